Context: an optimization exercise on an open-source flow, tuned for small area, a short achievable clock period and few clock cycles per item. The choices shown serve that exercise and are no tape-out recipe. Where RTL was checked, it was by simulation tests only, not by an equivalence proof against the original. The runs stand in the order in which they began. Some may have run side by side, so a run need not build on the results above it, and the first need not be the original design. Not every run is shown, and edits may drop behaviour that the tests do not exercise. Function not checked in runs 2 to 5, 9, 25 and 27: the RTL went through the layout flow alone.

File: flow/design.v
package aesPkg;
    typedef logic [7:0]               byteT;
    typedef logic [32-1:0]   wordT;
    typedef logic [127:0]             stateT;
    typedef logic [3:0]               roundT;
    typedef logic [8-1:0]   apbAddrT;
    typedef logic [6:0]               segT;   
    typedef logic [4*3-1:0] bcdT;
    typedef enum logic {
        IDLE,
        RUN
    } engineStateE;
    function automatic byteT xtime(byteT b);
        xtime = {b[6:0], 1'b0} ^ (b[7] ? 8'h1b : 8'h00);
    endfunction
endpackage
`timescale 1ns/1ps
module aesSbox (
    input  aesPkg::byteT in,
    output aesPkg::byteT out
);
    localparam logic [2047:0] sBoxTable = {
        128'h637c777bf26b6fc53001672bfed7ab76,
        128'hca82c97dfa5947f0add4a2af9ca472c0,
        128'hb7fd9326363ff7cc34a5e5f171d83115,
        128'h04c723c31896059a071280e2eb27b275,
        128'h09832c1a1b6e5aa0523bd6b329e32f84,
        128'h53d100ed20fcb15b6acbbe394a4c58cf,
        128'hd0efaafb434d338545f9027f503c9fa8,
        128'h51a3408f929d38f5bcb6da2110fff3d2,
        128'hcd0c13ec5f974417c4a77e3d645d1973,
        128'h60814fdc222a908846eeb814de5e0bdb,
        128'he0323a0a4906245cc2d3ac629195e479,
        128'he7c8376d8dd54ea96c56f4ea657aae08,
        128'hba78252e1ca6b4c6e8dd741f4bbd8b8a,
        128'h703eb5664803f60e613557b986c11d9e,
        128'he1f8981169d98e949b1e87e9ce5528df,
        128'h8ca1890dbfe6426841992d0fb054bb16
    };
    assign out = sBoxTable[2047 - 8*in -: 8];
endmodule
`timescale 1ns/1ps
module aesKeySchedule (
    input  logic  clk,
    input  logic  rstN,
    input  logic  load,
    input  logic  step,
    input  aesPkg::stateT cipherKey,
    output aesPkg::stateT roundKey
);
    aesPkg::stateT keyReg;
    aesPkg::stateT baseKey;
    aesPkg::stateT nextKey;
    aesPkg::byteT  rcon;
    aesPkg::byteT  rconUse;
    aesPkg::wordT  rotW;
    aesPkg::wordT  subW;
    assign baseKey = load ? cipherKey : keyReg;
    assign rconUse = load ? 8'h01 : rcon;
    assign rotW    = {baseKey[23:0], baseKey[31:24]};
    for (genvar i = 0; i < 4; i++) begin : gSubWord
        aesSbox uSbox (
            .in  (rotW[8*i +: 8]),
            .out (subW[8*i +: 8])
        );
    end
    assign nextKey[127:96] = baseKey[127:96] ^ subW ^ {rconUse, 24'h0};
    assign nextKey[95:64]  = baseKey[95:64] ^ nextKey[127:96];
    assign nextKey[63:32]  = baseKey[63:32] ^ nextKey[95:64];
    assign nextKey[31:0]   = baseKey[31:0] ^ nextKey[63:32];
    always_ff @(posedge clk or negedge rstN) begin
        if (!rstN)
            rcon <= 8'h01;
        else if (load)
            rcon <= 8'h02;
        else if (step)
            rcon <= aesPkg::xtime(rcon);
    end
    always_ff @(posedge clk) begin
        if (load || step)
            keyReg <= nextKey;
    end
    assign roundKey = keyReg;
endmodule
`timescale 1ns/1ps
module aesRoundEngine (
    input  logic  clk,
    input  logic  rstN,
    input  logic  coreStart,
    input  aesPkg::stateT coreKey,
    input  aesPkg::stateT coreBlock,
    output logic  coreBusy,
    output logic  coreDone,
    output aesPkg::stateT coreResult
);
    aesPkg::engineStateE engState;
    aesPkg::roundT       round;
    aesPkg::stateT       stateReg;
    aesPkg::stateT       shifted;
    aesPkg::stateT       mixed;
    aesPkg::stateT       nextState;
    aesPkg::stateT       roundKey;
    aesPkg::byteT        subB [16];
    logic        loadKey;
    logic        lastRound;
    logic        doneQ;
    function automatic aesPkg::wordT mixColumn(aesPkg::wordT col);
        aesPkg::byteT b0, b1, b2, b3;
        aesPkg::byteT m0, m1, m2, m3;
        b0 = col[31:24];
        b1 = col[23:16];
        b2 = col[15:8];
        b3 = col[7:0];
        m0 = aesPkg::xtime(b0);
        m1 = aesPkg::xtime(b1);
        m2 = aesPkg::xtime(b2);
        m3 = aesPkg::xtime(b3);
        mixColumn = {m0 ^ m1 ^ b1 ^ b2 ^ b3,
                b0 ^ m1 ^ m2 ^ b2 ^ b3,
                b0 ^ b1 ^ m2 ^ m3 ^ b3,
                m0 ^ b0 ^ b1 ^ b2 ^ m3};
    endfunction
    assign loadKey   = engState == aesPkg::IDLE && coreStart;
    assign lastRound = round == aesPkg::roundT'(10);
    aesKeySchedule uKeySched (
        .clk       (clk),
        .rstN      (rstN),
        .load      (loadKey),
        .step      (engState == aesPkg::RUN),
        .cipherKey (coreKey),
        .roundKey  (roundKey)
    );
    for (genvar i = 0; i < 16; i++) begin : gSubShift
        aesSbox uSbox (
            .in  (stateReg[127-8*i -: 8]),
            .out (subB[i])
        );
        assign shifted[127-8*i -: 8] = subB[(i % 4) + 4 * (((i / 4) + (i % 4)) % 4)];
    end
    for (genvar c = 0; c < 4; c++) begin : gMix
        assign mixed[127-32*c -: 32] = mixColumn(shifted[127-32*c -: 32]);
    end
    assign nextState = (lastRound ? shifted : mixed) ^ roundKey;  
    always_ff @(posedge clk or negedge rstN) begin
        if (!rstN) begin
            engState <= aesPkg::IDLE;
            round    <= '0;
            doneQ    <= 1'b0;
        end else begin
            doneQ <= 1'b0;
            case (engState)
                aesPkg::IDLE: begin
                    if (coreStart) begin
                        engState <= aesPkg::RUN;
                        round    <= aesPkg::roundT'(1);
                    end
                end
                aesPkg::RUN: begin
                    if (lastRound) begin
                        engState <= aesPkg::IDLE;
                        doneQ    <= 1'b1;
                    end else begin
                        round <= round + 1'b1;
                    end
                end
                default: engState <= aesPkg::IDLE;
            endcase
        end
    end
    always_ff @(posedge clk) begin
        if (loadKey)
            stateReg <= coreBlock ^ coreKey;  
        else if (engState == aesPkg::RUN)
            stateReg <= nextState;
    end
    assign coreBusy   = engState == aesPkg::RUN;
    assign coreDone   = doneQ;
    assign coreResult = stateReg;
endmodule
`timescale 1ns/1ps
module aesApbRegs (
    input  logic    clk,
    input  logic    rstN,
    input  aesPkg::apbAddrT paddr,
    input  logic    psel,
    input  logic    penable,
    input  logic    pwrite,
    input  aesPkg::wordT    pwdata,
    output aesPkg::wordT    prdata,
    output logic    pready,
    output logic    pslverr,
    output logic    coreStart,
    output aesPkg::stateT   coreKey,
    output aesPkg::stateT   coreBlock,
    input  logic    coreBusy,
    input  logic    coreDone,
    input  aesPkg::stateT   coreResult,
    output aesPkg::byteT    resultByte
);
    aesPkg::stateT      keyReg;
    aesPkg::stateT      blockReg;
    aesPkg::stateT      resultReg;
    logic       doneBit;
    logic       startPulse;
    logic       access;
    logic       err;
    logic       wrOk;
    logic       startAcc;
    logic       hitCtrl, hitStatus, hitKey, hitBlock, hitResult;
    aesPkg::apbAddrT    groupAddr;
    logic [6:0] wordLsb;
    assign access    = psel && penable;
    assign pready    = 1'b1;  
    assign groupAddr = {paddr[8-1:4], 4'h0};
    assign wordLsb   = {~paddr[3:2], 5'd0};  
    assign hitCtrl   = paddr == 8'h00;
    assign hitStatus = paddr == 8'h04;
    assign hitKey    = paddr[1:0] == 2'b00 && groupAddr == 8'h10;
    assign hitBlock  = paddr[1:0] == 2'b00 && groupAddr == 8'h20;
    assign hitResult = paddr[1:0] == 2'b00 && groupAddr == 8'h30;
    always_comb begin
        err = 1'b0;
        if (!(hitCtrl || hitStatus || hitKey || hitBlock || hitResult))
            err = 1'b1;
        else if (pwrite && (hitStatus || hitResult))
            err = 1'b1;  
        else if (pwrite && coreBusy && (hitCtrl || hitKey || hitBlock))
            err = 1'b1;  
    end
    assign pslverr  = access && err;
    assign wrOk     = access && pwrite && !err;
    assign startAcc = wrOk && hitCtrl && pwdata[0];
    always_comb begin
        prdata = '0;
        if (access && !pwrite && !err) begin
            if (hitStatus)
                prdata = {{(32-2){1'b0}}, doneBit, coreBusy};
            else if (hitKey)
                prdata = keyReg[wordLsb +: 32];
            else if (hitBlock)
                prdata = blockReg[wordLsb +: 32];
            else if (hitResult)
                prdata = resultReg[wordLsb +: 32];
        end
    end
    always_ff @(posedge clk or negedge rstN) begin
        if (!rstN) begin
            keyReg     <= '0;
            blockReg   <= '0;
            resultReg  <= '0;
            doneBit    <= 1'b0;
            startPulse <= 1'b0;
        end else begin
            startPulse <= startAcc;
            if (wrOk && hitKey)
                keyReg[wordLsb +: 32] <= pwdata;
            if (wrOk && hitBlock)
                blockReg[wordLsb +: 32] <= pwdata;
            if (coreDone)
                resultReg <= coreResult;
            if (startAcc)
                doneBit <= 1'b0;
            else if (coreDone)
                doneBit <= 1'b1;  
        end
    end
    assign coreStart = startPulse;
    assign coreKey   = keyReg;
    assign coreBlock = blockReg;
    assign resultByte = resultReg[7:0];
endmodule
`timescale 1ns/1ps
module aesSegDisplay (
    input  aesPkg::byteT                        value,
    output logic [3*7-1:0]    segOut
);
    aesPkg::bcdT bcd;
    always_comb begin
        bcd = '0;
        for (int i = 7; i >= 0; i--) begin
            for (int d = 0; d < 3; d++) begin
                if (bcd[4*d +: 4] >= 4'd5)
                    bcd[4*d +: 4] = bcd[4*d +: 4] + 4'd3;
            end
            bcd = {bcd[4*3-2:0], value[i]};
        end
    end
    for (genvar d = 0; d < 3; d++) begin : gDigit
        aesPkg::segT seg;
        always_comb begin
            case (bcd[4*d +: 4])
                4'd0:    seg = 7'b1000000;
                4'd1:    seg = 7'b1111001;
                4'd2:    seg = 7'b0100100;
                4'd3:    seg = 7'b0110000;
                4'd4:    seg = 7'b0011001;
                4'd5:    seg = 7'b0010010;
                4'd6:    seg = 7'b0000010;
                4'd7:    seg = 7'b1111000;
                4'd8:    seg = 7'b0000000;
                4'd9:    seg = 7'b0010000;
                default: seg = 7'b1111111;  
            endcase
        end
        assign segOut[7*d +: 7] = seg;
    end
endmodule
`timescale 1ns/1ps
module aesTop (
    input  logic        clk,
    input  logic        rstN,
    input  aesPkg::apbAddrT     paddr,
    input  logic        psel,
    input  logic        penable,
    input  logic        pwrite,
    input  aesPkg::wordT        pwdata,
    output aesPkg::wordT        prdata,
    output logic        pready,
    output logic        pslverr,
    output logic [20:0] segOut
);
    aesPkg::byteT resultByte;
    logic  coreStart;
    aesPkg::stateT coreKey;
    aesPkg::stateT coreBlock;
    logic  coreBusy;
    logic  coreDone;
    aesPkg::stateT coreResult;
    aesApbRegs uRegs (
        .clk        (clk),
        .rstN       (rstN),
        .paddr      (paddr),
        .psel       (psel),
        .penable    (penable),
        .pwrite     (pwrite),
        .pwdata     (pwdata),
        .prdata     (prdata),
        .pready     (pready),
        .pslverr    (pslverr),
        .coreStart  (coreStart),
        .coreKey    (coreKey),
        .coreBlock  (coreBlock),
        .coreBusy   (coreBusy),
        .coreDone   (coreDone),
        .coreResult (coreResult),
        .resultByte (resultByte)
    );
    aesRoundEngine uEngine (
        .clk  (clk),
        .rstN (rstN),
        .coreStart  (coreStart),
        .coreKey    (coreKey),
        .coreBlock  (coreBlock),
        .coreBusy   (coreBusy),
        .coreDone   (coreDone),
        .coreResult (coreResult)
    );
    aesSegDisplay uDisplay (
        .value  (resultByte),
        .segOut (segOut)
    );
endmodule
File: flow/run.sh
#!/bin/bash
# synth_recipe.tcl (not shown) runs the flow's synth.tcl, then flattens the netlist and writes it again
# the make line also repeats each setting of config.mk as NAME=value (left out here)
make -C /OpenROAD-flow-scripts/flow DESIGN_CONFIG=/design/flow/config.mk WORK_HOME=/design/flow/orfs CLKGATE_MAP_FILE= SYNTH_SCRIPT=/design/flow/synth_recipe.tcl finish
File: flow/config.mk
export PLATFORM = sky130hd
export DESIGN_NAME = aesTop
export DESIGN_NICKNAME = aesTop
export VERILOG_FILES = /design/flow/design.v
export SDC_FILE = /design/flow/constraint.sdc
export NUM_CORES = 4
export LEC_CHECK = 0
export CAP_MARGIN = 20
export CELL_PAD_IN_SITES_DETAIL_PLACEMENT = 2
export CELL_PAD_IN_SITES_GLOBAL_PLACEMENT = 2
export CORE_MARGIN = 2
export CORE_UTILIZATION = 25
export PLACE_DENSITY = 0.3
export SLEW_MARGIN = 20
File: flow/constraint.sdc
create_clock -name core_clock -period 8.0 [get_ports {clk}]
set_input_delay 1.6000 -clock core_clock [delete_from_list [all_inputs] [get_ports {clk}]]
set_output_delay 1.6000 -clock core_clock [all_outputs]
set_load 0.01 [all_outputs]
==> results of run 1 <==
[cell type report]
type / count / share of cell area, %
inverter: 244 / 0.693
antenna: 25 / 0.0470
timing repair buffer: 1067 / 6.49
clock inverter: 46 / 0.460
multi-input combinational: 14000 / 71.2
tap: 6400 / 6.01
clock buffer: 119 / 1.86
sequential: 656 / 13.3
[stage by stage]
| stage | instance area (sq um) | utilization [%] | TNS (ns) |
|---|---|---|---|
| floorplan | 120000 | - | 0 |
| global placement | 130000 | 27.1 | 0 |
| detailed placement | 130000 | 27.1 | 0 |
| CTS | 133000 | 27.8 | 0 |
| global route | 133000 | 27.8 | -0.115 |
| finish | 133000 | 27.8 | 0 |
[registers in the layout, summed over array words and instances, names as in the netlist]
| signal | count |
|---|---|
| uEngine.round | 4 |
| uRegs.keyReg | 128 |
| uRegs.doneBit | 1 |
| uEngine.engState | 1 |
| uEngine.uKeySched.keyReg | 128 |
| uRegs.blockReg | 128 |
| uRegs.resultReg | 128 |
| uEngine.uKeySched.rcon | 8 |
| uRegs.startPulse | 1 |
| uEngine.doneQ | 1 |
| uEngine.stateReg | 128 |
[critical path, delay by kind of cell (launching register included)]
kind / cells / cell delay [ns]
AOI/OAI and AO/OA: 8 / 1.64
xor gates and xnor gates: 1 / 0.18
adders and majority gates: 5 / 0.98
buffers and inverters: 7 / 0.78
DFF: 1 / 0.39
muxes: 1 / 0.15
and+or+nand+nor: 7 / 1.25
[cell usage after synthesis, drive strengths merged, types with 69 or more instances]
cell type | n | area share [%]
a22oi | 149 | 0.94
nand4 | 117 | 0.61
o21a | 69 | 0.43
or2 | 81 | 0.42
xor2 | 324 | 2.4
nor2 | 1285 | 4.0
nand2b | 214 | 1.1
a22o | 289 | 2.1
o211ai | 429 | 2.7
inv | 202 | 0.63
or3 | 150 | 0.80
mux4 | 121 | 2.3
o2111ai | 147 | 1.1
a211o | 90 | 0.66
o21ai | 1604 | 6.7
xnor2 | 696 | 5.2
nor3 | 592 | 2.5
o22ai | 190 | 1.0
and3 | 107 | 0.56
nor4 | 120 | 0.78
a211oi | 347 | 2.2
o221ai | 178 | 1.3
edfxtp | 256 | 6.4
and2 | 106 | 0.55
dfrtp | 399 | 8.3
a2111oi | 101 | 0.74
nor2b | 178 | 0.93
a31oi | 323 | 1.7
nand3 | 558 | 2.3
nand2 | 1341 | 4.2
a221oi | 240 | 1.8
mux2 | 187 | 1.8
mux2i | 189 | 1.6
buf | 717 | 2.9
a311oi | 225 | 1.7
ha | 301 | 3.1
o311ai | 247 | 1.8
a21oi | 1488 | 6.2
o31ai | 160 | 1.1
clkbuf | 1249 | 3.9
[per-layer routing]
metal,track usage (%),vias to the layer above,part of all wire (%)
met4,13.0,32,4.3
met3,4.33,1380,6.3
met2,56.3,6544,45
met5,0,-,0.023
li1,-,63100,-
met1,47.9,79500,44
[final timing paths]
path	start	end	slack, ns	cells after the start
min in group asynchronous	rstN	uRegs.blockReg[3]	0.82	1
max in group asynchronous	rstN	uRegs.keyReg[18]	5.08	3
min reg2reg	uEngine.round[3]	uEngine.round[3]	0.50	1
min	uEngine.round[3]	uEngine.round[3]	0.50	1
max	uRegs.resultReg[6]	segOut[13]	0.27	29
max reg2reg	uEngine.stateReg[40]	uEngine.stateReg[107]	0.74	17
[logic make-up after synthesis]
group / synth area share (%)
AO/OA/AOI/OAI: 40.1
AND/OR/NAND/NOR: 20.4
buffers and inverters: 7.57
XOR/XNOR: 8.43
flip-flops: 14.7
multiplexers: 5.60
adder cells (fa/ha/maj): 3.14
other: 0.00625
[what timing repair did]
| item | in CTS | in global routing |
|---|---|---|
| pin swaps | 2 | 11 |
| setup buffers | 2 | 2 |
| gates resized for setup | 17 | 32 |
| gates cloned | 0 | 0 |
| endpoints found under the setup margin | 7 | 14 |
==> reports/summary.md, run 1 <==
The count of input and output buffers was 97; the final-report hold violation count was 0. Yosys printed 5 warnings. The tools report the type of destination of the critical path as an output pin.

Measured along the y axis, the die boundary spans 697 um. The share of layout cells above drive strength 1 works out to 12.2%. The routed layout has 151k vias. The first detailed-routing pass ran for 6 iterations.

The placeable core area is 479,000 sq um, and the final cell count without fillers is 22.5k. Once the floorplan was initialized, standard cells occupied 25.1% of the core. The library cell used most frequently in the layout, excluding fill and tap cells, is o21ai_0. Number of distinct library cells after synthesis: 148. For this design, the slowest cell found on the critical path is or3b_2. Each instance of the synthesized netlist takes up on average 7.14 sq um. The layout has 55.8k filler cells. For the max-slew violation total from the final report, the log shows 0. The final critical path time including I/O delays and setup was 7.73 ns; the post-route clock skew was 0.0877 ns. Data arrives at the worst endpoint at 6.13 ns. Counting every instance in the synthesized netlist gives 16.8k. The largest incremental delay on the critical path was 0.47 ns; the remaining design rule violation count was 0. The number of ports placed on the die boundary was 100. The width of the die works out to 697 um. At the pin with the least slew margin, the transition time is 1.37 ns. The routed design has 895,000 um of wire.

The run gives 0 as the global-route congestion overflow total. The via count of the first global-routing pass was 153k; the post-layout worst setup margin was 0.269 ns. After clock tree synthesis, the flow added hold-fix buffers numbering 0.

The detail-routed net length per standard cell is 39.7 um. STA classifies the critical path startpoint as a register. The initialized floorplan defines 254 standard-cell rows. In this run the remaining antenna-violating nets after routing total 0. The tree is rooted in a clkbuf_16. The maximum buffer depth of the clock tree is 3, and the clock-pin slew of the registers on the worst-case setup and hold paths is 0.06 ns. Across the run, the number of max-cap violations was 0.

Clock tree synthesis inserted a total of 88 buffers. The die covers 486,000 sq um. Sequential elements use 14.7% of the synthesized area. At the later pin of the worst-skew pair, clock insertion delay measures 0.80 ns. Commonest register cell after synthesis: dfrtp_1.

For the worst setup path, the data required time is 6.40 ns. The area added between synthesis and finish came out at 10.8%. Summing all multi-input logic gate instances after layout gives 94,800 sq um.

TritonCTS built the clock tree. The class of the worst hold path is reg -> reg. The synthesized design contains 656 register bits.

The number of placed instances, taps included, is 22.3k. In the final layout, flip-flops and latches occupy 17,700 sq um. Clock tree synthesis found a total of 656 sinks.

The relative slew slack is 8.61%, and the initial antenna violation count is 59. Before CTS, the worst setup slack after placement is 0.320 ns. The number of synthesized flops with an enable pin came out at 256. The clock tree synthesis step divided the H-tree into 3 levels. Critical path class: reg -> out. Derived from the worst setup path, the maximum achievable clock frequency is 129 MHz. The final critical path takes up 96.6% of the cycle.

The setup-violating endpoint count in the final report was 0; the net count reported at finish was 16.4k. The sum of net half-perimeters after detailed placement is 658,000 um, and the proportion of synthesized flip-flops having asynchronous set or reset is 61.0%. Entering global routing, the biggest net connects 132 pins.

The final RePlAce weighted congestion is 0.957, and the count of routing violations after the opening detailed-route iteration is 16.8k. In the layout the commonest cells are o21ai_0, a21oi_1, nand2_1, nor2_1, buf_4. Setup repair after global routing could not meet its margin everywhere. The first global-routing pass estimated 1,260,000 um of wire.

For the total global routing track utilization, the log shows 35.1%. The tools report the worst-case hold slack as 0.498 ns. The run finished with no timing, DRC or antenna violations. The maximum fanout encountered on the critical timing path was 5. The total standard cell area after synthesis was 120,000 sq um; the mean number of vias per cell was 6.68.
Testbench counts, summed over its fixed seeds: cycles 12,672, blocks 384.
Power of run 1 is not shown: the default activity estimate is doubtful for this run.
==> run 2: changes to the inputs <==
==> flow/design.v (replaced) <==
package aesPkg;
    typedef logic [7:0]               byteT;
    typedef logic [32-1:0]   wordT;
    typedef logic [127:0]             stateT;
    typedef logic [3:0]               roundT;
    typedef logic [8-1:0]   apbAddrT;
    typedef logic [6:0]               segT;   
    typedef logic [4*3-1:0] bcdT;
    function automatic byteT xtime(byteT b);
        xtime = {b[6:0], 1'b0} ^ (b[7] ? 8'h1b : 8'h00);
    endfunction
    function automatic byteT rconFor(roundT n);
        case (n)
            4'd0:    rconFor = 8'h01;
            4'd1:    rconFor = 8'h02;
            4'd2:    rconFor = 8'h04;
            4'd3:    rconFor = 8'h08;
            4'd4:    rconFor = 8'h10;
            4'd5:    rconFor = 8'h20;
            4'd6:    rconFor = 8'h40;
            4'd7:    rconFor = 8'h80;
            4'd8:    rconFor = 8'h1b;
            default: rconFor = 8'h36;
        endcase
    endfunction
endpackage
`timescale 1ns/1ps
module aesSbox (
    input  aesPkg::byteT in,
    output aesPkg::byteT out
);
    logic U0, U1, U2, U3, U4, U5, U6, U7;
    logic S0, S1, S2, S3, S4, S5, S6, S7;
    logic T1, T2, T3, T4, T5, T6, T7, T8, T9, T10, T11, T12;
    logic T13, T14, T15, T16, T17, T18, T19, T20, T21, T22, T23, T24;
    logic T25, T26, T27, M1, M2, M3, M4, M5, M6, M7, M8, M9;
    logic M10, M11, M12, M13, M14, M15, M16, M17, M18, M19, M20, M21;
    logic M22, M23, M24, M25, M26, M27, M28, M29, M30, M32, M33, M35;
    logic M36, M37, M38, M39, M40, M41, M42, M43, M44, M45, M46, M47;
    logic M48, M49, M50, M51, M52, M53, M54, M55, M56, M57, M58, M59;
    logic M60, M61, M62, M63, L0, L1, L2, L3, L4, L5, L6, L7;
    logic L8, L9, L10, L11, L12, L13, L14, L15, L16, L17, L18, L19;
    logic L20, L21, L22, L23, L24, L25, L26, L27, L28, L29;
    assign {U0, U1, U2, U3, U4, U5, U6, U7} = in;
    assign out = {S0, S1, S2, S3, S4, S5, S6, S7};
    aesXor2 uT1 (.a(U0), .b(U3), .y(T1));
    aesXor2 uT2 (.a(U0), .b(U5), .y(T2));
    aesXor2 uT3 (.a(U0), .b(U6), .y(T3));
    aesXor2 uT4 (.a(U3), .b(U5), .y(T4));
    aesXor2 uT5 (.a(U4), .b(U6), .y(T5));
    aesXor2 uT6 (.a(T1), .b(T5), .y(T6));
    aesXor2 uT7 (.a(U1), .b(U2), .y(T7));
    aesXor2 uT8 (.a(U7), .b(T6), .y(T8));
    aesXor2 uT9 (.a(U7), .b(T7), .y(T9));
    aesXor2 uT10 (.a(T6), .b(T7), .y(T10));
    aesXor2 uT11 (.a(U1), .b(U5), .y(T11));
    aesXor2 uT12 (.a(U2), .b(U5), .y(T12));
    aesXor2 uT13 (.a(T3), .b(T4), .y(T13));
    aesXor2 uT14 (.a(T6), .b(T11), .y(T14));
    aesXor2 uT15 (.a(T5), .b(T11), .y(T15));
    aesXor2 uT16 (.a(T5), .b(T12), .y(T16));
    aesXor2 uT17 (.a(T9), .b(T16), .y(T17));
    aesXor2 uT18 (.a(U3), .b(U7), .y(T18));
    aesXor2 uT19 (.a(T7), .b(T18), .y(T19));
    aesXor2 uT20 (.a(T1), .b(T19), .y(T20));
    aesXor2 uT21 (.a(U6), .b(U7), .y(T21));
    aesXor2 uT22 (.a(T7), .b(T21), .y(T22));
    aesXor2 uT23 (.a(T2), .b(T22), .y(T23));
    aesXor2 uT24 (.a(T2), .b(T10), .y(T24));
    aesXor2 uT25 (.a(T20), .b(T17), .y(T25));
    aesXor2 uT26 (.a(T3), .b(T16), .y(T26));
    aesXor2 uT27 (.a(T1), .b(T12), .y(T27));
    aesNand2 uM1 (.a(T13), .b(T6), .y(M1));
    aesNand2 uM2 (.a(T23), .b(T8), .y(M2));
    aesXnor2 uM3 (.a(T14), .b(M1), .y(M3));
    aesNand2 uM4 (.a(T19), .b(U7), .y(M4));
    aesXor2 uM5 (.a(M4), .b(M1), .y(M5));
    aesNand2 uM6 (.a(T3), .b(T16), .y(M6));
    aesNand2 uM7 (.a(T22), .b(T9), .y(M7));
    aesXnor2 uM8 (.a(T26), .b(M6), .y(M8));
    aesNand2 uM9 (.a(T20), .b(T17), .y(M9));
    aesXor2 uM10 (.a(M9), .b(M6), .y(M10));
    aesNand2 uM11 (.a(T1), .b(T15), .y(M11));
    aesNand2 uM12 (.a(T4), .b(T27), .y(M12));
    aesXor2 uM13 (.a(M12), .b(M11), .y(M13));
    aesNand2 uM14 (.a(T2), .b(T10), .y(M14));
    aesXor2 uM15 (.a(M14), .b(M11), .y(M15));
    aesXnor2 uM16 (.a(M3), .b(M2), .y(M16));
    aesXor2 uM17 (.a(M5), .b(T24), .y(M17));
    aesXnor2 uM18 (.a(M8), .b(M7), .y(M18));
    aesXor2 uM19 (.a(M10), .b(M15), .y(M19));
    aesXor2 uM20 (.a(M16), .b(M13), .y(M20));
    aesXor2 uM21 (.a(M17), .b(M15), .y(M21));
    aesXor2 uM22 (.a(M18), .b(M13), .y(M22));
    aesXor2 uM23 (.a(M19), .b(T25), .y(M23));
    aesXor2 uM24 (.a(M22), .b(M23), .y(M24));
    aesNand2 uM25 (.a(M22), .b(M20), .y(M25));
    aesXnor2 uM26 (.a(M21), .b(M25), .y(M26));
    aesXor2 uM27 (.a(M20), .b(M21), .y(M27));
    aesXnor2 uM28 (.a(M23), .b(M25), .y(M28));
    aesNand2 uM29 (.a(M28), .b(M27), .y(M29));
    aesNand2 uM30 (.a(M26), .b(M24), .y(M30));
    aesNand3 uM32 (.a(M27), .b(M20), .c(M23), .y(M32));
    aesXnor2 uM33 (.a(M27), .b(M25), .y(M33));
    aesNand3 uM35 (.a(M24), .b(M21), .c(M22), .y(M35));
    aesXnor2 uM36 (.a(M24), .b(M25), .y(M36));
    aesXnor2 uM37 (.a(M21), .b(M29), .y(M37));
    aesXnor2 uM38 (.a(M32), .b(M33), .y(M38));
    aesXnor2 uM39 (.a(M23), .b(M30), .y(M39));
    aesXnor2 uM40 (.a(M35), .b(M36), .y(M40));
    aesXor2 uM41 (.a(M38), .b(M40), .y(M41));
    aesXor2 uM42 (.a(M37), .b(M39), .y(M42));
    aesXor2 uM43 (.a(M37), .b(M38), .y(M43));
    aesXor2 uM44 (.a(M39), .b(M40), .y(M44));
    aesXor2 uM45 (.a(M42), .b(M41), .y(M45));
    aesNand2 uM46 (.a(M44), .b(T6), .y(M46));
    aesNand2 uM47 (.a(M40), .b(T8), .y(M47));
    aesNand2 uM48 (.a(M39), .b(U7), .y(M48));
    aesNand2 uM49 (.a(M43), .b(T16), .y(M49));
    aesNand2 uM50 (.a(M38), .b(T9), .y(M50));
    aesNand2 uM51 (.a(M37), .b(T17), .y(M51));
    aesNand2 uM52 (.a(M42), .b(T15), .y(M52));
    aesNand2 uM53 (.a(M45), .b(T27), .y(M53));
    aesNand2 uM54 (.a(M41), .b(T10), .y(M54));
    aesNand2 uM55 (.a(M44), .b(T13), .y(M55));
    aesNand2 uM56 (.a(M40), .b(T23), .y(M56));
    aesNand2 uM57 (.a(M39), .b(T19), .y(M57));
    aesNand2 uM58 (.a(M43), .b(T3), .y(M58));
    aesNand2 uM59 (.a(M38), .b(T22), .y(M59));
    aesNand2 uM60 (.a(M37), .b(T20), .y(M60));
    aesNand2 uM61 (.a(M42), .b(T1), .y(M61));
    aesNand2 uM62 (.a(M45), .b(T4), .y(M62));
    aesNand2 uM63 (.a(M41), .b(T2), .y(M63));
    aesXor2 uL0 (.a(M61), .b(M62), .y(L0));
    aesXor2 uL1 (.a(M50), .b(M56), .y(L1));
    aesXor2 uL2 (.a(M46), .b(M48), .y(L2));
    aesXor2 uL3 (.a(M47), .b(M55), .y(L3));
    aesXor2 uL4 (.a(M54), .b(M58), .y(L4));
    aesXor2 uL5 (.a(M49), .b(M61), .y(L5));
    aesXnor2 uL6 (.a(M62), .b(L5), .y(L6));
    aesXnor2 uL7 (.a(M46), .b(L3), .y(L7));
    aesXor2 uL8 (.a(M51), .b(M59), .y(L8));
    aesXor2 uL9 (.a(M52), .b(M53), .y(L9));
    aesXnor2 uL10 (.a(M53), .b(L4), .y(L10));
    aesXnor2 uL11 (.a(M60), .b(L2), .y(L11));
    aesXor2 uL12 (.a(M48), .b(M51), .y(L12));
    aesXnor2 uL13 (.a(M50), .b(L0), .y(L13));
    aesXor2 uL14 (.a(M52), .b(M61), .y(L14));
    aesXnor2 uL15 (.a(M55), .b(L1), .y(L15));
    aesXnor2 uL16 (.a(M56), .b(L0), .y(L16));
    aesXnor2 uL17 (.a(M57), .b(L1), .y(L17));
    aesXnor2 uL18 (.a(M58), .b(L8), .y(L18));
    aesXnor2 uL19 (.a(M63), .b(L4), .y(L19));
    aesXor2 uL20 (.a(L0), .b(L1), .y(L20));
    aesXor2 uL21 (.a(L1), .b(L7), .y(L21));
    aesXor2 uL22 (.a(L3), .b(L12), .y(L22));
    aesXor2 uL23 (.a(L18), .b(L2), .y(L23));
    aesXor2 uL24 (.a(L15), .b(L9), .y(L24));
    aesXor2 uL25 (.a(L6), .b(L10), .y(L25));
    aesXor2 uL26 (.a(L7), .b(L9), .y(L26));
    aesXor2 uL27 (.a(L8), .b(L10), .y(L27));
    aesXor2 uL28 (.a(L11), .b(L14), .y(L28));
    aesXor2 uL29 (.a(L11), .b(L17), .y(L29));
    aesXor2 uS0 (.a(L6), .b(L24), .y(S0));
    aesXnor2 uS1 (.a(L16), .b(L26), .y(S1));
    aesXnor2 uS2 (.a(L19), .b(L28), .y(S2));
    aesXor2 uS3 (.a(L6), .b(L21), .y(S3));
    aesXor2 uS4 (.a(L20), .b(L22), .y(S4));
    aesXor2 uS5 (.a(L25), .b(L29), .y(S5));
    aesXnor2 uS6 (.a(L13), .b(L27), .y(S6));
    aesXnor2 uS7 (.a(L6), .b(L23), .y(S7));
endmodule
module aesXor2 (
    input  logic a,
    input  logic b,
    output logic y
);
    assign y = a ^ b;
endmodule
module aesXnor2 (
    input  logic a,
    input  logic b,
    output logic y
);
    assign y = ~(a ^ b);
endmodule
module aesNand2 (
    input  logic a,
    input  logic b,
    output logic y
);
    assign y = ~(a & b);
endmodule
module aesNor2 (
    input  logic a,
    input  logic b,
    output logic y
);
    assign y = ~(a | b);
endmodule
module aesNand3 (
    input  logic a,
    input  logic b,
    input  logic c,
    output logic y
);
    assign y = ~(a & b & c);
endmodule
module aesXorW #(parameter int W = 8) (
    input  logic [W-1:0] a,
    input  logic [W-1:0] b,
    output logic [W-1:0] y
);
    assign y = a ^ b;
endmodule
`timescale 1ns/1ps
module aesKeySchedule (
    input  aesPkg::stateT key,
    input  aesPkg::byteT  rcon,
    output aesPkg::stateT nextKey
);
    aesPkg::wordT rotW;
    aesPkg::wordT subW;
    assign rotW = {key[23:0], key[31:24]};
    for (genvar i = 0; i < 4; i++) begin : gSubWord
        aesSbox uSbox (
            .in  (rotW[8*i +: 8]),
            .out (subW[8*i +: 8])
        );
    end
    assign nextKey[127:96] = key[127:96] ^ subW ^ {rcon, 24'h0};
    assign nextKey[95:64]  = key[95:64] ^ nextKey[127:96];
    assign nextKey[63:32]  = key[63:32] ^ nextKey[95:64];
    assign nextKey[31:0]   = key[31:0] ^ nextKey[63:32];
endmodule
`timescale 1ns/1ps
module aesRoundEngine (
    input  logic          clk,
    input  logic          rstN,
    input  logic          load,
    input  aesPkg::stateT loadKey,
    input  aesPkg::stateT loadBlock,
    output logic          lastRound,
    output logic          idle,
    output aesPkg::stateT finalOut
);
    aesPkg::roundT round;
    aesPkg::stateT stateReg;
    aesPkg::stateT keyReg;
    aesPkg::stateT addKey;
    aesPkg::stateT shifted;
    aesPkg::stateT mixed;
    aesPkg::stateT nextKey;
    aesPkg::byteT  subB [16];
    function automatic aesPkg::wordT mixColumn(aesPkg::wordT col);
        aesPkg::byteT b0, b1, b2, b3, t;
        b0 = col[31:24];
        b1 = col[23:16];
        b2 = col[15:8];
        b3 = col[7:0];
        t  = b0 ^ b1 ^ b2 ^ b3;
        mixColumn = {b0 ^ t ^ aesPkg::xtime(b0 ^ b1),
                     b1 ^ t ^ aesPkg::xtime(b1 ^ b2),
                     b2 ^ t ^ aesPkg::xtime(b2 ^ b3),
                     b3 ^ t ^ aesPkg::xtime(b3 ^ b0)};
    endfunction
    assign lastRound = round == 4'd9;
    assign idle      = round == 4'd10;
    aesKeySchedule uKeySched (
        .key     (keyReg),
        .rcon    (aesPkg::rconFor(round)),
        .nextKey (nextKey)
    );
    assign addKey = stateReg ^ keyReg;
    for (genvar i = 0; i < 16; i++) begin : gSubShift
        aesSbox uSbox (
            .in  (addKey[127-8*i -: 8]),
            .out (subB[i])
        );
        assign shifted[127-8*i -: 8] = subB[(i % 4) + 4 * (((i / 4) + (i % 4)) % 4)];
    end
    for (genvar c = 0; c < 4; c++) begin : gMix
        assign mixed[127-32*c -: 32] = mixColumn(shifted[127-32*c -: 32]);
    end
    assign finalOut = shifted ^ nextKey;  
    always_ff @(posedge clk or negedge rstN) begin
        if (!rstN)
            round <= 4'd10;
        else if (load)
            round <= '0;
        else if (!idle)
            round <= round + 1'b1;
    end
    always_ff @(posedge clk) begin
        if (load) begin
            stateReg <= loadBlock;
            keyReg   <= loadKey;
        end else begin
            stateReg <= mixed;
            keyReg   <= nextKey;
        end
    end
endmodule
`timescale 1ns/1ps
module aesApbRegs (
    input  logic    clk,
    input  logic    rstN,
    input  aesPkg::apbAddrT paddr,
    input  logic    psel,
    input  logic    penable,
    input  logic    pwrite,
    input  aesPkg::wordT    pwdata,
    output aesPkg::wordT    prdata,
    output logic    pready,
    output logic    pslverr,
    output logic    coreLoad,
    output aesPkg::stateT   coreKey,
    output aesPkg::stateT   coreBlock,
    input  logic    coreLast,
    input  logic    coreIdle,
    input  aesPkg::stateT   coreResult,
    output aesPkg::byteT    resultByte
);
    aesPkg::stateT      keyReg;
    aesPkg::stateT      blockReg;
    aesPkg::stateT      resultReg;
    logic       doneBit;
    logic       busy;        
    logic       pend;        
    logic       access;
    logic       err;
    logic       wrOk;
    logic       startAcc;
    logic       finish;
    logic       merge;       
    logic       wrKB;        
    logic       hitCtrl, hitStatus, hitKey, hitBlock, hitResult;
    logic [1:0] word;
    assign access    = psel && penable;
    assign pready    = 1'b1;  
    assign word      = paddr[3:2];  
    assign hitCtrl   = paddr == 8'h00;
    assign hitStatus = paddr == 8'h04;
    assign hitKey    = paddr[1:0] == 2'b00 && paddr[7:4] == 4'h1;
    assign hitBlock  = paddr[1:0] == 2'b00 && paddr[7:4] == 4'h2;
    assign hitResult = paddr[1:0] == 2'b00 && paddr[7:4] == 4'h3;
    always_comb begin
        err = 1'b0;
        if (!(hitCtrl || hitStatus || hitKey || hitBlock || hitResult))
            err = 1'b1;
        else if (pwrite && (hitStatus || hitResult))
            err = 1'b1;  
        else if (pwrite && busy && (hitCtrl || hitKey || hitBlock))
            err = 1'b1;  
    end
    assign pslverr  = access && err;
    assign wrOk     = access && pwrite && !err;
    assign startAcc = wrOk && hitCtrl && pwdata[0];
    assign merge    = psel && pwrite && !busy && (hitKey || hitBlock);
    assign wrKB     = merge && penable;
    assign finish   = coreLast && (busy || startAcc);
    for (genvar w = 0; w < 4; w++) begin : gMerge
        assign coreKey[127-32*w -: 32]   = merge && hitKey && word == 2'(w) ?
                                           pwdata : keyReg[127-32*w -: 32];
        assign coreBlock[127-32*w -: 32] = merge && hitBlock && word == 2'(w) ?
                                           pwdata : blockReg[127-32*w -: 32];
    end
    assign coreLoad = (merge && !penable) || (wrKB != pend) || (startAcc && coreIdle);
    always_comb begin
        prdata = '0;
        case (paddr[5:4])
            2'd0: prdata[1:0] = paddr[2] ? {doneBit, busy} : 2'b00;
            2'd1: prdata = keyReg[127-32*word -: 32];
            2'd2: prdata = blockReg[127-32*word -: 32];
            default: prdata = resultReg[127-32*word -: 32];
        endcase
    end
    always_ff @(posedge clk or negedge rstN) begin
        if (!rstN) begin
            keyReg     <= '0;
            blockReg   <= '0;
            resultReg  <= '0;
            doneBit    <= 1'b0;
            busy       <= 1'b0;
            pend       <= 1'b0;
        end else begin
            pend <= merge && !penable;
            if (wrKB) begin
                keyReg   <= coreKey;
                blockReg <= coreBlock;
            end
            if (finish)
                resultReg <= coreResult;
            if (finish) begin
                doneBit <= 1'b1;
                busy    <= 1'b0;
            end else if (startAcc) begin
                doneBit <= 1'b0;
                busy    <= 1'b1;
            end
        end
    end
    assign resultByte = resultReg[7:0];
endmodule
`timescale 1ns/1ps
module aesSegDisplay (
    input  aesPkg::byteT                        value,
    output logic [3*7-1:0]    segOut
);
    aesPkg::bcdT bcd;
    always_comb begin
        bcd = '0;
        for (int i = 7; i >= 0; i--) begin
            for (int d = 0; d < 3; d++) begin
                if (bcd[4*d +: 4] >= 4'd5)
                    bcd[4*d +: 4] = bcd[4*d +: 4] + 4'd3;
            end
            bcd = {bcd[4*3-2:0], value[i]};
        end
    end
    for (genvar d = 0; d < 3; d++) begin : gDigit
        aesPkg::segT seg;
        always_comb begin
            case (bcd[4*d +: 4])
                4'd0:    seg = 7'b1000000;
                4'd1:    seg = 7'b1111001;
                4'd2:    seg = 7'b0100100;
                4'd3:    seg = 7'b0110000;
                4'd4:    seg = 7'b0011001;
                4'd5:    seg = 7'b0010010;
                4'd6:    seg = 7'b0000010;
                4'd7:    seg = 7'b1111000;
                4'd8:    seg = 7'b0000000;
                4'd9:    seg = 7'b0010000;
                default: seg = 7'b1111111;  
            endcase
        end
        assign segOut[7*d +: 7] = seg;
    end
endmodule
`timescale 1ns/1ps
module aesTop (
    input  logic        clk,
    input  logic        rstN,
    input  aesPkg::apbAddrT     paddr,
    input  logic        psel,
    input  logic        penable,
    input  logic        pwrite,
    input  aesPkg::wordT        pwdata,
    output aesPkg::wordT        prdata,
    output logic        pready,
    output logic        pslverr,
    output logic [20:0] segOut
);
    aesPkg::byteT resultByte;
    logic  coreLoad;
    aesPkg::stateT coreKey;
    aesPkg::stateT coreBlock;
    logic  coreLast;
    logic  coreIdle;
    aesPkg::stateT coreResult;
    aesApbRegs uRegs (
        .clk        (clk),
        .rstN       (rstN),
        .paddr      (paddr),
        .psel       (psel),
        .penable    (penable),
        .pwrite     (pwrite),
        .pwdata     (pwdata),
        .prdata     (prdata),
        .pready     (pready),
        .pslverr    (pslverr),
        .coreLoad   (coreLoad),
        .coreKey    (coreKey),
        .coreBlock  (coreBlock),
        .coreLast   (coreLast),
        .coreIdle   (coreIdle),
        .coreResult (coreResult),
        .resultByte (resultByte)
    );
    aesRoundEngine uEngine (
        .clk       (clk),
        .rstN      (rstN),
        .load      (coreLoad),
        .loadKey   (coreKey),
        .loadBlock (coreBlock),
        .lastRound (coreLast),
        .idle      (coreIdle),
        .finalOut  (coreResult)
    );
    aesSegDisplay uDisplay (
        .value  (resultByte),
        .segOut (segOut)
    );
endmodule
--- a/flow/config.mk
+++ b/flow/config.mk
@@ -12,3 +12,4 @@
 export CORE_UTILIZATION = 25
 export PLACE_DENSITY = 0.3
 export SLEW_MARGIN = 20
+export SYNTH_HIERARCHICAL = 1
==> run 2 against run 1 <==
Against the previous run:
- routed wire length down 67%
- hold slack better by 0.0025 ns
- synthesized area down 50%
- setup slack worse by 0.19 ns
- design area down 47%
- largest cell class unchanged
==> reports/summary.md, run 2 <==
Counting the buffers created by CTS gives 87. In this design, the stage delay of the slowest critical-path cell is 0.54 ns. Setup repair after global routing could not meet its margin everywhere. The library cells used most frequently in the layout, excluding fill and tap cells, are xor2_1, nand2_1, mux2_2, xnor2_1, buf_4. The clock reaches the later pin of the worst-skew pair after 0.74 ns.

The via count of the first global-routing pass was 48.6k. Among all flip-flop cells after synthesis, the most frequent one is dfrtp_1. The first detailed-routing pass took 6 iterations.

Dividing the final minimum period by the clock period gives 99.0%. The dominant cell by count in the synthesized netlist is xor2_1. At the pin with the least slew margin, the transition time is 1.18 ns. The netlist uses 94 different library cells.

By startpoint and endpoint, the worst setup path is classified as reg -> out. Summing all placed instances gives a cell area of 67,000 sq um. Area share of the largest cell type after synthesis: 25.8%. Area of the die: 246,000 sq um. The pin count of the biggest net entering global routing is 126, and the width of the die is 496 um. The library cell used most frequently in the layout, excluding fill and tap cells, is xor2_1.

The tools report the total negative slack for setup checks as 0 ns. In the synthesized netlist the async set-or-reset flop fraction comes to 60.4%. The worst setup path is captured at an output pin. The area growth from synthesis to layout is 16.7%.

Summed over all layers, the routed wires come to 293,000 um. The post-route clock skew was 0.0371 ns; the initial antenna violation count was 40. Total standard cell area after synthesis: 60,400 sq um.

The cell sitting at the root of the clock tree is a clkbuf_16. The core region is 241,000 sq um. STA puts the critical path data arrival time at 6.32 ns.

For this run, the register share of the synthesized area comes to 24.7%. The cell count of the worst hold path came out at 1. Yosys attributes the largest share of cell area to xor2_1, dfrtp_1, mux2_2. Global routing consumed, over all layers together, 23.5% of the routing resources. The run gives 0 as the global-route congestion overflow total.

The launch point of the worst reg-to-reg path was uEngine.keyReg[54]. The capture point of the worst reg-to-reg path is uEngine.stateReg[95]. On the final layout, the worst hold slack is 0.500 ns. Cell accounting for the most synthesized area: xor2_1. The run gives 100 as the number of ports placed on the die boundary. The Yosys step of the flow raised 10 warnings. The detailed router placed 44.2k vias in this run. Total of flip-flops plus latches after synthesis: 647. Cells with a size suffix above 1 make up 24.8% of the layout. The tools report the cell area after layout as 70,600 sq um. The detail route stage leaves a number of antenna-violating nets equal to 0. Dividing the detail-routed wire length by the instance count gives 30.7 um. The tool flagged a number of max-cap violations equal to 0. The final-report hold violation count is 0.

After the first detailed-routing iteration, the DRC count stood at 2,191. The mean number of vias per cell was 4.63; the cell row count was 180. After clock tree synthesis, the clock-pin slew on the worst setup and hold paths is 0.06 ns. The setup check on the worst reg-to-reg path leaves a slack of 0.46 ns. For the global-route wire length before repair, the log shows 405,000 um. The maximum achievable frequency came out at 126 MHz. Die height: 496 um. Sorting the synthesized cells by how often they occur yields xor2_1, nand2_1, mux2_2, xnor2_1, dfrtp_1. Counting every instance in the synthesized netlist gives 6,019.

The tools report the final RePlAce weighted congestion as 0.791. For this design, the sink count on the clock tree is 647. Measured against its own limit, the worst slew margin works out to 20.5%. Net count reported at finish: 6,350. TritonCTS built the clock tree.

After detailed routing, the number of remaining DRC violations is 0. For the starting utilization of the core area, the log shows 25.1%. For the post-layout worst setup margin, the log shows 0.0776 ns. For hold timing, the worst endpoint is uRegs.resultReg[112]. Maximum fanout encountered on the critical timing path: 6. Setup violations remaining at the end of the flow were counted as 0. The count of input and output buffers was 97. In this run the worst hold path is classified as reg -> reg. The logs give 3 for the maximum buffer depth of the clock tree and -0.189 ns for the worst setup slack after placement. Start point of the worst hold path: uRegs.resultReg[112].

Each instance of the synthesized netlist takes up on average 10.0 sq um. The flow ran to the end and the layout has no timing, DRC or antenna violations. The max-slew violation total from the final report is 0.

The synthesized design contains 0 enable-type register cells. The slowest stage of the critical path belongs to the cell or4_4. Measured in cells, the most critical reg-to-reg path has a length of 20. The final critical path time including I/O delays and setup is 7.92 ns. The worst setup path is launched from a register. The wire-length estimate of the detail-placed layout is 228,000 um.

The data required time of the critical path was 6.40 ns; the level count of the clock H-tree was 3.
[run 2: routing by layer]
metal	GRT usage, %	up-vias	share of wire, %
li1	-	20400	-
met5	0	-	0.029
met2	38.8	603	47
met4	3.96	12	1.6
met3	2.15	166	2.7
met1	33.5	23000	49
[run 2: worst max path at each step]
stage | from | to | slack [ns] | cells after the start
global placement | uRegs.resultReg[5] | segOut[13] | -0.04 | 32
CTS | uRegs.resultReg[5] | segOut[10] | -0.03 | 30
finish | uRegs.resultReg[5] | segOut[10] | 0.08 | 32
global route | uRegs.resultReg[5] | segOut[10] | -0.21 | 32
detailed placement | uRegs.resultReg[6] | segOut[10] | -0.19 | 30
floorplan | uRegs.resultReg[5] | segOut[10] | 0.004 | 31
[run 2: Yosys stat by module (local to each module, per instance), excerpt]
module	cell area, sq um	cells inside
aesApbRegs	21300	1620
aesRoundEngine	15600	1291
aesSegDisplay	1780	253
aesKeySchedule	1550	175
aesSbox	60.1	8
aesXnor2	8.76	1
aesXor2	8.76	1
aesNand3	5.00	1
aesNand2	3.75	1
[run 2: cell families after synthesis]
kind of cell               count (synthesis)  share of synthesized area, %
AOI/OAI and AO/OA                        470                          5.23
DFF                                      647                          24.7
buffers and inverters                    450                          4.23
other                                      2                        0.0124
muxes                                    882                          16.9
xor gates and xnor gates                2601                          42.0
and+or+nand+nor                          943                          6.46
adders and majority gates                 24                         0.493
[run 2: worst max-delay path, delay by kind of cell (launching register included)]
kind	cells	cell delay [ns]
xor gates and xnor gates	2	0.34
AOI/OAI and AO/OA	6	0.95
DFF	1	0.40
buffers and inverters	11	1.09
adders and majority gates	4	0.59
and+or+nand+nor	9	2.26
[run 2: per-stage QoR]
| stage | utilization (%) | cells |
|---|---|---|
| finish | 29.3 | 9548 |
| detailed placement | 27.9 | 9356 |
| CTS | 29.2 | 9533 |
| floorplan | - | 6019 |
| global placement | 27.8 | 9354 |
| global route | 29.3 | 9541 |
[run 2: layout make-up]
| cell class | instances | area, sq um |
|---|---|---|
| Inverter | 33 | 126 |
| Tap cell | 3185 | 3990 |
| Antenna cell | 8 | 20.0 |
| Multi-Input combinational cell | 4922 | 43500 |
| Clock buffer | 141 | 2690 |
| Timing Repair Buffer | 591 | 4980 |
| Sequential cell | 647 | 14900 |
| Clock inverter | 21 | 327 |
| Fill cell | 26400 | 170000 |
[run 2: repair_timing]
action	in CTS	in global routing
hold buffers	0	0
gates resized for setup	89	42
setup buffers	15	7
pin swaps	22	15
endpoints found under the setup margin	19	20
cloned	1	0
Power of run 2 is left out: the tool's default activity adds up to more than one toggle a clock period on the data nets, which glitch-free logic cannot reach.
==> run 3: changes to the inputs <==
--- a/flow/design.v
+++ b/flow/design.v
@@ -30,7 +30,6 @@
     output aesPkg::byteT out
 );
     logic U0, U1, U2, U3, U4, U5, U6, U7;
-    logic S0, S1, S2, S3, S4, S5, S6, S7;
     logic T1, T2, T3, T4, T5, T6, T7, T8, T9, T10, T11, T12;
     logic T13, T14, T15, T16, T17, T18, T19, T20, T21, T22, T23, T24;
     logic T25, T26, T27, M1, M2, M3, M4, M5, M6, M7, M8, M9;
@@ -42,7 +41,6 @@
     logic L8, L9, L10, L11, L12, L13, L14, L15, L16, L17, L18, L19;
     logic L20, L21, L22, L23, L24, L25, L26, L27, L28, L29;
     assign {U0, U1, U2, U3, U4, U5, U6, U7} = in;
-    assign out = {S0, S1, S2, S3, S4, S5, S6, S7};
     aesXor2 uT1 (.a(U0), .b(U3), .y(T1));
     aesXor2 uT2 (.a(U0), .b(U5), .y(T2));
     aesXor2 uT3 (.a(U0), .b(U6), .y(T3));
@@ -161,14 +159,14 @@
     aesXor2 uL27 (.a(L8), .b(L10), .y(L27));
     aesXor2 uL28 (.a(L11), .b(L14), .y(L28));
     aesXor2 uL29 (.a(L11), .b(L17), .y(L29));
-    aesXor2 uS0 (.a(L6), .b(L24), .y(S0));
-    aesXnor2 uS1 (.a(L16), .b(L26), .y(S1));
-    aesXnor2 uS2 (.a(L19), .b(L28), .y(S2));
-    aesXor2 uS3 (.a(L6), .b(L21), .y(S3));
-    aesXor2 uS4 (.a(L20), .b(L22), .y(S4));
-    aesXor2 uS5 (.a(L25), .b(L29), .y(S5));
-    aesXnor2 uS6 (.a(L13), .b(L27), .y(S6));
-    aesXnor2 uS7 (.a(L6), .b(L23), .y(S7));
+    aesXor2 uS0 (.a(L6), .b(L24), .y(out[7]));
+    aesXnor2 uS1 (.a(L16), .b(L26), .y(out[6]));
+    aesXnor2 uS2 (.a(L19), .b(L28), .y(out[5]));
+    aesXor2 uS3 (.a(L6), .b(L21), .y(out[4]));
+    aesXor2 uS4 (.a(L20), .b(L22), .y(out[3]));
+    aesXor2 uS5 (.a(L25), .b(L29), .y(out[2]));
+    aesXnor2 uS6 (.a(L13), .b(L27), .y(out[1]));
+    aesXnor2 uS7 (.a(L6), .b(L23), .y(out[0]));
 endmodule
 module aesXor2 (
     input  logic a,
@@ -228,10 +226,14 @@
             .out (subW[8*i +: 8])
         );
     end
-    assign nextKey[127:96] = key[127:96] ^ subW ^ {rcon, 24'h0};
-    assign nextKey[95:64]  = key[95:64] ^ nextKey[127:96];
-    assign nextKey[63:32]  = key[63:32] ^ nextKey[95:64];
-    assign nextKey[31:0]   = key[31:0] ^ nextKey[63:32];
+    aesPkg::wordT pre [4];
+    aesXorW #(.W(32)) uPre0 (.a(key[127:96]), .b({rcon, 24'h0}), .y(pre[0]));
+    aesXorW #(.W(32)) uPre1 (.a(key[95:64]),  .b(pre[0]),        .y(pre[1]));
+    aesXorW #(.W(32)) uPre2 (.a(key[63:32]),  .b(pre[1]),        .y(pre[2]));
+    aesXorW #(.W(32)) uPre3 (.a(key[31:0]),   .b(pre[2]),        .y(pre[3]));
+    for (genvar i = 0; i < 4; i++) begin : gWord
+        aesXorW #(.W(32)) uW (.a(subW), .b(pre[i]), .y(nextKey[127-32*i -: 32]));
+    end
 endmodule
 `timescale 1ns/1ps
 module aesRoundEngine (
@@ -252,18 +254,6 @@
     aesPkg::stateT mixed;
     aesPkg::stateT nextKey;
     aesPkg::byteT  subB [16];
-    function automatic aesPkg::wordT mixColumn(aesPkg::wordT col);
-        aesPkg::byteT b0, b1, b2, b3, t;
-        b0 = col[31:24];
-        b1 = col[23:16];
-        b2 = col[15:8];
-        b3 = col[7:0];
-        t  = b0 ^ b1 ^ b2 ^ b3;
-        mixColumn = {b0 ^ t ^ aesPkg::xtime(b0 ^ b1),
-                     b1 ^ t ^ aesPkg::xtime(b1 ^ b2),
-                     b2 ^ t ^ aesPkg::xtime(b2 ^ b3),
-                     b3 ^ t ^ aesPkg::xtime(b3 ^ b0)};
-    endfunction
     assign lastRound = round == 4'd9;
     assign idle      = round == 4'd10;
     aesKeySchedule uKeySched (
@@ -271,7 +261,7 @@
         .rcon    (aesPkg::rconFor(round)),
         .nextKey (nextKey)
     );
-    assign addKey = stateReg ^ keyReg;
+    aesXorW #(.W(128)) uAddKey (.a(stateReg), .b(keyReg), .y(addKey));
     for (genvar i = 0; i < 16; i++) begin : gSubShift
         aesSbox uSbox (
             .in  (addKey[127-8*i -: 8]),
@@ -280,9 +270,9 @@
         assign shifted[127-8*i -: 8] = subB[(i % 4) + 4 * (((i / 4) + (i % 4)) % 4)];
     end
     for (genvar c = 0; c < 4; c++) begin : gMix
-        assign mixed[127-32*c -: 32] = mixColumn(shifted[127-32*c -: 32]);
+        aesMixColumn uMix (.col(shifted[127-32*c -: 32]), .mixed(mixed[127-32*c -: 32]));
     end
-    assign finalOut = shifted ^ nextKey;  
+    aesXorW #(.W(128)) uFinal (.a(shifted), .b(nextKey), .y(finalOut));
     always_ff @(posedge clk or negedge rstN) begin
         if (!rstN)
             round <= 4'd10;
@@ -301,6 +291,26 @@
         end
     end
 endmodule
+module aesMixColumn (
+    input  aesPkg::wordT col,
+    output aesPkg::wordT mixed
+);
+    aesPkg::byteT b [4];
+    aesPkg::byteT p [4];    
+    aesPkg::byteT q [4];    
+    aesPkg::byteT x [4];    
+    logic [2:0]   xr [4];
+    for (genvar i = 0; i < 4; i++) begin : gByte
+        assign b[i] = col[31-8*i -: 8];
+    end
+    for (genvar i = 0; i < 4; i++) begin : gCol
+        aesXorW #(.W(8)) uP (.a(b[i]), .b(b[(i+1)%4]), .y(p[i]));
+        aesXorW #(.W(8)) uQ (.a(p[(i+1)%4]), .b(b[(i+3)%4]), .y(q[i]));
+        aesXorW #(.W(3)) uX (.a({p[i][3], p[i][2], p[i][0]}), .b({3{p[i][7]}}), .y(xr[i]));
+        assign x[i] = {p[i][6:4], xr[i][2:1], p[i][1], xr[i][0], p[i][7]};
+        aesXorW #(.W(8)) uO (.a(q[i]), .b(x[i]), .y(mixed[31-8*i -: 8]));
+    end
+endmodule
 `timescale 1ns/1ps
 module aesApbRegs (
     input  logic    clk,
@@ -359,11 +369,13 @@
     assign merge    = psel && pwrite && !busy && (hitKey || hitBlock);
     assign wrKB     = merge && penable;
     assign finish   = coreLast && (busy || startAcc);
+    aesPkg::wordT wdata;
+    assign wdata = rstN ? pwdata : '0;
     for (genvar w = 0; w < 4; w++) begin : gMerge
-        assign coreKey[127-32*w -: 32]   = merge && hitKey && word == 2'(w) ?
-                                           pwdata : keyReg[127-32*w -: 32];
-        assign coreBlock[127-32*w -: 32] = merge && hitBlock && word == 2'(w) ?
-                                           pwdata : blockReg[127-32*w -: 32];
+        assign coreKey[127-32*w -: 32]   = !rstN || (merge && hitKey && word == 2'(w)) ?
+                                           wdata : keyReg[127-32*w -: 32];
+        assign coreBlock[127-32*w -: 32] = !rstN || (merge && hitBlock && word == 2'(w)) ?
+                                           wdata : blockReg[127-32*w -: 32];
     end
     assign coreLoad = (merge && !penable) || (wrKB != pend) || (startAcc && coreIdle);
     always_comb begin
@@ -375,20 +387,18 @@
             default: prdata = resultReg[127-32*word -: 32];
         endcase
     end
+    always_ff @(posedge clk) begin
+        keyReg   <= coreKey;
+        blockReg <= coreBlock;
+    end
     always_ff @(posedge clk or negedge rstN) begin
         if (!rstN) begin
-            keyReg     <= '0;
-            blockReg   <= '0;
             resultReg  <= '0;
             doneBit    <= 1'b0;
             busy       <= 1'b0;
             pend       <= 1'b0;
         end else begin
             pend <= merge && !penable;
-            if (wrKB) begin
-                keyReg   <= coreKey;
-                blockReg <= coreBlock;
-            end
             if (finish)
                 resultReg <= coreResult;
             if (finish) begin
@@ -404,39 +414,75 @@
 endmodule
 `timescale 1ns/1ps
 module aesSegDisplay (
-    input  aesPkg::byteT                        value,
-    output logic [3*7-1:0]    segOut
+    input  aesPkg::byteT                 value,
+    output logic [3*7-1:0]     segOut
 );
-    aesPkg::bcdT bcd;
-    always_comb begin
-        bcd = '0;
-        for (int i = 7; i >= 0; i--) begin
-            for (int d = 0; d < 3; d++) begin
-                if (bcd[4*d +: 4] >= 4'd5)
-                    bcd[4*d +: 4] = bcd[4*d +: 4] + 4'd3;
-            end
-            bcd = {bcd[4*3-2:0], value[i]};
-        end
-    end
-    for (genvar d = 0; d < 3; d++) begin : gDigit
-        aesPkg::segT seg;
-        always_comb begin
-            case (bcd[4*d +: 4])
-                4'd0:    seg = 7'b1000000;
-                4'd1:    seg = 7'b1111001;
-                4'd2:    seg = 7'b0100100;
-                4'd3:    seg = 7'b0110000;
-                4'd4:    seg = 7'b0011001;
-                4'd5:    seg = 7'b0010010;
-                4'd6:    seg = 7'b0000010;
-                4'd7:    seg = 7'b1111000;
-                4'd8:    seg = 7'b0000000;
-                4'd9:    seg = 7'b0010000;
-                default: seg = 7'b1111111;  
-            endcase
-        end
-        assign segOut[7*d +: 7] = seg;
-    end
+    function automatic logic [3:0] add3(logic [3:0] a);
+        logic t00, t01, t02, t03, t04, t05, t06, t07, t08, t09, t10, t11;
+        logic [3:0] y;
+        t11 = a[2] & ~(a[0]);
+        t00 = a[3] | t11;
+        t01 = a[0] | ~(a[3]);
+        t02 = a[1] & ~(a[3]);
+        t03 = t01 & ~(t02);
+        y[2] = t00 & t03;
+        t04 = t11 | ~(t02);
+        y[1] = ~(t01 & t04);
+        t05 = a[2] | ~(a[0]);
+        t06 = a[3] | t05;
+        t07 = ~(t11 & t02);
+        t08 = t06 & t07;
+        y[0] = ~(t01 & t08);
+        t09 = a[0] | a[1];
+        t10 = a[2] & t09;
+        y[3] = a[3] | t10;
+        add3 = y;
+    endfunction
+    function automatic logic [6:0] seg7(logic [3:0] a);
+        logic t00, t01, t02, t03, t04, t05, t06, t07, t08, t09, t10, t11, t12;
+        logic [6:0] y;
+        t00 = a[1] | a[0];
+        t01 = a[2] & ~(a[1]);
+        t02 = ~(a[1] & a[0]);
+        t03 = a[2] & t02;
+        t04 = ~(a[3] | t03);
+        y[5] = t00 & t04;
+        t05 = t01 & ~(a[3]);
+        y[4] = a[0] | t05;
+        t06 = ~(a[2] & t00);
+        t07 = ~(t00 & t03);
+        t08 = a[2] | ~(a[1]);
+        t09 = ~(a[2] | a[0]);
+        t10 = ~(a[3] | t09);
+        t11 = t08 & t10;
+        y[3] = t07 & t11;
+        t12 = a[0] | a[3];
+        y[2] = ~(t08 | t12);
+        y[1] = ~(a[3] | t07);
+        y[0] = t06 & t11;
+        y[6] = t04 & t08;
+        seg7 = y;
+    endfunction
+    function automatic logic [6:0] seg3(logic [1:0] a);
+        logic [6:0] y;
+        y[2] = a[1] & ~(a[0]);
+        y[6] = a[0] | ~(a[1]);
+        y[0] = a[0] & ~(a[1]);
+        y[5] = a[0] ^ a[1];
+        { y[4:3], y[1] } = { y[0], y[0], 1'h0 };
+        seg3 = y;
+    endfunction
+    logic [3:0] c1, c2, c3, c4, c5, c6, c7;
+    assign c1 = add3({1'b0, value[7:5]});
+    assign c2 = add3({c1[2:0], value[4]});
+    assign c3 = add3({c2[2:0], value[3]});
+    assign c4 = add3({c3[2:0], value[2]});
+    assign c5 = add3({c4[2:0], value[1]});
+    assign c6 = add3({1'b0, c1[3], c2[3], c3[3]});
+    assign c7 = add3({c6[2:0], c4[3]});
+    assign segOut[20:14] = seg3({c6[3], c7[3]});
+    assign segOut[13:7]  = seg7({c7[2:0], c5[3]});
+    assign segOut[6:0]   = seg7({c5[2:0], value[0]});
 endmodule
 `timescale 1ns/1ps
 module aesTop (
--- a/flow/config.mk
+++ b/flow/config.mk
@@ -9,7 +9,8 @@
 export CELL_PAD_IN_SITES_DETAIL_PLACEMENT = 2
 export CELL_PAD_IN_SITES_GLOBAL_PLACEMENT = 2
 export CORE_MARGIN = 2
-export CORE_UTILIZATION = 25
-export PLACE_DENSITY = 0.3
+export CORE_UTILIZATION = 35
+export PLACE_DENSITY = 0.45
+export SETUP_SLACK_MARGIN = 0
 export SLEW_MARGIN = 20
 export SYNTH_HIERARCHICAL = 1
==> run 3 against run 2 <==
Against the previous run:
- count of clock-buffer cells in the layout fell by 8
- global-route usage rose by 6.4 points
- first-iteration DRC count rose by 3.6%
- utilization rose by 11 points
- synthesized cell count fell by 3.5%
- design area fell by 12%
- setup slack improved by 0.42 ns
- hold slack improved by 0.0031 ns
- critical path type is now reg -> reg
==> reports/summary.md, run 3 <==
The run gives 35.2% as the starting utilization of the core area. TritonCTS built the clock tree. Cells fill 40.2% of the core in the end.

The cell count after synthesis came out at 5,811. Counting along the longest clock path gives a buffer depth of 3. For the number of ports placed on the die boundary, the log shows 100. The worst hold path begins at uRegs.keyReg[127]. The sum of buffers and inverters on the critical path was 2; the placeable core area was 154,000 sq um.

Clock tree synthesis found a total of 647 sinks. The cell area that synthesis handed to floorplanning was 54,200 sq um. Synthesis inferred 647 register bits. Data arrives at the worst endpoint at 8.15 ns. For this block, the via count after detailed routing is 42.6k. Yosys attributes the largest share of cell area to xor2_1, dfxtp_1, xnor2_1.

Post-detailed-route count of antenna-violating nets: 0. The width of the die came out at 397 um. Setup repair after global routing left no endpoint under its margin. The first global-routing pass estimated 343,000 um of wire. The most numerous cell type found on the critical path is xor2_1. In the finished design, the share of the clock period the worst path needs comes to 93.8%.

For the length of the first detailed-routing pass in iterations, the log shows 6. The tool flagged a number of max-cap violations equal to 0. The class of the worst hold path is reg -> reg.

Counting cells, the worst reg-to-reg path comes to 22. For the sequential cell area fraction in the yosys report, the log shows 25.2%. The tools report the total setup buffers inserted after CTS as 0.

Across all register-to-register paths, the minimum setup slack is 0.49 ns. The global-route congestion overflow total is 0, and the area added between synthesis and finish is 14.2%. The critical path in this run is classified as reg -> reg. The setup-violating endpoint count in the final report was 0; the level count of the clock H-tree was 3. Based on the critical path, the design can be clocked at up to 133 MHz. The clock-pin slew of the registers on the worst-case setup and hold paths works out to 0.06 ns. The maximum fanout encountered on the critical timing path is 5.

The number of synthesized flops with an enable pin works out to 0. The cell sitting at the root of the clock tree is a clkbuf_16. The clock reaches the later pin of the worst-skew pair after 0.72 ns. In this run the tightest slew margin relative to its limit is 15.0%.

The proportion of synthesized flip-flops having asynchronous set or reset was 20.9%; the cts-stage hold buffer count was 0. After routing the design area is 61,900 sq um. The hold-critical path endpoint is uRegs.keyReg[127]. From bottom edge to top edge, the die measures 397 um.

In the final layout, the share of cells above drive strength 1 is 14.0%. The run gives 0 ns as the total negative slack for setup checks. The filler cells instantiated in the layout total 16.8k. The kind of cell with the highest combined delay along the critical path is XOR/XNOR gates.

For this run, the slowest stage of the critical path takes 0.57 ns. The count of routing violations after the opening detailed-route iteration came out at 2,270. The logs give 103 for the pin count of the biggest net entering global routing and 12 for the initial antenna violation count. The max-slew violation total from the final report was 0.

xor2_1 is the most common cell in the netlist. The floorplan step defined a die boundary enclosing 158,000 sq um. The worst path in the final design needs a cycle of 7.51 ns, including I/O delays and setup. The area share of the largest cell type after synthesis was 37.3%.

For the number of distinct library cells after synthesis, the log shows 75. The total wire length came out at 240,000 um. The worst register-to-register path begins at uEngine.keyReg[36].

The biggest area contributor in the post-synthesis netlist is xor2_1. For the number of buffers added by the clock tree synthesis step, the log shows 83. The library cells used most frequently in the layout, excluding fill and tap cells, are xor2_1, nand2_1, xnor2_1, dfxtp_1, nand3_1.

The tools report the capture point of the worst reg-to-reg path as uEngine.stateReg[15]. The post-route clock skew is 0.0436 ns. The congestion estimate from routability-driven global placement came to 0.888. The total number of yosys warnings was 20; the cell row count was 144. The repair_antennas step left the layout with diodes totalling 0.

The mean number of vias per cell was 5.19. The via count of the first global-routing pass is 46.0k, and the count of input and output buffers is 97. The slowest cell on the critical path is xor2_1. The kind of start point of the critical path was a register. Final-report hold violation count: 0.

In the synthesized netlist the dominant register cell turns out to be dfxtp_1. Counting instances, the worst hold path has a depth of 2. Counting instances in the post-synthesis netlist gives the leading cell types as xor2_1, nand2_1, xnor2_1, dfxtp_1, nand3_1.

The flow ran to the end and the layout has no timing, DRC or antenna violations. STA puts the critical path data required time at 8.64 ns. For the worst-case hold slack, the log shows 0.504 ns. The type of destination of the critical path was a register. The transition time of the tightest slew-check pin came out at 1.27 ns.

The run gives 0 as the remaining design rule violation count. The library cell used most frequently in the layout, excluding fill and tap cells, is xor2_1. The signal on the critical path passes through xor2_1, xor2_1, buf_4, xor2_1, xor2_1, nand2_1, xor2_1, xor2_1, xor2_1, xor2_1, nand3_1, xnor2_1, xor2_1, xor2_1, nand2_1, xnor2_1, xor2_1, buf_4, xor2_2, xor2_1, xor2_2, mux2_4. After the last flow step, the layout net total stands at 6,143.

For the sum of net half-perimeters after detailed placement, the log shows 188,000 um. Average size of a mapped cell: 9.32 sq um. After detailed routing, the average wire length per cell comes to 29.3 um.

Across every metal layer, demand over resource in global routing totals 29.9%. The run gives 58,900 sq um as the placed cell area.
-- run 3: cell types whose count changed after synthesis, sizes merged, moves of 59 or more --
cell / change
mux2: -427
nand3: +249
dfxtp: +256
xor2: +520
clkbuf: -59
xnor2: -114
xnor3: -159
buf: -140
dfrtp: -256
o21ai: +117
nand2: -124
-- run 3: worst register-to-register path, delay by kind of cell, from the launching register on --
family                    cells  cell delay, ns
and+or+nand+nor               3            0.38
muxes                         1            0.30
xor gates and xnor gates     16            5.96
DFF                           1            0.35
buffers and inverters         2            0.45
-- run 3: cells by family after synthesis --
kind of cell | synth area share (%)
AOI/OAI and AO/OA | 6.28
xor gates and xnor gates | 45.8
adders and majority gates | 0.277
buffers and inverters | 2.52
DFF | 25.2
muxes | 11.4
other | 0.0208
and+or+nand+nor | 8.58
-- run 3: worst max-delay path by stage --
stage,endpoint,slack [ns],start,depth (start not counted)
2_1_floorplan,uEngine.stateReg[4],2.18,uEngine.keyReg[28],20
6_report,uEngine.stateReg[15],0.49,uEngine.keyReg[36],22
5_1_grt,uEngine.stateReg[119],0.04,uEngine.keyReg[7],20
3_5_place_dp,uEngine.stateReg[15],-0.06,uEngine.keyReg[31],20
3_3_place_gp,uEngine.stateReg[15],0.04,uEngine.keyReg[25],20
4_1_cts,uEngine.stateReg[15],0.04,uEngine.keyReg[25],20
-- run 3: timing repair --
action,4_1_cts,5_1_grt
endpoints found under the setup margin,1,13
hold endpoints to repair,0,0
cloned,0,0
gates resized for setup,1,9
-- run 3: cell type report --
| cell class | instances | area (sq um) | share of cell area (%) |
|---|---|---|---|
| multi-input cells | 4951 | 39500 | 63.9 |
| flip-flops and latches | 647 | 13600 | 22.0 |
| repair buffers | 385 | 3240 | 5.24 |
| well taps | 2044 | 2560 | 4.13 |
| clock buffers | 133 | 2540 | 4.11 |
| clock inverters | 23 | 299 | 0.483 |
| inverters | 18 | 67.6 | 0.109 |
-- run 3: metal layers --
layer  routed length (um)  track usage, %  part of all wire (%)
met5                   69               0                 0.029
met4                 6510            7.70                   2.7
met3                 8580            3.40                   3.6
met2               112000            49.6                    47
met1               113000            41.0                    47
-- run 3: per-module statistics from Yosys, one instance, submodules excluded, a selection --
| module | area [sq um] | copies in the design | cells | flip-flops and latches |
|---|---|---|---|---|
| aesApbRegs | 17000 | 1 | 1613 | 387 |
| aesNand3 | 5.00 | 40 | 1 | 0 |
| aesXnor2 | 8.76 | 520 | 1 | 0 |
| aesRoundEngine | 9020 | 1 | 581 | 260 |
| aesXor2 | 8.76 | 1360 | 1 | 0 |
| aesKeySchedule | 3.75 | 1 | 1 | 0 |
| aesSegDisplay | 967 | 1 | 152 | 0 |
| aesNand2 | 3.75 | 600 | 1 | 0 |
-- run 3: stage by stage --
stage,std cells,setup WS [ns]
3_3_place_gp,8045,0.0440
3_5_place_dp,8045,-0.0612
2_1_floorplan,5834,2.18
4_1_cts,8201,0.0409
5_1_grt,8201,0.0367
6_report,8201,0.495
Power of run 3 is left out for the same reason.
==> run 4: changes to the inputs <==
--- a/flow/config.mk
+++ b/flow/config.mk
@@ -11,6 +11,6 @@
 export CORE_MARGIN = 2
 export CORE_UTILIZATION = 35
 export PLACE_DENSITY = 0.45
-export SETUP_SLACK_MARGIN = 0
+export SETUP_SLACK_MARGIN = 1
 export SLEW_MARGIN = 20
 export SYNTH_HIERARCHICAL = 1
==> run 4 against run 3 <==
Against the previous run:
- first-iteration DRC count grew 6.1%
- routed wire length grew 0.75%
- synthesized cell count unchanged
- final cell count grew 0.33%
- clock skew shrank 0.0034 ns
- critical path type is now in -> out
- largest cell class unchanged
- highest routed layer unchanged
==> reports/summary.md, run 4 <==
The dominant cell by count in the synthesized netlist is xor2_1. The synthesized netlist devotes 6.28% of its cell area to compound gates. The remaining design rule violation count was 0. The tightest min-delay check is of the reg -> reg type.

After the first detailed-routing iteration, the DRC count stood at 2,409. Of the total synthesized cell area, the portion taken by AND, OR, NAND and NOR gates is 8.58%. By count the netlist is led by xor2_1, nand2_1, xnor2_1, dfxtp_1, nand3_1. In the layout the commonest cells are xor2_1, nand2_1, dfxtp_1, xnor2_1, nand3_1.

The detail-routed net length per standard cell was 29.4 um. Maximum buffer depth of the clock tree: 3. Yosys mapped a number of flops with a built-in enable equal to 0.

The total number of yosys warnings came out at 20. The logs give 25.2% for the sequential cell area fraction in the yosys report and 46.2k for the via count of the first global-routing pass. The area share of the largest cell type after synthesis is 37.3%, and the xor/xnor cell area share of the yosys netlist is 45.8%. In the global route stage, overall resource usage came out at 30.0%. The logs give 0 for the final-report hold violation count and 0 for the reported max-cap violation count. The flow ran to the end and the layout has no timing, DRC or antenna violations.

The tools report the sum of met2 wire segment lengths after detailed routing as 114,000 um. The initialized floorplan defines 144 standard-cell rows. After synthesis, the share of flip-flops with an asynchronous set or reset is 20.9%. The tools report the initial antenna violation count as 11. The kind of start point of the critical path is an input pin. The post-route netlist has 18.2% of its cells at a drive strength greater than 1. Summing all non-filler instances in the final layout gives an area of 64,200 sq um.

The fraction of synthesized area in multiplexers works out to 11.4%. The run gives 343,000 um as the global-route wire length before repair. After synthesis the netlist holds a flip-flop and latch count of 647.

The width of the die is 397 um. The final critical path time including I/O delays and setup is 6.87 ns, and the area added between synthesis and finish is 18.5%. The dominant combinational cell family by area after synthesis was XOR/XNOR gates. The wire-length estimate of the detail-placed layout is 188,000 um. The tools report the post-route clock skew as 0.0402 ns. The cell accounting for the most synthesized area is xor2_1. After detailed routing, the number of vias per cell comes to 5.21. The clock tree synthesis step divided the H-tree into 3 levels. The detailed-route wire length on metal 1 is 112,000 um, and the post-detailed-route count of antenna-violating nets is 0.

The most common cell after layout, fill and taps aside is xor2_1. The logs give 158,000 sq um for the area of the die and 75 for the number of distinct library cells after synthesis. The length of the first detailed-routing pass in iterations was 5. Maximum fanout encountered on the critical timing path: 24.

Data on the critical path is required at its endpoint by 6.40 ns. The placed cell area is 58,900 sq um. In the synthesized netlist, the number of instances is 5,811. Counting the buffers created by CTS gives 83.

The cell sitting at the root of the clock tree is a clkbuf_16. The most used flip-flop cell after synthesis is dfxtp_1. The congestion estimate from routability-driven global placement came to 0.888. 100 I/O pins were placed. After detailed routing, no signal wire sits above met5. The worst setup path is captured at an output pin.

The tools report the net count reported at finish as 6,168. The critical path class is in -> out. After global routing the overflow that remains totals 0.

The pin count of the biggest net entering global routing came out at 103. The max-slew violation total from the final report is 0, and the adder-cell share of the synthesized area is 0.277%. In this run the standard cell core region covers 154,000 sq um. Setup violations remaining at the end of the flow were counted as 0. The initial utilization of the core area, before any placement, comes to 35.2%. The worst-skew pair later-pin latency came out at 0.72 ns. By area the synthesized netlist is led by xor2_1, dfxtp_1, xnor2_1. The tools report the maximum achievable frequency as 146 MHz. Setup repair after global routing could not meet its margin everywhere. A synthesized cell averages 9.32 sq um. The tools report the detailed-route via count as 42.9k. The relative slew slack came out at 23.2%. The logs give 9240 um for the wire length on met3 and 5.27 ns for the arrival time of the worst setup path. For the pin with the worst max-slew slack, the measured transition is 1.15 ns. For this block, the routed nets add up to 242,000 um of wire. The die height was 397 um. In this run the tool buffered the top-level ports with 97 buffer cells. Clock tree synthesis found a total of 647 sinks.

TritonCTS built the clock tree. Clock-pin slew was measured on the worst setup and hold paths at 0.06 ns. The final critical path takes up 85.9% of the cycle.

The run gives 54,200 sq um as the total standard cell area after synthesis.
[run 4: cell counts after synthesis]
Identical to the previous run, type by type.
[run 4: path summary, 6_finish.rpt]
kind | from | cells past startpoint | endpoint | slack (ns)
min in group asynchronous | rstN | 1 | uRegs.resultReg[104] | 0.87
worst max register to register | uEngine.keyReg[27] | 22 | uEngine.stateReg[15] | 1.16
worst min-delay path | uRegs.keyReg[95] | 2 | uRegs.keyReg[95] | 0.51
worst max-delay path | paddr[3] | 9 | prdata[30] | 1.13
max in group asynchronous | rstN | 3 | uRegs.resultReg[28] | 5.47
worst min register to register | uRegs.keyReg[95] | 2 | uRegs.keyReg[95] | 0.51
[run 4: what timing repair did]
action	in CTS	in global routing
gates resized for setup	86	197
hold buffers	0	0
gates cloned	0	0
setup endpoints to repair	110	199
setup buffers	0	25
pin swaps	1	14
endpoints found under the hold margin	0	0
[run 4: through the flow]
stage	TNS, ns	hold slack, ns	setup slack, ns	utilization [%]	instances
3_3_place_gp	0	0.473	0.0440	38.3	8045
5_1_grt	0	0.522	0.767	41.7	8226
6_report	0	0.506	1.13	41.7	8228
4_1_cts	0	0.505	0.906	40.6	8201
3_5_place_dp	-0.0612	0.494	-0.0612	38.3	8045
2_1_floorplan	0	0.455	2.18	-	5834
[run 4: kinds of logic after synthesis]
logic type,Yosys count
buffers and inverters,236
AO/OA/AOI/OAI,543
AND/OR/NAND/NOR,1053
flip-flops,647
adder cells (fa/ha/maj),12
other,3
XOR/XNOR,2830
multiplexers,487
[run 4: final cells by class]
type                            count  area (sq um)
Fill cell                       16600         89700
Antenna cell                        2          5.00
Clock inverter                     23           299
Timing Repair Buffer              410          3460
Tap cell                         2044          2560
Clock buffer                      133          2540
Inverter                           18          67.6
Multi-Input combinational cell   4951         41600
Sequential cell                   647         13600
[run 4: modules after synthesis, one instance, submodules excluded, a selection]
module / cell area (sq um) / flops+latches
aesApbRegs: 17000 / 387
aesRoundEngine: 9020 / 260
aesSegDisplay: 967 / 0
aesXnor2: 8.76 / 0
aesXor2: 8.76 / 0
aesNand3: 5.00 / 0
aesKeySchedule: 3.75 / 0
aesNand2: 3.75 / 0
[run 4: worst max-delay path: stages]
cell             delay, ns
clkdlybuf4s50_1       0.57
inv_1                 0.12
ha_4                  0.75
buf_6                 0.49
mux2i_1               0.15
o2bb2ai_1             0.17
a221oi_1              0.11
a31oi_1               0.57
clkdlybuf4s50_1       0.67
[run 4: per-layer routing]
layer	up-vias	global-route usage (%)
li1	19600	-
met1	22300	41.1
met2	806	49.7
met3	243	3.26
met4	12	8.17
met5	-	0
Power of run 4 is left out for the same reason.
==> run 5: changes to the inputs <==
--- a/flow/config.mk
+++ b/flow/config.mk
@@ -11,6 +11,6 @@
 export CORE_MARGIN = 2
 export CORE_UTILIZATION = 35
 export PLACE_DENSITY = 0.45
-export SETUP_SLACK_MARGIN = 1
+export SETUP_SLACK_MARGIN = 2
 export SLEW_MARGIN = 20
 export SYNTH_HIERARCHICAL = 1
==> run 5 against run 4 <==
Against the previous run:
- fmax is 9.5% higher
- count of clock-buffer cells in the layout is the same
- critical path depth grew 17
- hold slack lost 0.0024 ns
==> reports/summary.md, run 5 <==
The core region is 154,000 sq um. TritonCTS built the clock tree. In this run the number of H-tree levels came out at 3. Routability-driven placement finished with a final weighted congestion of 0.888. The floorplan step defined a die boundary enclosing 158,000 sq um. The clock-pin slew of the registers on the worst-case setup and hold paths is 0.06 ns. The flow ran to the end and the layout has no timing, DRC or antenna violations. The worst register-to-register path ends at uEngine.stateReg[49]. The logs give 80,700 sq um for the cell area after layout and 0 for the post-detailed-route count of antenna-violating nets. Summed over its instances, the top area cell type makes up 37.3% of the synthesized netlist area. The run gives 0 as the final-report hold violation count. Fill cells in the final layout number 15.1k.

The critical path is of the reg -> reg type. The logs give 6.85 ns for the arrival time of the worst setup path and 0 for the setup-violating endpoint count in the final report. The count of routing violations after the opening detailed-route iteration is 2,772. The tools report the global-route wire length before repair as 359,000 um. The length of the first detailed-routing pass in iterations is 5. The tree is rooted in a clkbuf_16.

Sequential elements use 25.2% of the synthesized area. The clock reaches the later pin of the worst-skew pair after 0.72 ns. The clock drives 647 sinks. In the post-synthesis netlist, the biggest area contributors are xor2_1, dfxtp_1, xnor2_1.

Setup repair after global routing could not meet its margin everywhere. The path with the worst hold slack has its endpoint at uRegs.keyReg[63]. For this run, design rule violations remaining after detail routing come to 0. The top cell types in the final layout, fill and taps aside, are xor2_1, buf_4, xor2_2, nand2_1, dfxtp_1. The logs give 13,800 sq um for the area of all sequential standard cells and 1.72 ns for the setup slack of the worst register-to-register path.

In this run the worst path has a maximum fanout of 4. The via count of the first global-routing pass was 48.1k; the total number of yosys warnings was 20. Counting instances, the worst hold path has a depth of 2. Of the cells placed in the final design, the portion with a size suffix greater than 1 is 41.3%. For this configuration, the core starts out at a cell density of 35.2%. Hold repair after CTS inserted 0 buffers. The multi-input combinational cell area was 52,500 sq um; the mean number of vias per cell was 5.28. The most common cell after layout, fill and taps aside was xor2_1. Depth of the worst register-to-register path: 26.

Max-cap violations in this run came to 0. The width of the die was 397 um; the relative slew slack was 23.3%. The final cell count without fillers is 8,806.

The routed layout has 46.5k vias. The count of input and output buffers was 97; the number of buffers added by the clock tree synthesis step was 83. After detailed routing, the average wire length per cell comes to 32.3 um. The clock passes through at most 3 buffers. The run gives 54,200 sq um as the total standard cell area after synthesis.

The run gives 7 as the initial antenna violation count. The synthesized design spends more area on one cell type than any other, namely xor2_1. Maximum achievable frequency: 159 MHz. The start point of the worst hold path was uRegs.keyReg[63].

Core utilization of the finished layout: 52.4%. For this run, the total global-route usage over all layers was measured as 31.4%. Yosys mapped a number of flops with a built-in enable equal to 0. The area added between synthesis and finish was 49.0%; the number of distinct library cells after synthesis was 75. At the worst endpoint, the required time is 8.57 ns.

STA classifies the critical path startpoint as a register. The routed design has 284,000 um of wire. The proportion of synthesized flip-flops having asynchronous set or reset was 20.9%. The largest incremental delay on the critical path was 0.42 ns; the number of instances in the synthesized netlist was 5,811. The tools report the type of destination of the critical path as a register. By count the netlist is led by xor2_1, nand2_1, xnor2_1, dfxtp_1, nand3_1. During I/O placement, the number of pins put on the boundary was 100. Instance count after placement with tap cells included: 8,045. Dominant cell by count in the synthesized netlist: xor2_1. The max-slew violation total from the final report is 0, and the pin count of the biggest net entering global routing is 103. Slowest cell on the critical path: dfxtp_1. The HPWL after detailed placement is 188,000 um. Subtracting the final worst setup slack from the clock period gives 6.28 ns. The initialized floorplan defines 144 standard-cell rows. Of the available clock period, the critical path in the final layout requires 78.4%. The transition time of the tightest slew-check pin was 1.14 ns; the die height was 397 um. The worst register-to-register path begins at uEngine.stateReg[105]. Hold timing on the final database bottoms out at a slack of 0.504 ns. The logs give 0.0520 ns for the post-route clock skew and 0 for the global-route congestion overflow total. Total of flip-flops plus latches after synthesis: 647. The placed instances occupy a cell area of 58,900 sq um. A synthesized cell averages 9.32 sq um. The net count reported at finish is 6,746.

The commonest register cell after synthesis was dfxtp_1. The min-delay analysis places its worst path in the category reg -> reg. Cell seen most often among critical-path stages: xor2_2.
run 5: cell counts after synthesis:
No cell type changed its count.
run 5: per-layer routing:
metal,GRT usage (%),routed length (um)
met5,0,37
met4,8.56,13500
met3,2.92,11000
met2,52.9,138000
met1,42.7,121000
run 5: final cells by class:
class                           count  share of cell area [%]
Clock inverter                     23                   0.371
Antenna cell                        2                 0.00620
Timing Repair Buffer              988                    11.0
Sequential cell                   647                    17.1
Inverter                           18                  0.0838
Multi-Input combinational cell   4951                    65.1
Tap cell                         2044                    3.17
Clock buffer                      133                    3.15
run 5: timing repair:
action / 4_1_cts / 5_1_grt
resized for setup: 824 / 1004
endpoints found under the setup margin: 406 / 406
gates cloned: 2 / 1
setup buffers: 180 / 420
pin swaps: 160 / 376
run 5: worst max-delay path by stage:
stage          slack (ns)             startpoint                     to  cells past startpoint
6_report             1.72  uEngine.stateReg[105]   uEngine.stateReg[49]                     26
5_1_grt              1.41     uEngine.keyReg[84]  uEngine.stateReg[126]                     26
4_1_cts              1.79     uEngine.keyReg[20]    uRegs.resultReg[26]                     21
3_5_place_dp        -0.06     uEngine.keyReg[31]   uEngine.stateReg[15]                     20
3_3_place_gp         0.04     uEngine.keyReg[25]   uEngine.stateReg[15]                     20
2_1_floorplan        2.18     uEngine.keyReg[28]    uEngine.stateReg[4]                     20
run 5: through the flow:
step           setup slack [ns]  setup TNS, ns
4_1_cts                    1.79              0
3_5_place_dp            -0.0612        -0.0612
3_3_place_gp             0.0440              0
5_1_grt                    1.41              0
2_1_floorplan              2.18              0
6_report                   1.72              0
run 5: critical path, delay by kind of cell (launching register included):
kind | cells | cell delay (ns)
muxes | 1 | 0.27
DFF | 1 | 0.42
and+or+nand+nor | 3 | 0.48
buffers and inverters | 6 | 1.10
xor gates and xnor gates | 16 | 3.87
run 5: cell families after synthesis:
kind of cell,count (synthesis),synth area share [%]
adders and majority gates,12,0.277
AOI/OAI and AO/OA,543,6.28
muxes,487,11.4
xor gates and xnor gates,2830,45.8
DFF,647,25.2
and+or+nand+nor,1053,8.58
other,3,0.0208
buffers and inverters,236,2.52
run 5: per-module statistics from Yosys, one instance, submodules excluded, a selection:
module / area, sq um / cells / times used / flops+latches
aesApbRegs: 17000 / 1613 / 1 / 387
aesKeySchedule: 3.75 / 1 / 1 / 0
aesNand2: 3.75 / 1 / 600 / 0
aesNand3: 5.00 / 1 / 40 / 0
aesRoundEngine: 9020 / 581 / 1 / 260
aesXnor2: 8.76 / 1 / 520 / 0
aesXor2: 8.76 / 1 / 1360 / 0
Power of run 5 is left out for the same reason.
==> run 6: changes to the inputs <==
--- a/flow/design.v
+++ b/flow/design.v
@@ -226,14 +226,13 @@
             .out (subW[8*i +: 8])
         );
     end
-    aesPkg::wordT pre [4];
-    aesXorW #(.W(32)) uPre0 (.a(key[127:96]), .b({rcon, 24'h0}), .y(pre[0]));
-    aesXorW #(.W(32)) uPre1 (.a(key[95:64]),  .b(pre[0]),        .y(pre[1]));
-    aesXorW #(.W(32)) uPre2 (.a(key[63:32]),  .b(pre[1]),        .y(pre[2]));
-    aesXorW #(.W(32)) uPre3 (.a(key[31:0]),   .b(pre[2]),        .y(pre[3]));
-    for (genvar i = 0; i < 4; i++) begin : gWord
-        aesXorW #(.W(32)) uW (.a(subW), .b(pre[i]), .y(nextKey[127-32*i -: 32]));
-    end
+    aesPkg::wordT subR;
+    aesXorW #(.W(8))  uRcon (.a(subW[31:24]), .b(rcon), .y(subR[31:24]));
+    assign subR[23:0] = subW[23:0];
+    aesXorW #(.W(32)) uW0 (.a(key[127:96]), .b(subR),            .y(nextKey[127:96]));
+    aesXorW #(.W(32)) uW1 (.a(key[95:64]),  .b(nextKey[127:96]), .y(nextKey[95:64]));
+    aesXorW #(.W(32)) uW2 (.a(key[63:32]),  .b(nextKey[95:64]),  .y(nextKey[63:32]));
+    aesXorW #(.W(32)) uW3 (.a(key[31:0]),   .b(nextKey[63:32]),  .y(nextKey[31:0]));
 endmodule
 `timescale 1ns/1ps
 module aesRoundEngine (
@@ -378,13 +377,35 @@
                                            wdata : blockReg[127-32*w -: 32];
     end
     assign coreLoad = (merge && !penable) || (wrKB != pend) || (startAcc && coreIdle);
+    aesPkg::wordT keyWord, blockWord, resultWord;
     always_comb begin
-        prdata = '0;
+        case (word)
+            2'd0: begin
+                keyWord    = keyReg[127:96];
+                blockWord  = blockReg[127:96];
+                resultWord = resultReg[127:96];
+            end
+            2'd1: begin
+                keyWord    = keyReg[95:64];
+                blockWord  = blockReg[95:64];
+                resultWord = resultReg[95:64];
+            end
+            2'd2: begin
+                keyWord    = keyReg[63:32];
+                blockWord  = blockReg[63:32];
+                resultWord = resultReg[63:32];
+            end
+            default: begin
+                keyWord    = keyReg[31:0];
+                blockWord  = blockReg[31:0];
+                resultWord = resultReg[31:0];
+            end
+        endcase
         case (paddr[5:4])
-            2'd0: prdata[1:0] = paddr[2] ? {doneBit, busy} : 2'b00;
-            2'd1: prdata = keyReg[127-32*word -: 32];
-            2'd2: prdata = blockReg[127-32*word -: 32];
-            default: prdata = resultReg[127-32*word -: 32];
+            2'd0:    prdata = {30'd0, paddr[2] ? {doneBit, busy} : 2'b00};
+            2'd1:    prdata = keyWord;
+            2'd2:    prdata = blockWord;
+            default: prdata = resultWord;
         endcase
     end
     always_ff @(posedge clk) begin
--- a/flow/config.mk
+++ b/flow/config.mk
@@ -11,6 +11,6 @@
 export CORE_MARGIN = 2
 export CORE_UTILIZATION = 35
 export PLACE_DENSITY = 0.45
-export SETUP_SLACK_MARGIN = 2
+export SETUP_SLACK_MARGIN = 1
 export SLEW_MARGIN = 20
 export SYNTH_HIERARCHICAL = 1
==> run 6 against run 5 <==
Against the previous run:
- highest routed layer is now met4
- largest cell class unchanged
- flip-flop and latch count unchanged
- final cell count fell by 9.8%
- global-route usage shrank 3.0 points
- still clean
- critical endpoint is now uRegs.resultReg[31]
==> reports/summary.md, run 6 <==
The flow ran to the end and the layout has no timing, DRC or antenna violations. The initial antenna violation count was 8; the final critical path time including I/O delays and setup was 6.72 ns. Class of the worst hold path: reg -> reg. Counting flops with an async set or reset pin after synthesis yields a share of 20.9%.

Wires add up to 223,000 um. Before antenna repair, the detailed router went through 5 iterations. The net count reported at finish is 5,908.

In this run, post-CTS hold repair placed 0 buffers. The mean number of vias per cell is 5.06. The initialized floorplan defines 142 standard-cell rows.

Synthesis inferred 647 register bits. The total negative slack for setup checks was 0 ns; the area share of the largest cell type after synthesis was 36.2%. Setup repair after global routing could not meet its margin everywhere. For the pin with the worst max-slew slack, the measured transition is 1.22 ns. In this run the count of I/O pins placed on the die edge is 100. The first global-routing pass estimated 319,000 um of wire. The initial utilization of the core area, before any placement, comes to 35.3%. The commonest register cell after synthesis was dfxtp_1. The finished cells cover 63,400 sq um.

The dominant cell by count in the synthesized netlist was xor2_1. The worst setup path is launched from a register. The core utilization of the finished layout came out at 42.3%.

At the worst endpoint, the required time is 8.53 ns. The via count of the first global-routing pass was 43.6k; the remaining design rule violation count was 0. After synthesis, the most frequently instantiated cells are xor2_1, nand2_1, xnor2_1, dfxtp_1, nand3_1. For this run, the slowest stage of the critical path takes 0.50 ns. The worst-skew pair later-pin latency was 0.68 ns; the share of layout cells above drive strength 1 was 21.5%. For this run, the number of Yosys warnings is 18. STA classifies the critical path endpoint as a register. The maximum fanout encountered on the critical timing path is 5, and the detail-routed net length per standard cell is 28.1 um. In the post-synthesis netlist, the biggest area contributors are xor2_1, dfxtp_1, xnor2_1.

The worst path meets setup with 1.28 ns of slack. Sequential cell area fraction in the yosys report: 25.8%. The maximum buffer depth of the clock tree came out at 3. The congestion estimate from routability-driven global placement came to 0.876.

Global routing consumed, over all layers together, 28.4% of the routing resources. The placed cell area was 57,600 sq um. The die is 393 um tall. The biggest area contributor in the post-synthesis netlist is xor2_1. The global-route congestion overflow total is 0, and the maximum achievable frequency is 149 MHz.

The slowest stage of the critical path is the dfxtp_2 cell. The area added between synthesis and finish is 19.9%. The setup-violating endpoint count in the final report was 0; the final-report hold violation count was 0.

The critical path is of the reg -> reg type. The tools report the total standard cell area after synthesis as 52,900 sq um. The portion of the clock cycle consumed by the worst path in the final layout is 84.0%, and the post-detailed-route count of antenna-violating nets is 0. In this run the tool buffered the top-level ports with 97 buffer cells. CTS saw 647 sinks. In this run the tightest slew margin relative to its limit is 18.7%. The number of synthesized flops with an enable pin came out at 0. Synthesis produced 5,581 cells. The HPWL after detailed placement is 177,000 um. The arrival time of the worst setup path is 7.25 ns. The width of the die came out at 393 um. The worst setup slack after placement was 0.284 ns; the clock-pin slew of the registers on the worst-case setup and hold paths was 0.06 ns.

TritonCTS built the clock tree. The area of the die came out at 154,000 sq um. The pin count of the biggest net entering global routing is 100, and the number of buffers added by the clock tree synthesis step is 81. The detailed-route via count is 40.2k. In this run the number of H-tree levels came out at 3. A synthesized cell averages 9.47 sq um. Count of routing violations after the opening detailed-route iteration: 2,015. The run gives 0 as the reported max-cap violation count. The core region is 150,000 sq um.

Synthesis instantiated 70 different standard cells from the library. By instance count, the cell type seen most on the critical path is xor2_1. In the layout the commonest cells are xor2_1, nand2_1, dfxtp_1, xnor2_1, nand3_1. The tree is rooted in a clkbuf_16. For the final database, setup skew stands at 0.0326 ns. The max-slew violation total from the final report came out at 0. The most common cell after layout, fill and taps aside is xor2_1.
run 6: routing by layer:
metal  GRT usage [%]  vias to the layer above  share of wire (%)
met5               0                        -                  0
met4            6.99                        0                2.5
met3            2.08                      171                2.6
met2            46.7                      536                 47
met1            40.3                    20900                 48
li1                -                    18600                  -
run 6: timing repair:
action                                  4_1_cts  5_1_grt
setup buffers                                 1        6
pin swaps                                     2       18
resized for setup                            94      305
endpoints found under the setup margin      146      222
run 6: Yosys stat by module, one instance, submodules excluded, excerpt:
module / cell area (sq um) / cells inside / copies in the design
aesNand3: 5.00 / 1 / 40
aesNand2: 3.75 / 1 / 600
aesSegDisplay: 967 / 152 / 1
aesRoundEngine: 9020 / 581 / 1
aesXor2: 8.76 / 1 / 1360
aesApbRegs: 16700 / 1504 / 1
run 6: worst paths after layout:
| kind | from | end | slack (ns) | cells past startpoint |
|---|---|---|---|---|
| setup / recovery | uEngine.keyReg[20] | uRegs.resultReg[31] | 1.28 | 25 |
| hold / removal | uRegs.resultReg[125] | uRegs.resultReg[125] | 0.50 | 1 |
| setup reg to reg | uEngine.keyReg[20] | uRegs.resultReg[31] | 1.28 | 25 |
| hold reg to reg | uRegs.resultReg[125] | uRegs.resultReg[125] | 0.50 | 1 |
| max in group asynchronous | rstN | uRegs.resultReg[119] | 5.92 | 2 |
| min in group asynchronous | rstN | uRegs.resultReg[51] | 0.93 | 1 |
run 6: final cells by class:
class / instances / area, sq um
clock inverter: 22 / 246
antenna: 2 / 5.00
sequential: 647 / 13700
multi-input combinational: 4718 / 41200
fill: 15900 / 86600
clock buffer: 130 / 2430
tap: 2016 / 2520
timing repair buffer: 386 / 3290
inverter: 21 / 78.8
run 6: critical path: cells and delay by family, from the launching register on:
family	cells	cell delay [ns]
and+or+nand+nor	3	0.38
DFF	1	0.50
muxes	1	0.27
xor gates and xnor gates	19	5.08
buffers and inverters	2	0.34
run 6: cells by family after synthesis:
group | synth area share [%]
DFF | 25.8
other | 0.0142
and+or+nand+nor | 9.17
adders and majority gates | 0.189
muxes | 13.3
xor gates and xnor gates | 44.9
buffers and inverters | 2.26
AOI/OAI and AO/OA | 4.37
run 6: metrics by stage:
stage          cells  hold slack [ns]
2_1_floorplan   5581            0.459
3_5_place_dp    7781            0.490
5_1_grt         7940            0.516
6_report        7942            0.501
4_1_cts         7934            0.506
3_3_place_gp    7781            0.480
Testbench counts for the RTL of run 6, summed over its fixed seeds: cycles 10,368, blocks 384.
Power of run 6 is left out for the same reason.
==> run 7: changes to the inputs <==
--- a/flow/config.mk
+++ b/flow/config.mk
@@ -11,6 +11,6 @@
 export CORE_MARGIN = 2
 export CORE_UTILIZATION = 35
 export PLACE_DENSITY = 0.45
-export SETUP_SLACK_MARGIN = 1
+export SETUP_SLACK_MARGIN = 1.5
 export SLEW_MARGIN = 20
 export SYNTH_HIERARCHICAL = 1
==> run 7 against run 6 <==
Against the previous run:
- routed wire length is 4.0% higher
- setup slack better by 0.33 ns
- count of clock-buffer cells in the layout stayed put
- sequential share of layout area is 1.9 points lower
- flip-flop and latch count stayed put
- die area stayed put
- critical path depth is 2 lower
- hold slack hardly changed
- synthesized cell count stayed put
- design area is 10% higher
- first-iteration DRC count is 4.8% higher
- utilization is 4.4 points higher
- critical endpoint is now uEngine.stateReg[57]
- highest routed layer unchanged
==> reports/summary.md, run 7 <==
For this configuration, the core starts out at a cell density of 35.3%. The largest individual stage delay along the critical path comes from the cell xnor2_2. The area of the die was 154,000 sq um; the cell row count was 142.

In this run the critical register-to-register path is launched from uEngine.keyReg[19]. The path with the worst hold slack has its endpoint at uRegs.resultReg[125]. Global routing consumed, over all layers together, 28.8% of the routing resources. In this run the deepest clock path goes through 3 buffers. The run finished with no timing, DRC or antenna violations.

The number of filler instances in the final layout is 15.3k, and the die height is 393 um. The share of synthesized area in the top cell type comes to 36.2%. For the cts-stage hold buffer count, the log shows 0. The maximum fanout encountered on the critical timing path was 5; the via count of the first global-routing pass was 44.0k. The remaining design rule violation count was 0. The share of the Yosys chip area taken by registers is 25.8%. For the number of instances in the synthesized netlist, the log shows 5,581. The core region is 150,000 sq um.

The kind of start point of the critical path was a register. The HPWL after detailed placement is 177,000 um. In this run, distinct cell masters in the synthesized netlist total 70. The library cells used most frequently in the layout, excluding fill and tap cells, are xor2_1, nand2_1, xor2_2, dfxtp_1, buf_4. The logs give 3 for the level count of the clock H-tree and 0 for the max-slew violation total from the final report. The tool flagged a number of max-cap violations equal to 0. The area added between synthesis and finish was 32.4%.

For this block, the routed nets add up to 232,000 um of wire. The logs give 1.62 ns for the post-layout worst setup margin and 0 for the setup-violating endpoint count in the final report. Setup repair after global routing could not meet its margin everywhere. The sum of buffers and inverters on the critical path is 3. The critical path goes through xor2_2, xor2_4, buf_12, xor2_4, xor2_2, nand2_1, xor2_2, xor2_1, xor2_2, buf_4, xnor2_1, nand2_1, xnor2_4, xor2_2, nand2_1, xor2_2, xnor2_4, buf_4, xnor2_2, xor2_1, xor2_1, xor2_1, mux2_4.

The die is 393 um wide. The critical path's top delay family was XOR/XNOR gates. The synthesized design contains 0 enable-type register cells.

The average size of a mapped cell came out at 9.47 sq um. The routed design could run at a clock period as short as 6.38 ns. The cell count of the worst hold path came out at 1.

The endpoint identified for the worst register-to-register timing path is uEngine.stateReg[57]. The tools report the cell at the root of the clock tree as clkbuf_16. The critical path in this run is classified as reg -> reg. The proportion of synthesized flip-flops having asynchronous set or reset works out to 20.9%. The start point of the worst hold path was uRegs.resultReg[125]. In this run the tightest slew margin relative to its limit is 25.5%.

CTS saw 647 sinks. The length of the first detailed-routing pass in iterations came out at 5. Cell accounting for the most synthesized area: xor2_1. Yosys printed 18 warnings.

The initial antenna violation count was 10. The post-route netlist has 30.9% of its cells at a drive strength greater than 1. The final RePlAce weighted congestion is 0.876, and the clock-pin slew of the registers on the worst-case setup and hold paths is 0.06 ns.

The first global-routing pass estimated 322,000 um of wire. Setup slack of the worst register-to-register path: 1.62 ns. For this run, the leading register cell type out of synthesis is dfxtp_1. The tools report the worst-skew pair later-pin latency as 0.68 ns. Entering global routing, the biggest net connects 100 pins. The commonest cells after synthesis are xor2_1, nand2_1, xnor2_1, dfxtp_1, nand3_1. The mean number of vias per cell came out at 5.08. The worst setup path is captured at a register. For the worst-case hold slack, the log shows 0.501 ns.

xor2_1 is the most common cell in the netlist. Timing would allow up to 157 MHz. The post-route clock skew was 0.0310 ns; the number of ports placed on the die boundary was 100. The cell seen most often among critical-path stages is xor2_2. For the final routed database, the setup TNS stands at 0 ns. In this run, CTS created clock tree buffers numbering 81. The transition time of the tightest slew-check pin is 1.12 ns, and the total standard cell area after synthesis is 52,900 sq um.

The depth of the worst register-to-register path works out to 23. Portion of the clock cycle consumed by the worst path in the final layout: 79.8%. The count of routing violations after the opening detailed-route iteration was 2,112; the net count reported at finish was 6,080. Most common cell after layout, fill and taps aside: xor2_1. After detailed routing, the average wire length per cell comes to 28.6 um.

Timing analysis after detailed placement gives a worst setup slack of 0.284 ns. TritonCTS built the clock tree. In this run the remaining antenna-violating nets after routing total 0.

The count of input and output buffers was 97; the total of flip-flops plus latches after synthesis was 647. The tools report the data required time of the critical path as 8.61 ns. The tightest min-delay check is of the reg -> reg type.

STA puts the critical path data arrival time at 7.00 ns. The final-report hold violation count is 0. By area the synthesized netlist is led by xor2_1, dfxtp_1, xnor2_1. For this run the aggregate overflow at the end of global routing stands at 0. The largest incremental delay on the critical path was 0.73 ns; the detailed-route via count was 41.2k.
[run 7: changes by cell type in the layout (fill, tap and decap cells not counted), moves of 15 or more]
cell	before	now
xor2_1	1913	1556
xor2_2	242	478
xor2_4	29	150
dfxtp_1	491	476
xnor2_1	446	391
dfxtp_4	0	15
xnor2_4	6	57
buf_4	278	435
[run 7: worst max path at each step]
| stage | from | endpoint | slack (ns) | depth (start not counted) |
|---|---|---|---|---|
| CTS | uEngine.keyReg[11] | uRegs.resultReg[23] | 1.43 | 24 |
| global placement | uEngine.keyReg[11] | uRegs.resultReg[23] | 0.32 | 23 |
| finish | uEngine.keyReg[19] | uEngine.stateReg[57] | 1.62 | 23 |
| detailed placement | uEngine.keyReg[11] | uRegs.resultReg[23] | 0.28 | 23 |
| floorplan | uEngine.keyReg[20] | uRegs.resultReg[26] | 1.92 | 23 |
| global route | uEngine.keyReg[30] | uEngine.stateReg[28] | 1.22 | 26 |
[run 7: cells by family (layout without fill, tap and decap cells)]
kind of cell               after synthesis  count (layout)  synth area share, %
and+or+nand+nor                       1106            1106                 9.17
DFF                                    647             647                 25.8
AOI/OAI and AO/OA                      414             414                 4.37
buffers and inverters                  216             731                 2.26
adders and majority gates                8               8                0.189
muxes                                  479             479                 13.3
xor gates and xnor gates              2709            2709                 44.9
other                                    2               5               0.0142
[run 7: stage by stage]
step,cells,util [%],cell area (sq um)
2_1_floorplan,5581,-,52900
3_3_place_gp,7781,38.4,57600
3_5_place_dp,7781,38.4,57600
4_1_cts,7950,42.5,63700
5_1_grt,8112,46.7,70000
6_report,8115,46.7,70000
[run 7: per-layer routing]
metal | GRT usage [%] | part of all wire (%) | vias to the layer above
met2 | 47.7 | 48 | 704
met4 | 6.32 | 2.5 | 0
li1 | - | - | 18600
met3 | 2.33 | 3.2 | 212
met1 | 40.6 | 46 | 21700
met5 | 0 | 0 | -
[run 7: area by class of cell]
| type | instances | area (sq um) | share of cell area (%) |
|---|---|---|---|
| Tap cell | 2016 | 2520 | 3.60 |
| Multi-Input combinational cell | 4718 | 46200 | 66.1 |
| Clock buffer | 130 | 2430 | 3.48 |
| Inverter | 21 | 78.8 | 0.113 |
| Sequential cell | 647 | 13700 | 19.6 |
| Antenna cell | 3 | 7.51 | 0.0107 |
| Timing Repair Buffer | 558 | 4750 | 6.79 |
| Clock inverter | 22 | 246 | 0.352 |
[run 7: modules after synthesis, one instance, submodules excluded, a selection]
| module | flip-flops and latches | times used | cells | cell area [sq um] |
|---|---|---|---|---|
| aesApbRegs | 387 | 1 | 1504 | 16700 |
| aesRoundEngine | 260 | 1 | 581 | 9020 |
| aesSegDisplay | 0 | 1 | 152 | 967 |
| aesXnor2 | 0 | 520 | 1 | 8.76 |
| aesXor2 | 0 | 1360 | 1 | 8.76 |
| aesNand3 | 0 | 40 | 1 | 5.00 |
| aesNand2 | 0 | 600 | 1 | 3.75 |
[run 7: timing repair]
item	4_1_cts	5_1_grt
endpoints found under the setup margin	280	241
resized for setup	428	595
setup buffers	17	162
pin swaps	44	167
[run 7: worst register-to-register path, stage by stage, from the launching register on]
cell     delay, ns
dfxtp_2       0.46
xor2_2        0.37
xor2_4        0.19
buf_12        0.14
xor2_4        0.24
xor2_2        0.22
nand2_1       0.14
xor2_2        0.28
xor2_1        0.28
xor2_2        0.31
buf_4         0.19
xnor2_1       0.13
nand2_1       0.16
xnor2_4       0.29
xor2_2        0.29
nand2_1       0.24
xor2_2        0.32
xnor2_4       0.12
buf_4         0.16
xnor2_2       0.74
xor2_1        0.33
xor2_1        0.21
xor2_1        0.32
mux2_4        0.21
Power of run 7 is left out for the same reason.
==> run 8: changes to the inputs <==
==> flow/config.mk (replaced) <==
export PLATFORM = sky130hd
export DESIGN_NAME = aesTop
export DESIGN_NICKNAME = aesTop
export VERILOG_FILES = /design/flow/design.v
export SDC_FILE = /design/flow/constraint.sdc
export NUM_CORES = 4
export LEC_CHECK = 0
export CAP_MARGIN = 20
export CELL_PAD_IN_SITES_DETAIL_PLACEMENT = 1
export CELL_PAD_IN_SITES_GLOBAL_PLACEMENT = 1
export CORE_MARGIN = 2
export CORE_UTILIZATION = 45
export PLACE_DENSITY = 0.55
export SETUP_SLACK_MARGIN = 1
export SLEW_MARGIN = 20
export SYNTH_HIERARCHICAL = 1
==> run 8 against run 7 <==
Against the previous run:
- fmax shrank 7.3%
- first-iteration DRC count grew 29%
- count of clock-buffer cells in the layout shrank 11
- critical endpoint is now uEngine.stateReg[100]
- largest cell class unchanged
==> reports/summary.md, run 8 <==
The run finished with no timing, DRC or antenna violations. The top cell types in the final layout, fill and taps aside, are xor2_1, nand2_1, dfxtp_1, xnor2_1, nand3_1. Routability-driven placement finished with a final weighted congestion of 0.950.

The number of ports placed on the die boundary came out at 100. The clock-pin slew of the registers on the worst-case setup and hold paths came out at 0.06 ns. The number of instances in the synthesized netlist is 5,581, and the proportion of synthesized flip-flops having asynchronous set or reset is 20.9%. In the post-synthesis netlist, the biggest area contributors are xor2_1, dfxtp_1, xnor2_1.

Adding up every negative setup slack in the final design gives 0 ns. The tools report the starting utilization of the core area as 45.4%. Summed over its instances, the top area cell type makes up 36.2% of the synthesized netlist area. After synthesis the netlist holds a flip-flop and latch count of 647. The logs give 290,000 um for the global-route wire length before repair and 120,000 sq um for the area of the die.

Max-cap violations in this run came to 0. The final-report hold violation count is 0, and the sum of met2 wire segment lengths after detailed routing is 91,800 um. The cell accounting for the most synthesized area was xor2_1.

Once placement completed, the tool counted placed cells totaling 7,241. Of the cells placed in the final design, the portion with a size suffix greater than 1 is 20.0%. The level count of the clock H-tree came out at 3.

The class of the worst hold path is reg -> reg. Compared with the post-synthesis result, the final layout area differs by 17.1%. The synthesized design contains 0 enable-type register cells. In the routed layout, each cell is associated on average with a via count of 5.45. Across all register-to-register paths, the minimum setup slack is 1.11 ns. In this run the clock root is driven by a clkbuf_16. The detailed router used layers up to and including met5. The post-detailed-route count of antenna-violating nets came out at 0. The critical path goes through xor2_2, xor2_2, xor2_2, xor2_1, nand2_1, xor2_1, xor2_1, xor2_2, xor2_1, nand2_1, xnor2_2, xor2_1, xor2_1, nand2_1, xor2_1, xor2_1, xor2_2, buf_4, xor2_2, xor2_1, xor2_2, mux2_2. Along the worst path, the maximum fanout reaches 5.

The sequential cell area fraction in the yosys report came out at 25.8%. At the pin with the least slew margin, the transition time is 1.17 ns. By startpoint and endpoint, the worst setup path is classified as reg -> reg. Placeable core area: 116,000 sq um.

0 antenna diodes ended up in the layout. The portion of the clock cycle consumed by the worst path in the final layout was 86.1%; the pin count of the biggest net entering global routing was 117. The detail-routed net length per standard cell works out to 27.3 um. The initial antenna violation count is 12.

The run gives 2,721 as the count of routing violations after the opening detailed-route iteration. The largest individual stage delay along the critical path comes from the cell dfxtp_2. After detailed routing, the number of remaining DRC violations is 0. Kind of start point of the critical path: a register.

Data on the critical path arrives at its endpoint at 7.43 ns. The type of destination of the critical path was a register. Summed over all layers, the global routing overflow is 0. For the data required time of the critical path, the log shows 8.55 ns. Dividing the synthesized area by the synthesized cell count gives 9.47 sq um. Measured along the y axis, the die boundary spans 347 um.

Most common cell after layout, fill and taps aside: xor2_1. The relative slew slack came out at 22.0%. The final critical path time including I/O delays and setup was 6.89 ns. Timing would allow up to 145 MHz.

The commonest register cell after synthesis was dfxtp_1. No sink is reached through more buffers than the 3 on the longest clock path. Clock latency on the worst-skew pair, taken at its later pin, is 0.68 ns.

Across every metal layer, demand over resource in global routing totals 32.6%. Measured along the x axis, the die boundary spans 347 um. Summed over all nets, the half-perimeter wirelength after detailed placement is 159,000 um. The tools report the detailed-route via count as 40.3k. The max-slew violation total from the final report came out at 0. TritonCTS built the clock tree. Wire segments on met3 add up to 10,200 um in the final route. The tools report the via count of the first global-routing pass as 41.8k. Before antenna repair, the detailed router went through 7 iterations.

The post-route clock skew was 0.0503 ns; the total wire length was 202,000 um. Yosys instantiated no cell more often than xor2_1. In this design, the stage delay of the slowest critical-path cell is 0.50 ns. The net count of the finished layout is 5,860. The final cell count without fillers came out at 7,397. The number of clock buffers added by TritonCTS is 79. For the detailed-route wire length on metal 1, the log shows 92,900 um. The count of input and output buffers works out to 97. For this run, the number of Yosys warnings is 18. In the synthesized netlist, the cells that appear most often are xor2_1, nand2_1, xnor2_1, dfxtp_1, nand3_1. The synthesized netlist occupies a cell area of 52,900 sq um. After floorplanning, the core was divided into 125 placement rows.

The clock net in this run drives a total of 647 sinks. Setup repair after global routing could not meet its margin everywhere. The setup-violating endpoint count in the final report was 0. By instance count, the cell type seen most on the critical path is xor2_1. Counting distinct cell types in the post-synthesis netlist gives 70.
run 8: changes by cell type in the layout (fill, tap and decap cells not counted), sizes merged:
cell / delta
clkinvlp: +3
clkdlybuf4s50: +1
clkinv: +2
buf: -218
bufinv: +3
inv: -2
diode: -3
clkbuf: -12
run 8: layer usage:
metal | GRT usage [%] | vias up
met4 | 9.70 | 4
met5 | 0 | -
met2 | 52.1 | 1036
met1 | 46.2 | 20600
li1 | - | 18500
met3 | 3.43 | 239
run 8: timing repair:
item	in CTS	in global routing
hold buffers	0	0
setup buffers	2	7
gates resized for setup	65	260
hold endpoints to repair	0	0
pin swaps	1	12
setup endpoints to repair	102	222
run 8: Yosys stat by module, one instance, submodules excluded, excerpt:
module          area (sq um)  flip-flops and latches  copies in the design  cells inside
aesRoundEngine          9020                     260                     1           581
aesNand2                3.75                       0                   600             1
aesXor2                 8.76                       0                  1360             1
aesNand3                5.00                       0                    40             1
aesApbRegs             16700                     387                     1          1504
aesSegDisplay            967                       0                     1           152
aesXnor2                8.76                       0                   520             1
run 8: metrics by stage:
stage / instance area [sq um] / hold slack [ns] / util [%] / setup WS, ns
after detailed placement: 56600 / 0.489 / 48.7 / 0.396
after global routing: 61900 / 0.517 / 53.2 / 0.869
after CTS: 59900 / 0.502 / 51.5 / 0.972
after floorplan: 52900 / 0.459 / - / 1.92
after global placement: 56600 / 0.480 / 48.7 / 0.480
final: 61900 / 0.505 / 53.2 / 1.11
run 8: final timing paths:
kind,from,end,cells past startpoint
min,uRegs.resultReg[14],uRegs.resultReg[14],1
max,uEngine.keyReg[1],uEngine.stateReg[100],22
max reg2reg,uEngine.keyReg[1],uEngine.stateReg[100],22
min in group asynchronous,rstN,uRegs.resultReg[115],1
min reg2reg,uRegs.resultReg[14],uRegs.resultReg[14],1
max in group asynchronous,rstN,uRegs.resultReg[27],3
run 8: cell type report:
type,count,area (sq um)
sequential,647,13700
clock inverter,28,414
clock buffer,119,2360
tap,1524,1910
inverter,21,78.8
timing repair buffer,340,2930
multi-input combinational,4718,40600
fill,12900,54500
run 8: kinds of logic (layout without fill, tap and decap cells):
family	count (synthesis)	in the layout	share of synthesized area [%]
xor gates and xnor gates	2709	2709	44.9
AOI/OAI and AO/OA	414	414	4.37
buffers and inverters	216	508	2.26
other	2	2	0.0142
adders and majority gates	8	8	0.189
DFF	647	647	25.8
and+or+nand+nor	1106	1106	9.17
muxes	479	479	13.3
run 8: worst max-delay path, delay by kind of cell (launching register included):
| kind | cells | cell delay (ns) |
|---|---|---|
| xor gates and xnor gates | 17 | 5.28 |
| DFF | 1 | 0.50 |
| buffers and inverters | 1 | 0.25 |
| muxes | 1 | 0.33 |
| and+or+nand+nor | 3 | 0.37 |
Power of run 8 is left out for the same reason.
==> run 9: changes to the inputs <==
--- a/flow/design.v
+++ b/flow/design.v
@@ -226,13 +226,15 @@
             .out (subW[8*i +: 8])
         );
     end
-    aesPkg::wordT subR;
-    aesXorW #(.W(8))  uRcon (.a(subW[31:24]), .b(rcon), .y(subR[31:24]));
-    assign subR[23:0] = subW[23:0];
-    aesXorW #(.W(32)) uW0 (.a(key[127:96]), .b(subR),            .y(nextKey[127:96]));
-    aesXorW #(.W(32)) uW1 (.a(key[95:64]),  .b(nextKey[127:96]), .y(nextKey[95:64]));
-    aesXorW #(.W(32)) uW2 (.a(key[63:32]),  .b(nextKey[95:64]),  .y(nextKey[63:32]));
-    aesXorW #(.W(32)) uW3 (.a(key[31:0]),   .b(nextKey[63:32]),  .y(nextKey[31:0]));
+    aesPkg::wordT pre [4];
+    aesXorW #(.W(8)) uRcon (.a(key[127:120]), .b(rcon), .y(pre[0][31:24]));
+    assign pre[0][23:0] = key[119:96];
+    aesXorW #(.W(32)) uPre1 (.a(key[95:64]), .b(pre[0]), .y(pre[1]));
+    aesXorW #(.W(32)) uPre2 (.a(key[63:32]), .b(pre[1]), .y(pre[2]));
+    aesXorW #(.W(32)) uPre3 (.a(key[31:0]),  .b(pre[2]), .y(pre[3]));
+    for (genvar i = 0; i < 4; i++) begin : gWord
+        aesXorW #(.W(32)) uW (.a(subW), .b(pre[i]), .y(nextKey[127-32*i -: 32]));
+    end
 endmodule
 `timescale 1ns/1ps
 module aesRoundEngine (
==> flow/config.mk (replaced) <==
export PLATFORM = sky130hd
export DESIGN_NAME = aesTop
export DESIGN_NICKNAME = aesTop
export VERILOG_FILES = /design/flow/design.v
export SDC_FILE = /design/flow/constraint.sdc
export NUM_CORES = 4
export LEC_CHECK = 0
export CAP_MARGIN = 20
export CELL_PAD_IN_SITES_DETAIL_PLACEMENT = 2
export CELL_PAD_IN_SITES_GLOBAL_PLACEMENT = 2
export CORE_MARGIN = 2
export CORE_UTILIZATION = 35
export PLACE_DENSITY = 0.45
export SETUP_SLACK_MARGIN = 1
export SLEW_MARGIN = 20
export SYNTH_HIERARCHICAL = 1
==> run 9 against run 8 <==
Against the previous run:
- still clean
- setup slack better by 0.12 ns
- via count up 1.5%
- sequential share of layout area down 0.74 points
- critical path type unchanged
==> reports/summary.md, run 9 <==
The number of ports placed on the die boundary was 100. Leaving out fill and tap cells, the most frequent cells in the layout are xor2_1, nand2_1, dfxtp_1, xnor2_1, nand3_1. STA classifies the critical path endpoint as a register. During synthesis, Yosys emitted a total of 21 warnings. In this run, synthesis produced a sequential element count of 647. Among all stages on the critical path, the largest delay is contributed by dfxtp_1. The final RePlAce weighted congestion is 0.885.

In this run the cell area of the synthesized design comes to 53,700 sq um. The starting utilization of the core area is 35.3%, and the cell row count is 143. The max-slew violation total from the final report was 0; the number of buffers added by the clock tree synthesis step was 82.

The average size of a mapped cell works out to 9.46 sq um. The critical path goes through xor2_1, xor2_2, buf_4, xor2_2, xor2_2, nand2_1, xor2_1, xor2_1, xor2_2, xor2_1, nand2_1, xnor2_2, xor2_1, nand2_1, xor2_2, xnor2_4, xor2_1, xor2_2, buf_4, xor2_1, xor2_1, xor2_1, mux2_4. The tools report the level count of the clock H-tree as 3. The area growth from synthesis to layout is 19.2%. Global routing used 28.8% of the available tracks across all layers.

The net count reported at finish came out at 6,002. The setup path with the least slack is of type reg -> reg. The cell count after synthesis came out at 5,677.

The worst pin sits at a relative slew slack of 28.5%. In the final layout, the share of cells above drive strength 1 is 20.1%. In the final layout, flip-flops and latches occupy 13,600 sq um. The commonest cells after synthesis are xor2_1, nand2_1, xnor2_1, dfxtp_1, nand3_1. For the initial antenna violation count, the log shows 5. The first element of the critical path was uEngine.keyReg[29].

Maximum buffer depth of the clock tree: 3. Grouping stages by cell kind, the critical path spends the most delay in XOR/XNOR gates. The first detailed-routing pass took 5 iterations. Clock latency on the worst-skew pair, taken at its later pin, is 0.71 ns. For the pin with the worst max-slew slack, the measured transition is 1.07 ns. The logs give 102 for the pin count of the biggest net entering global routing and 41,700 sq um for the multi-input combinational cell area. In this run the remaining antenna-violating nets after routing total 0. In this run the tool buffered the top-level ports with 97 buffer cells. Dividing the final minimum period by the clock period gives 84.6%. The via count of the first global-routing pass was 44.5k; the post-route clock skew was 0.0351 ns. The clock-pin slew of the registers on the worst-case setup and hold paths works out to 0.06 ns. By area the synthesized netlist is led by xor2_1, dfxtp_1, xnor2_1. The flow ran to the end and the layout has no timing, DRC or antenna violations. Setup repair after global routing could not meet its margin everywhere. The sum of buffers and inverters on the critical path was 2. The tools report the launch point of the worst reg-to-reg path as uEngine.keyReg[29].

The tools report the maximum achievable frequency as 148 MHz. The run gives 70 as the number of distinct library cells after synthesis. The final-report hold violation count is 0, and the final critical path time including I/O delays and setup is 6.76 ns. In the synthesized netlist the dominant register cell turns out to be dfxtp_1. The startpoint identified for the worst hold timing path is uRegs.resultReg[124]. STA classifies the critical path startpoint as a register. The final route contains 40.9k vias. In the routed design, unresolved DRC markers number 0. After the first detailed-routing iteration, the DRC count stood at 2,128.

The global-route congestion overflow total was 0. The run gives 230,000 um as the total wire length. The width of the die was 396 um; the total negative slack for setup checks was 0 ns. The largest total area in the synthesized netlist belongs to xor2_1.

The total area inside the core boundary comes to 152,000 sq um. The dominant cell by count in the synthesized netlist is xor2_1. The area of the die came out at 157,000 sq um. The first global-routing pass estimated 328,000 um of wire. The cell that appears most often on the critical path is xor2_1. The synthesized design devotes to its leading area cell type 37.2% of total area.

The sum of net half-perimeters after detailed placement was 183,000 um. The data required time of the critical path is 8.62 ns. Counting the fill cells in the layout gives 16.2k.

Leaving out fill and tap cells, the most frequent cell in the layout is xor2_1. The synthesized design contains 0 enable-type register cells. Of the synthesized area, sequential elements account for 25.4%. Max-cap violations in this run came to 0. At the worst endpoint, the arrival time is 7.39 ns. The proportion of synthesized flip-flops having asynchronous set or reset is 20.9%, and the worst-case hold slack is 0.494 ns. Counting every sink on the clock net gives 647. For the cts-stage hold buffer count, the log shows 0. Cell at the root of the clock tree: clkbuf_16. The detail-routed net length per standard cell is 28.5 um, and the maximum fanout encountered on the critical timing path is 4. The largest incremental delay on the critical path is 0.51 ns, and the die height is 396 um. Using the TritonRoute via totals, the vias-per-cell ratio works out to 5.08. The setup-violating endpoint count in the final report is 0. Class of the worst hold path: reg -> reg. TritonCTS built the clock tree.
## run 9: changes by cell type after synthesis
cell and delta:
xor2_1 +96
## run 9: per-layer routing
| metal | up-vias | wire (um) | track usage (%) | part of all wire [%] |
|---|---|---|---|---|
| met5 | - | 0 | 0 | 0 |
| met4 | 0 | 5510 | 7.29 | 2.4 |
| met3 | 185 | 7070 | 2.85 | 3.1 |
| met2 | 623 | 108000 | 47.2 | 47 |
| met1 | 21300 | 109000 | 40.2 | 48 |
| li1 | 18900 | - | - | - |
## run 9: area by class of cell
cell class,instances,share of cell area [%]
diodes,3,0.0117
clock buffers,130,3.87
clock inverters,24,0.424
inverters,21,0.123
multi-input cells,4814,65.2
flip-flops and latches,647,21.3
well taps,2030,3.97
repair buffers,383,5.13
## run 9: final timing paths
path | slack [ns] | depth (start not counted) | endpoint
max | 1.24 | 23 | uEngine.stateReg[10]
min | 0.49 | 1 | uRegs.resultReg[124]
max reg2reg | 1.24 | 23 | uEngine.stateReg[10]
min reg2reg | 0.49 | 1 | uRegs.resultReg[124]
max in group asynchronous | 5.63 | 3 | uRegs.resultReg[94]
min in group asynchronous | 0.90 | 1 | uRegs.resultReg[3]
## run 9: repair_timing
item,CTS,global route
gates cloned,0,0
endpoints found under the setup margin,103,207
pin swaps,1,21
resized for setup,91,247
setup buffers,0,20
## run 9: Yosys stat by module (local to each module, per instance), a selection
module	cells	flops+latches	times used	cell area, sq um
aesNand3	1	0	40	5.00
aesSegDisplay	152	0	1	967
aesRoundEngine	581	260	1	9020
aesApbRegs	1504	387	1	16700
aesNand2	1	0	600	3.75
aesXor2	1	0	1360	8.76
aesXnor2	1	0	520	8.76
## run 9: logic make-up after synthesis
| family | share of synthesized area (%) |
|---|---|
| flops | 25.4 |
| fa+ha+maj | 0.186 |
| compound gates | 4.30 |
| xor+xnor | 45.7 |
| simple gates | 9.02 |
| buf+inv | 2.23 |
| other cells | 0.0140 |
| mux | 13.1 |
## run 9: stage by stage
step	cell area, sq um	instances	setup slack [ns]	utilization [%]
floorplan	53700	5677	2.18	-
global placement	58400	7875	0.477	38.4
detailed placement	58400	7875	0.330	38.4
CTS	61800	8029	0.985	40.6
global route	64000	8049	0.880	42.1
finish	64000	8052	1.24	42.1
Power of run 9 is left out for the same reason.
==> run 10: changes to the inputs <==
--- a/flow/design.v
+++ b/flow/design.v
@@ -226,15 +226,13 @@
             .out (subW[8*i +: 8])
         );
     end
-    aesPkg::wordT pre [4];
-    aesXorW #(.W(8)) uRcon (.a(key[127:120]), .b(rcon), .y(pre[0][31:24]));
-    assign pre[0][23:0] = key[119:96];
-    aesXorW #(.W(32)) uPre1 (.a(key[95:64]), .b(pre[0]), .y(pre[1]));
-    aesXorW #(.W(32)) uPre2 (.a(key[63:32]), .b(pre[1]), .y(pre[2]));
-    aesXorW #(.W(32)) uPre3 (.a(key[31:0]),  .b(pre[2]), .y(pre[3]));
-    for (genvar i = 0; i < 4; i++) begin : gWord
-        aesXorW #(.W(32)) uW (.a(subW), .b(pre[i]), .y(nextKey[127-32*i -: 32]));
-    end
+    aesPkg::wordT subR;
+    aesXorW #(.W(8))  uRcon (.a(subW[31:24]), .b(rcon), .y(subR[31:24]));
+    assign subR[23:0] = subW[23:0];
+    aesXorW #(.W(32)) uW0 (.a(key[127:96]), .b(subR),            .y(nextKey[127:96]));
+    aesXorW #(.W(32)) uW1 (.a(key[95:64]),  .b(nextKey[127:96]), .y(nextKey[95:64]));
+    aesXorW #(.W(32)) uW2 (.a(key[63:32]),  .b(nextKey[95:64]),  .y(nextKey[63:32]));
+    aesXorW #(.W(32)) uW3 (.a(key[31:0]),   .b(nextKey[63:32]),  .y(nextKey[31:0]));
 endmodule
 `timescale 1ns/1ps
 module aesRoundEngine (
==> flow/config.mk (replaced) <==
export PLATFORM = sky130hd
export DESIGN_NAME = aesTop
export DESIGN_NICKNAME = aesTop
export VERILOG_FILES = /design/flow/design.v
export SDC_FILE = /design/flow/constraint.sdc
export NUM_CORES = 4
export LEC_CHECK = 0
export CAP_MARGIN = 20
export CELL_PAD_IN_SITES_DETAIL_PLACEMENT = 1
export CELL_PAD_IN_SITES_GLOBAL_PLACEMENT = 1
export CORE_MARGIN = 2
export CORE_UTILIZATION = 55
export PLACE_DENSITY = 0.65
export SETUP_SLACK_MARGIN = 1
export SLEW_MARGIN = 20
export SYNTH_HIERARCHICAL = 1
==> run 10 against run 9 <==
Against the previous run:
- clock skew fell by 0.0081 ns
- first-iteration DRC count rose by 68%
- setup slack got worse by 0.29 ns
- still clean
- fmax fell by 4.1%
- critical endpoint is now uRegs.resultReg[9]
==> reports/summary.md, run 10 <==
The tightest min-delay check is of the reg -> reg type. The floorplan step defined a die boundary enclosing 98,600 sq um. The proportion of synthesized flip-flops having asynchronous set or reset was 20.9%; the total of flip-flops plus latches after synthesis was 647. CTS built an H-tree with a depth of 3.

The total negative slack for setup checks came out at 0 ns. Compared with the post-synthesis result, the final layout area differs by 15.5%. The maximum buffer depth of the clock tree was 3.

After clock tree synthesis, the clock-pin slew on the worst setup and hold paths is 0.06 ns. The critical path class was reg -> reg. Counting instances in the post-synthesis netlist gives the leading cell types as xor2_1, nand2_1, xnor2_1, dfxtp_1, nand3_1. For the finished layout, the period the worst path requires is 7.05 ns. The die is 314 um wide.

From bottom edge to top edge, the die measures 314 um. The first global-routing pass estimated 284,000 um of wire. The run finished with no timing, DRC or antenna violations. The transition time of the tightest slew-check pin came out at 1.23 ns.

The average size of a mapped cell was 9.47 sq um. Summed over all nets, the half-perimeter wirelength after detailed placement is 149,000 um. For the cell area after layout, the log shows 61,000 sq um.

By instance count, the leading cell after synthesis is xor2_1. Post-detailed-route count of antenna-violating nets: 0. On the final layout, the worst clock skew is 0.0270 ns. The total standard cell area after synthesis is 52,900 sq um, and the final RePlAce weighted congestion is 1.00. The global-route congestion overflow total was 0.

In the synthesized netlist the dominant register cell turns out to be dfxtp_1. Of the synthesized area, sequential elements account for 25.8%. STA puts the critical path data required time at 8.51 ns.

The via count of the first global-routing pass came out at 43.0k. The total global routing track utilization was 38.4%. Entering global routing, the biggest net connects 159 pins. The number of distinct library cells after synthesis was 70. In the routed layout, each cell is associated on average with a via count of 5.89.

Wires add up to 198,000 um. The placeable core area was 95,200 sq um. The tools report the setup-violating endpoint count in the final report as 0.

The worst-case hold slack is 0.507 ns, and the number of buffers added by the clock tree synthesis step is 70. The tools report the type of destination of the critical path as a register. The cell count of the worst hold path came out at 2. Sorting the synthesized cells by area gives the leading types as xor2_1, dfxtp_1, xnor2_1. The tools report the kind of start point of the critical path as a register. The first detailed-routing pass took 5 iterations.

The count of input and output buffers is 97, and the starting utilization of the core area is 55.6%. For the worst setup path, the data arrival time is 7.56 ns. The logs give 3,571 for the count of routing violations after the opening detailed-route iteration and 5,581 for the number of instances in the synthesized netlist. Setup repair after global routing could not meet its margin everywhere.

Measured against its own limit, the worst slew margin works out to 17.3%. Across all layers, the routed design uses 41.7k vias. Of the cells placed in the final design, the portion with a size suffix greater than 1 is 19.8%. Maximum achievable frequency: 142 MHz.

Yosys mapped a number of flops with a built-in enable equal to 0. For this run, the post-layout net count is 5,803. For this run, the number of Yosys warnings is 18. The maximum fanout encountered on the critical timing path is 4, and the worst-skew pair later-pin latency is 0.65 ns.

The logs give 0 for the remaining design rule violation count and 55,900 sq um for the placed cell area. Cell accounting for the most synthesized area: xor2_1. For the max-slew violation total from the final report, the log shows 0. After layout, the worst path uses 88.1% of the clock period. Cell at the root of the clock tree: clkbuf_16. The library cell used most frequently in the layout, excluding fill and tap cells, is xor2_1. In the layout the commonest cells are xor2_1, nand2_1, dfxtp_1, xnor2_1, nand3_1. In this run the biggest area consumer among cell types represents 36.2% of the synthesized area.

The cell row count was 113; the detail-routed net length per standard cell was 28.0 um. The reported max-cap violation count was 0; the cts-stage hold buffer count was 0. The clock drives 647 sinks. The setup slack of the worst register-to-register path was 0.95 ns; the depth of the worst register-to-register path was 22.

100 I/O pins were placed. TritonCTS built the clock tree. The final-report hold violation count was 0. The run gives 12 as the initial antenna violation count.
run 10: changes by cell type after synthesis:
cell | before | now
xor2_1 | 2280 | 2184
run 10: critical path: stages, from the launching register on:
cell,delay [ns]
dfxtp_2,0.50
xor2_2,0.33
xor2_1,0.35
xor2_1,0.36
nand2_1,0.12
xor2_1,0.17
xor2_1,0.26
xor2_2,0.33
xor2_1,0.31
nand3_1,0.18
xnor2_2,0.29
xor2_1,0.48
xor2_1,0.30
nand2_1,0.23
xor2_2,0.34
xnor2_1,0.15
xnor2_1,0.36
xor2_2,0.35
xor2_2,0.30
xor2_1,0.40
xor2_1,0.37
xor2_1,0.14
mux2_2,0.29
run 10: cell families after synthesis:
family	synth area share, %
multiplexers	13.3
AO/OA/AOI/OAI	4.37
other	0.0142
adder cells (fa/ha/maj)	0.189
AND/OR/NAND/NOR	9.17
buffers and inverters	2.26
flip-flops	25.8
XOR/XNOR	44.9
run 10: cell type report:
cell class / count / area (sq um)
antenna: 4 / 10.0
clock buffer: 106 / 2030
clock inverter: 23 / 307
fill: 10400 / 34100
inverter: 21 / 78.8
multi-input combinational: 4718 / 40900
sequential: 647 / 13700
tap: 1265 / 1580
timing repair buffer: 292 / 2520
run 10: metrics by stage:
stage	std cells	worst slack, ns	util, %
after floorplan	5581	1.92	-
after global placement	6937	0.666	58.8
after detailed placement	6937	0.594	58.8
after CTS	7066	0.857	61.8
after global routing	7072	0.638	64.1
final	7076	0.950	64.2
run 10: worst paths after layout:
path / startpoint / endpoint
hold reg to reg: uRegs.keyReg[60] / uRegs.keyReg[60]
setup / recovery: uEngine.keyReg[5] / uRegs.resultReg[9]
max in group asynchronous: rstN / uRegs.resultReg[32]
min in group asynchronous: rstN / uRegs.resultReg[108]
hold / removal: uRegs.keyReg[60] / uRegs.keyReg[60]
setup reg to reg: uEngine.keyReg[5] / uRegs.resultReg[9]
run 10: layer usage:
metal  global-route usage [%]  share of wire (%)  routed length, um
met5                        0              0.036                 71
met4                     17.4                5.8              11600
met3                     7.79                8.0              15800
met2                     60.8                 45              89400
met1                     50.4                 41              81300
run 10: repair_timing:
item	4_1_cts	5_1_grt
gates resized for setup	71	304
setup buffers	0	5
pin swaps	0	17
setup endpoints to repair	104	218
run 10: modules after synthesis, one instance, submodules excluded, a selection:
module | cells inside | area [sq um] | times used | flip-flops and latches
aesApbRegs | 1504 | 16700 | 1 | 387
aesRoundEngine | 581 | 9020 | 1 | 260
aesSegDisplay | 152 | 967 | 1 | 0
aesXnor2 | 1 | 8.76 | 520 | 0
aesXor2 | 1 | 8.76 | 1360 | 0
aesNand3 | 1 | 5.00 | 40 | 0
aesNand2 | 1 | 3.75 | 600 | 0
Testbench counts for the RTL of run 10, summed over its fixed seeds: cycles 10,368, blocks 384.
Power of run 10 is left out for the same reason.
==> run 11: changes to the inputs <==
--- a/flow/config.mk
+++ b/flow/config.mk
@@ -9,8 +9,9 @@
 export CELL_PAD_IN_SITES_DETAIL_PLACEMENT = 1
 export CELL_PAD_IN_SITES_GLOBAL_PLACEMENT = 1
 export CORE_MARGIN = 2
-export CORE_UTILIZATION = 55
-export PLACE_DENSITY = 0.65
+export CORE_UTILIZATION = 45
+export CTS_BUF_LIST = sky130_fd_sc_hd__clkbuf_4 sky130_fd_sc_hd__clkbuf_8
+export PLACE_DENSITY = 0.55
 export SETUP_SLACK_MARGIN = 1
 export SLEW_MARGIN = 20
 export SYNTH_HIERARCHICAL = 1
==> run 11 against run 10 <==
Against the previous run:
- highest routed layer unchanged
- die area up 22%
- setup slack better by 0.21 ns
- global-route usage down 5.8 points
- via count down 2.6%
- fmax up 3.1%
- hold slack worse by 0.0084 ns
- flip-flop and latch count unchanged
- sequential share of layout area down 0.37 points
- count of clock-buffer cells in the layout up 90
==> reports/summary.md, run 11 <==
In this run the critical register-to-register path is captured at uEngine.stateReg[105]. Row generation in the floorplan step produced 125 rows. After filler insertion, the fill cell instance count of the layout stands at 12.9k. After layout, the worst setup slack is 1.16 ns. The pin count of the biggest net entering global routing came out at 117.

Sequential cell area fraction in the yosys report: 25.8%. The final critical path time including I/O delays and setup is 6.84 ns. The net count reported at finish is 5,899. The capture point of the critical path is uEngine.stateReg[105]. In this run the clock root is driven by a clkbuf_8. The synthesized netlist contains 70 unique library cells. The area of the die is 120,000 sq um, and the post-detailed-route count of antenna-violating nets is 0. The final RePlAce weighted congestion is 0.950, and the total negative slack for setup checks is 0 ns. In this run the tightest slew margin relative to its limit is 21.7%. STA classifies the critical path startpoint as a register. Timing would allow up to 146 MHz. Leaving out fill and tap cells, the most frequent cells in the layout are xor2_1, nand2_1, dfxtp_1, xnor2_1, nand3_1. Global routing finished with a remaining overflow of 0.

The worst setup path is of the reg -> reg kind. Placeable core area: 116,000 sq um. In this run the most critical hold path is launched from uRegs.resultReg[124]. STA classifies the critical path endpoint as a register. Setup violations remaining at the end of the flow were counted as 0. The most common cell after layout, fill and taps aside was xor2_1. Yosys attributes the largest share of cell area to xor2_1, dfxtp_1, xnor2_1. The routed layout has 40.6k vias. The level count of the clock H-tree was 3. Relative to the synthesized area, the layout overhead comes to 17.4%. The dominant combinational cell family by area after synthesis was XOR/XNOR gates.

Dividing the final minimum period by the clock period gives 85.4%. Counting flops with an async set or reset pin after synthesis yields a share of 20.9%. In the routed design, unresolved DRC markers number 0.

The clock-pin slew of the registers on the worst-case setup and hold paths came out at 0.07 ns. For this design the top-level I/O count stands at 100. The number of synthesized flops with an enable pin is 0. The logs give 18 for the total number of yosys warnings and 5,581 for the number of instances in the synthesized netlist. After detailed routing, the total wire length is 202,000 um.

The worst setup slack after placement came out at 0.396 ns. From left edge to right edge, the die measures 347 um. The critical path starts at uEngine.keyReg[1].

The initial antenna violation count was 14; the maximum buffer depth of the clock tree was 3. The logs give 0 for the final-report hold violation count and 1.16 ns for the setup slack of the worst register-to-register path. The fraction of the mapped netlist area in compound gates works out to 4.37%. In the global route stage, overall resource usage came out at 32.6%. For the placed cell area, the log shows 56,600 sq um. The die height works out to 347 um.

In this run the critical register-to-register path is launched from uEngine.keyReg[1]. The commonest register cell after synthesis was dfxtp_1. The share of synthesized cell area in and, or, nand and nor gates was 9.17%. The total of flip-flops plus latches after synthesis is 647, and the share of layout cells above drive strength 1 is 21.3%.

For the post-route clock skew, the log shows 0.0612 ns. Summing the areas of all fa, ha and maj instances in the mapped netlist gives 0.189% of the synthesized area. During placement, the flow inserted port buffers numbering 97.

Summed over all nets, the half-perimeter wirelength after detailed placement is 159,000 um. The cell area after layout is 62,000 sq um, and the worst-skew pair later-pin latency is 0.83 ns. The number of buffers added by the clock tree synthesis step was 118; the total standard cell area after synthesis was 52,900 sq um. The dominant cell by count in the synthesized netlist is xor2_1. The count of routing violations after the opening detailed-route iteration was 2,697. Dividing the detail-routed wire length by the instance count gives 27.1 um.

Ranked by instance count, the synthesized netlist is headed by xor2_1, nand2_1, xnor2_1, dfxtp_1, nand3_1. Setup repair after global routing could not meet its margin everywhere. The biggest area contributor in the post-synthesis netlist is xor2_1. The xor/xnor cell area share of the yosys netlist is 44.9%. TritonCTS built the clock tree.

The class of the worst hold path is reg -> reg. The via count of the first global-routing pass is 41.9k. For this run, the detailed router's first-pass iteration total came to 5. The arrival time of the worst setup path was 7.56 ns; the number of clock sinks seen by CTS was 647.

At the pin with the least slew margin, the transition time is 1.18 ns. The first global-routing pass estimated 290,000 um of wire. The average size of a mapped cell was 9.47 sq um. The maximum fanout encountered on the critical timing path was 5.

The tools report the reported max-cap violation count as 0. Mean number of vias per cell: 5.43. The tools report the max-slew violation total from the final report as 0. Starting utilization of the core area: 45.4%. In this run the biggest area consumer among cell types represents 36.2% of the synthesized area. For the worst flop-to-flop path, the logic depth is 22.

Measured against the total synthesized area, the mux share comes to 13.3%. The run finished with no timing, DRC or antenna violations. The tools report the data required time of the critical path as 8.72 ns.
run 11: cell counts after synthesis:
Identical to the previous run, type by type.
run 11: layout make-up:
type,count,area (sq um),area share [%]
Clock buffer,196,2410,3.88
Sequential cell,647,13700,22.0
Inverter,21,78.8,0.127
Timing Repair Buffer,340,2930,4.73
Clock inverter,27,428,0.690
Multi-Input combinational cell,4718,40600,65.5
Antenna cell,3,7.51,0.0121
Tap cell,1524,1910,3.07
run 11: logic make-up (layout without fill, tap and decap cells):
logic type	Yosys count	after routing
compound gates	414	414
simple gates	1106	1106
mux	479	479
flops	647	647
other cells	2	5
buf+inv	216	584
xor+xnor	2709	2709
fa+ha+maj	8	8
run 11: worst min-delay path by stage:
stage,depth (start not counted),endpoint,slack [ns]
3_3_place_gp,2,uRegs.blockReg[120],0.48
2_1_floorplan,1,uRegs.resultReg[124],0.46
3_5_place_dp,1,uRegs.resultReg[124],0.49
6_report,1,uRegs.resultReg[124],0.50
5_1_grt,1,uRegs.resultReg[37],0.52
4_1_cts,1,uRegs.resultReg[124],0.50
run 11: timing repair:
item,in CTS,in global routing
pin swaps,1,11
hold buffers,0,0
setup buffers,2,7
setup endpoints to repair,95,229
gates resized for setup,66,264
run 11: modules after synthesis (local to each module, per instance), a selection:
| module | copies in the design | cells | flops+latches |
|---|---|---|---|
| aesSegDisplay | 1 | 152 | 0 |
| aesRoundEngine | 1 | 581 | 260 |
| aesXor2 | 1360 | 1 | 0 |
| aesNand2 | 600 | 1 | 0 |
| aesNand3 | 40 | 1 | 0 |
| aesXnor2 | 520 | 1 | 0 |
| aesApbRegs | 1 | 1504 | 387 |
run 11: per-layer routing:
metal	up-vias	track usage, %	part of all wire [%]
met3	261	3.91	5.2
met4	12	10.4	3.6
li1	18600	-	-
met1	20700	46.2	46
met2	1097	51.3	45
met5	-	0	0.039
run 11: worst max-delay path, cell delays in order, from the launching register on:
cell     delay [ns]
dfxtp_2        0.51
xor2_2         0.34
xor2_2         0.35
xor2_2         0.33
xor2_1         0.33
nand2_1        0.11
xor2_1         0.32
xor2_1         0.26
xor2_2         0.33
xor2_1         0.30
nand2_1        0.14
xnor2_2        0.30
xor2_1         0.35
xor2_1         0.22
nand2_1        0.12
xor2_1         0.32
xor2_1         0.33
xor2_2         0.35
buf_4          0.28
xor2_4         0.27
xor2_1         0.30
xor2_2         0.33
mux2_2         0.23
run 11: per-stage QoR:
step / cells / util, % / hold WS [ns]
final: 7476 / 53.3 / 0.498
after global routing: 7474 / 53.3 / 0.519
after CTS: 7466 / 51.6 / 0.503
after detailed placement: 7241 / 48.7 / 0.489
after global placement: 7241 / 48.7 / 0.480
after floorplan: 5581 / - / 0.459
Power of run 11 is left out for the same reason.
==> run 12: changes to the inputs <==
--- a/flow/design.v
+++ b/flow/design.v
@@ -204,6 +204,22 @@
 );
     assign y = ~(a & b & c);
 endmodule
+module aesXnorW #(parameter int W = 8) (
+    input  logic [W-1:0] a,
+    input  logic [W-1:0] b,
+    output logic [W-1:0] y
+);
+    assign y = ~(a ^ b);
+endmodule
+module aesOai22 (
+    input  logic a1,
+    input  logic a2,
+    input  logic b1,
+    input  logic b2,
+    output logic y
+);
+    assign y = ~((a1 | a2) & (b1 | b2));
+endmodule
 module aesXorW #(parameter int W = 8) (
     input  logic [W-1:0] a,
     input  logic [W-1:0] b,
@@ -213,26 +229,30 @@
 endmodule
 `timescale 1ns/1ps
 module aesKeySchedule (
-    input  aesPkg::stateT key,
+    input  aesPkg::stateT keyN,
     input  aesPkg::byteT  rcon,
     output aesPkg::stateT nextKey
 );
     aesPkg::wordT rotW;
     aesPkg::wordT subW;
-    assign rotW = {key[23:0], key[31:24]};
+    aesPkg::wordT p0N;    
+    aesPkg::wordT p1;     
+    aesPkg::wordT w23;    
+    assign rotW = ~{keyN[23:0], keyN[31:24]};
     for (genvar i = 0; i < 4; i++) begin : gSubWord
         aesSbox uSbox (
             .in  (rotW[8*i +: 8]),
             .out (subW[8*i +: 8])
         );
     end
-    aesPkg::wordT subR;
-    aesXorW #(.W(8))  uRcon (.a(subW[31:24]), .b(rcon), .y(subR[31:24]));
-    assign subR[23:0] = subW[23:0];
-    aesXorW #(.W(32)) uW0 (.a(key[127:96]), .b(subR),            .y(nextKey[127:96]));
-    aesXorW #(.W(32)) uW1 (.a(key[95:64]),  .b(nextKey[127:96]), .y(nextKey[95:64]));
-    aesXorW #(.W(32)) uW2 (.a(key[63:32]),  .b(nextKey[95:64]),  .y(nextKey[63:32]));
-    aesXorW #(.W(32)) uW3 (.a(key[31:0]),   .b(nextKey[63:32]),  .y(nextKey[31:0]));
+    aesXorW #(.W(8))  uRcon (.a(keyN[127:120]), .b(rcon), .y(p0N[31:24]));
+    assign p0N[23:0] = keyN[119:96];
+    aesXorW #(.W(32)) uP1  (.a(p0N), .b(keyN[95:64]), .y(p1));
+    aesXorW #(.W(32)) uW23 (.a(keyN[63:32]), .b(keyN[31:0]), .y(w23));
+    aesXnorW #(.W(32)) uW0 (.a(subW), .b(p0N), .y(nextKey[127:96]));
+    aesXorW  #(.W(32)) uW1 (.a(subW), .b(p1),  .y(nextKey[95:64]));
+    aesXnorW #(.W(32)) uW2 (.a(nextKey[95:64]), .b(keyN[63:32]), .y(nextKey[63:32]));
+    aesXorW  #(.W(32)) uW3 (.a(nextKey[95:64]), .b(w23), .y(nextKey[31:0]));
 endmodule
 `timescale 1ns/1ps
 module aesRoundEngine (
@@ -246,8 +266,11 @@
     output aesPkg::stateT finalOut
 );
     aesPkg::roundT round;
-    aesPkg::stateT stateReg;
-    aesPkg::stateT keyReg;
+    aesPkg::stateT stateRegN;
+    aesPkg::stateT keyRegN;
+    aesPkg::stateT stateNextN;
+    aesPkg::stateT keyNextN;
+    logic          loadN;
     aesPkg::stateT addKey;
     aesPkg::stateT shifted;
     aesPkg::stateT mixed;
@@ -256,11 +279,11 @@
     assign lastRound = round == 4'd9;
     assign idle      = round == 4'd10;
     aesKeySchedule uKeySched (
-        .key     (keyReg),
+        .keyN    (keyRegN),
         .rcon    (aesPkg::rconFor(round)),
         .nextKey (nextKey)
     );
-    aesXorW #(.W(128)) uAddKey (.a(stateReg), .b(keyReg), .y(addKey));
+    aesXorW #(.W(128)) uAddKey (.a(stateRegN), .b(keyRegN), .y(addKey));
     for (genvar i = 0; i < 16; i++) begin : gSubShift
         aesSbox uSbox (
             .in  (addKey[127-8*i -: 8]),
@@ -280,14 +303,16 @@
         else if (!idle)
             round <= round + 1'b1;
     end
+    assign loadN = ~load;
+    for (genvar i = 0; i < 128; i++) begin : gNext
+        aesOai22 uStateMux (.a1(mixed[i]), .a2(load), .b1(loadBlock[i]), .b2(loadN),
+                            .y(stateNextN[i]));
+        aesOai22 uKeyMux (.a1(nextKey[i]), .a2(load), .b1(loadKey[i]), .b2(loadN),
+                          .y(keyNextN[i]));
+    end
     always_ff @(posedge clk) begin
-        if (load) begin
-            stateReg <= loadBlock;
-            keyReg   <= loadKey;
-        end else begin
-            stateReg <= mixed;
-            keyReg   <= nextKey;
-        end
+        stateRegN <= stateNextN;
+        keyRegN   <= keyNextN;
     end
 endmodule
 module aesMixColumn (
==> flow/config.mk (replaced) <==
export PLATFORM = sky130hd
export DESIGN_NAME = aesTop
export DESIGN_NICKNAME = aesTop
export VERILOG_FILES = /design/flow/design.v
export SDC_FILE = /design/flow/constraint.sdc
export NUM_CORES = 4
export LEC_CHECK = 0
export CAP_MARGIN = 20
export CELL_PAD_IN_SITES_DETAIL_PLACEMENT = 2
export CELL_PAD_IN_SITES_GLOBAL_PLACEMENT = 2
export CORE_MARGIN = 2
export CORE_UTILIZATION = 35
export PLACE_DENSITY = 0.45
export SETUP_SLACK_MARGIN = 1
export SLEW_MARGIN = 20
export SYNTH_HIERARCHICAL = 1
==> run 12 against run 11 <==
Against the previous run:
- still clean
- utilization shrank 11 points
- flip-flop and latch count is the same
- non-clock buffer count grew 28
- critical endpoint is now uEngine.stateRegN[12]
- highest routed layer unchanged
==> reports/summary.md, run 12 <==
The via count of the first global-routing pass was 45.5k; the proportion of synthesized flip-flops having asynchronous set or reset was 20.9%. After clock tree synthesis, the clock-pin slew on the worst setup and hold paths is 0.06 ns. The capture point of the critical path is uEngine.stateRegN[12].

In the post-synthesis netlist, the biggest area contributors are xor2_1, dfxtp_1, xnor2_1. TritonCTS built the clock tree. The number of antenna cells inserted was 0; the setup slack of the worst register-to-register path was 1.13 ns. The critical path goes through xor2_1, xor2_2, xor2_1, xor2_1, nand2_1, xor2_1, xor2_1, xor2_2, xor2_1, nand3_1, xnor2_4, xor2_1, nand2_1, xor2_1, xnor2_1, xor2_1, xor2_1, buf_4, xor2_1, xor2_1, xor2_1, o22ai_1.

The fraction of synthesized area in multiplexers works out to 7.34%. The share of layout cells above drive strength 1 is 16.5%. The type of destination of the critical path was a register. The worst pin sits at a relative slew slack of 21.7%. Buffers placed on the I/O ports in this run total 97.

In this run, synthesis produced a sequential element count of 647. Width of the die: 388 um. The first global-routing pass estimated 335,000 um of wire. After synthesis, the largest area contributor takes up 37.1% of total cell area.

The length of the first detailed-routing pass in iterations came out at 5. The die covers 151,000 sq um. The number of buffers added by the clock tree synthesis step is 82, and the level count of the clock H-tree is 3. The run finished with no timing, DRC or antenna violations. The worst register-to-register path has a depth of 22. Net count reported at finish: 5,988. The worst setup path is launched from a register. In the layout the commonest cells are xor2_1, nand2_1, dfxtp_1, xnor2_1, nand3_1. The worst-skew pair later-pin latency is 0.71 ns, and the mean number of vias per cell is 5.32. The logs give 0 for the reported max-cap violation count and 42.2k for the detailed-route via count. The largest total area in the synthesized netlist belongs to xor2_1. Counting stages on the worst path, the most repeated cell is xor2_1. The tools report the setup-violating endpoint count in the final report as 0. The number of ports placed on the die boundary came out at 100. The slowest stage of the critical path belongs to the cell dfxtp_1.

The transition time of the tightest slew-check pin is 1.16 ns. Data arrives at the worst endpoint at 7.41 ns. The commonest cells after synthesis are xor2_1, nand2_1, xnor2_1, dfxtp_1, nand3_1.

Among all cell types in the netlist, the one instantiated most often is xor2_1. Entering global routing, the biggest net connects 147 pins. At the end of routability-driven placement, the weighted congestion stood at 0.897. For this run, the number of Yosys warnings is 18.

The library cell used most frequently in the layout, excluding fill and tap cells, is xor2_1. Dividing the detail-routed wire length by the instance count gives 29.6 um. The worst-case hold slack is 0.507 ns, and the maximum buffer depth of the clock tree is 3. The run gives 146 MHz as the maximum achievable frequency. In this run the remaining antenna-violating nets after routing total 0. The run gives 5,649 as the number of instances in the synthesized netlist. The largest incremental delay on the critical path is 0.53 ns.

On the final layout, the worst clock skew is 0.0409 ns. The total standard cell area after synthesis is 51,600 sq um. Launch point of the worst reg-to-reg path: uEngine.stateRegN[37].

Setup total negative slack on the finished layout was measured at 0 ns. The logs give 0 for the final-report hold violation count and 140 for the cell row count. The die height was 388 um. Initial antenna violation count: 8. In this run the critical register-to-register path is captured at uEngine.stateRegN[12].

After synthesis, flip-flops and latches occupy 26.4% of the total area. The tree built by TritonCTS fans out to 647 sinks. Counting flops with a built-in enable in the synthesized netlist gives 0. Max-slew violation total from the final report: 0. Among all flip-flop cells after synthesis, the most frequent one is dfxtp_1.

Counting the fill cells in the layout gives 15.7k. The cell at the root of the clock tree is clkbuf_16. The logs give 35.3% for the starting utilization of the core area and 0 for the global-route congestion overflow total.

The remaining design rule violation count was 0. The final critical path takes up 85.9% of the cycle. Summing the areas of all compound-gate instances in the mapped netlist gives 7.57% of the synthesized area. The critical path class is reg -> reg.

The tools report the number of distinct library cells after synthesis as 69. Along the worst path, the maximum fanout reaches 4. Setup repair after global routing could not meet its margin everywhere. For the worst setup path, the data required time is 8.54 ns.

Each instance of the synthesized netlist takes up on average 9.14 sq um. The final critical path time including I/O delays and setup was 6.87 ns. Detailed placement finished with a half-perimeter wire length of 184,000 um.

The area added between synthesis and finish came out at 20.9%. The placeable core area was 146,000 sq um; the share of synthesized cell area in and, or, nand and nor gates was 9.39%. The xor/xnor cell area share of the yosys netlist is 47.1%. The tightest min-delay check is of the reg -> reg type. For this block, the routed nets add up to 235,000 um of wire.

The most critical setup path has its startpoint at uEngine.stateRegN[37]. After synthesis, the largest family of logic cells by area is XOR/XNOR gates. The synthesized netlist devotes 0.194% of its cell area to adder and majority cells.

For this run, the total global-route usage over all layers was measured as 30.4%. After the first detailed-routing iteration, the DRC count stood at 2,579.
## run 12: cell count changes in the layout (fill, tap and decap cells not counted), moves of 18 or more
cell and change:
o22ai_1 +251, mux2_4 -100, xnor2_1 +49, clkbuf_4 -46
clkbuf_8 -129, xor2_1 -27, inv_1 +32, clkbuf_1 +18
mux2_2 -156, buf_4 +27, clkbuf_16 +84
## run 12: logic make-up after synthesis
family / Yosys count
compound gates: 670
xor+xnor: 2773
fa+ha+maj: 8
buf+inv: 220
flops: 647
mux: 223
other cells: 2
simple gates: 1106
## run 12: layout make-up
class	count	area, sq um	area share [%]
multi-input combinational	4782	40100	64.3
inverter	54	206	0.331
tap	1917	2400	3.84
clock inverter	31	425	0.682
timing repair buffer	368	3150	5.05
clock buffer	122	2440	3.92
sequential	647	13600	21.9
## run 12: repair_timing
item | CTS | global route
pin swaps | 5 | 15
gates resized for setup | 93 | 284
setup buffers | 7 | 11
setup endpoints to repair | 113 | 243
hold buffers | 0 | 0
## run 12: how the worst min path moves through the flow
stage | startpoint | endpoint | slack (ns) | cells past startpoint
CTS | uRegs.resultReg[14] | uRegs.resultReg[14] | 0.51 | 1
floorplan | uRegs.resultReg[124] | uRegs.resultReg[124] | 0.46 | 1
finish | uRegs.resultReg[14] | uRegs.resultReg[14] | 0.51 | 1
global placement | uRegs.resultReg[11] | uRegs.resultReg[11] | 0.48 | 1
detailed placement | uRegs.resultReg[14] | uRegs.resultReg[14] | 0.49 | 1
global route | uRegs.resultReg[64] | uRegs.resultReg[64] | 0.52 | 1
## run 12: per-layer routing
| layer | vias to the layer above | GRT usage [%] | wire length, um | part of all wire, % |
|---|---|---|---|---|
| li1 | 19100 | - | - | - |
| met1 | 22100 | 41.7 | 108000 | 46 |
| met2 | 819 | 50.8 | 112000 | 48 |
| met3 | 212 | 2.77 | 8460 | 3.6 |
| met4 | 4 | 8.07 | 6490 | 2.8 |
| met5 | - | 0 | 25 | 0.011 |
## run 12: worst max-delay path, delay by kind of cell, from the launching register on
family                 cells  cell delay, ns
flip-flops                 1            0.53
XOR/XNOR                  17            5.25
buffers and inverters      1            0.24
AO/OA/AOI/OAI              1            0.19
AND/OR/NAND/NOR            3            0.51
## run 12: stage by stage
step,cell area (sq um),util (%),cells,setup WS (ns)
2_1_floorplan,51600,-,5649,1.26
3_3_place_gp,56400,38.6,7750,0.0829
3_5_place_dp,56400,38.6,7750,0.0142
4_1_cts,60100,41.1,7910,0.895
5_1_grt,62400,42.7,7921,0.848
6_report,62400,42.7,7921,1.13
## run 12: per-module statistics from Yosys (local to each module, per instance), excerpt
module	area, sq um	cells inside
aesRoundEngine	5500	297
aesKeySchedule	120	32
aesNand3	5.00	1
aesOai22	6.26	1
aesXor2	8.76	1
aesXnor2	8.76	1
aesApbRegs	16700	1504
aesSegDisplay	967	152
Testbench counts for the RTL of run 12, summed over its fixed seeds: cycles 10,368, blocks 384.
Power of run 12 is left out for the same reason.
==> run 13: changes to the inputs <==
--- a/flow/config.mk
+++ b/flow/config.mk
@@ -11,6 +11,6 @@
 export CORE_MARGIN = 2
 export CORE_UTILIZATION = 35
 export PLACE_DENSITY = 0.45
-export SETUP_SLACK_MARGIN = 1
+export SETUP_SLACK_MARGIN = 1.25
 export SLEW_MARGIN = 20
 export SYNTH_HIERARCHICAL = 1
==> run 13 against run 12 <==
Against the previous run:
- critical endpoint is now uEngine.stateRegN[18]
- synthesized area unchanged
- clock skew is essentially flat
- global-route usage rose by 0.13 points
- sequential share of layout area decreased by 0.70 points
- still clean
- design area up 3.4%
- die area is the same
- synthesized cell count is the same
- flip-flop and latch count is the same
==> reports/summary.md, run 13 <==
The flow ran to the end and the layout has no timing, DRC or antenna violations. At the pin with the least slew margin, the transition time is 1.16 ns. By area, the combinational part of the netlist is dominated by XOR/XNOR gates. The width of the die works out to 388 um.

Starting utilization of the core area: 35.3%. TritonCTS built the clock tree. The final route contains 42.4k vias.

The tools report the setup-violating endpoint count in the final report as 0. The worst setup path is of the reg -> reg kind. The congestion estimate from routability-driven global placement came to 0.897.

The sum of net half-perimeters after detailed placement is 184,000 um. CTS built an H-tree with a depth of 3. The net count of the finished layout is 6,038. The setup slack of the worst register-to-register path was 1.41 ns; the pin count of the biggest net entering global routing was 147. Of the cells placed in the final design, the portion with a size suffix greater than 1 is 19.7%. Of the post-synthesis cell area, the part taken by muxes is 7.34%. Leaving out fill and tap cells, the most frequent cells in the layout are xor2_1, nand2_1, dfxtp_1, xnor2_1, buf_4. Between clock sinks in the finished design, the worst skew comes to 0.0413 ns. The adder-cell share of the synthesized area works out to 0.194%.

Setup repair after global routing could not meet its margin everywhere. The remaining design rule violation count is 0. The number of clock buffers added by TritonCTS is 82. The floorplan has 140 rows. After technology mapping, the gate count stands at 5,649. The library cell used most frequently in the layout, excluding fill and tap cells, is xor2_1. The placeable core area is 146,000 sq um.

The number of clock sinks seen by CTS was 647. The tools report the number of ports placed on the die boundary as 100. The first detailed-routing pass ran for 5 iterations.

In this run the worst hold path is classified as reg -> reg. Traced cell by cell, the critical path runs through xor2_1, xor2_1, xor2_2, xor2_1, nand2_1, xor2_1, xor2_1, xor2_2, buf_4, xnor2_1, nand2_1, xnor2_2, xor2_1, nand2_1, xor2_1, xnor2_1, xor2_1, xor2_2, buf_4, xor2_1, xor2_1, xor2_1, o22ai_1. In this run, distinct cell masters in the synthesized netlist total 69.

Yosys instantiated no cell more often than xor2_1. The depth of the worst register-to-register path was 23. The tree is rooted in a clkbuf_16. In the synthesized netlist, the cells that appear most often are xor2_1, nand2_1, xnor2_1, dfxtp_1, nand3_1. For the worst-skew pair, the clock arrives at the later sink with an insertion delay of 0.71 ns. The via count of the first global-routing pass is 45.6k. Cell count of the worst hold path: 1. The mean number of vias per cell was 5.32; the detail-routed net length per standard cell was 29.7 um. Summed over all layers, the global routing overflow is 0. The logs give 0 for the reported max-cap violation count and 3 for the maximum buffer depth of the clock tree. For the worst setup path, the data arrival time is 7.09 ns. The first global-routing pass estimated 336,000 um of wire.

Counting flops and latches in the post-synthesis netlist gives 647. The area growth from synthesis to layout is 25.0%. Final-report hold violation count: 0.

Summing the areas of all compound-gate instances in the mapped netlist gives 7.57% of the synthesized area. Summing the areas of all xor and xnor instances in the mapped netlist gives 47.1% of the synthesized area. The share of synthesized cell area in and, or, nand and nor gates was 9.39%. xor2_1 takes more of the synthesized area than any other cell. For this design, the CTS-stage hold fixing added 0 buffers. The count of input and output buffers is 97.

Die height: 388 um. Counting stages on the worst path, the most repeated cell is xor2_1. The startpoint identified for the worst register-to-register timing path is uEngine.keyRegN[37]. The most used flip-flop cell after synthesis is dfxtp_1. In this run the critical register-to-register path is captured at uEngine.stateRegN[18]. Clock-pin slew was measured on the worst setup and hold paths at 0.06 ns. The logs give 51,600 sq um for the total standard cell area after synthesis and 8.51 ns for the data required time of the critical path.

The detailed router finished its first iteration with 2,587 violations. Summed over its instances, the top area cell type makes up 37.1% of the synthesized netlist area. In this run the worst path has a maximum fanout of 4.

The smallest clock period supported by the final layout is computed as 6.59 ns. Derived from the worst setup path, the maximum achievable clock frequency is 152 MHz. The floorplan step defined a die boundary enclosing 151,000 sq um. The initial antenna violation count is 12, and the total number of yosys warnings is 18.

For this run, the register share of the synthesized area comes to 26.4%. Of the available clock period, the critical path in the final layout requires 82.4%. Headroom to the max-slew limit came out at 22.0%. The total negative slack for setup checks was 0 ns. The worst hold path terminates at uRegs.resultReg[14].

The routed design has 237,000 um of wire. STA classifies the critical path endpoint as a register. The start point of the worst hold path was uRegs.resultReg[14]. Counting flops with a built-in enable in the synthesized netlist gives 0. The slowest cell on the critical path is dfxtp_1. The total global routing track utilization is 30.5%. After synthesis, the cell types taking the most area are xor2_1, dfxtp_1, xnor2_1. The tools report the max-slew violation total from the final report as 0. The kind of start point of the critical path was a register.

For this run, the slowest stage of the critical path takes 0.53 ns. Once detail routing completed, the nets flagged for antenna violations numbered 0. The proportion of synthesized flip-flops having asynchronous set or reset came out at 20.9%.

The average size of a mapped cell works out to 9.14 sq um.
-- run 13: worst max-delay path by stage --
stage / start / end / slack, ns / cells after the start
final: uEngine.keyRegN[37] / uEngine.stateRegN[18] / 1.41 / 23
after global placement: uEngine.keyRegN[36] / uEngine.stateRegN[4] / 0.08 / 20
after CTS: uEngine.keyRegN[10] / uEngine.stateRegN[95] / 1.13 / 22
after floorplan: paddr[2] / uEngine.keyRegN[0] / 1.26 / 8
after global routing: uEngine.keyRegN[29] / uEngine.stateRegN[10] / 1.09 / 22
after detailed placement: uEngine.keyRegN[36] / uEngine.stateRegN[4] / 0.01 / 20
-- run 13: worst max-delay path: cells and delay by family, from the launching register on --
kind            cells  cell delay (ns)
compound gates      1             0.18
flops               1             0.53
simple gates        3             0.42
buf+inv             2             0.35
xor+xnor           17             4.91
-- run 13: cell families (layout without fill, tap and decap cells) --
family | after synthesis | after routing
multiplexers | 223 | 223
other | 2 | 5
AND/OR/NAND/NOR | 1106 | 1106
buffers and inverters | 220 | 625
AO/OA/AOI/OAI | 670 | 670
flip-flops | 647 | 647
adder cells (fa/ha/maj) | 8 | 8
XOR/XNOR | 2773 | 2773
-- run 13: per-stage QoR --
| step | util, % | hold WS (ns) | cells | setup slack, ns | area (sq um) |
|---|---|---|---|---|---|
| 4_1_cts | 41.9 | 0.506 | 7918 | 1.13 | 61100 |
| 6_report | 44.2 | 0.508 | 7974 | 1.41 | 64500 |
| 3_5_place_dp | 38.6 | 0.493 | 7750 | 0.0142 | 56400 |
| 2_1_floorplan | - | 0.459 | 5649 | 1.26 | 51600 |
| 5_1_grt | 44.1 | 0.519 | 7971 | 1.09 | 64500 |
| 3_3_place_gp | 38.6 | 0.484 | 7750 | 0.0829 | 56400 |
-- run 13: final cells by class --
cell class                      instances  area (sq um)
Antenna cell                            3          7.51
Clock buffer                          122          2440
Clock inverter                         31           425
Fill cell                           15600         81600
Inverter                               54           206
Multi-Input combinational cell       4782         41800
Sequential cell                       647         13600
Tap cell                             1917          2400
Timing Repair Buffer                  418          3580
-- run 13: repair_timing --
item                       CTS  global route
pin swaps                   10            44
setup buffers               15            53
gates resized for setup    225           356
setup endpoints to repair  188           265
hold endpoints to repair     0             0
-- run 13: per-layer routing --
metal  global-route usage (%)  up-vias  routed length [um]
met5                        0        -                  32
met1                     41.7    22200              107000
met4                     7.89        4                7030
met3                     3.12      244               10100
li1                         -    19100                   -
met2                     51.1      914              113000
-- run 13: Yosys stat by module (local to each module, per instance), a selection --
| module | times used | cells inside | flops+latches |
|---|---|---|---|
| aesSegDisplay | 1 | 152 | 0 |
| aesXnor2 | 520 | 1 | 0 |
| aesXor2 | 1360 | 1 | 0 |
| aesNand3 | 40 | 1 | 0 |
| aesKeySchedule | 1 | 32 | 0 |
| aesOai22 | 256 | 1 | 0 |
| aesRoundEngine | 1 | 297 | 260 |
Power of run 13 is left out for the same reason.
==> run 14: changes to the inputs <==
--- a/flow/design.v
+++ b/flow/design.v
@@ -220,6 +220,35 @@
 );
     assign y = ~((a1 | a2) & (b1 | b2));
 endmodule
+module aesAo22 (
+    input  logic a1,
+    input  logic a2,
+    input  logic b1,
+    input  logic b2,
+    output logic y
+);
+    assign y = a1 & a2 | b1 & b2;
+endmodule
+module aesAoi222 (
+    input  logic a1,
+    input  logic a2,
+    input  logic b1,
+    input  logic b2,
+    input  logic c1,
+    input  logic c2,
+    output logic y
+);
+    assign y = ~(a1 & a2 | b1 & b2 | c1 & c2);
+endmodule
+module aesNand4 (
+    input  logic a,
+    input  logic b,
+    input  logic c,
+    input  logic d,
+    output logic y
+);
+    assign y = ~(a & b & c & d);
+endmodule
 module aesXorW #(parameter int W = 8) (
     input  logic [W-1:0] a,
     input  logic [W-1:0] b,
@@ -395,58 +424,71 @@
     assign finish   = coreLast && (busy || startAcc);
     aesPkg::wordT wdata;
     assign wdata = rstN ? pwdata : '0;
+    logic [3:0] selKey, selKeyN, selBlock, selBlockN;
     for (genvar w = 0; w < 4; w++) begin : gMerge
-        assign coreKey[127-32*w -: 32]   = !rstN || (merge && hitKey && word == 2'(w)) ?
-                                           wdata : keyReg[127-32*w -: 32];
-        assign coreBlock[127-32*w -: 32] = !rstN || (merge && hitBlock && word == 2'(w)) ?
-                                           wdata : blockReg[127-32*w -: 32];
+        assign selKey[w]    = !rstN || (merge && hitKey && word == 2'(w));
+        assign selBlock[w]  = !rstN || (merge && hitBlock && word == 2'(w));
+        assign selKeyN[w]   = ~selKey[w];
+        assign selBlockN[w] = ~selBlock[w];
+        for (genvar j = 0; j < 32; j++) begin : gBit
+            aesAo22 uKey (.a1(wdata[31-j]), .a2(selKey[w]), .b1(keyReg[127-32*w-j]),
+                          .b2(selKeyN[w]), .y(coreKey[127-32*w-j]));
+            aesAo22 uBlock (.a1(wdata[31-j]), .a2(selBlock[w]), .b1(blockReg[127-32*w-j]),
+                            .b2(selBlockN[w]), .y(coreBlock[127-32*w-j]));
+        end
     end
     assign coreLoad = (merge && !penable) || (wrKB != pend) || (startAcc && coreIdle);
-    aesPkg::wordT keyWord, blockWord, resultWord;
-    always_comb begin
-        case (word)
-            2'd0: begin
-                keyWord    = keyReg[127:96];
-                blockWord  = blockReg[127:96];
-                resultWord = resultReg[127:96];
-            end
-            2'd1: begin
-                keyWord    = keyReg[95:64];
-                blockWord  = blockReg[95:64];
-                resultWord = resultReg[95:64];
-            end
-            2'd2: begin
-                keyWord    = keyReg[63:32];
-                blockWord  = blockReg[63:32];
-                resultWord = resultReg[63:32];
-            end
-            default: begin
-                keyWord    = keyReg[31:0];
-                blockWord  = blockReg[31:0];
-                resultWord = resultReg[31:0];
-            end
-        endcase
-        case (paddr[5:4])
-            2'd0:    prdata = {30'd0, paddr[2] ? {doneBit, busy} : 2'b00};
-            2'd1:    prdata = keyWord;
-            2'd2:    prdata = blockWord;
-            default: prdata = resultWord;
-        endcase
+    logic [3:0]   selRdK, selRdB, selRdR;
+    logic         selRdS;
+    logic [3:0]   rdG [32];
+    logic [1:0]   status;
+    logic [1:0]   statusG;
+    logic [1:0]   rdLow;
+    for (genvar w = 0; w < 4; w++) begin : gRdSel
+        assign selRdK[w] = paddr[5:4] == 2'd1 && word == 2'(w);
+        assign selRdB[w] = paddr[5:4] == 2'd2 && word == 2'(w);
+        assign selRdR[w] = paddr[5:4] == 2'd3 && word == 2'(w);
+    end
+    assign selRdS = paddr[5:4] == 2'd0 && paddr[2];
+    assign status = {doneBit, busy};
+    for (genvar j = 0; j < 32; j++) begin : gRd
+        aesAoi222 uG0 (.a1(keyReg[127-j]),    .a2(selRdK[0]), .b1(keyReg[95-j]),     .b2(selRdK[1]),
+                       .c1(keyReg[63-j]),     .c2(selRdK[2]), .y(rdG[j][0]));
+        aesAoi222 uG1 (.a1(keyReg[31-j]),     .a2(selRdK[3]), .b1(blockReg[127-j]),  .b2(selRdB[0]),
+                       .c1(blockReg[95-j]),   .c2(selRdB[1]), .y(rdG[j][1]));
+        aesAoi222 uG2 (.a1(blockReg[63-j]),   .a2(selRdB[2]), .b1(blockReg[31-j]),   .b2(selRdB[3]),
+                       .c1(resultReg[127-j]), .c2(selRdR[0]), .y(rdG[j][2]));
+        aesAoi222 uG3 (.a1(resultReg[95-j]),  .a2(selRdR[1]), .b1(resultReg[63-j]),  .b2(selRdR[2]),
+                       .c1(resultReg[31-j]),  .c2(selRdR[3]), .y(rdG[j][3]));
+        if (j < 30) begin : gHigh
+            aesNand4 uOr (.a(rdG[j][0]), .b(rdG[j][1]), .c(rdG[j][2]), .d(rdG[j][3]),
+                          .y(prdata[31-j]));
+        end else begin : gLow
+            assign statusG[31-j] = ~(status[31-j] && selRdS);
+            assign rdLow[31-j]   = rdG[j][0] && rdG[j][1] && rdG[j][2] && rdG[j][3];
+            assign prdata[31-j]  = ~(rdLow[31-j] && statusG[31-j]);
+        end
+    end
+    aesPkg::stateT resultNext;
+    logic          resLoad, resHold;
+    assign resLoad = rstN && finish;
+    assign resHold = rstN && !finish;
+    for (genvar j = 0; j < 128; j++) begin : gRes
+        aesAo22 uRes (.a1(coreResult[j]), .a2(resLoad), .b1(resultReg[j]), .b2(resHold),
+                      .y(resultNext[j]));
     end
     always_ff @(posedge clk) begin
-        keyReg   <= coreKey;
-        blockReg <= coreBlock;
+        keyReg    <= coreKey;
+        blockReg  <= coreBlock;
+        resultReg <= resultNext;
     end
     always_ff @(posedge clk or negedge rstN) begin
         if (!rstN) begin
-            resultReg  <= '0;
             doneBit    <= 1'b0;
             busy       <= 1'b0;
             pend       <= 1'b0;
         end else begin
             pend <= merge && !penable;
-            if (finish)
-                resultReg <= coreResult;
             if (finish) begin
                 doneBit <= 1'b1;
                 busy    <= 1'b0;
--- a/flow/config.mk
+++ b/flow/config.mk
@@ -11,6 +11,6 @@
 export CORE_MARGIN = 2
 export CORE_UTILIZATION = 35
 export PLACE_DENSITY = 0.45
-export SETUP_SLACK_MARGIN = 1.25
+export SETUP_SLACK_MARGIN = 1
 export SLEW_MARGIN = 20
 export SYNTH_HIERARCHICAL = 1
==> run 14 against run 13 <==
Against the previous run:
- die area fell by 6.3%
- via count fell by 3.3%
- routed wire length fell by 6.1%
- critical path depth fell by 16
- register-to-register slack got worse by 0.13 ns
- design area fell by 8.5%
- critical endpoint is now prdata[28]
- still clean on timing, DRC and antenna
- sequential share of layout area rose by 0.87 points
==> reports/summary.md, run 14 <==
In this design, the critical path's most frequently occurring cell is clkdlybuf4s50_1. After detailed routing, the number of vias per cell comes to 5.50. Clock tree synthesis inserted a total of 78 buffers. The die covers 141,000 sq um. Cts-stage hold buffer count: 0.

In the final layout, the share of cells above drive strength 1 is 13.3%. Summing the areas of all fa, ha and maj instances in the mapped netlist gives 0.207% of the synthesized area. The portion of the clock cycle consumed by the worst path in the final layout came out at 85.6%. The floorplan step defined a core boundary enclosing 137,000 sq um.

The run finished with no timing, DRC or antenna violations. Summed over all instances, the cell type with the most area after synthesis is xor2_1. The count of input and output buffers works out to 97.

Summed over its instances, the top area cell type makes up 39.6% of the synthesized netlist area. Setup violations remaining at the end of the flow were counted as 0. Max-cap violations in this run came to 0. Transition time of the tightest slew-check pin: 1.17 ns. The startpoint identified for the worst hold timing path is uRegs.resultReg[32]. The synthesized design contains 647 register bits.

The kind of cell with the highest combined delay along the critical path is simple AND/OR/NAND/NOR gates. The die height came out at 376 um. TritonCTS built the clock tree.

After synthesis, the mean cell area works out to 9.29 sq um. The number of synthesized flops with an enable pin is 0. The detail-routed net length per standard cell was 29.8 um; the number of ports placed on the die boundary was 100.

The clock period could shrink to 6.85 ns. The initial utilization of the core area, before any placement, comes to 35.2%. The most common cell after layout, fill and taps aside was xor2_1. The first element of the critical path was paddr[2].

The congestion estimate from routability-driven global placement came to 0.897. The relative slew slack is 21.5%. The count of routing violations after the opening detailed-route iteration came out at 3,212. The synthesized netlist devotes 14.2% of its cell area to compound gates.

The total number of yosys warnings is 19. The number of distinct library cells after synthesis was 76; the instance count after placement with tap cells included was 7,307. Compared with the post-synthesis result, the final layout area differs by 22.1%. Ranked by instance count, the synthesized netlist is headed by xor2_1, dfxtp_1, nand2_1, xnor2_1, a22o_1. The initial antenna violation count is 6, and the max-slew violation total from the final report is 0.

The worst setup path is captured at an output pin. In the post-synthesis netlist, the cell with the most instances is xor2_1. Of the post-synthesis cell area, the part taken by muxes is 0.0958%. The signal on the critical path passes through clkdlybuf4s50_1, nand2b_1, nor2_4, buf_4, a222oi_1, nand4_1, clkdlybuf4s50_1. The clock-pin slew of the registers on the worst-case setup and hold paths is 0.05 ns, and the maximum buffer depth of the clock tree is 3.

The detailed-route via count is 41.0k, and the remaining design rule violation count is 0. For this run the aggregate overflow at the end of global routing stands at 0. The critical path class is in -> out. For the final database, setup skew stands at 0.0401 ns. In the layout the commonest cells are xor2_1, dfxtp_1, nand2_1, xnor2_1, a22o_1. The root buffer cell chosen for the clock tree is clkbuf_16. The level count of the clock H-tree was 3; the sequential cell area fraction in the yosys report was 26.9%. The commonest register cell after synthesis is dfxtp_1. The run gives 222,000 um as the total wire length.

The share of synthesized cell area in and, or, nand and nor gates is 7.38%. The xor/xnor cell area share of the yosys netlist was 50.3%; the pin count of the biggest net entering global routing was 169. The post-detailed-route count of antenna-violating nets is 0. The dominant combinational cell family by area after synthesis was XOR/XNOR gates.

For this run, the slowest stage of the critical path takes 0.81 ns. Setup repair after global routing could not meet its margin everywhere. The worst setup slack after placement was 0.499 ns; the proportion of synthesized flip-flops having asynchronous set or reset was 1.08%. The tools report the data required time of the critical path as 6.40 ns. The number of buffers and inverters on the critical path is 3.

The net count reported at finish is 5,663. The die is 376 um wide. In this run the worst hold path is classified as reg -> reg. The clock net in this run drives a total of 647 sinks.

The worst-case hold slack is 0.479 ns, and the final cell count without fillers is 7,465. The run gives 0.67 ns as the worst-skew pair later-pin latency. The tools report the kind of start point of the critical path as an input pin.

The first detailed-routing pass ran for 7 iterations. Global routing consumed, over all layers together, 30.7% of the routing resources. The post-layout worst setup margin is 1.15 ns. Data on the critical path arrives at its endpoint at 5.25 ns. Global-route wire length before repair: 319,000 um. The synthesized netlist occupies a cell area of 48,300 sq um. The final-report hold violation count was 0. The launch point of the worst reg-to-reg path is uEngine.keyRegN[122]. Detailed placement ended at an HPWL of 169,000 um.

For this run, the top clock speed supported by timing is 146 MHz. The slowest cell on the critical path was nor2_4. Ranked by total cell area, the synthesized netlist is headed by xor2_1, dfxtp_1, xnor2_1. The cell row count was 136.

In this run the worst path has a maximum fanout of 17. Synthesis handed over a netlist of 5,202 instances. The tools report the via count of the first global-routing pass as 44.0k.
## run 14: worst reg2reg max path: stages, from the launching register on
cell and delay (ns):
dfxtp_1 0.36, xor2_1 0.54, xor2_1 0.41, xor2_2 0.35
xor2_1 0.32, nand2_1 0.11, xor2_1 0.18, xor2_1 0.25
xor2_2 0.35, xor2_1 0.30, nand3_1 0.17, xnor2_2 0.30
xor2_1 0.39, xor2_1 0.26, nand2_1 0.14, xor2_1 0.29
xor2_1 0.21, xor2_1 0.17, buf_4 0.23, xor2_1 0.16
buf_4 0.19, xor2_1 0.18, xor2_1 0.43, o22ai_1 0.24
## run 14: worst paths after layout
kind	depth (start not counted)	to	slack (ns)
max	7	prdata[28]	1.15
min	1	uRegs.resultReg[32]	0.48
max reg2reg	23	uEngine.stateRegN[121]	1.28
min reg2reg	1	uRegs.resultReg[32]	0.48
max in group asynchronous	2	uRegs.pend	6.11
min in group asynchronous	2	uEngine.round[2]	1.50
## run 14: repair_timing
action | in CTS | in global routing
resized for setup | 76 | 263
setup buffers | 0 | 17
pin swaps | 0 | 15
endpoints found under the hold margin | 0 | 0
setup endpoints to repair | 99 | 233
## run 14: layer usage
metal | routed length, um | share of wire, % | track usage, % | up-vias
met5 | 41 | 0.018 | 0 | -
li1 | - | - | - | 18400
met2 | 104000 | 47 | 50.7 | 1092
met1 | 101000 | 45 | 41.8 | 21200
met3 | 10700 | 4.8 | 3.52 | 263
met4 | 7280 | 3.3 | 8.99 | 6
## run 14: stage by stage
stage | utilization, % | TNS (ns) | instance area, sq um
after floorplan | - | -886.96 | 48300
after global placement | 39.0 | 0 | 53500
after detailed placement | 39.0 | 0 | 53500
after CTS | 41.4 | 0 | 56800
after global routing | 43.0 | 0 | 59000
final | 43.0 | 0 | 59000
## run 14: cell families (layout without fill, tap and decap cells)
| group | count (synthesis) | in the layout |
|---|---|---|
| AO/OA/AOI/OAI | 849 | 849 |
| XOR/XNOR | 2775 | 2775 |
| adder cells (fa/ha/maj) | 8 | 8 |
| buffers and inverters | 87 | 555 |
| flip-flops | 647 | 647 |
| multiplexers | 4 | 4 |
| other | 2 | 3 |
| AND/OR/NAND/NOR | 830 | 830 |
## run 14: per-module statistics from Yosys, one instance, submodules excluded, excerpt
module / cells / copies in the design
aesApbRegs: 508 / 1
aesAo22: 1 / 384
aesAoi222: 1 / 128
aesKeySchedule: 32 / 1
aesOai22: 1 / 256
aesNand3: 1 / 40
aesSegDisplay: 159 / 1
aesNand4: 1 / 30
aesNand2: 1 / 600
aesXnor2: 1 / 520
aesXor2: 1 / 1360
aesRoundEngine: 297 / 1
## run 14: layout make-up
cell class / instances / area [sq um]
clock buffers: 117 / 2350
diodes: 1 / 2.50
fillers: 14700 / 78300
multi-input cells: 4468 / 37800
inverters: 49 / 191
repair buffers: 366 / 3080
clock inverters: 23 / 348
well taps: 1794 / 2240
flip-flops and latches: 647 / 13000
Testbench counts for the RTL of run 14, summed over its fixed seeds: cycles 10,368, blocks 384.
Power of run 14 is left out for the same reason.
==> run 15: changes to the inputs <==
--- a/flow/config.mk
+++ b/flow/config.mk
@@ -11,6 +11,6 @@
 export CORE_MARGIN = 2
 export CORE_UTILIZATION = 35
 export PLACE_DENSITY = 0.45
-export SETUP_SLACK_MARGIN = 1
+export SETUP_SLACK_MARGIN = 1.3
 export SLEW_MARGIN = 20
 export SYNTH_HIERARCHICAL = 1
==> run 15 against run 14 <==
Against the previous run:
- critical path type is now reg -> reg
- fmax up 4.1%
- sequential share of layout area fell by 1.1 points
- synthesized area stayed put
- flip-flop and latch count unchanged
- global-route usage rose by 0.35 points
- die area is the same
- final cell count rose by 1.1%
- routed wire length up 2.9%
- synthesized cell count did not move
- largest cell class unchanged
- non-clock buffer count rose by 77
- critical path depth is 17 higher
==> reports/summary.md, run 15 <==
The run finished with no timing, DRC or antenna violations. The max-slew violation total from the final report came out at 0. The worst register-to-register path has a setup slack of 1.42 ns.

STA puts the critical path data arrival time at 7.02 ns. The dominant cell by count in the synthesized netlist is xor2_1. After synthesis, the largest family of logic cells by area is XOR/XNOR gates. For this design, the sink count on the clock tree is 647. The die height is 376 um, and the via count of the first global-routing pass is 44.3k. STA classifies the critical path startpoint as a register.

The routed layout has 41.8k vias. The global-route wire length before repair is 322,000 um, and the adder-cell share of the synthesized area is 0.207%. A synthesized cell averages 9.29 sq um. The instance count after placement with tap cells included was 7,307; the detail-routed net length per standard cell was 30.3 um. The clock-pin slew of the registers on the worst-case setup and hold paths is 0.06 ns.

Counting distinct cell types in the post-synthesis netlist gives 76. In the routed design, unresolved DRC markers number 0. The worst-case hold slack is 0.479 ns. Setup-violating endpoint count in the final report: 0. 100 I/O pins were placed. The filler cells instantiated in the layout total 14.4k. The logs give 35.2% for the starting utilization of the core area and 0.0366 ns for the post-route clock skew. For the length of the first detailed-routing pass in iterations, the log shows 10. For the worst-skew pair, the clock arrives at the later sink with an insertion delay of 0.67 ns. Once detail routing completed, the nets flagged for antenna violations numbered 0. After Yosys synthesis, XOR and XNOR cells account for 50.3% of the synthesized area. The total global routing track utilization was 31.0%. The worst path needs 6.58 ns of the cycle, external delays included. The run gives 8 as the initial antenna violation count.

The net count reported at finish came out at 5,742. The library cells used most frequently in the layout, excluding fill and tap cells, are xor2_1, dfxtp_1, nand2_1, xnor2_1, a22o_1. After synthesis, the most frequently instantiated cells are xor2_1, dfxtp_1, nand2_1, xnor2_1, a22o_1. The placeable core area was 137,000 sq um; the fraction of the mapped netlist area in compound gates was 14.2%. Number of synthesized flops with an enable pin: 0. The wire-length estimate of the detail-placed layout is 169,000 um. The tightest min-delay check is of the reg -> reg type. Sequential elements use 26.9% of the synthesized area. The synthesized netlist occupies a cell area of 48,300 sq um. Cell at the root of the clock tree: clkbuf_16. Setup repair after global routing could not meet its margin everywhere. The type of destination of the critical path is a register.

After synthesis, the largest area contributor takes up 39.6% of total cell area. Yosys printed 19 warnings. Across the run, the number of max-cap violations was 0. In the synthesized netlist, mux cells make up 0.0958% of the area.

The congestion estimate from routability-driven global placement came to 0.897. The logs give 152 MHz for the maximum achievable frequency and 3 for the level count of the clock H-tree. The biggest area contributor in the post-synthesis netlist is xor2_1. From left edge to right edge, the die measures 376 um. The die covers 141,000 sq um. The final-report hold violation count is 0. Mean number of vias per cell: 5.54. Entering global routing, the biggest net connects 169 pins. Input and output buffers added on the ports amount to 97. Summing all placed instances gives a cell area of 53,500 sq um.

The proportion of synthesized flip-flops having asynchronous set or reset is 1.08%, and the share of synthesized cell area in and, or, nand and nor gates is 7.38%. The library cell used most frequently in the layout, excluding fill and tap cells, is xor2_1. Cells fill 45.2% of the core in the end. The initialized floorplan defines 136 standard-cell rows. Among all flip-flop cells after synthesis, the most frequent one is dfxtp_1.

Count of routing violations after the opening detailed-route iteration: 3,408. Excluding fillers, the count of instances in the completed layout stands at 7,545. Summing all non-filler instances in the final layout gives an area of 62,100 sq um.

TritonCTS built the clock tree. The total of flip-flops plus latches after synthesis came out at 647. Global routing finished with a remaining overflow of 0. Yosys attributes the largest share of cell area to xor2_1, dfxtp_1, xnor2_1.

The logs give 8.44 ns for the data required time of the critical path and 5,202 for the number of instances in the synthesized netlist. The maximum fanout encountered on the critical timing path works out to 5. In this run the critical register-to-register path is launched from uEngine.keyRegN[125]. In this run the deepest clock path goes through 3 buffers. The critical path is of the reg -> reg type. After detailed routing, the total wire length is 229,000 um.

For the number of buffers added by the clock tree synthesis step, the log shows 78. For the pin with the worst max-slew slack, the measured transition is 1.17 ns. From synthesis to final layout, the design area changed by 28.6%. The critical path starts at uEngine.keyRegN[125].

The worst hold path begins at uRegs.resultReg[22]. Measured against its own limit, the worst slew margin works out to 21.5%. In the final layout, the share of cells above drive strength 1 is 18.1%.

Portion of the clock cycle consumed by the worst path in the final layout: 82.2%.
[run 15: cell types whose count changed in the layout (fill, tap and decap cells not counted), moves of 6 or more]
cell     previous run  this run
xor2_1           1962      1801
xor2_2            200       297
buf_4             263       334
xor2_4             24        88
xnor2_1           511       476
xnor2_4            10        32
xnor2_2            68        81
dfxtp_1           635       626
dfxtp_2             5        13
buf_12              7        13
[run 15: cells by family (layout without fill, tap and decap cells)]
kind of cell             count (synthesis)  count (layout)
buffers and inverters                   87             632
flip-flops                             647             647
AO/OA/AOI/OAI                          849             849
AND/OR/NAND/NOR                        830             832
adder cells (fa/ha/maj)                  8               8
other                                    2               4
XOR/XNOR                              2775            2775
multiplexers                             4               4
[run 15: modules after synthesis, one instance, submodules excluded, a selection]
module | cells inside | times used
aesApbRegs | 508 | 1
aesRoundEngine | 297 | 1
aesSegDisplay | 159 | 1
aesKeySchedule | 32 | 1
aesAoi222 | 1 | 128
aesAo22 | 1 | 384
aesXnor2 | 1 | 520
aesXor2 | 1 | 1360
aesNand4 | 1 | 30
aesOai22 | 1 | 256
aesNand3 | 1 | 40
aesNand2 | 1 | 600
[run 15: per-layer routing]
metal | track usage, % | vias to the layer above | share of wire (%)
met2 | 51.3 | 1200 | 47
met1 | 42.2 | 21800 | 45
met4 | 9.24 | 4 | 3.3
met5 | 0 | - | 0.014
met3 | 3.55 | 266 | 4.8
li1 | - | 18500 | -
[run 15: metrics by stage]
stage | TNS (ns) | setup WS, ns
2_1_floorplan | -886.96 | -3.46
3_3_place_gp | 0 | 0.597
3_5_place_dp | 0 | 0.499
4_1_cts | 0 | 1.19
5_1_grt | 0 | 1.03
6_report | 0 | 1.42
[run 15: what timing repair did]
action | 4_1_cts | 5_1_grt
resized for setup | 220 | 414
setup buffers | 8 | 86
hold buffers | 0 | 0
pin swaps | 6 | 56
gates cloned | 2 | 0
setup endpoints to repair | 194 | 294
[run 15: worst max-delay path, stage by stage, from the launching register on]
cell and delay (ns):
dfxtp_1 0.36, xor2_1 0.33, xor2_1 0.55, xor2_1 0.33
xor2_1 0.37, nand2_1 0.14, xor2_1 0.24, xor2_1 0.29
xor2_2 0.32, buf_4 0.17, xnor2_1 0.11, nand2_1 0.11
xnor2_2 0.33, xor2_1 0.32, xor2_1 0.23, nand2_1 0.13
xor2_1 0.29, xor2_1 0.21, xor2_1 0.16, buf_4 0.23
xor2_1 0.16, buf_4 0.19, xor2_1 0.25, xor2_2 0.30
o22ai_1 0.21
[run 15: final cells by class]
class | count | area, sq um | share of cell area, %
Antenna cell | 2 | 5.00 | 0.00806
Clock buffer | 117 | 2350 | 3.79
Clock inverter | 23 | 348 | 0.560
Inverter | 49 | 191 | 0.308
Multi-Input combinational cell | 4470 | 40200 | 64.8
Sequential cell | 647 | 13000 | 20.9
Tap cell | 1794 | 2240 | 3.61
Timing Repair Buffer | 443 | 3730 | 6.00
[run 15: final timing paths]
kind                                          end  cells after the start
max in group asynchronous              uRegs.pend                      2
max                        uEngine.stateRegN[121]                     24
min                           uRegs.resultReg[22]                      1
min in group asynchronous        uEngine.round[2]                      2
min reg2reg                   uRegs.resultReg[22]                      1
max reg2reg                uEngine.stateRegN[121]                     24
Power of run 15 is left out for the same reason.
==> run 16: changes to the inputs <==
--- a/flow/config.mk
+++ b/flow/config.mk
@@ -11,6 +11,6 @@
 export CORE_MARGIN = 2
 export CORE_UTILIZATION = 35
 export PLACE_DENSITY = 0.45
-export SETUP_SLACK_MARGIN = 1.3
+export SETUP_SLACK_MARGIN = 0.8
 export SLEW_MARGIN = 20
 export SYNTH_HIERARCHICAL = 1
==> run 16 against run 15 <==
Against the previous run:
- still clean on timing, DRC and antenna
- sequential share of layout area grew 1.5 points
- hold slack worse by 0.00066 ns
- via count down 1.5%
- final cell count is 1.3% lower
- design area decreased by 6.9%
- global-route usage fell by 0.40 points
- die area is the same
- synthesized area unchanged
- count of clock-buffer cells in the layout unchanged
- critical path type unchanged
==> reports/summary.md, run 16 <==
The run finished with no timing, DRC or antenna violations. The reported max-cap violation count was 0; the cell area after layout was 57,800 sq um. The cell count of the worst hold path was 1; the count of input and output buffers was 97.

In the final layout, the share of cells above drive strength 1 is 11.1%. The final RePlAce weighted congestion was 0.897; the data required time of the critical path was 8.43 ns. Dividing the detail-routed wire length by the instance count gives 29.8 um.

Row generation in the floorplan step produced 136 rows. At the later pin of the worst-skew pair, clock insertion delay measures 0.67 ns. For the remaining design rule violation count, the log shows 0. The run gives 0 as the global-route congestion overflow total. By instance count, the cell type seen most on the critical path is xor2_1. Arrival time of the worst setup path: 7.44 ns. The detailed-route via count came out at 41.1k. The via count of the first global-routing pass is 44.0k. The final critical path time including I/O delays and setup was 7.00 ns; the max-slew violation total from the final report was 0. Setup violations remaining at the end of the flow were counted as 0. The portion of the clock cycle consumed by the worst path in the final layout came out at 87.5%.

For the maximum buffer depth of the clock tree, the log shows 3. Area added between synthesis and finish: 19.7%. The global-route met3 utilization came out at 3.56%. The level count of the clock H-tree came out at 3. The library cell used most frequently in the layout, excluding fill and tap cells, is xor2_1. For this run, the leading register cell type out of synthesis is dfxtp_1. For this run, the top clock speed supported by timing is 143 MHz. The commonest cells after synthesis are xor2_1, dfxtp_1, nand2_1, xnor2_1, a22o_1. In this run, CTS created clock tree buffers numbering 78. The cell accounting for the most synthesized area was xor2_1.

From left edge to right edge, the die measures 376 um. The number of ports placed on the die boundary was 100. The largest individual stage delay along the critical path comes from the cell xor2_1. In the layout the commonest cells are xor2_1, dfxtp_1, nand2_1, xnor2_1, a22o_1. The depth of the worst register-to-register path is 22, and the length of the first detailed-routing pass in iterations is 10. The tools report the hold-critical path endpoint as uRegs.resultReg[53]. In this run the worst setup path begins at uEngine.keyRegN[46].

Global routing used 50.8% of the available met2 tracks. Ranked by total cell area, the synthesized netlist is headed by xor2_1, dfxtp_1, xnor2_1. The class of the worst hold path is reg -> reg.

The first global-routing pass estimated 319,000 um of wire. The run gives 0 as the final-report hold violation count. Setup slack on the worst reg-to-reg path comes out at 1.0 ns. The tools report the launch point of the worst reg-to-reg path as uEngine.keyRegN[46].

The start point of the worst hold path is uRegs.resultReg[53]. The critical path class was reg -> reg. Total of flip-flops plus latches after synthesis: 647.

STA classifies the critical path startpoint as a register. CTS placed an instance of clkbuf_16 at the clock tree root. The floorplan step defined a core boundary enclosing 137,000 sq um.

After the last flow step, the layout net total stands at 5,646. The HPWL after detailed placement is 169,000 um. Average size of a mapped cell: 9.29 sq um. Global routing used 41.6% of the available met1 tracks.

The largest single stage delay on the critical path is 0.45 ns. The mapped netlist covers 48,300 sq um. The global-route layer with the greatest usage was met2.

The mean number of vias per cell is 5.52. The run gives 0 as the post-detailed-route count of antenna-violating nets. The capture point of the worst reg-to-reg path was uEngine.stateRegN[121].

Post-CTS timing repair inserted 0 buffers for setup. Clock-pin slew of the registers on the worst-case setup and hold paths: 0.06 ns. The clock net in this run drives a total of 647 sinks. The relative slew slack came out at 21.8%.

The die covers 141,000 sq um. Fill cells in the final layout number 14.8k. After synthesis, the share of flip-flops with an asynchronous set or reset is 1.08%. For this run, the number of Yosys warnings is 19. The area share of the largest cell type after synthesis was 39.6%.

Summed over all failing endpoints, the final setup total negative slack is 0 ns. The type of destination of the critical path was a register. Setup repair after global routing could not meet its margin everywhere.

Entering global routing, the biggest net connects 169 pins. The logs give 30.6% for the total global routing track utilization and 222,000 um for the total wire length. After technology mapping, the gate count stands at 5,202. Once placement finished, the instance area stood at 53,500 sq um. Between clock sinks in the finished design, the worst skew comes to 0.0406 ns.

Traced cell by cell, the critical path runs through xor2_1, xor2_2, xor2_1, xor2_1, nand2_1, xor2_1, xor2_1, xor2_1, xor2_1, nand2_1, xnor2_1, xor2_1, xor2_1, nand2_1, xor2_1, xnor2_1, xnor2_2, buf_4, xor2_1, xor2_1, xor2_1, o22ai_1. The die height is 376 um. For this block, the initial DRC count from the detailed router was 3,072. For the pin with the worst max-slew slack, the measured transition is 1.17 ns. After synthesis, the netlist uses 76 different library cells. The maximum fanout encountered on the critical timing path came out at 4.

Yosys mapped a number of flops with a built-in enable equal to 0. The starting utilization of the core area was 35.2%; the sequential cell area fraction in the yosys report was 26.9%. TritonCTS built the clock tree.

The initial antenna violation count is 6. xor2_1 is the most common cell in the netlist.
[run 16: cell families after synthesis]
group	Yosys count	share of synthesized area, %
buffers and inverters	87	0.888
AO/OA/AOI/OAI	849	14.2
adder cells (fa/ha/maj)	8	0.207
XOR/XNOR	2775	50.3
multiplexers	4	0.0958
flip-flops	647	26.9
AND/OR/NAND/NOR	830	7.38
other	2	0.0155
[run 16: worst max-delay path: cells and delay by family (launching register included)]
family                    cells  cell delay [ns]
AOI/OAI and AO/OA             1             0.25
xor gates and xnor gates     17             5.48
buffers and inverters         1             0.22
DFF                           1             0.42
and+or+nand+nor               3             0.38
[run 16: per-module statistics from Yosys (local to each module, per instance), excerpt]
module | flip-flops and latches | area, sq um
aesAo22 | 0 | 8.76
aesApbRegs | 387 | 8490
aesNand2 | 0 | 3.75
aesNand3 | 0 | 5.00
aesOai22 | 0 | 6.26
aesRoundEngine | 260 | 5500
aesSegDisplay | 0 | 1070
aesXnor2 | 0 | 8.76
aesXor2 | 0 | 8.76
[run 16: worst max-delay path by stage]
| stage | to | slack, ns | depth (start not counted) |
|---|---|---|---|
| finish | uEngine.stateRegN[121] | 1.0 | 22 |
| global route | uEngine.stateRegN[121] | 0.67 | 23 |
| global placement | uEngine.stateRegN[121] | 0.60 | 21 |
| detailed placement | uEngine.stateRegN[92] | 0.50 | 22 |
| CTS | uEngine.stateRegN[121] | 0.59 | 22 |
| floorplan | uEngine.keyRegN[0] | -3.46 | 5 |
[run 16: final cells by class]
cell class / count / area, sq um / share of cell area [%]
Inverter: 49 / 191 / 0.331
Clock inverter: 23 / 348 / 0.602
Tap cell: 1794 / 2240 / 3.88
Sequential cell: 647 / 13000 / 22.5
Timing Repair Buffer: 349 / 2950 / 5.10
Clock buffer: 117 / 2350 / 4.07
Antenna cell: 3 / 7.51 / 0.0130
Multi-Input combinational cell: 4468 / 36700 / 63.5
[run 16: timing repair]
item	in CTS	in global routing
setup endpoints to repair	44	180
resized for setup	31	176
hold buffers	0	0
pin swaps	0	1
[run 16: per-layer routing]
layer  vias to the layer above  routed length [um]
li1                      18500                   -
met3                       258               11500
met4                         6                6920
met2                      1150              104000
met1                     21300               99600
met5                         -                  46
[run 16: through the flow]
stage	utilization [%]	hold WS (ns)	instances	worst slack [ns]
after CTS	41.1	0.476	7447	0.589
after detailed placement	39.0	0.458	7307	0.499
after global placement	39.0	0.456	7307	0.597
after floorplan	-	0.442	5202	-3.46
after global routing	42.1	0.497	7447	0.673
final	42.1	0.478	7450	0.997
Power of run 16 is left out for the same reason.
==> run 17: changes to the inputs <==
==> flow/config.mk (replaced) <==
export PLATFORM = sky130hd
export DESIGN_NAME = aesTop
export DESIGN_NICKNAME = aesTop
export VERILOG_FILES = /design/flow/design.v
export SDC_FILE = /design/flow/constraint.sdc
export NUM_CORES = 4
export LEC_CHECK = 0
export CAP_MARGIN = 20
export CELL_PAD_IN_SITES_DETAIL_PLACEMENT = 1
export CELL_PAD_IN_SITES_GLOBAL_PLACEMENT = 1
export CORE_MARGIN = 2
export CORE_UTILIZATION = 45
export PLACE_DENSITY = 0.55
export SETUP_SLACK_MARGIN = 1
export SLEW_MARGIN = 20
export SYNTH_HIERARCHICAL = 1
==> run 17 against run 16 <==
Against the previous run:
- still clean on timing, DRC and antenna
- synthesized cell count did not move
- sequential share of layout area up 0.10 points
- hold slack improved by 0.0027 ns
- register-to-register slack gained 0.13 ns
- critical path depth unchanged
- setup slack gained 0.13 ns
- clock skew down 0.0091 ns
- synthesized area unchanged
- utilization grew 12 points
==> reports/summary.md, run 17 <==
The flow ran to the end and the layout has no timing, DRC or antenna violations. The data required time of the critical path was 8.47 ns. The setup-violating endpoint count in the final report is 0.

The critical path class was reg -> reg. The cell row count is 120. By area, the combinational part of the netlist is dominated by XOR/XNOR gates. Cell accounting for the most synthesized area: xor2_1. The die is 332 um wide. The core region is 107,000 sq um. Leaving out fill and tap cells, the most frequent cell in the layout is xor2_1. The length of the first detailed-routing pass in iterations was 10. The via count of the first global-routing pass was 41.9k.

Detailed placement ended at an HPWL of 153,000 um. The global-route wire length before repair was 291,000 um; the arrival time of the worst setup path was 7.35 ns. The share of the Yosys chip area taken by registers is 26.9%. The reported max-cap violation count came out at 0.

The share of layout cells above drive strength 1 came out at 11.7%. In this run the count of I/O pins placed on the die edge is 100. During synthesis, Yosys emitted a total of 19 warnings. The adder-cell share of the synthesized area came out at 0.207%. By count the netlist is led by xor2_1, dfxtp_1, nand2_1, xnor2_1, a22o_1. In this run the clock root is driven by a clkbuf_16.

The detailed-route via count is 40.9k. Setup repair after global routing could not meet its margin everywhere. Yosys instantiated no cell more often than xor2_1. For the cts-stage hold buffer count, the log shows 0. The top cell types in the final layout, fill and taps aside, are xor2_1, dfxtp_1, nand2_1, xnor2_1, a22o_1.

The count of input and output buffers works out to 97. For the initial antenna violation count, the log shows 4. The area share of the largest cell type after synthesis is 39.6%, and the detail-routed net length per standard cell is 29.0 um. The run gives 0 as the global-route congestion overflow total. The run gives 0 as the final-report hold violation count.

By area the synthesized netlist is led by xor2_1, dfxtp_1, xnor2_1. On the final layout, the worst clock skew is 0.0315 ns. The total standard cell area after synthesis was 48,300 sq um. The min-delay analysis places its worst path in the category reg -> reg. Final cell count without fillers: 6,998. After layout, the minimum clock period comes to 6.88 ns. The commonest register cell after synthesis is dfxtp_1. The die is 332 um tall. The count of routing violations after the opening detailed-route iteration came out at 4,210.

The cell count of the worst hold path came out at 1. The tools report the starting utilization of the core area as 45.3%. Multiplexer cells account for 0.0958% of the synthesized area. Once detail routing completed, the nets flagged for antenna violations numbered 0.

TritonCTS built the clock tree. Maximum fanout encountered on the critical timing path: 5. The level count of the clock H-tree is 3, and the proportion of synthesized flip-flops having asynchronous set or reset is 1.08%. The fraction of the mapped netlist area in compound gates is 14.2%. Counting the buffers created by CTS gives 74.

For this design, the sink count on the clock tree is 647. The synthesized design contains 0 enable-type register cells. The clock-pin slew of the registers on the worst-case setup and hold paths came out at 0.06 ns. The average size of a mapped cell is 9.29 sq um.

Derived from the worst setup path, the maximum achievable clock frequency is 145 MHz. After synthesis the netlist holds a flip-flop and latch count of 647. The logs give 76 for the number of distinct library cells after synthesis and 3 for the maximum buffer depth of the clock tree. In this run the tightest slew margin relative to its limit is 22.8%.

After Yosys synthesis, XOR and XNOR cells account for 50.3% of the synthesized area. Using the TritonRoute via totals, the vias-per-cell ratio works out to 5.85. The worst-skew pair later-pin latency is 0.64 ns, and the net count reported at finish is 5,596. Global routing used 35.3% of the available tracks. Counting every instance in the synthesized netlist gives 5,202. The portion of the clock cycle consumed by the worst path in the final layout was 86.0%. STA classifies the critical path startpoint as a register.

The logs give 0 for the remaining design rule violation count and 110,000 sq um for the area of the die. For the pin with the worst max-slew slack, the measured transition is 1.15 ns. The pin count of the biggest net entering global routing was 164; the instance count after placement with tap cells included was 6,853. Type of destination of the critical path: a register. For the max-slew violation total from the final report, the log shows 0. The area added between synthesis and finish is 19.2%, and the final RePlAce weighted congestion is 0.989. The tools report the total wire length as 203,000 um. Measured in cells, the most critical reg-to-reg path has a length of 22. After Yosys synthesis, and, or, nand and nor cells account for 7.38% of the synthesized area.
[run 17: cell counts after synthesis]
No cell type changed its count.
[run 17: cells by family (layout without fill, tap and decap cells)]
family	after synthesis	count (layout)
mux	4	4
other cells	2	3
buf+inv	87	479
fa+ha+maj	8	8
simple gates	830	830
xor+xnor	2775	2775
flops	647	647
compound gates	849	849
[run 17: cell type report]
type | instances | area, sq um
clock inverters | 27 | 424
fillers | 11900 | 49200
diodes | 1 | 2.50
flip-flops and latches | 647 | 13000
well taps | 1403 | 1760
multi-input cells | 4468 | 37400
repair buffers | 303 | 2680
clock buffers | 100 | 2100
inverters | 49 | 191
[run 17: stage by stage]
step	area (sq um)	TNS, ns	setup slack, ns	utilization [%]	hold WS [ns]
4_1_cts	55500	0	0.876	52.0	0.476
6_report	57600	0	1.12	53.9	0.481
2_1_floorplan	48300	-886.96	-3.46	-	0.442
5_1_grt	57600	0	0.768	53.9	0.491
3_3_place_gp	52600	0	0.288	49.3	0.456
3_5_place_dp	52600	0	0.215	49.3	0.460
[run 17: worst max-delay path, cell delays in order, from the launching register on]
cell,delay (ns)
dfxtp_1,0.39
xor2_1,0.41
xor2_2,0.36
xor2_2,0.32
xor2_1,0.28
nand2_1,0.10
xor2_1,0.36
xor2_1,0.21
xor2_1,0.43
xor2_1,0.33
nand2_1,0.11
xnor2_1,0.39
xor2_1,0.32
nand2_1,0.22
xor2_1,0.24
xnor2_2,0.35
xor2_1,0.24
xor2_1,0.20
buf_4,0.22
xor2_1,0.37
xor2_1,0.23
xor2_1,0.45
o22ai_1,0.15
[run 17: routing by layer]
layer  global-route usage (%)  vias up  wire, um
met1                     46.6    20600     85600
met4                     15.3        6      9980
met5                        0        -       103
li1                         -    18300         -
met3                     6.12      387     15100
met2                     56.5     1652     91800
[run 17: worst paths after layout]
path                                     start  slack (ns)                     to
min reg2reg                uRegs.resultReg[22]        0.48    uRegs.resultReg[22]
min in group asynchronous                 rstN        0.95             uRegs.busy
max in group asynchronous                 rstN        6.19       uEngine.round[3]
max                        uEngine.keyRegN[68]        1.12  uEngine.stateRegN[42]
min                        uRegs.resultReg[22]        0.48    uRegs.resultReg[22]
max reg2reg                uEngine.keyRegN[68]        1.12  uEngine.stateRegN[42]
[run 17: modules after synthesis, one instance, submodules excluded, excerpt]
module          area (sq um)  cells  times used
aesOai22                6.26      1         256
aesAoi222               10.0      1         128
aesXnor2                8.76      1         520
aesNand4                6.26      1          30
aesNand2                3.75      1         600
aesRoundEngine          5500    297           1
aesAo22                 8.76      1         384
aesNand3                5.00      1          40
[run 17: repair_timing]
action,4_1_cts,5_1_grt
resized for setup,54,241
setup endpoints to repair,86,240
pin swaps,0,15
setup buffers,0,17
hold endpoints to repair,0,0
Power of run 17 is left out for the same reason.
==> run 18: changes to the inputs <==
==> flow/config.mk (replaced) <==
export PLATFORM = sky130hd
export DESIGN_NAME = aesTop
export DESIGN_NICKNAME = aesTop
export VERILOG_FILES = /design/flow/design.v
export SDC_FILE = /design/flow/constraint.sdc
export NUM_CORES = 4
export LEC_CHECK = 0
export CAP_MARGIN = 5
export CELL_PAD_IN_SITES_DETAIL_PLACEMENT = 2
export CELL_PAD_IN_SITES_GLOBAL_PLACEMENT = 2
export CORE_MARGIN = 2
export CORE_UTILIZATION = 35
export PLACE_DENSITY = 0.45
export SETUP_SLACK_MARGIN = 1
export SLEW_MARGIN = 5
export SYNTH_HIERARCHICAL = 1
==> run 18 against run 17 <==
Against the previous run:
- critical path depth is 15 lower
- die area up 28%
- utilization fell by 11 points
- register-to-register slack better by 0.16 ns
- flip-flop and latch count unchanged
- synthesized area stayed put
- synthesized cell count is the same
- count of clock-buffer cells in the layout up 17
- global-route usage shrank 4.6 points
==> reports/summary.md, run 18 <==
The number of ports placed on the die boundary came out at 100. TritonCTS built the clock tree. The mean number of vias per cell was 5.50. From bottom edge to top edge, the die measures 376 um.

The run gives 26.9% as the sequential cell area fraction in the yosys report. The commonest register cell after synthesis is dfxtp_1. For the worst flop-to-flop path, the logic depth is 23. By count the netlist is led by xor2_1, dfxtp_1, nand2_1, xnor2_1, a22o_1.

Cells with a size suffix above 1 make up 13.3% of the layout. With fillers left out, the area of the finished cells amounts to 59,000 sq um. In this run the critical register-to-register path is captured at uEngine.stateRegN[121].

The initial antenna violation count came out at 6. For the sum of net half-perimeters after detailed placement, the log shows 169,000 um. The setup-violating endpoint count in the final report was 0; the total wire length was 222,000 um.

The setup slack of the worst register-to-register path was 1.28 ns. The root buffer cell chosen for the clock tree is clkbuf_16. Setup repair after global routing could not meet its margin everywhere. The number of instances in the synthesized netlist is 5,202.

During placement, the flow inserted port buffers numbering 97. The total number of yosys warnings came out at 19. The area added between synthesis and finish is 22.1%. The floorplan step defined a die boundary enclosing 141,000 sq um. Multi-input combinational cell area: 37,800 sq um. Yosys instantiated no cell more often than xor2_1. The number of buffers added by the clock tree synthesis step is 78.

The longest clock path from root to sink contains 3 buffers. For the maximum achievable frequency, the log shows 146 MHz. Each instance of the synthesized netlist takes up on average 9.29 sq um. The placed instances occupy a cell area of 53,500 sq um. The cell accounting for the most synthesized area is xor2_1. Once layout is complete, the utilization of the core stands at 43.0%. The run gives 0.897 as the final RePlAce weighted congestion. Clock-pin slew was measured on the worst setup and hold paths at 0.05 ns. The run gives 7 as the length of the first detailed-routing pass in iterations.

The worst setup path is captured at an output pin. The path class of the tightest hold or removal check is reg -> reg. The transition time of the tightest slew-check pin was 1.17 ns. By area the synthesized netlist is led by xor2_1, dfxtp_1, xnor2_1.

Net count reported at finish: 5,663. The logs give 30.7% for the total global routing track utilization and 0 for the remaining design rule violation count. For the via count of the first global-routing pass, the log shows 44.0k. The post-route clock skew was 0.0401 ns; the data required time of the critical path was 6.40 ns.

In the layout the commonest cells are xor2_1, dfxtp_1, nand2_1, xnor2_1, a22o_1. The max-slew violation total from the final report is 0, and the area share of the largest cell type after synthesis is 39.6%. The first global-routing pass estimated 319,000 um of wire. The launch point of the worst reg-to-reg path was uEngine.keyRegN[122]. The detail-routed net length per standard cell works out to 29.8 um. The width of the die came out at 376 um. The final-report hold violation count came out at 0. The tools report the kind of start point of the critical path as an input pin.

Once detail routing completed, the nets flagged for antenna violations numbered 0. The total area inside the core boundary comes to 137,000 sq um. Leaving out fill and tap cells, the most frequent cell in the layout is xor2_1. The first element of the critical path was paddr[2]. The tools report the start point of the worst hold path as uRegs.resultReg[32].

The area of all sequential standard cells was 13,000 sq um; the number of synthesized flops with an enable pin was 0. The critical path ends at prdata[28]. The maximum fanout encountered on the critical timing path was 17; the total negative slack for setup checks was 0 ns. The tools report the worst-skew pair later-pin latency as 0.67 ns.

The tools report the number of distinct library cells after synthesis as 76. The first routing iteration left 3,212 violations. Data on the critical path arrives at its endpoint at 5.25 ns. The tools report the starting utilization of the core area as 35.2%.

CTS built an H-tree with a depth of 3. Final hold analysis gives a worst-case slack of 0.479 ns. The cell row count is 136, and the global-route congestion overflow total is 0.

For the pin count of the biggest net entering global routing, the log shows 169. In this run the tightest slew margin relative to its limit is 21.5%. Detailed routing inserted a total of 41.0k vias.

The clock drives 647 sinks. Max-cap violations in this run came to 0. The portion of the clock cycle consumed by the worst path in the final layout came out at 85.6%. Total of flip-flops plus latches after synthesis: 647. Proportion of synthesized flip-flops having asynchronous set or reset: 1.08%.

The clock period could shrink to 6.85 ns. The run finished with no timing, DRC or antenna violations. The critical path class is in -> out. The synthesized netlist occupies a cell area of 48,300 sq um. Number of filler instances in the final layout: 14.7k.
run 18: changes by cell type in the layout (fill, tap and decap cells not counted), moves of 5 or more:
cell       previous run  this run
xor2_2              190       200
xor2_4               14        24
clkbuf_8             13        19
buf_12               13         7
buf_4               194       263
xor2_1             1982      1962
clkbuf_16            75        81
clkbuf_1             12        17
run 18: area by class of cell:
| class | instances | area share (%) |
|---|---|---|
| Antenna cell | 1 | 0.00424 |
| Tap cell | 1794 | 3.80 |
| Inverter | 49 | 0.325 |
| Timing Repair Buffer | 366 | 5.21 |
| Multi-Input combinational cell | 4468 | 64.0 |
| Clock inverter | 23 | 0.590 |
| Clock buffer | 117 | 3.99 |
| Sequential cell | 647 | 22.0 |
run 18: how the worst min path moves through the flow:
stage,depth (start not counted),end
global route,1,uRegs.resultReg[53]
floorplan,1,uRegs.resultReg[64]
finish,1,uRegs.resultReg[32]
CTS,1,uRegs.resultReg[34]
global placement,1,uRegs.resultReg[66]
detailed placement,1,uRegs.resultReg[34]
run 18: cell families (layout without fill, tap and decap cells):
family / after synthesis / count (layout) / share of synthesized area (%)
muxes: 4 / 4 / 0.0958
buffers and inverters: 87 / 555 / 0.888
AOI/OAI and AO/OA: 849 / 849 / 14.2
and+or+nand+nor: 830 / 830 / 7.38
xor gates and xnor gates: 2775 / 2775 / 50.3
adders and majority gates: 8 / 8 / 0.207
DFF: 647 / 647 / 26.9
other: 2 / 3 / 0.0155
run 18: Yosys stat by module, one instance, submodules excluded, a selection:
module          cell area (sq um)  flip-flops and latches  cells  times used
aesKeySchedule                120                       0     32           1
aesApbRegs                   8490                     387    508           1
aesAoi222                    10.0                       0      1         128
aesOai22                     6.26                       0      1         256
aesNand4                     6.26                       0      1          30
aesNand3                     5.00                       0      1          40
aesRoundEngine               5500                     260    297           1
aesAo22                      8.76                       0      1         384
aesSegDisplay                1070                       0    159           1
aesNand2                     3.75                       0      1         600
run 18: critical path, stage by stage:
cell and delay (ns):
clkdlybuf4s50_1 0.56, nand2b_1 0.53, nor2_4 0.81, buf_4 0.54, a222oi_1 0.18, nand4_1 0.39
clkdlybuf4s50_1 0.62
run 18: metrics by stage:
| stage | instances | worst slack (ns) |
|---|---|---|
| 2_1_floorplan | 5202 | -3.46 |
| 3_3_place_gp | 7307 | 0.597 |
| 3_5_place_dp | 7307 | 0.499 |
| 4_1_cts | 7447 | 0.867 |
| 5_1_grt | 7464 | 0.832 |
| 6_report | 7465 | 1.15 |
run 18: repair_timing:
action                                  4_1_cts  5_1_grt
pin swaps                                     0       15
hold buffers                                  0        0
resized for setup                            76      263
setup buffers                                 0       17
endpoints found under the setup margin       99      233
run 18: metal layers:
metal / track usage, % / share of wire (%) / vias up
met4: 8.99 / 3.3 / 6
li1: - / - / 18400
met2: 50.7 / 47 / 1092
met3: 3.52 / 4.8 / 263
met1: 41.8 / 45 / 21200
met5: 0 / 0.018 / -
Power of run 18 is left out for the same reason.
==> run 19: changes to the inputs <==
--- a/flow/config.mk
+++ b/flow/config.mk
@@ -5,12 +5,14 @@
 export SDC_FILE = /design/flow/constraint.sdc
 export NUM_CORES = 4
 export LEC_CHECK = 0
-export CAP_MARGIN = 5
+export CAP_MARGIN = 20
 export CELL_PAD_IN_SITES_DETAIL_PLACEMENT = 2
 export CELL_PAD_IN_SITES_GLOBAL_PLACEMENT = 2
 export CORE_MARGIN = 2
 export CORE_UTILIZATION = 35
+export CTS_CLUSTER_DIAMETER = 100
+export CTS_CLUSTER_SIZE = 20
 export PLACE_DENSITY = 0.45
 export SETUP_SLACK_MARGIN = 1
-export SLEW_MARGIN = 5
+export SLEW_MARGIN = 20
 export SYNTH_HIERARCHICAL = 1
==> run 19 against run 18 <==
Against the previous run:
- clock skew increased by 0.017 ns
- setup slack worse by 0.034 ns
- count of clock-buffer cells in the layout shrank 72
- design area fell by 2.6%
- critical path depth unchanged
- final cell count shrank 1.2%
- via count down 0.82%
- highest routed layer unchanged
- non-clock buffer count decreased by 5
- synthesized cell count is the same
- global-route usage fell by 0.24 points
- routed wire length shrank 0.54%
==> reports/summary.md, run 19 <==
Static timing analysis puts the maximum clock frequency at 145 MHz. Dividing the final minimum period by the clock period gives 86.1%. Global-route congestion overflow total: 0. During synthesis, Yosys emitted a total of 19 warnings. Clock-pin slew was measured on the worst setup and hold paths at 0.09 ns. Commonest register cell after synthesis: dfxtp_1.

Each instance of the synthesized netlist takes up on average 9.29 sq um. The remaining design rule violation count is 0, and the total global routing track utilization is 30.4%. The run gives 137,000 sq um as the placeable core area. The max-slew violation total from the final report is 0. Clock tree synthesis selected as its root buffer the cell clkbuf_16. The number of instances in the synthesized netlist was 5,202; the initial antenna violation count was 10.

The starting utilization of the core area came out at 35.2%. The count of routing violations after the opening detailed-route iteration came out at 3,453. The clock passes through at most 3 buffers. Data on the critical path arrives at its endpoint at 5.28 ns.

Synthesis instantiated 76 different standard cells from the library. After detailed routing, the number of vias per cell comes to 5.52. The first global-routing pass estimated 317,000 um of wire.

Once detail routing completed, the nets flagged for antenna violations numbered 0. The total negative slack for setup checks was 0 ns. Ranked by instance count, the synthesized netlist is headed by xor2_1, dfxtp_1, nand2_1, xnor2_1, a22o_1. The cell accounting for the most synthesized area was xor2_1.

The critical path class is in -> out. The worst setup slack after placement was 0.499 ns; the level count of the clock H-tree was 2. The area of the die is 141,000 sq um, and the final-report hold violation count is 0. Entering global routing, the biggest net connects 169 pins. The detail-routed net length per standard cell came out at 30.0 um. TritonCTS built the clock tree. The via count of the first global-routing pass is 43.6k, and the sequential cell area fraction in the yosys report is 26.9%.

Global routing used 3.12% of the available met3 tracks. For the pin with the worst max-slew slack, the measured transition is 1.12 ns. The number of synthesized flops with an enable pin came out at 0.

The global routing stage identified its most utilized layer as met2. The number of clock buffers added by TritonCTS is 42. In this run the count of I/O pins placed on the die edge is 100.

Before antenna repair, the detailed router went through 8 iterations. Total standard cell area after synthesis: 48,300 sq um. The worst setup path is captured at an output pin.

For this block, the via count after detailed routing is 40.7k. The run finished with no timing, DRC or antenna violations. Routability-driven placement finished with a final weighted congestion of 0.897. The area share of the largest cell type after synthesis came out at 39.6%. The dominant cell by count in the synthesized netlist was xor2_1. The die height works out to 376 um. Setup violations remaining at the end of the flow were counted as 0. Compared with the post-synthesis result, the final layout area differs by 19.0%. Global routing used 50.6% of the available met2 tracks.

The worst-case hold slack came out at 0.487 ns. Headroom to the max-slew limit came out at 24.9%. The total of flip-flops plus latches after synthesis is 647.

Clock tree synthesis found a total of 647 sinks. The library cell used most frequently in the layout, excluding fill and tap cells, is xor2_1. On the final layout, the worst clock skew is 0.0576 ns.

The worst-skew pair later-pin latency was 0.66 ns. The sum of net half-perimeters after detailed placement came out at 169,000 um. Of all flip-flops after synthesis, the portion carrying an async set or reset was 1.08%.

Across all setup checks in the final design, the least slack found is 1.12 ns. The post-route netlist has 12.3% of its cells at a drive strength greater than 1. Buffers inserted to repair hold after CTS numbered 0. In the layout the commonest cells are xor2_1, dfxtp_1, nand2_1, xnor2_1, a22o_1. Once layout is complete, the utilization of the core stands at 41.9%.

Net count reported at finish: 5,622. The run gives 136 as the cell row count. STA classifies the critical path startpoint as an input pin. In the post-synthesis netlist, the biggest area contributors are xor2_1, dfxtp_1, xnor2_1.

In this run the worst path has a maximum fanout of 17. The total wire length came out at 221,000 um. The die is 376 um wide. The final critical path time including I/O delays and setup works out to 6.88 ns. Port buffering added 97 buffers. The min-delay analysis places its worst path in the category reg -> reg. The filler cells instantiated in the layout total 14.8k. Max-cap violations in this run came to 0.

Data on the critical path is required at its endpoint by 6.40 ns. For met1 alone, demand over resource in global routing was 41.6%. Setup repair after global routing could not meet its margin everywhere.
==> run 19: cell counts after synthesis <==
No cell type changed its count.
==> run 19: metrics by stage <==
step	std cells	instance area, sq um
2_1_floorplan	5202	48300
3_3_place_gp	7307	53500
3_5_place_dp	7307	53500
4_1_cts	7364	55400
5_1_grt	7377	57500
6_report	7377	57500
==> run 19: metal layers <==
| metal | wire (um) | vias up | part of all wire, % |
|---|---|---|---|
| li1 | - | 18300 | - |
| met1 | 101000 | 21100 | 46 |
| met2 | 104000 | 1012 | 47 |
| met3 | 9870 | 232 | 4.5 |
| met4 | 6540 | 8 | 3.0 |
| met5 | 52 | - | 0.024 |
==> run 19: cell families after synthesis <==
kind of cell | count (synthesis) | synth area share (%)
other | 2 | 0.0155
buffers and inverters | 87 | 0.888
flip-flops | 647 | 26.9
adder cells (fa/ha/maj) | 8 | 0.207
multiplexers | 4 | 0.0958
AO/OA/AOI/OAI | 849 | 14.2
XOR/XNOR | 2775 | 50.3
AND/OR/NAND/NOR | 830 | 7.38
==> run 19: final cells by class <==
class / instances / area [sq um] / area share [%]
multi-input cells: 4468 / 37800 / 65.7
flip-flops and latches: 647 / 13000 / 22.6
repair buffers: 361 / 3040 / 5.29
well taps: 1794 / 2240 / 3.91
clock buffers: 45 / 1080 / 1.88
inverters: 49 / 191 / 0.333
clock inverters: 12 / 141 / 0.246
diodes: 1 / 2.50 / 0.00435
==> run 19: critical path: stages <==
cell and delay [ns]:
clkdlybuf4s50_1 0.56, nand2b_1 0.52, nor2_4 0.82, buf_4 0.55, a222oi_1 0.19, nand4_1 0.39, clkdlybuf4s50_1 0.62
==> run 19: per-module statistics from Yosys (local to each module, per instance), a selection <==
module	cell area, sq um	times used	flip-flops and latches
aesNand2	3.75	600	0
aesSegDisplay	1070	1	0
aesRoundEngine	5500	1	260
aesXnor2	8.76	520	0
aesAoi222	10.0	128	0
aesNand4	6.26	30	0
aesAo22	8.76	384	0
aesApbRegs	8490	1	387
aesXor2	8.76	1360	0
==> run 19: worst paths after layout <==
check | from | end | slack (ns) | cells after the start
max | paddr[2] | prdata[28] | 1.12 | 7
min | uRegs.resultReg[22] | uRegs.resultReg[22] | 0.49 | 1
max reg2reg | uEngine.keyRegN[1] | uEngine.stateRegN[116] | 1.27 | 21
min reg2reg | uRegs.resultReg[22] | uRegs.resultReg[22] | 0.49 | 1
max in group asynchronous | rstN | uRegs.pend | 6.10 | 2
min in group asynchronous | rstN | uEngine.round[2] | 1.51 | 2
==> run 19: what timing repair did <==
item	CTS	global route
setup buffers	0	12
resized for setup	81	261
setup endpoints to repair	108	224
pin swaps	0	15
Power of run 19 is left out for the same reason.
==> run 20: changes to the inputs <==
--- a/flow/config.mk
+++ b/flow/config.mk
@@ -10,8 +10,8 @@
 export CELL_PAD_IN_SITES_GLOBAL_PLACEMENT = 2
 export CORE_MARGIN = 2
 export CORE_UTILIZATION = 35
-export CTS_CLUSTER_DIAMETER = 100
-export CTS_CLUSTER_SIZE = 20
+export CTS_CLUSTER_DIAMETER = 80
+export CTS_CLUSTER_SIZE = 16
 export PLACE_DENSITY = 0.45
 export SETUP_SLACK_MARGIN = 1
 export SLEW_MARGIN = 20
==> run 20 against run 19 <==
Against the previous run:
- flip-flop and latch count unchanged
- global-route usage about the same
- via count increased by 0.29%
- critical endpoint unchanged
- design area increased by 0.74%
- sequential share of layout area decreased by 0.17 points
- setup slack improved by 0.019 ns
==> reports/summary.md, run 20 <==
In the layout the commonest cells are xor2_1, dfxtp_1, nand2_1, xnor2_1, a22o_1. The finished layout holds 7,395 standard cells, fillers aside. In the post-synthesis netlist, the cell with the most instances is xor2_1. After synthesis, the share of flip-flops with an asynchronous set or reset is 1.08%. The worst setup path is launched from an input pin. The core region is 137,000 sq um. The area share of the largest cell type after synthesis was 39.6%.

Setup violations remaining at the end of the flow were counted as 0. The data required time of the critical path is 6.40 ns. The depth of the worst register-to-register path was 23.

For the relative slew slack, the log shows 21.8%. The share of the Yosys chip area taken by registers is 26.9%. After technology mapping, the gate count stands at 5,202. Cell count of the worst hold path: 1. The number of distinct library cells after synthesis is 76, and the maximum buffer depth of the clock tree is 3. Across the run, the number of max-cap violations was 0.

For the post-route clock skew, the log shows 0.0403 ns. The tools report the total number of yosys warnings as 19. The flow ran to the end and the layout has no timing, DRC or antenna violations.

The worst-skew pair later-pin latency is 0.67 ns. The routed layout has 40.8k vias. The tools report the total standard cell area after synthesis as 48,300 sq um. The start point of the worst hold path is uRegs.resultReg[22].

At the end of routability-driven placement, the weighted congestion stood at 0.897. Setup repair after global routing could not meet its margin everywhere. The net count of the finished layout is 5,634. Global routing used 30.4% of the available tracks across all layers.

By startpoint and endpoint, the worst setup path is classified as in -> out. For this block, wires on met1 add up to 99,800 um. In this run, the number of DRC markers left after iteration 0 of detailed routing was 3,081. The width of the die is 376 um. By count the netlist is led by xor2_1, dfxtp_1, nand2_1, xnor2_1, a22o_1. The cell row count is 136. During placement, the flow inserted port buffers numbering 97. The setup slack of the worst register-to-register path is 1.27 ns, and the global-route wire length before repair is 317,000 um. The total wire length was 221,000 um. The total of flip-flops plus latches after synthesis was 647; the number of synthesized flops with an enable pin was 0. Signal routing reaches up to met5. The tree is rooted in a clkbuf_16.

The length of the first detailed-routing pass in iterations came out at 7. For this design, the CTS-stage hold fixing added 0 buffers. The average size of a mapped cell is 9.29 sq um.

The tightest min-delay check is of the reg -> reg type. The max-slew violation total from the final report was 0. The cell accounting for the most synthesized area was xor2_1.

TritonCTS built the clock tree. The instance count after placement with tap cells included was 7,307; the detail-routed net length per standard cell was 29.9 um. In the final layout, the share of cells above drive strength 1 is 12.5%.

Detailed placement ended at an HPWL of 169,000 um. The via count of the first global-routing pass was 43.6k. The starting utilization of the core area was 35.2%. The die is 376 um tall. The worst hold path terminates at uRegs.resultReg[22].

In this run the critical register-to-register path is launched from uEngine.keyRegN[25]. The library cell used most frequently in the layout, excluding fill and tap cells, is xor2_1. For the arrival time of the worst setup path, the log shows 5.27 ns. In the synthesized netlist the dominant register cell turns out to be dfxtp_1.

After layout, the minimum clock period comes to 6.87 ns. The run gives 0 as the remaining design rule violation count. The worst register-to-register path ends at uEngine.stateRegN[9]. After clock tree synthesis, the clock-pin slew on the worst setup and hold paths is 0.06 ns.

Ranked by total cell area, the synthesized netlist is headed by xor2_1, dfxtp_1, xnor2_1. Dividing the final minimum period by the clock period gives 85.8%. Global routing finished with a remaining overflow of 0.

Once detail routing completed, the nets flagged for antenna violations numbered 0. The wire length on met3 was 10,800 um; the number of ports placed on the die boundary was 100. The transition time of the tightest slew-check pin works out to 1.17 ns. Along the worst path, the maximum fanout reaches 17. The tools report the initial antenna violation count as 6. Detailed routing placed a total of 103,000 um of wire on met2. The number of buffers added by the clock tree synthesis step is 51, and the number of clock sinks seen by CTS is 647. The logs give 146 MHz for the maximum achievable frequency and 2 for the level count of the clock H-tree.

The type of destination of the critical path is an output pin. In the final timing run, aggregate negative setup slack is 0 ns. The area added between synthesis and finish is 19.9%, and the final-report hold violation count is 0. The run gives 141,000 sq um as the area of the die. For the pin count of the biggest net entering global routing, the log shows 169. The mean number of vias per cell was 5.52.
==> run 20: changes by cell type in the layout (fill, tap and decap cells not counted), sizes merged <==
cell | previous run | this run
buf | 265 | 268
diode | 1 | 3
clkinv | 4 | 7
bufinv | 0 | 3
clkbuf | 45 | 54
inv | 57 | 53
clkinvlp | 0 | 2
==> run 20: worst max path at each step <==
stage	cells past startpoint	slack, ns	end	startpoint
6_report	7	1.13	prdata[28]	paddr[2]
5_1_grt	23	0.86	uEngine.stateRegN[9]	uEngine.keyRegN[25]
4_1_cts	22	0.90	uEngine.stateRegN[92]	uEngine.keyRegN[92]
3_5_place_dp	22	0.50	uEngine.stateRegN[92]	uEngine.keyRegN[92]
3_3_place_gp	21	0.60	uEngine.stateRegN[121]	uEngine.stateRegN[4]
2_1_floorplan	5	-3.46	uEngine.keyRegN[0]	paddr[1]
==> run 20: layout make-up <==
class                           count  area [sq um]
Tap cell                         1794          2240
Inverter                           49           191
Fill cell                       14800         79400
Timing Repair Buffer              364          3090
Sequential cell                   647         13000
Clock inverter                     16           215
Clock buffer                       54          1330
Multi-Input combinational cell   4468         37800
Antenna cell                        3          7.51
==> run 20: modules after synthesis (local to each module, per instance), a selection <==
module / cells inside / copies in the design
aesApbRegs: 508 / 1
aesSegDisplay: 159 / 1
aesAo22: 1 / 384
aesAoi222: 1 / 128
aesXnor2: 1 / 520
aesXor2: 1 / 1360
aesNand3: 1 / 40
aesKeySchedule: 32 / 1
aesNand2: 1 / 600
aesOai22: 1 / 256
==> run 20: logic make-up (layout without fill, tap and decap cells) <==
group / Yosys count / count (layout) / synth area share (%)
flops: 647 / 647 / 26.9
other cells: 2 / 5 / 0.0155
fa+ha+maj: 8 / 8 / 0.207
buf+inv: 87 / 483 / 0.888
mux: 4 / 4 / 0.0958
compound gates: 849 / 849 / 14.2
simple gates: 830 / 830 / 7.38
xor+xnor: 2775 / 2775 / 50.3
==> run 20: worst max-delay path, cell delays in order <==
cell,delay (ns)
clkdlybuf4s50_1,0.56
nand2b_1,0.53
nor2_4,0.80
buf_4,0.54
a222oi_1,0.19
nand4_1,0.39
clkdlybuf4s50_1,0.62
==> run 20: through the flow <==
step	setup WS, ns	hold slack [ns]	utilization, %	cell area [sq um]
2_1_floorplan	-3.46	0.442	-	48300
3_3_place_gp	0.597	0.456	39.0	53500
3_5_place_dp	0.499	0.458	39.0	53500
4_1_cts	0.895	0.481	40.6	55700
5_1_grt	0.855	0.499	42.2	57900
6_report	1.13	0.483	42.2	57900
==> run 20: metal layers <==
layer / track usage, % / up-vias
met1: 41.7 / 21100
met5: 0 / -
met3: 2.90 / 272
li1: - / 18300
met2: 50.8 / 1106
met4: 8.16 / 6
==> run 20: timing repair <==
item / in CTS / in global routing
pin swaps: 0 / 19
setup buffers: 0 / 15
setup endpoints to repair: 105 / 223
resized for setup: 82 / 263
Power of run 20 is left out for the same reason.
==> run 21: changes to the inputs <==
--- a/flow/config.mk
+++ b/flow/config.mk
@@ -10,8 +10,8 @@
 export CELL_PAD_IN_SITES_GLOBAL_PLACEMENT = 2
 export CORE_MARGIN = 2
 export CORE_UTILIZATION = 35
-export CTS_CLUSTER_DIAMETER = 80
-export CTS_CLUSTER_SIZE = 16
+export CTS_CLUSTER_DIAMETER = 110
+export CTS_CLUSTER_SIZE = 24
 export PLACE_DENSITY = 0.45
 export SETUP_SLACK_MARGIN = 1
 export SLEW_MARGIN = 20
==> run 21 against run 20 <==
Against the previous run:
- clock skew decreased by 0.0028 ns
- first-iteration DRC count increased by 3.3%
- fmax fell by 0.17%
- synthesized cell count did not move
- register-to-register slack worse by 0.06 ns
- setup slack lost 0.012 ns
- flip-flop and latch count is the same
- final cell count shrank 0.28%
- via count barely moved
- critical path type unchanged
- non-clock buffer count increased by 1
==> reports/summary.md, run 21 <==
The flow ran to the end and the layout has no timing, DRC or antenna violations. Detailed routing placed a total of 103,000 um of wire on met2. By area the synthesized netlist is led by xor2_1, dfxtp_1, xnor2_1. The slowest cell on the critical path was nor2_4. In this run the deepest clock path goes through 3 buffers. Starting utilization of the core area: 35.2%. The kind of cell with the highest combined delay along the critical path is simple AND/OR/NAND/NOR gates.

TritonCTS created 35 clock buffers. The logs give 5,202 for the number of instances in the synthesized netlist and 169,000 um for the sum of net half-perimeters after detailed placement. The class of the worst hold path was reg -> reg. The post-detailed-route count of antenna-violating nets is 0, and the global-route wire length before repair is 317,000 um. The portion of the clock cycle consumed by the worst path in the final layout was 86.0%; the relative slew slack was 19.1%. The logs give 7,307 for the instance count after placement with tap cells included and 0.64 ns for the worst-skew pair later-pin latency.

The cell row count was 136. The final layout contains 5,619 nets. Type of destination of the critical path: an output pin.

The finished layout holds 7,374 standard cells, fillers aside. The detailed router finished its first iteration with 3,182 violations. For the initial antenna violation count, the log shows 5.

Leaving out fill and tap cells, the most frequent cell in the layout is xor2_1. Clock-pin slew was measured on the worst setup and hold paths at 0.10 ns. The tools report the total standard cell area after synthesis as 48,300 sq um. By startpoint and endpoint, the worst setup path is classified as in -> out. Setup violations remaining at the end of the flow were counted as 0.

The number of distinct library cells after synthesis is 76, and the proportion of synthesized flip-flops having asynchronous set or reset is 1.08%. The total number of yosys warnings is 19, and the final critical path time including I/O delays and setup is 6.88 ns. Pin count of the biggest net entering global routing: 169. Data on the critical path arrives at its endpoint at 5.28 ns. TritonCTS built the clock tree. During I/O placement, the number of pins put on the boundary was 100. Timing would allow up to 145 MHz. For the detailed-route wire length on metal 1, the log shows 100,000 um. The die covers 141,000 sq um.

The sum of buffers and inverters on the critical path was 3; the wire length on met3 was 10,700 um. The remaining design rule violation count was 0. In this run, synthesis produced a sequential element count of 647. The total overflow left after global routing is 0.

The run gives 0.897 as the final RePlAce weighted congestion. Prior to clock tree synthesis, the placed netlist has a worst setup slack of 0.499 ns. For the number of filler instances in the final layout, the log shows 14.9k. The detail-routed net length per standard cell is 30.0 um. At the worst endpoint, the required time is 6.40 ns. In the routed layout, each cell is associated on average with a via count of 5.53.

The width of the die came out at 376 um. Placed cell area: 53,500 sq um. In this run the mean area of a mapped cell was 9.29 sq um. Compared with the post-synthesis result, the final layout area differs by 18.9%. Among all cell types in the netlist, the one instantiated most often is xor2_1.

The uppermost metal layer occupied by signal nets is met5. The largest incremental delay on the critical path is 0.83 ns. In this run the standard cell core region covers 137,000 sq um. The count of input and output buffers is 97, and the level count of the clock H-tree is 2. The tool flagged a number of max-cap violations equal to 0. The maximum fanout encountered on the critical timing path came out at 17. Commonest register cell after synthesis: dfxtp_1.

In this design, the critical path's most frequently occurring cell is clkdlybuf4s50_1. The detailed-route via count was 40.8k. The final-report hold violation count is 0, and the cts-stage hold buffer count is 0. By count the netlist is led by xor2_1, dfxtp_1, nand2_1, xnor2_1, a22o_1. For this run, the register share of the synthesized area comes to 26.9%.

The clock arrives with 0.0375 ns of skew. The run gives 0 as the max-slew violation total from the final report. The area share of the largest cell type after synthesis works out to 39.6%. In the layout the commonest cells are xor2_1, dfxtp_1, nand2_1, xnor2_1, a22o_1. Across all setup checks in the final design, the least slack found is 1.12 ns.

The die height works out to 376 um. Walking the worst path, the cells encountered are clkdlybuf4s50_1, nand2b_1, nor2_4, buf_4, a222oi_1, nand4_1, clkdlybuf4s50_1. The run gives 647 as the number of clock sinks seen by CTS. Yosys mapped a number of flops with a built-in enable equal to 0. The total wire length was 221,000 um. The tools report the kind of start point of the critical path as an input pin. For the pin with the worst max-slew slack, the measured transition is 1.21 ns. The finished cells cover 57,400 sq um. Global routing used 30.4% of the available tracks across all layers.

xor2_1 takes more of the synthesized area than any other cell. Setup repair after global routing could not meet its margin everywhere. The share of layout cells above drive strength 1 is 12.3%, and the length of the first detailed-routing pass in iterations is 7.

CTS placed an instance of clkbuf_16 at the clock tree root. For the via count of the first global-routing pass, the log shows 43.5k.
[run 21: per-layer routing]
metal,up-vias,global-route usage (%)
met4,4,8.07
met1,21200,41.6
met5,-,0
li1,18300,-
met3,239,3.24
met2,1072,50.7
[run 21: per-module statistics from Yosys (local to each module, per instance), a selection]
| module | copies in the design | cells inside | area [sq um] | flops+latches |
|---|---|---|---|---|
| aesSegDisplay | 1 | 159 | 1070 | 0 |
| aesAo22 | 384 | 1 | 8.76 | 0 |
| aesOai22 | 256 | 1 | 6.26 | 0 |
| aesNand2 | 600 | 1 | 3.75 | 0 |
| aesXnor2 | 520 | 1 | 8.76 | 0 |
| aesRoundEngine | 1 | 297 | 5500 | 260 |
| aesAoi222 | 128 | 1 | 10.0 | 0 |
| aesKeySchedule | 1 | 32 | 120 | 0 |
| aesXor2 | 1360 | 1 | 8.76 | 0 |
| aesApbRegs | 1 | 508 | 8490 | 387 |
| aesNand3 | 40 | 1 | 5.00 | 0 |
| aesNand4 | 30 | 1 | 6.26 | 0 |
[run 21: repair_timing]
action | 4_1_cts | 5_1_grt
setup buffers | 0 | 16
setup endpoints to repair | 107 | 225
gates resized for setup | 83 | 269
pin swaps | 0 | 15
cloned | 0 | 0
[run 21: layout make-up]
type / count / area [sq um] / share of cell area, %
multi-input combinational: 4468 / 37900 / 65.9
sequential: 647 / 13000 / 22.6
antenna: 2 / 5.00 / 0.00872
clock buffer: 38 / 897 / 1.56
timing repair buffer: 365 / 3080 / 5.36
inverter: 49 / 191 / 0.333
tap: 1794 / 2240 / 3.91
clock inverter: 11 / 136 / 0.237
[run 21: per-stage QoR]
stage	util, %	setup TNS [ns]	hold slack, ns
after CTS	40.2	0	0.486
after global placement	39.0	0	0.456
after global routing	41.8	0	0.508
final	41.8	0	0.489
after floorplan	-	-886.96	0.442
after detailed placement	39.0	0	0.458
[run 21: path summary, 6_finish.rpt]
path,from,end,slack (ns),cells after the start
setup / recovery,paddr[2],prdata[28],1.12,7
hold / removal,uRegs.resultReg[22],uRegs.resultReg[22],0.49,1
setup reg to reg,uEngine.keyRegN[57],uEngine.stateRegN[35],1.21,20
hold reg to reg,uRegs.resultReg[22],uRegs.resultReg[22],0.49,1
max in group asynchronous,rstN,uRegs.pend,6.05,2
min in group asynchronous,rstN,uEngine.round[2],1.55,2
[run 21: cells by family (layout without fill, tap and decap cells)]
kind of cell	Yosys count	after routing	share of synthesized area, %
AOI/OAI and AO/OA	849	849	14.2
xor gates and xnor gates	2775	2775	50.3
buffers and inverters	87	463	0.888
and+or+nand+nor	830	830	7.38
adders and majority gates	8	8	0.207
other	2	4	0.0155
muxes	4	4	0.0958
DFF	647	647	26.9
Power of run 21 is left out for the same reason.
==> run 22: changes to the inputs <==
==> flow/config.mk (replaced) <==
export PLATFORM = sky130hd
export DESIGN_NAME = aesTop
export DESIGN_NICKNAME = aesTop
export VERILOG_FILES = /design/flow/design.v
export SDC_FILE = /design/flow/constraint.sdc
export NUM_CORES = 4
export LEC_CHECK = 0
export CAP_MARGIN = 20
export CELL_PAD_IN_SITES_DETAIL_PLACEMENT = 1
export CELL_PAD_IN_SITES_GLOBAL_PLACEMENT = 1
export CORE_MARGIN = 2
export CORE_UTILIZATION = 45
export CTS_CLUSTER_DIAMETER = 100
export CTS_CLUSTER_SIZE = 20
export PLACE_DENSITY = 0.55
export SETUP_SLACK_MARGIN = 1
export SLEW_MARGIN = 20
export SYNTH_HIERARCHICAL = 1
==> run 22 against run 21 <==
Against the previous run:
- sequential share of layout area rose by 0.52 points
- largest cell class unchanged
- clock skew down 0.0051 ns
- critical path depth grew 15
- final cell count fell by 6.3%
- still clean on timing, DRC and antenna
- non-clock buffer count decreased by 72
- count of clock-buffer cells in the layout grew 5
- register-to-register slack barely moved
- hold slack worse by 0.0051 ns
- design area down 2.3%
- fmax increased by 1.2%
==> reports/summary.md, run 22 <==
The core utilization of the finished layout is 52.6%. The H-tree generated during clock tree synthesis spans 2 levels. After detailed routing, the number of vias per cell comes to 5.84. For this run, the leading register cell type out of synthesis is dfxtp_1. Global routing finished with a remaining overflow of 0. At the end of routability-driven placement, the weighted congestion stood at 0.989. A synthesized cell averages 9.29 sq um.

Setup repair after global routing could not meet its margin everywhere. Portion of the clock cycle consumed by the worst path in the final layout: 85.0%. Critical path's top delay family: XOR/XNOR gates. The tools report the post-detailed-route count of antenna-violating nets as 0. The most common cell after layout, fill and taps aside was xor2_1. The slowest cell on the critical path is dfxtp_1. The tools report the worst-skew pair later-pin latency as 0.62 ns. The cts-stage hold buffer count came out at 0. Class of the worst hold path: reg -> reg.

For the number of buffers added by the clock tree synthesis step, the log shows 40. The maximum buffer depth of the clock tree is 3. Measured against the total synthesized area, the mux share comes to 0.0958%. The sum of buffers and inverters on the critical path works out to 2. The initialized floorplan defines 120 standard-cell rows. CTS saw 647 sinks. The die covers 110,000 sq um.

The startpoint identified for the worst register-to-register timing path is uEngine.stateRegN[92]. The arrival time of the worst setup path came out at 7.22 ns. After synthesis, the most frequently instantiated cells are xor2_1, dfxtp_1, nand2_1, xnor2_1, a22o_1.

The critical path starts at uEngine.stateRegN[92]. From synthesis to final layout, the design area changed by 16.1%. After synthesis, the largest family of logic cells by area is XOR/XNOR gates. The flow ran to the end and the layout has no timing, DRC or antenna violations.

Dividing the detail-routed wire length by the instance count gives 29.1 um. STA classifies the critical path endpoint as a register. The critical path goes through xor2_4, xor2_2, xor2_2, xor2_1, nand2_1, xor2_1, xor2_1, xor2_2, xor2_1, nand3_1, xnor2_2, xor2_1, xor2_1, nand2_1, xnor2_2, buf_12, xor2_2, buf_4, xor2_1, xor2_1, xor2_1, o22ai_1. The first global-routing pass estimated 289,000 um of wire. The remaining design rule violation count was 0. For the pin with the worst max-slew slack, the measured transition is 1.13 ns. The tools report the post-route clock skew as 0.0324 ns. The largest single stage delay on the critical path is 0.50 ns.

The worst path needs 6.80 ns of the cycle, external delays included. The number of ports placed on the die boundary was 100; the number of synthesized flops with an enable pin was 0. Critical path class: reg -> reg.

The total of flip-flops plus latches after synthesis is 647. TritonCTS built the clock tree. The die is 332 um wide.

The cell count after synthesis came out at 5,202. Cell accounting for the most synthesized area: xor2_1. In this run the clock root is driven by a clkbuf_16. Length of the first detailed-routing pass in iterations: 8. The count of routing violations after the opening detailed-route iteration is 3,984, and the reported max-cap violation count is 0.

During synthesis, Yosys emitted a total of 19 warnings. Clock-pin slew of the registers on the worst-case setup and hold paths: 0.09 ns. Ranked by total cell area, the synthesized netlist is headed by xor2_1, dfxtp_1, xnor2_1. At the worst endpoint, the required time is 8.42 ns. Xor/xnor cell area share of the yosys netlist: 50.3%. The number of filler instances in the final layout is 12.0k. Timing analysis after detailed placement gives a worst setup slack of 0.215 ns. In this run the most critical hold path is launched from uRegs.resultReg[10].

Static timing analysis puts the maximum clock frequency at 147 MHz. Buffers placed on the I/O ports in this run total 97. Counting flops with an async set or reset pin after synthesis yields a share of 1.08%. After Yosys synthesis, full adders, half adders and majority gates account for 0.207% of the synthesized area. For the sequential cell area fraction in the yosys report, the log shows 26.9%. The tools report the number of distinct library cells after synthesis as 76. The max-slew violation total from the final report is 0. For the total negative slack for setup checks, the log shows 0 ns. Headroom to the max-slew limit came out at 24.6%. The die is 332 um tall. The pin count of the biggest net entering global routing is 164, and the setup-violating endpoint count in the final report is 0.

The maximum fanout encountered on the critical timing path works out to 5. In the post-route analysis, the smallest setup slack over all paths is 1.20 ns. The top cell types in the final layout, fill and taps aside, are xor2_1, dfxtp_1, nand2_1, xnor2_1, a22o_1.

The worst-case hold slack is 0.484 ns, and the via count of the first global-routing pass is 41.5k. The tools report the total wire length as 201,000 um. The final-report hold violation count is 0, and the fraction of the mapped netlist area in compound gates is 14.2%. The worst setup path is launched from a register. Of the total synthesized cell area, the portion taken by AND, OR, NAND and NOR gates is 7.38%. The total global routing track utilization was 35.1%. The post-route netlist has 10.6% of its cells at a drive strength greater than 1. The share of synthesized area in the top cell type comes to 39.6%.

Detailed-route via count: 40.4k. The net count reported at finish was 5,552. The tools report the total standard cell area after synthesis as 48,300 sq um. The wire-length estimate of the detail-placed layout is 153,000 um. The tools report the starting utilization of the core area as 45.3%. The cell seen most often among critical-path stages was xor2_1. By instance count, the leading cell after synthesis is xor2_1.

The placeable core area is 107,000 sq um, and the initial antenna violation count is 5.
## run 22: worst register-to-register path: cells and delay by family (launching register included)
family          cells  cell delay, ns
flops               1            0.50
compound gates      1            0.23
xor+xnor           16            4.97
simple gates        3            0.47
buf+inv             2            0.40
## run 22: worst paths after layout
kind,to,cells after the start,slack [ns]
worst max-delay path,uEngine.stateRegN[68],22,1.20
worst min-delay path,uRegs.resultReg[10],1,0.48
worst max register to register,uEngine.stateRegN[68],22,1.20
worst min register to register,uRegs.resultReg[10],1,0.48
max in group asynchronous,uEngine.round[3],2,6.14
min in group asynchronous,uRegs.doneBit,1,0.98
## run 22: cell type report
class | instances | area [sq um] | area share [%]
Antenna cell | 1 | 2.50 | 0.00446
Clock buffer | 43 | 1040 | 1.86
Clock inverter | 6 | 87.6 | 0.156
Inverter | 49 | 191 | 0.341
Multi-Input combinational cell | 4468 | 37400 | 66.7
Sequential cell | 647 | 13000 | 23.2
Tap cell | 1403 | 1760 | 3.13
Timing Repair Buffer | 293 | 2590 | 4.62
## run 22: cell families after synthesis
| family | Yosys count |
|---|---|
| mux | 4 |
| xor+xnor | 2775 |
| simple gates | 830 |
| buf+inv | 87 |
| flops | 647 |
| fa+ha+maj | 8 |
| compound gates | 849 |
| other cells | 2 |
## run 22: through the flow
step,cells,cell area (sq um)
3_5_place_dp,6853,52600
4_1_cts,6902,54200
3_3_place_gp,6853,52600
2_1_floorplan,5202,48300
5_1_grt,6909,56100
6_report,6910,56100
## run 22: routing by layer
layer / vias up / global-route usage [%] / routed length (um)
met3: 355 / 6.44 / 14500
met2: 1494 / 56.1 / 90700
met1: 20400 / 46.1 / 85700
met4: 4 / 15.5 / 10300
met5: - / 0 / 92
li1: 18200 / - / -
## run 22: per-module statistics from Yosys (local to each module, per instance), excerpt
module / flops+latches / cells
aesAoi222: 0 / 1
aesKeySchedule: 0 / 32
aesNand4: 0 / 1
aesXnor2: 0 / 1
aesOai22: 0 / 1
aesSegDisplay: 0 / 159
aesAo22: 0 / 1
aesNand2: 0 / 1
aesRoundEngine: 260 / 297
## run 22: timing repair
action | 4_1_cts | 5_1_grt
pin swaps | 0 | 9
gates cloned | 0 | 0
setup buffers | 0 | 7
setup endpoints to repair | 85 | 244
gates resized for setup | 56 | 243
hold endpoints to repair | 0 | 0
Power of run 22 is left out for the same reason.
==> run 23: changes to the inputs <==
--- a/flow/config.mk
+++ b/flow/config.mk
@@ -9,10 +9,10 @@
 export CELL_PAD_IN_SITES_DETAIL_PLACEMENT = 1
 export CELL_PAD_IN_SITES_GLOBAL_PLACEMENT = 1
 export CORE_MARGIN = 2
-export CORE_UTILIZATION = 45
+export CORE_UTILIZATION = 55
 export CTS_CLUSTER_DIAMETER = 100
 export CTS_CLUSTER_SIZE = 20
-export PLACE_DENSITY = 0.55
+export PLACE_DENSITY = 0.65
 export SETUP_SLACK_MARGIN = 1
 export SLEW_MARGIN = 20
 export SYNTH_HIERARCHICAL = 1
==> run 23 against run 22 <==
Against the previous run:
- setup slack worse by 0.12 ns
- die area fell by 18%
- non-clock buffer count fell by 16
- fmax is 1.7% lower
- clock skew is essentially flat
- first-iteration DRC count increased by 31%
- utilization rose by 11 points
- routed wire length shrank 1.9%
- via count increased by 3.9%
- global-route usage up 6.4 points
- critical path type unchanged
- largest cell class unchanged
- highest routed layer unchanged
==> reports/summary.md, run 23 <==
The run finished with no timing, DRC or antenna violations. In this run the core area contains 108 standard-cell rows. In the synthesized netlist, the cells that appear most often are xor2_1, dfxtp_1, nand2_1, xnor2_1, a22o_1.

The count of routing violations after the opening detailed-route iteration was 5,220; the reported max-cap violation count was 0. TritonCTS built the clock tree. The total number of yosys warnings was 19. The die is 300 um wide. The proportion of synthesized flip-flops having asynchronous set or reset was 1.08%. The worst setup path is captured at a register. The cell count after synthesis came out at 5,202. In this run, synthesis produced a sequential element count of 647. After synthesis, the largest area contributor takes up 39.6% of total cell area. During placement, the flow inserted port buffers numbering 97.

After layout, the minimum clock period comes to 6.91 ns. The via count of the first global-routing pass came out at 43.1k. Before antenna repair, the detailed router went through 9 iterations. The most common cell after layout, fill and taps aside is xor2_1. The top cell types in the final layout, fill and taps aside, are xor2_1, dfxtp_1, nand2_1, xnor2_1, a22o_1. Kind of start point of the critical path: a register.

The run gives 0 as the max-slew violation total from the final report. The run gives 5,534 as the net count reported at finish. The congestion estimate from routability-driven global placement came to 0.991.

Headroom to the max-slew limit came out at 19.1%. The fraction of synthesized area in multiplexers works out to 0.0958%. For the worst setup path, the data arrival time is 7.29 ns. After detailed routing, the number of vias per cell comes to 6.32. The detail route stage leaves a number of antenna-violating nets equal to 0. CTS placed an instance of clkbuf_16 at the clock tree root. At the pin with the least slew margin, the transition time is 1.21 ns. The total negative slack for setup checks is 0 ns, and the number of synthesized flops with an enable pin is 0.

The initial antenna violation count was 1. The die covers 90,200 sq um. Setup repair after global routing could not meet its margin everywhere. Setup violations remaining at the end of the flow were counted as 0.

Entering global routing, the biggest net connects 129 pins. For this run the aggregate overflow at the end of global routing stands at 0. Of the total synthesized cell area, the portion taken by XOR and XNOR cells is 50.3%. Summing the areas of all fa, ha and maj instances in the mapped netlist gives 0.207% of the synthesized area.

The run gives 86,900 sq um as the placeable core area. The worst path uses 86.4% of the clock period. The maximum buffer depth of the clock tree was 3; the worst setup slack after placement was 0.375 ns. The dominant combinational cell family by area after synthesis is XOR/XNOR gates. Among all cell types in the netlist, the one instantiated most often is xor2_1. Summing over every cut layer, the via total after detailed routing is 42.0k.

Wires add up to 197,000 um. In this run, placement finished with an instance count of 6,582. The tools report the data required time of the critical path as 8.37 ns. The worst setup path is of the reg -> reg kind.

The initial utilization of the core area, before any placement, comes to 55.6%. The run gives 282,000 um as the global-route wire length before repair. The tree built by TritonCTS fans out to 647 sinks. The share of the Yosys chip area taken by registers is 26.9%. The final-report hold violation count is 0, and the number of antenna cells inserted is 0.

Cell accounting for the most synthesized area: xor2_1. For the post-layout worst setup margin, the log shows 1.09 ns. After Yosys synthesis, and, or, nand and nor cells account for 7.38% of the synthesized area. Counting distinct cell types in the post-synthesis netlist gives 76. By area the synthesized netlist is led by xor2_1, dfxtp_1, xnor2_1. The area added between synthesis and finish was 14.5%; the final cell count without fillers was 6,641. Of the cells placed in the final design, the portion with a size suffix greater than 1 is 9.79%. The remaining design rule violation count came out at 0.

100 I/O pins were placed. In this run, CTS created clock tree buffers numbering 38. After clock tree synthesis, the clock-pin slew on the worst setup and hold paths is 0.09 ns. Once detailed placement completed, the half-perimeter wirelength came to 144,000 um.

For this run, the top clock speed supported by timing is 145 MHz. The post-route clock skew is 0.0324 ns. Measured along the y axis, the die boundary spans 300 um. Commonest register cell after synthesis: dfxtp_1. The clock tree synthesis step divided the H-tree into 2 levels. The later pin in the worst-skew pair is clocked with a latency of 0.61 ns. After detailed routing, the average wire length per cell comes to 29.7 um. The fraction of the mapped netlist area in compound gates is 14.2%, and the total standard cell area after synthesis is 48,300 sq um. A synthesized cell averages 9.29 sq um. In this run the worst path has a maximum fanout of 5. Global routing used 41.5% of the available tracks across all layers. Cells fill 63.7% of the core in the end.

The worst hold path belongs to the class reg -> reg.
## run 23: timing repair
action                     in CTS  in global routing
gates resized for setup        60                223
setup endpoints to repair      82                217
pin swaps                       3                  6
hold endpoints to repair        0                  0
cloned                          0                  0
setup buffers                   4                 10
hold buffers                    0                  0
## run 23: cells by family after synthesis
family	after synthesis
AOI/OAI and AO/OA	849
adders and majority gates	8
and+or+nand+nor	830
other	2
muxes	4
xor gates and xnor gates	2775
DFF	647
buffers and inverters	87
## run 23: critical path: stages (launching register included)
cell and delay (ns):
dfxtp_1 0.45, xor2_2 0.35, xor2_2 0.39, xor2_2 0.36, xor2_1 0.31, nand2_1 0.12
xor2_1 0.28, xor2_1 0.28, xor2_2 0.32, xor2_1 0.29, nand3_1 0.17, xnor2_2 0.29
xor2_1 0.32, xor2_1 0.29, nand2_1 0.20, xor2_1 0.44, xor2_1 0.22, xor2_1 0.17
buf_4 0.23, xor2_1 0.31, xor2_1 0.27, xor2_2 0.34, o22ai_1 0.26
## run 23: area by class of cell
| type | instances | area [sq um] |
|---|---|---|
| Clock buffer | 43 | 991 |
| Clock inverter | 2 | 20.0 |
| Fill cell | 9691 | 31600 |
| Inverter | 49 | 191 |
| Multi-Input combinational cell | 4468 | 37300 |
| Sequential cell | 647 | 13000 |
| Tap cell | 1155 | 1450 |
| Timing Repair Buffer | 277 | 2390 |
## run 23: worst paths after layout
kind,start,endpoint,slack (ns),cells after the start
min,uRegs.resultReg[93],uRegs.resultReg[93],0.48,1
max reg2reg,uEngine.stateRegN[113],uEngine.stateRegN[20],1.09,22
min reg2reg,uRegs.resultReg[93],uRegs.resultReg[93],0.48,1
max in group asynchronous,rstN,uRegs.doneBit,5.92,2
max,uEngine.stateRegN[113],uEngine.stateRegN[20],1.09,22
min in group asynchronous,rstN,uRegs.pend,1.62,2
## run 23: metal layers
metal | wire (um) | vias to the layer above | global-route usage (%)
met5 | 12 | - | 0
met4 | 14100 | 2 | 23.8
met3 | 19500 | 657 | 9.47
met2 | 86500 | 2318 | 64.3
met1 | 77400 | 20900 | 53.1
li1 | - | 18100 | -
## run 23: per-module statistics from Yosys, one instance, submodules excluded, excerpt
module,flip-flops and latches,cells,cell area [sq um]
aesApbRegs,387,508,8490
aesKeySchedule,0,32,120
aesNand3,0,1,5.00
aesNand4,0,1,6.26
aesRoundEngine,260,297,5500
aesSegDisplay,0,159,1070
aesXor2,0,1,8.76
## run 23: metrics by stage
step	hold slack, ns	instance area (sq um)
finish	0.484	55300
global route	0.499	55300
CTS	0.484	53500
detailed placement	0.456	52000
global placement	0.456	52000
floorplan	0.442	48300
Power of run 23 is left out for the same reason.
==> run 24: changes to the inputs <==
--- a/flow/config.mk
+++ b/flow/config.mk
@@ -9,10 +9,10 @@
 export CELL_PAD_IN_SITES_DETAIL_PLACEMENT = 1
 export CELL_PAD_IN_SITES_GLOBAL_PLACEMENT = 1
 export CORE_MARGIN = 2
-export CORE_UTILIZATION = 55
+export CORE_UTILIZATION = 45
 export CTS_CLUSTER_DIAMETER = 100
 export CTS_CLUSTER_SIZE = 20
-export PLACE_DENSITY = 0.65
-export SETUP_SLACK_MARGIN = 1
+export PLACE_DENSITY = 0.55
+export SETUP_SLACK_MARGIN = 0.9
 export SLEW_MARGIN = 20
 export SYNTH_HIERARCHICAL = 1
==> run 24 against run 23 <==
Against the previous run:
- register-to-register slack is essentially flat
- design area grew 0.62%
- setup slack lost 0.013 ns
- die area grew 22%
- still clean on timing, DRC and antenna
- sequential share of layout area shrank 0.14 points
- critical path depth is the same
- clock skew shrank 0.0011 ns
- first-iteration DRC count shrank 22%
==> reports/summary.md, run 24 <==
The run finished with no timing, DRC or antenna violations. After synthesis the cells add up to 48,300 sq um. The tools report the cts-stage hold buffer count as 0. In the post-synthesis netlist, the cell with the most instances is xor2_1. The max-slew violation total from the final report was 0; the post-route clock skew was 0.0313 ns.

The final-report hold violation count came out at 0. Setup repair after global routing could not meet its margin everywhere. The floorplan step set the die width to 332 um. The total overflow left after global routing is 0. The dominant combinational cell family by area after synthesis was XOR/XNOR gates. The number of different library cells used by synthesis comes to 76. The total of flip-flops plus latches after synthesis was 647.

Pin count of the biggest net entering global routing: 164. The tools report the maximum buffer depth of the clock tree as 3. Tracing the worst setup path back leads to its startpoint at uEngine.stateRegN[126]. Summed over all instances, the cell type with the most area after synthesis is xor2_1.

The count of routing violations after the opening detailed-route iteration was 4,094. The logs give 0 for the setup-violating endpoint count in the final report and 120 for the cell row count. The data required time of the critical path was 8.39 ns; the cell area after layout was 55,700 sq um. The initial antenna violation count is 5. The class of the worst hold path is reg -> reg.

The cell count of the worst hold path came out at 1. In the finished design, the share of the clock period the worst path needs comes to 86.6%. The depth of the worst register-to-register path was 22. The kind of start point of the critical path is a register.

The tools report the total number of yosys warnings as 19. After detailed routing, the number of remaining DRC violations is 0. Detailed placement finished with a half-perimeter wire length of 153,000 um. The fraction of synthesized area in multiplexers works out to 0.0958%. The worst setup path is captured at a register. The proportion of synthesized flip-flops having asynchronous set or reset was 1.08%; the number of filler instances in the final layout was 12.0k. For the pin with the worst max-slew slack, the measured transition is 1.14 ns. At the worst endpoint, the arrival time is 7.32 ns.

Core utilization of the finished layout: 52.1%. The routed layout has 40.3k vias. The critical path class is reg -> reg.

Global routing used 35.1% of the available tracks. The most common cell after layout, fill and taps aside was xor2_1. For the maximum achievable frequency, the log shows 144 MHz. The commonest register cell after synthesis is dfxtp_1. The launch point of the worst reg-to-reg path is uEngine.stateRegN[126]. The tools report the cell at the root of the clock tree as clkbuf_16. For this design the top-level I/O count stands at 100. The floorplan step set the die height to 332 um. Start point of the worst hold path: uRegs.resultReg[10].

The H-tree was split into 2 levels. The die covers 110,000 sq um. In this run the worst path has a maximum fanout of 4.

The clock period could shrink to 6.93 ns. Across the run, the number of max-cap violations was 0. The logs give 5,202 for the number of instances in the synthesized netlist and 40 for the number of buffers added by the clock tree synthesis step. The share of synthesized cell area in and, or, nand and nor gates is 7.38%, and the global-route wire length before repair is 289,000 um.

Average size of a mapped cell: 9.29 sq um. The mean number of vias per cell is 5.83. Clock-pin slew was measured on the worst setup and hold paths at 0.10 ns. The starting utilization of the core area is 45.3%. The final layout contains 5,549 nets. In the post-synthesis netlist, the biggest area contributors are xor2_1, dfxtp_1, xnor2_1. After Yosys synthesis, XOR and XNOR cells account for 50.3% of the synthesized area. The routed design has 201,000 um of wire. TritonCTS built the clock tree.

Measured against its own limit, the worst slew margin works out to 23.4%. Port buffering added 97 buffers. The via count of the first global-routing pass is 41.5k. The length of the first detailed-routing pass in iterations is 10, and the area added between synthesis and finish is 15.2%. Once layout is complete, the cells apart from fillers number 6,907. Routability-driven placement finished with a final weighted congestion of 0.989. Fraction of the mapped netlist area in compound gates: 14.2%.

After detailed routing, the average wire length per cell comes to 29.0 um. Clock latency on the worst-skew pair, taken at its later pin, is 0.62 ns. After synthesis, the most frequently instantiated cells are xor2_1, dfxtp_1, nand2_1, xnor2_1, a22o_1.

The number of synthesized flops with an enable pin was 0. CTS saw 647 sinks. Once detail routing completed, the nets flagged for antenna violations numbered 0. The logs give 6,853 for the instance count after placement with tap cells included and 52,600 sq um for the placed cell area.

After synthesis, the largest area contributor takes up 39.6% of total cell area. Total negative slack for setup checks: 0 ns. In the final layout, the share of cells above drive strength 1 is 9.78%. The placeable core area came out at 107,000 sq um. After synthesis, flip-flops and latches occupy 26.9% of the total area. In the layout the commonest cells are xor2_1, dfxtp_1, nand2_1, xnor2_1, a22o_1. The adder-cell share of the synthesized area works out to 0.207%.
run 24: worst max-delay path: stages (launching register included):
cell and delay, ns:
dfxtp_1 0.53, xor2_1 0.43, xor2_2 0.35, xor2_1 0.45
xor2_1 0.37, nand2_1 0.12, xor2_1 0.17, xor2_1 0.26
xor2_2 0.34, xor2_1 0.30, nand3_1 0.20, xnor2_2 0.32
xor2_1 0.31, xor2_1 0.24, nand2_1 0.16, xor2_1 0.38
xor2_1 0.21, xor2_1 0.18, buf_4 0.23, xor2_1 0.27
xor2_1 0.21, xor2_1 0.39, o22ai_1 0.28
run 24: timing repair:
action,CTS,global route
setup buffers,0,4
setup endpoints to repair,56,212
pin swaps,0,8
gates resized for setup,36,215
run 24: area by class of cell:
class	instances	area, sq um	share of cell area [%]
multi-input cells	4468	37100	66.6
flip-flops and latches	647	13000	23.3
inverters	49	191	0.344
clock inverters	6	87.6	0.157
well taps	1403	1760	3.15
clock buffers	43	1040	1.87
diodes	1	2.50	0.00450
repair buffers	290	2530	4.55
run 24: per-stage QoR:
step,hold WS [ns],worst slack [ns]
detailed placement,0.460,0.215
CTS,0.483,0.860
finish,0.485,1.07
global route,0.499,0.778
floorplan,0.442,-3.46
global placement,0.456,0.288
run 24: path summary, 6_finish.rpt:
check                                              end  slack (ns)
worst min-delay path               uRegs.resultReg[10]        0.48
worst max-delay path            uEngine.stateRegN[124]        1.07
worst min register to register     uRegs.resultReg[10]        0.48
worst max register to register  uEngine.stateRegN[124]        1.07
max in group asynchronous             uEngine.round[3]        6.14
min in group asynchronous                uRegs.doneBit        0.98
run 24: layer usage:
metal | share of wire (%) | vias to the layer above | routed length, um | global-route usage, %
li1 | - | 18200 | - | -
met1 | 43 | 20300 | 85700 | 46.0
met2 | 45 | 1457 | 90300 | 56.1
met3 | 7.0 | 360 | 14000 | 6.52
met4 | 5.2 | 4 | 10400 | 15.4
met5 | 0.045 | - | 91 | 0
run 24: modules after synthesis (local to each module, per instance), excerpt:
module | cells | flops+latches
aesApbRegs | 508 | 387
aesRoundEngine | 297 | 260
aesSegDisplay | 159 | 0
aesKeySchedule | 32 | 0
aesNand4 | 1 | 0
aesNand2 | 1 | 0
run 24: kinds of logic after synthesis:
kind of cell               after synthesis
DFF                                    647
muxes                                    4
and+or+nand+nor                        830
AOI/OAI and AO/OA                      849
adders and majority gates                8
xor gates and xnor gates              2775
buffers and inverters                   87
other                                    2
Power of run 24 is left out for the same reason.
==> run 25: changes to the inputs <==
--- a/flow/design.v
+++ b/flow/design.v
@@ -168,6 +168,149 @@
     aesXnor2 uS6 (.a(L13), .b(L27), .y(out[1]));
     aesXnor2 uS7 (.a(L6), .b(L23), .y(out[0]));
 endmodule
+module aesSboxN (
+    input  aesPkg::byteT in,
+    output aesPkg::byteT out
+);
+    logic U0, U1, U2, U3, U4, U5, U6, U7;
+    logic T1, T2, T3, T4, T5, T6, T7, T8, T9, T10, T11, T12;
+    logic T13, T14, T15, T16, T17, T18, T19, T20, T21, T22, T23, T24;
+    logic T25, T26, T27, M1, M2, M3, M4, M5, M6, M7, M8, M9;
+    logic M10, M11, M12, M13, M14, M15, M16, M17, M18, M19, M20, M21;
+    logic M22, M23, M24, M25, M26, M27, M28, M29, M30, M32, M33, M35;
+    logic M36, M37, M38, M39, M40, M41, M42, M43, M44, M45, M46, M47;
+    logic M48, M49, M50, M51, M52, M53, M54, M55, M56, M57, M58, M59;
+    logic M60, M61, M62, M63, L0, L1, L2, L3, L4, L5, L6, L7;
+    logic L8, L9, L10, L11, L12, L13, L14, L15, L16, L17, L18, L19;
+    logic L20, L21, L22, L23, L24, L25, L26, L27, L28, L29;
+    assign {U0, U1, U2, U3, U4, U5, U6, U7} = in;
+    aesXor2 uT1 (.a(U0), .b(U3), .y(T1));
+    aesXor2 uT2 (.a(U0), .b(U5), .y(T2));
+    aesXor2 uT3 (.a(U0), .b(U6), .y(T3));
+    aesXor2 uT4 (.a(U3), .b(U5), .y(T4));
+    aesXor2 uT5 (.a(U4), .b(U6), .y(T5));
+    aesXor2 uT6 (.a(T1), .b(T5), .y(T6));
+    aesXor2 uT7 (.a(U1), .b(U2), .y(T7));
+    aesXnor2 uT8 (.a(U7), .b(T6), .y(T8));
+    aesXnor2 uT9 (.a(U7), .b(T7), .y(T9));
+    aesXor2 uT10 (.a(T6), .b(T7), .y(T10));
+    aesXor2 uT11 (.a(U1), .b(U5), .y(T11));
+    aesXor2 uT12 (.a(U2), .b(U5), .y(T12));
+    aesXor2 uT13 (.a(T3), .b(T4), .y(T13));
+    aesXor2 uT14 (.a(T6), .b(T11), .y(T14));
+    aesXor2 uT15 (.a(T5), .b(T11), .y(T15));
+    aesXor2 uT16 (.a(T5), .b(T12), .y(T16));
+    aesXor2 uT17 (.a(T9), .b(T16), .y(T17));
+    aesXor2 uT18 (.a(U3), .b(U7), .y(T18));
+    aesXnor2 uT19 (.a(T7), .b(T18), .y(T19));
+    aesXnor2 uT20 (.a(T1), .b(T19), .y(T20));
+    aesXor2 uT21 (.a(U6), .b(U7), .y(T21));
+    aesXor2 uT22 (.a(T7), .b(T21), .y(T22));
+    aesXor2 uT23 (.a(T2), .b(T22), .y(T23));
+    aesXor2 uT24 (.a(T2), .b(T10), .y(T24));
+    aesXor2 uT25 (.a(T20), .b(T17), .y(T25));
+    aesXor2 uT26 (.a(T3), .b(T16), .y(T26));
+    aesXor2 uT27 (.a(T1), .b(T12), .y(T27));
+    aesNand2 uM1 (.a(T13), .b(T6), .y(M1));
+    aesNand2 uM2 (.a(T23), .b(T8), .y(M2));
+    aesXnor2 uM3 (.a(T14), .b(M1), .y(M3));
+    aesNor2 uM4 (.a(T19), .b(U7), .y(M4));
+    aesXnor2 uM5 (.a(M4), .b(M1), .y(M5));
+    aesNand2 uM6 (.a(T3), .b(T16), .y(M6));
+    aesNand2 uM7 (.a(T22), .b(T9), .y(M7));
+    aesXnor2 uM8 (.a(T26), .b(M6), .y(M8));
+    aesNand2 uM9 (.a(T20), .b(T17), .y(M9));
+    aesXor2 uM10 (.a(M9), .b(M6), .y(M10));
+    aesNand2 uM11 (.a(T1), .b(T15), .y(M11));
+    aesNand2 uM12 (.a(T4), .b(T27), .y(M12));
+    aesXor2 uM13 (.a(M12), .b(M11), .y(M13));
+    aesNand2 uM14 (.a(T2), .b(T10), .y(M14));
+    aesXor2 uM15 (.a(M14), .b(M11), .y(M15));
+    aesXnor2 uM16 (.a(M3), .b(M2), .y(M16));
+    aesXor2 uM17 (.a(M5), .b(T24), .y(M17));
+    aesXnor2 uM18 (.a(M8), .b(M7), .y(M18));
+    aesXor2 uM19 (.a(M10), .b(M15), .y(M19));
+    aesXor2 uM20 (.a(M16), .b(M13), .y(M20));
+    aesXor2 uM21 (.a(M17), .b(M15), .y(M21));
+    aesXor2 uM22 (.a(M18), .b(M13), .y(M22));
+    aesXor2 uM23 (.a(M19), .b(T25), .y(M23));
+    aesXor2 uM24 (.a(M22), .b(M23), .y(M24));
+    aesNand2 uM25 (.a(M22), .b(M20), .y(M25));
+    aesXnor2 uM26 (.a(M21), .b(M25), .y(M26));
+    aesXor2 uM27 (.a(M20), .b(M21), .y(M27));
+    aesXnor2 uM28 (.a(M23), .b(M25), .y(M28));
+    aesNand2 uM29 (.a(M28), .b(M27), .y(M29));
+    aesNand2 uM30 (.a(M26), .b(M24), .y(M30));
+    aesNand3 uM32 (.a(M27), .b(M20), .c(M23), .y(M32));
+    aesXnor2 uM33 (.a(M27), .b(M25), .y(M33));
+    aesNand3 uM35 (.a(M24), .b(M21), .c(M22), .y(M35));
+    aesXnor2 uM36 (.a(M24), .b(M25), .y(M36));
+    aesXnor2 uM37 (.a(M21), .b(M29), .y(M37));
+    aesXnor2 uM38 (.a(M32), .b(M33), .y(M38));
+    aesXor2 uM39 (.a(M23), .b(M30), .y(M39));
+    aesXnor2 uM40 (.a(M35), .b(M36), .y(M40));
+    aesXor2 uM41 (.a(M38), .b(M40), .y(M41));
+    aesXnor2 uM42 (.a(M37), .b(M39), .y(M42));
+    aesXor2 uM43 (.a(M37), .b(M38), .y(M43));
+    aesXnor2 uM44 (.a(M39), .b(M40), .y(M44));
+    aesXor2 uM45 (.a(M42), .b(M41), .y(M45));
+    aesNand2 uM46 (.a(M44), .b(T6), .y(M46));
+    aesNand2 uM47 (.a(M40), .b(T8), .y(M47));
+    aesNor2 uM48 (.a(M39), .b(U7), .y(M48));
+    aesNand2 uM49 (.a(M43), .b(T16), .y(M49));
+    aesNand2 uM50 (.a(M38), .b(T9), .y(M50));
+    aesNand2 uM51 (.a(M37), .b(T17), .y(M51));
+    aesNand2 uM52 (.a(M42), .b(T15), .y(M52));
+    aesNand2 uM53 (.a(M45), .b(T27), .y(M53));
+    aesNand2 uM54 (.a(M41), .b(T10), .y(M54));
+    aesNand2 uM55 (.a(M44), .b(T13), .y(M55));
+    aesNand2 uM56 (.a(M40), .b(T23), .y(M56));
+    aesNor2 uM57 (.a(M39), .b(T19), .y(M57));
+    aesNand2 uM58 (.a(M43), .b(T3), .y(M58));
+    aesNand2 uM59 (.a(M38), .b(T22), .y(M59));
+    aesNand2 uM60 (.a(M37), .b(T20), .y(M60));
+    aesNand2 uM61 (.a(M42), .b(T1), .y(M61));
+    aesNand2 uM62 (.a(M45), .b(T4), .y(M62));
+    aesNand2 uM63 (.a(M41), .b(T2), .y(M63));
+    aesXor2 uL0 (.a(M61), .b(M62), .y(L0));
+    aesXor2 uL1 (.a(M50), .b(M56), .y(L1));
+    aesXnor2 uL2 (.a(M46), .b(M48), .y(L2));
+    aesXor2 uL3 (.a(M47), .b(M55), .y(L3));
+    aesXor2 uL4 (.a(M54), .b(M58), .y(L4));
+    aesXor2 uL5 (.a(M49), .b(M61), .y(L5));
+    aesXnor2 uL6 (.a(M62), .b(L5), .y(L6));
+    aesXnor2 uL7 (.a(M46), .b(L3), .y(L7));
+    aesXor2 uL8 (.a(M51), .b(M59), .y(L8));
+    aesXor2 uL9 (.a(M52), .b(M53), .y(L9));
+    aesXnor2 uL10 (.a(M53), .b(L4), .y(L10));
+    aesXnor2 uL11 (.a(M60), .b(L2), .y(L11));
+    aesXnor2 uL12 (.a(M48), .b(M51), .y(L12));
+    aesXnor2 uL13 (.a(M50), .b(L0), .y(L13));
+    aesXor2 uL14 (.a(M52), .b(M61), .y(L14));
+    aesXnor2 uL15 (.a(M55), .b(L1), .y(L15));
+    aesXnor2 uL16 (.a(M56), .b(L0), .y(L16));
+    aesXor2 uL17 (.a(M57), .b(L1), .y(L17));
+    aesXnor2 uL18 (.a(M58), .b(L8), .y(L18));
+    aesXnor2 uL19 (.a(M63), .b(L4), .y(L19));
+    aesXor2 uL20 (.a(L0), .b(L1), .y(L20));
+    aesXor2 uL21 (.a(L1), .b(L7), .y(L21));
+    aesXor2 uL22 (.a(L3), .b(L12), .y(L22));
+    aesXor2 uL23 (.a(L18), .b(L2), .y(L23));
+    aesXor2 uL24 (.a(L15), .b(L9), .y(L24));
+    aesXor2 uL25 (.a(L6), .b(L10), .y(L25));
+    aesXor2 uL26 (.a(L7), .b(L9), .y(L26));
+    aesXor2 uL27 (.a(L8), .b(L10), .y(L27));
+    aesXor2 uL28 (.a(L11), .b(L14), .y(L28));
+    aesXor2 uL29 (.a(L11), .b(L17), .y(L29));
+    aesXor2 uS0 (.a(L6), .b(L24), .y(out[7]));
+    aesXnor2 uS1 (.a(L16), .b(L26), .y(out[6]));
+    aesXnor2 uS2 (.a(L19), .b(L28), .y(out[5]));
+    aesXor2 uS3 (.a(L6), .b(L21), .y(out[4]));
+    aesXor2 uS4 (.a(L20), .b(L22), .y(out[3]));
+    aesXor2 uS5 (.a(L25), .b(L29), .y(out[2]));
+    aesXnor2 uS6 (.a(L13), .b(L27), .y(out[1]));
+    aesXnor2 uS7 (.a(L6), .b(L23), .y(out[0]));
+endmodule
 module aesXor2 (
     input  logic a,
     input  logic b,
@@ -267,9 +410,9 @@
     aesPkg::wordT p0N;    
     aesPkg::wordT p1;     
     aesPkg::wordT w23;    
-    assign rotW = ~{keyN[23:0], keyN[31:24]};
+    assign rotW = {keyN[23:0], keyN[31:24]};  
     for (genvar i = 0; i < 4; i++) begin : gSubWord
-        aesSbox uSbox (
+        aesSboxN uSbox (
             .in  (rotW[8*i +: 8]),
             .out (subW[8*i +: 8])
         );
--- a/flow/config.mk
+++ b/flow/config.mk
@@ -13,6 +13,6 @@
 export CTS_CLUSTER_DIAMETER = 100
 export CTS_CLUSTER_SIZE = 20
 export PLACE_DENSITY = 0.55
-export SETUP_SLACK_MARGIN = 0.9
+export SETUP_SLACK_MARGIN = 1
 export SLEW_MARGIN = 20
 export SYNTH_HIERARCHICAL = 1
==> run 25 against run 24 <==
Against the previous run:
- synthesized area shrank 0.25%
- final cell count is essentially flat
- utilization grew 0.44 points
==> reports/summary.md, run 25 <==
At the placement stage, the worst setup path has a slack of 0.358 ns. By count the netlist is led by xor2_1, dfxtp_1, xnor2_1, nand2_1, a22o_1. The area share of the largest cell type after synthesis came out at 39.2%. After clock tree synthesis, the clock-pin slew on the worst setup and hold paths is 0.09 ns. The net count reported at finish is 5,548. Dividing the detail-routed wire length by the instance count gives 29.5 um. The die is 331 um tall. Setup repair after global routing could not meet its margin everywhere. On the final layout, the worst hold slack is 0.486 ns.

The detailed-route via count is 40.7k. The data required time of the critical path was 8.43 ns. In the routed design, unresolved DRC markers number 0.

The clock tree synthesis step divided the H-tree into 2 levels. After layout, the worst setup slack is 1.17 ns. The library cell used most frequently in the layout, excluding fill and tap cells, is xor2_1. The floorplan step defined a die boundary enclosing 110,000 sq um. In this run the deepest clock path goes through 3 buffers.

In this run the tightest slew margin relative to its limit is 15.6%. The core region is 107,000 sq um. Arrival time of the worst setup path: 7.26 ns. The final-report hold violation count was 0; the total of flip-flops plus latches after synthesis was 647. Yosys printed 19 warnings.

Setup slack on the worst reg-to-reg path comes out at 1.17 ns. The final cell count without fillers came out at 6,910. The synthesized netlist occupies a cell area of 48,200 sq um.

Commonest register cell after synthesis: dfxtp_1. Entering global routing, the biggest net connects 160 pins. The type of destination of the critical path was a register.

The worst path uses 85.4% of the clock period. Once placement completed, the tool counted placed cells totaling 6,837. The total global routing track utilization is 35.7%.

The average size of a mapped cell came out at 9.32 sq um. Starting utilization of the core area: 45.2%. The tools report the worst-skew pair later-pin latency as 0.60 ns.

The biggest area contributor in the post-synthesis netlist is xor2_1. The proportion of synthesized flip-flops having asynchronous set or reset is 1.08%. The count of input and output buffers came out at 97.

The tools report the via count of the first global-routing pass as 41.8k. Max-cap violations in this run came to 0. Setup-violating endpoint count in the final report: 0.

100 I/O pins were placed. The initial antenna violation count came out at 6. The smallest clock period supported by the final layout is computed as 6.83 ns. The netlist uses 76 different library cells. Maximum achievable frequency: 146 MHz. The tools report the kind of start point of the critical path as a register. Yosys mapped a number of flops with a built-in enable equal to 0. The root buffer cell chosen for the clock tree is clkbuf_16. Dividing the detail-routed via count by the number of cells gives 5.89. The width of the die was 331 um. The post-route netlist has 10.9% of its cells at a drive strength greater than 1. In the layout the commonest cells are xor2_1, dfxtp_1, nand2_1, xnor2_1, a22o_1. After synthesis, the cell types taking the most area are xor2_1, dfxtp_1, xnor2_1.

Summing the sequential cell areas from Yosys gives 27.0% of the chip area. The global-route congestion overflow total is 0. For this design, the sink count on the clock tree is 647.

Summed over all failing endpoints, the final setup total negative slack is 0 ns. xor2_1 is the most common cell in the netlist. For the pin with the worst max-slew slack, the measured transition is 1.26 ns.

For this block, the initial DRC count from the detailed router was 4,349. Area added between synthesis and finish: 16.3%. The congestion estimate from routability-driven global placement came to 0.980. The logs give 39 for the number of buffers added by the clock tree synthesis step and 0 for the post-detailed-route count of antenna-violating nets. The critical path is of the reg -> reg type. The length of the first detailed-routing pass in iterations was 7; the post-route clock skew was 0.0243 ns. TritonCTS built the clock tree. The routed design has 204,000 um of wire. The cell row count came out at 120. Of all nets on the critical path, the largest fanout is 6.

In this run the worst hold path is classified as reg -> reg. The run gives 0 as the max-slew violation total from the final report. The sum of net half-perimeters after detailed placement came out at 154,000 um. The first global-routing pass estimated 293,000 um of wire.

The tools report the number of instances in the synthesized netlist as 5,170. The flow ran to the end and the layout has no timing, DRC or antenna violations.
==> run 25: per-module statistics from Yosys, one instance, submodules excluded, a selection <==
module / copies in the design / cell area, sq um / flip-flops and latches / cells
aesNor2: 12 / 3.75 / 0 / 1
aesApbRegs: 1 / 8490 / 387 / 508
aesNand2: 588 / 3.75 / 0 / 1
aesXnor2: 548 / 8.76 / 0 / 1
aesXor2: 1332 / 8.76 / 0 / 1
aesRoundEngine: 1 / 5500 / 260 / 297
aesAoi222: 128 / 10.0 / 0 / 1
aesOai22: 256 / 6.26 / 0 / 1
aesAo22: 384 / 8.76 / 0 / 1
==> run 25: area by class of cell <==
cell class	instances	area, sq um
well taps	1403	1760
clock buffers	46	1060
diodes	3	7.51
clock inverters	4	37.5
repair buffers	322	2770
inverters	17	71.3
flip-flops and latches	647	13000
fillers	12000	50600
multi-input cells	4468	37300
==> run 25: per-stage QoR <==
step	area [sq um]	utilization, %
final	56000	52.6
after global routing	56000	52.6
after CTS	54200	50.8
after detailed placement	52600	49.3
after global placement	52600	49.3
after floorplan	48200	-
==> run 25: repair_timing <==
action	CTS	global route
hold buffers	0	0
endpoints found under the hold margin	0	0
setup buffers	3	17
pin swaps	2	9
resized for setup	63	229
setup endpoints to repair	67	203
gates cloned	0	0
==> run 25: critical path, stage by stage, from the launching register on <==
cell and delay (ns):
dfxtp_1 0.33, buf_4 0.20, xor2_1 0.46, xor2_1 0.31
xor2_1 0.48, xor2_1 0.30, nand2_1 0.10, xor2_1 0.20
xor2_1 0.25, xor2_2 0.32, xor2_1 0.34, nand2_1 0.16
xnor2_2 0.31, xor2_1 0.31, nand2_1 0.18, xor2_1 0.22
xnor2_2 0.36, xor2_1 0.37, xor2_4 0.36, xor2_1 0.29
xor2_1 0.24, xor2_1 0.37, o22ai_1 0.15
==> run 25: final timing paths <==
| check | from | endpoint | cells past startpoint |
|---|---|---|---|
| min | uRegs.resultReg[16] | uRegs.resultReg[16] | 1 |
| max reg2reg | uEngine.keyRegN[10] | uEngine.stateRegN[75] | 22 |
| max in group asynchronous | rstN | uEngine.round[2] | 2 |
| min reg2reg | uRegs.resultReg[16] | uRegs.resultReg[16] | 1 |
| max | uEngine.keyRegN[10] | uEngine.stateRegN[75] | 22 |
| min in group asynchronous | rstN | uEngine.round[0] | 2 |
==> run 25: metal layers <==
metal	up-vias	global-route usage [%]	routed length (um)
met4	4	14.3	8870
met1	20500	47.2	86300
met5	-	0	19
li1	18100	-	-
met2	1599	58.2	93700
met3	382	5.29	14700
==> run 25: cell families after synthesis <==
| kind of cell | synth area share (%) |
|---|---|
| AO/OA/AOI/OAI | 14.2 |
| XOR/XNOR | 50.5 |
| adder cells (fa/ha/maj) | 0.208 |
| buffers and inverters | 0.641 |
| flip-flops | 27.0 |
| multiplexers | 0.0961 |
| other | 0.0156 |
| AND/OR/NAND/NOR | 7.39 |
Power of run 25 is left out for the same reason.
==> run 26: changes to the inputs <==
==> flow/design.v: back to that of run 14 <==
--- a/flow/config.mk
+++ b/flow/config.mk
@@ -13,6 +13,6 @@
 export CTS_CLUSTER_DIAMETER = 100
 export CTS_CLUSTER_SIZE = 20
 export PLACE_DENSITY = 0.55
-export SETUP_SLACK_MARGIN = 1
+export SETUP_SLACK_MARGIN = 1.1
 export SLEW_MARGIN = 20
 export SYNTH_HIERARCHICAL = 1
==> run 26 against run 25 <==
Against the previous run:
- design area is 1.3% higher
- global-route usage is 0.53 points lower
- flip-flop and latch count stayed put
- critical path depth is 15 lower
- fmax is 0.81% higher
- register-to-register slack better by 0.11 ns
- critical endpoint is now prdata[28]
==> reports/summary.md, run 26 <==
The relative slew slack was 23.7%; the total standard cell area after synthesis was 48,300 sq um. The final RePlAce weighted congestion came out at 0.989. For the total global routing track utilization, the log shows 35.1%.

Starting utilization of the core area: 45.3%. The via count of the first global-routing pass is 41.5k, and the number of ports placed on the die boundary is 100. Ranked by total cell area, the synthesized netlist is headed by xor2_1, dfxtp_1, xnor2_1.

Dominant cell by count in the synthesized netlist: xor2_1. The root buffer cell chosen for the clock tree is clkbuf_16. The synthesized netlist contains 76 unique library cells. The initial antenna violation count was 5.

After synthesis, the mean cell area works out to 9.29 sq um. After detailed routing, the wire length on met1 is 85,900 um. Global routing finished with a remaining overflow of 0.

The cell accounting for the most synthesized area was xor2_1. The run gives 0 as the number of antenna cells inserted. The global-route wire length before repair is 290,000 um.

Setup repair after global routing could not meet its margin everywhere. In this run the horizontal extent of the chip is 332 um. Counting the fill cells in the layout gives 12.0k. Wires add up to 201,000 um. The run gives 0 as the max-slew violation total from the final report. Of all nets on the critical path, the largest fanout is 17. The run finished with no timing, DRC or antenna violations. The H-tree was split into 2 levels. Kind of start point of the critical path: an input pin. The number of synthesized flops with an enable pin is 0. The area share of the largest cell type after synthesis is 39.6%, and the reported max-cap violation count is 0.

For this run, the number of Yosys warnings is 19. At the later pin of the worst-skew pair, clock insertion delay measures 0.62 ns. Leaving out fill and tap cells, the most frequent cell in the layout is xor2_1.

The detailed router placed 40.4k vias in this run. TritonCTS built the clock tree. Between clock sinks in the finished design, the worst skew comes to 0.0334 ns. In this run the core area contains 120 standard-cell rows. After clock tree synthesis, the clock-pin slew on the worst setup and hold paths is 0.08 ns. At the end of the flow, the number of nets in the layout was 5,563. For the pin with the worst max-slew slack, the measured transition is 1.14 ns. The critical path class is in -> out. The setup-violating endpoint count in the final report was 0. In this run the standard cell core region covers 107,000 sq um. Slowest cell on the critical path: nor2_4. The tightest min-delay check is of the reg -> reg type. After layout, the worst path uses 84.7% of the clock period. Data on the critical path arrives at its endpoint at 5.17 ns. The number of clock sinks seen by CTS was 647.

Detailed routing placed a total of 91,100 um of wire on met2. The count of input and output buffers was 97. Counting stages on the worst path, the most repeated cell is clkdlybuf4s50_1. The remaining design rule violation count was 0. The longest clock path from root to sink contains 3 buffers.

Leaving out fill and tap cells, the most frequent cells in the layout are xor2_1, dfxtp_1, nand2_1, xnor2_1, a22o_1. The commonest cells after synthesis are xor2_1, dfxtp_1, nand2_1, xnor2_1, a22o_1. The commonest register cell after synthesis was dfxtp_1. The share of the Yosys chip area taken by registers is 26.9%. Entering global routing, the biggest net connects 164 pins.

The data required time of the critical path was 6.40 ns. The final-report hold violation count was 0. After detailed routing, no signal wire sits above met5. Synthesis produced a netlist whose cell count is 5,202. In this design, the stage delay of the slowest critical-path cell is 0.94 ns. The tools report the type of destination of the critical path as an output pin. The pre-antenna-repair detailed-routing pass consisted of 8 iterations. The die covers 110,000 sq um.

The worst path needs 6.77 ns of the cycle, external delays included. After detailed routing, the number of vias per cell comes to 5.84. The sum of net half-perimeters after detailed placement is 153,000 um, and the number of buffers added by the clock tree synthesis step is 40. In this run the cell area measured after placement is 52,600 sq um. Relative to the synthesized area, the layout overhead comes to 17.5%. Synthesis inferred 647 register bits. The post-route netlist has 11.9% of its cells at a drive strength greater than 1. After detailed routing, the met3 layer carries 14,000 um of wire. Once layout is done, the placed cells without fillers occupy 56,800 sq um.

Traced cell by cell, the critical path runs through clkdlybuf4s50_1, nand2b_1, nor2_4, buf_4, a222oi_1, nand4_1, clkdlybuf4s50_1. The maximum achievable frequency is 148 MHz. Once detail routing completed, the nets flagged for antenna violations numbered 0.

The first routing iteration left 4,101 violations. Dividing the detail-routed wire length by the instance count gives 29.1 um. The die height is 332 um. For this run, asynchronously set or reset flops after synthesis account for 1.08%.
## run 26: area by class of cell
class,instances,area [sq um],area share (%)
well taps,1403,1760,3.09
clock buffers,43,1040,1.84
repair buffers,304,2690,4.73
inverters,49,191,0.337
clock inverters,6,87.6,0.154
flip-flops and latches,647,13000,22.9
multi-input cells,4468,38000,67.0
## run 26: cells by family after synthesis
| kind of cell | count (synthesis) | synth area share, % |
|---|---|---|
| other | 2 | 0.0155 |
| buffers and inverters | 87 | 0.888 |
| adder cells (fa/ha/maj) | 8 | 0.207 |
| AO/OA/AOI/OAI | 849 | 14.2 |
| flip-flops | 647 | 26.9 |
| XOR/XNOR | 2775 | 50.3 |
| AND/OR/NAND/NOR | 830 | 7.38 |
| multiplexers | 4 | 0.0958 |
## run 26: worst paths after layout
| path | startpoint | end | slack, ns | cells past startpoint |
|---|---|---|---|---|
| min in group asynchronous | rstN | uRegs.doneBit | 0.99 | 1 |
| hold reg to reg | uRegs.resultReg[13] | uRegs.resultReg[13] | 0.48 | 1 |
| hold / removal | uRegs.resultReg[13] | uRegs.resultReg[13] | 0.48 | 1 |
| setup reg to reg | uEngine.stateRegN[92] | uEngine.stateRegN[64] | 1.28 | 21 |
| max in group asynchronous | rstN | uEngine.round[3] | 6.14 | 2 |
| setup / recovery | paddr[3] | prdata[28] | 1.23 | 7 |
## run 26: metal layers
layer  track usage [%]  vias up
li1                  -    18100
met1              46.3    20400
met2              56.1     1499
met3              6.15      360
met4              15.6        6
met5                 0        -
## run 26: through the flow
| stage | setup slack [ns] | setup TNS [ns] | util [%] | hold WS, ns | std cells |
|---|---|---|---|---|---|
| floorplan | -3.46 | -886.96 | - | 0.442 | 5202 |
| global placement | 0.288 | 0 | 49.3 | 0.456 | 6853 |
| detailed placement | 0.215 | 0 | 49.3 | 0.460 | 6853 |
| CTS | 1.02 | 0 | 50.9 | 0.483 | 6904 |
| global route | 0.936 | 0 | 53.2 | 0.499 | 6920 |
| finish | 1.23 | 0 | 53.2 | 0.483 | 6920 |
## run 26: per-module statistics from Yosys, one instance, submodules excluded, a selection
module,cells,area [sq um],flops+latches,copies in the design
aesApbRegs,508,8490,387,1
aesRoundEngine,297,5500,260,1
aesSegDisplay,159,1070,0,1
aesKeySchedule,32,120,0,1
aesAoi222,1,10.0,0,128
aesAo22,1,8.76,0,384
aesXnor2,1,8.76,0,520
aesXor2,1,8.76,0,1360
aesNand4,1,6.26,0,30
aesOai22,1,6.26,0,256
aesNand3,1,5.00,0,40
aesNand2,1,3.75,0,600
## run 26: worst max-delay path, delay by kind of cell
| family | cells | cell delay (ns) |
|---|---|---|
| compound gates | 1 | 0.17 |
| buf+inv | 3 | 1.64 |
| simple gates | 3 | 1.74 |
## run 26: timing repair
| item | CTS | global route |
|---|---|---|
| setup buffers | 2 | 16 |
| hold buffers | 0 | 0 |
| pin swaps | 1 | 20 |
| cloned | 0 | 0 |
| resized for setup | 78 | 296 |
| setup endpoints to repair | 105 | 273 |
Testbench counts for the RTL of run 26, summed over its fixed seeds: cycles 10,368, blocks 384.
Power of run 26 is left out for the same reason.
==> run 27: changes to the inputs <==
==> flow/design.v: back to that of run 25 <==
==> run 27 against run 26 <==
Against the previous run:
- synthesized area shrank 0.25%
- critical path type is now reg -> reg
- utilization grew 0.29 points
- highest routed layer unchanged
- synthesized cell count fell by 0.62%
- die area fell by 0.24%
- flip-flop and latch count unchanged
- register-to-register slack lost 0.05 ns
- routed wire length is 1.5% higher
- design area up 0.40%
- critical endpoint is now uEngine.stateRegN[20]
- final cell count unchanged
==> reports/summary.md, run 27 <==
The number of distinct library cells after synthesis was 76; the level count of the clock H-tree was 2. The post-detailed-route count of antenna-violating nets was 0; the count of input and output buffers was 97. Yosys printed 19 warnings. Headroom to the max-slew limit came out at 17.8%. After detailed routing, the number of remaining DRC violations is 0. Along the worst path, the maximum fanout reaches 5.

The floorplan step set the die height to 331 um. The arrival time of the worst setup path came out at 7.12 ns. STA classifies the critical path startpoint as a register. The placed instances occupy a cell area of 52,600 sq um. The core utilization of the finished layout was 53.5%. Among all flip-flop cells after synthesis, the most frequent one is dfxtp_1.

Cell accounting for the most synthesized area: xor2_1. The tools report the sequential cell area fraction in the yosys report as 27.0%. Setup repair after global routing could not meet its margin everywhere. The flow ran to the end and the layout has no timing, DRC or antenna violations. The total of flip-flops plus latches after synthesis is 647, and the maximum achievable frequency is 148 MHz. Between clock sinks in the finished design, the worst skew comes to 0.0215 ns.

After detailed routing, the average wire length per cell comes to 29.5 um. Leaving out fill and tap cells, the most frequent cells in the layout are xor2_1, dfxtp_1, nand2_1, xnor2_1, a22o_1. Of the post-synthesis cell area, the dominant cell type holds 39.2%.

The number of synthesized flops with an enable pin is 0. The commonest cells after synthesis are xor2_1, dfxtp_1, xnor2_1, nand2_1, a22o_1. Yosys instantiated no cell more often than xor2_1.

Row generation in the floorplan step produced 120 rows. For the pin with the worst max-slew slack, the measured transition is 1.23 ns. Setup violations remaining at the end of the flow were counted as 0. For the global-route congestion overflow total, the log shows 0. Proportion of synthesized flip-flops having asynchronous set or reset: 1.08%. Via count of the first global-routing pass: 41.8k.

Ranked by total cell area, the synthesized netlist is headed by xor2_1, dfxtp_1, xnor2_1. For this run, the detailed router's first-pass iteration total came to 9. In the global route stage, overall resource usage came out at 35.7%.

The portion of the clock cycle consumed by the worst path in the final layout was 84.6%; the area of the die was 110,000 sq um. The cell count of the worst hold path was 1. Entering global routing, the biggest net connects 160 pins.

The number of buffers added by the clock tree synthesis step is 39, and the width of the die is 331 um. The instance count after placement with tap cells included was 6,837; the final cell count without fillers was 6,920. The cell at the root of the clock tree is clkbuf_16.

The count of routing violations after the opening detailed-route iteration is 4,439. The critical path in this run is classified as reg -> reg. The HPWL after detailed placement is 154,000 um. Leaving out fill and tap cells, the most frequent cell in the layout is xor2_1. For this configuration, the core starts out at a cell density of 45.2%.

TritonCTS built the clock tree. For the worst setup path, the data required time is 8.35 ns. After clock tree synthesis, the clock-pin slew on the worst setup and hold paths is 0.09 ns.

Synthesis handed over a netlist of 5,170 instances. A synthesized cell averages 9.32 sq um. The tools report the maximum buffer depth of the clock tree as 3. In this run the count of I/O pins placed on the die edge is 100. The cts-stage hold buffer count was 0. For the net count reported at finish, the log shows 5,557. Class of the worst hold path: reg -> reg. The post-route netlist has 12.5% of its cells at a drive strength greater than 1.

The finished cells cover 57,000 sq um. Summing every instance area after synthesis gives 48,200 sq um. The congestion estimate from routability-driven global placement came to 0.980. The core region is 107,000 sq um. The depth of the worst register-to-register path was 22; the global-route wire length before repair was 293,000 um. The tools report the final-report hold violation count as 0.

Across the run, the number of max-cap violations was 0. The area added between synthesis and finish was 18.3%; the detailed-route via count was 40.8k. Summed over all layers, the routed wires come to 204,000 um. Initial antenna violation count: 4.

STA classifies the critical path endpoint as a register. The max-slew violation total from the final report was 0; the worst-skew pair later-pin latency was 0.60 ns. The tree built by TritonCTS fans out to 647 sinks. The smallest clock period supported by the final layout is computed as 6.77 ns. Dividing the detail-routed via count by the number of cells gives 5.90.
## run 27: worst max-delay path, stage by stage (launching register included)
cell	delay, ns
dfxtp_1	0.43
xor2_2	0.34
xor2_4	0.34
xor2_4	0.29
xor2_1	0.32
nand2_1	0.11
xor2_1	0.32
xor2_1	0.26
xor2_2	0.35
xor2_2	0.23
nand2_1	0.12
xnor2_2	0.29
xor2_1	0.36
xor2_1	0.23
nand2_1	0.12
xor2_1	0.28
xor2_1	0.31
xor2_2	0.31
buf_4	0.28
xor2_4	0.29
xor2_1	0.29
xor2_2	0.35
o22ai_1	0.28
## run 27: what timing repair did
| item | in CTS | in global routing |
|---|---|---|
| endpoints found under the hold margin | 0 | 0 |
| resized for setup | 95 | 305 |
| cloned | 0 | 0 |
| setup buffers | 3 | 26 |
| setup endpoints to repair | 86 | 209 |
| pin swaps | 3 | 23 |
## run 27: cell type report
class                           instances  area (sq um)
Fill cell                           11900         49600
Multi-Input combinational cell       4468         38200
Sequential cell                       647         13000
Timing Repair Buffer                  331          2860
Tap cell                             1403          1760
Clock buffer                           46          1060
Inverter                               17          71.3
Clock inverter                          4          37.5
Antenna cell                            4          10.0
## run 27: metal layers
layer	track usage [%]	part of all wire, %	vias to the layer above
met5	0	0.0054	-
met4	14.9	5.0	2
met3	4.95	7.3	429
met2	58.1	46	1659
met1	47.3	42	20600
li1	-	-	18100
## run 27: through the flow
step	TNS [ns]	hold slack, ns	setup WS (ns)
finish	0	0.483	1.23
global route	0	0.501	0.898
CTS	0	0.483	1.10
detailed placement	0	0.457	0.358
global placement	0	0.456	0.346
floorplan	-886.96	0.442	-3.46
## run 27: cell families (layout without fill, tap and decap cells)
family,after synthesis,after routing,share of synthesized area [%]
AO/OA/AOI/OAI,849,849,14.2
XOR/XNOR,2775,2775,50.5
adder cells (fa/ha/maj),8,8,0.208
buffers and inverters,55,398,0.641
flip-flops,647,647,27.0
multiplexers,4,4,0.0961
other,2,6,0.0156
AND/OR/NAND/NOR,830,830,7.39
## run 27: worst paths after layout
kind	from	to	slack (ns)
worst min-delay path	uRegs.resultReg[37]	uRegs.resultReg[37]	0.48
worst min register to register	uRegs.resultReg[37]	uRegs.resultReg[37]	0.48
worst max register to register	uEngine.keyRegN[79]	uEngine.stateRegN[20]	1.23
worst max-delay path	uEngine.keyRegN[79]	uEngine.stateRegN[20]	1.23
min in group asynchronous	rstN	uEngine.round[0]	1.45
max in group asynchronous	rstN	uEngine.round[2]	6.05
## run 27: modules after synthesis, one instance, submodules excluded, a selection
module | area [sq um] | times used
aesOai22 | 6.26 | 256
aesNor2 | 3.75 | 12
aesAo22 | 8.76 | 384
aesApbRegs | 8490 | 1
aesAoi222 | 10.0 | 128
aesSegDisplay | 1070 | 1
aesRoundEngine | 5500 | 1
Power of run 27 is left out for the same reason.

-- port drivers added, routing unchanged --
In the flow no input, the clock included, has a driving cell. The finished layouts below were timed again as built, in two steps. Step 1 (the two cells are an assumption about what drives the block):
set clk [get_ports {clk}]
set_driving_cell -lib_cell sky130_fd_sc_hd__clkbuf_16 $clk
set_driving_cell -lib_cell sky130_fd_sc_hd__buf_2 [delete_from_list [all_inputs] $clk]
Step 2, shift: input delay + t, output delay - t, t = (earliest + latest rising clock arrival at the registers) / 2. This alone moves slack from input paths to output paths. Three values: no drivers, after step 1, after step 2; two values: the first two.
| run | t, ns | slack for setup (ns) | worst setup path after step 2 | worst register clock-pin slew, ns | cell pins on the clock port's net |
|---|---|---|---|---|---|
| run 1 | 0.869 | 0.269 / 0.159 / 0.743 | register to register | 0.08 / 0.08 | 1 |
| run 2 | 0.808 | 0.078 / -0.005 / 0.462 | register to register | 0.07 / 0.07 | 1 |
| run 3 | 0.788 | 0.495 / 0.495 / 0.495 | register to register | 0.07 / 0.07 | 1 |
| run 4 | 0.785 | 1.129 / 1.072 / 1.072 | input to output | 0.07 / 0.07 | 1 |
| run 5 | 0.785 | 1.724 / 1.724 / 1.724 | register to register | 0.07 / 0.07 | 1 |
| run 6 | 0.736 | 1.282 / 1.282 / 1.282 | register to register | 0.06 / 0.06 | 1 |
| run 7 | 0.736 | 1.615 / 1.615 / 1.615 | register to register | 0.06 / 0.06 | 1 |
| run 8 | 0.722 | 1.112 / 1.112 / 1.112 | register to register | 0.07 / 0.07 | 1 |
| run 9 | 0.776 | 1.236 / 1.236 / 1.236 | register to register | 0.06 / 0.06 | 1 |
| run 10 | 0.698 | 0.950 / 0.950 / 0.950 | register to register | 0.07 / 0.07 | 1 |
| run 11 | 0.863 | 1.165 / 1.165 / 1.165 | register to register | 0.07 / 0.07 | 1 |
| run 12 | 0.768 | 1.129 / 1.129 / 1.129 | register to register | 0.07 / 0.07 | 1 |
| run 13 | 0.768 | 1.410 / 1.410 / 1.410 | register to register | 0.07 / 0.07 | 1 |
| run 14 | 0.734 | 1.149 / 1.123 / 1.123 | input to output | 0.07 / 0.07 | 1 |
| run 15 | 0.730 | 1.421 / 1.421 / 1.421 | register to register | 0.07 / 0.07 | 1 |
| run 16 | 0.726 | 0.997 / 0.997 / 0.997 | register to register | 0.07 / 0.07 | 1 |
| run 17 | 0.698 | 1.123 / 1.123 / 1.123 | register to register | 0.07 / 0.07 | 1 |
| run 18 | 0.734 | 1.149 / 1.123 / 1.123 | input to output | 0.07 / 0.07 | 1 |
| run 19 | 0.711 | 1.115 / 1.089 / 1.089 | input to output | 0.10 / 0.10 | 1 |
| run 20 | 0.730 | 1.134 / 1.108 / 1.108 | input to output | 0.08 / 0.08 | 1 |
| run 21 | 0.705 | 1.123 / 1.096 / 1.096 | input to output | 0.11 / 0.11 | 1 |
| run 22 | 0.679 | 1.202 / 1.192 / 1.192 | input to output | 0.10 / 0.10 | 1 |
| run 23 | 0.668 | 1.086 / 1.086 / 1.086 | register to register | 0.10 / 0.10 | 1 |
| run 24 | 0.680 | 1.073 / 1.073 / 1.073 | register to register | 0.10 / 0.10 | 1 |
| run 25 | 0.671 | 1.172 / 1.172 / 1.172 | register to register | 0.10 / 0.10 | 1 |
| run 26 | 0.676 | 1.227 / 1.203 / 1.203 | input to output | 0.10 / 0.10 | 1 |
| run 27 | 0.671 | 1.234 / 1.213 / 1.213 | input to output | 0.09 / 0.09 | 1 |
After both steps every run listed still meets setup and hold. The setup slack of run 4, which loses most, moves by -0.057 ns with the drivers and by -0.057 ns with both steps.
